What follows belongs to an exercise in optimizing a design on an open flow for small area, a short achievable clock period and few clock cycles per item; a production flow would make more cautious choices. Where RTL was checked, it was by simulation tests only, not by an equivalence proof against the original. Runs are listed by start time; runs that overlapped did not see each other's results, and the first one shown may already differ from the original design. The series may have gaps, and a smaller design here may also do less where the tests do not look. No functional check of the RTL was part of runs 4, 5, 10 to 12, 15 to 19, 23, 27 to 29 and 37. Power and IR drop assume default switching activity.

File: design.v
`timescale 1ns / 1ps
package bidm_pkg;
  localparam int MAX_SENSORS = 16;
  localparam int IDX_W = (MAX_SENSORS > 1) ? $clog2(MAX_SENSORS) : 1;
  localparam int CNT_W = $clog2(MAX_SENSORS + 1);
  localparam logic [15:0] COMPANY_CODE = 16'h015d;
  localparam logic [7:0]  MIN_PAYLOAD  = 8'd21;
  typedef enum logic [1:0] {
    OP_SIGHTING = 2'd0,
    OP_SCAN     = 2'd1,
    OP_CLEAR    = 2'd2,
    OP_ADD      = 2'd3
  } opcode_t;
  typedef enum logic [3:0] {
    ST_SHORT       = 4'd0,
    ST_FOREIGN     = 4'd1,
    ST_KNOWN_HIT   = 4'd2,
    ST_NEW_HIT     = 4'd3,
    ST_ADDED       = 4'd4,
    ST_FULL        = 4'd5,
    ST_SCAN        = 4'd6,
    ST_CLEARED     = 4'd7,
    ST_KNOWN_ADDED = 4'd8,
    ST_ADD_FULL    = 4'd9
  } status_t;
  typedef enum logic [1:0] {
    S_IDLE,
    S_SEARCH,
    S_FINISH
  } fsm_state_t;
  typedef struct packed {
    opcode_t            opcode;
    logic [7:0]         payload_length;
    logic [15:0]        company_id;
    logic [63:0]        sensor_id;
    logic signed [7:0]  accel_x;
    logic signed [7:0]  accel_y;
    logic signed [7:0]  accel_z;
  } in_item_t;
  typedef struct packed {
    status_t     status;
    logic [3:0]  entry_index;
    logic [6:0]  channel_base;
    logic [7:0]  x_positive;
    logic [7:0]  x_negative;
    logic [7:0]  y_positive;
    logic [7:0]  y_negative;
    logic [7:0]  z_positive;
    logic [7:0]  z_negative;
    logic        send_request;
    logic        all_known_seen;
  } out_item_t;
  function automatic logic [7:0] pos_part(input logic signed [7:0] v);
    logic [7:0] r;
    r = 8'd0;
    if (!v[7] && (v != 8'sd0)) begin
      r = {v[6:0], 1'b0};
    end
    pos_part = r;
  endfunction
  function automatic logic [7:0] neg_part(input logic signed [7:0] v);
    logic [7:0] r;
    r = 8'd0;
    if (v[7]) begin
      r = 8'd0 - {v[6:0], 1'b0};
    end
    neg_part = r;
  endfunction
  function automatic logic [6:0] chan_base(input logic [IDX_W-1:0] idx);
    logic [IDX_W+2:0] p;
    p = {1'b0, idx, 2'b00} + {2'b00, idx, 1'b0};
    chan_base = 7'(p);
  endfunction
  function automatic logic [MAX_SENSORS-1:0] below_mask(input logic [CNT_W-1:0] cnt);
    logic [MAX_SENSORS-1:0] m;
    for (int i = 0; i < MAX_SENSORS; i++) begin
      m[i] = (CNT_W'(i) < cnt);
    end
    below_mask = m;
  endfunction
endpackage
`timescale 1ns / 1ps
module beacon_id_table_to_channel_mapper_unit (
  input  logic         clk,
  input  logic         rst_n,
  input  logic         in_valid,
  output logic         in_ready,
  input  logic [1:0]   in_opcode,
  input  logic [7:0]   in_payload_length,
  input  logic [15:0]  in_company_id,
  input  logic [63:0]  in_sensor_id,
  input  logic [7:0]   in_accel_x,
  input  logic [7:0]   in_accel_y,
  input  logic [7:0]   in_accel_z,
  output logic         out_valid,
  input  logic         out_ready,
  output logic [3:0]   out_status,
  output logic [3:0]   out_entry_index,
  output logic [6:0]   out_channel_base,
  output logic [7:0]   out_x_positive,
  output logic [7:0]   out_x_negative,
  output logic [7:0]   out_y_positive,
  output logic [7:0]   out_y_negative,
  output logic [7:0]   out_z_positive,
  output logic [7:0]   out_z_negative,
  output logic         out_send_request,
  output logic         out_all_known_seen,
  input  logic         cfg_we,
  input  logic         cfg_wdata
);
  bidm_pkg::in_item_t   in_data;
  bidm_pkg::out_item_t  out_data;
  assign in_data = {in_opcode, in_payload_length, in_company_id, in_sensor_id,
                    in_accel_x, in_accel_y, in_accel_z};
  assign {out_status, out_entry_index, out_channel_base, out_x_positive, out_x_negative,
          out_y_positive, out_y_negative, out_z_positive, out_z_negative,
          out_send_request, out_all_known_seen} = out_data;
  localparam int MAX = bidm_pkg::MAX_SENSORS;
  localparam int IW  = bidm_pkg::IDX_W;
  localparam int CW  = bidm_pkg::CNT_W;
  bidm_pkg::fsm_state_t state_r, state_nxt;
  bidm_pkg::in_item_t   item_r;
  bidm_pkg::out_item_t  out_r, out_nxt;
  logic                 out_valid_r;
  logic                 out_en_r;
  logic [CW-1:0]        known_r, known_nxt;
  logic [CW-1:0]        new_r, new_nxt;
  logic [MAX-1:0]       seen_r, seen_nxt;
  logic [CW-1:0]        ptr_r;
  logic                 cmp_vld_r;
  logic [IW-1:0]        cmp_idx_r;
  logic [63:0]          rdata_r;
  logic [63:0]          id_mem [MAX];
  bidm_pkg::status_t    res_status_r;
  logic [IW-1:0]        res_idx_r;
  logic [CW-1:0]        total;
  logic                 accept;
  logic                 fin_go;
  logic                 mem_we;
  logic                 srch_hit;
  logic                 srch_miss;
  bidm_pkg::status_t    cls_status;
  logic [IW-1:0]        cls_idx;
  logic                 cls_search;
  assign total     = CW'({1'b0, known_r} + {1'b0, new_r});
  assign accept    = in_valid && in_ready;
  assign srch_hit  = cmp_vld_r && (rdata_r == item_r.sensor_id);
  assign srch_miss = !cmp_vld_r && (ptr_r == total);
  always_comb begin
    cls_status = bidm_pkg::ST_SHORT;
    cls_idx    = '0;
    cls_search = 1'b0;
    unique case (in_data.opcode)
      bidm_pkg::OP_SIGHTING: begin
        if (in_data.payload_length < bidm_pkg::MIN_PAYLOAD) begin
          cls_status = bidm_pkg::ST_SHORT;
        end else if (in_data.company_id != bidm_pkg::COMPANY_CODE) begin
          cls_status = bidm_pkg::ST_FOREIGN;
        end else if (total == '0) begin
          cls_status = bidm_pkg::ST_ADDED;
        end else begin
          cls_search = 1'b1;
        end
      end
      bidm_pkg::OP_SCAN: begin
        cls_status = bidm_pkg::ST_SCAN;
      end
      bidm_pkg::OP_CLEAR: begin
        cls_status = bidm_pkg::ST_CLEARED;
      end
      bidm_pkg::OP_ADD: begin
        if (known_r < CW'(MAX)) begin
          cls_status = bidm_pkg::ST_KNOWN_ADDED;
          cls_idx    = known_r[IW-1:0];
        end else begin
          cls_status = bidm_pkg::ST_ADD_FULL;
        end
      end
      default: begin
        cls_status = bidm_pkg::ST_SHORT;
      end
    endcase
  end
  always_comb begin
    state_nxt = state_r;
    unique case (state_r)
      bidm_pkg::S_IDLE: begin
        if (accept) begin
          state_nxt = cls_search ? bidm_pkg::S_SEARCH : bidm_pkg::S_FINISH;
        end
      end
      bidm_pkg::S_SEARCH: begin
        if (srch_hit || srch_miss) begin
          state_nxt = bidm_pkg::S_FINISH;
        end
      end
      bidm_pkg::S_FINISH: begin
        if (fin_go) begin
          state_nxt = bidm_pkg::S_IDLE;
        end
      end
      default: begin
        state_nxt = bidm_pkg::S_IDLE;
      end
    endcase
  end
  always_comb begin
    in_ready = 1'b0;
    fin_go   = 1'b0;
    mem_we   = 1'b0;
    unique case (state_r)
      bidm_pkg::S_IDLE: begin
        in_ready = 1'b1;
      end
      bidm_pkg::S_SEARCH: begin
        in_ready = 1'b0;
      end
      bidm_pkg::S_FINISH: begin
        fin_go = !out_valid_r || out_ready;
        mem_we = fin_go && ((res_status_r == bidm_pkg::ST_ADDED) ||
                            (res_status_r == bidm_pkg::ST_KNOWN_ADDED));
      end
      default: begin
        in_ready = 1'b0;
      end
    endcase
  end
  always_comb begin
    known_nxt = known_r;
    new_nxt   = new_r;
    seen_nxt  = seen_r;
    if (fin_go) begin
      unique case (res_status_r)
        bidm_pkg::ST_KNOWN_HIT,
        bidm_pkg::ST_NEW_HIT: begin
          seen_nxt[res_idx_r] = 1'b1;
        end
        bidm_pkg::ST_ADDED: begin
          seen_nxt[res_idx_r] = 1'b1;
          new_nxt             = new_r + 1'b1;
        end
        bidm_pkg::ST_SCAN: begin
          seen_nxt = seen_r & ~bidm_pkg::below_mask(known_r);
        end
        bidm_pkg::ST_CLEARED: begin
          known_nxt = '0;
          new_nxt   = '0;
          seen_nxt  = '0;
        end
        bidm_pkg::ST_KNOWN_ADDED: begin
          seen_nxt[res_idx_r] = 1'b0;
          known_nxt           = known_r + 1'b1;
          new_nxt             = '0;
        end
        default: begin
          known_nxt = known_r;
        end
      endcase
    end
  end
  always_comb begin
    logic has_index;
    logic hit;
    has_index = (res_status_r == bidm_pkg::ST_KNOWN_HIT) ||
                (res_status_r == bidm_pkg::ST_NEW_HIT) ||
                (res_status_r == bidm_pkg::ST_ADDED) ||
                (res_status_r == bidm_pkg::ST_KNOWN_ADDED);
    hit       = (res_status_r == bidm_pkg::ST_KNOWN_HIT) ||
                (res_status_r == bidm_pkg::ST_NEW_HIT);
    out_nxt                = '0;
    out_nxt.status         = res_status_r;
    out_nxt.entry_index    = has_index ? 4'(res_idx_r) : 4'd0;
    out_nxt.channel_base   = has_index ? bidm_pkg::chan_base(res_idx_r) : 7'd0;
    if (hit) begin
      out_nxt.x_positive = bidm_pkg::pos_part(item_r.accel_x);
      out_nxt.x_negative = bidm_pkg::neg_part(item_r.accel_x);
      out_nxt.y_positive = bidm_pkg::pos_part(item_r.accel_y);
      out_nxt.y_negative = bidm_pkg::neg_part(item_r.accel_y);
      out_nxt.z_positive = bidm_pkg::pos_part(item_r.accel_z);
      out_nxt.z_negative = bidm_pkg::neg_part(item_r.accel_z);
    end
    out_nxt.send_request   = (res_status_r == bidm_pkg::ST_KNOWN_HIT) && out_en_r;
    out_nxt.all_known_seen = &(seen_nxt | ~bidm_pkg::below_mask(known_nxt));
  end
  always_ff @(posedge clk) begin
    if (!rst_n) begin
      state_r     <= bidm_pkg::S_IDLE;
      out_valid_r <= 1'b0;
      out_en_r    <= 1'b0;
      known_r     <= '0;
      new_r       <= '0;
      seen_r      <= '0;
      cmp_vld_r   <= 1'b0;
      ptr_r       <= '0;
    end else begin
      state_r <= state_nxt;
      known_r <= known_nxt;
      new_r   <= new_nxt;
      seen_r  <= seen_nxt;
      if (cfg_we) begin
        out_en_r <= cfg_wdata;
      end
      if (fin_go) begin
        out_valid_r <= 1'b1;
      end else if (out_ready) begin
        out_valid_r <= 1'b0;
      end
      if (accept) begin
        ptr_r     <= '0;
        cmp_vld_r <= 1'b0;
      end else if (state_r == bidm_pkg::S_SEARCH) begin
        cmp_vld_r <= (ptr_r < total) && !srch_hit;
        if (ptr_r != total) begin
          ptr_r <= ptr_r + 1'b1;
        end
      end
    end
  end
  always_ff @(posedge clk) begin
    if (accept) begin
      item_r       <= in_data;
      res_status_r <= cls_status;
      res_idx_r    <= cls_idx;
    end else if (state_r == bidm_pkg::S_SEARCH) begin
      cmp_idx_r <= ptr_r[IW-1:0];
      if (srch_hit) begin
        res_status_r <= (CW'(cmp_idx_r) < known_r) ? bidm_pkg::ST_KNOWN_HIT
                                                    : bidm_pkg::ST_NEW_HIT;
        res_idx_r    <= cmp_idx_r;
      end else if (srch_miss) begin
        if (total < CW'(MAX)) begin
          res_status_r <= bidm_pkg::ST_ADDED;
          res_idx_r    <= total[IW-1:0];
        end else begin
          res_status_r <= bidm_pkg::ST_FULL;
          res_idx_r    <= '0;
        end
      end
    end
    if (fin_go) begin
      out_r <= out_nxt;
    end
  end
  always_ff @(posedge clk) begin
    if (mem_we) begin
      id_mem[res_idx_r] <= item_r.sensor_id;
    end
    rdata_r <= id_mem[ptr_r[IW-1:0]];
  end
  assign out_valid = out_valid_r;
  assign out_data  = out_r;
endmodule
File: run.sh
#!/bin/bash
# synth_recipe.tcl (not shown) runs the flow's synth.tcl, then flattens the netlist and writes it again
# the make line also repeats each setting of config.mk as NAME=value (left out here)
make -C /OpenROAD-flow-scripts/flow DESIGN_CONFIG=/design/flow/config.mk WORK_HOME=/design/flow/orfs CLKGATE_MAP_FILE= SYNTH_SCRIPT=/design/flow/synth_recipe.tcl finish
File: config.mk
export PLATFORM = sky130hd
export DESIGN_NAME = beacon_id_table_to_channel_mapper_unit
export DESIGN_NICKNAME = beacon_id_table_to_channel_mapper_unit
export VERILOG_FILES = /design/flow/design.v
export SDC_FILE = /design/flow/constraint.sdc
export NUM_CORES = 4
export LEC_CHECK = 0
export CAP_MARGIN = 20
export CORE_MARGIN = 2
export CORE_UTILIZATION = 40
export SLEW_MARGIN = 20
File: constraint.sdc
create_clock -name core_clock -period 5.0 [get_ports {clk}]
set_input_delay 1.0000 -clock core_clock [delete_from_list [all_inputs] [get_ports {clk}]]
set_output_delay 1.0000 -clock core_clock [all_outputs]
set_load 0.01 [all_outputs]
==> results.tsv, run 1 <==
metric	value	unit
status	complete, no violations	
crit path max fanout	17	
top post-synthesis cells by count	1181 x edfxtp_1, 320 x mux4_2, 100 x dfxtp_1, 79 x nor2_1, 67 x clkbuf_1	
largest net degree at the start of global routing	85	
Synth async-reset ratio	0	%
post-layout min period	3810	ps
Initial Util	40.3	%
Total GRT Usage	18.6	%
GPL Wtd Cong	0.836	
CTS tree	built	
Most used DFF post-synth	edfxtp_1	
Core Region	122000	sq um
global route total overflow	0	
PnR worst setup slack	1190	ps
diodes inserted	0	
actual slew at the worst max-slew pin	979	ps
Worst R2R Path Depth	8	
first-pass GRT wire length	172000	um
Skew-Pair Late Insertion Delay	740	ps
full die area	125000	sq um
pre-CTS setup slack	587	ps
Die Wd	354	um
Avg Vias per Cell	5.47	
Placed Area	53600	sq um
Max VDD drop	343	uV
post-synthesis average cell area	21.3	sq um
Worst path max stage delay	890	ps
proportion of layout cells with a drive suffix above 1	23.4	%
Final #Nets	2755	
slowest stage cell, crit path	edfxtp_1	
mapped cell area	49000	sq um
WL/cell	26.8	um
Worst Path Arrival	4240	ps
setup_tns	0	ps
f_max	262	MHz
routed via count	23700	
Leak	18.2	nW
CTS Root Cell	clkbuf_16	
cell taking the most area after synthesis	edfxtp_1	
part of the Yosys area used for sequential elements	76.5	%
Worst-path clk slew	60	ps
final wirelength	116000	um
final worst-path cycle share	76.3	%
reg2reg setup slack	1190	ps
vias in the first global route	24700	
kind of critical path	flop to flop	
Reg2Reg Launch Point	item_r[73]	
CTS H-Tree Depth	4	
Synth Instances	2299	
Hold-fix buffers, CTS	0	
end of the worst register-to-register path	res_idx_r[1]	
Die Ht	354	um
final instance area	58000	sq um
Critical Path Source Type	flop	
DRT iter0 DRCs	2390	
antenna violations before repair	1	
post-route ant nets	0	
Worst Skew	26.4	ps
Final HPWL DP	72200	um
Min-Delay Path Class	flop to flop	
final setup vio count	0	
Worst setup EP type	flop	
share of the synthesized area in the top cell type	72.4	%
Post-synth EDFFs	1181	
unrepaired setup endpoints after global routing	no	
Pre-antenna DRT Iters	7	
cells along the critical path	xor2_1 > nor4_1 > nand4_1 > nor4_2 > buf_4 > a31oi_1 > o21ai_0 > buf_4	
# DRC	0	
TritonCTS Sinks	1281	
#FFs+latches synth	1281	
Rel. slew slack	34.1	%
Synth cell types	77	
clock buffer count from CTS	138	
multi-input combinational cell area	11000	sq um
Port-buffer cells	179	
Req. time, crit path	5420	ps
Syn-to-layout area delta	18.4	%
Fin. Hold Viols	0	
top post-synthesis cells by area	edfxtp_1 72%, mux4_2 15%, dfxtp_1 4.1%	
Max-Cap Viols	0	
Reg area	37500	sq um
cts repair resizes	0	
Slew Limit Fails	0	
most frequent cell after synthesis	edfxtp_1	
Rows	128	
worst hold endpoint	out_en_r	
yosys warns	1	
# fillers	9901	
maximum clock path buffer count	3	
setup bufs post-CTS	0	
Cell Pwr Density	388	nW/um^2
Min-Delay Path Depth	2	
total I/O pin count	187	
crit-path most repeated cell	buf_4	
min-delay src	out_en_r	
==> sequential cells by signal, indices dropped and copies added, names as in the netlist <==
name / count
known_r: 5
state_r: 2
seen_r: 16
rdata_r: 64
ptr_r: 5
cmp_idx_r: 4
new_r: 5
id_mem: 1024
item_r: 88
res_idx_r: 4
cmp_vld_r: 1
res_status_r: 4
out_r: 57
out_en_r: 1
out_valid_r: 1
==> worst max-delay path: cells and delay by family (launching register included) <==
kind,cells,cell delay [ps]
and+or+nand+nor,3,1700
xor gates and xnor gates,1,180
DFF,1,890
buffers and inverters,2,480
AOI/OAI and AO/OA,2,240
==> routing by layer <==
layer | global-route usage [%] | share of wire [%]
met5 | 0 | 0.0086
met4 | 4.23 | 1.7
met3 | 3.21 | 5.7
met2 | 31.0 | 50
met1 | 25.8 | 43
==> per-stage QoR <==
step / hold WS, ps / utilization [%] / std cells / total power, W
global placement: 474 / 44.0 / 4083 / 0.0127
floorplan: 428 / - / 2305 / 0.0123
CTS: 505 / 47.7 / 4333 / 0.0228
finish: 500 / 47.7 / 4333 / 0.0225
detailed placement: 489 / 44.0 / 4083 / 0.0127
global route: 543 / 47.7 / 4333 / 0.0232
==> power breakdown <==
| part | internal [W] | switching, W | leakage (nW) | total, W |
|---|---|---|---|---|
| Sequential | 0.0118 | 0.000163 | 11.5 | 0.0120 |
| Clock | 0.00596 | 0.00412 | 2.19 | 0.0101 |
| Combinational | 0.000215 | 0.000289 | 4.49 | 0.000503 |
==> cell type report <==
type	instances	area share, %
flip-flops and latches	1281	64.6
multi-input cells	870	19.0
clock buffers	181	6.44
repair buffers	258	4.88
well taps	1625	3.50
clock inverters	69	1.27
inverters	49	0.321
==> layout by cell type (no fill, tap or decap), drive strengths merged, types with 32 or more instances in the layout <==
cell type	n
xor2	41
clkinv	46
clkdlybuf4s50	179
mux4	320
nand2	45
inv	56
nor2	79
dfxtp	100
clkbuf	181
buf	79
a21oi	32
xnor2	38
edfxtp	1181
ha	35
==> cell families (layout without fill, tap and decap cells) <==
kind of cell | count (synthesis) | count (layout) | synth area share (%)
compound gates | 146 | 146 | 2.09
xor+xnor | 79 | 79 | 1.41
fa+ha+maj | 38 | 38 | 0.996
buf+inv | 154 | 557 | 1.27
flops | 1281 | 1281 | 76.5
mux | 325 | 325 | 14.8
other cells | 1 | 7 | 0.00765
simple gates | 275 | 275 | 2.96
==> how the worst max path moves through the flow <==
stage | startpoint | endpoint | slack (ps) | cells after the start
after floorplan | out_ready | id_mem[3][0] | 330 | 8
after global placement | out_ready | id_mem[15][44] | 670 | 7
after detailed placement | out_ready | id_mem[15][57] | 590 | 7
after CTS | item_r[73] | res_idx_r[3] | 1140 | 8
after global routing | item_r[73] | res_idx_r[3] | 1030 | 8
final | item_r[73] | res_idx_r[1] | 1190 | 8
Testbench counts, summed over its fixed seeds: cycles 48,589, items 4,800.
==> run 2, diff against run 1 <==
==> design.v (replaced) <==
`timescale 1ns / 1ps
package bidm_pkg;
  localparam int MAX_SENSORS = 16;
  localparam int IDX_W = (MAX_SENSORS > 1) ? $clog2(MAX_SENSORS) : 1;
  localparam int CNT_W = $clog2(MAX_SENSORS + 1);
  localparam logic [15:0] COMPANY_CODE = 16'h015d;
  localparam logic [7:0]  MIN_PAYLOAD  = 8'd21;
  typedef enum logic [1:0] {
    OP_SIGHTING = 2'd0,
    OP_SCAN     = 2'd1,
    OP_CLEAR    = 2'd2,
    OP_ADD      = 2'd3
  } opcode_t;
  typedef enum logic [3:0] {
    ST_SHORT       = 4'd0,
    ST_FOREIGN     = 4'd1,
    ST_KNOWN_HIT   = 4'd2,
    ST_NEW_HIT     = 4'd3,
    ST_ADDED       = 4'd4,
    ST_FULL        = 4'd5,
    ST_SCAN        = 4'd6,
    ST_CLEARED     = 4'd7,
    ST_KNOWN_ADDED = 4'd8,
    ST_ADD_FULL    = 4'd9
  } status_t;
  typedef enum logic [1:0] {
    S_IDLE,
    S_SEARCH,
    S_FINISH
  } fsm_state_t;
  typedef struct packed {
    opcode_t            opcode;
    logic [7:0]         payload_length;
    logic [15:0]        company_id;
    logic [63:0]        sensor_id;
    logic signed [7:0]  accel_x;
    logic signed [7:0]  accel_y;
    logic signed [7:0]  accel_z;
  } in_item_t;
  typedef struct packed {
    status_t     status;
    logic [3:0]  entry_index;
    logic [6:0]  channel_base;
    logic [7:0]  x_positive;
    logic [7:0]  x_negative;
    logic [7:0]  y_positive;
    logic [7:0]  y_negative;
    logic [7:0]  z_positive;
    logic [7:0]  z_negative;
    logic        send_request;
    logic        all_known_seen;
  } out_item_t;
  function automatic logic [7:0] pos_part(input logic signed [7:0] v);
    logic [7:0] r;
    r = 8'd0;
    if (!v[7] && (v != 8'sd0)) begin
      r = {v[6:0], 1'b0};
    end
    pos_part = r;
  endfunction
  function automatic logic [7:0] neg_part(input logic signed [7:0] v);
    logic [7:0] r;
    r = 8'd0;
    if (v[7]) begin
      r = 8'd0 - {v[6:0], 1'b0};
    end
    neg_part = r;
  endfunction
  function automatic logic [6:0] chan_base(input logic [IDX_W-1:0] idx);
    logic [IDX_W+2:0] p;
    p = {1'b0, idx, 2'b00} + {2'b00, idx, 1'b0};
    chan_base = 7'(p);
  endfunction
  function automatic logic [MAX_SENSORS-1:0] below_mask(input logic [CNT_W-1:0] cnt);
    logic [MAX_SENSORS-1:0] m;
    for (int i = 0; i < MAX_SENSORS; i++) begin
      m[i] = (CNT_W'(i) < cnt);
    end
    below_mask = m;
  endfunction
endpackage
`timescale 1ns / 1ps
module beacon_id_table_to_channel_mapper_unit (
  input  logic         clk,
  input  logic         rst_n,
  input  logic         in_valid,
  output logic         in_ready,
  input  logic [1:0]   in_opcode,
  input  logic [7:0]   in_payload_length,
  input  logic [15:0]  in_company_id,
  input  logic [63:0]  in_sensor_id,
  input  logic [7:0]   in_accel_x,
  input  logic [7:0]   in_accel_y,
  input  logic [7:0]   in_accel_z,
  output logic         out_valid,
  input  logic         out_ready,
  output logic [3:0]   out_status,
  output logic [3:0]   out_entry_index,
  output logic [6:0]   out_channel_base,
  output logic [7:0]   out_x_positive,
  output logic [7:0]   out_x_negative,
  output logic [7:0]   out_y_positive,
  output logic [7:0]   out_y_negative,
  output logic [7:0]   out_z_positive,
  output logic [7:0]   out_z_negative,
  output logic         out_send_request,
  output logic         out_all_known_seen,
  input  logic         cfg_we,
  input  logic         cfg_wdata
);
  localparam int N = 16;
  localparam int RW = 4 + 4 + 7 + 1 + 1 + 1 + 24;
  logic [63:0]   id_mem [N];
  logic [N-1:0]  km_r;       
  logic [N-1:0]  tm_r;       
  logic [N-1:0]  seen_r;
  logic          out_en_r;
  logic          ov_r;
  logic          sk_v_r;
  logic [RW-1:0] sk_r;
  logic [RW-1:0] res;
  logic [3:0]    o_status;
  logic [3:0]    o_idx;
  logic [6:0]    o_base;
  logic [7:0]    o_xp, o_xn, o_yp, o_yn, o_zp, o_zn;
  logic          o_send;
  logic          o_all;
  logic          accept;
  logic          out_free;
  assign in_ready = !sk_v_r;
  assign accept   = in_valid && !sk_v_r;
  assign out_free = !ov_r || out_ready;
  logic          is_sight, is_scan, is_clear, is_add;
  logic          look;
  logic [N-1:0]  match, pre_m, fm;
  logic [N-1:0]  oh_t, oh_k, sel;
  logic          any, khit, full, kfull, hit;
  logic [N-1:0]  missing;
  assign is_sight = (in_opcode == 2'd0);
  assign is_scan  = (in_opcode == 2'd1);
  assign is_clear = (in_opcode == 2'd2);
  assign is_add   = (in_opcode == 2'd3);
  assign look     = is_sight && (in_payload_length >= 8'd21) && (in_company_id == 16'h015d);
  always_comb begin
    for (int i = 0; i < N; i++) begin
      match[i] = tm_r[i] && (id_mem[i] == in_sensor_id);
    end
    pre_m[0] = 1'b0;
    for (int i = 1; i < N; i++) begin
      pre_m[i] = pre_m[i-1] | match[i-1];
    end
    fm = match & ~pre_m;
    oh_t[0] = !tm_r[0];
    oh_k[0] = !km_r[0];
    for (int i = 1; i < N; i++) begin
      oh_t[i] = tm_r[i-1] && !tm_r[i];
      oh_k[i] = km_r[i-1] && !km_r[i];
    end
  end
  assign any     = |match;
  assign khit    = |(match & km_r);
  assign full    = tm_r[N-1];
  assign kfull   = km_r[N-1];
  assign hit     = look && any;
  assign missing = km_r & ~seen_r;
  always_comb begin
    logic [3:0] st;
    logic [3:0] idx;
    logic [6:0] base;
    logic       all;
    st = 4'd0;
    if (is_sight) begin
      if (in_payload_length < 8'd21)        st = 4'd0;
      else if (in_company_id != 16'h015d)   st = 4'd1;
      else if (any)                         st = khit ? 4'd2 : 4'd3;
      else                                  st = full ? 4'd5 : 4'd4;
    end else if (is_scan) begin
      st = 4'd6;
    end else if (is_clear) begin
      st = 4'd7;
    end else begin
      st = kfull ? 4'd9 : 4'd8;
    end
    if (look) sel = any ? fm : oh_t;
    else if (is_add) sel = oh_k;
    else sel = '0;
    idx  = '0;
    base = '0;
    for (int i = 0; i < N; i++) begin
      if (sel[i]) begin
        idx  = idx | 4'(i);
        base = base | 7'(6 * i);
      end
    end
    if (is_sight) all = ~|(missing & ~(hit ? fm : '0));
    else if (is_scan) all = !km_r[0];
    else if (is_clear) all = 1'b1;
    else all = kfull && ~|missing;
    res = {st, idx, base, look && khit && out_en_r, all, hit,
           in_accel_x, in_accel_y, in_accel_z};
  end
  always_ff @(posedge clk) begin
    if (!rst_n) begin
      km_r   <= '0;
      tm_r   <= '0;
      seen_r <= '0;
    end else if (accept) begin
      if (look) begin
        if (any) begin
          seen_r <= seen_r | fm;
        end else if (!full) begin
          seen_r <= seen_r | oh_t;
          tm_r   <= {tm_r[N-2:0], 1'b1};
        end
      end else if (is_scan) begin
        seen_r <= seen_r & ~km_r;
      end else if (is_clear) begin
        km_r   <= '0;
        tm_r   <= '0;
        seen_r <= '0;
      end else if (is_add && !kfull) begin
        seen_r <= seen_r & ~oh_k;
        km_r   <= {km_r[N-2:0], 1'b1};
        tm_r   <= {km_r[N-2:0], 1'b1};
      end
    end
  end
  always_ff @(posedge clk) begin
    for (int i = 0; i < N; i++) begin
      if (accept && (is_add ? oh_k[i] : oh_t[i])) begin
        id_mem[i] <= in_sensor_id;
      end
    end
  end
  always_ff @(posedge clk) begin
    if (!rst_n) begin
      ov_r     <= 1'b0;
      sk_v_r   <= 1'b0;
      out_en_r <= 1'b0;
    end else begin
      if (cfg_we) begin
        out_en_r <= cfg_wdata;
      end
      if (out_free) begin
        ov_r   <= sk_v_r || accept;
        sk_v_r <= 1'b0;
      end else begin
        sk_v_r <= sk_v_r || accept;
      end
    end
  end
  function automatic logic [7:0] pos_part(input logic [7:0] v, input logic h);
    pos_part = (h && !v[7] && (v != 8'd0)) ? {v[6:0], 1'b0} : 8'd0;
  endfunction
  function automatic logic [7:0] neg_part(input logic [7:0] v, input logic h);
    neg_part = (h && v[7]) ? (8'd0 - {v[6:0], 1'b0}) : 8'd0;
  endfunction
  always_ff @(posedge clk) begin
    logic [RW-1:0] r;
    if (!sk_v_r) begin
      sk_r <= res;
    end
    if (out_free) begin
      r = sk_v_r ? sk_r : res;
      o_status <= r[41:38];
      o_idx    <= r[37:34];
      o_base   <= r[33:27];
      o_send   <= r[26];
      o_all    <= r[25];
      o_xp     <= pos_part(r[23:16], r[24]);
      o_xn     <= neg_part(r[23:16], r[24]);
      o_yp     <= pos_part(r[15:8], r[24]);
      o_yn     <= neg_part(r[15:8], r[24]);
      o_zp     <= pos_part(r[7:0], r[24]);
      o_zn     <= neg_part(r[7:0], r[24]);
    end
  end
  assign out_valid          = ov_r;
  assign out_status         = o_status;
  assign out_entry_index    = o_idx;
  assign out_channel_base   = o_base;
  assign out_x_positive     = o_xp;
  assign out_x_negative     = o_xn;
  assign out_y_positive     = o_yp;
  assign out_y_negative     = o_yn;
  assign out_z_positive     = o_zp;
  assign out_z_negative     = o_zn;
  assign out_send_request   = o_send;
  assign out_all_known_seen = o_all;
endmodule
==> run 2 against run 1 <==
Cell count increased by 36%; core utilization increased by 1.2 points; die area up 4.6%; clock power decreased by 5%; design area rose by 7.3%; worst hold slack lost 49 ps; first-iteration DRC count grew 58%; critical endpoint is now o_base[6]; largest power group unchanged; highest routed layer is now met4.
==> results.tsv, run 2 <==
metric	value	unit	change
status	complete, no violations		
final instance area	62300	sq um	+7.3%
Final HPWL DP	128000	um	+78%
actual slew at the worst max-slew pin	1050	ps	+73.1 ps
Core Region	127000	sq um	+4.6%
Largest Register	id_mem		
Leak	20.9	nW	+15%
placed cell count	5647		+38%
post-route ant nets	0		unchanged
WL/cell	30.4	um	+13%
Placed Area	58000	sq um	+8.4%
Rows	131		+2.3%
Switching Power	0.00545	W	+19%
Final Core Density	48.9	%	+1.2 points
Final #Nets	4246		+54%
cell taking the most area after synthesis	edfxtp_1		
sw frac	24.1	%	+3.8 points
Max VDD drop	334	uV	-2.6%
final setup vio count	0		unchanged
Overall Power	0.0227	W	+0.51%
CTS tree	built		
global route total overflow	0		unchanged
Most used DFF post-synth	edfxtp_1		
Synth async-reset ratio	0	%	unchanged
Die Wd	362	um	+2.3%
Worst-path clk slew	60	ps	about the same
CTS Root Cell	clkbuf_16		
Port-buffer cells	180		+0.56%
full die area	131000	sq um	+4.6%
cts repair resizes	0		unchanged
Skew-Pair Late Insertion Delay	770	ps	+30 ps
Clk pwr share	42.3	%	-2.4 points
filler-free cell count of the finished design	5884		+36%
proportion of layout cells with a drive suffix above 1	17.9	%	-5.5 points
Initial Util	40.3	%	about the same
Total GRT Usage	27.1	%	+8.5 points
Cell Pwr Density	364	nW/um^2	-6.3%
antenna violations before repair	3		+2
most common cell after layout, fill and taps aside	edfxtp_1		
DRT iter0 DRCs	3771		+58%
# DRC	0		unchanged
total I/O pin count	187		unchanged
Worst Skew	52.5	ps	+26.1 ps
Avg Vias per Cell	5.65		+3.3%
f_max	210	MHz	-20%
most frequent cell after synthesis	edfxtp_1		
Synth cell types	85		+10%
largest net degree at the start of global routing	65		-24%
post-synthesis average cell area	14.4	sq um	-32%
yosys warns	2		+1
vias in the first global route	31900		+29%
first-pass GRT wire length	250000	um	+46%
Worst Path Arrival	5240	ps	+1000 ps
Rel. slew slack	29.8	%	-4.3 points
Internal	0.0172	W	-4.3%
Syn-to-layout area delta	21.5	%	
top post-synthesis cells by count	1083 x edfxtp_1, 464 x xnor2_1, 354 x xor2_1, 138 x nand4_1, 137 x nor4_1		
Worst setup EP type	flop		
part of the Yosys area used for sequential elements	67.1	%	-9.4 points
TritonCTS Sinks	1176		-8.2%
Hold-fix buffers, CTS	0		unchanged
mapped cell area	51300	sq um	+4.6%
Slew Limit Fails	0		unchanged
unrepaired setup endpoints after global routing	no		
commonest cells after routing, fill and taps aside	1083 x edfxtp_1, 464 x xnor2_1, 354 x xor2_1		
#FFs+latches synth	1176		-8.2%
Die Ht	362	um	+2.3%
max reg flops	1024		unchanged
post-layout min period	4770	ps	+958 ps
CTS H-Tree Depth	4		unchanged
Max-Cap Viols	0		unchanged
crit path max fanout	3		-14
Pre-antenna DRT Iters	8		+1
kind of critical path	primary input to flop		
maximum clock path buffer count	3		unchanged
Critical Path Source Type	primary input		
final worst-path cycle share	95.4	%	+19 points
Post-synth EDFFs	1083		-8.3%
share of the synthesized area in the top cell type	63.4	%	-8.9 points
routed via count	33300		+40%
Synth Instances	3551		+54%
GPL Wtd Cong	0.945		+13%
top flop regs	id_mem (1024), sk_r (42)		
Seq pwr share	49.2	%	-3.9 points
top post-synthesis cells by area	edfxtp_1 63%, xnor2_1 7.9%, xor2_1 6.0%		
Fin. Hold Viols	0		unchanged
setup bufs post-CTS	0		unchanged
clock buffer count from CTS	132		-4.3%
Min-Delay Path Class	flop to flop		
Req. time, crit path	5470	ps	+50 ps
Combinational Power Share	8.6	%	+6.4 points
final wirelength	179000	um	+54%
## run 2: changes by cell type after synthesis, sizes merged, moves of 102 or more
| cell | delta |
|---|---|
| nor4 | +124 |
| mux4 | -320 |
| nand4 | +121 |
| xor2 | +313 |
| xnor2 | +426 |
| buf | +102 |
## run 2: power by group through the flow
stage / sequential (W) / combinational [W] / clock (W)
final: 0.0111 / 0.00195 / 0.00958
after CTS: 0.0111 / 0.00194 / 0.00972
after floorplan: 0.0113 / 0.000899 / 0
after global routing: 0.0112 / 0.00204 / 0.0101
after global placement: 0.0113 / 0.00193 / 0
after detailed placement: 0.0113 / 0.00193 / 0
## run 2: final timing paths
check	startpoint	end	slack (ps)	depth (start not counted)
worst min register to register	sk_r[36]	sk_r[36]	450	2
worst max-delay path	in_sensor_id[54]	o_base[6]	230	13
worst max register to register	id_mem[12][54]	o_base[6]	300	12
worst min-delay path	sk_r[36]	sk_r[36]	450	2
## run 2: layout make-up
| cell class | count | area [sq um] |
|---|---|---|
| Fill cell | 11000 | 65100 |
| Sequential cell | 1176 | 34400 |
| Multi-Input combinational cell | 2089 | 15600 |
| Timing Repair Buffer | 601 | 5600 |
| Clock buffer | 168 | 3500 |
| Tap cell | 1662 | 2080 |
| Clock inverter | 68 | 706 |
| Inverter | 119 | 447 |
| Antenna cell | 1 | 2.50 |
## run 2: critical path: stages
cell      delay (ps)
buf_2            170
xnor2_1          550
nand4_1          340
nor4_2           630
nand4_1          190
nor4_1           590
buf_4            230
or4_1            150
nor4_2            70
a31oi_1          320
o21bai_1         150
or4b_1           530
mux2_4           290
## run 2: cell families after synthesis
family          Yosys count  synth area share (%)
simple gates            838                  9.50
buf+inv                 291                  2.96
mux                      33                 0.671
fa+ha+maj                 7                 0.171
xor+xnor                818                  14.0
flops                  1176                  67.1
compound gates          387                  5.66
other cells               1               0.00731
## run 2: per-stage QoR
| stage | hold WS [ps] | TNS, ps | setup slack [ps] |
|---|---|---|---|
| after floorplan | 418 | 0 | 151 |
| after global placement | 429 | -27030 | -555 |
| after detailed placement | 441 | -20990 | -526 |
| after CTS | 450 | 0 | 220 |
| after global routing | 478 | 0 | 98.4 |
| final | 451 | 0 | 228 |
## run 2: metal layers
layer	up-vias	routed length (um)	track usage, %
li1	14400	-	-
met1	17000	76200	37.3
met2	1563	83800	43.8
met3	296	12000	3.81
met4	0	6870	9.85
met5	-	0	0
Testbench counts for the RTL of run 2, summed over its fixed seeds: cycles 4,808, items 4,800.
==> run 3, diff against run 2 <==
--- a/config.mk
+++ b/config.mk
@@ -8,4 +8,5 @@
 export CAP_MARGIN = 20
 export CORE_MARGIN = 2
 export CORE_UTILIZATION = 40
+export SETUP_SLACK_MARGIN = 2.0
 export SLEW_MARGIN = 20
==> run 3 against run 2 <==
Synthesized cell count unchanged; design area increased by 8.7%; clock-buffer cell count fell by 2; core utilization up 4.2 points; first-iteration DRC count grew 26%; global-route usage up 1.5 points; area after synthesis is the same; critical path type unchanged; largest power group unchanged.
==> results.tsv, run 3 <==
metric	value	unit	change
Largest Register	id_mem		
antenna violations before repair	9		+6
share of the synthesized area in the top cell type	63.4	%	unchanged
mapped cell area	51300	sq um	unchanged
Req. time, crit path	5470	ps	about the same
PnR worst setup slack	1130	ps	+906 ps
Port-buffer cells	180		unchanged
Avg Vias per Cell	5.73		+1.3%
global route total overflow	0		unchanged
Rel. slew slack	5.87	%	-24 points
vias in the first global route	33400		+4.7%
Max VDD drop	368	uV	+10%
slowest stage cell, crit path	or4b_4		
Critical Path Source Type	primary input		
Core Region	127000	sq um	unchanged
Reg area	34400	sq um	about the same
#FFs+latches synth	1176		unchanged
GPL Wtd Cong	0.962		+1.9%
Syn-to-layout area delta	32.0	%	
max reg flops	1024		unchanged
kind of critical path	primary input to flop		
Synth Instances	3551		unchanged
first-pass GRT wire length	263000	um	+5.0%
full die area	131000	sq um	unchanged
cells along the critical path	buf_4 > buf_12 > nor2b_1 > a2111o_1 > nor4_2 > nand4_1 > buf_4 > nor4_4 > buf_12 > nor4_4 > and4_4 > o21a_1 > nor3b_2 > or4b_4 > mux2_4		
largest net degree at the start of global routing	65		unchanged
Worst Skew	65.9	ps	+13.4 ps
final wirelength	191000	um	+6.9%
# DRC	0		unchanged
final worst-path cycle share	77.3	%	-18 points
Slew Limit Fails	0		unchanged
CTS tree	built		
top flop regs	id_mem (1024), sk_r (42)		
post-layout min period	3870	ps	-906 ps
DRT iter0 DRCs	4744		+26%
post-route ant nets	0		unchanged
Fin. Hold Viols	0		unchanged
Post-synth EDFFs	1083		unchanged
WL/cell	31.2	um	+2.5%
CTS H-Tree Depth	4		unchanged
top post-synthesis cells by count	1083 x edfxtp_1, 464 x xnor2_1, 354 x xor2_1, 138 x nand4_1, 137 x nor4_1		
most common cell after layout, fill and taps aside	edfxtp_1		
Die Wd	362	um	unchanged
pre-CTS setup slack	-166	ps	+360 ps
commonest cells after routing, fill and taps aside	1083 x edfxtp_1, 465 x buf_4, 440 x xnor2_1		
Initial Util	40.3	%	unchanged
Pre-antenna DRT Iters	5		-3
Rows	131		unchanged
crit path max fanout	4		+1
Synth cell types	85		unchanged
Most used DFF post-synth	edfxtp_1		
Synth async-reset ratio	0	%	unchanged
cell family with most CP delay	simple AND/OR/NAND/NOR gates		
TritonCTS Sinks	1176		unchanged
f_max	259	MHz	+23%
Overall Power	0.0227	W	about the same
worst hold slack	446	ps	-4.69 ps
Leak	23.4	nW	+12%
unrepaired setup endpoints after global routing	yes		
Final #Nets	4506		+6.1%
Total GRT Usage	28.6	%	+1.5 points
Worst-path clk slew	60	ps	about the same
Cell Pwr Density	335	nW/um^2	-8.0%
yosys warns	2		unchanged
multi-input combinational cell area	17500	sq um	+13%
Worst path max stage delay	500	ps	-130 ps
most frequent cell after synthesis	edfxtp_1		
maximum clock path buffer count	3		unchanged
part of the Yosys area used for sequential elements	67.1	%	unchanged
CTS Root Cell	clkbuf_16		
routed via count	35200		+5.7%
WP buf/inv	4		+2
cell taking the most area after synthesis	edfxtp_1		
total I/O pin count	187		unchanged
actual slew at the worst max-slew pin	1370	ps	+320 ps
Worst setup EP type	flop		
# fillers	10500		-4.8%
proportion of layout cells with a drive suffix above 1	28.7	%	+11 points
Worst Path Arrival	4330	ps	-910 ps
Die Ht	362	um	unchanged
status	complete, no violations		
Max-Cap Viols	0		unchanged
clock buffer count from CTS	130		-1.5%
Min-Delay Path Class	flop to flop		
final setup vio count	0		unchanged
post-synthesis average cell area	14.4	sq um	unchanged
Hold-fix buffers, CTS	0		unchanged
Placed Area	58600	sq um	+0.89%
final instance area	67700	sq um	+8.7%
Final HPWL DP	129000	um	+0.34%
top post-synthesis cells by area	edfxtp_1 63%, xnor2_1 7.9%, xor2_1 6.0%		
Skew-Pair Late Insertion Delay	780	ps	about the same
==> run 3: where the power goes <==
| part | total [W] | switching, W | internal [W] |
|---|---|---|---|
| Combinational | 0.00239 | 0.00141 | 0.000975 |
| Sequential | 0.0111 | 0.000124 | 0.0110 |
| Clock | 0.00913 | 0.00402 | 0.00511 |
==> run 3: worst reg2reg max path, stage by stage (launching register included) <==
cell	delay, ps
edfxtp_1	390
nor2b_4	150
a2111o_1	400
nor4_2	320
nand4_1	170
buf_4	180
nor4_4	380
buf_12	170
nor4_4	60
and4_4	180
o21a_1	150
nor3b_2	210
or4b_4	500
mux2_4	290
==> run 3: cell type report <==
| class | instances | share of cell area, % |
|---|---|---|
| flip-flops and latches | 1176 | 50.8 |
| multi-input cells | 2089 | 25.9 |
| repair buffers | 863 | 13.6 |
| clock buffers | 166 | 5.12 |
| well taps | 1662 | 3.07 |
| inverters | 119 | 0.771 |
| clock inverters | 59 | 0.677 |
| diodes | 4 | 0.0148 |
==> run 3: cells by family after synthesis <==
logic type	count (synthesis)	share of synthesized area, %
AOI/OAI and AO/OA	387	5.66
xor gates and xnor gates	818	14.0
adders and majority gates	7	0.171
buffers and inverters	291	2.96
DFF	1176	67.1
muxes	33	0.671
other	1	0.00731
and+or+nand+nor	838	9.50
==> run 3: repair_timing <==
item	in CTS	in global routing
endpoints found under the setup margin	122	121
setup buffers	162	45
resized for setup	484	161
pin swaps	117	102
gates cloned	13	1
==> run 3: final timing paths <==
path | slack [ps] | cells after the start | end | start
worst min-delay path | 450 | 2 | sk_r[36] | sk_r[36]
worst max-delay path | 1130 | 15 | o_base[6] | in_sensor_id[50]
worst max register to register | 1170 | 13 | o_base[6] | id_mem[11][39]
worst min register to register | 450 | 2 | sk_r[36] | sk_r[36]
==> run 3: through the flow <==
stage,cells,TNS (ps),utilization (%)
after global routing,6135,0,53.1
after global placement,5687,-42310,46.0
after CTS,6088,0,52.2
after detailed placement,5688,-364,46.0
after floorplan,3556,0,-
final,6138,0,53.1
==> run 3: layer usage <==
layer	track usage, %	part of all wire [%]	up-vias
met5	0	0.030	-
met4	10.6	4.3	8
met3	4.72	8.6	368
met2	46.3	47	1923
met1	38.8	40	17900
li1	-	-	14900
==> run 4, diff against run 3 <==
--- a/design.v
+++ b/design.v
@@ -109,42 +109,54 @@
   input  logic         cfg_wdata
 );
   localparam int N = 16;
-  localparam int RW = 4 + 4 + 7 + 1 + 1 + 1 + 24;
+  localparam int RW = 4 + 4 + 1 + 1 + 1 + 24;
   logic [63:0]   id_mem [N];
   logic [N-1:0]  km_r;       
   logic [N-1:0]  tm_r;       
   logic [N-1:0]  seen_r;
   logic          out_en_r;
-  logic          ov_r;
-  logic          sk_v_r;
-  logic [RW-1:0] sk_r;
-  logic [RW-1:0] res;
-  logic [3:0]    o_status;
-  logic [3:0]    o_idx;
-  logic [6:0]    o_base;
-  logic [7:0]    o_xp, o_xn, o_yp, o_yn, o_zp, o_zn;
-  logic          o_send;
-  logic          o_all;
   logic          accept;
-  logic          out_free;
-  assign in_ready = !sk_v_r;
-  assign accept   = in_valid && !sk_v_r;
-  assign out_free = !ov_r || out_ready;
-  logic          is_sight, is_scan, is_clear, is_add;
-  logic          look;
+  logic [N-1:0]  eq;
+  logic          eqp;
+  logic          in_ready_r;
+  assign in_ready = in_ready_r;
+  assign accept   = in_valid && in_ready_r;
+  logic          s2_v;
+  logic [N-1:0]  s2_eq;
+  logic          s2_eqp;
+  logic [63:0]   s2_id;
+  logic [1:0]    s2_op;
+  logic          s2_short, s2_foreign;
+  logic [23:0]   s2_acc;
+  logic [N-1:0]  wp_r;       
+  always_comb begin
+    for (int i = 0; i < N; i++) begin
+      eq[i] = (id_mem[i] == in_sensor_id);
+    end
+    eqp = (s2_id == in_sensor_id);
+  end
+  always_ff @(posedge clk) begin
+    s2_eq      <= eq;
+    s2_eqp     <= eqp;
+    s2_id      <= in_sensor_id;
+    s2_op      <= in_opcode;
+    s2_short   <= (in_payload_length < 8'd21);
+    s2_foreign <= (in_company_id != 16'h015d);
+    s2_acc     <= {in_accel_x, in_accel_y, in_accel_z};
+  end
+  logic          is_sight, is_scan, is_clear, is_add, look;
   logic [N-1:0]  match, pre_m, fm;
-  logic [N-1:0]  oh_t, oh_k, sel;
+  logic [N-1:0]  oh_t, oh_k, sel, we;
   logic          any, khit, full, kfull, hit;
   logic [N-1:0]  missing;
-  assign is_sight = (in_opcode == 2'd0);
-  assign is_scan  = (in_opcode == 2'd1);
-  assign is_clear = (in_opcode == 2'd2);
-  assign is_add   = (in_opcode == 2'd3);
-  assign look     = is_sight && (in_payload_length >= 8'd21) && (in_company_id == 16'h015d);
+  logic [RW-1:0] res;
+  assign is_sight = (s2_op == 2'd0);
+  assign is_scan  = (s2_op == 2'd1);
+  assign is_clear = (s2_op == 2'd2);
+  assign is_add   = (s2_op == 2'd3);
+  assign look     = is_sight && !s2_short && !s2_foreign;
   always_comb begin
-    for (int i = 0; i < N; i++) begin
-      match[i] = tm_r[i] && (id_mem[i] == in_sensor_id);
-    end
+    match = ((s2_eq & ~wp_r) | (wp_r & {N{s2_eqp}})) & tm_r;
     pre_m[0] = 1'b0;
     for (int i = 1; i < N; i++) begin
       pre_m[i] = pre_m[i-1] | match[i-1];
@@ -163,17 +175,17 @@
   assign kfull   = km_r[N-1];
   assign hit     = look && any;
   assign missing = km_r & ~seen_r;
+  assign we      = (s2_v && is_add) ? oh_k : oh_t;
   always_comb begin
     logic [3:0] st;
     logic [3:0] idx;
-    logic [6:0] base;
     logic       all;
     st = 4'd0;
     if (is_sight) begin
-      if (in_payload_length < 8'd21)        st = 4'd0;
-      else if (in_company_id != 16'h015d)   st = 4'd1;
-      else if (any)                         st = khit ? 4'd2 : 4'd3;
-      else                                  st = full ? 4'd5 : 4'd4;
+      if (s2_short)        st = 4'd0;
+      else if (s2_foreign) st = 4'd1;
+      else if (any)        st = khit ? 4'd2 : 4'd3;
+      else                 st = full ? 4'd5 : 4'd4;
     end else if (is_scan) begin
       st = 4'd6;
     end else if (is_clear) begin
@@ -184,27 +196,22 @@
     if (look) sel = any ? fm : oh_t;
     else if (is_add) sel = oh_k;
     else sel = '0;
-    idx  = '0;
-    base = '0;
+    idx = '0;
     for (int i = 0; i < N; i++) begin
-      if (sel[i]) begin
-        idx  = idx | 4'(i);
-        base = base | 7'(6 * i);
-      end
+      if (sel[i]) idx = idx | 4'(i);
     end
     if (is_sight) all = ~|(missing & ~(hit ? fm : '0));
     else if (is_scan) all = !km_r[0];
     else if (is_clear) all = 1'b1;
     else all = kfull && ~|missing;
-    res = {st, idx, base, look && khit && out_en_r, all, hit,
-           in_accel_x, in_accel_y, in_accel_z};
+    res = {st, idx, look && khit && out_en_r, all, hit, s2_acc};
   end
   always_ff @(posedge clk) begin
     if (!rst_n) begin
       km_r   <= '0;
       tm_r   <= '0;
       seen_r <= '0;
-    end else if (accept) begin
+    end else if (s2_v) begin
       if (look) begin
         if (any) begin
           seen_r <= seen_r | fm;
@@ -226,27 +233,49 @@
     end
   end
   always_ff @(posedge clk) begin
+    wp_r <= we;
     for (int i = 0; i < N; i++) begin
-      if (accept && (is_add ? oh_k[i] : oh_t[i])) begin
-        id_mem[i] <= in_sensor_id;
+      if (we[i]) begin
+        id_mem[i] <= s2_id;
       end
     end
   end
+  logic          ov_r;
+  logic [1:0]    skc_r, skc_nxt;
+  logic [RW-1:0] sk0_r, sk1_r;
+  logic          out_free;
+  logic [3:0]    o_status;
+  logic [3:0]    o_idx;
+  logic [6:0]    o_base;
+  logic [7:0]    o_xp, o_xn, o_yp, o_yn, o_zp, o_zn;
+  logic          o_send;
+  logic          o_all;
+  assign out_free = !ov_r || out_ready;
+  always_comb begin
+    skc_nxt = skc_r;
+    if (out_free) begin
+      if (skc_r != 2'd0 && !s2_v) skc_nxt = skc_r - 2'd1;
+    end else if (s2_v) begin
+      skc_nxt = skc_r + 2'd1;
+    end
+  end
   always_ff @(posedge clk) begin
     if (!rst_n) begin
-      ov_r     <= 1'b0;
-      sk_v_r   <= 1'b0;
-      out_en_r <= 1'b0;
+      ov_r       <= 1'b0;
+      skc_r      <= 2'd0;
+      s2_v       <= 1'b0;
+      in_ready_r <= 1'b0;
+      out_en_r   <= 1'b0;
     end else begin
       if (cfg_we) begin
         out_en_r <= cfg_wdata;
       end
       if (out_free) begin
-        ov_r   <= sk_v_r || accept;
-        sk_v_r <= 1'b0;
-      end else begin
-        sk_v_r <= sk_v_r || accept;
+        ov_r <= (skc_r != 2'd0) || s2_v;
       end
+      skc_r      <= skc_nxt;
+      s2_v       <= accept;
+      in_ready_r <= ({1'b0, skc_nxt} + {2'b00, accept}) < 3'd2;
     end
   end
   function automatic logic [7:0] pos_part(input logic [7:0] v, input logic h);
@@ -257,14 +286,18 @@
   endfunction
   always_ff @(posedge clk) begin
     logic [RW-1:0] r;
-    if (!sk_v_r) begin
-      sk_r <= res;
+    if (out_free && skc_r != 2'd0) begin
+      sk0_r <= (skc_r == 2'd2) ? sk1_r : res;
+      sk1_r <= res;
+    end else begin
+      if (skc_r == 2'd0) sk0_r <= res;
+      if (skc_r == 2'd1) sk1_r <= res;
     end
     if (out_free) begin
-      r = sk_v_r ? sk_r : res;
-      o_status <= r[41:38];
-      o_idx    <= r[37:34];
-      o_base   <= r[33:27];
+      r = (skc_r != 2'd0) ? sk0_r : res;
+      o_status <= r[34:31];
+      o_idx    <= r[30:27];
+      o_base   <= 7'({r[30:27], 2'b00} + {r[30:27], 1'b0});
       o_send   <= r[26];
       o_all    <= r[25];
       o_xp     <= pos_part(r[23:16], r[24]);
--- a/config.mk
+++ b/config.mk
@@ -8,5 +8,5 @@
 export CAP_MARGIN = 20
 export CORE_MARGIN = 2
 export CORE_UTILIZATION = 40
-export SETUP_SLACK_MARGIN = 2.0
+export SETUP_SLACK_MARGIN = 2.5
 export SLEW_MARGIN = 20
==> run 4 against run 3 <==
Still clean on timing, DRC and antenna; clock power up 16%; sequential cell count up 154; sequential share of layout area up 4.3 points; maximum frequency up 17%; non-clock buffer count down 222; clock skew down 33 ps; critical endpoint is now o_base[5]; largest cell class unchanged.
==> results.tsv, run 4 <==
metric	value	unit	change
crit path max fanout	8		+4
Worst Path Arrival	3850	ps	-480 ps
Synth cell types	77		-9.4%
Final HPWL DP	129000	um	+0.14%
Final Core Density	50.5	%	-2.7 points
Slew Limit Fails	0		unchanged
status	complete, no violations		
top post-synthesis cells by area	edfxtp_1 62%, xor2_1 17%, dfxtp_1 6.5%		
final worst-path cycle share	66.2	%	-11 points
Fin. Hold Viols	0		unchanged
Critical Path Source Type	flop		
Core Region	137000	sq um	+7.8%
WL/cell	33.5	um	+7.7%
Port-buffer cells	179		-0.56%
max reg flops	1024		unchanged
CTS H-Tree Depth	4		unchanged
unrepaired setup endpoints after global routing	yes		
Total GRT Usage	28.8	%	+0.17 points
Synth Instances	3676		+3.5%
post-synthesis average cell area	15.1	sq um	+4.3%
Cell Pwr Density	393	nW/um^2	+17%
Min-Delay Path Depth	0		-2
kind of critical path	flop to flop		
clock buffer count from CTS	144		+11%
Max-Cap Viols	0		unchanged
top post-synthesis cells by count	1151 x edfxtp_1, 1096 x xor2_1, 296 x nor4_1, 179 x dfxtp_1, 164 x clkbuf_1		
first-pass GRT wire length	278000	um	+5.7%
Initial Util	40.3	%	about the same
Worst setup EP type	flop		
DRT iter0 DRCs	4890		+3.1%
Worst path max stage delay	600	ps	+100 ps
proportion of layout cells with a drive suffix above 1	22.5	%	-6.2 points
Worst R2R Path Depth	12		-1
setup_tns	0	ps	unchanged
post-route ant nets	0		unchanged
largest net degree at the start of global routing	66		+1.5%
post-layout min period	3310	ps	-554 ps
crit-path most repeated cell	nor2_1		
Die Ht	376	um	+3.8%
f_max	302	MHz	+17%
Pre-antenna DRT Iters	8		+3
full die area	141000	sq um	+7.8%
most common cell after layout, fill and taps aside	edfxtp_1		
Post-synth EDFFs	1151		+6.3%
yosys warns	2		unchanged
antenna violations before repair	19		+10
Synth async-reset ratio	0	%	unchanged
routed via count	35700		+1.6%
Most used DFF post-synth	edfxtp_1		
Die Wd	376	um	+3.8%
top flop regs	id_mem (1024), s2_id (64)		
# fillers	11500		+9.8%
TritonCTS Sinks	1330		+13%
Rows	136		+3.8%
Reg2Reg Launch Point	tm_r[0]		
Largest Register	id_mem		
WP buf/inv	1		-3
end of the worst register-to-register path	o_base[5]		
cell taking the most area after synthesis	edfxtp_1		
mapped cell area	55300	sq um	+7.9%
reg2reg setup slack	1690	ps	+520 ps
vias in the first global route	33500		+0.28%
part of the Yosys area used for sequential elements	68.9	%	+1.9 points
CTS Root Cell	clkbuf_16		
Worst Skew	33.2	ps	-32.7 ps
CTS tree	built		
maximum clock path buffer count	3		unchanged
final setup vio count	0		unchanged
#FFs+latches synth	1330		+13%
cell family with most CP delay	simple AND/OR/NAND/NOR gates		
Avg Vias per Cell	5.76		+0.51%
min-delay src	s2_id[6]		
Final #Nets	4422		-1.9%
Syn-to-layout area delta	25.2	%	
cells along the critical path	a222oi_1 > buf_4 > nand4_4 > nor3_4 > a2111o_1 > or4_4 > mux2_4 > ha_4 > a21oi_2 > nor2_1 > nor2_1 > xnor2_1		
Max VDD drop	358	uV	-2.8%
worst hold endpoint	id_mem[8][6]		
Worst-path clk slew	60	ps	about the same
Req. time, crit path	5540	ps	+70 ps
Leak	25.0	nW	+6.4%
final wirelength	208000	um	+8.8%
Rel. slew slack	31.9	%	+26 points
GPL Wtd Cong	0.933		-3.1%
global route total overflow	0		unchanged
most frequent cell after synthesis	edfxtp_1		
worst hold slack	440	ps	-6.09 ps
commonest cells after routing, fill and taps aside	1151 x edfxtp_1, 1093 x xor2_1, 361 x buf_4		
actual slew at the worst max-slew pin	1020	ps	-351 ps
slowest stage cell, crit path	dfxtp_1		
total I/O pin count	187		unchanged
# DRC	0		unchanged
share of the synthesized area in the top cell type	62.5	%	-0.97 points
Min-Delay Path Class	flop to flop		
Skew-Pair Late Insertion Delay	800	ps	+20 ps
run 4: changes by cell type after synthesis, sizes merged, moves of 91 or more:
cell / previous run / this run
inv: 116 / 25
xor2: 354 / 1096
buf: 140 / 20
nor4: 142 / 296
xnor2: 464 / 10
clkbuf: 32 / 164
run 4: layout make-up:
class                           count  area, sq um  area share, %
Antenna cell                        2         5.00        0.00722
Clock buffer                      202         4070           5.87
Timing Repair Buffer              641         6170           8.90
Clock inverter                     63          608          0.878
Tap cell                         1794         2240           3.24
Inverter                           25         93.8          0.135
Sequential cell                  1330        38200           55.1
Multi-Input combinational cell   2145        17900           25.9
run 4: worst max path at each step:
stage | from | to | slack [ps] | cells after the start
5_1_grt | s2_op[0] | o_base[5] | 1560 | 14
6_report | tm_r[0] | o_base[5] | 1690 | 12
3_3_place_gp | in_sensor_id[32] | s2_eq[15] | -600 | 6
4_1_cts | s2_op[0] | o_base[5] | 1710 | 14
2_1_floorplan | s2_eqp | o_base[6] | 1710 | 12
3_5_place_dp | in_sensor_id[32] | s2_eq[15] | 320 | 6
run 4: cell families after synthesis:
family,after synthesis,share of synthesized area (%)
adder cells (fa/ha/maj),15,0.353
AND/OR/NAND/NOR,718,7.38
XOR/XNOR,1106,17.5
flip-flops,1330,68.9
buffers and inverters,209,1.49
other,1,0.00678
multiplexers,91,1.77
AO/OA/AOI/OAI,206,2.56
run 4: layer usage:
metal / global-route usage (%) / routed length (um) / up-vias
met1: 37.8 / 80100 / 18300
li1: - / - / 14700
met2: 45.7 / 95600 / 2202
met3: 5.92 / 20400 / 472
met5: 0 / 34 / -
met4: 13.7 / 11900 / 4
run 4: metrics by stage:
step                instances  setup WS, ps  total power (W)  area [sq um]
floorplan                3682          1710           0.0150         55700
global placement         5718          -598           0.0164         61000
detailed placement       5719           325           0.0165         61000
CTS                      6121          1710           0.0272         68200
global route             6201          1560           0.0279         69300
finish                   6202          1690           0.0272         69300
run 4: power by group:
part	leakage (nW)	internal, W	total (W)	switching [W]
Combinational	10.5	0.00123	0.00340	0.00217
Clock	2.28	0.00611	0.0106	0.00449
Sequential	12.2	0.0129	0.0132	0.000313
run 4: repair_timing:
| item | 4_1_cts | 5_1_grt |
|---|---|---|
| resized for setup | 474 | 141 |
| pin swaps | 67 | 59 |
| endpoints found under the setup margin | 933 | 144 |
| gates cloned | 4 | 4 |
| setup buffers | 133 | 75 |
| hold buffers | 0 | 0 |
run 4: worst reg2reg max path, cell delays in order (launching register included):
cell and delay (ps):
dfxtp_1 600, a222oi_1 210, buf_4 190, nand4_4 150, nor3_4 70, a2111o_1 360, or4_4 550, mux2_4 310
ha_4 220, a21oi_2 110, nor2_1 50, nor2_1 140, xnor2_1 100
==> run 5, diff against run 4 <==
--- a/design.v
+++ b/design.v
@@ -115,48 +115,27 @@
   logic [N-1:0]  tm_r;       
   logic [N-1:0]  seen_r;
   logic          out_en_r;
-  logic          accept;
-  logic [N-1:0]  eq;
-  logic          eqp;
   logic          in_ready_r;
+  logic          accept;
   assign in_ready = in_ready_r;
   assign accept   = in_valid && in_ready_r;
   logic          s2_v;
   logic [N-1:0]  s2_eq;
-  logic          s2_eqp;
-  logic [63:0]   s2_id;
   logic [1:0]    s2_op;
   logic          s2_short, s2_foreign;
   logic [23:0]   s2_acc;
-  logic [N-1:0]  wp_r;       
-  always_comb begin
-    for (int i = 0; i < N; i++) begin
-      eq[i] = (id_mem[i] == in_sensor_id);
-    end
-    eqp = (s2_id == in_sensor_id);
-  end
-  always_ff @(posedge clk) begin
-    s2_eq      <= eq;
-    s2_eqp     <= eqp;
-    s2_id      <= in_sensor_id;
-    s2_op      <= in_opcode;
-    s2_short   <= (in_payload_length < 8'd21);
-    s2_foreign <= (in_company_id != 16'h015d);
-    s2_acc     <= {in_accel_x, in_accel_y, in_accel_z};
-  end
   logic          is_sight, is_scan, is_clear, is_add, look;
   logic [N-1:0]  match, pre_m, fm;
-  logic [N-1:0]  oh_t, oh_k, sel, we;
-  logic          any, khit, full, kfull, hit;
+  logic [N-1:0]  oh_t, oh_k;
+  logic          any, khit, full, kfull, hit, append, grow;
   logic [N-1:0]  missing;
-  logic [RW-1:0] res;
   assign is_sight = (s2_op == 2'd0);
   assign is_scan  = (s2_op == 2'd1);
   assign is_clear = (s2_op == 2'd2);
   assign is_add   = (s2_op == 2'd3);
   assign look     = is_sight && !s2_short && !s2_foreign;
   always_comb begin
-    match = ((s2_eq & ~wp_r) | (wp_r & {N{s2_eqp}})) & tm_r;
+    match = s2_eq & tm_r;
     pre_m[0] = 1'b0;
     for (int i = 1; i < N; i++) begin
       pre_m[i] = pre_m[i-1] | match[i-1];
@@ -174,37 +153,44 @@
   assign full    = tm_r[N-1];
   assign kfull   = km_r[N-1];
   assign hit     = look && any;
+  assign append  = s2_v && look && !any && !full;    
+  assign grow    = s2_v && is_add && !kfull;         
   assign missing = km_r & ~seen_r;
-  assign we      = (s2_v && is_add) ? oh_k : oh_t;
+  logic [3:0]    st_h, idx_h;
+  logic [6:0]    base_h;
+  logic          all_h;
+  logic [RW-1:0] res;
   always_comb begin
-    logic [3:0] st;
-    logic [3:0] idx;
-    logic       all;
-    st = 4'd0;
+    logic [N-1:0] sel;
+    st_h = 4'd0;
     if (is_sight) begin
-      if (s2_short)        st = 4'd0;
-      else if (s2_foreign) st = 4'd1;
-      else if (any)        st = khit ? 4'd2 : 4'd3;
-      else                 st = full ? 4'd5 : 4'd4;
+      if (s2_short)        st_h = 4'd0;
+      else if (s2_foreign) st_h = 4'd1;
+      else if (any)        st_h = khit ? 4'd2 : 4'd3;
+      else                 st_h = full ? 4'd5 : 4'd4;
     end else if (is_scan) begin
-      st = 4'd6;
+      st_h = 4'd6;
     end else if (is_clear) begin
-      st = 4'd7;
+      st_h = 4'd7;
     end else begin
-      st = kfull ? 4'd9 : 4'd8;
+      st_h = kfull ? 4'd9 : 4'd8;
     end
     if (look) sel = any ? fm : oh_t;
     else if (is_add) sel = oh_k;
     else sel = '0;
-    idx = '0;
+    idx_h  = '0;
+    base_h = '0;
     for (int i = 0; i < N; i++) begin
-      if (sel[i]) idx = idx | 4'(i);
+      if (sel[i]) begin
+        idx_h  = idx_h | 4'(i);
+        base_h = base_h | 7'(6 * i);
+      end
     end
-    if (is_sight) all = ~|(missing & ~(hit ? fm : '0));
-    else if (is_scan) all = !km_r[0];
-    else if (is_clear) all = 1'b1;
-    else all = kfull && ~|missing;
-    res = {st, idx, look && khit && out_en_r, all, hit, s2_acc};
+    if (is_sight) all_h = ~|(missing & ~(hit ? fm : '0));
+    else if (is_scan) all_h = !km_r[0];
+    else if (is_clear) all_h = 1'b1;
+    else all_h = kfull && ~|missing;
+    res = {st_h, idx_h, look && khit && out_en_r, all_h, hit, s2_acc};
   end
   always_ff @(posedge clk) begin
     if (!rst_n) begin
@@ -232,14 +218,38 @@
       end
     end
   end
+  logic [N-1:0]  wpos;
+  always_comb begin
+    logic [N-1:0] oh0;
+    oh0 = '0;
+    oh0[0] = 1'b1;
+    if (in_opcode == 2'd3) begin
+      if (s2_v && is_clear) wpos = oh0;
+      else if (grow)        wpos = {oh_k[N-2:0], 1'b0};
+      else                  wpos = oh_k;
+    end else begin
+      if (s2_v && is_clear) wpos = oh0;
+      else if (grow)        wpos = {oh_k[N-2:0], 1'b0};
+      else if (append)      wpos = {oh_t[N-2:0], 1'b0};
+      else                  wpos = oh_t;
+    end
+  end
   always_ff @(posedge clk) begin
-    wp_r <= we;
     for (int i = 0; i < N; i++) begin
-      if (we[i]) begin
-        id_mem[i] <= s2_id;
+      if (accept && wpos[i]) begin
+        id_mem[i] <= in_sensor_id;
       end
     end
   end
+  always_ff @(posedge clk) begin
+    for (int i = 0; i < N; i++) begin
+      s2_eq[i] <= (id_mem[i] == in_sensor_id);
+    end
+    s2_op      <= in_opcode;
+    s2_short   <= (in_payload_length < 8'd21);
+    s2_foreign <= (in_company_id != 16'h015d);
+    s2_acc     <= {in_accel_x, in_accel_y, in_accel_z};
+  end
   logic          ov_r;
   logic [1:0]    skc_r, skc_nxt;
   logic [RW-1:0] sk0_r, sk1_r;
@@ -297,7 +307,7 @@
       r = (skc_r != 2'd0) ? sk0_r : res;
       o_status <= r[34:31];
       o_idx    <= r[30:27];
-      o_base   <= 7'({r[30:27], 2'b00} + {r[30:27], 1'b0});
+      o_base   <= (skc_r != 2'd0) ? 7'({sk0_r[30:27], 2'b00} + {sk0_r[30:27], 1'b0}) : base_h;
       o_send   <= r[26];
       o_all    <= r[25];
       o_xp     <= pos_part(r[23:16], r[24]);
==> run 5 against run 4 <==
Sequential power decreased by 5%; synthesized cell count is 2.6% lower; die area shrank 3.7%; sequential cell count decreased by 81; clock-buffer cell count shrank 39; setup slack improved by 190 ps; maximum frequency grew 6.0%; cell count down 2.8%; sequential share of layout area is 1.4 points lower; routed wire length down 16%; worst hold slack improved by 31 ps; highest routed layer unchanged; core utilization up 1.2 points.
==> results.tsv, run 5 <==
metric	value	unit	change
DRT iter0 DRCs	3569		-27%
crit path max fanout	8		unchanged
Largest Register	id_mem		
Clk pwr share	37.9	%	-1.0 points
crit-path most repeated cell	buf_12		
sw frac	25.7	%	+0.077 points
Worst setup EP type	flop		
unrepaired setup endpoints after global routing	yes		
Internal	0.0195	W	-3.8%
Syn-to-layout area delta	27.9	%	
WL/cell	29.0	um	-14%
final wirelength	175000	um	-16%
Seq pwr share	48.2	%	-0.4 points
Worst Skew	27.6	ps	-5.61 ps
Critical Path Source Type	flop		
final setup vio count	0		unchanged
Max-Cap Viols	0		unchanged
Worst path max stage delay	570	ps	-30 ps
worst hold endpoint	seen_r[4]		
yosys warns	2		unchanged
top post-synthesis cells by area	edfxtp_1 65%, xor2_1 17%, dfxtp_1 3.7%		
max reg flops	1024		unchanged
most frequent cell after synthesis	edfxtp_1		
Reg2Reg Launch Point	s2_op[1]		
Fin. Hold Viols	0		unchanged
top post-synthesis cells by count	1151 x edfxtp_1, 1035 x xor2_1, 281 x nor4_1, 155 x clkbuf_1, 135 x nor2_1		
Leak	24.1	nW	-3.5%
CTS H-Tree Depth	4		unchanged
first-pass GRT wire length	244000	um	-12%
Rel. slew slack	35.0	%	+3.1 points
Core Region	132000	sq um	-4.0%
Synth Instances	3579		-2.6%
full die area	136000	sq um	-3.7%
#FFs+latches synth	1249		-6.1%
share of the synthesized area in the top cell type	64.9	%	+2.4 points
CTS tree	built		
antenna violations before repair	9		-10
filler-free cell count of the finished design	6027		-2.8%
Worst Path Arrival	3660	ps	-190 ps
status	complete, no violations		
Rows	133		-2.2%
Cell Pwr Density	385	nW/um^2	-2.1%
Synth async-reset ratio	0	%	unchanged
total I/O pin count	187		unchanged
Post-synth EDFFs	1151		unchanged
part of the Yosys area used for sequential elements	68.6	%	-0.39 points
Max VDD drop	356	uV	-0.38%
end of the worst register-to-register path	id_mem[14][23]		
commonest cells after routing, fill and taps aside	1151 x edfxtp_1, 1035 x xor2_1, 262 x nor4_1		
cells along the critical path	inv_2 > ha_4 > nor3b_4 > buf_12 > nand4_1 > buf_4 > or4_4 > buf_6 > a211oi_4 > nor4_4 > buf_12 > buf_12 > buf_12 > buf_16		
Die Ht	369	um	-1.9%
proportion of layout cells with a drive suffix above 1	21.6	%	-0.84 points
largest net degree at the start of global routing	59		-11%
Most used DFF post-synth	edfxtp_1		
actual slew at the worst max-slew pin	975	ps	-47.0 ps
f_max	320	MHz	+6.0%
Min-Delay Path Class	flop to flop		
CTS Root Cell	clkbuf_16		
vias in the first global route	31900		-4.9%
Final #Nets	4299		-2.8%
Overall Power	0.0262	W	-3.7%
GPL Wtd Cong	0.851		-8.8%
setup_tns	0	ps	unchanged
Synth cell types	72		-6.5%
worst hold slack	471	ps	+30.6 ps
placed cell count	5532		-3.3%
slowest stage cell, crit path	or4_4		
# DRC	0		unchanged
Worst R2R Path Depth	14		+2
post-synthesis average cell area	14.9	sq um	-1.1%
Final Core Density	51.7	%	+1.2 points
Total GRT Usage	25.3	%	-3.5 points
Req. time, crit path	5530	ps	about the same
routed via count	33100		-7.3%
most common cell after layout, fill and taps aside	edfxtp_1		
Slew Limit Fails	0		unchanged
clock buffer count from CTS	136		-5.6%
Combinational Power Share	13.9	%	+1.4 points
Switching Power	0.00673	W	-3.5%
global route total overflow	0		unchanged
Skew-Pair Late Insertion Delay	780	ps	-20 ps
TritonCTS Sinks	1249		-6.1%
mapped cell area	53300	sq um	-3.7%
final worst-path cycle share	62.5	%	-3.7 points
top flop regs	id_mem (1024), sk0_r (35), sk1_r (35)		
Port-buffer cells	179		unchanged
Min-Delay Path Depth	2		+2
post-layout min period	3130	ps	-187 ps
kind of critical path	flop to flop		
Hold-fix buffers, CTS	0		unchanged
Avg Vias per Cell	5.49		-4.6%
cell taking the most area after synthesis	edfxtp_1		
Pre-antenna DRT Iters	7		-1
min-delay src	seen_r[4]		
post-route ant nets	0		unchanged
Final HPWL DP	107000	um	-17%
Worst-path clk slew	60	ps	about the same
Die Wd	369	um	-1.9%
reg2reg setup slack	1870	ps	+190 ps
Initial Util	40.4	%	+0.13 points
maximum clock path buffer count	3		unchanged
## run 5: cell types whose count changed in the layout (fill, tap and decap cells not counted), moves of 21 or more
cell / previous run / this run
nor4_2: 56 / 11
nor4_1: 224 / 262
buf_4: 361 / 251
dfxtp_1: 159 / 79
buf_16: 3 / 76
buf_12: 54 / 75
xor2_1: 1093 / 1035
nor2_1: 92 / 129
## run 5: how the worst max path moves through the flow
stage                  from             end  slack [ps]  cells past startpoint
6_report           s2_op[1]  id_mem[14][23]        1870                     14
5_1_grt            s2_op[1]  id_mem[14][60]        1820                     14
4_1_cts           s2_eq[10]   id_mem[2][54]        1910                     12
3_5_place_dp   in_opcode[1]    id_mem[7][5]         930                      6
3_3_place_gp   in_opcode[0]   id_mem[15][7]         950                      6
2_1_floorplan       tm_r[2]    id_mem[5][0]         320                      9
## run 5: stage by stage
stage | setup WS (ps) | cell area [sq um]
after floorplan | 319 | 53600
after global routing | 1820 | 68100
after CTS | 1910 | 66900
final | 1870 | 68100
after global placement | 953 | 58400
after detailed placement | 933 | 58400
## run 5: cells by family (layout without fill, tap and decap cells)
kind of cell / Yosys count / count (layout) / share of synthesized area (%)
flops: 1249 / 1249 / 68.6
other cells: 1 / 8 / 0.00704
simple gates: 746 / 749 / 7.87
compound gates: 229 / 229 / 2.86
fa+ha+maj: 15 / 15 / 0.366
mux: 79 / 80 / 1.57
xor+xnor: 1042 / 1042 / 17.1
buf+inv: 218 / 900 / 1.64
## run 5: routing by layer
layer	global-route usage, %	up-vias	share of wire, %
li1	-	14400	-
met1	35.1	17100	43
met2	41.2	1370	47
met3	3.97	258	7.0
met4	7.19	2	2.8
met5	0	-	0.0074
## run 5: final cells by class
| class | count | area, sq um |
|---|---|---|
| Tap cell | 1755 | 2200 |
| Antenna cell | 1 | 2.50 |
| Clock buffer | 163 | 3600 |
| Inverter | 23 | 92.6 |
| Clock inverter | 82 | 774 |
| Sequential cell | 1249 | 36600 |
| Multi-Input combinational cell | 2122 | 16900 |
| Timing Repair Buffer | 632 | 8040 |
| Fill cell | 10900 | 63700 |
## run 5: critical path, delay by kind of cell, from the launching register on
| kind | cells | cell delay (ps) |
|---|---|---|
| buffers and inverters | 8 | 1150 |
| adder cells (fa/ha/maj) | 1 | 130 |
| AND/OR/NAND/NOR | 4 | 1000 |
| AO/OA/AOI/OAI | 1 | 230 |
| flip-flops | 1 | 330 |
## run 5: power groups by stage
stage	combinational [W]	sequential, W	clock, W
floorplan	0.00158	0.0129	0
global placement	0.00298	0.0128	0
detailed placement	0.00300	0.0129	0
CTS	0.00352	0.0126	0.0101
global route	0.00387	0.0127	0.0105
finish	0.00365	0.0126	0.00992
## run 5: timing repair
item / 4_1_cts / 5_1_grt
hold endpoints to repair: 0 / 0
setup endpoints to repair: 1277 / 1149
gates resized for setup: 360 / 137
gates cloned: 75 / 14
setup buffers: 119 / 41
pin swaps: 39 / 32
==> run 6, diff against run 5 <==
--- a/design.v
+++ b/design.v
@@ -114,6 +114,8 @@
   logic [N-1:0]  km_r;       
   logic [N-1:0]  tm_r;       
   logic [N-1:0]  seen_r;
+  logic [N-1:0]  ma_r;       
+  logic [N-1:0]  mb_r;       
   logic          out_en_r;
   logic          in_ready_r;
   logic          accept;
@@ -121,21 +123,34 @@
   assign accept   = in_valid && in_ready_r;
   logic          s2_v;
   logic [N-1:0]  s2_eq;
-  logic [1:0]    s2_op;
-  logic          s2_short, s2_foreign;
+  logic          s2_eqp;
+  logic [63:0]   s2_id;
+  logic          s2_look, s2_short, s2_scan, s2_clear, s2_add;
   logic [23:0]   s2_acc;
-  logic          is_sight, is_scan, is_clear, is_add, look;
+  always_ff @(posedge clk) begin
+    logic sight;
+    sight = (in_opcode == 2'd0);
+    for (int i = 0; i < N; i++) begin
+      s2_eq[i] <= (id_mem[i] == in_sensor_id);
+    end
+    s2_eqp   <= (s2_id == in_sensor_id);
+    s2_id    <= in_sensor_id;
+    s2_look  <= sight && (in_payload_length >= 8'd21) && (in_company_id == 16'h015d);
+    s2_short <= (in_payload_length < 8'd21);
+    s2_scan  <= (in_opcode == 2'd1);
+    s2_clear <= (in_opcode == 2'd2);
+    s2_add   <= (in_opcode == 2'd3);
+    s2_acc   <= {in_accel_x, in_accel_y, in_accel_z};
+  end
+  logic          is_sight;
   logic [N-1:0]  match, pre_m, fm;
-  logic [N-1:0]  oh_t, oh_k;
-  logic          any, khit, full, kfull, hit, append, grow;
-  logic [N-1:0]  missing;
-  assign is_sight = (s2_op == 2'd0);
-  assign is_scan  = (s2_op == 2'd1);
-  assign is_clear = (s2_op == 2'd2);
-  assign is_add   = (s2_op == 2'd3);
-  assign look     = is_sight && !s2_short && !s2_foreign;
+  logic [N-1:0]  oh_t, oh_k, we;
+  logic          any, khit, full, kfull, hit;
+  logic [N-1:0]  missing, low_m;
+  logic          m_zero, m_one;
+  assign is_sight = !s2_scan && !s2_clear && !s2_add;
   always_comb begin
-    match = s2_eq & tm_r;
+    match = (ma_r & s2_eq) | (mb_r & {N{s2_eqp}});
     pre_m[0] = 1'b0;
     for (int i = 1; i < N; i++) begin
       pre_m[i] = pre_m[i-1] | match[i-1];
@@ -147,36 +162,43 @@
       oh_t[i] = tm_r[i-1] && !tm_r[i];
       oh_k[i] = km_r[i-1] && !km_r[i];
     end
-  end
-  assign any     = |match;
-  assign khit    = |(match & km_r);
-  assign full    = tm_r[N-1];
-  assign kfull   = km_r[N-1];
-  assign hit     = look && any;
-  assign append  = s2_v && look && !any && !full;    
-  assign grow    = s2_v && is_add && !kfull;         
-  assign missing = km_r & ~seen_r;
+    missing = km_r & ~seen_r;
+    low_m[0] = 1'b0;
+    for (int i = 1; i < N; i++) begin
+      low_m[i] = low_m[i-1] | missing[i-1];
+    end
+    low_m = ~low_m & ~missing;
+    m_zero = (missing == '0);
+    m_one  = ((missing & (missing - 1'b1)) == '0);
+  end
+  assign any   = |match;
+  assign khit  = |(match & km_r);
+  assign full  = tm_r[N-1];
+  assign kfull = km_r[N-1];
+  assign hit   = s2_look && any;
+  assign we    = (s2_v && s2_add) ? oh_k : oh_t;
   logic [3:0]    st_h, idx_h;
   logic [6:0]    base_h;
   logic          all_h;
   logic [RW-1:0] res;
   always_comb begin
     logic [N-1:0] sel;
+    logic         all_hit;
     st_h = 4'd0;
-    if (is_sight) begin
-      if (s2_short)        st_h = 4'd0;
-      else if (s2_foreign) st_h = 4'd1;
-      else if (any)        st_h = khit ? 4'd2 : 4'd3;
-      else                 st_h = full ? 4'd5 : 4'd4;
-    end else if (is_scan) begin
+    if (s2_look) begin
+      if (any) st_h = khit ? 4'd2 : 4'd3;
+      else     st_h = full ? 4'd5 : 4'd4;
+    end else if (is_sight) begin
+      st_h = s2_short ? 4'd0 : 4'd1;
+    end else if (s2_scan) begin
       st_h = 4'd6;
-    end else if (is_clear) begin
+    end else if (s2_clear) begin
       st_h = 4'd7;
     end else begin
       st_h = kfull ? 4'd9 : 4'd8;
     end
-    if (look) sel = any ? fm : oh_t;
-    else if (is_add) sel = oh_k;
+    if (s2_look) sel = any ? fm : oh_t;
+    else if (s2_add) sel = oh_k;
     else sel = '0;
     idx_h  = '0;
     base_h = '0;
@@ -186,70 +208,51 @@
         base_h = base_h | 7'(6 * i);
       end
     end
-    if (is_sight) all_h = ~|(missing & ~(hit ? fm : '0));
-    else if (is_scan) all_h = !km_r[0];
-    else if (is_clear) all_h = 1'b1;
-    else all_h = kfull && ~|missing;
-    res = {st_h, idx_h, look && khit && out_en_r, all_h, hit, s2_acc};
+    all_hit = m_zero || (m_one && |(match & missing) && !(|(match & low_m)));
+    if (is_sight) all_h = hit ? all_hit : m_zero;
+    else if (s2_scan) all_h = !km_r[0];
+    else if (s2_clear) all_h = 1'b1;
+    else all_h = kfull && m_zero;
+    res = {st_h, idx_h, s2_look && khit && out_en_r, all_h, hit, s2_acc};
   end
   always_ff @(posedge clk) begin
+    logic [N-1:0] tm_n;
+    tm_n = tm_r;
     if (!rst_n) begin
       km_r   <= '0;
-      tm_r   <= '0;
+      tm_n   = '0;
       seen_r <= '0;
     end else if (s2_v) begin
-      if (look) begin
+      if (s2_look) begin
         if (any) begin
           seen_r <= seen_r | fm;
         end else if (!full) begin
           seen_r <= seen_r | oh_t;
-          tm_r   <= {tm_r[N-2:0], 1'b1};
+          tm_n   = {tm_r[N-2:0], 1'b1};
         end
-      end else if (is_scan) begin
+      end else if (s2_scan) begin
         seen_r <= seen_r & ~km_r;
-      end else if (is_clear) begin
+      end else if (s2_clear) begin
         km_r   <= '0;
-        tm_r   <= '0;
+        tm_n   = '0;
         seen_r <= '0;
-      end else if (is_add && !kfull) begin
+      end else if (s2_add && !kfull) begin
         seen_r <= seen_r & ~oh_k;
         km_r   <= {km_r[N-2:0], 1'b1};
-        tm_r   <= {km_r[N-2:0], 1'b1};
+        tm_n   = {km_r[N-2:0], 1'b1};
       end
     end
-  end
-  logic [N-1:0]  wpos;
-  always_comb begin
-    logic [N-1:0] oh0;
-    oh0 = '0;
-    oh0[0] = 1'b1;
-    if (in_opcode == 2'd3) begin
-      if (s2_v && is_clear) wpos = oh0;
-      else if (grow)        wpos = {oh_k[N-2:0], 1'b0};
-      else                  wpos = oh_k;
-    end else begin
-      if (s2_v && is_clear) wpos = oh0;
-      else if (grow)        wpos = {oh_k[N-2:0], 1'b0};
-      else if (append)      wpos = {oh_t[N-2:0], 1'b0};
-      else                  wpos = oh_t;
-    end
+    tm_r <= tm_n;
+    ma_r <= tm_n & ~we;
+    mb_r <= tm_n & we;
   end
   always_ff @(posedge clk) begin
     for (int i = 0; i < N; i++) begin
-      if (accept && wpos[i]) begin
-        id_mem[i] <= in_sensor_id;
+      if (we[i]) begin
+        id_mem[i] <= s2_id;
       end
     end
   end
-  always_ff @(posedge clk) begin
-    for (int i = 0; i < N; i++) begin
-      s2_eq[i] <= (id_mem[i] == in_sensor_id);
-    end
-    s2_op      <= in_opcode;
-    s2_short   <= (in_payload_length < 8'd21);
-    s2_foreign <= (in_company_id != 16'h015d);
-    s2_acc     <= {in_accel_x, in_accel_y, in_accel_z};
-  end
   logic          ov_r;
   logic [1:0]    skc_r, skc_nxt;
   logic [RW-1:0] sk0_r, sk1_r;
==> run 6 against run 5 <==
Still clean on timing, DRC and antenna; critical path depth down 5; power rose by 7.0%; area after synthesis up 5.4%; sequential cell count grew 98; critical endpoint is now o_idx[3]; highest routed layer unchanged.
==> results.tsv, run 6 <==
metric	value	unit	change
Combinational Power Share	13.2	%	-0.7 points
first-pass GRT wire length	249000	um	+2.2%
status	complete, no violations		
Internal	0.0207	W	+6.2%
Die Wd	379	um	+2.6%
Worst Path Arrival	3270	ps	-390 ps
routed via count	34500		+4.2%
most frequent cell after synthesis	edfxtp_1		
GPL Wtd Cong	0.930		+9.3%
#FFs+latches synth	1347		+7.8%
Max-Cap Viols	0		unchanged
actual slew at the worst max-slew pin	1160	ps	+185 ps
Avg Vias per Cell	5.47		-0.40%
cell taking the most area after synthesis	edfxtp_1		
filler-free cell count of the finished design	6305		+4.6%
Total GRT Usage	24.7	%	-0.68 points
Switching Power	0.00736	W	+9.3%
top post-synthesis cells by count	1151 x edfxtp_1, 1097 x xor2_1, 299 x nor4_1, 196 x dfxtp_1, 173 x clkbuf_1		
final wirelength	179000	um	+2.5%
full die area	143000	sq um	+5.4%
Fin. Hold Viols	0		unchanged
post-layout min period	2660	ps	-466 ps
Rows	137		+3.0%
CTS H-Tree Depth	4		unchanged
Pre-antenna DRT Iters	6		-1
worst hold endpoint	in_ready_r		
Port-buffer cells	179		unchanged
total I/O pin count	187		unchanged
part of the Yosys area used for sequential elements	68.5	%	about the same
Synth cell types	73		+1.4%
Worst Skew	29.3	ps	+1.64 ps
maximum clock path buffer count	3		unchanged
final instance area	68100	sq um	about the same
Worst path max stage delay	470	ps	-100 ps
final setup vio count	0		unchanged
f_max	376	MHz	+18%
cell family with most CP delay	simple AND/OR/NAND/NOR gates		
CTS Root Cell	clkbuf_16		
Leak	24.5	nW	+1.8%
Largest Register	id_mem		
Placed Area	61300	sq um	+5.0%
Critical Path Source Type	flop		
Max VDD drop	288	uV	-19%
Cell Pwr Density	412	nW/um^2	+7.0%
Post-synth EDFFs	1151		unchanged
WL/cell	28.4	um	-2.0%
Synth Instances	3855		+7.7%
Worst setup EP type	flop		
most common cell after layout, fill and taps aside	edfxtp_1		
Core Region	139000	sq um	+5.7%
WP buf/inv	3		-5
top post-synthesis cells by area	edfxtp_1 62%, xor2_1 17%, dfxtp_1 7.0%		
commonest cells after routing, fill and taps aside	1151 x edfxtp_1, 1097 x xor2_1, 257 x nor4_1		
vias in the first global route	33200		+4.0%
final worst-path cycle share	53.2	%	-9.3 points
top flop regs	id_mem (1024), s2_id (64)		
Slew Limit Fails	0		unchanged
Syn-to-layout area delta	21.3	%	
TritonCTS Sinks	1347		+7.8%
antenna violations before repair	11		+2
Final HPWL DP	116000	um	+7.8%
sw frac	26.2	%	+0.56 points
Skew-Pair Late Insertion Delay	780	ps	about the same
largest net degree at the start of global routing	67		+14%
Worst-path clk slew	60	ps	about the same
Min-Delay Path Depth	1		-1
end of the worst register-to-register path	o_idx[3]		
post-synthesis average cell area	14.6	sq um	-2.1%
global route total overflow	0		unchanged
unrepaired setup endpoints after global routing	yes		
# DRC	0		unchanged
Req. time, crit path	5610	ps	+80 ps
post-route ant nets	0		unchanged
crit path max fanout	4		-4
Seq pwr share	49.8	%	+1.6 points
crit-path most repeated cell	nor4_4		
Synth async-reset ratio	0	%	unchanged
Reg2Reg Launch Point	s2_eq[1]		
clock buffer count from CTS	145		+6.6%
max reg flops	1024		unchanged
Worst R2R Path Depth	9		-5
proportion of layout cells with a drive suffix above 1	16.9	%	-4.7 points
Min-Delay Path Class	flop to flop		
Most used DFF post-synth	edfxtp_1		
min-delay src	in_ready_r		
kind of critical path	flop to flop		
Final #Nets	4439		+3.3%
Clk pwr share	37.0	%	-0.9 points
reg2reg setup slack	2340	ps	+470 ps
cells along the critical path	a22o_4 > nor4_4 > buf_4 > nand4_1 > buf_6 > nor4_4 > buf_4 > nor4_4 > a31oi_1		
worst hold slack	453	ps	-18.0 ps
Rel. slew slack	22.6	%	-12 points
Levels on crit path	9		-5
placed cell count	5923		+7.1%
Initial Util	40.3	%	-0.12 points
slowest stage cell, crit path	dfxtp_1		
DRT iter0 DRCs	3601		+0.90%
yosys warns	2		unchanged
setup_tns	0	ps	unchanged
mapped cell area	56200	sq um	+5.4%
# fillers	11800		+8.7%
CTS tree	built		
Die Ht	379	um	+2.6%
share of the synthesized area in the top cell type	61.5	%	-3.3 points
-- run 6: cell count changes after synthesis, sizes merged, moves of 13 or more --
cell    previous run  this run
a211oi            31         7
a22oi              8        32
o211ai             2        23
xor2            1035      1097
nand2             50       148
inv               22        43
dfxtp             98       196
clkbuf           155       173
a22o               0        18
buf               40        21
nor4             282       303
o211a              0        13
mux2              38         5
o21ai             39        62
-- run 6: layout make-up --
type	count	area (sq um)	share of cell area, %
clock buffer	208	4080	5.99
timing repair buffer	488	4520	6.63
inverter	43	161	0.237
multi-input combinational	2283	18000	26.5
sequential	1347	38500	56.5
tap	1876	2350	3.45
clock inverter	59	477	0.700
antenna	1	2.50	0.00367
-- run 6: how the worst max path moves through the flow --
stage                      to             start  slack, ps
floorplan               o_all         out_ready       2330
finish               o_idx[3]          s2_eq[1]       2340
global placement    s2_eq[10]  in_sensor_id[17]        910
CTS                 sk0_r[28]            s2_eqp       2270
global route          mb_r[8]            s2_eqp       2310
detailed placement  s2_eq[15]  in_sensor_id[35]        850
-- run 6: per-stage QoR --
| stage | util [%] | setup WS, ps | total power, W |
|---|---|---|---|
| after floorplan | - | 2330 | 0.0160 |
| after global placement | 44.0 | 905 | 0.0176 |
| after detailed placement | 44.0 | 846 | 0.0176 |
| after CTS | 48.3 | 2270 | 0.0281 |
| after global routing | 48.9 | 2310 | 0.0290 |
| final | 48.9 | 2340 | 0.0280 |
-- run 6: worst reg2reg max path, delay by kind of cell (launching register included) --
family / cells / cell delay, ps
compound gates: 2 / 580
buf+inv: 3 / 560
flops: 1 / 470
simple gates: 4 / 890
-- run 6: repair_timing --
item | CTS | global route
setup buffers | 55 | 52
setup endpoints to repair | 722 | 219
gates cloned | 5 | 1
pin swaps | 55 | 54
resized for setup | 377 | 106
hold buffers | 0 | 0
-- run 6: per-layer routing --
metal	vias to the layer above	track usage [%]	part of all wire [%]
met1	17500	33.5	42
met5	-	0	0.026
met4	8	8.88	3.8
li1	15000	-	-
met3	350	4.39	7.6
met2	1617	39.7	47
-- run 6: power by group through the flow --
stage / clock network (W) / logic [W] / registers, W
after floorplan: 0 / 0.00187 / 0.0142
after global placement: 0 / 0.00343 / 0.0141
after detailed placement: 0 / 0.00345 / 0.0142
after CTS: 0.0105 / 0.00359 / 0.0139
after global routing: 0.0110 / 0.00396 / 0.0140
final: 0.0104 / 0.00370 / 0.0139
-- run 6: kinds of logic after synthesis --
logic type	after synthesis	share of synthesized area, %
DFF	1347	68.5
xor gates and xnor gates	1105	17.2
muxes	37	0.671
and+or+nand+nor	824	7.99
other	1	0.00668
AOI/OAI and AO/OA	293	3.62
adders and majority gates	11	0.258
buffers and inverters	237	1.70
Testbench counts for the RTL of run 6, summed over its fixed seeds: cycles 4,816, items 4,800.
==> run 7, diff against run 6 <==
==> flow/run.sh (new file) <==
#!/bin/bash
# The standard layout, except that the port buffers are buf_4 cells: left to itself
# buffer_ports picks a delay cell (clkdlybuf4s50_1) for every input and output port.
set -euo pipefail
export BUFFER_PORTS_ARGS="-buffer_cell sky130_fd_sc_hd__buf_4"
bash standard.sh > standard.log 2>&1
==> standard.sh (new file) <==
#!/bin/bash
# synth_recipe.tcl (not shown) runs the flow's synth.tcl, then flattens the netlist and writes it again
# the make line also repeats each setting of config.mk as NAME=value (left out here)
make -C /OpenROAD-flow-scripts/flow DESIGN_CONFIG=/design/flow/config.mk WORK_HOME=/design/flow/orfs CLKGATE_MAP_FILE= SYNTH_SCRIPT=/design/flow/synth_recipe.tcl "${@:-finish}"
removed: run.sh
==> run 7 against run 6 <==
Still clean; register-to-register slack gained 80 ps; cell count down 1.5%; sequential share of layout area up 0.76 points; clock skew up 7.1 ps; area after synthesis did not move; sequential power is essentially flat; sequential cell count is the same; synthesized cell count unchanged; routed wire length decreased by 0.18%; clock-buffer cell count decreased by 9; critical endpoint is now mb_r[11]; largest power group unchanged.
==> results.tsv, run 7 <==
metric	value	unit	change
status	complete, no violations		
most common cell after layout, fill and taps aside	edfxtp_1		
Slew Limit Fails	0		unchanged
post-synthesis average cell area	14.6	sq um	unchanged
Synth async-reset ratio	0	%	unchanged
maximum clock path buffer count	3		unchanged
#FFs+latches synth	1347		unchanged
CTS Root Cell	clkbuf_16		
GPL Wtd Cong	0.938		+0.80%
Min-Delay Path Class	primary input to flop		
kind of critical path	flop to flop		
full die area	143000	sq um	unchanged
Max VDD drop	414	uV	+44%
Avg Vias per Cell	5.44		-0.60%
worst hold slack	323	ps	-130 ps
Skew-Pair Late Insertion Delay	780	ps	about the same
part of the Yosys area used for sequential elements	68.5	%	unchanged
top post-synthesis cells by area	edfxtp_1 62%, xor2_1 17%, dfxtp_1 7.0%		
proportion of layout cells with a drive suffix above 1	18.7	%	+1.8 points
crit path max fanout	8		+4
Worst Path Arrival	3210	ps	-60 ps
Rows	137		unchanged
Req. time, crit path	5630	ps	+20 ps
Fin. Hold Viols	0		unchanged
Final HPWL DP	113000	um	-2.7%
Total GRT Usage	24.7	%	about the same
WL/cell	28.7	um	+1.3%
Hold-fix buffers, CTS	0		unchanged
TritonCTS Sinks	1347		unchanged
Most used DFF post-synth	edfxtp_1		
Largest Register	id_mem		
Rel. slew slack	33.8	%	+11 points
Final #Nets	4342		-2.2%
final instance area	67200	sq um	-1.3%
f_max	388	MHz	+3.1%
routed via count	33800		-2.0%
total I/O pin count	187		unchanged
Pre-antenna DRT Iters	6		unchanged
post-route ant nets	0		unchanged
# DRC	0		unchanged
Worst setup EP type	flop		
cell taking the most area after synthesis	edfxtp_1		
commonest cells after routing, fill and taps aside	1151 x edfxtp_1, 1097 x xor2_1, 348 x buf_4		
share of the synthesized area in the top cell type	61.5	%	unchanged
CTS H-Tree Depth	4		unchanged
most frequent cell after synthesis	edfxtp_1		
clock buffer count from CTS	147		+1.4%
Die Wd	379	um	unchanged
final wirelength	179000	um	-0.18%
# fillers	12000		+1.2%
Placed Area	60200	sq um	-1.8%
max reg flops	1024		unchanged
Critical Path Source Type	flop		
Initial Util	40.3	%	unchanged
unrepaired setup endpoints after global routing	yes		
filler-free cell count of the finished design	6213		-1.5%
Core Region	139000	sq um	unchanged
yosys warns	2		unchanged
post-layout min period	2580	ps	-79.5 ps
placed cell count	5840		-1.4%
Overall Power	0.0283	W	+1.1%
antenna violations before repair	6		-5
Leak	24.0	nW	-2.0%
Syn-to-layout area delta	19.7	%	
Worst Skew	36.4	ps	+7.10 ps
Die Ht	379	um	unchanged
final setup vio count	0		unchanged
CTS tree	built		
Cell Pwr Density	422	nW/um^2	+2.4%
actual slew at the worst max-slew pin	983	ps	-177 ps
largest net degree at the start of global routing	67		unchanged
top flop regs	id_mem (1024), s2_id (64)		
mapped cell area	56200	sq um	unchanged
Post-synth EDFFs	1151		unchanged
first-pass GRT wire length	248000	um	-0.51%
Worst-path clk slew	60	ps	about the same
Synth Instances	3855		unchanged
Synth cell types	73		unchanged
DRT iter0 DRCs	3428		-4.8%
Port-buffer cells	179		unchanged
vias in the first global route	32200		-3.0%
top post-synthesis cells by count	1151 x edfxtp_1, 1097 x xor2_1, 299 x nor4_1, 196 x dfxtp_1, 173 x clkbuf_1		
setup_tns	0	ps	unchanged
Max-Cap Viols	0		unchanged
global route total overflow	0		unchanged
final worst-path cycle share	51.6	%	-1.6 points
==> run 7: changes by cell type in the layout (fill, tap and decap cells not counted), sizes merged, moves of 3 or more <==
cell,before,now
dlygate4sd2,53,0
clkbuf,216,200
clkdlybuf4s50,71,0
bufinv,4,7
clkinvlp,3,6
inv,52,49
clkdlybuf4s15,33,0
buf,322,390
clkinv,43,54
==> run 7: kinds of logic after synthesis <==
logic type               share of synthesized area, %
AO/OA/AOI/OAI                                    3.62
XOR/XNOR                                         17.2
adder cells (fa/ha/maj)                         0.258
buffers and inverters                            1.70
flip-flops                                       68.5
multiplexers                                    0.671
other                                         0.00668
AND/OR/NAND/NOR                                  7.99
==> run 7: critical path, cell delays in order, from the launching register on <==
cell     delay (ps)
dfxtp_4         370
buf_8           160
a22o_4          250
nor4_4          370
nand3_4         150
buf_6           160
or4_4           530
o221a_1         310
o21ai_4          80
a21oi_1          60
==> run 7: power by group <==
part,switching [W],total (W),internal (W)
registers,0.000450,0.0139,0.0135
logic,0.00239,0.00365,0.00125
clock network,0.00461,0.0108,0.00616
==> run 7: repair_timing <==
item,in CTS,in global routing
pin swaps,39,72
setup buffers,62,32
resized for setup,154,122
setup endpoints to repair,863,388
gates cloned,3,1
==> run 7: layer usage <==
metal | track usage [%] | wire (um)
met5 | 0 | 50
met4 | 7.60 | 5660
met2 | 40.6 | 85700
met1 | 33.3 | 74400
met3 | 4.33 | 12700
==> run 7: final cells by class <==
type	count	area, sq um	area share, %
sequential	1347	38500	57.3
multi-input combinational	2281	18100	27.0
clock buffer	199	4100	6.10
timing repair buffer	391	3260	4.85
tap	1876	2350	3.49
clock inverter	73	696	1.03
inverter	43	165	0.246
antenna	3	7.51	0.0112
==> run 7: path summary, 6_finish.rpt <==
| check | to | cells after the start | slack [ps] | from |
|---|---|---|---|---|
| max | mb_r[11] | 9 | 2420 | s2_eqp |
| min | s2_acc[23] | 1 | 320 | in_accel_x[7] |
| max reg2reg | mb_r[11] | 9 | 2420 | s2_eqp |
| min reg2reg | id_mem[3][52] | 0 | 440 | s2_id[52] |
==> run 7: stage by stage <==
step | setup slack [ps] | utilization (%)
after floorplan | 2330 | -
after global placement | 1340 | 43.2
after detailed placement | 1320 | 43.2
after CTS | 2430 | 47.6
after global routing | 2380 | 48.2
final | 2420 | 48.2
==> run 8, diff against run 7 <==
--- a/config.mk
+++ b/config.mk
@@ -5,8 +5,9 @@
 export SDC_FILE = /design/flow/constraint.sdc
 export NUM_CORES = 4
 export LEC_CHECK = 0
+export ABC_CLOCK_PERIOD_IN_PS = 2000
 export CAP_MARGIN = 20
 export CORE_MARGIN = 2
-export CORE_UTILIZATION = 40
-export SETUP_SLACK_MARGIN = 2.5
+export CORE_UTILIZATION = 60
+export SETUP_SLACK_MARGIN = 3.0
 export SLEW_MARGIN = 20
==> run 8 against run 7 <==
Design area grew 2.0%; routed wire length grew 1.8%; sequential share of layout area shrank 1.1 points; clock-buffer cell count shrank 16; maximum frequency shrank 5.8%; synthesized cell count is the same; core utilization grew 25 points.
==> results.tsv, run 8 <==
metric	value	unit	change
Pre-antenna DRT Iters	6		unchanged
Worst R2R Path Depth	11		+2
end of the worst register-to-register path	o_yn[1]		
Worst path max stage delay	410	ps	-120 ps
Core Region	93000	sq um	-33%
routed via count	35500		+5.1%
Most used DFF post-synth	edfxtp_1		
Avg Vias per Cell	6.33		+16%
pre-CTS setup slack	1010	ps	-301 ps
kind of critical path	flop to flop		
most common cell after layout, fill and taps aside	edfxtp_1		
Post-synth EDFFs	1151		unchanged
Combinational Power Share	13.8	%	+0.9 points
post-route ant nets	0		unchanged
Rel. slew slack	44.6	%	+11 points
simple logic cell fraction of the synthesized area	7.99	%	unchanged
Port-buffer cells	179		unchanged
largest family of logic cells by synthesized area	XOR/XNOR gates		
Req. time, crit path	5490	ps	-140 ps
Synth Instances	3855		unchanged
Adder-Cell Fraction of Synth Area	0.258	%	unchanged
vias in the first global route	35000		+8.8%
Fin. Hold Viols	0		unchanged
unrepaired setup endpoints after global routing	yes		
# DRC	0		unchanged
Internal	0.0212	W	+1.4%
Overall Power	0.0287	W	+1.1%
cell taking the most area after synthesis	edfxtp_1		
Worst-path clk slew	60	ps	about the same
clock buffer count from CTS	137		-6.8%
full die area	96100	sq um	-33%
Switching Power	0.00748	W	+0.36%
top post-synthesis cells by area	edfxtp_1 62%, xor2_1 17%, dfxtp_1 7.0%		
antenna violations before repair	6		unchanged
Synth cell types	73		unchanged
GPL Wtd Cong	0.932		-0.65%
CP endpoint	o_yn[1]		
Final #Nets	4377		+0.81%
Final HPWL DP	112000	um	-0.22%
final setup vio count	0		unchanged
mux share of post-synthesis cell area	0.671	%	unchanged
yosys warns	2		unchanged
# fillers	5702		-52%
part of the Yosys area used for sequential elements	68.5	%	unchanged
CTS tree	built		
final wirelength	182000	um	+1.8%
Die Ht	310	um	-18%
most frequent cell after synthesis	edfxtp_1		
crit-path most repeated cell	buf_6		
Die Wd	310	um	-18%
Reg2Reg Launch Point	s2_eqp		
#FFs+latches synth	1347		unchanged
post-layout min period	2740	ps	+158 ps
top flop regs	id_mem (1024), s2_id (64)		
Skew-Pair Late Insertion Delay	760	ps	-20 ps
xor-xnor portion of the synthesized cell area	17.2	%	unchanged
maximum clock path buffer count	3		unchanged
actual slew at the worst max-slew pin	831	ps	-153 ps
cell family with most CP delay	simple AND/OR/NAND/NOR gates		
global route total overflow	0		unchanged
Critical Path Source Type	flop		
mapped cell area	56200	sq um	unchanged
PnR worst setup slack	2260	ps	-158 ps
Synth async-reset ratio	0	%	unchanged
WP buf/inv	4		+2
Slew Limit Fails	0		unchanged
Max-Cap Viols	0		unchanged
Total GRT Usage	37.6	%	+13 points
Initial Util	60.4	%	+20 points
post-synthesis average cell area	14.6	sq um	unchanged
status	complete, no violations		
max reg flops	1024		unchanged
setup_tns	0	ps	unchanged
DRT iter0 DRCs	4757		+39%
proportion of layout cells with a drive suffix above 1	22.4	%	+3.6 points
crit path max fanout	8		unchanged
Max VDD drop	411	uV	-0.67%
Syn-to-layout area delta	22.0	%	
reg2reg setup slack	2260	ps	-160 ps
total I/O pin count	187		unchanged
final worst-path cycle share	54.8	%	+3.2 points
Seq pwr share	49.0	%	about the same
share of the synthesized area in the top cell type	61.5	%	unchanged
Clk pwr share	37.2	%	-0.8 points
top post-synthesis cells by count	1151 x edfxtp_1, 1097 x xor2_1, 299 x nor4_1, 196 x dfxtp_1, 173 x clkbuf_1		
Min-Delay Path Class	primary input to flop		
cells along the critical path	buf_12 > a22o_4 > nor4_4 > buf_6 > buf_4 > nand3_4 > buf_6 > o211a_4 > or2_4 > nand2_4 > nor2_1		
crit path launch	s2_eqp		
TritonCTS Sinks	1347		unchanged
Worst Path Arrival	3230	ps	+20 ps
Leak	24.7	nW	+2.7%
first-pass GRT wire length	253000	um	+1.8%
Largest Register	id_mem		
compound-gate portion of the synthesized area	3.62	%	unchanged
sw frac	26.1	%	-0.19 points
commonest cells after routing, fill and taps aside	1151 x edfxtp_1, 1087 x xor2_1, 224 x buf_4		
Worst Skew	31.6	ps	-4.75 ps
CTS H-Tree Depth	4		unchanged
WL/cell	32.4	um	+13%
Cell Pwr Density	418	nW/um^2	-0.85%
slowest stage cell, crit path	dfxtp_4		
Worst setup EP type	flop		
f_max	365	MHz	-5.8%
CTS Root Cell	clkbuf_16		
largest net degree at the start of global routing	67		unchanged
Levels on crit path	11		+2
Rows	112		-18%
[run 8: area by class of cell]
type,instances,area [sq um],share of cell area [%]
Timing Repair Buffer,433,4510,6.58
Inverter,43,165,0.241
Multi-Input combinational cell,2284,19100,27.8
Sequential cell,1347,38500,56.2
Tap cell,1254,1570,2.29
Antenna cell,1,2.50,0.00365
Clock buffer,183,3810,5.57
Clock inverter,71,860,1.25
[run 8: how the worst min path moves through the flow]
stage,end,startpoint,cells after the start,slack [ps]
finish,s2_acc[18],in_accel_x[2],1,350
global route,s2_acc[21],in_accel_x[5],1,320
CTS,s2_acc[21],in_accel_x[5],1,310
detailed placement,id_mem[9][32],s2_id[32],0,420
global placement,id_mem[9][32],s2_id[32],0,410
floorplan,sk1_r[0],s2_acc[0],0,430
[run 8: power by group through the flow]
stage / Sequential, W / Combinational (W) / Clock (W)
final: 0.0140 / 0.00396 / 0.0107
after global routing: 0.0141 / 0.00417 / 0.0111
after CTS: 0.0140 / 0.00368 / 0.0107
after detailed placement: 0.0142 / 0.00324 / 0
after global placement: 0.0141 / 0.00314 / 0
after floorplan: 0.0142 / 0.00189 / 0
[run 8: timing repair]
item | CTS | global route
pin swaps | 133 | 90
resized for setup | 482 | 163
endpoints found under the setup margin | 1219 | 530
hold buffers | 0 | 0
cloned | 12 | 1
setup buffers | 112 | 31
[run 8: layer usage]
metal,share of wire [%],vias to the layer above,GRT usage (%)
met3,9.7,551,7.79
li1,-,14900,-
met1,36,17900,48.2
met4,6.2,6,20.6
met2,48,2197,60.6
met5,0.024,-,0
[run 8: logic make-up (layout without fill, tap and decap cells)]
kind of cell             Yosys count  in the layout
XOR/XNOR                        1105           1105
adder cells (fa/ha/maj)           11             11
flip-flops                      1347           1347
multiplexers                      37             37
buffers and inverters            237            730
AO/OA/AOI/OAI                    293            295
other                              1              8
AND/OR/NAND/NOR                  824            829
[run 8: metrics by stage]
step	utilization (%)	instance area [sq um]	hold WS, ps	cells
global route	73.7	68500	321	5615
global placement	63.8	59300	412	5204
CTS	72.6	67500	314	5583
floorplan	-	56500	430	3861
detailed placement	63.8	59400	421	5205
finish	73.7	68500	346	5616
==> run 9, diff against run 8 <==
--- a/config.mk
+++ b/config.mk
@@ -5,9 +5,11 @@
 export SDC_FILE = /design/flow/constraint.sdc
 export NUM_CORES = 4
 export LEC_CHECK = 0
-export ABC_CLOCK_PERIOD_IN_PS = 2000
 export CAP_MARGIN = 20
 export CORE_MARGIN = 2
-export CORE_UTILIZATION = 60
-export SETUP_SLACK_MARGIN = 3.0
+export CORE_UTILIZATION = 40
+export CTS_BUF_LIST = sky130_fd_sc_hd__clkbuf_16
+export CTS_CLUSTER_DIAMETER = 120
+export CTS_CLUSTER_SIZE = 30
+export SETUP_SLACK_MARGIN = 2.5
 export SLEW_MARGIN = 20
==> run 9 against run 8 <==
Core utilization shrank 28 points; non-clock buffer count is 40 lower; first-iteration DRC count decreased by 24%; largest cell class unchanged.
==> results.tsv, run 9 <==
metric	value	unit	change
status	complete, no violations		
vias in the first global route	31400		-10%
full die area	143000	sq um	+49%
largest net degree at the start of global routing	67		unchanged
max reg flops	1024		unchanged
unrepaired setup endpoints after global routing	yes		
crit-path most repeated cell	buf_12		
post-synthesis average cell area	14.6	sq um	unchanged
clock buffer count from CTS	52		-62%
Die Ht	379	um	+22%
Rel. slew slack	29.5	%	-15 points
antenna violations before repair	5		-1
CTS tree	built		
post-layout min period	2690	ps	-49.7 ps
maximum clock path buffer count	3		unchanged
multi-input combinational cell area	18000	sq um	-5.6%
Total GRT Usage	24.0	%	-14 points
Worst Path Arrival	3290	ps	+60 ps
Worst path max stage delay	540	ps	+130 ps
GPL Wtd Cong	0.938		+0.65%
Synth Instances	3855		unchanged
Worst R2R Path Depth	10		-1
Pre-antenna DRT Iters	6		unchanged
actual slew at the worst max-slew pin	1060	ps	+227 ps
final worst-path cycle share	53.8	%	-0.99 points
yosys warns	2		unchanged
Min-Delay Path Class	primary input to flop		
Slew Limit Fails	0		unchanged
share of the synthesized area in the top cell type	61.5	%	unchanged
CTS H-Tree Depth	2		-2
Worst-path clk slew	120	ps	+60 ps
Worst setup EP type	flop		
Overall Power	0.0230	W	-20%
# DRC	0		unchanged
first-pass GRT wire length	243000	um	-3.9%
part of the Yosys area used for sequential elements	68.5	%	unchanged
reg2reg setup slack	2310	ps	+50 ps
Core Region	139000	sq um	+50%
mapped cell area	56200	sq um	unchanged
crit path max fanout	6		-2
commonest cells after routing, fill and taps aside	1151 x edfxtp_1, 1097 x xor2_1, 349 x buf_4		
Final #Nets	4248		-2.9%
Max-Cap Viols	0		unchanged
proportion of layout cells with a drive suffix above 1	15.6	%	-6.8 points
slowest stage cell, crit path	or4_4		
most common cell after layout, fill and taps aside	edfxtp_1		
Most used DFF post-synth	edfxtp_1		
Fin. Hold Viols	0		unchanged
# fillers	12300		+120%
f_max	372	MHz	+1.8%
TritonCTS Sinks	1347		unchanged
Max VDD drop	361	uV	-12%
CTS Root Cell	clkbuf_16		
Synth cell types	73		unchanged
worst hold endpoint	s2_acc[22]		
Die Wd	379	um	+22%
Synth async-reset ratio	0	%	unchanged
Reg area	38500	sq um	about the same
Critical Path Source Type	flop		
Cell Pwr Density	360	nW/um^2	-14%
Leak	22.6	nW	-8.5%
cell taking the most area after synthesis	edfxtp_1		
Syn-to-layout area delta	13.7	%	
Reg2Reg Launch Point	s2_eqp		
Rows	137		+22%
top post-synthesis cells by area	edfxtp_1 62%, xor2_1 17%, dfxtp_1 7.0%		
kind of critical path	flop to flop		
#FFs+latches synth	1347		unchanged
Largest Register	id_mem		
top flop regs	id_mem (1024), s2_id (64)		
Min-Delay Path Depth	1		unchanged
Post-synth EDFFs	1151		unchanged
top post-synthesis cells by count	1151 x edfxtp_1, 1097 x xor2_1, 299 x nor4_1, 196 x dfxtp_1, 173 x clkbuf_1		
Hold-fix buffers, CTS	0		unchanged
most frequent cell after synthesis	edfxtp_1		
cells along the critical path	buf_12 > a22o_4 > nor4_4 > nand3_4 > buf_12 > or4_4 > buf_6 > o211a_1 > o21ai_2 > nor2_1		
final setup vio count	0		unchanged
setup_tns	0	ps	unchanged
post-route ant nets	0		unchanged
final wirelength	174000	um	-4.0%
WL/cell	28.9	um	-11%
DRT iter0 DRCs	3599		-24%
Avg Vias per Cell	5.48		-13%
Skew-Pair Late Insertion Delay	750	ps	about the same
end of the worst register-to-register path	ma_r[7]		
global route total overflow	0		unchanged
Worst Skew	89.1	ps	+57.5 ps
min-delay src	in_accel_x[6]		
Req. time, crit path	5600	ps	+110 ps
Initial Util	40.3	%	-20 points
total I/O pin count	187		unchanged
Port-buffer cells	179		unchanged
routed via count	33100		-6.9%
Final HPWL DP	113000	um	+0.22%
-- run 9: cell counts after synthesis --
Identical to the previous run, type by type.
-- run 9: kinds of logic after synthesis --
group	count (synthesis)	share of synthesized area, %
buf+inv	237	1.70
fa+ha+maj	11	0.258
mux	37	0.671
other cells	1	0.00668
compound gates	293	3.62
simple gates	824	7.99
flops	1347	68.5
xor+xnor	1105	17.2
-- run 9: timing repair --
action,CTS,global route
gates resized for setup,165,93
pin swaps,50,53
endpoints found under the setup margin,853,429
setup buffers,78,18
cloned,3,0
-- run 9: area by class of cell --
cell class / count / area share (%)
diodes: 2 / 0.00783
flip-flops and latches: 1347 / 60.3
well taps: 1876 / 3.67
multi-input cells: 2280 / 28.2
inverters: 43 / 0.253
repair buffers: 393 / 5.12
clock inverters: 45 / 0.429
clock buffers: 52 / 2.04
-- run 9: power breakdown --
part	internal, W	total, W	leakage (nW)	switching, W
Sequential	0.0134	0.0139	12.4	0.000442
Combinational	0.00124	0.00361	9.31	0.00238
Clock	0.00198	0.00550	0.891	0.00352
-- run 9: metal layers --
metal / part of all wire [%] / track usage (%) / vias to the layer above
met5: 0.029 / 0 / -
met4: 3.4 / 7.55 / 8
met3: 6.8 / 3.03 / 211
met2: 48 / 39.6 / 1252
met1: 42 / 33.0 / 17100
li1: - / - / 14500
-- run 9: worst max-delay path by stage --
stage	from	endpoint	slack, ps
2_1_floorplan	out_ready	o_all	2330
3_3_place_gp	s2_eqp	o_base[3]	1340
3_5_place_dp	s2_eqp	sk0_r[28]	1320
4_1_cts	s2_eqp	ma_r[7]	2330
5_1_grt	s2_eqp	o_idx[0]	2260
6_report	s2_eqp	ma_r[7]	2310
-- run 9: worst max-delay path: cells and delay by family (launching register included) --
kind	cells	cell delay, ps
AOI/OAI and AO/OA	3	510
buffers and inverters	3	470
DFF	1	400
and+or+nand+nor	4	1150
-- run 9: stage by stage --
stage | hold slack, ps | std cells | setup WS (ps) | instance area (sq um) | util (%)
after floorplan | 430 | 3861 | 2330 | 56400 | -
after global placement | 411 | 5840 | 1340 | 60200 | 43.2
after detailed placement | 420 | 5840 | 1320 | 60200 | 43.2
after CTS | 310 | 6018 | 2330 | 63300 | 45.4
after global routing | 334 | 6036 | 2260 | 63900 | 45.8
final | 355 | 6038 | 2310 | 63900 | 45.8
==> run 10, diff against run 9 <==
--- a/design.v
+++ b/design.v
@@ -109,6 +109,7 @@
   input  logic         cfg_wdata
 );
   localparam int N = 16;
+  localparam int QN = 3;     
   localparam int RW = 4 + 4 + 1 + 1 + 1 + 24;
   logic [63:0]   id_mem [N];
   logic [N-1:0]  km_r;       
@@ -121,31 +122,50 @@
   logic          accept;
   assign in_ready = in_ready_r;
   assign accept   = in_valid && in_ready_r;
+  logic          s1_v;
+  logic [63:0]   s1_id;
+  logic          s1_look, s1_short, s1_scan, s1_clear, s1_add;
+  logic [23:0]   s1_acc;
+  always_ff @(posedge clk) begin
+    s1_id    <= in_sensor_id;
+    s1_look  <= (in_opcode == 2'd0) && (in_payload_length >= 8'd21) &&
+                (in_company_id == 16'h015d);
+    s1_short <= (in_payload_length < 8'd21);
+    s1_scan  <= (in_opcode == 2'd1);
+    s1_clear <= (in_opcode == 2'd2);
+    s1_add   <= (in_opcode == 2'd3);
+    s1_acc   <= {in_accel_x, in_accel_y, in_accel_z};
+  end
   logic          s2_v;
   logic [N-1:0]  s2_eq;
   logic          s2_eqp;
+  logic          s2_any_t;   
+  logic          s2_any_k;   
   logic [63:0]   s2_id;
   logic          s2_look, s2_short, s2_scan, s2_clear, s2_add;
   logic [23:0]   s2_acc;
+  logic          p_append, p_grow, p_clear;    
   always_ff @(posedge clk) begin
-    logic sight;
-    sight = (in_opcode == 2'd0);
+    logic [N-1:0] eq;
     for (int i = 0; i < N; i++) begin
-      s2_eq[i] <= (id_mem[i] == in_sensor_id);
+      eq[i] = (id_mem[i] == s1_id);
     end
-    s2_eqp   <= (s2_id == in_sensor_id);
-    s2_id    <= in_sensor_id;
-    s2_look  <= sight && (in_payload_length >= 8'd21) && (in_company_id == 16'h015d);
-    s2_short <= (in_payload_length < 8'd21);
-    s2_scan  <= (in_opcode == 2'd1);
-    s2_clear <= (in_opcode == 2'd2);
-    s2_add   <= (in_opcode == 2'd3);
-    s2_acc   <= {in_accel_x, in_accel_y, in_accel_z};
+    s2_eq    <= eq;
+    s2_eqp   <= (s2_id == s1_id);
+    s2_any_t <= |(eq & tm_r);
+    s2_any_k <= |(eq & km_r);
+    s2_id    <= s1_id;
+    s2_look  <= s1_look;
+    s2_short <= s1_short;
+    s2_scan  <= s1_scan;
+    s2_clear <= s1_clear;
+    s2_add   <= s1_add;
+    s2_acc   <= s1_acc;
   end
   logic          is_sight;
   logic [N-1:0]  match, pre_m, fm;
   logic [N-1:0]  oh_t, oh_k, we;
-  logic          any, khit, full, kfull, hit;
+  logic          any, khit, full, kfull, hit, append, grow;
   logic [N-1:0]  missing, low_m;
   logic          m_zero, m_one;
   assign is_sight = !s2_scan && !s2_clear && !s2_add;
@@ -170,13 +190,23 @@
     low_m = ~low_m & ~missing;
     m_zero = (missing == '0);
     m_one  = ((missing & (missing - 1'b1)) == '0);
+    if (p_clear) begin
+      any  = 1'b0;
+      khit = 1'b0;
+    end else if (p_grow) begin
+      any  = s2_any_k || s2_eqp;
+      khit = s2_any_k || s2_eqp;
+    end else begin
+      any  = s2_any_t || (p_append && s2_eqp);
+      khit = s2_any_k;
+    end
   end
-  assign any   = |match;
-  assign khit  = |(match & km_r);
-  assign full  = tm_r[N-1];
-  assign kfull = km_r[N-1];
-  assign hit   = s2_look && any;
-  assign we    = (s2_v && s2_add) ? oh_k : oh_t;
+  assign full   = tm_r[N-1];
+  assign kfull  = km_r[N-1];
+  assign hit    = s2_look && any;
+  assign append = s2_v && s2_look && !any && !full;
+  assign grow   = s2_v && s2_add && !kfull;
+  assign we     = (s2_v && s2_add) ? oh_k : oh_t;
   logic [3:0]    st_h, idx_h;
   logic [6:0]    base_h;
   logic          all_h;
@@ -242,9 +272,12 @@
         tm_n   = {km_r[N-2:0], 1'b1};
       end
     end
-    tm_r <= tm_n;
-    ma_r <= tm_n & ~we;
-    mb_r <= tm_n & we;
+    tm_r     <= tm_n;
+    ma_r     <= tm_n & ~we;
+    mb_r     <= tm_n & we;
+    p_append <= append;
+    p_grow   <= grow;
+    p_clear  <= s2_v && s2_clear;
   end
   always_ff @(posedge clk) begin
     for (int i = 0; i < N; i++) begin
@@ -255,8 +288,8 @@
   end
   logic          ov_r;
   logic [1:0]    skc_r, skc_nxt;
-  logic [RW-1:0] sk0_r, sk1_r;
-  logic          out_free;
+  logic [RW-1:0] sk_r [QN];
+  logic          out_free, pop;
   logic [3:0]    o_status;
   logic [3:0]    o_idx;
   logic [6:0]    o_base;
@@ -264,18 +297,17 @@
   logic          o_send;
   logic          o_all;
   assign out_free = !ov_r || out_ready;
+  assign pop      = out_free && (skc_r != 2'd0);
   always_comb begin
     skc_nxt = skc_r;
-    if (out_free) begin
-      if (skc_r != 2'd0 && !s2_v) skc_nxt = skc_r - 2'd1;
-    end else if (s2_v) begin
-      skc_nxt = skc_r + 2'd1;
-    end
+    if (pop && !s2_v) skc_nxt = skc_r - 2'd1;
+    if (!out_free && s2_v) skc_nxt = skc_r + 2'd1;
   end
   always_ff @(posedge clk) begin
     if (!rst_n) begin
       ov_r       <= 1'b0;
       skc_r      <= 2'd0;
+      s1_v       <= 1'b0;
       s2_v       <= 1'b0;
       in_ready_r <= 1'b0;
       out_en_r   <= 1'b0;
@@ -287,8 +319,9 @@
         ov_r <= (skc_r != 2'd0) || s2_v;
       end
       skc_r      <= skc_nxt;
-      s2_v       <= accept;
-      in_ready_r <= ({1'b0, skc_nxt} + {2'b00, accept}) < 3'd2;
+      s1_v       <= accept;
+      s2_v       <= s1_v;
+      in_ready_r <= ({1'b0, skc_nxt} + {2'b00, accept} + {2'b00, s1_v}) < 3'd3;
     end
   end
   function automatic logic [7:0] pos_part(input logic [7:0] v, input logic h);
@@ -299,18 +332,19 @@
   endfunction
   always_ff @(posedge clk) begin
     logic [RW-1:0] r;
-    if (out_free && skc_r != 2'd0) begin
-      sk0_r <= (skc_r == 2'd2) ? sk1_r : res;
-      sk1_r <= res;
-    end else begin
-      if (skc_r == 2'd0) sk0_r <= res;
-      if (skc_r == 2'd1) sk1_r <= res;
+    for (int j = 0; j < QN; j++) begin
+      if (pop) begin
+        if (j + 1 < QN && skc_r > 2'(j + 1)) sk_r[j] <= sk_r[j + 1];
+        else if (skc_r == 2'(j + 1)) sk_r[j] <= res;
+      end else if (skc_r == 2'(j)) begin
+        sk_r[j] <= res;
+      end
     end
     if (out_free) begin
-      r = (skc_r != 2'd0) ? sk0_r : res;
+      r = pop ? sk_r[0] : res;
       o_status <= r[34:31];
       o_idx    <= r[30:27];
-      o_base   <= (skc_r != 2'd0) ? 7'({sk0_r[30:27], 2'b00} + {sk0_r[30:27], 1'b0}) : base_h;
+      o_base   <= pop ? 7'({sk_r[0][30:27], 2'b00} + {sk_r[0][30:27], 1'b0}) : base_h;
       o_send   <= r[26];
       o_all    <= r[25];
       o_xp     <= pos_part(r[23:16], r[24]);
--- a/config.mk
+++ b/config.mk
@@ -10,6 +10,6 @@
 export CORE_UTILIZATION = 40
 export CTS_BUF_LIST = sky130_fd_sc_hd__clkbuf_16
 export CTS_CLUSTER_DIAMETER = 120
-export CTS_CLUSTER_SIZE = 30
+export CTS_CLUSTER_SIZE = 25
 export SETUP_SLACK_MARGIN = 2.5
 export SLEW_MARGIN = 20
==> run 10 against run 9 <==
Still clean; sequential power increased by 7%; sequential cell count increased by 134; critical path type unchanged; first-iteration DRC count increased by 57%; power increased by 12%; via count increased by 15%.
==> results.tsv, run 10 <==
metric	value	unit	change
post-route ant nets	0		unchanged
total I/O pin count	187		unchanged
top post-synthesis cells by count	1186 x edfxtp_1, 1097 x xor2_1, 297 x nor4_1, 295 x dfxtp_1, 181 x nand2_1		
DRT iter0 DRCs	5665		+57%
post-synthesis average cell area	14.7	sq um	+0.98%
Die Wd	391	um	+3.1%
Synth cell types	68		-6.8%
largest net degree at the start of global routing	67		unchanged
Post-synth EDFFs	1186		+3.0%
kind of critical path	flop to flop		
Cell Pwr Density	362	nW/um^2	+0.62%
Max VDD drop	344	uV	-4.6%
Final #Nets	4697		+11%
Leak	25.4	nW	+13%
Synth Instances	4062		+5.4%
Min-Delay Path Class	flop to flop		
proportion of layout cells with a drive suffix above 1	22.1	%	+6.5 points
antenna violations before repair	19		+14
final wirelength	223000	um	+28%
Rel. slew slack	17.4	%	-12 points
full die area	153000	sq um	+6.3%
Syn-to-layout area delta	19.0	%	
Skew-Pair Late Insertion Delay	730	ps	-20 ps
Final Core Density	48.0	%	+2.2 points
Rows	141		+2.9%
Worst Skew	59.4	ps	-29.7 ps
TritonCTS Sinks	1481		+9.9%
Port-buffer cells	179		unchanged
status	complete, no violations		
f_max	381	MHz	+2.5%
most frequent cell after synthesis	edfxtp_1		
CTS H-Tree Depth	3		+1
global route total overflow	0		unchanged
routed via count	38000		+15%
vias in the first global route	35500		+13%
yosys warns	3		+1
commonest cells after routing, fill and taps aside	1186 x edfxtp_1, 1090 x xor2_1, 490 x buf_4		
setup_tns	0	ps	unchanged
Core Region	148000	sq um	+6.2%
top post-synthesis cells by area	edfxtp_1 60%, xor2_1 16%, dfxtp_1 9.9%		
actual slew at the worst max-slew pin	1240	ps	+180 ps
placed cell count	6206		+6.3%
cell taking the most area after synthesis	edfxtp_1		
clock buffer count from CTS	69		+33%
post-layout min period	2620	ps	-65.0 ps
share of the synthesized area in the top cell type	59.6	%	-1.9 points
first-pass GRT wire length	299000	um	+23%
Worst-path clk slew	110	ps	about the same
crit path max fanout	8		+2
Final HPWL DP	138000	um	+23%
Worst Path Arrival	3280	ps	about the same
part of the Yosys area used for sequential elements	69.5	%	+0.95 points
Die Ht	391	um	+3.1%
Initial Util	40.4	%	+0.071 points
Largest Register	id_mem		
Req. time, crit path	5660	ps	+60 ps
maximum clock path buffer count	3		unchanged
PnR worst setup slack	2380	ps	+65.0 ps
GPL Wtd Cong	0.932		-0.62%
Slew Limit Fails	0		unchanged
Avg Vias per Cell	5.79		+5.8%
Critical Path Source Type	flop		
#FFs+latches synth	1481		+9.9%
Max-Cap Viols	0		unchanged
WL/cell	34.0	um	+18%
final setup vio count	0		unchanged
top flop regs	id_mem (1024), sk_r (105)		
Worst setup EP type	flop		
unrepaired setup endpoints after global routing	yes		
filler-free cell count of the finished design	6554		+8.5%
Most used DFF post-synth	edfxtp_1		
final worst-path cycle share	52.5	%	-1.3 points
Fin. Hold Viols	0		unchanged
CTS Root Cell	clkbuf_16		
CTS tree	built		
pre-CTS setup slack	1210	ps	-101 ps
Total GRT Usage	28.8	%	+4.7 points
Synth async-reset ratio	0	%	unchanged
most common cell after layout, fill and taps aside	edfxtp_1		
mapped cell area	59800	sq um	+6.4%
max reg flops	1024		unchanged
# DRC	0		unchanged
Pre-antenna DRT Iters	7		+1
## run 10: changes by cell type after synthesis, moves of 13 or more
cell      delta
dfxtp_1     +99
buf_2       +66
clkbuf_1    -52
o21ai_0     +38
edfxtp_1    +35
nand2_1     +33
mux2_2      +28
nor2_1      -25
a21oi_1     -17
a22oi_1     +16
nor2b_1     +16
o211a_1     -13
o22ai_1     +13
## run 10: layout make-up
| type | count | area [sq um] |
|---|---|---|
| inverters | 47 | 186 |
| well taps | 1930 | 2410 |
| multi-input cells | 2346 | 18800 |
| clock inverters | 55 | 273 |
| repair buffers | 617 | 5880 |
| diodes | 6 | 15.0 |
| fillers | 12700 | 76900 |
| clock buffers | 72 | 1800 |
| flip-flops and latches | 1481 | 41800 |
## run 10: logic make-up after synthesis
family | share of synthesized area (%)
and+or+nand+nor | 7.64
other | 0.00628
DFF | 69.5
adders and majority gates | 0.339
AOI/OAI and AO/OA | 3.38
muxes | 1.19
buffers and inverters | 1.77
xor gates and xnor gates | 16.2
## run 10: routing by layer
layer	GRT usage [%]	routed length, um	vias up
met5	0	54	-
met4	14.8	14000	8
met3	5.10	23100	490
met2	44.8	100000	2325
met1	38.6	85500	19400
li1	-	-	15700
## run 10: final timing paths
| path | from | end | slack [ps] | depth (start not counted) |
|---|---|---|---|---|
| hold reg to reg | s1_scan | s2_scan | 310 | 0 |
| setup reg to reg | s1_id[33] | s2_any_k | 2380 | 8 |
| hold / removal | s1_scan | s2_scan | 310 | 0 |
| setup / recovery | s1_id[33] | s2_any_k | 2380 | 8 |
## run 10: repair_timing
action | CTS | global route
gates resized for setup | 404 | 78
hold buffers | 0 | 0
pin swaps | 88 | 47
setup buffers | 165 | 43
gates cloned | 6 | 1
endpoints found under the setup margin | 1105 | 383
## run 10: metrics by stage
step / total power [W] / instance area (sq um) / hold WS (ps)
after global routing: 0.0265 / 71100 / 330
after global placement: 0.0187 / 64700 / 311
after floorplan: 0.0170 / 59900 / 310
final: 0.0258 / 71100 / 310
after CTS: 0.0257 / 70300 / 312
after detailed placement: 0.0188 / 64800 / 312
## run 10: worst max-delay path, stage by stage (launching register included)
cell	delay, ps
dfxtp_4	410
xor2_1	180
nor4_2	520
nand4_1	620
nor4_2	340
buf_4	190
a22o_1	130
a221oi_1	50
nand4_1	110
## run 10: where the power goes
part / internal, W / total (W) / leakage [nW] / switching (W)
Clock: 0.00272 / 0.00668 / 1.19 / 0.00397
Sequential: 0.0144 / 0.0149 / 13.5 / 0.000493
Combinational: 0.00151 / 0.00418 / 10.7 / 0.00267
Total: 0.0186 / 0.0258 / 25.4 / 0.00713
==> run 11, diff against run 10 <==
--- a/design.v
+++ b/design.v
@@ -115,8 +115,6 @@
   logic [N-1:0]  km_r;       
   logic [N-1:0]  tm_r;       
   logic [N-1:0]  seen_r;
-  logic [N-1:0]  ma_r;       
-  logic [N-1:0]  mb_r;       
   logic          out_en_r;
   logic          in_ready_r;
   logic          accept;
@@ -138,23 +136,56 @@
   end
   logic          s2_v;
   logic [N-1:0]  s2_eq;
-  logic          s2_eqp;
   logic          s2_any_t;   
   logic          s2_any_k;   
-  logic [63:0]   s2_id;
+  logic          s2_eq_t;    
+  logic          s2_eq_k;    
   logic          s2_look, s2_short, s2_scan, s2_clear, s2_add;
   logic [23:0]   s2_acc;
   logic          p_append, p_grow, p_clear;    
+  logic [N-1:0]  oh_t, oh_k;
+  logic          full, kfull, any, khit, append, grow, clear;
+  always_comb begin
+    oh_t[0] = !tm_r[0];
+    oh_k[0] = !km_r[0];
+    for (int i = 1; i < N; i++) begin
+      oh_t[i] = tm_r[i-1] && !tm_r[i];
+      oh_k[i] = km_r[i-1] && !km_r[i];
+    end
+  end
+  assign full   = tm_r[N-1];
+  assign kfull  = km_r[N-1];
+  assign append = s2_v && s2_look && !any && !full;    
+  assign grow   = s2_v && s2_add && !kfull;            
+  assign clear  = s2_v && s2_clear;
+  logic [N-1:0]  wpos;
+  always_comb begin
+    logic [N-1:0] oh0;
+    oh0 = '0;
+    oh0[0] = 1'b1;
+    if (clear)                  wpos = oh0;
+    else if (grow)              wpos = {oh_k[N-2:0], 1'b0};
+    else if (s1_v && s1_add)    wpos = oh_k;
+    else if (append)            wpos = {oh_t[N-2:0], 1'b0};
+    else                        wpos = oh_t;
+  end
+  always_ff @(posedge clk) begin
+    for (int i = 0; i < N; i++) begin
+      if (wpos[i]) begin
+        id_mem[i] <= s1_id;
+      end
+    end
+  end
   always_ff @(posedge clk) begin
     logic [N-1:0] eq;
     for (int i = 0; i < N; i++) begin
       eq[i] = (id_mem[i] == s1_id);
     end
     s2_eq    <= eq;
-    s2_eqp   <= (s2_id == s1_id);
     s2_any_t <= |(eq & tm_r);
     s2_any_k <= |(eq & km_r);
-    s2_id    <= s1_id;
+    s2_eq_t  <= |(eq & oh_t);
+    s2_eq_k  <= |(eq & oh_k);
     s2_look  <= s1_look;
     s2_short <= s1_short;
     s2_scan  <= s1_scan;
@@ -162,26 +193,18 @@
     s2_add   <= s1_add;
     s2_acc   <= s1_acc;
   end
-  logic          is_sight;
+  logic          is_sight, hit;
   logic [N-1:0]  match, pre_m, fm;
-  logic [N-1:0]  oh_t, oh_k, we;
-  logic          any, khit, full, kfull, hit, append, grow;
   logic [N-1:0]  missing, low_m;
   logic          m_zero, m_one;
   assign is_sight = !s2_scan && !s2_clear && !s2_add;
   always_comb begin
-    match = (ma_r & s2_eq) | (mb_r & {N{s2_eqp}});
+    match = s2_eq & tm_r;
     pre_m[0] = 1'b0;
     for (int i = 1; i < N; i++) begin
       pre_m[i] = pre_m[i-1] | match[i-1];
     end
     fm = match & ~pre_m;
-    oh_t[0] = !tm_r[0];
-    oh_k[0] = !km_r[0];
-    for (int i = 1; i < N; i++) begin
-      oh_t[i] = tm_r[i-1] && !tm_r[i];
-      oh_k[i] = km_r[i-1] && !km_r[i];
-    end
     missing = km_r & ~seen_r;
     low_m[0] = 1'b0;
     for (int i = 1; i < N; i++) begin
@@ -194,19 +217,14 @@
       any  = 1'b0;
       khit = 1'b0;
     end else if (p_grow) begin
-      any  = s2_any_k || s2_eqp;
-      khit = s2_any_k || s2_eqp;
+      any  = s2_any_k || s2_eq_k;
+      khit = s2_any_k || s2_eq_k;
     end else begin
-      any  = s2_any_t || (p_append && s2_eqp);
+      any  = s2_any_t || (p_append && s2_eq_t);
       khit = s2_any_k;
     end
   end
-  assign full   = tm_r[N-1];
-  assign kfull  = km_r[N-1];
-  assign hit    = s2_look && any;
-  assign append = s2_v && s2_look && !any && !full;
-  assign grow   = s2_v && s2_add && !kfull;
-  assign we     = (s2_v && s2_add) ? oh_k : oh_t;
+  assign hit = s2_look && any;
   logic [3:0]    st_h, idx_h;
   logic [6:0]    base_h;
   logic          all_h;
@@ -246,11 +264,9 @@
     res = {st_h, idx_h, s2_look && khit && out_en_r, all_h, hit, s2_acc};
   end
   always_ff @(posedge clk) begin
-    logic [N-1:0] tm_n;
-    tm_n = tm_r;
     if (!rst_n) begin
       km_r   <= '0;
-      tm_n   = '0;
+      tm_r   <= '0;
       seen_r <= '0;
     end else if (s2_v) begin
       if (s2_look) begin
@@ -258,32 +274,30 @@
           seen_r <= seen_r | fm;
         end else if (!full) begin
           seen_r <= seen_r | oh_t;
-          tm_n   = {tm_r[N-2:0], 1'b1};
+          tm_r   <= {tm_r[N-2:0], 1'b1};
         end
       end else if (s2_scan) begin
         seen_r <= seen_r & ~km_r;
       end else if (s2_clear) begin
         km_r   <= '0;
-        tm_n   = '0;
+        tm_r   <= '0;
         seen_r <= '0;
       end else if (s2_add && !kfull) begin
         seen_r <= seen_r & ~oh_k;
         km_r   <= {km_r[N-2:0], 1'b1};
-        tm_n   = {km_r[N-2:0], 1'b1};
+        tm_r   <= {km_r[N-2:0], 1'b1};
       end
     end
-    tm_r     <= tm_n;
-    ma_r     <= tm_n & ~we;
-    mb_r     <= tm_n & we;
-    p_append <= append;
-    p_grow   <= grow;
-    p_clear  <= s2_v && s2_clear;
   end
   always_ff @(posedge clk) begin
-    for (int i = 0; i < N; i++) begin
-      if (we[i]) begin
-        id_mem[i] <= s2_id;
-      end
+    if (!rst_n) begin
+      p_append <= 1'b0;
+      p_grow   <= 1'b0;
+      p_clear  <= 1'b0;
+    end else begin
+      p_append <= append;
+      p_grow   <= grow;
+      p_clear  <= clear;
     end
   end
   logic          ov_r;
==> run 11 against run 10 <==
Still clean; combinational power increased by 12%; area after synthesis decreased by 4.4%; critical path depth unchanged; core utilization increased by 3.0 points; clock-buffer cell count decreased by 4; register-to-register slack got worse by 97 ps; design area increased by 1.8%; worst hold slack improved by 24 ps; critical path type unchanged; critical endpoint is now sk_r[0][27]; largest power group unchanged.
==> results.tsv, run 11 <==
metric	value	unit	change
mapped cell area	57100	sq um	-4.4%
largest net degree at the start of global routing	65		-3.0%
PnR worst setup slack	2280	ps	-97.5 ps
max reg flops	1024		unchanged
full die area	146000	sq um	-4.3%
post-synthesis average cell area	14.7	sq um	+0.16%
Synth Instances	3878		-4.5%
Total GRT Usage	25.5	%	-3.2 points
antenna violations before repair	6		-13
cell taking the most area after synthesis	edfxtp_1		
CTS tree	built		
part of the Yosys area used for sequential elements	69.3	%	-0.15 points
Slew Limit Fails	0		unchanged
Synth async-reset ratio	0	%	unchanged
Initial Util	40.3	%	-0.064 points
#FFs+latches synth	1386		-6.4%
Rows	138		-2.1%
top post-synthesis cells by count	1186 x edfxtp_1, 1035 x xor2_1, 277 x nor4_1, 200 x dfxtp_1, 159 x nand2_1		
DRT iter0 DRCs	4239		-25%
Worst-path clk slew	110	ps	about the same
crit path max fanout	8		unchanged
Synth cell types	70		+2.9%
Worst Skew	56.2	ps	-3.16 ps
WL/cell	29.9	um	-12%
Post-synth EDFFs	1186		unchanged
kind of critical path	flop to flop		
unrepaired setup endpoints after global routing	yes		
Rel. slew slack	32.7	%	+15 points
actual slew at the worst max-slew pin	1010	ps	-228 ps
share of the synthesized area in the top cell type	62.3	%	+2.7 points
top post-synthesis cells by area	edfxtp_1 62%, xor2_1 16%, dfxtp_1 7.0%		
Min-Delay Path Class	flop to flop		
Final #Nets	4703		+0.13%
Final Core Density	51.1	%	+3.0 points
Fin. Hold Viols	0		unchanged
most frequent cell after synthesis	edfxtp_1		
Max VDD drop	399	uV	+16%
placed cell count	5923		-4.6%
Avg Vias per Cell	5.58		-3.6%
GPL Wtd Cong	0.932		about the same
Die Wd	382	um	-2.2%
commonest cells after routing, fill and taps aside	1186 x edfxtp_1, 1031 x xor2_1, 513 x buf_4		
post-layout min period	2720	ps	+97.5 ps
Max-Cap Viols	0		unchanged
Critical Path Source Type	flop		
CTS H-Tree Depth	3		unchanged
Final HPWL DP	107000	um	-22%
vias in the first global route	33500		-5.7%
Die Ht	382	um	-2.2%
Skew-Pair Late Insertion Delay	730	ps	about the same
Most used DFF post-synth	edfxtp_1		
Core Region	142000	sq um	-4.2%
Hold-fix buffers, CTS	0		unchanged
Req. time, crit path	5570	ps	-90 ps
top flop regs	id_mem (1024), sk_r (105), s1_id (64)		
Leak	25.8	nW	+1.5%
Port-buffer cells	179		unchanged
TritonCTS Sinks	1386		-6.4%
Worst setup EP type	flop		
global route total overflow	0		unchanged
yosys warns	3		unchanged
post-route ant nets	0		unchanged
Pre-antenna DRT Iters	6		-1
filler-free cell count of the finished design	6505		-0.75%
proportion of layout cells with a drive suffix above 1	26.8	%	+4.7 points
Cell Pwr Density	347	nW/um^2	-4.2%
status	complete, no violations		
f_max	368	MHz	-3.6%
Worst Path Arrival	3300	ps	+20 ps
# DRC	0		unchanged
Syn-to-layout area delta	26.7	%	
setup_tns	0	ps	unchanged
final worst-path cycle share	54.4	%	+1.9 points
final setup vio count	0		unchanged
total I/O pin count	187		unchanged
routed via count	36300		-4.4%
pre-CTS setup slack	1230	ps	+20.6 ps
first-pass GRT wire length	263000	um	-12%
worst hold slack	333	ps	+23.5 ps
clock buffer count from CTS	66		-4.3%
Largest Register	id_mem		
most common cell after layout, fill and taps aside	edfxtp_1		
final wirelength	194000	um	-13%
maximum clock path buffer count	3		unchanged
CTS Root Cell	clkbuf_16		
==> run 11: cell types whose count changed in the layout (fill, tap and decap cells not counted), moves of 34 or more <==
cell / delta
clkbuf_16: +41
xor2_1: -59
buf_12: +40
buf_16: +56
buf_6: +34
nor3_1: +47
dfxtp_1: -100
==> run 11: worst max-delay path: stages, from the launching register on <==
cell and delay, ps:
dfxtp_4 360, a222oi_1 440, nand4b_4 250, or4b_4 670
o32ai_4 330, buf_6 160, nor4_4 40, nand3_2 160
mux2_2 160
==> run 11: final cells by class <==
type / count / area [sq um]
antenna: 3 / 7.51
multi-input combinational: 2257 / 18000
inverter: 37 / 143
fill: 11700 / 69400
tap: 1890 / 2360
clock buffer: 68 / 1700
timing repair buffer: 820 / 10000
sequential: 1386 / 39900
clock inverter: 44 / 250
==> run 11: path summary, 6_finish.rpt <==
path         startpoint     endpoint  slack, ps  depth (start not counted)
max             tm_r[0]  sk_r[0][27]       2280                          8
min          s1_acc[11]   s2_acc[11]        330                          0
max reg2reg     tm_r[0]  sk_r[0][27]       2280                          8
min reg2reg  s1_acc[11]   s2_acc[11]        330                          0
==> run 11: per-layer routing <==
metal  routed length [um]  global-route usage (%)  up-vias
li1                     -                       -    15500
met1                78200                    35.0    18700
met2                91600                    41.5     1711
met3                16300                    3.96      325
met4                 8380                    8.18        0
met5                    0                       0        -
==> run 11: cell families after synthesis <==
kind of cell,count (synthesis),synth area share [%]
mux,68,1.27
xor+xnor,1042,16.0
compound gates,280,3.37
flops,1386,69.3
simple gates,838,7.83
fa+ha+maj,16,0.372
buf+inv,247,1.85
other cells,1,0.00656
==> run 11: what timing repair did <==
action	4_1_cts	5_1_grt
setup endpoints to repair	1216	1115
cloned	50	53
pin swaps	108	70
setup buffers	297	66
gates resized for setup	378	155
==> run 11: report_power, final <==
| group | internal [W] | total (W) | switching (W) |
|---|---|---|---|
| logic | 0.00202 | 0.00468 | 0.00267 |
| registers | 0.0137 | 0.0142 | 0.000467 |
| clock network | 0.00254 | 0.00629 | 0.00374 |
==> run 11: through the flow <==
step | cell area, sq um | total power, W
2_1_floorplan | 57400 | 0.0164
3_3_place_gp | 61900 | 0.0178
3_5_place_dp | 61900 | 0.0178
4_1_cts | 69800 | 0.0247
5_1_grt | 72400 | 0.0259
6_report | 72400 | 0.0251
==> run 12, diff against run 11 <==
--- a/config.mk
+++ b/config.mk
@@ -13,3 +13,4 @@
 export CTS_CLUSTER_SIZE = 25
 export SETUP_SLACK_MARGIN = 2.5
 export SLEW_MARGIN = 20
+export TNS_END_PERCENT = 0
==> run 12 against run 11 <==
Power is 5.1% lower; setup slack lost 140 ps; clock skew increased by 1.7 ps; clock-buffer cell count fell by 6; sequential power is essentially flat; worst hold slack got worse by 3.6 ps; register-to-register slack lost 140 ps; largest cell class unchanged; first-iteration DRC count is 16% lower; highest routed layer unchanged.
==> results.tsv, run 12 <==
metric	value	unit	change
unrepaired setup endpoints after global routing	yes		
actual slew at the worst max-slew pin	946	ps	-63.9 ps
crit path launch	s1_id[11]		
Die Wd	382	um	unchanged
crit path max fanout	7		-1
Synth cell types	70		unchanged
Initial Util	40.3	%	unchanged
Most used DFF post-synth	edfxtp_1		
CTS tree	built		
largest net degree at the start of global routing	65		unchanged
Synth async-reset ratio	0	%	unchanged
max reg flops	1024		unchanged
final setup vio count	0		unchanged
Max-Cap Viols	0		unchanged
status	complete, no violations		
share of the synthesized area in the top cell type	62.3	%	unchanged
Largest Register	id_mem		
Fin. Hold Viols	0		unchanged
part of the Yosys area used for sequential elements	69.3	%	unchanged
Core Region	142000	sq um	unchanged
# fillers	12200		+4.8%
Worst Path Arrival	3530	ps	+230 ps
Min-Delay Path Class	flop to flop		
total I/O pin count	187		unchanged
Final Core Density	46.7	%	-4.4 points
CP endpoint	s2_eq_t		
Skew-Pair Late Insertion Delay	740	ps	about the same
Cell Pwr Density	360	nW/um^2	+3.7%
GPL Wtd Cong	0.938		+0.70%
CTS H-Tree Depth	2		-1
most frequent cell after synthesis	edfxtp_1		
Max VDD drop	330	uV	-17%
global route total overflow	0		unchanged
Worst Skew	57.9	ps	+1.71 ps
post-route ant nets	0		unchanged
Rows	138		unchanged
Req. time, crit path	5670	ps	+100 ps
end of the worst register-to-register path	s2_eq_t		
Worst path max stage delay	490	ps	-180 ps
setup_tns	0	ps	unchanged
post-layout min period	2860	ps	+139 ps
final wirelength	173000	um	-11%
Total GRT Usage	23.2	%	-2.3 points
Rel. slew slack	36.7	%	+4.0 points
top post-synthesis cells by area	edfxtp_1 62%, xor2_1 16%, dfxtp_1 7.0%		
cell taking the most area after synthesis	edfxtp_1		
full die area	146000	sq um	unchanged
DRT iter0 DRCs	3540		-16%
Overall Power	0.0239	W	-5.1%
clock buffer count from CTS	61		-7.6%
Placed Area	62100	sq um	+0.31%
Final #Nets	4396		-6.5%
final worst-path cycle share	57.2	%	+2.8 points
Critical Path Source Type	flop		
Synth Instances	3878		unchanged
Slew Limit Fails	0		unchanged
CTS Root Cell	clkbuf_16		
Worst-path clk slew	110	ps	about the same
top flop regs	id_mem (1024), sk_r (105), s1_id (64)		
Avg Vias per Cell	5.44		-2.5%
min-delay src	s1_scan		
most common cell after layout, fill and taps aside	edfxtp_1		
mapped cell area	57100	sq um	unchanged
WL/cell	27.8	um	-7.0%
Reg2Reg Launch Point	s1_id[11]		
Final HPWL DP	109000	um	+1.9%
routed via count	33800		-6.9%
top post-synthesis cells by count	1186 x edfxtp_1, 1035 x xor2_1, 277 x nor4_1, 200 x dfxtp_1, 159 x nand2_1		
Leak	23.2	nW	-9.8%
yosys warns	3		unchanged
Pre-antenna DRT Iters	6		unchanged
Syn-to-layout area delta	15.9	%	
Worst R2R Path Depth	9		+1
kind of critical path	flop to flop		
# DRC	0		unchanged
first-pass GRT wire length	242000	um	-7.7%
f_max	350	MHz	-4.9%
Worst setup EP type	flop		
final instance area	66200	sq um	-8.5%
maximum clock path buffer count	3		unchanged
slowest stage cell, crit path	dfxtp_4		
cells along the critical path	buf_4 > xor2_1 > nor4_1 > nand4_1 > nor4_4 > buf_4 > a22oi_1 > and4_1 > nand4_1		
antenna violations before repair	6		unchanged
post-synthesis average cell area	14.7	sq um	unchanged
commonest cells after routing, fill and taps aside	1186 x edfxtp_1, 1035 x xor2_1, 434 x buf_4		
Post-synth EDFFs	1186		unchanged
vias in the first global route	32000		-4.3%
proportion of layout cells with a drive suffix above 1	18.4	%	-8.4 points
reg2reg setup slack	2140	ps	-140 ps
#FFs+latches synth	1386		unchanged
Die Ht	382	um	unchanged
TritonCTS Sinks	1386		unchanged
Port-buffer cells	179		unchanged
==> run 12: critical path, delay by kind of cell (launching register included) <==
kind | cells | cell delay (ps)
flip-flops | 1 | 490
XOR/XNOR | 1 | 90
AND/OR/NAND/NOR | 5 | 1630
AO/OA/AOI/OAI | 1 | 100
buffers and inverters | 2 | 470
==> run 12: power breakdown <==
part	switching, W	leakage (nW)	internal (W)
logic	0.00231	9.50	0.00142
registers	0.000506	12.7	0.0137
clock network	0.00362	1.05	0.00229
==> run 12: through the flow <==
step / instances / setup slack (ps) / hold WS, ps
final: 6210 / 2140 / 330
after floorplan: 3884 / 1390 / 310
after global routing: 6204 / 2130 / 319
after global placement: 5936 / 1150 / 311
after CTS: 6199 / 2270 / 303
after detailed placement: 5936 / 1210 / 312
==> run 12: metal layers <==
metal / vias up / global-route usage (%) / share of wire [%]
met2: 1258 / 38.3 / 48
met5: - / 0 / 0
met3: 189 / 2.46 / 6.3
li1: 14900 / - / -
met4: 0 / 5.63 / 2.6
met1: 17500 / 32.8 / 43
==> run 12: worst min path at each step <==
stage                             to  slack, ps  cells past startpoint
final                        s2_scan        330                      0
after CTS                  s1_id[55]        300                      1
after global placement     s2_acc[5]        310                      0
after detailed placement  s2_acc[21]        310                      0
after floorplan            s2_acc[0]        310                      0
after global routing       s1_id[55]        320                      1
==> run 12: kinds of logic after synthesis <==
| kind of cell | after synthesis | share of synthesized area (%) |
|---|---|---|
| AO/OA/AOI/OAI | 280 | 3.37 |
| XOR/XNOR | 1042 | 16.0 |
| adder cells (fa/ha/maj) | 16 | 0.372 |
| buffers and inverters | 247 | 1.85 |
| flip-flops | 1386 | 69.3 |
| multiplexers | 68 | 1.27 |
| other | 1 | 0.00656 |
| AND/OR/NAND/NOR | 838 | 7.83 |
==> run 12: cell type report <==
class	instances	area, sq um	area share [%]
flip-flops and latches	1386	39900	60.2
multi-input cells	2253	17200	25.9
repair buffers	522	4870	7.36
well taps	1890	2360	3.57
clock buffers	62	1550	2.34
clock inverters	54	250	0.378
inverters	37	145	0.219
diodes	6	15.0	0.0227
==> run 12: repair_timing <==
item,4_1_cts,5_1_grt
resized for setup,155,17
endpoints found under the setup margin,1251,1209
setup buffers,143,4
pin swaps,28,3
gates cloned,4,0
hold buffers,0,0
==> run 13, diff against run 12 <==
==> design.v: back to that of run 6 <==
--- a/config.mk
+++ b/config.mk
@@ -11,6 +11,5 @@
 export CTS_BUF_LIST = sky130_fd_sc_hd__clkbuf_16
 export CTS_CLUSTER_DIAMETER = 120
 export CTS_CLUSTER_SIZE = 25
-export SETUP_SLACK_MARGIN = 2.5
+export SETUP_SLACK_MARGIN = 2.2
 export SLEW_MARGIN = 20
-export TNS_END_PERCENT = 0
==> run 13 against run 12 <==
Maximum frequency is 0.48% higher; synthesized cell count is 0.59% lower; setup slack better by 14 ps; area after synthesis is 1.7% lower; design area is 5.2% lower.
==> results.tsv, run 13 <==
metric	value	unit	change
status	complete, no violations		
top post-synthesis cells by area	edfxtp_1 62%, xor2_1 17%, dfxtp_1 7.0%		
#FFs+latches synth	1347		-2.8%
Pre-antenna DRT Iters	6		unchanged
most frequent cell after synthesis	edfxtp_1		
Final Core Density	45.0	%	-1.7 points
Avg Vias per Cell	5.51		+1.2%
part of the Yosys area used for sequential elements	68.5	%	-0.81 points
Worst R2R Path Depth	9		unchanged
full die area	143000	sq um	-1.7%
GPL Wtd Cong	0.912		-2.8%
share of the synthesized area in the top cell type	61.5	%	-0.79 points
Die Ht	379	um	-0.85%
vias in the first global route	31400		-2.0%
Final HPWL DP	111000	um	+1.6%
CTS Root Cell	clkbuf_16		
Skew-Pair Late Insertion Delay	760	ps	+20 ps
Leak	22.2	nW	-4.4%
setup_tns	0	ps	unchanged
largest net degree at the start of global routing	67		+3.1%
Hold-fix buffers, CTS	0		unchanged
CTS tree	built		
# fillers	12400		+1.1%
Post-synth EDFFs	1151		-3.0%
Cell Pwr Density	371	nW/um^2	+3.0%
post-synthesis average cell area	14.6	sq um	-1.1%
Min-Delay Path Class	primary input to flop		
Worst path max stage delay	790	ps	+300 ps
end of the worst register-to-register path	ma_r[13]		
maximum clock path buffer count	3		unchanged
Synth cell types	73		+4.3%
final setup vio count	0		unchanged
post-layout min period	2850	ps	-13.6 ps
top flop regs	id_mem (1024), s2_id (64)		
Final #Nets	4192		-4.6%
Rel. slew slack	24.4	%	-12 points
Worst setup EP type	flop		
Critical Path Source Type	primary input		
top post-synthesis cells by count	1151 x edfxtp_1, 1097 x xor2_1, 299 x nor4_1, 196 x dfxtp_1, 173 x clkbuf_1		
Core Region	139000	sq um	-1.7%
PnR worst setup slack	2150	ps	+13.6 ps
Port-buffer cells	179		unchanged
cells along the critical path	buf_4 > xor2_1 > nor4_1 > nand4_1 > nor4_1		
Initial Util	40.3	%	about the same
Max-Cap Viols	0		unchanged
Syn-to-layout area delta	11.8	%	
Overall Power	0.0233	W	-2.4%
crit path launch	in_sensor_id[40]		
Max VDD drop	344	uV	+4.1%
clock buffer count from CTS	61		unchanged
Worst Path Arrival	3440	ps	-90 ps
Synth async-reset ratio	0	%	unchanged
final worst-path cycle share	56.9	%	-0.27 points
# DRC	0		unchanged
Die Wd	379	um	-0.85%
Most used DFF post-synth	edfxtp_1		
mapped cell area	56200	sq um	-1.7%
CP endpoint	s2_eq[9]		
antenna violations before repair	12		+6
most common cell after layout, fill and taps aside	edfxtp_1		
crit path max fanout	18		+11
proportion of layout cells with a drive suffix above 1	12.2	%	-6.1 points
TritonCTS Sinks	1347		-2.8%
DRT iter0 DRCs	3835		+8.3%
unrepaired setup endpoints after global routing	yes		
CTS H-Tree Depth	2		unchanged
total I/O pin count	187		unchanged
cell taking the most area after synthesis	edfxtp_1		
Rows	137		-0.72%
Worst-path clk slew	100	ps	about the same
Worst Skew	67.6	ps	+9.65 ps
slowest stage cell, crit path	nor4_1		
crit-path most repeated cell	nor4_1		
final wirelength	174000	um	+1.0%
Reg2Reg Launch Point	s2_eq[0]		
yosys warns	2		-1
max reg flops	1024		unchanged
actual slew at the worst max-slew pin	1120	ps	+178 ps
first-pass GRT wire length	242000	um	about the same
reg2reg setup slack	2230	ps	+90 ps
pre-CTS setup slack	1200	ps	-8.96 ps
Synth Instances	3855		-0.59%
kind of critical path	primary input to flop		
Slew Limit Fails	0		unchanged
Largest Register	id_mem		
Total GRT Usage	23.9	%	+0.77 points
global route total overflow	0		unchanged
routed via count	33000		-2.4%
commonest cells after routing, fill and taps aside	1151 x edfxtp_1, 1097 x xor2_1, 307 x buf_4		
Fin. Hold Viols	0		unchanged
post-route ant nets	0		unchanged
Req. time, crit path	5590	ps	-80 ps
f_max	351	MHz	+0.48%
WL/cell	29.1	um	+4.7%
[run 13: final cells by class]
type / count / area, sq um / area share [%]
sequential: 1347 / 38500 / 61.3
multi-input combinational: 2280 / 17300 / 27.5
timing repair buffer: 328 / 2620 / 4.18
tap: 1876 / 2350 / 3.74
clock buffer: 61 / 1530 / 2.43
clock inverter: 53 / 349 / 0.556
inverter: 43 / 165 / 0.263
antenna: 2 / 5.00 / 0.00797
[run 13: where the power goes]
group	internal [W]	leakage (nW)	total, W	switching (W)
Combinational	0.00113	8.78	0.00339	0.00227
Clock	0.00238	1.07	0.00600	0.00362
Sequential	0.0135	12.4	0.0139	0.000434
[run 13: routing by layer]
metal,wire (um),vias up,share of wire [%],global-route usage (%)
met5,36,-,0.021,0
met4,5100,6,2.9,6.46
met3,12200,230,7.0,3.03
met2,84400,1282,48,40.3
met1,72700,17100,42,32.6
li1,-,14400,-,-
[run 13: stage by stage]
stage	cell area (sq um)	hold WS, ps	std cells
floorplan	56300	430	3861
global placement	60100	448	5828
detailed placement	60100	450	5829
CTS	62400	298	5967
global route	62800	310	5989
finish	62800	341	5990
[run 13: what timing repair did]
action	CTS	global route
setup buffers	21	21
pin swaps	14	13
resized for setup	40	44
endpoints found under the setup margin	574	264
gates cloned	3	0
[run 13: cells by family after synthesis]
group	Yosys count	share of synthesized area [%]
adders and majority gates	11	0.258
xor gates and xnor gates	1105	17.2
and+or+nand+nor	824	7.99
buffers and inverters	237	1.70
other	1	0.00668
AOI/OAI and AO/OA	293	3.62
DFF	1347	68.5
muxes	37	0.671
[run 13: worst min-delay path by stage]
stage	start	endpoint	slack [ps]	depth (start not counted)
after floorplan	s2_acc[0]	sk1_r[0]	430	0
after global placement	seen_r[4]	seen_r[4]	450	2
after detailed placement	s2_acc[17]	sk1_r[17]	450	0
after CTS	in_accel_z[4]	s2_acc[4]	300	1
after global routing	in_accel_x[6]	s2_acc[22]	310	1
final	in_accel_x[2]	s2_acc[18]	340	1
[run 13: critical path: cells and delay by family]
kind                      cells  cell delay [ps]
xor gates and xnor gates      1              140
buffers and inverters         1              460
and+or+nand+nor               3             1790
Testbench counts for the RTL of run 13, summed over its fixed seeds: cycles 4,816, items 4,800.
==> run 14, diff against run 13 <==
--- a/config.mk
+++ b/config.mk
@@ -11,5 +11,6 @@
 export CTS_BUF_LIST = sky130_fd_sc_hd__clkbuf_16
 export CTS_CLUSTER_DIAMETER = 120
 export CTS_CLUSTER_SIZE = 25
-export SETUP_SLACK_MARGIN = 2.2
+export PLACE_DENSITY = 0.8
+export SETUP_SLACK_MARGIN = 2.5
 export SLEW_MARGIN = 20
==> run 14 against run 13 <==
First-iteration DRC count up 5.1%; largest cell class unchanged; global-route usage is 1.9 points lower; sequential power about the same; highest routed layer unchanged; cell count grew 0.48%; via count rose by 2.7%.
==> results.tsv, run 14 <==
metric	value	unit	change
Worst Skew	47.2	ps	-20.4 ps
Synth cell types	73		unchanged
commonest cells after routing, fill and taps aside	1151 x edfxtp_1, 1097 x xor2_1, 316 x buf_4		
slowest stage cell, crit path	o41ai_4		
clock buffer count from CTS	66		+8.2%
max reg flops	1024		unchanged
Req. time, crit path	5580	ps	about the same
Synth Instances	3855		unchanged
most common cell after layout, fill and taps aside	edfxtp_1		
largest net degree at the start of global routing	67		unchanged
top post-synthesis cells by count	1151 x edfxtp_1, 1097 x xor2_1, 299 x nor4_1, 196 x dfxtp_1, 173 x clkbuf_1		
CTS H-Tree Depth	3		+1
Hold-fix buffers, CTS	0		unchanged
proportion of layout cells with a drive suffix above 1	14.4	%	+2.1 points
Initial Util	40.3	%	unchanged
Final #Nets	4218		+0.62%
Max VDD drop	325	uV	-5.6%
setup_tns	0	ps	unchanged
#FFs+latches synth	1347		unchanged
post-route ant nets	0		unchanged
f_max	387	MHz	+10%
Worst-path clk slew	100	ps	about the same
unrepaired setup endpoints after global routing	yes		
status	complete, no violations		
routed via count	33900		+2.7%
WL/cell	26.8	um	-8.1%
actual slew at the worst max-slew pin	1170	ps	+44.8 ps
Most used DFF post-synth	edfxtp_1		
global route total overflow	0		unchanged
Die Wd	379	um	unchanged
Critical Path Source Type	flop		
Min-Delay Path Class	primary input to flop		
first-pass GRT wire length	228000	um	-5.7%
Total GRT Usage	22.0	%	-1.9 points
Worst setup EP type	flop		
mapped cell area	56200	sq um	unchanged
top post-synthesis cells by area	edfxtp_1 62%, xor2_1 17%, dfxtp_1 7.0%		
Pre-antenna DRT Iters	5		-1
Worst Path Arrival	3160	ps	-280 ps
CTS Root Cell	clkbuf_16		
Cell Pwr Density	369	nW/um^2	-0.37%
post-synthesis average cell area	14.6	sq um	unchanged
yosys warns	2		unchanged
DRT iter0 DRCs	4031		+5.1%
Post-synth EDFFs	1151		unchanged
Skew-Pair Late Insertion Delay	710	ps	-50 ps
Synth async-reset ratio	0	%	unchanged
cell taking the most area after synthesis	edfxtp_1		
Die Ht	379	um	unchanged
Worst path max stage delay	670	ps	-120 ps
antenna violations before repair	13		+1
placed cell count	5810		-0.33%
Slew Limit Fails	0		unchanged
Fin. Hold Viols	0		unchanged
Port-buffer cells	179		unchanged
top flop regs	id_mem (1024), s2_id (64)		
CTS tree	built		
Avg Vias per Cell	5.63		+2.2%
full die area	143000	sq um	unchanged
TritonCTS Sinks	1347		unchanged
# DRC	0		unchanged
Max-Cap Viols	0		unchanged
GPL Wtd Cong	0.962		+5.5%
Rows	137		unchanged
Syn-to-layout area delta	13.5	%	
cell family with most CP delay	compound AO/OA/AOI/OAI gates		
final setup vio count	0		unchanged
Leak	22.6	nW	+1.6%
Final HPWL DP	105000	um	-5.5%
WP buf/inv	1		unchanged
final wirelength	161000	um	-7.6%
final worst-path cycle share	51.6	%	-5.3 points
total I/O pin count	187		unchanged
most frequent cell after synthesis	edfxtp_1		
share of the synthesized area in the top cell type	61.5	%	unchanged
filler-free cell count of the finished design	6019		+0.48%
part of the Yosys area used for sequential elements	68.5	%	unchanged
Rel. slew slack	21.4	%	-3.0 points
post-layout min period	2580	ps	-266 ps
Core Region	139000	sq um	unchanged
crit path max fanout	14		-4
kind of critical path	flop to flop		
worst hold slack	396	ps	+54.0 ps
vias in the first global route	32600		+3.8%
cells along the critical path	buf_6 > a22oi_2 > nand4_1 > o41ai_4 > nor4_4 > nand3_2 > mux2_2		
maximum clock path buffer count	3		unchanged
Largest Register	id_mem		
run 14: area by class of cell:
type,count,area [sq um]
multi-input cells,2278,17800
well taps,1876,2350
clock buffers,67,1680
diodes,2,5.00
clock inverters,55,377
flip-flops and latches,1347,38500
fillers,11800,75600
repair buffers,351,2870
inverters,43,168
run 14: metrics by stage:
step | cell area, sq um | util [%] | total power, W | setup WS [ps]
2_1_floorplan | 56400 | - | 0.0160 | 2330
3_3_place_gp | 60000 | 43.0 | 0.0172 | 1270
3_5_place_dp | 60000 | 43.0 | 0.0174 | 1270
4_1_cts | 63100 | 45.2 | 0.0234 | 2480
5_1_grt | 63700 | 45.7 | 0.0243 | 2350
6_report | 63700 | 45.7 | 0.0235 | 2420
run 14: worst register-to-register path: stages (launching register included):
cell and delay [ps]:
dfxtp_4 390, buf_6 170, a22oi_2 390, nand4_1 480, o41ai_4 670, nor4_4 120
nand3_2 110, mux2_2 150
run 14: path summary, 6_finish.rpt:
kind / startpoint / end / slack [ps] / depth (start not counted)
worst min register to register: s2_id[4] / id_mem[3][4] / 440 / 0
worst max register to register: s2_eqp / o_idx[1] / 2420 / 7
worst min-delay path: in_accel_x[4] / s2_acc[20] / 400 / 1
worst max-delay path: s2_eqp / o_idx[1] / 2420 / 7
run 14: cells by family (layout without fill, tap and decap cells):
kind of cell / Yosys count / in the layout / synth area share, %
other: 1 / 9 / 0.00668
AOI/OAI and AO/OA: 293 / 293 / 3.62
xor gates and xnor gates: 1105 / 1105 / 17.2
buffers and inverters: 237 / 516 / 1.70
and+or+nand+nor: 824 / 825 / 7.99
adders and majority gates: 11 / 11 / 0.258
muxes: 37 / 37 / 0.671
DFF: 1347 / 1347 / 68.5
run 14: power breakdown:
group          switching (W)  internal (W)  leakage [nW]
clock network        0.00363       0.00256          1.16
registers           0.000486        0.0135          12.4
logic                0.00221       0.00120          9.05
total                0.00633        0.0172          22.6
run 14: repair_timing:
action                     CTS  global route
resized for setup          121            82
gates cloned                 1             0
pin swaps                   23            36
setup endpoints to repair  929           611
setup buffers               48            36
run 14: per-layer routing:
| metal | vias up | track usage (%) | share of wire [%] |
|---|---|---|---|
| met5 | - | 0 | 0.037 |
| met1 | 17100 | 28.5 | 37 |
| met3 | 382 | 3.98 | 10 |
| met4 | 10 | 9.80 | 4.9 |
| met2 | 1962 | 36.2 | 47 |
| li1 | 14500 | - | - |
==> run 15, diff against run 14 <==
--- a/design.v
+++ b/design.v
@@ -116,6 +116,9 @@
   logic [N-1:0]  seen_r;
   logic [N-1:0]  ma_r;       
   logic [N-1:0]  mb_r;       
+  logic [N-1:0]  mak_r;      
+  logic          mbv_r;      
+  logic          mbk_r;      
   logic          out_en_r;
   logic          in_ready_r;
   logic          accept;
@@ -149,13 +152,18 @@
   logic [N-1:0]  missing, low_m;
   logic          m_zero, m_one;
   assign is_sight = !s2_scan && !s2_clear && !s2_add;
+  logic [N-1:0]  fe;
+  logic          any_a, any_b;
   always_comb begin
     match = (ma_r & s2_eq) | (mb_r & {N{s2_eqp}});
     pre_m[0] = 1'b0;
     for (int i = 1; i < N; i++) begin
-      pre_m[i] = pre_m[i-1] | match[i-1];
+      pre_m[i] = pre_m[i-1] | s2_eq[i-1];
     end
-    fm = match & ~pre_m;
+    fe    = s2_eq & ~pre_m;
+    any_a = |(s2_eq & ma_r);
+    any_b = mbv_r && s2_eqp;
+    fm    = any_a ? fe : (any_b ? mb_r : '0);
     oh_t[0] = !tm_r[0];
     oh_k[0] = !km_r[0];
     for (int i = 1; i < N; i++) begin
@@ -171,8 +179,8 @@
     m_zero = (missing == '0);
     m_one  = ((missing & (missing - 1'b1)) == '0);
   end
-  assign any   = |match;
-  assign khit  = |(match & km_r);
+  assign any   = any_a || any_b;
+  assign khit  = |(s2_eq & mak_r) || (mbk_r && s2_eqp);
   assign full  = tm_r[N-1];
   assign kfull = km_r[N-1];
   assign hit   = s2_look && any;
@@ -216,10 +224,11 @@
     res = {st_h, idx_h, s2_look && khit && out_en_r, all_h, hit, s2_acc};
   end
   always_ff @(posedge clk) begin
-    logic [N-1:0] tm_n;
+    logic [N-1:0] tm_n, km_n;
     tm_n = tm_r;
+    km_n = km_r;
     if (!rst_n) begin
-      km_r   <= '0;
+      km_n   = '0;
       tm_n   = '0;
       seen_r <= '0;
     end else if (s2_v) begin
@@ -233,18 +242,22 @@
       end else if (s2_scan) begin
         seen_r <= seen_r & ~km_r;
       end else if (s2_clear) begin
-        km_r   <= '0;
+        km_n   = '0;
         tm_n   = '0;
         seen_r <= '0;
       end else if (s2_add && !kfull) begin
         seen_r <= seen_r & ~oh_k;
-        km_r   <= {km_r[N-2:0], 1'b1};
+        km_n   = {km_r[N-2:0], 1'b1};
         tm_n   = {km_r[N-2:0], 1'b1};
       end
     end
-    tm_r <= tm_n;
-    ma_r <= tm_n & ~we;
-    mb_r <= tm_n & we;
+    km_r  <= km_n;
+    tm_r  <= tm_n;
+    ma_r  <= tm_n & ~we;
+    mb_r  <= tm_n & we;
+    mak_r <= tm_n & ~we & km_n;
+    mbv_r <= |(tm_n & we);
+    mbk_r <= |(tm_n & we & km_n);
   end
   always_ff @(posedge clk) begin
     for (int i = 0; i < N; i++) begin
==> run 15 against run 14 <==
Cell count increased by 3.5%; setup slack worse by 260 ps; clock power fell by 5.8%; still clean; design area up 2.9%; critical path type unchanged; largest power group unchanged.
==> results.tsv, run 15 <==
metric	value	unit	change
Worst setup EP type	flop		
proportion of layout cells with a drive suffix above 1	16.6	%	+2.2 points
unrepaired setup endpoints after global routing	yes		
commonest cells after routing, fill and taps aside	1151 x edfxtp_1, 1096 x xor2_1, 337 x buf_4		
clock buffer count from CTS	61		-7.6%
Worst-path clk slew	100	ps	about the same
total I/O pin count	187		unchanged
Reg2Reg Launch Point	s2_eq[14]		
Max-Cap Viols	0		unchanged
post-synthesis average cell area	14.3	sq um	-1.8%
Post-synth EDFFs	1151		unchanged
Cell Pwr Density	335	nW/um^2	-9.3%
part of the Yosys area used for sequential elements	67.4	%	-1.1 points
crit path max fanout	6		-8
Worst path max stage delay	400	ps	-270 ps
Synth Instances	4024		+4.4%
Total GRT Usage	23.8	%	+1.8 points
Largest Register	id_mem		
Core Region	143000	sq um	+2.8%
Final Core Density	45.8	%	about the same
Die Ht	383	um	+1.3%
actual slew at the worst max-slew pin	1110	ps	-62.9 ps
Port-buffer cells	179		unchanged
Synth cell types	82		+12%
status	complete, no violations		
largest net degree at the start of global routing	68		+1.5%
Max VDD drop	384	uV	+18%
Final #Nets	4401		+4.3%
mapped cell area	57600	sq um	+2.6%
Min-Delay Path Class	primary input to flop		
Synth async-reset ratio	0	%	unchanged
Critical Path Source Type	flop		
full die area	147000	sq um	+2.5%
routed via count	36400		+7.6%
min-delay src	in_accel_x[0]		
yosys warns	2		unchanged
f_max	352	MHz	-9.3%
cell taking the most area after synthesis	edfxtp_1		
first-pass GRT wire length	252000	um	+10%
reg2reg setup slack	2160	ps	-260 ps
#FFs+latches synth	1365		+1.3%
CTS H-Tree Depth	2		-1
most common cell after layout, fill and taps aside	edfxtp_1		
worst hold endpoint	s2_acc[16]		
Worst Skew	89.4	ps	+42.2 ps
vias in the first global route	34900		+7.1%
final setup vio count	0		unchanged
Final HPWL DP	117000	um	+11%
Skew-Pair Late Insertion Delay	780	ps	+70 ps
Initial Util	40.2	%	-0.11 points
WL/cell	29.1	um	+8.6%
end of the worst register-to-register path	o_base[6]		
kind of critical path	flop to flop		
crit path launch	s2_eq[14]		
CTS Root Cell	clkbuf_16		
# fillers	12300		+3.7%
top post-synthesis cells by count	1151 x edfxtp_1, 1096 x xor2_1, 301 x nor4_1, 214 x dfxtp_1, 172 x clkbuf_1		
global route total overflow	0		unchanged
post-route ant nets	0		unchanged
DRT iter0 DRCs	4692		+16%
pre-CTS setup slack	1500	ps	+236 ps
Rel. slew slack	25.6	%	+4.2 points
max reg flops	1024		unchanged
Fin. Hold Viols	0		unchanged
GPL Wtd Cong	0.963		+0.18%
Slew Limit Fails	0		unchanged
# DRC	0		unchanged
Hold-fix buffers, CTS	0		unchanged
post-layout min period	2840	ps	+263 ps
Leak	23.0	nW	+1.9%
share of the synthesized area in the top cell type	60.0	%	-1.5 points
Rows	139		+1.5%
CTS tree	built		
Avg Vias per Cell	5.85		+3.9%
PnR worst setup slack	2160	ps	-263 ps
final wirelength	181000	um	+12%
setup_tns	0	ps	unchanged
top post-synthesis cells by area	edfxtp_1 60%, xor2_1 17%, dfxtp_1 7.4%		
Worst Path Arrival	3300	ps	+140 ps
TritonCTS Sinks	1365		+1.3%
Req. time, crit path	5460	ps	-120 ps
most frequent cell after synthesis	edfxtp_1		
Die Wd	383	um	+1.3%
maximum clock path buffer count	3		unchanged
slowest stage cell, crit path	dfxtp_4		
Min-Delay Path Depth	1		unchanged
Most used DFF post-synth	edfxtp_1		
top flop regs	id_mem (1024), s2_id (64)		
cells along the critical path	a22oi_2 > nand2_2 > buf_6 > nor4_4 > buf_12 > buf_12 > buf_4 > mux2i_2 > a22oi_2 > buf_4 > nand3_2 > o31a_1		
Worst R2R Path Depth	12		+5
final worst-path cycle share	56.9	%	+5.3 points
Pre-antenna DRT Iters	6		+1
Syn-to-layout area delta	13.8	%	
antenna violations before repair	13		unchanged
run 15: worst max path at each step:
stage	endpoint	slack [ps]	cells after the start
after floorplan	mbk_r	2190	10
after global placement	o_base[2]	1510	8
after detailed placement	o_base[2]	1500	8
after CTS	mbk_r	2290	9
after global routing	sk0_r[28]	2110	12
final	o_base[6]	2160	12
run 15: timing repair:
action,CTS,global route
resized for setup,171,126
setup endpoints to repair,750,280
pin swaps,57,58
setup buffers,47,33
cloned,3,4
run 15: critical path: cells and delay by family, from the launching register on:
family	cells	cell delay [ps]
muxes	1	90
AOI/OAI and AO/OA	3	770
and+or+nand+nor	3	550
DFF	1	400
buffers and inverters	5	710
run 15: logic make-up (layout without fill, tap and decap cells):
group / count (synthesis) / after routing / synth area share (%)
mux: 76 / 76 / 1.40
flops: 1365 / 1365 / 67.4
compound gates: 349 / 349 / 3.98
simple gates: 847 / 850 / 8.21
xor+xnor: 1106 / 1106 / 16.8
other cells: 1 / 12 / 0.00651
fa+ha+maj: 12 / 12 / 0.269
buf+inv: 268 / 557 / 1.88
run 15: final cells by class:
class | instances | area [sq um] | area share (%)
flip-flops and latches | 1365 | 38900 | 59.4
multi-input cells | 2400 | 18900 | 28.8
repair buffers | 385 | 3280 | 5.00
well taps | 1903 | 2380 | 3.63
clock buffers | 61 | 1530 | 2.33
clock inverters | 54 | 312 | 0.475
inverters | 57 | 229 | 0.349
diodes | 5 | 12.5 | 0.0191
run 15: metal layers:
| metal | global-route usage, % | part of all wire (%) |
|---|---|---|
| met5 | 0 | 0.023 |
| met4 | 13.0 | 6.5 |
| met3 | 4.02 | 11 |
| met2 | 38.1 | 46 |
| met1 | 30.9 | 36 |
run 15: per-stage QoR:
stage	std cells	total power, W	area, sq um	hold slack, ps
floorplan	4030	0.0150	57900	424
global placement	6023	0.0160	61700	454
detailed placement	6023	0.0161	61700	453
CTS	6188	0.0218	64600	352
global route	6226	0.0226	65600	361
finish	6230	0.0220	65600	385
run 15: power breakdown:
group          switching [W]  internal [W]  leakage [nW]  total (W)
Clock                0.00355       0.00228          1.06    0.00583
Sequential          0.000325        0.0130          12.5     0.0133
Combinational        0.00178       0.00103          9.49    0.00281
==> run 16, diff against run 15 <==
--- a/design.v
+++ b/design.v
@@ -116,14 +116,11 @@
   logic [N-1:0]  seen_r;
   logic [N-1:0]  ma_r;       
   logic [N-1:0]  mb_r;       
-  logic [N-1:0]  mak_r;      
-  logic          mbv_r;      
-  logic          mbk_r;      
   logic          out_en_r;
-  logic          in_ready_r;
   logic          accept;
-  assign in_ready = in_ready_r;
-  assign accept   = in_valid && in_ready_r;
+  logic          skid_next;
+  assign in_ready = !skid_next;
+  assign accept   = in_valid && !skid_next;
   logic          s2_v;
   logic [N-1:0]  s2_eq;
   logic          s2_eqp;
@@ -152,18 +149,13 @@
   logic [N-1:0]  missing, low_m;
   logic          m_zero, m_one;
   assign is_sight = !s2_scan && !s2_clear && !s2_add;
-  logic [N-1:0]  fe;
-  logic          any_a, any_b;
   always_comb begin
     match = (ma_r & s2_eq) | (mb_r & {N{s2_eqp}});
     pre_m[0] = 1'b0;
     for (int i = 1; i < N; i++) begin
-      pre_m[i] = pre_m[i-1] | s2_eq[i-1];
+      pre_m[i] = pre_m[i-1] | match[i-1];
     end
-    fe    = s2_eq & ~pre_m;
-    any_a = |(s2_eq & ma_r);
-    any_b = mbv_r && s2_eqp;
-    fm    = any_a ? fe : (any_b ? mb_r : '0);
+    fm = match & ~pre_m;
     oh_t[0] = !tm_r[0];
     oh_k[0] = !km_r[0];
     for (int i = 1; i < N; i++) begin
@@ -179,8 +171,8 @@
     m_zero = (missing == '0);
     m_one  = ((missing & (missing - 1'b1)) == '0);
   end
-  assign any   = any_a || any_b;
-  assign khit  = |(s2_eq & mak_r) || (mbk_r && s2_eqp);
+  assign any   = |match;
+  assign khit  = |(match & km_r);
   assign full  = tm_r[N-1];
   assign kfull = km_r[N-1];
   assign hit   = s2_look && any;
@@ -224,11 +216,10 @@
     res = {st_h, idx_h, s2_look && khit && out_en_r, all_h, hit, s2_acc};
   end
   always_ff @(posedge clk) begin
-    logic [N-1:0] tm_n, km_n;
+    logic [N-1:0] tm_n;
     tm_n = tm_r;
-    km_n = km_r;
     if (!rst_n) begin
-      km_n   = '0;
+      km_r   <= '0;
       tm_n   = '0;
       seen_r <= '0;
     end else if (s2_v) begin
@@ -242,22 +233,18 @@
       end else if (s2_scan) begin
         seen_r <= seen_r & ~km_r;
       end else if (s2_clear) begin
-        km_n   = '0;
+        km_r   <= '0;
         tm_n   = '0;
         seen_r <= '0;
       end else if (s2_add && !kfull) begin
         seen_r <= seen_r & ~oh_k;
-        km_n   = {km_r[N-2:0], 1'b1};
+        km_r   <= {km_r[N-2:0], 1'b1};
         tm_n   = {km_r[N-2:0], 1'b1};
       end
     end
-    km_r  <= km_n;
-    tm_r  <= tm_n;
-    ma_r  <= tm_n & ~we;
-    mb_r  <= tm_n & we;
-    mak_r <= tm_n & ~we & km_n;
-    mbv_r <= |(tm_n & we);
-    mbk_r <= |(tm_n & we & km_n);
+    tm_r <= tm_n;
+    ma_r <= tm_n & ~we;
+    mb_r <= tm_n & we;
   end
   always_ff @(posedge clk) begin
     for (int i = 0; i < N; i++) begin
@@ -267,8 +254,8 @@
     end
   end
   logic          ov_r;
-  logic [1:0]    skc_r, skc_nxt;
-  logic [RW-1:0] sk0_r, sk1_r;
+  logic          sk_v_r;
+  logic [RW-1:0] sk_r;
   logic          out_free;
   logic [3:0]    o_status;
   logic [3:0]    o_idx;
@@ -276,32 +263,23 @@
   logic [7:0]    o_xp, o_xn, o_yp, o_yn, o_zp, o_zn;
   logic          o_send;
   logic          o_all;
-  assign out_free = !ov_r || out_ready;
-  always_comb begin
-    skc_nxt = skc_r;
-    if (out_free) begin
-      if (skc_r != 2'd0 && !s2_v) skc_nxt = skc_r - 2'd1;
-    end else if (s2_v) begin
-      skc_nxt = skc_r + 2'd1;
-    end
-  end
+  assign out_free  = !ov_r || out_ready;
+  assign skid_next = out_free ? (sk_v_r && s2_v) : (sk_v_r || s2_v);
   always_ff @(posedge clk) begin
     if (!rst_n) begin
-      ov_r       <= 1'b0;
-      skc_r      <= 2'd0;
-      s2_v       <= 1'b0;
-      in_ready_r <= 1'b0;
-      out_en_r   <= 1'b0;
+      ov_r     <= 1'b0;
+      sk_v_r   <= 1'b0;
+      s2_v     <= 1'b0;
+      out_en_r <= 1'b0;
     end else begin
       if (cfg_we) begin
         out_en_r <= cfg_wdata;
       end
       if (out_free) begin
-        ov_r <= (skc_r != 2'd0) || s2_v;
+        ov_r <= sk_v_r || s2_v;
       end
-      skc_r      <= skc_nxt;
-      s2_v       <= accept;
-      in_ready_r <= ({1'b0, skc_nxt} + {2'b00, accept}) < 3'd2;
+      sk_v_r <= skid_next;
+      s2_v   <= accept;
     end
   end
   function automatic logic [7:0] pos_part(input logic [7:0] v, input logic h);
@@ -312,18 +290,14 @@
   endfunction
   always_ff @(posedge clk) begin
     logic [RW-1:0] r;
-    if (out_free && skc_r != 2'd0) begin
-      sk0_r <= (skc_r == 2'd2) ? sk1_r : res;
-      sk1_r <= res;
-    end else begin
-      if (skc_r == 2'd0) sk0_r <= res;
-      if (skc_r == 2'd1) sk1_r <= res;
+    if (!sk_v_r || out_free) begin
+      sk_r <= res;
     end
     if (out_free) begin
-      r = (skc_r != 2'd0) ? sk0_r : res;
+      r = sk_v_r ? sk_r : res;
       o_status <= r[34:31];
       o_idx    <= r[30:27];
-      o_base   <= (skc_r != 2'd0) ? 7'({sk0_r[30:27], 2'b00} + {sk0_r[30:27], 1'b0}) : base_h;
+      o_base   <= sk_v_r ? 7'({sk_r[30:27], 2'b00} + {sk_r[30:27], 1'b0}) : base_h;
       o_send   <= r[26];
       o_all    <= r[25];
       o_xp     <= pos_part(r[23:16], r[24]);
==> run 16 against run 15 <==
Sequential power is 9.8% lower; global-route usage is 1.5 points higher; clock-buffer cell count is 1 lower; sequential share of layout area is 0.26 points lower.
==> results.tsv, run 16 <==
metric	value	unit	change
status	complete, no violations		
f_max	353	MHz	+0.33%
Fin. Hold Viols	0		unchanged
Die Ht	374	um	-2.5%
CTS tree	built		
routed via count	34900		-4.1%
unrepaired setup endpoints after global routing	yes		
Post-synth EDFFs	1116		-3.0%
GPL Wtd Cong	0.947		-1.6%
maximum clock path buffer count	3		unchanged
Synth cell types	76		-7.3%
Switching Power	0.00461	W	-19%
min-delay src	in_accel_y[6]		
TritonCTS Sinks	1310		-4.0%
antenna violations before repair	12		-1
kind of critical path	flop to flop		
Final Core Density	46.7	%	+0.96 points
WL/cell	31.0	um	+6.8%
Max-Cap Viols	0		unchanged
Req. time, crit path	5470	ps	about the same
# DRC	0		unchanged
proportion of layout cells with a drive suffix above 1	18.6	%	+2.0 points
Final #Nets	4192		-4.7%
global route total overflow	0		unchanged
top post-synthesis cells by area	edfxtp_1 61%, xor2_1 16%, dfxtp_1 7.1%		
Clk pwr share	29.8	%	+3.3 points
CTS Root Cell	clkbuf_16		
top flop regs	id_mem (1024), s2_id (64), sk_r (35)		
vias in the first global route	33000		-5.6%
Total GRT Usage	25.3	%	+1.5 points
Avg Vias per Cell	5.92		+1.3%
#FFs+latches synth	1310		-4.0%
Overall Power	0.0192	W	-12%
mapped cell area	54700	sq um	-5.0%
full die area	140000	sq um	-5.0%
most frequent cell after synthesis	edfxtp_1		
Worst-path clk slew	100	ps	about the same
DRT iter0 DRCs	5144		+9.6%
Hold-fix buffers, CTS	0		unchanged
Port-buffer cells	179		unchanged
Die Wd	374	um	-2.5%
top post-synthesis cells by count	1116 x edfxtp_1, 1025 x xor2_1, 280 x nor4_1, 194 x dfxtp_1, 167 x clkbuf_1		
setup_tns	0	ps	unchanged
share of the synthesized area in the top cell type	61.3	%	+1.3 points
Worst Path Arrival	3300	ps	about the same
cell taking the most area after synthesis	edfxtp_1		
crit path launch	s2_eqp		
post-route ant nets	0		unchanged
sw frac	24.0	%	-1.8 points
Most used DFF post-synth	edfxtp_1		
part of the Yosys area used for sequential elements	68.4	%	+0.92 points
Critical Path Source Type	flop		
Largest Register	id_mem		
final setup vio count	0		unchanged
most common cell after layout, fill and taps aside	edfxtp_1		
Min-Delay Path Class	primary input to flop		
Combinational Power Share	7.6	%	-5.2 points
largest net degree at the start of global routing	67		-1.5%
Seq pwr share	62.6	%	+1.9 points
Pre-antenna DRT Iters	6		unchanged
CTS H-Tree Depth	2		unchanged
Synth Instances	3746		-6.9%
Leak	22.1	nW	-4.0%
max reg flops	1024		unchanged
Initial Util	40.3	%	+0.13 points
final wirelength	183000	um	+1.1%
total I/O pin count	187		unchanged
crit path max fanout	8		+2
Max VDD drop	341	uV	-11%
Reg2Reg Launch Point	s2_eqp		
Final HPWL DP	115000	um	-1.2%
Rel. slew slack	16.6	%	-9.0 points
Slew Limit Fails	0		unchanged
actual slew at the worst max-slew pin	1240	ps	+134 ps
first-pass GRT wire length	252000	um	about the same
yosys warns	2		unchanged
Internal	0.0146	W	-10%
Synth async-reset ratio	0	%	unchanged
Cell Pwr Density	304	nW/um^2	-9.4%
commonest cells after routing, fill and taps aside	1116 x edfxtp_1, 1025 x xor2_1, 336 x buf_4		
Core Region	136000	sq um	-5.4%
Worst Skew	105	ps	+15.6 ps
Skew-Pair Late Insertion Delay	780	ps	about the same
Syn-to-layout area delta	15.8	%	
Worst setup EP type	flop		
post-layout min period	2840	ps	-9.33 ps
post-synthesis average cell area	14.6	sq um	+2.0%
Rows	135		-2.9%
clock buffer count from CTS	60		-1.6%
final worst-path cycle share	56.7	%	-0.19 points
run 16: changes by cell type after synthesis, sizes merged, moves of 18 or more:
cell    before   now
a22o        10    32
and2        21     3
buf         39    21
dfxtp      214   194
edfxtp    1151  1116
mux2        37     8
nor4       303   283
o21ai       96    78
xnor2       10    76
xor2      1096  1025
run 16: stage by stage:
stage	hold slack [ps]	worst slack (ps)	cells	cell area, sq um
after floorplan	408	1720	3752	54900
after global placement	418	1110	5643	58700
final	387	2170	5898	63400
after global routing	369	2180	5896	63400
after CTS	350	2180	5857	62300
after detailed placement	424	1100	5646	58700
run 16: cell type report:
class,instances,area (sq um)
inverter,48,195
multi-input combinational,2208,17800
fill,11400,72300
antenna,2,5.00
clock inverter,54,343
timing repair buffer,435,3840
clock buffer,60,1500
tap,1781,2230
sequential,1310,37400
run 16: routing by layer:
layer  routed length, um  up-vias  part of all wire, %  track usage [%]
li1                    -    14200                    -                -
met1               65000    17400                   36             33.3
met2               81400     2702                   44             39.3
met3               24300      585                   13             5.75
met4               12300       10                  6.7             13.0
met5                  56        -                0.031                0
run 16: kinds of logic after synthesis:
family	count (synthesis)	share of synthesized area, %
other	1	0.00686
XOR/XNOR	1101	17.6
buffers and inverters	237	1.78
multiplexers	34	0.654
adder cells (fa/ha/maj)	10	0.238
AO/OA/AOI/OAI	294	3.60
AND/OR/NAND/NOR	759	7.72
flip-flops	1310	68.4
run 16: timing repair:
action                                  4_1_cts  5_1_grt
endpoints found under the setup margin      878      208
pin swaps                                    81       89
cloned                                        6        2
gates resized for setup                     233      195
setup buffers                                91       37
run 16: power by group through the flow:
stage                     combinational, W  clock [W]  sequential (W)
after global routing               0.00149    0.00609          0.0121
after floorplan                   0.000653          0          0.0123
final                              0.00145    0.00574          0.0120
after CTS                          0.00138    0.00575          0.0120
after detailed placement           0.00134          0          0.0123
after global placement             0.00132          0          0.0123
run 16: path summary, 6_finish.rpt:
kind	cells after the start	slack [ps]	endpoint
setup / recovery	8	2170	o_idx[0]
hold / removal	1	390	s2_acc[14]
setup reg to reg	8	2170	o_idx[0]
hold reg to reg	0	450	sk_r[15]
run 16: critical path, cell delays in order (launching register included):
cell     delay [ps]
dfxtp_4         490
buf_12          180
a22oi_2         110
nand4_1         240
nor4_2          100
nor3_2          320
or4b_4          520
or3_4           350
mux2_4          270
==> run 17, diff against run 16 <==
--- a/config.mk
+++ b/config.mk
@@ -7,7 +7,7 @@
 export LEC_CHECK = 0
 export CAP_MARGIN = 20
 export CORE_MARGIN = 2
-export CORE_UTILIZATION = 40
+export CORE_UTILIZATION = 60
 export CTS_BUF_LIST = sky130_fd_sc_hd__clkbuf_16
 export CTS_CLUSTER_DIAMETER = 120
 export CTS_CLUSTER_SIZE = 25
==> run 17 against run 16 <==
Routed wire length shrank 3.1%; die area fell by 33%; clock skew fell by 75 ps; still clean on timing, DRC and antenna; synthesized cell count is the same; highest routed layer unchanged.
==> results.tsv, run 17 <==
metric	value	unit	change
CTS Root Cell	clkbuf_16		
crit path max fanout	6		-2
Worst setup EP type	flop		
Largest Register	id_mem		
Worst Path Arrival	3410	ps	+110 ps
cells along the critical path	a22o_4 > nor4_2 > buf_4 > buf_12 > a31oi_4 > nor2_4 > or4_4 > or4_4 > mux2_4		
sw frac	23.5	%	-0.42 points
top post-synthesis cells by count	1116 x edfxtp_1, 1025 x xor2_1, 280 x nor4_1, 194 x dfxtp_1, 167 x clkbuf_1		
clock buffer count from CTS	58		-3.3%
maximum clock path buffer count	3		unchanged
yosys warns	2		unchanged
Skew-Pair Late Insertion Delay	690	ps	-90 ps
total I/O pin count	187		unchanged
# DRC	0		unchanged
Worst-path clk slew	100	ps	about the same
slowest stage cell, crit path	dfxtp_1		
full die area	93600	sq um	-33%
Switching Power	0.00448	W	-2.9%
final setup vio count	0		unchanged
Max-Cap Viols	0		unchanged
part of the Yosys area used for sequential elements	68.4	%	unchanged
routed via count	34400		-1.7%
Fin. Hold Viols	0		unchanged
Min-Delay Path Class	primary input to flop		
Post-synth EDFFs	1116		unchanged
final worst-path cycle share	59.4	%	+2.7 points
Core Region	90100	sq um	-34%
Initial Util	60.7	%	+20 points
Rows	110		-19%
Synth Instances	3746		unchanged
Hold-fix buffers, CTS	0		unchanged
Die Ht	306	um	-18%
Pre-antenna DRT Iters	6		unchanged
Max VDD drop	289	uV	-15%
reg2reg setup slack	2030	ps	-130 ps
Slew Limit Fails	0		unchanged
CTS tree	built		
global route total overflow	0		unchanged
Leak	21.5	nW	-2.8%
WL/cell	34.0	um	+9.6%
Die Wd	306	um	-18%
Req. time, crit path	5440	ps	-30 ps
unrepaired setup endpoints after global routing	yes		
Synth async-reset ratio	0	%	unchanged
actual slew at the worst max-slew pin	1280	ps	+36.2 ps
Port-buffer cells	179		unchanged
Cell Pwr Density	310	nW/um^2	+2.1%
cell taking the most area after synthesis	edfxtp_1		
kind of critical path	flop to flop		
crit-path most repeated cell	or4_4		
commonest cells after routing, fill and taps aside	1116 x edfxtp_1, 1025 x xor2_1, 303 x buf_4		
Placed Area	58000	sq um	-1.2%
largest net degree at the start of global routing	67		unchanged
status	complete, no violations		
f_max	337	MHz	-4.5%
post-layout min period	2970	ps	+133 ps
final wirelength	177000	um	-3.1%
filler-free cell count of the finished design	5211		-12%
Rel. slew slack	14.2	%	-2.4 points
Syn-to-layout area delta	12.2	%	
share of the synthesized area in the top cell type	61.3	%	unchanged
GPL Wtd Cong	0.979		+3.3%
Total GRT Usage	37.4	%	+12 points
vias in the first global route	32800		-0.38%
most frequent cell after synthesis	edfxtp_1		
TritonCTS Sinks	1310		unchanged
top post-synthesis cells by area	edfxtp_1 61%, xor2_1 16%, dfxtp_1 7.1%		
proportion of layout cells with a drive suffix above 1	16.1	%	-2.4 points
DRT iter0 DRCs	5514		+7.2%
mapped cell area	54700	sq um	unchanged
#FFs+latches synth	1310		unchanged
Clk pwr share	29.0	%	-0.8 points
Worst path max stage delay	590	ps	+70 ps
most common cell after layout, fill and taps aside	edfxtp_1		
Combinational Power Share	7.6	%	about the same
post-synthesis average cell area	14.6	sq um	unchanged
placed cell count	5040		-11%
CTS H-Tree Depth	2		unchanged
antenna violations before repair	8		-4
Internal	0.0145	W	-0.59%
final instance area	61400	sq um	-3.1%
Worst Skew	30.1	ps	-74.9 ps
Most used DFF post-synth	edfxtp_1		
setup_tns	0	ps	unchanged
Seq pwr share	63.3	%	+0.7 points
Synth cell types	76		unchanged
Avg Vias per Cell	6.59		+11%
max reg flops	1024		unchanged
Critical Path Source Type	flop		
Final #Nets	4111		-1.9%
Final HPWL DP	113000	um	-1.8%
post-route ant nets	0		unchanged
first-pass GRT wire length	245000	um	-2.8%
top flop regs	id_mem (1024), s2_id (64), sk_r (35)		
==> run 17: repair_timing <==
item | 4_1_cts | 5_1_grt
gates cloned | 1 | 3
endpoints found under the setup margin | 748 | 184
pin swaps | 35 | 91
hold endpoints to repair | 0 | 0
resized for setup | 131 | 153
setup buffers | 37 | 17
==> run 17: cell type report <==
| type | count | area (sq um) |
|---|---|---|
| diodes | 4 | 10.0 |
| clock buffers | 59 | 1480 |
| clock inverters | 50 | 219 |
| fillers | 6000 | 28800 |
| inverters | 48 | 188 |
| multi-input cells | 2206 | 17500 |
| flip-flops and latches | 1310 | 37400 |
| well taps | 1176 | 1470 |
| repair buffers | 358 | 3060 |
==> run 17: path summary, 6_finish.rpt <==
check / from / to / cells after the start
max: s2_eq[11] / o_idx[3] / 9
min: in_accel_x[3] / s2_acc[19] / 1
max reg2reg: s2_eq[11] / o_idx[3] / 9
min reg2reg: s2_acc[16] / sk_r[16] / 0
==> run 17: kinds of logic (layout without fill, tap and decap cells) <==
| group | Yosys count | after routing | synth area share (%) |
|---|---|---|---|
| buffers and inverters | 237 | 515 | 1.78 |
| AOI/OAI and AO/OA | 294 | 294 | 3.60 |
| and+or+nand+nor | 759 | 760 | 7.72 |
| adders and majority gates | 10 | 10 | 0.238 |
| muxes | 34 | 34 | 0.654 |
| other | 1 | 11 | 0.00686 |
| xor gates and xnor gates | 1101 | 1101 | 17.6 |
| DFF | 1310 | 1310 | 68.4 |
==> run 17: power by group through the flow <==
stage	registers (W)	clock network [W]	logic, W
6_report	0.0120	0.00552	0.00145
5_1_grt	0.0121	0.00587	0.00148
4_1_cts	0.0120	0.00550	0.00138
3_5_place_dp	0.0123	0	0.00135
3_3_place_gp	0.0123	0	0.00132
2_1_floorplan	0.0123	0	0.000653
==> run 17: critical path, delay by kind of cell (launching register included) <==
kind	cells	cell delay [ps]
DFF	1	590
buffers and inverters	2	270
and+or+nand+nor	4	1160
muxes	1	260
AOI/OAI and AO/OA	2	420
==> run 17: metrics by stage <==
| step | hold slack, ps | util (%) | worst slack (ps) | total power [W] |
|---|---|---|---|---|
| final | 403 | 68.1 | 2030 | 0.0190 |
| after global routing | 388 | 68.1 | 2070 | 0.0194 |
| after CTS | 388 | 67.2 | 2160 | 0.0189 |
| after detailed placement | 422 | 64.3 | 1240 | 0.0136 |
| after global placement | 418 | 64.3 | 1080 | 0.0136 |
| after floorplan | 408 | - | 1720 | 0.0130 |
==> run 17: metal layers <==
metal  share of wire, %  GRT usage, %  vias to the layer above
li1                   -             -                    14100
met3                 14          8.90                      543
met2                 45          57.4                     2611
met5              0.013             0                        -
met4                6.4          19.8                        4
met1                 35          50.1                    17100
==> run 18, diff against run 17 <==
--- a/design.v
+++ b/design.v
@@ -117,10 +117,10 @@
   logic [N-1:0]  ma_r;       
   logic [N-1:0]  mb_r;       
   logic          out_en_r;
+  logic          in_ready_r;
   logic          accept;
-  logic          skid_next;
-  assign in_ready = !skid_next;
-  assign accept   = in_valid && !skid_next;
+  assign in_ready = in_ready_r;
+  assign accept   = in_valid && in_ready_r;
   logic          s2_v;
   logic [N-1:0]  s2_eq;
   logic          s2_eqp;
@@ -149,19 +149,28 @@
   logic [N-1:0]  missing, low_m;
   logic          m_zero, m_one;
   assign is_sight = !s2_scan && !s2_clear && !s2_add;
+  logic [N-1:0]  w, pre_w, fw;
   always_comb begin
+    oh_t[0] = !tm_r[0];
+    oh_k[0] = !km_r[0];
+    for (int i = 1; i < N; i++) begin
+      oh_t[i] = tm_r[i-1] && !tm_r[i];
+      oh_k[i] = km_r[i-1] && !km_r[i];
+    end
     match = (ma_r & s2_eq) | (mb_r & {N{s2_eqp}});
     pre_m[0] = 1'b0;
     for (int i = 1; i < N; i++) begin
       pre_m[i] = pre_m[i-1] | match[i-1];
     end
     fm = match & ~pre_m;
-    oh_t[0] = !tm_r[0];
-    oh_k[0] = !km_r[0];
+    if (s2_look) w = match | oh_t;
+    else if (s2_add) w = oh_k;
+    else w = '0;
+    pre_w[0] = 1'b0;
     for (int i = 1; i < N; i++) begin
-      oh_t[i] = tm_r[i-1] && !tm_r[i];
-      oh_k[i] = km_r[i-1] && !km_r[i];
+      pre_w[i] = pre_w[i-1] | w[i-1];
     end
+    fw = w & ~pre_w;
     missing = km_r & ~seen_r;
     low_m[0] = 1'b0;
     for (int i = 1; i < N; i++) begin
@@ -197,9 +206,7 @@
     end else begin
       st_h = kfull ? 4'd9 : 4'd8;
     end
-    if (s2_look) sel = any ? fm : oh_t;
-    else if (s2_add) sel = oh_k;
-    else sel = '0;
+    sel = fw;
     idx_h  = '0;
     base_h = '0;
     for (int i = 0; i < N; i++) begin
@@ -224,10 +231,8 @@
       seen_r <= '0;
     end else if (s2_v) begin
       if (s2_look) begin
-        if (any) begin
-          seen_r <= seen_r | fm;
-        end else if (!full) begin
-          seen_r <= seen_r | oh_t;
+        seen_r <= seen_r | fw;
+        if (!any && !full) begin
           tm_n   = {tm_r[N-2:0], 1'b1};
         end
       end else if (s2_scan) begin
@@ -254,8 +259,8 @@
     end
   end
   logic          ov_r;
-  logic          sk_v_r;
-  logic [RW-1:0] sk_r;
+  logic [1:0]    skc_r, skc_nxt;
+  logic [RW-1:0] sk0_r, sk1_r;
   logic          out_free;
   logic [3:0]    o_status;
   logic [3:0]    o_idx;
@@ -263,23 +268,32 @@
   logic [7:0]    o_xp, o_xn, o_yp, o_yn, o_zp, o_zn;
   logic          o_send;
   logic          o_all;
-  assign out_free  = !ov_r || out_ready;
-  assign skid_next = out_free ? (sk_v_r && s2_v) : (sk_v_r || s2_v);
+  assign out_free = !ov_r || out_ready;
+  always_comb begin
+    skc_nxt = skc_r;
+    if (out_free) begin
+      if (skc_r != 2'd0 && !s2_v) skc_nxt = skc_r - 2'd1;
+    end else if (s2_v) begin
+      skc_nxt = skc_r + 2'd1;
+    end
+  end
   always_ff @(posedge clk) begin
     if (!rst_n) begin
-      ov_r     <= 1'b0;
-      sk_v_r   <= 1'b0;
-      s2_v     <= 1'b0;
-      out_en_r <= 1'b0;
+      ov_r       <= 1'b0;
+      skc_r      <= 2'd0;
+      s2_v       <= 1'b0;
+      in_ready_r <= 1'b0;
+      out_en_r   <= 1'b0;
     end else begin
       if (cfg_we) begin
         out_en_r <= cfg_wdata;
       end
       if (out_free) begin
-        ov_r <= sk_v_r || s2_v;
+        ov_r <= (skc_r != 2'd0) || s2_v;
       end
-      sk_v_r <= skid_next;
-      s2_v   <= accept;
+      skc_r      <= skc_nxt;
+      s2_v       <= accept;
+      in_ready_r <= ({1'b0, skc_nxt} + {2'b00, accept}) < 3'd2;
     end
   end
   function automatic logic [7:0] pos_part(input logic [7:0] v, input logic h);
@@ -290,14 +304,18 @@
   endfunction
   always_ff @(posedge clk) begin
     logic [RW-1:0] r;
-    if (!sk_v_r || out_free) begin
-      sk_r <= res;
+    if (out_free && skc_r != 2'd0) begin
+      sk0_r <= (skc_r == 2'd2) ? sk1_r : res;
+      sk1_r <= res;
+    end else begin
+      if (skc_r == 2'd0) sk0_r <= res;
+      if (skc_r == 2'd1) sk1_r <= res;
     end
     if (out_free) begin
-      r = sk_v_r ? sk_r : res;
+      r = (skc_r != 2'd0) ? sk0_r : res;
       o_status <= r[34:31];
       o_idx    <= r[30:27];
-      o_base   <= sk_v_r ? 7'({sk_r[30:27], 2'b00} + {sk_r[30:27], 1'b0}) : base_h;
+      o_base   <= (skc_r != 2'd0) ? 7'({sk0_r[30:27], 2'b00} + {sk0_r[30:27], 1'b0}) : base_h;
       o_send   <= r[26];
       o_all    <= r[25];
       o_xp     <= pos_part(r[23:16], r[24]);
--- a/config.mk
+++ b/config.mk
@@ -7,7 +7,7 @@
 export LEC_CHECK = 0
 export CAP_MARGIN = 20
 export CORE_MARGIN = 2
-export CORE_UTILIZATION = 60
+export CORE_UTILIZATION = 40
 export CTS_BUF_LIST = sky130_fd_sc_hd__clkbuf_16
 export CTS_CLUSTER_DIAMETER = 120
 export CTS_CLUSTER_SIZE = 25
==> run 18 against run 17 <==
Core utilization shrank 23 points; power grew 16%; routed wire length up 8.6%; sequential cell count up 37; critical endpoint is now o_all; highest routed layer unchanged.
==> results.tsv, run 18 <==
metric	value	unit	change
status	complete, no violations		
Synth Instances	3770		+0.64%
top post-synthesis cells by area	edfxtp_1 62%, xor2_1 17%, dfxtp_1 7.0%		
Req. time, crit path	5450	ps	about the same
actual slew at the worst max-slew pin	1360	ps	+86.4 ps
Hold-fix buffers, CTS	0		unchanged
PnR worst setup slack	2260	ps	+228 ps
Initial Util	40.2	%	-20 points
Final HPWL DP	118000	um	+4.5%
Synth async-reset ratio	0	%	unchanged
proportion of layout cells with a drive suffix above 1	15.4	%	-0.73 points
Post-synth EDFFs	1151		+3.1%
yosys warns	2		unchanged
antenna violations before repair	6		-2
post-route ant nets	0		unchanged
Fin. Hold Viols	0		unchanged
Leak	22.3	nW	+3.8%
# DRC	0		unchanged
reg2reg setup slack	2260	ps	+230 ps
commonest cells after routing, fill and taps aside	1151 x edfxtp_1, 1099 x xor2_1, 333 x buf_4		
routed via count	36000		+4.7%
vias in the first global route	33900		+3.2%
Rows	137		+25%
Max-Cap Viols	0		unchanged
Largest Register	id_mem		
top post-synthesis cells by count	1151 x edfxtp_1, 1099 x xor2_1, 292 x nor4_1, 196 x dfxtp_1, 154 x clkbuf_1		
Skew-Pair Late Insertion Delay	790	ps	+100 ps
most frequent cell after synthesis	edfxtp_1		
Die Wd	378	um	+24%
Avg Vias per Cell	6.03		-8.5%
met3 WL	28600	um	+17%
Worst-path clk slew	100	ps	about the same
largest net degree at the start of global routing	67		unchanged
cell taking the most area after synthesis	edfxtp_1		
Most used DFF post-synth	edfxtp_1		
TritonCTS Sinks	1347		+2.8%
global route total overflow	0		unchanged
mapped cell area	56100	sq um	+2.5%
max reg flops	1024		unchanged
Worst Path Arrival	3190	ps	-220 ps
part of the Yosys area used for sequential elements	68.6	%	+0.28 points
most common cell after layout, fill and taps aside	edfxtp_1		
metal2 WL	83700	um	+4.7%
setup_tns	0	ps	unchanged
Critical Path Source Type	flop		
Synth cell types	74		-2.6%
top sig layer	met5		
wire length on met1	64800	um	+5.5%
clock buffer count from CTS	61		+5.2%
crit path launch	s2_eqp		
largest family of logic cells by synthesized area	XOR/XNOR gates		
final wirelength	193000	um	+8.6%
Worst Skew	115	ps	+84.4 ps
CTS Root Cell	clkbuf_16		
full die area	143000	sq um	+53%
Syn-to-layout area delta	13.1	%	
Total GRT Usage	26.2	%	-11 points
#FFs+latches synth	1347		+2.8%
pre-CTS setup slack	1340	ps	+100 ps
Adder-Cell Fraction of Synth Area	0.259	%	+0.021 points
CP endpoint	o_all		
simple logic cell fraction of the synthesized area	7.55	%	-0.16 points
maximum clock path buffer count	3		unchanged
Cell Pwr Density	348	nW/um^2	+12%
xor-xnor portion of the synthesized cell area	17.3	%	-0.35 points
end of the worst register-to-register path	o_all		
Max VDD drop	427	uV	+48%
Slew Limit Fails	0		unchanged
Pre-antenna DRT Iters	5		-1
Reg2Reg Launch Point	s2_eqp		
Rel. slew slack	9.06	%	-5.1 points
DRT iter0 DRCs	5821		+5.6%
Die Ht	378	um	+24%
Worst R2R Path Depth	9		unchanged
unrepaired setup endpoints after global routing	yes		
top flop regs	id_mem (1024), s2_id (64)		
Min-Delay Path Class	primary input to flop		
total I/O pin count	187		unchanged
share of the synthesized area in the top cell type	61.6	%	+0.38 points
f_max	365	MHz	+8.3%
CTS tree	built		
kind of critical path	flop to flop		
crit path max fanout	10		+4
final worst-path cycle share	54.8	%	-4.6 points
post-synthesis average cell area	14.9	sq um	+1.9%
post-layout min period	2740	ps	-228 ps
Final #Nets	4158		+1.1%
Port-buffer cells	179		unchanged
mux share of post-synthesis cell area	1.41	%	+0.75 points
WL/cell	32.3	um	-5.1%
CTS H-Tree Depth	2		unchanged
compound-gate portion of the synthesized area	3.28	%	-0.33 points
Worst setup EP type	flop		
GPL Wtd Cong	0.998		+2.0%
first-pass GRT wire length	261000	um	+6.4%
Core Region	139000	sq um	+55%
final setup vio count	0		unchanged
[run 18: cell count changes after synthesis, moves of 13 or more]
cell	before	now
nand2b_1	19	35
nor3_1	45	22
xnor2_1	76	7
mux2_2	6	46
edfxtp_1	1116	1151
a22oi_1	34	7
o21ai_0	67	47
a21boi_0	13	0
clkbuf_1	167	154
xor2_1	1025	1099
[run 18: logic make-up after synthesis]
| kind of cell | count (synthesis) |
|---|---|
| compound gates | 253 |
| other cells | 1 |
| mux | 73 |
| xor+xnor | 1106 |
| buf+inv | 219 |
| simple gates | 760 |
| flops | 1347 |
| fa+ha+maj | 11 |
[run 18: critical path, cell delays in order, from the launching register on]
cell and delay, ps:
dfxtp_4 430, buf_4 200, a22oi_2 240, buf_4 170, o22ai_1 50, or4_1 530, o31a_1 310, nand4_1 120
o31ai_2 110, mux2_2 270
[run 18: area by class of cell]
cell class                      instances  area [sq um]
Inverter                               38           145
Antenna cell                            7          17.5
Fill cell                           11900         75900
Multi-Input combinational cell       2217         17600
Timing Repair Buffer                  362          2940
Sequential cell                      1347         38500
Clock buffer                           61          1530
Tap cell                             1876          2350
Clock inverter                         55           357
[run 18: through the flow]
step	hold WS (ps)	instance area, sq um	util (%)	total power, W	cells
after detailed placement	453	60300	43.3	0.0161	5780
after floorplan	424	56300	-	0.0148	3776
after global routing	382	63400	45.5	0.0226	5956
after global placement	446	60200	43.2	0.0160	5778
after CTS	363	63000	45.2	0.0220	5939
final	410	63400	45.5	0.0221	5963
[run 18: how the worst min path moves through the flow]
stage	start	endpoint	slack, ps	cells after the start
after floorplan	s2_acc[0]	sk1_r[0]	420	0
after global placement	s2_acc[17]	sk1_r[17]	450	0
after detailed placement	s2_acc[6]	sk1_r[6]	450	0
after CTS	in_accel_x[1]	s2_acc[17]	360	1
after global routing	in_accel_z[1]	s2_acc[1]	380	1
final	in_accel_z[5]	s2_acc[5]	410	1
[run 18: repair_timing]
| item | in CTS | in global routing |
|---|---|---|
| cloned | 6 | 2 |
| setup buffers | 37 | 13 |
| resized for setup | 82 | 54 |
| pin swaps | 26 | 14 |
| endpoints found under the setup margin | 1011 | 325 |
[run 18: metal layers]
metal	global-route usage (%)	vias to the layer above
met5	0	-
li1	-	14200
met3	7.16	701
met2	40.0	3193
met4	16.5	2
met1	33.1	17800
[run 18: power breakdown]
part / switching (W) / internal [W] / total [W] / leakage (nW)
Combinational: 0.00199 / 0.00110 / 0.00309 / 8.88
Clock: 0.00358 / 0.00234 / 0.00592 / 1.08
Sequential: 0.000276 / 0.0128 / 0.0131 / 12.3
==> run 19, diff against run 18 <==
--- a/design.v
+++ b/design.v
@@ -117,10 +117,10 @@
   logic [N-1:0]  ma_r;       
   logic [N-1:0]  mb_r;       
   logic          out_en_r;
-  logic          in_ready_r;
   logic          accept;
-  assign in_ready = in_ready_r;
-  assign accept   = in_valid && in_ready_r;
+  logic          skid_next;
+  assign in_ready = !skid_next;
+  assign accept   = in_valid && !skid_next;
   logic          s2_v;
   logic [N-1:0]  s2_eq;
   logic          s2_eqp;
@@ -259,8 +259,8 @@
     end
   end
   logic          ov_r;
-  logic [1:0]    skc_r, skc_nxt;
-  logic [RW-1:0] sk0_r, sk1_r;
+  logic          sk_v_r;
+  logic [RW-1:0] sk_r;
   logic          out_free;
   logic [3:0]    o_status;
   logic [3:0]    o_idx;
@@ -268,32 +268,26 @@
   logic [7:0]    o_xp, o_xn, o_yp, o_yn, o_zp, o_zn;
   logic          o_send;
   logic          o_all;
-  assign out_free = !ov_r || out_ready;
-  always_comb begin
-    skc_nxt = skc_r;
-    if (out_free) begin
-      if (skc_r != 2'd0 && !s2_v) skc_nxt = skc_r - 2'd1;
-    end else if (s2_v) begin
-      skc_nxt = skc_r + 2'd1;
-    end
-  end
+  logic          skn_free, skn_held;
+  assign out_free  = !ov_r || out_ready;
+  assign skn_free  = sk_v_r && s2_v;
+  assign skn_held  = ov_r ? (sk_v_r || s2_v) : skn_free;
+  assign skid_next = out_ready ? skn_free : skn_held;
   always_ff @(posedge clk) begin
     if (!rst_n) begin
-      ov_r       <= 1'b0;
-      skc_r      <= 2'd0;
-      s2_v       <= 1'b0;
-      in_ready_r <= 1'b0;
-      out_en_r   <= 1'b0;
+      ov_r     <= 1'b0;
+      sk_v_r   <= 1'b0;
+      s2_v     <= 1'b0;
+      out_en_r <= 1'b0;
     end else begin
       if (cfg_we) begin
         out_en_r <= cfg_wdata;
       end
       if (out_free) begin
-        ov_r <= (skc_r != 2'd0) || s2_v;
+        ov_r <= sk_v_r || s2_v;
       end
-      skc_r      <= skc_nxt;
-      s2_v       <= accept;
-      in_ready_r <= ({1'b0, skc_nxt} + {2'b00, accept}) < 3'd2;
+      sk_v_r <= skid_next;
+      s2_v   <= accept;
     end
   end
   function automatic logic [7:0] pos_part(input logic [7:0] v, input logic h);
@@ -304,18 +298,14 @@
   endfunction
   always_ff @(posedge clk) begin
     logic [RW-1:0] r;
-    if (out_free && skc_r != 2'd0) begin
-      sk0_r <= (skc_r == 2'd2) ? sk1_r : res;
-      sk1_r <= res;
-    end else begin
-      if (skc_r == 2'd0) sk0_r <= res;
-      if (skc_r == 2'd1) sk1_r <= res;
+    if (!sk_v_r || out_free) begin
+      sk_r <= res;
     end
     if (out_free) begin
-      r = (skc_r != 2'd0) ? sk0_r : res;
+      r = sk_v_r ? sk_r : res;
       o_status <= r[34:31];
       o_idx    <= r[30:27];
-      o_base   <= (skc_r != 2'd0) ? 7'({sk0_r[30:27], 2'b00} + {sk0_r[30:27], 1'b0}) : base_h;
+      o_base   <= sk_v_r ? 7'({sk_r[30:27], 2'b00} + {sk_r[30:27], 1'b0}) : base_h;
       o_send   <= r[26];
       o_all    <= r[25];
       o_xp     <= pos_part(r[23:16], r[24]);
==> run 19 against run 18 <==
Still clean; register-to-register slack gained 120 ps; setup slack gained 98 ps; via count shrank 6.0%; first-iteration DRC count shrank 3.7%; clock power shrank 3%; sequential cell count shrank 37; worst hold slack lost 13 ps; highest routed layer unchanged.
==> results.tsv, run 19 <==
metric	value	unit	change
full die area	139000	sq um	-2.7%
mux share of post-synthesis cell area	0.720	%	-0.69 points
Min-Delay Path Class	primary input to flop		
most common cell after layout, fill and taps aside	edfxtp_1		
Cell Pwr Density	320	nW/um^2	-8.2%
final setup vio count	0		unchanged
Initial Util	40.3	%	about the same
Adder-Cell Fraction of Synth Area	0.239	%	-0.020 points
largest family of logic cells by synthesized area	XOR/XNOR gates		
simple logic cell fraction of the synthesized area	7.64	%	+0.082 points
Fin. Hold Viols	0		unchanged
Final HPWL DP	109000	um	-7.6%
Avg Vias per Cell	5.88		-2.5%
Pre-antenna DRT Iters	6		+1
#FFs+latches synth	1310		-2.7%
Worst-path clk slew	100	ps	about the same
unrepaired setup endpoints after global routing	yes		
Max VDD drop	364	uV	-15%
Worst Path Arrival	1640	ps	-1550 ps
Core Region	135000	sq um	-2.8%
commonest cells after routing, fill and taps aside	1116 x edfxtp_1, 931 x xor2_1, 305 x buf_4		
# DRC	0		unchanged
TritonCTS Sinks	1310		-2.7%
share of the synthesized area in the top cell type	61.4	%	-0.21 points
Rel. slew slack	15.9	%	+6.9 points
Post-synth EDFFs	1116		-3.0%
Hold-fix buffers, CTS	0		unchanged
Total GRT Usage	24.3	%	-2.0 points
part of the Yosys area used for sequential elements	68.6	%	-0.090 points
total I/O pin count	187		unchanged
M2 GR Usage	37.3	%	-2.7 points
antenna violations before repair	15		+9
Slew Limit Fails	0		unchanged
actual slew at the worst max-slew pin	1250	ps	-113 ps
Leak	21.2	nW	-4.9%
final worst-path cycle share	52.8	%	-2.0 points
setup_tns	0	ps	unchanged
# fillers	11700		-2.1%
Most used DFF post-synth	edfxtp_1		
top post-synthesis cells by area	edfxtp_1 61%, xor2_1 15%, dfxtp_1 7.1%		
CTS tree	built		
final instance area	61600	sq um	-2.9%
post-layout min period	2640	ps	-98.0 ps
Synth Instances	3676		-2.5%
Die Ht	373	um	-1.3%
Final #Nets	4041		-2.8%
Syn-to-layout area delta	12.9	%	
Req. time, crit path	4000	ps	-1450 ps
WL/cell	30.7	um	-5.0%
CTS H-Tree Depth	2		unchanged
yosys warns	2		unchanged
Synth cell types	80		+8.1%
Placed Area	58300	sq um	-3.3%
crit path max fanout	2		-8
Worst setup EP type	output port		
vias in the first global route	32200		-5.0%
global routing usage on met3	5.61	%	-1.6 points
Worst Skew	105	ps	-9.95 ps
routed via count	33800		-6.0%
clock buffer count from CTS	60		-1.6%
post-synthesis average cell area	14.8	sq um	-0.22%
top post-synthesis cells by count	1116 x edfxtp_1, 931 x xor2_1, 259 x nor4_1, 194 x dfxtp_1, 163 x xnor2_1		
first-pass GRT wire length	242000	um	-7.4%
maximum clock path buffer count	3		unchanged
most used routing layer	met2		
Critical Path Source Type	flop		
Max-Cap Viols	0		unchanged
top flop regs	id_mem (1024), s2_id (64), sk_r (35)		
cell taking the most area after synthesis	edfxtp_1		
Largest Register	id_mem		
most frequent cell after synthesis	edfxtp_1		
xor-xnor portion of the synthesized cell area	17.6	%	+0.29 points
kind of critical path	flop to output port		
status	complete, no violations		
max reg flops	1024		unchanged
f_max	378	MHz	+3.7%
Die Wd	373	um	-1.3%
CTS Root Cell	clkbuf_16		
final wirelength	176000	um	-8.4%
DRT iter0 DRCs	5608		-3.7%
proportion of layout cells with a drive suffix above 1	14.6	%	-0.78 points
Port-buffer cells	179		unchanged
Synth async-reset ratio	0	%	unchanged
mapped cell area	54600	sq um	-2.7%
global route total overflow	0		unchanged
largest net degree at the start of global routing	67		unchanged
Skew-Pair Late Insertion Delay	770	ps	-20 ps
GPL Wtd Cong	0.962		-3.6%
compound-gate portion of the synthesized area	3.64	%	+0.37 points
post-route ant nets	0		unchanged
Rows	135		-1.5%
routing usage on met1	32.1	%	-1.0 points
## run 19: layout make-up
cell class	count	area (sq um)	area share, %
timing repair buffer	342	2820	4.58
clock buffer	60	1500	2.44
multi-input combinational	2155	17100	27.8
antenna	2	5.00	0.00812
clock inverter	54	333	0.540
sequential	1310	37400	60.8
inverter	43	173	0.280
tap	1781	2230	3.62
## run 19: report_power, final
part           internal (W)  leakage (nW)  switching (W)
clock               0.00226          1.05        0.00352
combinational      0.000502          8.13        0.00116
sequential           0.0121          12.0       0.000154
## run 19: per-stage QoR
step                power (W)  setup slack, ps  hold slack, ps  std cells  utilization [%]
finish                 0.0197             2360             396       5747             45.5
floorplan              0.0133             2440             408       3682                -
detailed placement     0.0141             1560             416       5558             43.1
CTS                    0.0196             2300             340       5712             44.9
global route           0.0201             2300             355       5745             45.5
global placement       0.0140              968             415       5556             43.0
## run 19: what timing repair did
item	4_1_cts	5_1_grt
gates resized for setup	72	112
endpoints found under the setup margin	1080	235
pin swaps	19	45
gates cloned	4	5
setup buffers	36	27
hold endpoints to repair	0	0
## run 19: final timing paths
kind                       from            end  depth (start not counted)  slack, ps
setup / recovery           s2_v       in_ready                          4       2360
hold / removal    in_accel_x[0]     s2_acc[16]                          1        400
setup reg to reg       km_r[11]       o_idx[1]                          7       2380
hold reg to reg       s2_id[62]  id_mem[1][62]                          0        440
## run 19: cells by family (layout without fill, tap and decap cells)
family,count (synthesis),after routing
AO/OA/AOI/OAI,278,281
XOR/XNOR,1094,1094
adder cells (fa/ha/maj),10,10
buffers and inverters,222,499
flip-flops,1310,1310
multiplexers,38,39
other,1,9
AND/OR/NAND/NOR,723,724
## run 19: worst max-delay path, stage by stage (launching register included)
cell and delay [ps]:
dfxtp_4 370, buf_8 110, maj3_2 300, inv_2 70, buf_6 100
## run 19: metal layers
layer	vias to the layer above	share of wire, %
met5	-	0.041
met4	10	6.2
met3	485	14
met2	2531	45
met1	16900	35
li1	13800	-
==> run 20, diff against run 19 <==
--- a/design.v
+++ b/design.v
@@ -268,15 +268,15 @@
   logic [7:0]    o_xp, o_xn, o_yp, o_yn, o_zp, o_zn;
   logic          o_send;
   logic          o_all;
-  logic          skn_free, skn_held;
+  logic          skn_free_r, skn_held_r;
   assign out_free  = !ov_r || out_ready;
-  assign skn_free  = sk_v_r && s2_v;
-  assign skn_held  = ov_r ? (sk_v_r || s2_v) : skn_free;
-  assign skid_next = out_ready ? skn_free : skn_held;
+  assign skid_next = out_ready ? skn_free_r : skn_held_r;
   always_ff @(posedge clk) begin
     if (!rst_n) begin
-      ov_r     <= 1'b0;
-      sk_v_r   <= 1'b0;
+      ov_r       <= 1'b0;
+      sk_v_r     <= 1'b0;
+      skn_free_r <= 1'b0;
+      skn_held_r <= 1'b0;
       s2_v     <= 1'b0;
       out_en_r <= 1'b0;
     end else begin
@@ -286,8 +286,11 @@
       if (out_free) begin
         ov_r <= sk_v_r || s2_v;
       end
-      sk_v_r <= skid_next;
-      s2_v   <= accept;
+      sk_v_r     <= skid_next;
+      s2_v       <= accept;
+      skn_free_r <= skid_next && accept;
+      skn_held_r <= (out_free ? (sk_v_r || s2_v) : ov_r) ? (skid_next || accept)
+                                                           : (skid_next && accept);
     end
   end
   function automatic logic [7:0] pos_part(input logic [7:0] v, input logic h);
==> flow/run.sh (replaced) <==
#!/bin/bash
# The standard layout, except that the port buffers are buf_2 cells: left to itself
# buffer_ports picks a delay cell (clkdlybuf4s50_1) for every input and output port.
set -euo pipefail
export BUFFER_PORTS_ARGS="-buffer_cell sky130_fd_sc_hd__buf_2"
bash standard.sh > standard.log 2>&1
==> run 20 against run 19 <==
Critical endpoint is now s2_eq[12]; area after synthesis barely moved; sequential share of layout area up 0.26 points; core utilization fell by 0.14 points; cell count down 0.10%; global-route usage up 2.3 points; synthesized cell count down 0.63%; die area is essentially flat; setup slack better by 22 ps; register-to-register slack gained 20 ps; design area decreased by 0.30%; clock power is essentially flat; power rose by 0.63%.
==> results.tsv, run 20 <==
metric	value	unit	change
final wirelength	191000	um	+8.3%
Synth async-reset ratio	0	%	unchanged
Worst setup EP type	flop		
final setup vio count	0		unchanged
Rel. slew slack	9.36	%	-6.6 points
#FFs+latches synth	1312		+0.15%
actual slew at the worst max-slew pin	1360	ps	+108 ps
Post-synth EDFFs	1116		unchanged
clock buffer count from CTS	59		-1.7%
Pre-antenna DRT Iters	6		unchanged
Max-Cap Viols	0		unchanged
yosys warns	2		unchanged
# DRC	0		unchanged
Largest Register	id_mem		
DRT iter0 DRCs	6128		+9.3%
status	complete, no violations		
CTS tree	built		
max reg flops	1024		unchanged
reg2reg setup slack	2400	ps	+20 ps
most common cell after layout, fill and taps aside	edfxtp_1		
Min-Delay Path Class	primary input to flop		
mapped cell area	54600	sq um	about the same
# fillers	11600		-0.19%
most frequent cell after synthesis	edfxtp_1		
unrepaired setup endpoints after global routing	yes		
total I/O pin count	187		unchanged
maximum clock path buffer count	3		unchanged
first-pass GRT wire length	259000	um	+7.4%
commonest cells after routing, fill and taps aside	1116 x edfxtp_1, 1099 x xor2_1, 261 x nor4_1		
TritonCTS Sinks	1312		+0.15%
full die area	139000	sq um	about the same
vias in the first global route	32700		+1.7%
WL/cell	33.3	um	+8.4%
antenna violations before repair	11		-4
Die Ht	373	um	about the same
post-synthesis average cell area	14.9	sq um	+0.72%
Critical Path Source Type	primary input		
Initial Util	40.3	%	about the same
Synth cell types	86		+7.5%
proportion of layout cells with a drive suffix above 1	16.3	%	+1.7 points
top post-synthesis cells by area	edfxtp_1 61%, xor2_1 18%, dfxtp_1 7.2%		
top flop regs	id_mem (1024), s2_id (64), sk_r (35)		
Max VDD drop	339	uV	-6.8%
Slew Limit Fails	0		unchanged
cell taking the most area after synthesis	edfxtp_1		
kind of critical path	primary input to flop		
Fin. Hold Viols	0		unchanged
Total GRT Usage	26.5	%	+2.3 points
worst hold slack	403	ps	+7.27 ps
share of the synthesized area in the top cell type	61.4	%	about the same
GPL Wtd Cong	0.997		+3.7%
Most used DFF post-synth	edfxtp_1		
final worst-path cycle share	52.4	%	-0.45 points
CTS Root Cell	clkbuf_16		
Final HPWL DP	123000	um	+13%
Leak	21.6	nW	+1.9%
crit path max fanout	12		+10
post-layout min period	2620	ps	-22.3 ps
Req. time, crit path	5620	ps	+1620 ps
post-route ant nets	0		unchanged
Syn-to-layout area delta	12.5	%	
Rows	135		unchanged
Cell Pwr Density	323	nW/um^2	+0.93%
Final #Nets	4036		-0.12%
Core Region	135000	sq um	unchanged
Skew-Pair Late Insertion Delay	760	ps	about the same
top post-synthesis cells by count	1116 x edfxtp_1, 1099 x xor2_1, 294 x nor4_1, 196 x dfxtp_1, 153 x clkbuf_1		
Synth Instances	3653		-0.63%
Die Wd	373	um	about the same
routed via count	34500		+2.0%
global route total overflow	0		unchanged
part of the Yosys area used for sequential elements	68.6	%	about the same
Worst Path Arrival	3240	ps	+1600 ps
f_max	382	MHz	+0.85%
Final Core Density	45.3	%	-0.14 points
largest net degree at the start of global routing	67		unchanged
Avg Vias per Cell	6.01		+2.1%
Port-buffer cells	179		unchanged
setup_tns	0	ps	unchanged
Worst-path clk slew	100	ps	about the same
CTS H-Tree Depth	2		unchanged
Worst Skew	89.7	ps	-14.9 ps
[run 20: metrics by stage]
| stage | instance area (sq um) | std cells | power, W | setup WS [ps] |
|---|---|---|---|---|
| CTS | 60900 | 5722 | 0.0197 | 2490 |
| global route | 61400 | 5739 | 0.0202 | 2390 |
| finish | 61400 | 5741 | 0.0198 | 2380 |
| detailed placement | 58200 | 5591 | 0.0141 | 1290 |
| global placement | 58200 | 5589 | 0.0141 | 1090 |
| floorplan | 54800 | 3660 | 0.0133 | 2510 |
[run 20: worst paths after layout]
path                          from        end  cells after the start
setup / recovery  in_sensor_id[11]  s2_eq[12]                      6
hold / removal    in_sensor_id[60]  s2_id[60]                      1
setup reg to reg         s2_id[30]     s2_eqp                      4
hold reg to reg         s2_acc[14]   sk_r[14]                      0
[run 20: cells by family (layout without fill, tap and decap cells)]
family	after synthesis	count (layout)	synth area share [%]
DFF	1312	1312	68.6
xor gates and xnor gates	1105	1105	17.7
and+or+nand+nor	720	720	7.57
AOI/OAI and AO/OA	247	248	3.28
buffers and inverters	212	509	1.74
muxes	47	47	0.901
adders and majority gates	9	9	0.220
other	1	10	0.00687
[run 20: worst max-delay path: stages]
cell     delay, ps
buf_4          280
buf_4          290
xor2_1         100
nor4_1         520
nand4_1        530
nor4_4         500
[run 20: layer usage]
layer | track usage [%] | routed length [um] | share of wire [%] | vias up
met4 | 18.7 | 16700 | 8.7 | 6
met5 | 0 | 139 | 0.073 | -
met1 | 33.5 | 63700 | 33 | 17000
met3 | 6.88 | 28200 | 15 | 680
li1 | - | - | - | 13800
met2 | 39.8 | 82300 | 43 | 3052
[run 20: cell type report]
type / count / area, sq um / area share (%)
sequential: 1312 / 37500 / 61.0
multi-input combinational: 2137 / 17200 / 27.9
timing repair buffer: 363 / 2580 / 4.20
tap: 1781 / 2230 / 3.63
clock buffer: 63 / 1580 / 2.57
clock inverter: 49 / 249 / 0.405
inverter: 34 / 148 / 0.240
antenna: 2 / 5.00 / 0.00815
[run 20: repair_timing]
item | 4_1_cts | 5_1_grt
cloned | 1 | 1
setup endpoints to repair | 911 | 257
setup buffers | 18 | 16
pin swaps | 20 | 27
endpoints found under the hold margin | 0 | 0
resized for setup | 156 | 90
hold buffers | 0 | 0
[run 20: power by group]
group / switching [W] / internal, W / leakage, nW
Combinational: 0.00125 / 0.000493 / 8.53
Clock: 0.00347 / 0.00232 / 1.05
Sequential: 0.000175 / 0.0121 / 12.0
Testbench counts for the RTL of run 20, summed over its fixed seeds: cycles 4,816, items 4,800.
==> run 21, diff against run 20 <==
==> flow/run.sh (replaced) <==
#!/bin/bash
# The standard layout, except that the port buffers are buf_4 cells: left to itself
# buffer_ports picks a delay cell (clkdlybuf4s50_1) for every input and output port.
set -euo pipefail
export BUFFER_PORTS_ARGS="-buffer_cell sky130_fd_sc_hd__buf_4"
bash standard.sh > standard.log 2>&1
==> run 21 against run 20 <==
Sequential power barely moved; area after synthesis did not move; core utilization fell by 0.27 points; largest power group unchanged; clock-buffer cell count fell by 4; combinational power barely moved; critical path type is now flop to flop; non-clock buffer count fell by 63; clock skew fell by 5.5 ps; maximum frequency fell by 0.29%; power fell by 0.83%; worst hold slack improved by 2.9 ps; sequential cell count did not move; still clean on timing, DRC and antenna.
==> results.tsv, run 21 <==
metric	value	unit	change
status	complete, no violations		
Die Wd	373	um	unchanged
Skew-Pair Late Insertion Delay	770	ps	about the same
Final #Nets	3972		-1.6%
final setup vio count	0		unchanged
routed via count	34200		-0.73%
Clk pwr share	28.8	%	-0.4 points
global route total overflow	0		unchanged
Worst-path clk slew	110	ps	about the same
kind of critical path	flop to flop		
Hold-fix buffers, CTS	0		unchanged
Worst Skew	84.2	ps	-5.54 ps
commonest cells after routing, fill and taps aside	1116 x edfxtp_1, 1099 x xor2_1, 274 x buf_4		
worst hold slack	406	ps	+2.92 ps
Leak	21.3	nW	-1.2%
slowest stage cell, crit path	dfxtp_1		
clock buffer count from CTS	59		unchanged
unrepaired setup endpoints after global routing	yes		
actual slew at the worst max-slew pin	1170	ps	-184 ps
Post-synth EDFFs	1116		unchanged
CTS H-Tree Depth	2		unchanged
most frequent cell after synthesis	edfxtp_1		
setup_tns	0	ps	unchanged
#FFs+latches synth	1312		unchanged
Syn-to-layout area delta	11.8	%	
Most used DFF post-synth	edfxtp_1		
Synth cell types	86		unchanged
Switching Power	0.00485	W	-0.99%
# DRC	0		unchanged
CTS Root Cell	clkbuf_16		
cells along the critical path	xor2_1 > nor4_1 > nand4_1 > nor4_4		
Seq pwr share	62.5	%	+0.5 points
Min-Delay Path Class	primary input to flop		
Avg Vias per Cell	6.02		+0.28%
Total GRT Usage	25.8	%	-0.68 points
final worst-path cycle share	52.5	%	+0.15 points
top post-synthesis cells by area	edfxtp_1 61%, xor2_1 18%, dfxtp_1 7.2%		
vias in the first global route	32300		-1.3%
TritonCTS Sinks	1312		unchanged
Critical Path Source Type	flop		
cell taking the most area after synthesis	edfxtp_1		
Synth async-reset ratio	0	%	unchanged
part of the Yosys area used for sequential elements	68.6	%	unchanged
DRT iter0 DRCs	5951		-2.9%
Cell Pwr Density	322	nW/um^2	-0.23%
yosys warns	2		unchanged
final wirelength	186000	um	-2.6%
top post-synthesis cells by count	1116 x edfxtp_1, 1099 x xor2_1, 294 x nor4_1, 196 x dfxtp_1, 153 x clkbuf_1		
full die area	139000	sq um	unchanged
Core Region	135000	sq um	unchanged
Max-Cap Viols	0		unchanged
Slew Limit Fails	0		unchanged
maximum clock path buffer count	3		unchanged
Internal	0.0148	W	-0.77%
cell family with most CP delay	simple AND/OR/NAND/NOR gates		
Fin. Hold Viols	0		unchanged
# fillers	11600		-0.38%
Worst Path Arrival	3170	ps	-70 ps
post-synthesis average cell area	14.9	sq um	unchanged
reg2reg setup slack	2370	ps	-30 ps
crit path max fanout	11		-1
Pre-antenna DRT Iters	6		unchanged
post-layout min period	2630	ps	+7.62 ps
WL/cell	32.7	um	-1.6%
Rows	135		unchanged
first-pass GRT wire length	253000	um	-2.4%
Worst path max stage delay	1110	ps	+580 ps
Largest Register	id_mem		
top flop regs	id_mem (1024), s2_id (64), sk_r (35)		
total I/O pin count	187		unchanged
f_max	381	MHz	-0.29%
Synth Instances	3653		unchanged
Req. time, crit path	5550	ps	-70 ps
mapped cell area	54600	sq um	unchanged
largest net degree at the start of global routing	67		unchanged
CTS tree	built		
Initial Util	40.3	%	unchanged
max reg flops	1024		unchanged
GPL Wtd Cong	0.986		-1.1%
Final HPWL DP	112000	um	-8.7%
post-route ant nets	0		unchanged
share of the synthesized area in the top cell type	61.4	%	unchanged
sw frac	24.7	%	-0.040 points
Max VDD drop	393	uV	+16%
Die Ht	373	um	unchanged
Worst setup EP type	flop		
Combinational Power Share	8.7	%	about the same
most common cell after layout, fill and taps aside	edfxtp_1		
Rel. slew slack	21.0	%	+12 points
Port-buffer cells	179		unchanged
proportion of layout cells with a drive suffix above 1	14.4	%	-2.0 points
antenna violations before repair	10		-1
WP buf/inv	0		-2
[run 21: cell counts after synthesis]
Identical to the previous run, type by type.
[run 21: metrics by stage]
step	instance area (sq um)	total power, W	cells	setup WS [ps]	utilization, %
final	61100	0.0197	5683	2370	45.1
after global routing	61000	0.0200	5676	2370	45.1
after CTS	60600	0.0196	5663	2440	44.7
after detailed placement	58300	0.0141	5538	1080	43.0
after global placement	58200	0.0141	5535	349	43.0
after floorplan	54800	0.0133	3660	2510	-
[run 21: area by class of cell]
cell class | count | area, sq um | area share (%)
clock buffers | 59 | 1480 | 2.42
inverters | 34 | 140 | 0.230
well taps | 1781 | 2230 | 3.65
clock inverters | 52 | 294 | 0.482
diodes | 9 | 22.5 | 0.0369
multi-input cells | 2136 | 17000 | 27.8
repair buffers | 300 | 2430 | 3.98
flip-flops and latches | 1312 | 37500 | 61.4
[run 21: cell families after synthesis]
kind of cell / count (synthesis) / share of synthesized area [%]
AND/OR/NAND/NOR: 720 / 7.57
flip-flops: 1312 / 68.6
other: 1 / 0.00687
multiplexers: 47 / 0.901
XOR/XNOR: 1105 / 17.7
buffers and inverters: 212 / 1.74
adder cells (fa/ha/maj): 9 / 0.220
AO/OA/AOI/OAI: 247 / 3.28
[run 21: power by group through the flow]
| stage | clock (W) | combinational, W | sequential, W |
|---|---|---|---|
| floorplan | 0 | 0.000802 | 0.0125 |
| global placement | 0 | 0.00157 | 0.0125 |
| detailed placement | 0 | 0.00160 | 0.0125 |
| CTS | 0.00566 | 0.00163 | 0.0123 |
| global route | 0.00600 | 0.00174 | 0.0123 |
| finish | 0.00566 | 0.00171 | 0.0123 |
[run 21: final timing paths]
path | startpoint | to | cells after the start
max | s2_id[52] | s2_eqp | 4
max reg2reg | s2_id[52] | s2_eqp | 4
min | in_accel_x[0] | s2_acc[16] | 1
min reg2reg | s2_acc[22] | sk_r[22] | 0
[run 21: per-layer routing]
| layer | track usage [%] | part of all wire, % |
|---|---|---|
| met3 | 6.76 | 15 |
| met2 | 39.7 | 44 |
| met4 | 16.1 | 7.7 |
| met5 | 0 | 0.018 |
| met1 | 32.6 | 33 |
[run 21: timing repair]
action,in CTS,in global routing
pin swaps,11,16
resized for setup,81,79
setup buffers,14,9
cloned,0,1
endpoints found under the setup margin,1009,137
==> run 22, diff against run 21 <==
--- a/config.mk
+++ b/config.mk
@@ -7,7 +7,7 @@
 export LEC_CHECK = 0
 export CAP_MARGIN = 20
 export CORE_MARGIN = 2
-export CORE_UTILIZATION = 40
+export CORE_UTILIZATION = 60
 export CTS_BUF_LIST = sky130_fd_sc_hd__clkbuf_16
 export CTS_CLUSTER_DIAMETER = 120
 export CTS_CLUSTER_SIZE = 25
==> run 22 against run 21 <==
Design area down 0.98%; still clean; sequential cell count stayed put; cell count is 10% lower; clock-buffer cell count did not move; critical endpoint unchanged.
==> results.tsv, run 22 <==
metric	value	unit	change
status	complete, no violations		
most common cell after layout, fill and taps aside	edfxtp_1		
Hold-fix buffers, CTS	0		unchanged
sw frac	24.3	%	-0.35 points
Worst path max stage delay	900	ps	-210 ps
Post-synth EDFFs	1116		unchanged
crit path max fanout	11		unchanged
actual slew at the worst max-slew pin	1320	ps	+149 ps
DRT iter0 DRCs	6318		+6.2%
Cell Pwr Density	324	nW/um^2	+0.71%
Max VDD drop	311	uV	-21%
post-route ant nets	0		unchanged
cells along the critical path	xor2_1 > nor4_1 > nand4_1 > nor4_2		
vias in the first global route	32500		+0.59%
Core Region	90100	sq um	-33%
mapped cell area	54600	sq um	unchanged
worst hold slack	377	ps	-29.4 ps
Worst setup EP type	flop		
unrepaired setup endpoints after global routing	yes		
filler-free cell count of the finished design	5099		-10%
Worst Path Arrival	3200	ps	+30 ps
commonest cells after routing, fill and taps aside	1116 x edfxtp_1, 1099 x xor2_1, 298 x buf_4		
final setup vio count	0		unchanged
# DRC	0		unchanged
post-layout min period	2700	ps	+73.2 ps
final worst-path cycle share	54.0	%	+1.5 points
CTS H-Tree Depth	2		unchanged
Skew-Pair Late Insertion Delay	740	ps	-30 ps
Final #Nets	3996		+0.60%
global route total overflow	0		unchanged
Final HPWL DP	111000	um	-1.0%
Combinational Power Share	8.8	%	about the same
Most used DFF post-synth	edfxtp_1		
most frequent cell after synthesis	edfxtp_1		
part of the Yosys area used for sequential elements	68.6	%	unchanged
routed via count	34800		+1.5%
kind of critical path	flop to flop		
#FFs+latches synth	1312		unchanged
Pre-antenna DRT Iters	6		unchanged
Seq pwr share	62.7	%	+0.2 points
Rel. slew slack	11.1	%	-9.9 points
Critical Path Source Type	flop		
cell family with most CP delay	simple AND/OR/NAND/NOR gates		
setup_tns	0	ps	unchanged
first-pass GRT wire length	251000	um	-0.90%
antenna violations before repair	13		+3
f_max	370	MHz	-2.7%
Max-Cap Viols	0		unchanged
TritonCTS Sinks	1312		unchanged
Rows	110		-19%
Synth Instances	3653		unchanged
Initial Util	60.6	%	+20 points
top post-synthesis cells by area	edfxtp_1 61%, xor2_1 18%, dfxtp_1 7.2%		
top post-synthesis cells by count	1116 x edfxtp_1, 1099 x xor2_1, 294 x nor4_1, 196 x dfxtp_1, 153 x clkbuf_1		
GPL Wtd Cong	0.968		-1.8%
Avg Vias per Cell	6.82		+13%
top flop regs	id_mem (1024), s2_id (64), sk_r (35)		
Req. time, crit path	5500	ps	-50 ps
Slew Limit Fails	0		unchanged
placed cell count	4937		-11%
WP buf/inv	0		unchanged
cell taking the most area after synthesis	edfxtp_1		
largest net degree at the start of global routing	67		unchanged
Port-buffer cells	179		unchanged
# fillers	6005		-48%
Clk pwr share	28.5	%	-0.3 points
Worst-path clk slew	100	ps	about the same
share of the synthesized area in the top cell type	61.4	%	unchanged
max reg flops	1024		unchanged
total I/O pin count	187		unchanged
Die Wd	306	um	-18%
Leak	21.4	nW	+0.29%
Switching Power	0.00477	W	-1.7%
Min-Delay Path Class	primary input to flop		
CTS Root Cell	clkbuf_16		
Syn-to-layout area delta	10.7	%	
maximum clock path buffer count	3		unchanged
CTS tree	built		
clock buffer count from CTS	58		-1.7%
final wirelength	185000	um	-0.37%
WL/cell	36.3	um	+11%
Largest Register	id_mem		
full die area	93400	sq um	-33%
Die Ht	306	um	-18%
proportion of layout cells with a drive suffix above 1	14.8	%	+0.45 points
slowest stage cell, crit path	dfxtp_1		
Synth async-reset ratio	0	%	unchanged
Fin. Hold Viols	0		unchanged
Total GRT Usage	39.1	%	+13 points
Final Core Density	67.1	%	+22 points
Worst Skew	68.9	ps	-15.3 ps
post-synthesis average cell area	14.9	sq um	unchanged
yosys warns	2		unchanged
Internal	0.0148	W	+0.18%
Synth cell types	86		unchanged
run 22: cell counts after synthesis:
Identical to the previous run, type by type.
run 22: power groups by stage:
stage                     Combinational (W)  Clock (W)  Sequential (W)
after floorplan                    0.000802          0          0.0125
after global placement              0.00158          0          0.0125
after detailed placement            0.00160          0          0.0125
after CTS                           0.00164    0.00556          0.0123
after global routing                0.00175    0.00589          0.0123
final                               0.00173    0.00559          0.0123
run 22: worst paths after layout:
| kind | start | to | slack, ps | cells past startpoint |
|---|---|---|---|---|
| min reg2reg | s2_acc[6] | sk_r[6] | 440 | 0 |
| min | in_accel_x[6] | s2_acc[22] | 380 | 1 |
| max reg2reg | s2_id[13] | s2_eqp | 2300 | 4 |
| max | s2_id[13] | s2_eqp | 2300 | 4 |
run 22: cell families (layout without fill, tap and decap cells):
family | count (synthesis) | count (layout) | synth area share, %
AOI/OAI and AO/OA | 247 | 249 | 3.28
DFF | 1312 | 1312 | 68.6
muxes | 47 | 49 | 0.901
buffers and inverters | 212 | 464 | 1.74
xor gates and xnor gates | 1105 | 1105 | 17.7
adders and majority gates | 9 | 9 | 0.220
other | 1 | 15 | 0.00687
and+or+nand+nor | 720 | 720 | 7.57
run 22: repair_timing:
item / 4_1_cts / 5_1_grt
gates cloned: 3 / 3
pin swaps: 11 / 27
endpoints found under the setup margin: 987 / 204
gates resized for setup: 71 / 91
setup buffers: 17 / 22
run 22: area by class of cell:
type	count	area (sq um)	share of cell area (%)
inverter	34	136	0.226
clock buffer	59	1480	2.44
antenna	7	17.5	0.0290
timing repair buffer	321	2590	4.28
clock inverter	50	262	0.433
multi-input combinational	2140	17000	28.1
sequential	1312	37500	62.0
tap	1176	1470	2.43
run 22: metal layers:
| metal | share of wire, % | wire [um] | up-vias | GRT usage [%] |
|---|---|---|---|---|
| met5 | 0.070 | 129 | - | 0 |
| met4 | 7.5 | 13900 | 12 | 23.0 |
| met3 | 15 | 28600 | 725 | 10.5 |
| met2 | 44 | 82300 | 3132 | 60.2 |
| met1 | 33 | 60400 | 17200 | 50.2 |
| li1 | - | - | 13700 | - |
run 22: per-stage QoR:
| step | cell area, sq um | power [W] | setup slack, ps |
|---|---|---|---|
| 2_1_floorplan | 54800 | 0.0133 | 2510 |
| 5_1_grt | 60400 | 0.0199 | 2410 |
| 3_3_place_gp | 57500 | 0.0141 | 1270 |
| 3_5_place_dp | 57500 | 0.0141 | 1550 |
| 6_report | 60500 | 0.0196 | 2300 |
| 4_1_cts | 59800 | 0.0195 | 2500 |
run 22: worst register-to-register path, delay by kind of cell, from the launching register on:
kind,cells,cell delay (ps)
simple gates,3,1370
xor+xnor,1,200
flops,1,900
==> run 23, diff against run 22 <==
--- a/design.v
+++ b/design.v
@@ -114,8 +114,6 @@
   logic [N-1:0]  km_r;       
   logic [N-1:0]  tm_r;       
   logic [N-1:0]  seen_r;
-  logic [N-1:0]  ma_r;       
-  logic [N-1:0]  mb_r;       
   logic          out_en_r;
   logic          accept;
   logic          skid_next;
@@ -123,8 +121,6 @@
   assign accept   = in_valid && !skid_next;
   logic          s2_v;
   logic [N-1:0]  s2_eq;
-  logic          s2_eqp;
-  logic [63:0]   s2_id;
   logic          s2_look, s2_short, s2_scan, s2_clear, s2_add;
   logic [23:0]   s2_acc;
   always_ff @(posedge clk) begin
@@ -133,8 +129,6 @@
     for (int i = 0; i < N; i++) begin
       s2_eq[i] <= (id_mem[i] == in_sensor_id);
     end
-    s2_eqp   <= (s2_id == in_sensor_id);
-    s2_id    <= in_sensor_id;
     s2_look  <= sight && (in_payload_length >= 8'd21) && (in_company_id == 16'h015d);
     s2_short <= (in_payload_length < 8'd21);
     s2_scan  <= (in_opcode == 2'd1);
@@ -144,8 +138,8 @@
   end
   logic          is_sight;
   logic [N-1:0]  match, pre_m, fm;
-  logic [N-1:0]  oh_t, oh_k, we;
-  logic          any, khit, full, kfull, hit;
+  logic [N-1:0]  oh_t, oh_k;
+  logic          any, khit, full, kfull, hit, append, grow;
   logic [N-1:0]  missing, low_m;
   logic          m_zero, m_one;
   assign is_sight = !s2_scan && !s2_clear && !s2_add;
@@ -157,7 +151,7 @@
       oh_t[i] = tm_r[i-1] && !tm_r[i];
       oh_k[i] = km_r[i-1] && !km_r[i];
     end
-    match = (ma_r & s2_eq) | (mb_r & {N{s2_eqp}});
+    match = s2_eq & tm_r;
     pre_m[0] = 1'b0;
     for (int i = 1; i < N; i++) begin
       pre_m[i] = pre_m[i-1] | match[i-1];
@@ -185,7 +179,8 @@
   assign full  = tm_r[N-1];
   assign kfull = km_r[N-1];
   assign hit   = s2_look && any;
-  assign we    = (s2_v && s2_add) ? oh_k : oh_t;
+  assign append = s2_v && s2_look && !any && !full;    
+  assign grow   = s2_v && s2_add && !kfull;            
   logic [3:0]    st_h, idx_h;
   logic [6:0]    base_h;
   logic          all_h;
@@ -248,13 +243,22 @@
       end
     end
     tm_r <= tm_n;
-    ma_r <= tm_n & ~we;
-    mb_r <= tm_n & we;
+  end
+  logic [N-1:0]  wpos;
+  always_comb begin
+    logic [N-1:0] oh0;
+    oh0 = '0;
+    oh0[0] = 1'b1;
+    if (s2_v && s2_clear)       wpos = oh0;
+    else if (grow)              wpos = {oh_k[N-2:0], 1'b0};
+    else if (in_opcode == 2'd3) wpos = oh_k;
+    else if (append)            wpos = {oh_t[N-2:0], 1'b0};
+    else                        wpos = oh_t;
   end
   always_ff @(posedge clk) begin
     for (int i = 0; i < N; i++) begin
-      if (we[i]) begin
-        id_mem[i] <= s2_id;
+      if (accept && wpos[i]) begin
+        id_mem[i] <= in_sensor_id;
       end
     end
   end
--- a/config.mk
+++ b/config.mk
@@ -7,7 +7,7 @@
 export LEC_CHECK = 0
 export CAP_MARGIN = 20
 export CORE_MARGIN = 2
-export CORE_UTILIZATION = 60
+export CORE_UTILIZATION = 40
 export CTS_BUF_LIST = sky130_fd_sc_hd__clkbuf_16
 export CTS_CLUSTER_DIAMETER = 120
 export CTS_CLUSTER_SIZE = 25
==> run 23 against run 22 <==
Still clean on timing, DRC and antenna; worst hold slack gained 39 ps; area after synthesis shrank 4.9%; clock-buffer cell count shrank 4; routed wire length shrank 15%; clock power shrank 6.3%; setup slack lost 85 ps; clock skew grew 5.2 ps; power shrank 2.8%; largest cell class unchanged.
==> results.tsv, run 23 <==
metric	value	unit	change
status	complete, no violations		
Worst R2R Path Depth	11		+7
Worst path max stage delay	390	ps	-510 ps
first-pass GRT wire length	216000	um	-14%
cell taking the most area after synthesis	edfxtp_1		
kind of critical path	flop to flop		
Worst Path Arrival	3240	ps	+40 ps
Internal	0.0144	W	-3.1%
Reg2Reg Launch Point	s2_eq[15]		
Initial Util	40.2	%	-20 points
end of the worst register-to-register path	id_mem[8][38]		
Largest Register	id_mem		
total I/O pin count	187		unchanged
part of the Yosys area used for sequential elements	68.4	%	-0.19 points
reg2reg setup slack	2210	ps	-80 ps
Synth Instances	3484		-4.6%
f_max	359	MHz	-3.0%
final wirelength	158000	um	-15%
global route total overflow	0		unchanged
top post-synthesis cells by count	1116 x edfxtp_1, 1032 x xor2_1, 285 x nor4_1, 139 x clkbuf_1, 99 x dfxtp_1		
Most used DFF post-synth	edfxtp_1		
Worst setup EP type	flop		
Pre-antenna DRT Iters	6		unchanged
# DRC	0		unchanged
Leak	21.9	nW	+2.4%
Port-buffer cells	179		unchanged
Synth cell types	85		-1.2%
Cell Pwr Density	305	nW/um^2	-5.9%
GPL Wtd Cong	0.935		-3.4%
actual slew at the worst max-slew pin	1150	ps	-176 ps
slowest stage cell, crit path	dfxtp_2		
Worst Skew	74.1	ps	+5.15 ps
post-route ant nets	0		unchanged
top flop regs	id_mem (1024), sk_r (35), s2_acc (24)		
antenna violations before repair	2		-11
DRT iter0 DRCs	4393		-30%
Rows	132		+20%
most frequent cell after synthesis	edfxtp_1		
Combinational Power Share	11.3	%	+2.5 points
Synth async-reset ratio	0	%	unchanged
pre-CTS setup slack	1080	ps	-479 ps
final instance area	62400	sq um	+3.3%
Rel. slew slack	22.9	%	+12 points
Min-Delay Path Class	primary input to flop		
clock buffer count from CTS	55		-5.2%
Switching Power	0.00467	W	-1.9%
PnR worst setup slack	2210	ps	-84.7 ps
Core Region	129000	sq um	+43%
proportion of layout cells with a drive suffix above 1	19.1	%	+4.3 points
Critical Path Source Type	flop		
final worst-path cycle share	55.7	%	+1.7 points
commonest cells after routing, fill and taps aside	1116 x edfxtp_1, 1032 x xor2_1, 305 x buf_4		
#FFs+latches synth	1215		-7.4%
post-layout min period	2790	ps	+84.7 ps
Req. time, crit path	5460	ps	-40 ps
Slew Limit Fails	0		unchanged
Post-synth EDFFs	1116		unchanged
post-synthesis average cell area	14.9	sq um	-0.31%
TritonCTS Sinks	1215		-7.4%
CTS Root Cell	clkbuf_16		
Final HPWL DP	87700	um	-21%
yosys warns	2		unchanged
max reg flops	1024		unchanged
share of the synthesized area in the top cell type	64.5	%	+3.2 points
cell family with most CP delay	simple AND/OR/NAND/NOR gates		
Min-Delay Path Depth	1		unchanged
Placed Area	55900	sq um	-2.8%
min-delay src	in_accel_y[7]		
top post-synthesis cells by area	edfxtp_1 65%, xor2_1 17%, dfxtp_1 3.8%		
CTS tree	built		
mapped cell area	51900	sq um	-4.9%
worst hold slack	416	ps	+39.3 ps
CTS H-Tree Depth	2		unchanged
Max VDD drop	344	uV	+11%
Seq pwr share	61.2	%	-1.5 points
cells along the critical path	nand2_2 > nand4_1 > nor3_4 > buf_6 > nand3b_4 > buf_4 > o311a_4 > nor4_4 > buf_12 > buf_12 > buf_16		
Clk pwr share	27.5	%	-1.0 points
sw frac	24.5	%	+0.23 points
Avg Vias per Cell	5.79		-15%
routed via count	32700		-5.9%
most common cell after layout, fill and taps aside	edfxtp_1		
unrepaired setup endpoints after global routing	yes		
Overall Power	0.0190	W	-2.8%
full die area	133000	sq um	+42%
Fin. Hold Viols	0		unchanged
Die Ht	364	um	+19%
Die Wd	364	um	+19%
WL/cell	27.9	um	-23%
Final #Nets	4008		+0.30%
Skew-Pair Late Insertion Delay	730	ps	about the same
Max-Cap Viols	0		unchanged
crit path max fanout	8		-3
crit-path most repeated cell	buf_12		
Worst-path clk slew	100	ps	about the same
maximum clock path buffer count	3		unchanged
diodes inserted	0		-7
WP buf/inv	5		+5
setup_tns	0	ps	unchanged
final setup vio count	0		unchanged
Syn-to-layout area delta	20.2	%	
vias in the first global route	30600		-6.0%
Total GRT Usage	22.3	%	-17 points
worst hold endpoint	s2_acc[15]		
largest net degree at the start of global routing	58		-13%
## run 23: cell types whose count changed after synthesis, moves of 17 or more
cell	previous run	this run
buf_1	2	22
buf_2	4	26
dfxtp_1	196	99
a22oi_1	15	37
xor2_1	1099	1032
o21ai_1	3	21
o21ai_0	48	31
nand3_1	15	32
## run 23: metal layers
layer / global-route usage [%] / vias up / part of all wire (%)
met2: 35.5 / 2355 / 46
met4: 8.65 / 0 / 5.3
met5: 0 / - / 0
li1: - / 13600 / -
met1: 30.4 / 16400 / 37
met3: 4.01 / 387 / 12
## run 23: timing repair
item	CTS	global route
pin swaps	24	31
resized for setup	205	134
setup buffers	84	39
endpoints found under the setup margin	1111	1081
cloned	67	39
hold buffers	0	0
## run 23: logic make-up (layout without fill, tap and decap cells)
| kind of cell | after synthesis | in the layout | synth area share, % |
|---|---|---|---|
| mux | 43 | 43 | 0.848 |
| buf+inv | 218 | 631 | 1.70 |
| xor+xnor | 1040 | 1040 | 17.5 |
| simple gates | 710 | 719 | 7.86 |
| compound gates | 248 | 248 | 3.45 |
| other cells | 1 | 8 | 0.00722 |
| flops | 1215 | 1215 | 68.4 |
| fa+ha+maj | 9 | 9 | 0.231 |
## run 23: cell type report
class                   count  area (sq um)
repair buffers            518          6620
clock inverters            36           234
flip-flops and latches   1215         35600
clock buffers              55          1380
well taps                1742          2180
multi-input cells        2067         16400
inverters                  22          87.6
fillers                 10500         66700
## run 23: through the flow
stage / util (%) / instances
global placement: 43.3 / 5335
finish: 48.3 / 5655
detailed placement: 43.3 / 5335
global route: 48.3 / 5655
CTS: 47.1 / 5577
floorplan: - / 3491
## run 23: worst max-delay path by stage
stage / endpoint / startpoint / slack, ps / cells past startpoint
after global routing: id_mem[10][5] / tm_r[2] / 2120 / 14
after global placement: id_mem[7][31] / in_opcode[1] / 1110 / 9
after detailed placement: id_mem[7][44] / in_opcode[1] / 1080 / 9
after CTS: id_mem[11][13] / s2_eq[2] / 2250 / 10
final: id_mem[8][38] / s2_eq[15] / 2210 / 11
after floorplan: id_mem[2][0] / out_ready / 680 / 4
## run 23: power by group through the flow
| stage | Sequential (W) | Combinational, W | Clock (W) |
|---|---|---|---|
| finish | 0.0116 | 0.00216 | 0.00524 |
| global route | 0.0117 | 0.00225 | 0.00558 |
| CTS | 0.0116 | 0.00196 | 0.00526 |
| detailed placement | 0.0119 | 0.00165 | 0 |
| global placement | 0.0119 | 0.00161 | 0 |
| floorplan | 0.0119 | 0.000932 | 0 |
==> run 24, diff against run 23 <==
==> design.v: back to that of run 20 <==
==> flow/run.sh (replaced) <==
#!/bin/bash
# The standard layout, except for the port buffers: left to itself buffer_ports picks a
# delay cell (clkdlybuf4s50_1) for every port. Here every port gets a buf_4, and after global
# placement the input port buffers become buf_8 (flow/ports.tcl), as most input ports fan
# out to the 17 id comparators.
set -euo pipefail
export BUFFER_PORTS_ARGS="-buffer_cell sky130_fd_sc_hd__buf_4"
export POST_GLOBAL_PLACE_TCL="$PWD/flow/ports.tcl"
bash standard.sh > standard.log 2>&1
==> flow/ports.tcl (new file) <==
# after global placement: the input port buffers (buf_4, from buffer_ports) become buf_8,
# as most input ports fan out to the 17 id comparators
set n_up 0
foreach port [get_ports -filter "direction == input"] {
  if {[get_full_name $port] == "clk"} { continue }
  foreach pin [get_pins -of_objects [get_nets [get_full_name $port]] -filter "direction == input"] {
    set inst [get_cells -of_objects $pin]
    if {[get_property $inst ref_name] == "sky130_fd_sc_hd__buf_4"} {
      replace_cell $inst sky130_fd_sc_hd__buf_8
      incr n_up
    }
  }
}
puts "flow/ports.tcl: $n_up input port buffers now buf_8"
==> run 24 against run 23 <==
Via count grew 4.6%; design area fell by 1.0%; register-to-register slack gained 240 ps; maximum frequency increased by 6.5%; cell count rose by 0.42%; clock power grew 8.0%; largest cell class unchanged; worst hold slack got worse by 33 ps; global-route usage rose by 3.6 points.
==> results.tsv, run 24 <==
metric	value	unit	change
Min-Delay Path Depth	1		unchanged
Die Ht	373	um	+2.5%
Hold-fix buffers, CTS	0		unchanged
WL/cell	32.8	um	+18%
antenna violations before repair	7		+5
#FFs+latches synth	1312		+8.0%
Initial Util	40.3	%	+0.11 points
Worst Skew	73.1	ps	-0.995 ps
Synth Instances	3653		+4.9%
Final #Nets	3974		-0.85%
cell family with most CP delay	simple AND/OR/NAND/NOR gates		
final worst-path cycle share	52.3	%	-3.4 points
Worst setup EP type	flop		
worst hold slack	384	ps	-32.6 ps
Internal	0.0149	W	+3.5%
yosys warns	2		unchanged
kind of critical path	primary input to flop		
Die Wd	373	um	+2.5%
Synth async-reset ratio	0	%	unchanged
filler-free cell count of the finished design	5679		+0.42%
Critical Path Source Type	primary input		
global route total overflow	0		unchanged
full die area	139000	sq um	+5.1%
CP endpoint	s2_eq[2]		
Avg Vias per Cell	6.03		+4.2%
routing usage on met1	33.1	%	+2.7 points
reg2reg setup slack	2450	ps	+240 ps
top post-synthesis cells by area	edfxtp_1 61%, xor2_1 18%, dfxtp_1 7.2%		
Port-buffer cells	179		unchanged
Final HPWL DP	113000	um	+29%
# fillers	11500		+10%
Levels on crit path	6		-5
Worst Path Arrival	3160	ps	-80 ps
Min-Delay Path Class	primary input to flop		
setup_tns	0	ps	unchanged
first-pass GRT wire length	255000	um	+18%
DRT iter0 DRCs	6041		+38%
actual slew at the worst max-slew pin	1180	ps	+37.1 ps
Combinational Power Share	9.0	%	-2.3 points
global routing usage on met3	6.00	%	+2.0 points
slowest stage cell, crit path	nor4_1		
sw frac	24.6	%	+0.036 points
Total GRT Usage	25.9	%	+3.6 points
commonest cells after routing, fill and taps aside	1116 x edfxtp_1, 1099 x xor2_1, 278 x nor4_1		
share of the synthesized area in the top cell type	61.4	%	-3.2 points
post-synthesis average cell area	14.9	sq um	+0.31%
cell taking the most area after synthesis	edfxtp_1		
post-route ant nets	0		unchanged
Fin. Hold Viols	0		unchanged
max reg flops	1024		unchanged
TritonCTS Sinks	1312		+8.0%
Syn-to-layout area delta	13.2	%	
total I/O pin count	187		unchanged
Slew Limit Fails	0		unchanged
CTS Root Cell	clkbuf_16		
# DRC	0		unchanged
Worst path max stage delay	610	ps	+220 ps
status	complete, no violations		
M2 GR Usage	40.2	%	+4.7 points
final setup vio count	0		unchanged
CTS H-Tree Depth	2		unchanged
routed via count	34200		+4.6%
cells along the critical path	buf_8 > buf_4 > xor2_1 > nor4_1 > nand4_1 > nor4_1		
Core Region	135000	sq um	+4.9%
Req. time, crit path	5550	ps	+90 ps
mapped cell area	54600	sq um	+5.2%
Synth cell types	86		+1.2%
WP buf/inv	2		-3
multi-input combinational cell area	16900	sq um	+3.0%
CTS tree	built		
Max-Cap Viols	0		unchanged
part of the Yosys area used for sequential elements	68.6	%	+0.19 points
Reg area	37500	sq um	+5.4%
Rows	135		+2.3%
crit path launch	in_sensor_id[33]		
post-layout min period	2610	ps	-171 ps
Switching Power	0.00485	W	+3.7%
maximum clock path buffer count	3		unchanged
crit path max fanout	11		+3
Final Core Density	45.6	%	-2.7 points
Leak	21.6	nW	-1.4%
Clk pwr share	28.7	%	+1.2 points
Worst R2R Path Depth	4		-7
top post-synthesis cells by count	1116 x edfxtp_1, 1099 x xor2_1, 294 x nor4_1, 196 x dfxtp_1, 153 x clkbuf_1		
Pre-antenna DRT Iters	6		unchanged
most frequent cell after synthesis	edfxtp_1		
proportion of layout cells with a drive suffix above 1	14.0	%	-5.1 points
Max VDD drop	347	uV	+0.72%
Rel. slew slack	21.1	%	-1.8 points
most common cell after layout, fill and taps aside	edfxtp_1		
clock buffer count from CTS	59		+7.3%
Worst-path clk slew	100	ps	about the same
f_max	382	MHz	+6.5%
Post-synth EDFFs	1116		unchanged
PnR worst setup slack	2390	ps	+171 ps
final wirelength	186000	um	+18%
pre-CTS setup slack	1290	ps	+213 ps
largest net degree at the start of global routing	67		+16%
Seq pwr share	62.3	%	+1.1 points
end of the worst register-to-register path	s2_eqp		
crit-path most repeated cell	nor4_1		
placed cell count	5538		+3.8%
Most used DFF post-synth	edfxtp_1		
top flop regs	id_mem (1024), s2_id (64), sk_r (35)		
most used routing layer	met2		
vias in the first global route	32400		+6.0%
Skew-Pair Late Insertion Delay	770	ps	+40 ps
Largest Register	id_mem		
unrepaired setup endpoints after global routing	yes		
Reg2Reg Launch Point	s2_id[52]		
Cell Pwr Density	319	nW/um^2	+4.6%
-- run 24: cell types whose count changed in the layout (fill, tap and decap cells not counted), moves of 15 or more --
cell	change
buf_6	-51
buf_12	-39
clkbuf_16	-22
nor3_1	-16
dfxtp_1	+98
buf_8	+102
buf_4	-136
xor2_1	+67
nand3_1	-17
o211a_1	-15
a22oi_1	-25
buf_16	-63
inv_1	+28
-- run 24: cell families (layout without fill, tap and decap cells) --
logic type	Yosys count	in the layout	synth area share (%)
flops	1312	1312	68.6
xor+xnor	1105	1105	17.7
simple gates	720	720	7.57
compound gates	247	247	3.28
buf+inv	212	448	1.74
mux	47	47	0.901
fa+ha+maj	9	9	0.220
other cells	1	10	0.00687
-- run 24: worst min path at each step --
stage,start,to,slack [ps]
2_1_floorplan,s2_acc[0],sk_r[0],410
3_3_place_gp,s2_id[54],id_mem[9][54],410
3_5_place_dp,s2_acc[16],sk_r[16],420
4_1_cts,in_accel_x[7],s2_acc[23],360
5_1_grt,in_accel_x[2],s2_acc[18],360
6_report,in_accel_y[0],s2_acc[8],380
-- run 24: final cells by class --
cell class,instances,area share (%)
flip-flops and latches,1312,60.7
well taps,1781,3.61
clock buffers,59,2.39
repair buffers,302,5.33
inverters,34,0.231
multi-input cells,2136,27.3
diodes,2,0.00810
clock inverters,53,0.480
-- run 24: through the flow --
| step | cell area [sq um] | power, W |
|---|---|---|
| 2_1_floorplan | 54800 | 0.0133 |
| 3_3_place_gp | 58200 | 0.0141 |
| 3_5_place_dp | 59200 | 0.0142 |
| 4_1_cts | 61400 | 0.0196 |
| 5_1_grt | 61800 | 0.0201 |
| 6_report | 61800 | 0.0197 |
-- run 24: metal layers --
layer | vias to the layer above | share of wire, %
met5 | - | 0.029
met4 | 8 | 7.8
met3 | 695 | 14
met2 | 2961 | 44
met1 | 16900 | 34
li1 | 13700 | -
-- run 24: power groups by stage --
| stage | combinational [W] | sequential, W | clock [W] |
|---|---|---|---|
| 2_1_floorplan | 0.000802 | 0.0125 | 0 |
| 3_3_place_gp | 0.00157 | 0.0125 | 0 |
| 3_5_place_dp | 0.00167 | 0.0125 | 0 |
| 4_1_cts | 0.00169 | 0.0123 | 0.00565 |
| 5_1_grt | 0.00180 | 0.0123 | 0.00599 |
| 6_report | 0.00177 | 0.0123 | 0.00566 |
-- run 24: timing repair --
action | CTS | global route
gates resized for setup | 71 | 59
gates cloned | 1 | 0
setup buffers | 14 | 11
endpoints found under the setup margin | 955 | 133
pin swaps | 10 | 12
Testbench counts for the RTL of run 24, summed over its fixed seeds: cycles 4,816, items 4,800.
==> run 25, diff against run 24 <==
==> flow/run.sh (replaced) <==
#!/bin/bash
# The standard layout, except that the port buffers are buf_4 cells: left to itself
# buffer_ports picks a delay cell (clkdlybuf4s50_1) for every input and output port.
set -euo pipefail
export BUFFER_PORTS_ARGS="-buffer_cell sky130_fd_sc_hd__buf_4"
bash standard.sh > standard.log 2>&1
--- a/config.mk
+++ b/config.mk
@@ -12,5 +12,5 @@
 export CTS_CLUSTER_DIAMETER = 120
 export CTS_CLUSTER_SIZE = 25
 export PLACE_DENSITY = 0.8
-export SETUP_SLACK_MARGIN = 2.5
+export SETUP_SLACK_MARGIN = 2.8
 export SLEW_MARGIN = 20
removed: flow/ports.tcl
==> run 25 against run 24 <==
Die area is the same; synthesized cell count is the same; cell count grew 1.8%; non-clock buffer count grew 97; core utilization grew 1.3 points; setup slack gained 38 ps; clock-buffer cell count is the same; critical path type is now flop to flop.
==> results.tsv, run 25 <==
metric	value	unit	change
status	complete, no violations		
WL/cell	33.1	um	+0.85%
most common cell after layout, fill and taps aside	edfxtp_1		
total I/O pin count	187		unchanged
post-route ant nets	0		unchanged
final setup vio count	0		unchanged
cells along the critical path	nor2b_1 > nand2b_1 > a21o_1 > o22ai_1 > o21ai_2 > o211ai_1 > mux2_4		
GPL Wtd Cong	0.983		
Die Wd	373	um	unchanged
# DRC	0		unchanged
Req. time, crit path	5440	ps	-110 ps
CTS Root Cell	clkbuf_16		
most used routing layer	met2		
final instance area	63500	sq um	+2.8%
CTS H-Tree Depth	2		unchanged
Worst-path clk slew	100	ps	about the same
vias in the first global route	33300		+2.7%
setup_tns	0	ps	unchanged
Leak	22.2	nW	+2.6%
full die area	139000	sq um	unchanged
reg2reg setup slack	2420	ps	-30 ps
placed cell count	5541		+0.054%
post-layout min period	2580	ps	-37.7 ps
Worst Skew	115	ps	+41.5 ps
f_max	388	MHz	+1.5%
Post-synth EDFFs	1116		unchanged
final worst-path cycle share	51.5	%	-0.75 points
Worst path max stage delay	620	ps	about the same
Total GRT Usage	26.2	%	+0.26 points
Synth async-reset ratio	0	%	unchanged
Final HPWL DP	115000	um	+1.9%
global route total overflow	0		unchanged
Max VDD drop	330	uV	-4.8%
yosys warns	2		unchanged
Rows	135		unchanged
Synth cell types	86		unchanged
top flop regs	id_mem (1024), s2_id (64), sk_r (35)		
post-synthesis average cell area	14.9	sq um	unchanged
Slew Limit Fails	0		unchanged
Most used DFF post-synth	edfxtp_1		
Worst setup EP type	flop		
CTS tree	built		
commonest cells after routing, fill and taps aside	1116 x edfxtp_1, 1098 x xor2_1, 247 x nor4_1		
largest net degree at the start of global routing	67		unchanged
unrepaired setup endpoints after global routing	yes		
Cell Pwr Density	311	nW/um^2	-2.5%
Synth Instances	3653		unchanged
simple logic cell fraction of the synthesized area	7.57	%	unchanged
Pre-antenna DRT Iters	6		unchanged
Largest Register	id_mem		
top post-synthesis cells by area	edfxtp_1 61%, xor2_1 18%, dfxtp_1 7.2%		
Initial Util	40.3	%	unchanged
TritonCTS Sinks	1312		unchanged
global routing usage on met3	5.68	%	-0.31 points
# fillers	11400		-1.3%
proportion of layout cells with a drive suffix above 1	20.1	%	+6.1 points
Syn-to-layout area delta	16.3	%	
mux share of post-synthesis cell area	0.901	%	unchanged
Min-Delay Path Class	primary input to flop		
max reg flops	1024		unchanged
Max-Cap Viols	0		unchanged
DRT iter0 DRCs	6430		+6.4%
Placed Area	58400	sq um	-1.3%
clock buffer count from CTS	58		-1.7%
Adder-Cell Fraction of Synth Area	0.220	%	unchanged
filler-free cell count of the finished design	5779		+1.8%
mapped cell area	54600	sq um	unchanged
PnR worst setup slack	2420	ps	+37.7 ps
top post-synthesis cells by count	1116 x edfxtp_1, 1099 x xor2_1, 294 x nor4_1, 196 x dfxtp_1, 153 x clkbuf_1		
maximum clock path buffer count	3		unchanged
Critical Path Source Type	flop		
final wirelength	191000	um	+2.6%
Hold-fix buffers, CTS	0		unchanged
antenna violations before repair	9		+2
Rel. slew slack	24.0	%	+2.9 points
routed via count	35300		+3.0%
Avg Vias per Cell	6.10		+1.3%
compound-gate portion of the synthesized area	3.28	%	unchanged
cell taking the most area after synthesis	edfxtp_1		
Port-buffer cells	179		unchanged
actual slew at the worst max-slew pin	1130	ps	-54.5 ps
share of the synthesized area in the top cell type	61.4	%	unchanged
#FFs+latches synth	1312		unchanged
Worst Path Arrival	3010	ps	-150 ps
Skew-Pair Late Insertion Delay	780	ps	about the same
pre-CTS setup slack	1350	ps	+59.6 ps
xor-xnor portion of the synthesized cell area	17.7	%	unchanged
slowest stage cell, crit path	nor2b_1		
first-pass GRT wire length	258000	um	+1.4%
Core Region	135000	sq um	unchanged
Fin. Hold Viols	0		unchanged
Final Core Density	46.9	%	+1.3 points
Final #Nets	4073		+2.5%
Die Ht	373	um	unchanged
part of the Yosys area used for sequential elements	68.6	%	unchanged
most frequent cell after synthesis	edfxtp_1		
largest family of logic cells by synthesized area	XOR/XNOR gates		
kind of critical path	flop to flop		
crit path max fanout	4		-7
routing usage on met1	33.4	%	+0.33 points
M2 GR Usage	40.3	%	+0.13 points
==> run 25: routing by layer <==
metal | part of all wire (%) | routed length (um)
met5 | 0.020 | 38
met4 | 8.4 | 16100
met3 | 14 | 27100
met2 | 44 | 84200
met1 | 33 | 63900
==> run 25: power breakdown <==
part / leakage, nW / internal (W) / switching [W]
Sequential: 12.0 / 0.0121 / 0.000209
Combinational: 9.14 / 0.000561 / 0.00124
Clock: 1.01 / 0.00219 / 0.00345
==> run 25: timing repair <==
action	CTS	global route
setup buffers	78	38
endpoints found under the setup margin	1144	493
gates resized for setup	356	166
pin swaps	87	66
cloned	5	2
==> run 25: path summary, 6_finish.rpt <==
check / from / cells after the start / endpoint
setup / recovery: tm_r[13] / 7 / o_idx[2]
hold / removal: in_accel_z[0] / 1 / s2_acc[0]
setup reg to reg: tm_r[13] / 7 / o_idx[2]
hold reg to reg: s2_acc[23] / 0 / sk_r[23]
==> run 25: cell families (layout without fill, tap and decap cells) <==
group	after synthesis	after routing
flops	1312	1312
xor+xnor	1105	1105
simple gates	720	720
compound gates	247	247
buf+inv	212	543
mux	47	50
fa+ha+maj	9	9
other cells	1	12
==> run 25: through the flow <==
| stage | hold slack, ps | total power, W |
|---|---|---|
| after floorplan | 408 | 0.0134 |
| after global placement | 410 | 0.0141 |
| after detailed placement | 424 | 0.0141 |
| after CTS | 391 | 0.0196 |
| after global routing | 401 | 0.0201 |
| final | 424 | 0.0198 |
==> run 25: final cells by class <==
cell class	count	area, sq um	area share, %
flip-flops and latches	1312	37500	59.1
multi-input cells	2139	18000	28.4
repair buffers	399	3790	5.98
well taps	1781	2230	3.51
clock buffers	59	1480	2.33
clock inverters	51	265	0.418
inverters	34	135	0.213
diodes	4	10.0	0.0158
==> run 25: worst max-delay path: cells and delay by family, from the launching register on <==
family	cells	cell delay, ps
AND/OR/NAND/NOR	2	930
AO/OA/AOI/OAI	4	660
multiplexers	1	280
flip-flops	1	480
==> run 26, diff against run 25 <==
--- a/design.v
+++ b/design.v
@@ -122,6 +122,8 @@
   assign in_ready = !skid_next;
   assign accept   = in_valid && !skid_next;
   logic          s2_v;
+  logic [N-1:0]  s2_eq_lo, s2_eq_hi;    
+  logic          s2_eqp_lo, s2_eqp_hi;
   logic [N-1:0]  s2_eq;
   logic          s2_eqp;
   logic [63:0]   s2_id;
@@ -131,9 +133,11 @@
     logic sight;
     sight = (in_opcode == 2'd0);
     for (int i = 0; i < N; i++) begin
-      s2_eq[i] <= (id_mem[i] == in_sensor_id);
+      s2_eq_lo[i] <= (id_mem[i][31:0] == in_sensor_id[31:0]);
+      s2_eq_hi[i] <= (id_mem[i][63:32] == in_sensor_id[63:32]);
     end
-    s2_eqp   <= (s2_id == in_sensor_id);
+    s2_eqp_lo <= (s2_id[31:0] == in_sensor_id[31:0]);
+    s2_eqp_hi <= (s2_id[63:32] == in_sensor_id[63:32]);
     s2_id    <= in_sensor_id;
     s2_look  <= sight && (in_payload_length >= 8'd21) && (in_company_id == 16'h015d);
     s2_short <= (in_payload_length < 8'd21);
@@ -149,6 +153,8 @@
   logic [N-1:0]  missing, low_m;
   logic          m_zero, m_one;
   assign is_sight = !s2_scan && !s2_clear && !s2_add;
+  assign s2_eq    = s2_eq_lo & s2_eq_hi;
+  assign s2_eqp   = s2_eqp_lo && s2_eqp_hi;
   logic [N-1:0]  w, pre_w, fw;
   always_comb begin
     oh_t[0] = !tm_r[0];
@@ -186,6 +192,20 @@
   assign kfull = km_r[N-1];
   assign hit   = s2_look && any;
   assign we    = (s2_v && s2_add) ? oh_k : oh_t;
+  function automatic logic [3:0] penc16(input logic [15:0] v);
+    logic [3:0] z;
+    logic [1:0] l [4];
+    logic [1:0] hi, lo;
+    for (int g = 0; g < 4; g++) begin
+      z[g]     = (v[4*g +: 4] == 4'd0);
+      l[g][1]  = !v[4*g] && !v[4*g+1];
+      l[g][0]  = !v[4*g] && (v[4*g+1] || !v[4*g+2]);
+    end
+    hi[1] = z[0] && z[1] && !(z[2] && z[3]);
+    hi[0] = (z[0] && !z[1]) || (z[0] && z[1] && z[2] && !z[3]);
+    lo    = !z[0] ? l[0] : (!z[1] ? l[1] : (!z[2] ? l[2] : (!z[3] ? l[3] : 2'd0)));
+    penc16 = {hi, lo};
+  endfunction
   logic [3:0]    st_h, idx_h;
   logic [6:0]    base_h;
   logic          all_h;
@@ -207,11 +227,10 @@
       st_h = kfull ? 4'd9 : 4'd8;
     end
     sel = fw;
-    idx_h  = '0;
+    idx_h  = penc16(w);
     base_h = '0;
     for (int i = 0; i < N; i++) begin
       if (sel[i]) begin
-        idx_h  = idx_h | 4'(i);
         base_h = base_h | 7'(6 * i);
       end
     end
--- a/config.mk
+++ b/config.mk
@@ -12,5 +12,5 @@
 export CTS_CLUSTER_DIAMETER = 120
 export CTS_CLUSTER_SIZE = 25
 export PLACE_DENSITY = 0.8
-export SETUP_SLACK_MARGIN = 2.8
+export SETUP_SLACK_MARGIN = 2.5
 export SLEW_MARGIN = 20
==> run 26 against run 25 <==
Critical path depth up 4; cell count shrank 0.61%; setup slack worse by 30 ps; area after synthesis is 0.63% higher; clock skew shrank 81 ps.
==> results.tsv, run 26 <==
metric	value	unit	change
CTS tree	built		
proportion of layout cells with a drive suffix above 1	14.0	%	-6.1 points
global route total overflow	0		unchanged
most common cell after layout, fill and taps aside	edfxtp_1		
worst hold slack	393	ps	-30.5 ps
mapped cell area	54900	sq um	+0.63%
Post-synth EDFFs	1117		+0.090%
setup_tns	0	ps	unchanged
f_max	384	MHz	-1.2%
Worst path max stage delay	590	ps	-30 ps
post-layout min period	2610	ps	+30.2 ps
vias in the first global route	31400		-5.5%
Cell Pwr Density	317	nW/um^2	+1.8%
Port-buffer cells	179		unchanged
actual slew at the worst max-slew pin	1130	ps	-3.07 ps
yosys warns	3		+1
Rel. slew slack	24.8	%	+0.80 points
Final #Nets	4043		-0.74%
final wirelength	155000	um	-19%
top post-synthesis cells by area	edfxtp_1 61%, xor2_1 18%, dfxtp_1 7.8%		
crit-path most repeated cell	buf_4		
max reg flops	1024		unchanged
PnR worst setup slack	2390	ps	-30.2 ps
metal2 WL	72300	um	-14%
Avg Vias per Cell	5.68		-7.0%
Worst-path clk slew	100	ps	about the same
CTS Root Cell	clkbuf_16		
total I/O pin count	187		unchanged
largest net degree at the start of global routing	67		unchanged
final worst-path cycle share	52.1	%	+0.60 points
#FFs+latches synth	1330		+1.4%
diodes inserted	0		-4
Synth cell types	84		-2.3%
Syn-to-layout area delta	12.4	%	
CTS H-Tree Depth	2		unchanged
full die area	140000	sq um	+0.62%
Max VDD drop	289	uV	-12%
Overall Power	0.0196	W	-0.95%
Worst Skew	33.6	ps	-81.1 ps
Synth Instances	3703		+1.4%
kind of critical path	flop to flop		
first-pass GRT wire length	220000	um	-15%
most frequent cell after synthesis	edfxtp_1		
Min-Delay Path Class	primary input to flop		
cells along the critical path	and2_4 > a32oi_4 > nand4_1 > or4_4 > buf_6 > nor4_4 > buf_4 > o21a_2 > buf_4 > o221ai_2 > nor2b_1		
final setup vio count	0		unchanged
Critical Path Source Type	flop		
cell taking the most area after synthesis	edfxtp_1		
post-synthesis average cell area	14.8	sq um	-0.73%
commonest cells after routing, fill and taps aside	1117 x edfxtp_1, 1099 x xor2_1, 285 x buf_4		
min-delay src	in_accel_y[7]		
top flop regs	id_mem (1024), s2_id (64), sk_r (35)		
# DRC	0		unchanged
Slew Limit Fails	0		unchanged
Skew-Pair Late Insertion Delay	730	ps	-50 ps
Pre-antenna DRT Iters	6		unchanged
top post-synthesis cells by count	1117 x edfxtp_1, 1099 x xor2_1, 275 x nor4_1, 213 x dfxtp_1, 155 x clkbuf_1		
Reg2Reg Launch Point	s2_eqp_hi		
clock buffer count from CTS	59		+1.7%
pre-CTS setup slack	1820	ps	+474 ps
Final Core Density	45.4	%	-1.4 points
unrepaired setup endpoints after global routing	yes		
Final HPWL DP	91700	um	-20%
crit path launch	s2_eqp_hi		
Initial Util	40.4	%	+0.10 points
Core Region	136000	sq um	+0.37%
Worst setup EP type	flop		
post-route ant nets	0		unchanged
crit path max fanout	6		+2
Max-Cap Viols	0		unchanged
Most used DFF post-synth	edfxtp_1		
share of the synthesized area in the top cell type	61.0	%	-0.33 points
antenna violations before repair	16		+7
status	complete, no violations		
part of the Yosys area used for sequential elements	68.8	%	+0.25 points
GPL Wtd Cong	0.916		-6.8%
Largest Register	id_mem		
Worst Path Arrival	3250	ps	+240 ps
maximum clock path buffer count	3		unchanged
Req. time, crit path	5640	ps	+200 ps
TritonCTS Sinks	1330		+1.4%
WL/cell	27.0	um	-19%
DRT iter0 DRCs	4468		-31%
Die Wd	375	um	+0.31%
slowest stage cell, crit path	or4_4		
top sig layer	met5		
Die Ht	375	um	+0.31%
Leak	21.4	nW	-3.3%
wire length on met1	57900	um	-9.3%
Rows	135		unchanged
Total GRT Usage	21.3	%	-4.9 points
Fin. Hold Viols	0		unchanged
Synth async-reset ratio	0	%	unchanged
routed via count	32600		-7.5%
met3 WL	18800	um	-31%
run 26: changes by cell type after synthesis, moves of 10 or more:
cell | previous run | this run
o221ai_2 | 0 | 10
nand2_1 | 73 | 90
and2b_2 | 10 | 0
a21oi_1 | 53 | 41
a22oi_1 | 15 | 2
mux2_2 | 17 | 5
nor4_1 | 294 | 275
o21a_1 | 3 | 15
o221a_2 | 16 | 2
dfxtp_1 | 196 | 213
a22o_1 | 13 | 1
a21boi_0 | 2 | 24
nor2_1 | 102 | 135
run 26: critical path: cells and delay by family (launching register included):
kind	cells	cell delay (ps)
and+or+nand+nor	5	1140
AOI/OAI and AO/OA	3	560
buffers and inverters	3	480
DFF	1	370
run 26: kinds of logic after synthesis:
group,after synthesis,share of synthesized area (%)
flops,1330,68.8
xor+xnor,1106,17.6
simple gates,747,7.57
compound gates,258,3.53
buf+inv,219,1.63
mux,33,0.613
fa+ha+maj,9,0.219
other cells,1,0.00682
run 26: metal layers:
layer / vias up / global-route usage (%)
met1: 16300 / 28.2
li1: 13800 / -
met3: 349 / 4.84
met4: 20 / 6.57
met5: - / 0
met2: 2060 / 34.9
run 26: path summary, 6_finish.rpt:
check | endpoint | slack, ps | cells past startpoint
max | mb_r[9] | 2390 | 11
min | s2_acc[15] | 390 | 1
max reg2reg | mb_r[9] | 2390 | 11
min reg2reg | sk_r[1] | 450 | 0
run 26: what timing repair did:
item	in CTS	in global routing
setup buffers	31	24
cloned	7	2
hold buffers	0	0
pin swaps	23	34
setup endpoints to repair	942	643
resized for setup	99	69
run 26: final cells by class:
class | count | area, sq um
clock buffers | 61 | 1530
repair buffers | 313 | 2550
multi-input cells | 2170 | 17200
inverters | 40 | 155
well taps | 1781 | 2230
flip-flops and latches | 1330 | 37800
fillers | 11500 | 74200
clock inverters | 49 | 239
run 26: power by group:
part | switching [W] | total [W] | internal [W]
registers | 0.000181 | 0.0124 | 0.0123
clock network | 0.00337 | 0.00561 | 0.00225
logic | 0.00103 | 0.00152 | 0.000490
run 26: stage by stage:
stage	instance area (sq um)	cells
after floorplan	55200	3710
after global routing	61800	5744
final	61800	5744
after global placement	58600	5568
after detailed placement	58700	5570
after CTS	61200	5718
Testbench counts for the RTL of run 26, summed over its fixed seeds: cycles 4,816, items 4,800.
==> run 27, diff against run 26 <==
--- a/design.v
+++ b/design.v
@@ -267,8 +267,16 @@
       end
     end
     tm_r <= tm_n;
-    ma_r <= tm_n & ~we;
-    mb_r <= tm_n & we;
+    if (!rst_n || (s2_v && s2_clear)) begin
+      ma_r <= '0;
+      mb_r <= '0;
+    end else if (s2_v && s2_add && !kfull) begin
+      ma_r <= km_r;
+      mb_r <= oh_k;
+    end else begin
+      ma_r <= tm_r;
+      mb_r <= (s2_v && s2_look && !any && !full) ? oh_t : '0;
+    end
   end
   always_ff @(posedge clk) begin
     for (int i = 0; i < N; i++) begin
==> run 27 against run 26 <==
First-iteration DRC count up 0.67%; core utilization about the same; design area up 0.85%.
==> results.tsv, run 27 <==
metric	value	unit	change
post-layout min period	2850	ps	+243 ps
final wirelength	162000	um	+4.6%
post-synthesis average cell area	14.5	sq um	-2.1%
crit path max fanout	8		+2
maximum clock path buffer count	3		unchanged
Max-Cap Viols	0		unchanged
sw frac	24.4	%	+1.1 points
routed via count	33400		+2.3%
#FFs+latches synth	1330		unchanged
Die Ht	375	um	+0.18%
Max VDD drop	322	uV	+11%
antenna violations before repair	19		+3
Min-Delay Path Class	primary input to flop		
Hold-fix buffers, CTS	0		unchanged
Worst path max stage delay	580	ps	about the same
Post-synth EDFFs	1117		unchanged
Req. time, crit path	5610	ps	-30 ps
total I/O pin count	187		unchanged
post-route ant nets	0		unchanged
clock buffer count from CTS	60		+1.7%
crit-path most repeated cell	or4_4		
top flop regs	id_mem (1024), s2_id (64), sk_r (35)		
share of the synthesized area in the top cell type	60.8	%	-0.22 points
placed cell count	5665		+1.7%
top post-synthesis cells by area	edfxtp_1 61%, xor2_1 17%, dfxtp_1 7.7%		
final setup vio count	0		unchanged
setup_tns	0	ps	unchanged
max reg flops	1024		unchanged
Clk pwr share	27.9	%	-0.8 points
slowest stage cell, crit path	or4_4		
cells along the critical path	a32o_2 > or4_4 > or4_4 > o31ai_4 > buf_12 > o311ai_4 > o211a_1		
WL/cell	27.7	um	+2.7%
final worst-path cycle share	57.0	%	+4.9 points
Most used DFF post-synth	edfxtp_1		
Internal	0.0154	W	+2.6%
Cell Pwr Density	327	nW/um^2	+3.2%
DRT iter0 DRCs	4498		+0.67%
Final #Nets	4133		+2.2%
CTS Root Cell	clkbuf_16		
Avg Vias per Cell	5.70		+0.43%
Syn-to-layout area delta	13.0	%	
Largest Register	id_mem		
GPL Wtd Cong	0.917		+0.12%
Rows	136		+0.74%
actual slew at the worst max-slew pin	1170	ps	+40.0 ps
Port-buffer cells	179		unchanged
f_max	351	MHz	-8.5%
Worst Skew	58.8	ps	+25.3 ps
Leak	21.9	nW	+2.3%
vias in the first global route	32000		+1.9%
Pre-antenna DRT Iters	5		-1
Fin. Hold Viols	0		unchanged
global route total overflow	0		unchanged
Worst setup EP type	flop		
Die Wd	375	um	+0.18%
Initial Util	40.2	%	-0.20 points
most common cell after layout, fill and taps aside	edfxtp_1		
Placed Area	59000	sq um	+0.50%
Synth cell types	75		-11%
Total GRT Usage	22.1	%	+0.81 points
# DRC	0		unchanged
top post-synthesis cells by count	1117 x edfxtp_1, 1098 x xor2_1, 280 x nor4_1, 213 x dfxtp_1, 181 x clkbuf_1		
Worst-path clk slew	110	ps	about the same
Worst Path Arrival	3460	ps	+210 ps
cell taking the most area after synthesis	edfxtp_1		
yosys warns	3		unchanged
status	complete, no violations		
Core Region	137000	sq um	+0.87%
cell family with most CP delay	simple AND/OR/NAND/NOR gates		
pre-CTS setup slack	1510	ps	-315 ps
largest net degree at the start of global routing	65		-3.0%
proportion of layout cells with a drive suffix above 1	14.4	%	+0.39 points
Slew Limit Fails	0		unchanged
part of the Yosys area used for sequential elements	68.6	%	-0.25 points
Critical Path Source Type	flop		
Seq pwr share	62.6	%	-1.0 points
Synth Instances	3795		+2.5%
Switching Power	0.00497	W	+8.7%
commonest cells after routing, fill and taps aside	1117 x edfxtp_1, 1098 x xor2_1, 295 x buf_4		
PnR worst setup slack	2150	ps	-243 ps
Skew-Pair Late Insertion Delay	740	ps	about the same
first-pass GRT wire length	227000	um	+3.5%
Synth async-reset ratio	0	%	unchanged
unrepaired setup endpoints after global routing	yes		
final instance area	62300	sq um	+0.85%
CTS H-Tree Depth	2		unchanged
Rel. slew slack	22.3	%	-2.6 points
kind of critical path	flop to flop		
Combinational Power Share	9.5	%	+1.8 points
TritonCTS Sinks	1330		unchanged
mapped cell area	55100	sq um	+0.37%
WP buf/inv	1		-2
filler-free cell count of the finished design	5851		+1.9%
Final HPWL DP	97000	um	+5.7%
full die area	141000	sq um	+0.36%
most frequent cell after synthesis	edfxtp_1		
CTS tree	built		
# fillers	11700		+1.9%
## run 27: changes by cell type in the layout (fill, tap and decap cells not counted), sizes merged, moves of 11 or more
| cell | previous run | this run |
|---|---|---|
| nand3 | 21 | 48 |
| and3 | 10 | 22 |
| a22oi | 2 | 13 |
| a21oi | 41 | 68 |
| o221ai | 14 | 0 |
| o31ai | 5 | 16 |
| o21a | 17 | 4 |
| buf | 313 | 332 |
| inv | 85 | 72 |
| o211a | 1 | 13 |
| nor2b | 49 | 31 |
| nand2 | 90 | 123 |
## run 27: kinds of logic after synthesis
kind of cell               synth area share, %
buffers and inverters                     1.63
adders and majority gates                0.236
other                                  0.00680
AOI/OAI and AO/OA                         3.43
and+or+nand+nor                           8.02
xor gates and xnor gates                  17.5
muxes                                    0.592
DFF                                       68.6
## run 27: worst paths after layout
check,to,from,cells after the start,slack (ps)
max reg2reg,tm_r[13],s2_eq_lo[3],7,2150
min reg2reg,sk_r[1],s2_acc[1],0,440
max,tm_r[13],s2_eq_lo[3],7,2150
min,s2_acc[13],in_accel_y[5],1,380
## run 27: layout make-up
class | count | area [sq um] | area share (%)
flip-flops and latches | 1330 | 37800 | 60.8
repair inverters | 1 | 5.00 | 0.00803
clock inverters | 53 | 274 | 0.440
clock buffers | 61 | 1530 | 2.45
well taps | 1794 | 2240 | 3.60
multi-input cells | 2253 | 17500 | 28.1
diodes | 1 | 2.50 | 0.00402
inverters | 24 | 95.1 | 0.153
repair buffers | 334 | 2780 | 4.46
## run 27: through the flow
step	util [%]	hold slack, ps	total power [W]
final	45.4	384	0.0204
after global routing	45.4	350	0.0209
after CTS	44.9	351	0.0203
after detailed placement	43.0	422	0.0148
after global placement	42.9	418	0.0148
after floorplan	-	408	0.0140
## run 27: worst register-to-register path: stages (launching register included)
cell and delay (ps):
dfxtp_1 470, a32o_2 370, or4_4 530, or4_4 580, o31ai_4 350, buf_12 200
o311ai_4 100, o211a_1 140
## run 27: power by group through the flow
stage,clock [W],sequential [W],combinational (W)
after global placement,0,0.0130,0.00177
final,0.00568,0.0127,0.00194
after global routing,0.00606,0.0128,0.00203
after CTS,0.00571,0.0127,0.00187
after floorplan,0,0.0130,0.00102
after detailed placement,0,0.0130,0.00183
## run 27: what timing repair did
item	4_1_cts	5_1_grt
resized for setup	102	110
endpoints found under the hold margin	0	0
pin swaps	31	45
endpoints found under the setup margin	846	156
setup buffers	32	30
cloned	7	2
## run 27: routing by layer
layer | wire, um | GRT usage [%]
met1 | 61000 | 29.1
met2 | 75700 | 35.9
met3 | 18500 | 4.65
met4 | 6850 | 8.63
met5 | 147 | 0
==> run 28, diff against run 27 <==
--- a/design.v
+++ b/design.v
@@ -109,6 +109,7 @@
   input  logic         cfg_wdata
 );
   localparam int N = 16;
+  localparam int QN = 2;     
   localparam int RW = 4 + 4 + 1 + 1 + 1 + 24;
   logic [63:0]   id_mem [N];
   logic [N-1:0]  km_r;       
@@ -118,26 +119,24 @@
   logic [N-1:0]  mb_r;       
   logic          out_en_r;
   logic          accept;
-  logic          skid_next;
-  assign in_ready = !skid_next;
-  assign accept   = in_valid && !skid_next;
+  logic          ready_free_r, ready_held_r;
+  assign in_ready = out_ready ? ready_free_r : ready_held_r;
+  assign accept   = in_valid && in_ready;
   logic          s2_v;
-  logic [N-1:0]  s2_eq_lo, s2_eq_hi;    
-  logic          s2_eqp_lo, s2_eqp_hi;
-  logic [N-1:0]  s2_eq;
-  logic          s2_eqp;
+  logic [N-1:0]  s2_eq_q [4];    
+  logic [3:0]    s2_eqp_q;
   logic [63:0]   s2_id;
   logic          s2_look, s2_short, s2_scan, s2_clear, s2_add;
   logic [23:0]   s2_acc;
   always_ff @(posedge clk) begin
     logic sight;
     sight = (in_opcode == 2'd0);
-    for (int i = 0; i < N; i++) begin
-      s2_eq_lo[i] <= (id_mem[i][31:0] == in_sensor_id[31:0]);
-      s2_eq_hi[i] <= (id_mem[i][63:32] == in_sensor_id[63:32]);
+    for (int k = 0; k < 4; k++) begin
+      for (int i = 0; i < N; i++) begin
+        s2_eq_q[k][i] <= (id_mem[i][16*k +: 16] == in_sensor_id[16*k +: 16]);
+      end
+      s2_eqp_q[k] <= (s2_id[16*k +: 16] == in_sensor_id[16*k +: 16]);
     end
-    s2_eqp_lo <= (s2_id[31:0] == in_sensor_id[31:0]);
-    s2_eqp_hi <= (s2_id[63:32] == in_sensor_id[63:32]);
     s2_id    <= in_sensor_id;
     s2_look  <= sight && (in_payload_length >= 8'd21) && (in_company_id == 16'h015d);
     s2_short <= (in_payload_length < 8'd21);
@@ -147,15 +146,16 @@
     s2_acc   <= {in_accel_x, in_accel_y, in_accel_z};
   end
   logic          is_sight;
-  logic [N-1:0]  match, pre_m, fm;
+  logic [N-1:0]  s2_eq;
+  logic          s2_eqp;
+  logic [N-1:0]  match, w, pre_w, fw;
   logic [N-1:0]  oh_t, oh_k, we;
   logic          any, khit, full, kfull, hit;
   logic [N-1:0]  missing, low_m;
   logic          m_zero, m_one;
   assign is_sight = !s2_scan && !s2_clear && !s2_add;
-  assign s2_eq    = s2_eq_lo & s2_eq_hi;
-  assign s2_eqp   = s2_eqp_lo && s2_eqp_hi;
-  logic [N-1:0]  w, pre_w, fw;
+  assign s2_eq    = s2_eq_q[0] & s2_eq_q[1] & s2_eq_q[2] & s2_eq_q[3];
+  assign s2_eqp   = &s2_eqp_q;
   always_comb begin
     oh_t[0] = !tm_r[0];
     oh_k[0] = !km_r[0];
@@ -164,11 +164,6 @@
       oh_k[i] = km_r[i-1] && !km_r[i];
     end
     match = (ma_r & s2_eq) | (mb_r & {N{s2_eqp}});
-    pre_m[0] = 1'b0;
-    for (int i = 1; i < N; i++) begin
-      pre_m[i] = pre_m[i-1] | match[i-1];
-    end
-    fm = match & ~pre_m;
     if (s2_look) w = match | oh_t;
     else if (s2_add) w = oh_k;
     else w = '0;
@@ -192,27 +187,10 @@
   assign kfull = km_r[N-1];
   assign hit   = s2_look && any;
   assign we    = (s2_v && s2_add) ? oh_k : oh_t;
-  function automatic logic [3:0] penc16(input logic [15:0] v);
-    logic [3:0] z;
-    logic [1:0] l [4];
-    logic [1:0] hi, lo;
-    for (int g = 0; g < 4; g++) begin
-      z[g]     = (v[4*g +: 4] == 4'd0);
-      l[g][1]  = !v[4*g] && !v[4*g+1];
-      l[g][0]  = !v[4*g] && (v[4*g+1] || !v[4*g+2]);
-    end
-    hi[1] = z[0] && z[1] && !(z[2] && z[3]);
-    hi[0] = (z[0] && !z[1]) || (z[0] && z[1] && z[2] && !z[3]);
-    lo    = !z[0] ? l[0] : (!z[1] ? l[1] : (!z[2] ? l[2] : (!z[3] ? l[3] : 2'd0)));
-    penc16 = {hi, lo};
-  endfunction
-  logic [3:0]    st_h, idx_h;
-  logic [6:0]    base_h;
+  logic [3:0]    st_h;
   logic          all_h;
-  logic [RW-1:0] res;
   always_comb begin
-    logic [N-1:0] sel;
-    logic         all_hit;
+    logic all_hit;
     st_h = 4'd0;
     if (s2_look) begin
       if (any) st_h = khit ? 4'd2 : 4'd3;
@@ -226,20 +204,11 @@
     end else begin
       st_h = kfull ? 4'd9 : 4'd8;
     end
-    sel = fw;
-    idx_h  = penc16(w);
-    base_h = '0;
-    for (int i = 0; i < N; i++) begin
-      if (sel[i]) begin
-        base_h = base_h | 7'(6 * i);
-      end
-    end
     all_hit = m_zero || (m_one && |(match & missing) && !(|(match & low_m)));
     if (is_sight) all_h = hit ? all_hit : m_zero;
     else if (s2_scan) all_h = !km_r[0];
     else if (s2_clear) all_h = 1'b1;
     else all_h = kfull && m_zero;
-    res = {st_h, idx_h, s2_look && khit && out_en_r, all_h, hit, s2_acc};
   end
   always_ff @(posedge clk) begin
     logic [N-1:0] tm_n;
@@ -285,39 +254,77 @@
       end
     end
   end
+  logic          s3_v;
+  logic [N-1:0]  s3_fw;
+  logic [3:0]    s3_st;
+  logic          s3_send, s3_all, s3_hit;
+  logic [23:0]   s3_acc;
+  always_ff @(posedge clk) begin
+    s3_fw   <= fw;
+    s3_st   <= st_h;
+    s3_send <= s2_look && khit && out_en_r;
+    s3_all  <= all_h;
+    s3_hit  <= hit;
+    s3_acc  <= s2_acc;
+  end
+  logic [3:0]    idx_h;
+  logic [6:0]    base_h;
+  logic [RW-1:0] res;
+  always_comb begin
+    idx_h  = '0;
+    base_h = '0;
+    for (int i = 0; i < N; i++) begin
+      if (s3_fw[i]) begin
+        idx_h  = idx_h | 4'(i);
+        base_h = base_h | 7'(6 * i);
+      end
+    end
+    res = {s3_st, idx_h, s3_send, s3_all, s3_hit, s3_acc};
+  end
   logic          ov_r;
-  logic          sk_v_r;
-  logic [RW-1:0] sk_r;
-  logic          out_free;
+  logic [1:0]    skc_r, skc_nxt;
+  logic [RW-1:0] sk_r [QN];
+  logic          out_free, pop, ov_nxt;
   logic [3:0]    o_status;
   logic [3:0]    o_idx;
   logic [6:0]    o_base;
   logic [7:0]    o_xp, o_xn, o_yp, o_yn, o_zp, o_zn;
   logic          o_send;
   logic          o_all;
-  logic          skn_free_r, skn_held_r;
-  assign out_free  = !ov_r || out_ready;
-  assign skid_next = out_ready ? skn_free_r : skn_held_r;
+  assign out_free = !ov_r || out_ready;
+  assign pop      = out_free && (skc_r != 2'd0);
+  always_comb begin
+    skc_nxt = skc_r;
+    if (pop && !s3_v) skc_nxt = skc_r - 2'd1;
+    if (!out_free && s3_v) skc_nxt = skc_r + 2'd1;
+    ov_nxt = out_free ? (pop || s3_v) : ov_r;
+  end
+  function automatic logic room(input logic s2v, input logic s3v, input logic [1:0] skc,
+                                input logic take);
+    logic [2:0] left;
+    if (take) left = (skc != 2'd0) ? {1'b0, skc} - 3'd1 + {2'b00, s3v} : 3'd0;
+    else left = {1'b0, skc} + {2'b00, s3v};
+    room = ({2'b00, s2v} + left) <= 3'd1;
+  endfunction
   always_ff @(posedge clk) begin
     if (!rst_n) begin
-      ov_r       <= 1'b0;
-      sk_v_r     <= 1'b0;
-      skn_free_r <= 1'b0;
-      skn_held_r <= 1'b0;
-      s2_v     <= 1'b0;
-      out_en_r <= 1'b0;
+      ov_r         <= 1'b0;
+      skc_r        <= 2'd0;
+      s2_v         <= 1'b0;
+      s3_v         <= 1'b0;
+      ready_free_r <= 1'b0;
+      ready_held_r <= 1'b0;
+      out_en_r     <= 1'b0;
     end else begin
       if (cfg_we) begin
         out_en_r <= cfg_wdata;
       end
-      if (out_free) begin
-        ov_r <= sk_v_r || s2_v;
-      end
-      sk_v_r     <= skid_next;
-      s2_v       <= accept;
-      skn_free_r <= skid_next && accept;
-      skn_held_r <= (out_free ? (sk_v_r || s2_v) : ov_r) ? (skid_next || accept)
-                                                           : (skid_next && accept);
+      ov_r         <= ov_nxt;
+      skc_r        <= skc_nxt;
+      s2_v         <= accept;
+      s3_v         <= s2_v;
+      ready_free_r <= room(accept, s2_v, skc_nxt, 1'b1);
+      ready_held_r <= room(accept, s2_v, skc_nxt, !ov_nxt);
     end
   end
   function automatic logic [7:0] pos_part(input logic [7:0] v, input logic h);
@@ -328,14 +335,19 @@
   endfunction
   always_ff @(posedge clk) begin
     logic [RW-1:0] r;
-    if (!sk_v_r || out_free) begin
-      sk_r <= res;
+    for (int j = 0; j < QN; j++) begin
+      if (pop) begin
+        if (j + 1 < QN && skc_r > 2'(j + 1)) sk_r[j] <= sk_r[j + 1];
+        else if (skc_r == 2'(j + 1)) sk_r[j] <= res;
+      end else if (skc_r == 2'(j)) begin
+        sk_r[j] <= res;
+      end
     end
     if (out_free) begin
-      r = sk_v_r ? sk_r : res;
+      r = pop ? sk_r[0] : res;
       o_status <= r[34:31];
       o_idx    <= r[30:27];
-      o_base   <= sk_v_r ? 7'({sk_r[30:27], 2'b00} + {sk_r[30:27], 1'b0}) : base_h;
+      o_base   <= pop ? 7'({sk_r[0][30:27], 2'b00} + {sk_r[0][30:27], 1'b0}) : base_h;
       o_send   <= r[26];
       o_all    <= r[25];
       o_xp     <= pos_part(r[23:16], r[24]);
==> run 28 against run 27 <==
Area after synthesis increased by 6.1%; critical endpoint is now seen_r[12]; still clean on timing, DRC and antenna; highest routed layer unchanged; non-clock buffer count decreased by 28; critical path type unchanged; clock power increased by 9.9%; sequential share of layout area increased by 0.87 points.
==> results.tsv, run 28 <==
metric	value	unit	change
Fin. Hold Viols	0		unchanged
global route total overflow	0		unchanged
Worst-path clk slew	100	ps	about the same
top flop regs	id_mem (1024), sk_r (70)		
Worst setup EP type	flop		
Worst path max stage delay	550	ps	-30 ps
post-layout min period	2870	ps	+15.7 ps
antenna violations before repair	4		-15
Largest Register	id_mem		
largest net degree at the start of global routing	65		unchanged
Internal	0.0183	W	+19%
Req. time, crit path	5620	ps	about the same
CTS H-Tree Depth	3		+1
Seq pwr share	59.1	%	-3.5 points
f_max	349	MHz	-0.55%
unrepaired setup endpoints after global routing	yes		
part of the Yosys area used for sequential elements	69.2	%	+0.63 points
Die Ht	386	um	+3.0%
Synth async-reset ratio	0	%	unchanged
cell family with most CP delay	simple AND/OR/NAND/NOR gates		
vias in the first global route	32000		-0.081%
Combinational Power Share	15.6	%	+6.1 points
Max VDD drop	235	uV	-27%
top post-synthesis cells by count	1151 x edfxtp_1, 1095 x xnor2_1, 295 x dfxtp_1, 284 x nand4_1, 177 x clkbuf_1		
final setup vio count	0		unchanged
slowest stage cell, crit path	or4b_4		
Switching Power	0.00635	W	+28%
cell taking the most area after synthesis	edfxtp_1		
Final Core Density	45.2	%	-0.22 points
Clk pwr share	25.3	%	-2.6 points
total I/O pin count	187		unchanged
Critical Path Source Type	flop		
Port-buffer cells	179		unchanged
Final HPWL DP	91800	um	-5.3%
Rel. slew slack	21.9	%	-0.32 points
Leak	20.6	nW	-6.1%
Most used DFF post-synth	edfxtp_1		
actual slew at the worst max-slew pin	1160	ps	-5.94 ps
most frequent cell after synthesis	edfxtp_1		
Syn-to-layout area delta	12.3	%	
Pre-antenna DRT Iters	6		+1
Synth Instances	3959		+4.3%
final instance area	65700	sq um	+5.5%
Cell Pwr Density	375	nW/um^2	+15%
Skew-Pair Late Insertion Delay	710	ps	-30 ps
setup_tns	0	ps	unchanged
Min-Delay Path Class	flop to flop		
proportion of layout cells with a drive suffix above 1	13.9	%	-0.54 points
Slew Limit Fails	0		unchanged
post-synthesis average cell area	14.8	sq um	+1.7%
final wirelength	149000	um	-8.0%
Synth cell types	75		unchanged
crit path max fanout	6		-2
maximum clock path buffer count	3		unchanged
TritonCTS Sinks	1446		+8.7%
Worst Path Arrival	3490	ps	+30 ps
Final #Nets	4286		+3.7%
Post-synth EDFFs	1151		+3.0%
Total GRT Usage	19.6	%	-2.5 points
most common cell after layout, fill and taps aside	edfxtp_1		
clock buffer count from CTS	68		+13%
yosys warns	4		+1
CTS tree	built		
final worst-path cycle share	57.3	%	+0.31 points
share of the synthesized area in the top cell type	59.1	%	-1.7 points
CTS Root Cell	clkbuf_16		
sw frac	25.8	%	+1.4 points
cells along the critical path	and4_4 > a221oi_4 > o22ai_2 > or3_4 > or4b_4 > or3b_4 > buf_6 > o31ai_2		
first-pass GRT wire length	216000	um	-5.0%
Placed Area	62400	sq um	+5.9%
max reg flops	1024		unchanged
routed via count	33500		+0.34%
status	complete, no violations		
Hold-fix buffers, CTS	0		unchanged
# DRC	0		unchanged
WL/cell	24.4	um	-12%
Avg Vias per Cell	5.47		-4.0%
top post-synthesis cells by area	edfxtp_1 59%, xnor2_1 16%, dfxtp_1 10%		
Worst Skew	35.1	ps	-23.7 ps
Overall Power	0.0246	W	+21%
Core Region	145000	sq um	+6.0%
kind of critical path	flop to flop		
post-route ant nets	0		unchanged
Die Wd	386	um	+3.0%
commonest cells after routing, fill and taps aside	1151 x edfxtp_1, 1095 x xnor2_1, 284 x nand4_1		
WP buf/inv	1		unchanged
Max-Cap Viols	0		unchanged
Initial Util	40.2	%	about the same
GPL Wtd Cong	0.937		+2.2%
DRT iter0 DRCs	3894		-13%
#FFs+latches synth	1446		+8.7%
mapped cell area	58500	sq um	+6.1%
full die area	149000	sq um	+6.0%
Rows	140		+2.9%
[run 28: final timing paths]
| path | from | to | cells after the start | slack [ps] |
|---|---|---|---|---|
| hold reg to reg | s2_acc[22] | s3_acc[22] | 0 | 340 |
| setup reg to reg | s2_eqp_q[3] | seen_r[12] | 8 | 2130 |
| setup / recovery | s2_eqp_q[3] | seen_r[12] | 8 | 2130 |
| hold / removal | s2_acc[22] | s3_acc[22] | 0 | 340 |
[run 28: worst reg2reg max path, stage by stage (launching register included)]
cell      delay [ps]
dfxtp_2          360
and4_4           230
a221oi_4         380
o22ai_2          120
or3_4            390
or4b_4           550
or3b_4           450
buf_6            140
o31ai_2          150
[run 28: final cells by class]
type | instances | area (sq um)
clock buffers | 69 | 1730
flip-flops and latches | 1446 | 40500
clock inverters | 55 | 269
well taps | 1917 | 2400
diodes | 1 | 2.50
repair buffers | 306 | 2560
inverters | 34 | 141
multi-input cells | 2290 | 18100
fillers | 12500 | 79700
[run 28: stage by stage]
step	cells	hold slack, ps	setup WS [ps]
2_1_floorplan	3965	310	1510
3_3_place_gp	5932	314	1610
3_5_place_dp	5933	312	1530
4_1_cts	6099	336	2100
5_1_grt	6117	345	2100
6_report	6118	336	2130
[run 28: logic make-up (layout without fill, tap and decap cells)]
kind of cell	after synthesis	in the layout	share of synthesized area (%)
AO/OA/AOI/OAI	247	247	3.03
XOR/XNOR	1105	1105	16.5
adder cells (fa/ha/maj)	22	22	0.475
buffers and inverters	234	464	1.58
flip-flops	1446	1446	69.2
multiplexers	73	74	1.33
other	1	8	0.00641
AND/OR/NAND/NOR	831	835	7.84
[run 28: power groups by stage]
stage          clock network (W)  logic [W]  registers [W]
2_1_floorplan                  0    0.00225         0.0148
3_5_place_dp                   0    0.00339         0.0149
4_1_cts                  0.00633    0.00367         0.0146
3_3_place_gp                   0    0.00332         0.0148
6_report                 0.00624    0.00384         0.0146
5_1_grt                  0.00672    0.00415         0.0147
[run 28: repair_timing]
action | CTS | global route
setup endpoints to repair | 811 | 223
pin swaps | 33 | 33
resized for setup | 111 | 63
setup buffers | 33 | 17
gates cloned | 9 | 0
[run 28: per-layer routing]
layer,global-route usage [%],vias up,routed length (um)
met5,0,-,15
met4,6.66,2,4850
met3,2.65,218,11700
met2,32.6,1565,72500
met1,26.5,17000,60100
li1,-,14700,-
==> run 29, diff against run 28 <==
--- a/design.v
+++ b/design.v
@@ -123,19 +123,19 @@
   assign in_ready = out_ready ? ready_free_r : ready_held_r;
   assign accept   = in_valid && in_ready;
   logic          s2_v;
-  logic [N-1:0]  s2_eq_q [4];    
-  logic [3:0]    s2_eqp_q;
+  logic [N-1:0]  s2_eq_q [2];    
+  logic [1:0]    s2_eqp_q;
   logic [63:0]   s2_id;
   logic          s2_look, s2_short, s2_scan, s2_clear, s2_add;
   logic [23:0]   s2_acc;
   always_ff @(posedge clk) begin
     logic sight;
     sight = (in_opcode == 2'd0);
-    for (int k = 0; k < 4; k++) begin
+    for (int k = 0; k < 2; k++) begin
       for (int i = 0; i < N; i++) begin
-        s2_eq_q[k][i] <= (id_mem[i][16*k +: 16] == in_sensor_id[16*k +: 16]);
+        s2_eq_q[k][i] <= (id_mem[i][32*k +: 32] == in_sensor_id[32*k +: 32]);
       end
-      s2_eqp_q[k] <= (s2_id[16*k +: 16] == in_sensor_id[16*k +: 16]);
+      s2_eqp_q[k] <= (s2_id[32*k +: 32] == in_sensor_id[32*k +: 32]);
     end
     s2_id    <= in_sensor_id;
     s2_look  <= sight && (in_payload_length >= 8'd21) && (in_company_id == 16'h015d);
@@ -154,7 +154,7 @@
   logic [N-1:0]  missing, low_m;
   logic          m_zero, m_one;
   assign is_sight = !s2_scan && !s2_clear && !s2_add;
-  assign s2_eq    = s2_eq_q[0] & s2_eq_q[1] & s2_eq_q[2] & s2_eq_q[3];
+  assign s2_eq    = s2_eq_q[0] & s2_eq_q[1];
   assign s2_eqp   = &s2_eqp_q;
   always_comb begin
     oh_t[0] = !tm_r[0];
==> run 29 against run 28 <==
Worst hold slack got worse by 12 ps; clock-buffer cell count unchanged; power decreased by 1.8%; cell count increased by 0.56%; maximum frequency increased by 12%; still clean; non-clock buffer count increased by 35.
==> results.tsv, run 29 <==
metric	value	unit	change
Rel. slew slack	10.7	%	-11 points
filler-free cell count of the finished design	6152		+0.56%
status	complete, no violations		
Port-buffer cells	179		unchanged
Rows	139		-0.71%
Slew Limit Fails	0		unchanged
actual slew at the worst max-slew pin	1330	ps	+167 ps
Fin. Hold Viols	0		unchanged
multi-input combinational cell area	18000	sq um	-0.83%
Skew-Pair Late Insertion Delay	720	ps	about the same
Critical Path Source Type	flop		
M2 GR Usage	34.3	%	+1.6 points
post-layout min period	2570	ps	-297 ps
cells along the critical path	nand3_1 > a21oi_1 > a2111oi_1 > and4_1 > or4_1 > or4b_4 > a221oi_2		
global route total overflow	0		unchanged
commonest cells after routing, fill and taps aside	1151 x edfxtp_1, 1096 x xor2_1, 316 x buf_4		
Leak	22.8	nW	+11%
top post-synthesis cells by area	edfxtp_1 60%, xor2_1 17%, dfxtp_1 9.0%		
PnR worst setup slack	2430	ps	+297 ps
global routing usage on met3	4.60	%	+2.0 points
#FFs+latches synth	1412		-2.4%
post-synthesis average cell area	14.5	sq um	-1.8%
Avg Vias per Cell	5.60		+2.4%
part of the Yosys area used for sequential elements	68.9	%	-0.31 points
Synth Instances	3982		+0.58%
Cell Pwr Density	372	nW/um^2	-0.90%
Post-synth EDFFs	1151		unchanged
Worst Path Arrival	3160	ps	-330 ps
Hold-fix buffers, CTS	0		unchanged
total I/O pin count	187		unchanged
final setup vio count	0		unchanged
routed via count	34500		+3.0%
Largest Register	id_mem		
Overall Power	0.0242	W	-1.8%
CTS Root Cell	clkbuf_16		
Pre-antenna DRT Iters	6		unchanged
Worst setup EP type	flop		
crit path max fanout	3		-3
TritonCTS Sinks	1412		-2.4%
Final Core Density	45.4	%	+0.21 points
Max-Cap Viols	0		unchanged
# fillers	12200		-2.0%
Min-Delay Path Class	flop to flop		
yosys warns	4		unchanged
first-pass GRT wire length	229000	um	+6.1%
final worst-path cycle share	51.4	%	-5.9 points
Final HPWL DP	96000	um	+4.6%
Total GRT Usage	21.4	%	+1.7 points
vias in the first global route	33400		+4.2%
final wirelength	161000	um	+7.9%
Core Region	143000	sq um	-1.3%
f_max	389	MHz	+12%
top post-synthesis cells by count	1151 x edfxtp_1, 1097 x xor2_1, 280 x nor4_1, 261 x dfxtp_1, 178 x clkbuf_1		
CTS tree	built		
Synth cell types	70		-6.7%
largest net degree at the start of global routing	65		unchanged
max reg flops	1024		unchanged
Worst R2R Path Depth	7		-1
Die Wd	384	um	-0.62%
top flop regs	id_mem (1024), sk_r (70), s2_id (64)		
Worst-path clk slew	100	ps	about the same
DRT iter0 DRCs	4206		+8.0%
Die Ht	384	um	-0.62%
Reg area	39900	sq um	-1.6%
maximum clock path buffer count	3		unchanged
antenna violations before repair	7		+3
placed cell count	5951		+0.30%
Worst Skew	48.5	ps	+13.4 ps
Worst path max stage delay	540	ps	about the same
Most used DFF post-synth	edfxtp_1		
Syn-to-layout area delta	12.8	%	
most common cell after layout, fill and taps aside	edfxtp_1		
routing usage on met1	28.2	%	+1.7 points
Initial Util	40.3	%	about the same
Req. time, crit path	5590	ps	-30 ps
WL/cell	26.2	um	+7.3%
clock buffer count from CTS	67		-1.5%
most used routing layer	met2		
# DRC	0		unchanged
Max VDD drop	413	uV	+75%
Synth async-reset ratio	0	%	unchanged
Final #Nets	4333		+1.1%
slowest stage cell, crit path	or4b_4		
full die area	147000	sq um	-1.2%
proportion of layout cells with a drive suffix above 1	15.0	%	+1.1 points
CTS H-Tree Depth	3		unchanged
Min-Delay Path Depth	0		unchanged
unrepaired setup endpoints after global routing	yes		
GPL Wtd Cong	0.940		+0.31%
post-route ant nets	0		unchanged
mapped cell area	57800	sq um	-1.2%
share of the synthesized area in the top cell type	59.8	%	+0.74 points
cell taking the most area after synthesis	edfxtp_1		
kind of critical path	flop to flop		
setup_tns	0	ps	unchanged
pre-CTS setup slack	1270	ps	-254 ps
most frequent cell after synthesis	edfxtp_1		
## run 29: stage by stage
stage / area [sq um] / hold slack [ps]
2_1_floorplan: 58300 / 310
4_1_cts: 64700 / 326
5_1_grt: 65100 / 331
3_3_place_gp: 61700 / 314
6_report: 65100 / 323
3_5_place_dp: 61800 / 312
## run 29: critical path: cells and delay by family (launching register included)
kind,cells,cell delay (ps)
flip-flops,1,420
AO/OA/AOI/OAI,3,600
AND/OR/NAND/NOR,4,1420
## run 29: cell type report
type,instances,area share [%]
Clock inverter,54,0.507
Inverter,27,0.173
Clock buffer,69,2.65
Multi-Input combinational cell,2344,27.6
Antenna cell,2,0.00768
Tap cell,1903,3.66
Timing Repair Buffer,341,4.24
Sequential cell,1412,61.2
## run 29: final timing paths
kind            startpoint   endpoint  slack, ps
max          s2_eq_q[1][4]     s3_all       2430
min              s2_acc[3]  s3_acc[3]        320
max reg2reg  s2_eq_q[1][4]     s3_all       2430
min reg2reg      s2_acc[3]  s3_acc[3]        320
## run 29: cell families after synthesis
family          synth area share [%]
compound gates                  2.78
xor+xnor                        16.7
fa+ha+maj                      0.446
buf+inv                         1.69
flops                           68.9
mux                             1.22
other cells                  0.00649
simple gates                    8.23
## run 29: power by group
group | switching, W | internal, W
Sequential | 0.000409 | 0.0138
Combinational | 0.00230 | 0.00137
Clock | 0.00371 | 0.00259
## run 29: what timing repair did
action	CTS	global route
setup endpoints to repair	988	312
gates resized for setup	121	72
setup buffers	50	19
cloned	7	0
pin swaps	18	21
## run 29: per-layer routing
layer	routed length, um	part of all wire (%)
met4	6930	4.3
met1	61700	38
met5	66	0.041
met2	74600	46
met3	17700	11
==> run 30, diff against run 29 <==
==> design.v: back to that of run 26 <==
--- a/config.mk
+++ b/config.mk
@@ -11,6 +11,6 @@
 export CTS_BUF_LIST = sky130_fd_sc_hd__clkbuf_16
 export CTS_CLUSTER_DIAMETER = 120
 export CTS_CLUSTER_SIZE = 25
-export PLACE_DENSITY = 0.8
+export PLACE_DENSITY = 0.9
 export SETUP_SLACK_MARGIN = 2.5
 export SLEW_MARGIN = 20
==> run 30 against run 29 <==
Critical path depth up 1; setup slack worse by 93 ps; cell count shrank 6.5%; clock-buffer cell count fell by 9; die area is 4.8% lower; via count down 3.3%; sequential share of layout area up 0.23 points; non-clock buffer count decreased by 25; routed wire length is 2.4% lower; first-iteration DRC count up 12%; core utilization down 0.11 points; largest cell class unchanged; highest routed layer unchanged.
==> results.tsv, run 30 <==
metric	value	unit	change
status	complete, no violations		
Rows	135		-2.9%
largest net degree at the start of global routing	67		+3.1%
xor-xnor portion of the synthesized cell area	17.6	%	+0.89 points
Seq pwr share	63.2	%	+4.4 points
Synth Instances	3703		-7.0%
Final HPWL DP	93200	um	-2.9%
maximum clock path buffer count	3		unchanged
max reg flops	1024		unchanged
# DRC	0		unchanged
most common cell after layout, fill and taps aside	edfxtp_1		
Min-Delay Path Depth	1		+1
CTS Root Cell	clkbuf_16		
min-delay src	in_accel_x[0]		
Synth async-reset ratio	0	%	unchanged
Worst path max stage delay	580	ps	+40 ps
yosys warns	3		-1
sw frac	23.7	%	-2.9 points
largest family of logic cells by synthesized area	XOR/XNOR gates		
Die Ht	375	um	-2.4%
vias in the first global route	32600		-2.2%
part of the Yosys area used for sequential elements	68.8	%	-0.075 points
#FFs+latches synth	1330		-5.8%
compound-gate portion of the synthesized area	3.53	%	+0.74 points
top flop regs	id_mem (1024), s2_id (64), sk_r (35)		
actual slew at the worst max-slew pin	1300	ps	-31.7 ps
Die Wd	375	um	-2.4%
Skew-Pair Late Insertion Delay	740	ps	+20 ps
Worst Path Arrival	3120	ps	-40 ps
post-layout min period	2660	ps	+92.5 ps
Worst Skew	50.7	ps	+2.11 ps
Worst-path clk slew	100	ps	about the same
full die area	140000	sq um	-4.8%
global route total overflow	0		unchanged
Switching Power	0.00465	W	-28%
kind of critical path	flop to flop		
final wirelength	157000	um	-2.4%
post-route ant nets	0		unchanged
crit path max fanout	9		+6
Worst R2R Path Depth	8		+1
Combinational Power Share	7.9	%	-7.3 points
WL/cell	27.3	um	+4.5%
Internal	0.0150	W	-16%
end of the worst register-to-register path	o_status[0]		
first-pass GRT wire length	223000	um	-2.7%
Most used DFF post-synth	edfxtp_1		
Fin. Hold Viols	0		unchanged
Leak	21.4	nW	-6.1%
Reg2Reg Launch Point	s2_eqp_lo		
Reg area	37800	sq um	-5.1%
Overall Power	0.0196	W	-19%
mapped cell area	54900	sq um	-4.9%
Cell Pwr Density	319	nW/um^2	-14%
proportion of layout cells with a drive suffix above 1	13.5	%	-1.5 points
CTS tree	built		
Port-buffer cells	179		unchanged
Slew Limit Fails	0		unchanged
Syn-to-layout area delta	12.1	%	
total I/O pin count	187		unchanged
most frequent cell after synthesis	edfxtp_1		
CTS H-Tree Depth	2		-1
Max VDD drop	319	uV	-23%
Max-Cap Viols	0		unchanged
multi-input combinational cell area	17000	sq um	-5.4%
Largest Register	id_mem		
clock buffer count from CTS	60		-10%
GPL Wtd Cong	0.935		-0.53%
mux share of post-synthesis cell area	0.613	%	-0.61 points
setup_tns	0	ps	unchanged
Total GRT Usage	21.6	%	+0.24 points
worst hold slack	388	ps	+65.1 ps
Clk pwr share	28.8	%	+2.8 points
top post-synthesis cells by area	edfxtp_1 61%, xor2_1 18%, dfxtp_1 7.8%		
post-synthesis average cell area	14.8	sq um	+2.3%
Adder-Cell Fraction of Synth Area	0.219	%	-0.23 points
share of the synthesized area in the top cell type	61.0	%	+1.2 points
Req. time, crit path	5460	ps	-130 ps
cell taking the most area after synthesis	edfxtp_1		
worst hold endpoint	s2_acc[16]		
Initial Util	40.4	%	+0.15 points
Rel. slew slack	13.5	%	+2.8 points
Critical Path Source Type	flop		
top post-synthesis cells by count	1117 x edfxtp_1, 1099 x xor2_1, 275 x nor4_1, 213 x dfxtp_1, 155 x clkbuf_1		
TritonCTS Sinks	1330		-5.8%
commonest cells after routing, fill and taps aside	1117 x edfxtp_1, 1099 x xor2_1, 297 x buf_4		
Worst setup EP type	flop		
reg2reg setup slack	2340	ps	-90 ps
Synth cell types	84		+20%
final worst-path cycle share	53.2	%	+1.9 points
slowest stage cell, crit path	or4_4		
unrepaired setup endpoints after global routing	yes		
Min-Delay Path Class	primary input to flop		
f_max	376	MHz	-3.5%
Avg Vias per Cell	5.80		+3.5%
Core Region	136000	sq um	-5.2%
simple logic cell fraction of the synthesized area	7.57	%	-0.66 points
Pre-antenna DRT Iters	6		unchanged
cells along the critical path	and2_4 > a32oi_4 > nand3_2 > or4_4 > nor2_4 > mux2i_2 > o21ai_2 > mux2_2		
final setup vio count	0		unchanged
Final #Nets	4045		-6.6%
routed via count	33400		-3.3%
DRT iter0 DRCs	4697		+12%
antenna violations before repair	7		unchanged
cell family with most CP delay	simple AND/OR/NAND/NOR gates		
WP buf/inv	0		unchanged
Post-synth EDFFs	1117		-3.0%
# fillers	11200		-8.3%
==> run 30: cell count changes in the layout (fill, tap and decap cells not counted), moves of 18 or more <==
cell      delta
nand2_1     -42
nand3_1     -25
mux2_4      -31
nor2_1      -25
inv_1       +18
edfxtp_1    -34
buf_4       -19
dfxtp_1     -26
a21oi_1     -68
a21boi_0    +23
==> run 30: cell type report <==
cell class	instances	area share, %
Clock inverter	53	0.502
Antenna cell	3	0.0122
Tap cell	1781	3.62
Clock buffer	60	2.44
Timing Repair Buffer	316	4.15
Sequential cell	1330	61.4
Inverter	40	0.252
Multi-Input combinational cell	2168	27.6
==> run 30: cells by family after synthesis <==
group           count (synthesis)
compound gates                258
xor+xnor                     1106
fa+ha+maj                       9
buf+inv                       219
flops                        1330
mux                            33
other cells                     1
simple gates                  747
==> run 30: what timing repair did <==
| action | 4_1_cts | 5_1_grt |
|---|---|---|
| cloned | 7 | 1 |
| pin swaps | 20 | 14 |
| endpoints found under the setup margin | 1007 | 230 |
| resized for setup | 100 | 27 |
| setup buffers | 19 | 30 |
| hold buffers | 0 | 0 |
==> run 30: how the worst max path moves through the flow <==
stage                   start      endpoint  slack (ps)  cells past startpoint
floorplan              s2_add  id_mem[1][0]        1880                      6
global placement    s2_eqp_lo       o_zn[1]        1830                      8
detailed placement  s2_eqp_lo       o_zn[5]        1700                      8
CTS                   km_r[6]     o_base[4]        2380                      8
global route        s2_eqp_lo       ma_r[0]        2320                     10
finish              s2_eqp_lo   o_status[0]        2340                      8
==> run 30: per-stage QoR <==
step / cell area, sq um / utilization [%] / setup WS [ps] / std cells
after floorplan: 55200 / - / 1880 / 3710
after global placement: 58600 / 43.1 / 1830 / 5573
after detailed placement: 58700 / 43.2 / 1700 / 5576
after CTS: 61200 / 45.0 / 2380 / 5715
after global routing: 61600 / 45.3 / 2320 / 5748
final: 61600 / 45.3 / 2340 / 5751
==> run 30: power groups by stage <==
stage                     combinational [W]  clock [W]  sequential, W
after CTS                           0.00151    0.00567         0.0124
after global placement              0.00142          0         0.0127
after detailed placement            0.00147          0         0.0127
after floorplan                    0.000801          0         0.0127
final                               0.00156    0.00567         0.0124
after global routing                0.00162    0.00601         0.0124
==> run 30: per-layer routing <==
metal	up-vias	GRT usage, %	share of wire, %
li1	13800	-	-
met1	16400	27.6	35
met2	2552	34.9	46
met3	534	4.65	13
met4	14	10.6	5.8
met5	-	0	0.051
Testbench counts for the RTL of run 30, summed over its fixed seeds: cycles 4,816, items 4,800.
==> run 31, diff against run 30 <==
--- a/config.mk
+++ b/config.mk
@@ -9,8 +9,8 @@
 export CORE_MARGIN = 2
 export CORE_UTILIZATION = 40
 export CTS_BUF_LIST = sky130_fd_sc_hd__clkbuf_16
-export CTS_CLUSTER_DIAMETER = 120
-export CTS_CLUSTER_SIZE = 25
-export PLACE_DENSITY = 0.9
+export CTS_CLUSTER_DIAMETER = 100
+export CTS_CLUSTER_SIZE = 28
+export PLACE_DENSITY = 0.8
 export SETUP_SLACK_MARGIN = 2.5
 export SLEW_MARGIN = 20
==> run 31 against run 30 <==
Design area about the same; first-iteration DRC count is essentially flat; maximum frequency is 0.56% lower; clock skew down 10 ps; still clean on timing, DRC and antenna; largest cell class unchanged; critical path type unchanged; cell count shrank 0.23%; largest power group unchanged; via count decreased by 2.6%; sequential share of layout area up 0.070 points.
==> results.tsv, run 31 <==
metric	value	unit	change
Avg Vias per Cell	5.66		-2.4%
compound-gate portion of the synthesized area	3.53	%	unchanged
max reg flops	1024		unchanged
Rel. slew slack	23.2	%	+9.7 points
Final #Nets	4041		-0.099%
Min-Delay Path Class	primary input to flop		
Post-synth EDFFs	1117		unchanged
yosys warns	3		unchanged
Die Wd	375	um	unchanged
Die Ht	375	um	unchanged
Max VDD drop	270	uV	-15%
Worst Path Arrival	3230	ps	+110 ps
most frequent cell after synthesis	edfxtp_1		
largest net degree at the start of global routing	67		unchanged
DRT iter0 DRCs	4699		+0.043%
Reg area	37900	sq um	about the same
Worst setup EP type	flop		
Adder-Cell Fraction of Synth Area	0.219	%	unchanged
part of the Yosys area used for sequential elements	68.8	%	unchanged
Clk pwr share	27.8	%	-1.0 points
Max-Cap Viols	0		unchanged
total I/O pin count	187		unchanged
top flop regs	id_mem (1024), s2_id (64), sk_r (35)		
Skew-Pair Late Insertion Delay	710	ps	-30 ps
mapped cell area	54900	sq um	unchanged
Synth cell types	84		unchanged
f_max	374	MHz	-0.56%
Initial Util	40.4	%	unchanged
Rows	135		unchanged
Slew Limit Fails	0		unchanged
Syn-to-layout area delta	12.0	%	about the same
TritonCTS Sinks	1330		unchanged
cell taking the most area after synthesis	edfxtp_1		
simple logic cell fraction of the synthesized area	7.57	%	unchanged
Core Region	136000	sq um	unchanged
full die area	140000	sq um	unchanged
commonest cells after routing, fill and taps aside	1117 x edfxtp_1, 1099 x xor2_1, 291 x buf_4		
clock buffer count from CTS	54		-10%
Worst-path clk slew	110	ps	about the same
CTS Root Cell	clkbuf_16		
setup_tns	0	ps	unchanged
worst hold slack	399	ps	+10.4 ps
min-delay src	in_accel_y[4]		
WL/cell	26.7	um	-2.3%
largest family of logic cells by synthesized area	XOR/XNOR gates		
Req. time, crit path	5550	ps	+90 ps
vias in the first global route	31100		-4.7%
Total GRT Usage	21.1	%	-0.53 points
Seq pwr share	64.4	%	+1.2 points
proportion of layout cells with a drive suffix above 1	13.9	%	+0.32 points
Cell Pwr Density	314	nW/um^2	-1.6%
top post-synthesis cells by area	edfxtp_1 61%, xor2_1 18%, dfxtp_1 7.8%		
Final HPWL DP	91700	um	-1.6%
Switching Power	0.00452	W	-2.8%
Hold-fix buffers, CTS	0		unchanged
Port-buffer cells	179		unchanged
most common cell after layout, fill and taps aside	edfxtp_1		
final setup vio count	0		unchanged
maximum clock path buffer count	3		unchanged
post-synthesis average cell area	14.8	sq um	unchanged
Internal	0.0148	W	-1.3%
crit path launch	s2_eqp_hi		
final worst-path cycle share	53.5	%	+0.30 points
Fin. Hold Viols	0		unchanged
crit path max fanout	6		-3
top post-synthesis cells by count	1117 x edfxtp_1, 1099 x xor2_1, 275 x nor4_1, 213 x dfxtp_1, 155 x clkbuf_1		
first-pass GRT wire length	217000	um	-2.5%
#FFs+latches synth	1330		unchanged
unrepaired setup endpoints after global routing	yes		
# DRC	0		unchanged
Reg2Reg Launch Point	s2_eqp_hi		
CTS tree	built		
placed cell count	5570		-0.11%
post-layout min period	2680	ps	+15.0 ps
Largest Register	id_mem		
global route total overflow	0		unchanged
# fillers	11500		+3.0%
actual slew at the worst max-slew pin	1150	ps	-145 ps
share of the synthesized area in the top cell type	61.0	%	unchanged
Synth async-reset ratio	0	%	unchanged
routed via count	32500		-2.6%
Most used DFF post-synth	edfxtp_1		
sw frac	23.4	%	-0.28 points
Combinational Power Share	7.8	%	about the same
Critical Path Source Type	flop		
final wirelength	153000	um	-2.5%
GPL Wtd Cong	0.916		-2.0%
Overall Power	0.0193	W	-1.6%
Pre-antenna DRT Iters	6		unchanged
xor-xnor portion of the synthesized cell area	17.6	%	unchanged
Leak	21.4	nW	-0.24%
mux share of post-synthesis cell area	0.613	%	unchanged
Synth Instances	3703		unchanged
status	complete, no violations		
filler-free cell count of the finished design	5738		-0.23%
Worst Skew	40.5	ps	-10.1 ps
CTS H-Tree Depth	2		unchanged
multi-input combinational cell area	17100	sq um	+0.60%
antenna violations before repair	13		+6
post-route ant nets	0		unchanged
kind of critical path	flop to flop		
[run 31: cell count changes in the layout (fill, tap and decap cells not counted), sizes merged]
cell    change
buf         +5
inv         -8
clkbuf      -8
diode       -2
[run 31: final timing paths]
| kind | to | slack [ps] | cells after the start |
|---|---|---|---|
| worst max-delay path | o_base[4] | 2320 | 10 |
| worst min-delay path | s2_acc[12] | 400 | 1 |
| worst max register to register | o_base[4] | 2320 | 10 |
| worst min register to register | sk_r[1] | 450 | 0 |
[run 31: repair_timing]
action,4_1_cts,5_1_grt
setup buffers,27,33
pin swaps,16,15
gates resized for setup,97,56
setup endpoints to repair,942,403
cloned,5,2
[run 31: worst max-delay path: stages (launching register included)]
cell and delay, ps:
dfxtp_4 380, and2_4 210, a32oi_4 250, buf_6 140
buf_6 90, a31oi_4 120, or4_4 590, nor3_4 220
nand3_2 160, o211ai_1 180, o41a_1 190
[run 31: per-layer routing]
metal	vias to the layer above	track usage, %	wire length (um)
li1	13800	-	-
met1	16300	28.1	58000
met2	2020	34.4	72200
met3	288	4.68	17900
met4	14	6.25	5050
met5	-	0	88
[run 31: cell families after synthesis]
kind of cell | Yosys count
AOI/OAI and AO/OA | 258
xor gates and xnor gates | 1106
adders and majority gates | 9
buffers and inverters | 219
DFF | 1330
muxes | 33
other | 1
and+or+nand+nor | 747
[run 31: metrics by stage]
step           setup WS, ps  util (%)  area, sq um
2_1_floorplan          1880         -        55200
3_3_place_gp           1860      43.1        58600
3_5_place_dp           1820      43.1        58700
4_1_cts                2380      44.9        61000
5_1_grt                2240      45.3        61600
6_report               2320      45.3        61600
[run 31: area by class of cell]
class,count,area share [%]
multi-input combinational,2168,27.8
timing repair buffer,318,4.23
antenna,1,0.00407
clock inverter,45,0.376
tap,1781,3.62
sequential,1330,61.5
clock buffer,55,2.24
inverter,40,0.252
[run 31: power groups by stage]
stage,clock (W),sequential (W),combinational (W)
after floorplan,0,0.0127,0.000801
after global placement,0,0.0127,0.00141
after detailed placement,0,0.0127,0.00144
after CTS,0.00541,0.0124,0.00147
after global routing,0.00578,0.0125,0.00159
final,0.00537,0.0124,0.00151
==> run 32, diff against run 31 <==
--- a/config.mk
+++ b/config.mk
@@ -9,8 +9,9 @@
 export CORE_MARGIN = 2
 export CORE_UTILIZATION = 40
 export CTS_BUF_LIST = sky130_fd_sc_hd__clkbuf_16
-export CTS_CLUSTER_DIAMETER = 100
-export CTS_CLUSTER_SIZE = 28
+export CTS_CLUSTER_DIAMETER = 120
+export CTS_CLUSTER_SIZE = 25
 export PLACE_DENSITY = 0.8
 export SETUP_SLACK_MARGIN = 2.5
 export SLEW_MARGIN = 20
+export TNS_END_PERCENT = 30
==> run 32 against run 31 <==
Via count increased by 0.53%; combinational power is essentially flat; synthesized cell count unchanged; maximum frequency decreased by 2.7%; cell count about the same; clock power rose by 4.7%; routed wire length is 0.80% higher; critical path depth up 1; first-iteration DRC count shrank 4.6%; clock-buffer cell count increased by 6; core utilization hardly changed; non-clock buffer count fell by 16; critical path type unchanged; largest power group unchanged.
==> results.tsv, run 32 <==
metric	value	unit	change
status	complete, no violations		
Avg Vias per Cell	5.69		+0.60%
Min-Delay Path Depth	1		unchanged
Skew-Pair Late Insertion Delay	730	ps	+20 ps
Most used DFF post-synth	edfxtp_1		
crit path max fanout	9		+3
total I/O pin count	187		unchanged
Port-buffer cells	179		unchanged
Leak	21.4	nW	about the same
cell taking the most area after synthesis	edfxtp_1		
proportion of layout cells with a drive suffix above 1	13.3	%	-0.52 points
kind of critical path	flop to flop		
most frequent cell after synthesis	edfxtp_1		
Max-Cap Viols	0		unchanged
Synth Instances	3703		unchanged
Slew Limit Fails	0		unchanged
global route total overflow	0		unchanged
Synth async-reset ratio	0	%	unchanged
largest net degree at the start of global routing	67		unchanged
Initial Util	40.4	%	unchanged
Largest Register	id_mem		
GPL Wtd Cong	0.916		unchanged
Critical Path Source Type	flop		
Total GRT Usage	21.2	%	+0.15 points
f_max	363	MHz	-2.7%
setup_tns	0	ps	unchanged
PnR worst setup slack	2250	ps	-75.2 ps
Max VDD drop	296	uV	+9.9%
post-route ant nets	0		unchanged
unrepaired setup endpoints after global routing	yes		
Worst Path Arrival	3390	ps	+160 ps
Req. time, crit path	5640	ps	+90 ps
top post-synthesis cells by count	1117 x edfxtp_1, 1099 x xor2_1, 275 x nor4_1, 213 x dfxtp_1, 155 x clkbuf_1		
Worst Skew	37.1	ps	-3.40 ps
# DRC	0		unchanged
Worst-path clk slew	100	ps	about the same
share of the synthesized area in the top cell type	61.0	%	unchanged
max reg flops	1024		unchanged
#FFs+latches synth	1330		unchanged
Final Core Density	45.3	%	about the same
full die area	140000	sq um	unchanged
clock buffer count from CTS	59		+9.3%
Hold-fix buffers, CTS	0		unchanged
Syn-to-layout area delta	12.1	%	about the same
Worst R2R Path Depth	11		+1
Cell Pwr Density	318	nW/um^2	+1.3%
antenna violations before repair	14		+1
top flop regs	id_mem (1024), s2_id (64), sk_r (35)		
final wirelength	154000	um	+0.80%
TritonCTS Sinks	1330		unchanged
Post-synth EDFFs	1117		unchanged
Min-Delay Path Class	primary input to flop		
commonest cells after routing, fill and taps aside	1117 x edfxtp_1, 1099 x xor2_1, 275 x buf_4		
first-pass GRT wire length	219000	um	+0.60%
most common cell after layout, fill and taps aside	edfxtp_1		
Fin. Hold Viols	0		unchanged
mapped cell area	54900	sq um	unchanged
Pre-antenna DRT Iters	6		unchanged
reg2reg setup slack	2250	ps	-80 ps
WL/cell	26.9	um	+0.87%
Final HPWL DP	91700	um	unchanged
final worst-path cycle share	55.0	%	+1.5 points
Rows	135		unchanged
post-layout min period	2750	ps	+75.2 ps
final setup vio count	0		unchanged
routed via count	32700		+0.53%
part of the Yosys area used for sequential elements	68.8	%	unchanged
Final #Nets	4032		-0.22%
maximum clock path buffer count	3		unchanged
vias in the first global route	31300		+0.53%
pre-CTS setup slack	1820	ps	unchanged
top post-synthesis cells by area	edfxtp_1 61%, xor2_1 18%, dfxtp_1 7.8%		
DRT iter0 DRCs	4485		-4.6%
post-synthesis average cell area	14.8	sq um	unchanged
Rel. slew slack	17.2	%	-6.0 points
Worst setup EP type	flop		
placed cell count	5570		unchanged
Synth cell types	84		unchanged
CTS H-Tree Depth	2		unchanged
Die Wd	375	um	unchanged
# fillers	11600		+0.19%
CTS tree	built		
Core Region	136000	sq um	unchanged
Die Ht	375	um	unchanged
actual slew at the worst max-slew pin	1230	ps	+79.5 ps
CTS Root Cell	clkbuf_16		
yosys warns	3		unchanged
filler-free cell count of the finished design	5734		-0.070%
[run 32: per-layer routing]
layer,part of all wire [%],vias up,global-route usage [%]
met5,0.066,-,0
li1,-,13800,-
met2,47,2084,34.6
met1,38,16400,28.3
met4,3.6,16,6.67
met3,12,316,4.65
[run 32: path summary, 6_finish.rpt]
check	start	end
max reg2reg	s2_eqp_lo	mb_r[12]
max	s2_eqp_lo	mb_r[12]
min	in_accel_y[7]	s2_acc[15]
min reg2reg	s2_acc[1]	sk_r[1]
[run 32: final cells by class]
class / count / area (sq um) / area share, %
flip-flops and latches: 1330 / 37800 / 61.5
multi-input cells: 2170 / 17100 / 27.8
repair buffers: 302 / 2450 / 3.99
well taps: 1781 / 2230 / 3.62
clock buffers: 61 / 1530 / 2.48
clock inverters: 49 / 239 / 0.388
inverters: 40 / 155 / 0.252
diodes: 1 / 2.50 / 0.00406
[run 32: cell families after synthesis]
group | Yosys count | synth area share [%]
buf+inv | 219 | 1.63
xor+xnor | 1106 | 17.6
flops | 1330 | 68.8
fa+ha+maj | 9 | 0.219
mux | 33 | 0.613
other cells | 1 | 0.00682
simple gates | 747 | 7.57
compound gates | 258 | 3.53
[run 32: where the power goes]
group          total (W)  switching [W]  internal (W)  leakage (nW)
clock network    0.00562        0.00337       0.00225          1.03
registers         0.0124       0.000182        0.0123          12.2
logic            0.00150        0.00102      0.000486          8.20
[run 32: stage by stage]
stage	hold slack [ps]	power (W)	cell area [sq um]
2_1_floorplan	408	0.0135	55200
3_3_place_gp	417	0.0141	58600
5_1_grt	362	0.0201	61600
6_report	389	0.0196	61600
4_1_cts	348	0.0196	60900
3_5_place_dp	427	0.0141	58700
[run 32: what timing repair did]
| action | CTS | global route |
|---|---|---|
| pin swaps | 8 | 35 |
| endpoints found under the setup margin | 942 | 504 |
| resized for setup | 61 | 83 |
| setup buffers | 8 | 36 |
| cloned | 6 | 3 |
| hold endpoints to repair | 0 | 0 |
[run 32: worst max-delay path, cell delays in order, from the launching register on]
cell and delay, ps:
dfxtp_4 380, and2_4 220, a32oi_4 240, nand4_1 120, or4_4 590, buf_6 150, nor4_4 230, buf_4 170
o21a_4 200, buf_12 130, o221ai_2 120, nor2b_1 130
==> run 33, diff against run 32 <==
--- a/config.mk
+++ b/config.mk
@@ -12,6 +12,6 @@
 export CTS_CLUSTER_DIAMETER = 120
 export CTS_CLUSTER_SIZE = 25
 export PLACE_DENSITY = 0.8
-export SETUP_SLACK_MARGIN = 2.5
+export SETUP_SLACK_MARGIN = 2.65
 export SLEW_MARGIN = 20
 export TNS_END_PERCENT = 30
==> run 33 against run 32 <==
Still clean; global-route usage is 0.15 points higher; core utilization is 0.33 points higher; clock-buffer cell count stayed put; cell count hardly changed; sequential power hardly changed; area after synthesis stayed put; worst hold slack better by 1.7 ps; sequential share of layout area is 0.42 points lower; clock power hardly changed; via count is 0.33% higher; design area is 0.73% higher; largest power group unchanged; highest routed layer unchanged.
==> results.tsv, run 33 <==
metric	value	unit	change
status	complete, no violations		
routed via count	32800		+0.33%
crit path max fanout	11		+2
worst hold slack	391	ps	+1.71 ps
TritonCTS Sinks	1330		unchanged
Req. time, crit path	5470	ps	-170 ps
post-layout min period	2690	ps	-63.2 ps
total I/O pin count	187		unchanged
Worst R2R Path Depth	8		-3
DRT iter0 DRCs	4369		-2.6%
Post-synth EDFFs	1117		unchanged
most common cell after layout, fill and taps aside	edfxtp_1		
most frequent cell after synthesis	edfxtp_1		
Worst setup EP type	flop		
vias in the first global route	31400		+0.42%
cells along the critical path	and2_4 > a32oi_4 > nand4_1 > or4_4 > nor2_4 > mux2i_2 > o21ai_2 > mux2_4		
Fin. Hold Viols	0		unchanged
cell taking the most area after synthesis	edfxtp_1		
Min-Delay Path Class	primary input to flop		
# DRC	0		unchanged
yosys warns	3		unchanged
Skew-Pair Late Insertion Delay	730	ps	about the same
Syn-to-layout area delta	12.9	%	
Most used DFF post-synth	edfxtp_1		
Pre-antenna DRT Iters	6		unchanged
mapped cell area	54900	sq um	unchanged
Leak	21.5	nW	+0.50%
part of the Yosys area used for sequential elements	68.8	%	unchanged
Slew Limit Fails	0		unchanged
Critical Path Source Type	flop		
CTS Root Cell	clkbuf_16		
Cell Pwr Density	316	nW/um^2	-0.64%
final setup vio count	0		unchanged
setup_tns	0	ps	unchanged
clock buffer count from CTS	59		unchanged
Final #Nets	4037		+0.12%
share of the synthesized area in the top cell type	61.0	%	unchanged
global route total overflow	0		unchanged
Avg Vias per Cell	5.71		+0.24%
post-synthesis average cell area	14.8	sq um	unchanged
Die Ht	375	um	unchanged
Worst Skew	32.6	ps	-4.58 ps
Largest Register	id_mem		
Final HPWL DP	91700	um	unchanged
proportion of layout cells with a drive suffix above 1	14.7	%	+1.4 points
f_max	372	MHz	+2.4%
max reg flops	1024		unchanged
final worst-path cycle share	53.8	%	-1.3 points
Worst Path Arrival	3160	ps	-230 ps
top flop regs	id_mem (1024), s2_id (64), sk_r (35)		
commonest cells after routing, fill and taps aside	1117 x edfxtp_1, 1099 x xor2_1, 273 x buf_4		
slowest stage cell, crit path	or4_4		
Die Wd	375	um	unchanged
Synth cell types	84		unchanged
Synth async-reset ratio	0	%	unchanged
Max VDD drop	291	uV	-2.0%
CTS H-Tree Depth	2		unchanged
Rel. slew slack	18.4	%	+1.2 points
routing usage on met1	28.3	%	+0.064 points
Min-Delay Path Depth	1		unchanged
maximum clock path buffer count	3		unchanged
CTS tree	built		
full die area	140000	sq um	unchanged
Max-Cap Viols	0		unchanged
first-pass GRT wire length	220000	um	+0.60%
Initial Util	40.4	%	unchanged
M2 GR Usage	34.8	%	+0.21 points
Core Region	136000	sq um	unchanged
antenna violations before repair	13		-1
Total GRT Usage	21.4	%	+0.15 points
most used routing layer	met2		
global routing usage on met3	4.65	%	about the same
#FFs+latches synth	1330		unchanged
top post-synthesis cells by area	edfxtp_1 61%, xor2_1 18%, dfxtp_1 7.8%		
GPL Wtd Cong	0.916		unchanged
cell family with most CP delay	simple AND/OR/NAND/NOR gates		
Worst-path clk slew	100	ps	about the same
Rows	135		unchanged
actual slew at the worst max-slew pin	1210	ps	-17.5 ps
kind of critical path	flop to flop		
Levels on crit path	8		-3
post-route ant nets	0		unchanged
Synth Instances	3703		unchanged
WL/cell	27.1	um	+0.66%
# fillers	11500		-0.53%
Worst path max stage delay	630	ps	+40 ps
WP buf/inv	0		-3
largest net degree at the start of global routing	67		unchanged
top post-synthesis cells by count	1117 x edfxtp_1, 1099 x xor2_1, 275 x nor4_1, 213 x dfxtp_1, 155 x clkbuf_1		
unrepaired setup endpoints after global routing	yes		
Port-buffer cells	179		unchanged
final wirelength	156000	um	+0.75%
Hold-fix buffers, CTS	0		unchanged
## run 33: layout make-up
| cell class | instances | area [sq um] | area share (%) |
|---|---|---|---|
| clock buffers | 61 | 1530 | 2.46 |
| repair buffers | 306 | 2550 | 4.11 |
| inverters | 40 | 151 | 0.244 |
| well taps | 1781 | 2230 | 3.59 |
| flip-flops and latches | 1330 | 37800 | 61.0 |
| clock inverters | 49 | 239 | 0.385 |
| diodes | 1 | 2.50 | 0.00404 |
| multi-input cells | 2171 | 17500 | 28.2 |
## run 33: where the power goes
group / switching, W / internal [W] / leakage [nW]
sequential: 0.000182 / 0.0123 / 12.2
combinational: 0.00103 / 0.000492 / 8.30
clock: 0.00337 / 0.00225 / 1.03
## run 33: what timing repair did
action                     4_1_cts  5_1_grt
pin swaps                       23       59
setup buffers                   16       32
setup endpoints to repair     1066      773
gates cloned                     8        2
resized for setup               89      138
## run 33: path summary, 6_finish.rpt
path | startpoint | end | slack, ps
setup reg to reg | s2_eqp_hi | o_status[0] | 2310
setup / recovery | s2_eqp_hi | o_status[0] | 2310
hold reg to reg | s2_acc[1] | sk_r[1] | 460
hold / removal | in_accel_y[7] | s2_acc[15] | 390
## run 33: per-stage QoR
stage	power (W)	worst slack, ps	cell area (sq um)	utilization (%)	std cells
final	0.0196	2310	62000	45.6	5739
after global routing	0.0201	2270	62000	45.6	5738
after CTS	0.0196	2370	61100	44.9	5704
after detailed placement	0.0141	1820	58700	43.1	5570
after global placement	0.0141	1860	58600	43.1	5568
after floorplan	0.0135	1880	55200	-	3710
## run 33: cells by family after synthesis
kind of cell / after synthesis / synth area share (%)
adder cells (fa/ha/maj): 9 / 0.219
other: 1 / 0.00682
flip-flops: 1330 / 68.8
AND/OR/NAND/NOR: 747 / 7.57
multiplexers: 33 / 0.613
XOR/XNOR: 1106 / 17.6
buffers and inverters: 219 / 1.63
AO/OA/AOI/OAI: 258 / 3.53
## run 33: routing by layer
layer  wire [um]  part of all wire [%]  up-vias
met2       72900                    47     2110
met3       18100                    12      344
met5         102                 0.066        -
li1            -                     -    13800
met4        5920                   3.8       16
met1       58500                    38    16500
## run 33: worst register-to-register path: stages, from the launching register on
cell and delay [ps]:
dfxtp_4 380, and2_4 230, a32oi_4 260, nand4_1 130, or4_4 630, nor2_4 160, mux2i_2 310, o21ai_2 110
mux2_4 260
==> run 34, diff against run 33 <==
--- a/config.mk
+++ b/config.mk
@@ -11,7 +11,7 @@
 export CTS_BUF_LIST = sky130_fd_sc_hd__clkbuf_16
 export CTS_CLUSTER_DIAMETER = 120
 export CTS_CLUSTER_SIZE = 25
+export GPL_ROUTABILITY_DRIVEN = 0
 export PLACE_DENSITY = 0.8
-export SETUP_SLACK_MARGIN = 2.65
+export SETUP_SLACK_MARGIN = 2.5
 export SLEW_MARGIN = 20
-export TNS_END_PERCENT = 30
==> run 34 against run 33 <==
Critical path type unchanged; sequential power barely moved; sequential cell count did not move; routed wire length fell by 0.43%; clock skew fell by 6.0 ps; die area did not move; setup slack improved by 30 ps; via count rose by 0.12%; worst hold slack got worse by 9.4 ps; critical path depth rose by 2; critical endpoint is now o_zp[6]; design area fell by 0.56%; non-clock buffer count fell by 11.
==> results.tsv, run 34 <==
metric	value	unit	change
top post-synthesis cells by area	edfxtp_1 61%, xor2_1 18%, dfxtp_1 7.8%		
f_max	376	MHz	+1.1%
total I/O pin count	187		unchanged
post-route ant nets	0		unchanged
final wirelength	155000	um	-0.43%
clock buffer count from CTS	59		unchanged
Slew Limit Fails	0		unchanged
Total GRT Usage	21.3	%	-0.045 points
global route total overflow	0		unchanged
cell taking the most area after synthesis	edfxtp_1		
most frequent cell after synthesis	edfxtp_1		
max reg flops	1024		unchanged
top flop regs	id_mem (1024), s2_id (64), sk_r (35)		
DRT iter0 DRCs	4345		-0.55%
top post-synthesis cells by count	1117 x edfxtp_1, 1099 x xor2_1, 275 x nor4_1, 213 x dfxtp_1, 155 x clkbuf_1		
part of the Yosys area used for sequential elements	68.8	%	unchanged
Port-buffer cells	179		unchanged
CP endpoint	o_zp[6]		
Synth Instances	3703		unchanged
TritonCTS Sinks	1330		unchanged
final worst-path cycle share	53.2	%	-0.59 points
Largest Register	id_mem		
post-synthesis average cell area	14.8	sq um	unchanged
Worst Skew	26.6	ps	-5.97 ps
Cell Pwr Density	317	nW/um^2	+0.44%
antenna violations before repair	10		-3
final setup vio count	0		unchanged
proportion of layout cells with a drive suffix above 1	13.8	%	-0.93 points
actual slew at the worst max-slew pin	1260	ps	+52.3 ps
Final Core Density	45.4	%	-0.25 points
commonest cells after routing, fill and taps aside	1117 x edfxtp_1, 1099 x xor2_1, 272 x nor4_1		
end of the worst register-to-register path	o_zp[6]		
Worst R2R Path Depth	10		+2
placed cell count	5572		+0.036%
worst hold slack	382	ps	-9.40 ps
CTS tree	built		
first-pass GRT wire length	220000	um	-0.22%
WL/cell	27.0	um	-0.24%
Syn-to-layout area delta	12.2	%	
Skew-Pair Late Insertion Delay	730	ps	about the same
mapped cell area	54900	sq um	unchanged
crit path max fanout	6		-5
unrepaired setup endpoints after global routing	yes		
Die Ht	375	um	unchanged
Rows	135		unchanged
Initial Util	40.4	%	unchanged
Reg area	37800	sq um	about the same
Final HPWL DP	90000	um	-1.8%
diodes inserted	0		-1
Pre-antenna DRT Iters	9		+3
yosys warns	3		unchanged
#FFs+latches synth	1330		unchanged
Final #Nets	4025		-0.30%
Worst-path clk slew	100	ps	about the same
routed via count	32800		+0.12%
Worst setup EP type	flop		
Leak	21.4	nW	-0.38%
reg2reg setup slack	2340	ps	+30 ps
Die Wd	375	um	unchanged
largest net degree at the start of global routing	67		unchanged
status	complete, no violations		
Synth async-reset ratio	0	%	unchanged
# DRC	0		unchanged
Fin. Hold Viols	0		unchanged
Avg Vias per Cell	5.73		+0.31%
Max VDD drop	285	uV	-1.8%
Min-Delay Path Class	primary input to flop		
Req. time, crit path	5470	ps	about the same
Rel. slew slack	14.9	%	-3.5 points
Worst Path Arrival	3130	ps	-30 ps
maximum clock path buffer count	3		unchanged
CTS Root Cell	clkbuf_16		
filler-free cell count of the finished design	5728		-0.19%
most common cell after layout, fill and taps aside	edfxtp_1		
Reg2Reg Launch Point	s2_eqp_hi		
Max-Cap Viols	0		unchanged
CTS H-Tree Depth	2		unchanged
post-layout min period	2660	ps	-29.7 ps
vias in the first global route	31800		+1.4%
Post-synth EDFFs	1117		unchanged
Synth cell types	84		unchanged
# fillers	11400		-0.63%
full die area	140000	sq um	unchanged
share of the synthesized area in the top cell type	61.0	%	unchanged
Critical Path Source Type	flop		
Core Region	136000	sq um	unchanged
crit path launch	s2_eqp_hi		
kind of critical path	flop to flop		
multi-input combinational cell area	17300	sq um	-1.0%
setup_tns	0	ps	unchanged
Most used DFF post-synth	edfxtp_1		
-- run 34: through the flow --
step	setup slack (ps)	power (W)	instance area, sq um
after floorplan	1880	0.0135	55200
after detailed placement	1460	0.0141	58700
after global placement	1470	0.0141	58600
final	2340	0.0196	61700
after CTS	2320	0.0195	61200
after global routing	2280	0.0201	61700
-- run 34: layout make-up --
type | instances | share of cell area [%]
inverter | 40 | 0.252
multi-input combinational | 2170 | 28.0
clock inverter | 52 | 0.412
tap | 1781 | 3.61
clock buffer | 60 | 2.43
sequential | 1330 | 61.4
timing repair buffer | 295 | 3.88
-- run 34: cells by family after synthesis --
kind of cell / count (synthesis) / share of synthesized area (%)
DFF: 1330 / 68.8
xor gates and xnor gates: 1106 / 17.6
and+or+nand+nor: 747 / 7.57
AOI/OAI and AO/OA: 258 / 3.53
buffers and inverters: 219 / 1.63
muxes: 33 / 0.613
adders and majority gates: 9 / 0.219
other: 1 / 0.00682
-- run 34: how the worst min path moves through the flow --
stage | from | endpoint | slack, ps | cells past startpoint
final | in_accel_z[7] | s2_acc[7] | 380 | 1
after global routing | in_accel_x[0] | s2_acc[16] | 360 | 1
after CTS | in_accel_z[7] | s2_acc[7] | 350 | 1
after detailed placement | s2_id[62] | id_mem[8][62] | 420 | 0
after global placement | s2_id[62] | id_mem[8][62] | 420 | 0
after floorplan | s2_acc[0] | sk_r[0] | 410 | 0
-- run 34: routing by layer --
metal	share of wire, %	global-route usage, %	up-vias
met1	37	27.7	16400
met3	11	4.62	403
met4	4.4	8.01	16
met5	0.057	0	-
li1	-	-	13800
met2	47	35.0	2154
-- run 34: worst max-delay path, cell delays in order (launching register included) --
cell	delay, ps
dfxtp_2	370
and2_4	240
a32oi_4	250
nand4_1	130
or4_4	580
buf_6	150
o21ai_4	150
buf_12	140
o21ai_4	140
nand3_4	200
nor2_1	50
-- run 34: what timing repair did --
action / CTS / global route
setup buffers: 23 / 11
hold buffers: 0 / 0
endpoints found under the setup margin: 1147 / 481
resized for setup: 101 / 83
pin swaps: 27 / 68
gates cloned: 8 / 1
hold endpoints to repair: 0 / 0
-- run 34: power breakdown --
part	leakage [nW]	internal [W]	switching (W)	total, W
clock network	1.03	0.00222	0.00338	0.00560
registers	12.2	0.0123	0.000176	0.0124
logic	8.22	0.000488	0.00104	0.00153
==> run 35, diff against run 34 <==
--- a/config.mk
+++ b/config.mk
@@ -7,11 +7,10 @@
 export LEC_CHECK = 0
 export CAP_MARGIN = 20
 export CORE_MARGIN = 2
-export CORE_UTILIZATION = 40
+export CORE_UTILIZATION = 48
 export CTS_BUF_LIST = sky130_fd_sc_hd__clkbuf_16
 export CTS_CLUSTER_DIAMETER = 120
 export CTS_CLUSTER_SIZE = 25
-export GPL_ROUTABILITY_DRIVEN = 0
 export PLACE_DENSITY = 0.8
 export SETUP_SLACK_MARGIN = 2.5
 export SLEW_MARGIN = 20
==> run 35 against run 34 <==
Core utilization up 8.6 points; sequential share of layout area up 0.18 points; design area down 0.34%; still clean on timing, DRC and antenna; clock power down 0.7%; routed wire length down 3.0%; cell count down 4.2%; via count down 1.2%; synthesized cell count unchanged; area after synthesis unchanged; critical path type unchanged.
==> results.tsv, run 35 <==
metric	value	unit	change
Total GRT Usage	25.1	%	+3.8 points
Initial Util	48.2	%	+7.8 points
vias in the first global route	31000		-2.7%
placed cell count	5309		-4.7%
Max VDD drop	292	uV	+2.5%
unrepaired setup endpoints after global routing	yes		
proportion of layout cells with a drive suffix above 1	13.9	%	+0.10 points
Worst R2R Path Depth	10		unchanged
full die area	117000	sq um	-16%
routed via count	32400		-1.2%
Skew-Pair Late Insertion Delay	730	ps	about the same
Cell Pwr Density	317	nW/um^2	about the same
top post-synthesis cells by count	1117 x edfxtp_1, 1099 x xor2_1, 275 x nor4_1, 213 x dfxtp_1, 155 x clkbuf_1		
Synth cell types	84		unchanged
Placed Area	58400	sq um	-0.44%
cell taking the most area after synthesis	edfxtp_1		
status	complete, no violations		
pre-CTS setup slack	1890	ps	+436 ps
Final HPWL DP	89100	um	-1.0%
Seq pwr share	63.6	%	about the same
most common cell after layout, fill and taps aside	edfxtp_1		
Worst Skew	58.2	ps	+31.6 ps
CTS tree	built		
crit path max fanout	8		+2
WL/cell	27.4	um	+1.2%
global route total overflow	0		unchanged
Leak	21.5	nW	+0.50%
PnR worst setup slack	2360	ps	+19.9 ps
end of the worst register-to-register path	mb_r[1]		
top flop regs	id_mem (1024), s2_id (64), sk_r (35)		
Worst path max stage delay	610	ps	+30 ps
part of the Yosys area used for sequential elements	68.8	%	unchanged
Reg2Reg Launch Point	s2_eqp_lo		
maximum clock path buffer count	3		unchanged
Clk pwr share	28.5	%	about the same
final wirelength	150000	um	-3.0%
CTS H-Tree Depth	2		unchanged
Most used DFF post-synth	edfxtp_1		
Die Wd	342	um	-8.6%
Syn-to-layout area delta	11.9	%	
sw frac	23.3	%	-0.16 points
share of the synthesized area in the top cell type	61.0	%	unchanged
post-synthesis average cell area	14.8	sq um	unchanged
Post-synth EDFFs	1117		unchanged
Avg Vias per Cell	5.91		+3.2%
final instance area	61500	sq um	-0.34%
Switching Power	0.00455	W	-1.1%
Final #Nets	4054		+0.72%
most frequent cell after synthesis	edfxtp_1		
#FFs+latches synth	1330		unchanged
reg2reg setup slack	2360	ps	+20 ps
mapped cell area	54900	sq um	unchanged
Largest Register	id_mem		
Slew Limit Fails	0		unchanged
total I/O pin count	187		unchanged
Worst-path clk slew	120	ps	+20 ps
largest net degree at the start of global routing	67		unchanged
Min-Delay Path Depth	1		unchanged
antenna violations before repair	10		unchanged
post-layout min period	2640	ps	-19.9 ps
Rel. slew slack	25.6	%	+11 points
Max-Cap Viols	0		unchanged
commonest cells after routing, fill and taps aside	1117 x edfxtp_1, 1099 x xor2_1, 303 x buf_4		
post-route ant nets	0		unchanged
Port-buffer cells	179		unchanged
Combinational Power Share	7.8	%	about the same
Synth async-reset ratio	0	%	unchanged
diodes inserted	0		unchanged
final worst-path cycle share	52.8	%	-0.40 points
first-pass GRT wire length	215000	um	-2.3%
yosys warns	3		unchanged
setup_tns	0	ps	unchanged
GPL Wtd Cong	0.964		
clock buffer count from CTS	59		unchanged
Req. time, crit path	5620	ps	+150 ps
Worst setup EP type	flop		
Pre-antenna DRT Iters	7		-2
min-delay src	in_accel_z[2]		
Rows	124		-8.1%
Synth Instances	3703		unchanged
CTS Root Cell	clkbuf_16		
kind of critical path	flop to flop		
# DRC	0		unchanged
Die Ht	342	um	-8.6%
Hold-fix buffers, CTS	0		unchanged
Core Region	114000	sq um	-16%
Critical Path Source Type	flop		
Min-Delay Path Class	primary input to flop		
Final Core Density	54.0	%	+8.6 points
f_max	379	MHz	+0.75%
slowest stage cell, crit path	or4_4		
TritonCTS Sinks	1330		unchanged
Fin. Hold Viols	0		unchanged
worst hold endpoint	s2_acc[2]		
final setup vio count	0		unchanged
cells along the critical path	and2_4 > a32oi_4 > nand4_1 > or4_4 > buf_6 > nor4_4 > o21a_4 > buf_12 > o221ai_4 > nor2b_1		
Worst Path Arrival	3260	ps	+130 ps
Internal	0.0149	W	-0.16%
top post-synthesis cells by area	edfxtp_1 61%, xor2_1 18%, dfxtp_1 7.8%		
DRT iter0 DRCs	4392		+1.1%
max reg flops	1024		unchanged
filler-free cell count of the finished design	5487		-4.2%
actual slew at the worst max-slew pin	1110	ps	-151 ps
-- run 35: cell counts after synthesis --
No cell type changed its count.
-- run 35: worst max-delay path by stage --
stage / startpoint / end / slack [ps] / cells after the start
finish: s2_eqp_lo / mb_r[1] / 2360 / 10
global route: s2_eqp_lo / o_base[4] / 2280 / 9
CTS: s2_eqp_hi / o_base[4] / 2380 / 9
detailed placement: s2_eqp_lo / o_zn[5] / 1890 / 8
global placement: s2_v / id_mem[6][33] / 1950 / 3
floorplan: s2_add / id_mem[1][0] / 1880 / 6
-- run 35: metal layers --
layer	vias to the layer above	wire length, um	GRT usage, %	part of all wire (%)
li1	13900	-	-	-
met1	16300	57400	34.7	38
met2	1996	70600	41.0	47
met3	297	16900	4.21	11
met4	12	5190	7.36	3.5
met5	-	67	0	0.045
-- run 35: what timing repair did --
action                                 in CTS  in global routing
setup buffers                              31                 29
endpoints found under the hold margin       0                  0
gates resized for setup                   101                 52
pin swaps                                  32                 41
setup endpoints to repair                 920                275
gates cloned                                6                  1
-- run 35: area by class of cell --
cell class	instances	area [sq um]
fill	8922	52400
tap	1512	1890
multi-input combinational	2167	17200
timing repair buffer	327	2660
clock inverter	52	249
sequential	1330	37800
clock buffer	59	1480
inverter	40	151
-- run 35: cells by family (layout without fill, tap and decap cells) --
group	after synthesis	in the layout	share of synthesized area [%]
flip-flops	1330	1330	68.8
XOR/XNOR	1106	1106	17.6
AND/OR/NAND/NOR	747	750	7.57
AO/OA/AOI/OAI	258	261	3.53
buffers and inverters	219	478	1.63
multiplexers	33	33	0.613
adder cells (fa/ha/maj)	9	9	0.219
other	1	8	0.00682
-- run 35: stage by stage --
step	hold slack [ps]	total power [W]
after floorplan	408	0.0135
after global placement	419	0.0141
after detailed placement	426	0.0141
after CTS	356	0.0195
after global routing	367	0.0200
final	397	0.0195
-- run 35: power by group through the flow --
stage               Clock (W)  Sequential [W]  Combinational [W]
global route          0.00595          0.0124            0.00161
floorplan                   0          0.0127           0.000801
global placement            0          0.0126            0.00143
CTS                   0.00560          0.0124            0.00149
finish                0.00556          0.0124            0.00153
detailed placement          0          0.0127            0.00147
-- run 35: critical path: cells and delay by family (launching register included) --
kind                   cells  cell delay (ps)
flip-flops                 1              380
AO/OA/AOI/OAI              3              570
buffers and inverters      2              340
AND/OR/NAND/NOR            5             1280
==> run 36, diff against run 35 <==
--- a/config.mk
+++ b/config.mk
@@ -7,8 +7,8 @@
 export LEC_CHECK = 0
 export CAP_MARGIN = 20
 export CORE_MARGIN = 2
-export CORE_UTILIZATION = 48
-export CTS_BUF_LIST = sky130_fd_sc_hd__clkbuf_16
+export CORE_UTILIZATION = 40
+export CTS_BUF_LIST = sky130_fd_sc_hd__clkbuf_8 sky130_fd_sc_hd__clkbuf_16
 export CTS_CLUSTER_DIAMETER = 120
 export CTS_CLUSTER_SIZE = 25
 export PLACE_DENSITY = 0.8
==> run 36 against run 35 <==
Via count grew 0.61%; non-clock buffer count shrank 14; design area grew 0.50%; routed wire length grew 3.2%; largest power group unchanged; still clean.
==> results.tsv, run 36 <==
metric	value	unit	change
status	complete, no violations		
f_max	384	MHz	+1.2%
global route total overflow	0		unchanged
Max VDD drop	289	uV	-1.1%
CTS Root Cell	clkbuf_16		
compound-gate portion of the synthesized area	3.53	%	unchanged
Syn-to-layout area delta	12.4	%	
Initial Util	40.4	%	-7.8 points
unrepaired setup endpoints after global routing	yes		
multi-input combinational cell area	17200	sq um	+0.19%
post-synthesis average cell area	14.8	sq um	unchanged
Post-synth EDFFs	1117		unchanged
crit path launch	s2_eqp_hi		
largest family of logic cells by synthesized area	XOR/XNOR gates		
Rows	135		+8.9%
Reg2Reg Launch Point	s2_eqp_hi		
yosys warns	3		unchanged
simple logic cell fraction of the synthesized area	7.57	%	unchanged
Synth async-reset ratio	0	%	unchanged
Core Region	136000	sq um	+19%
Hold-fix buffers, CTS	0		unchanged
Pre-antenna DRT Iters	6		-1
Synth Instances	3703		unchanged
Fin. Hold Viols	0		unchanged
final setup vio count	0		unchanged
Total GRT Usage	21.3	%	-3.8 points
Reg area	37800	sq um	about the same
TritonCTS Sinks	1330		unchanged
Critical Path Source Type	flop		
min-delay src	in_accel_y[7]		
mux share of post-synthesis cell area	0.613	%	unchanged
top flop regs	id_mem (1024), s2_id (64), sk_r (35)		
GPL Wtd Cong	0.916		-5.0%
xor-xnor portion of the synthesized cell area	17.6	%	unchanged
Avg Vias per Cell	5.68		-3.9%
maximum clock path buffer count	3		unchanged
crit path max fanout	6		-2
post-layout min period	2610	ps	-31.2 ps
Rel. slew slack	24.8	%	-0.81 points
Slew Limit Fails	0		unchanged
vias in the first global route	31400		+1.5%
Cell Pwr Density	317	nW/um^2	about the same
commonest cells after routing, fill and taps aside	1117 x edfxtp_1, 1099 x xor2_1, 285 x buf_4		
DRT iter0 DRCs	4468		+1.7%
Leak	21.4	nW	-0.31%
Die Wd	375	um	+9.4%
Final HPWL DP	91700	um	+2.9%
Final #Nets	4043		-0.27%
final wirelength	155000	um	+3.2%
cells along the critical path	and2_4 > a32oi_4 > nand4_1 > or4_4 > buf_6 > nor4_4 > buf_4 > o21a_2 > buf_4 > o221ai_2 > nor2b_1		
top post-synthesis cells by count	1117 x edfxtp_1, 1099 x xor2_1, 275 x nor4_1, 213 x dfxtp_1, 155 x clkbuf_1		
cell taking the most area after synthesis	edfxtp_1		
WL/cell	27.0	um	-1.4%
mapped cell area	54900	sq um	unchanged
total I/O pin count	187		unchanged
Port-buffer cells	179		unchanged
slowest stage cell, crit path	or4_4		
diodes inserted	0		unchanged
setup_tns	0	ps	unchanged
routed via count	32600		+0.61%
Skew-Pair Late Insertion Delay	730	ps	about the same
Largest Register	id_mem		
top post-synthesis cells by area	edfxtp_1 61%, xor2_1 18%, dfxtp_1 7.8%		
CTS H-Tree Depth	2		unchanged
Die Ht	375	um	+9.4%
WP buf/inv	3		+1
most common cell after layout, fill and taps aside	edfxtp_1		
Worst-path clk slew	100	ps	-20 ps
Min-Delay Path Class	primary input to flop		
part of the Yosys area used for sequential elements	68.8	%	unchanged
#FFs+latches synth	1330		unchanged
full die area	140000	sq um	+20%
max reg flops	1024		unchanged
most frequent cell after synthesis	edfxtp_1		
proportion of layout cells with a drive suffix above 1	14.0	%	+0.093 points
Adder-Cell Fraction of Synth Area	0.219	%	unchanged
Max-Cap Viols	0		unchanged
Most used DFF post-synth	edfxtp_1		
kind of critical path	flop to flop		
actual slew at the worst max-slew pin	1130	ps	+12.1 ps
clock buffer count from CTS	59		unchanged
final instance area	61800	sq um	+0.50%
post-route ant nets	0		unchanged
cell family with most CP delay	simple AND/OR/NAND/NOR gates		
crit-path most repeated cell	buf_4		
largest net degree at the start of global routing	67		unchanged
antenna violations before repair	16		+6
Worst path max stage delay	590	ps	-20 ps
# fillers	11500		+29%
share of the synthesized area in the top cell type	61.0	%	unchanged
Worst Skew	33.6	ps	-24.7 ps
first-pass GRT wire length	220000	um	+2.4%
Worst Path Arrival	3250	ps	about the same
Placed Area	58700	sq um	+0.46%
Req. time, crit path	5640	ps	+20 ps
Worst setup EP type	flop		
# DRC	0		unchanged
CTS tree	built		
Synth cell types	84		unchanged
final worst-path cycle share	52.1	%	-0.62 points
==> run 36: repair_timing <==
action,4_1_cts,5_1_grt
resized for setup,99,69
endpoints found under the setup margin,942,643
pin swaps,23,34
setup buffers,31,24
gates cloned,7,2
==> run 36: logic make-up (layout without fill, tap and decap cells) <==
group | count (synthesis) | in the layout
AO/OA/AOI/OAI | 258 | 264
multiplexers | 33 | 33
AND/OR/NAND/NOR | 747 | 750
buffers and inverters | 219 | 463
flip-flops | 1330 | 1330
XOR/XNOR | 1106 | 1106
adder cells (fa/ha/maj) | 9 | 9
other | 1 | 8
==> run 36: metal layers <==
layer	GRT usage [%]	vias up	part of all wire [%]
li1	-	13800	-
met1	28.2	16300	37
met2	34.9	2060	47
met3	4.84	349	12
met4	6.57	20	3.7
met5	0	-	0.081
==> run 36: cell type report <==
| class | instances | area share, % |
|---|---|---|
| clock buffers | 61 | 2.47 |
| clock inverters | 49 | 0.387 |
| inverters | 40 | 0.251 |
| multi-input cells | 2170 | 27.9 |
| flip-flops and latches | 1330 | 61.3 |
| well taps | 1781 | 3.61 |
| repair buffers | 313 | 4.12 |
==> run 36: stage by stage <==
stage                     cells  util (%)  setup WS (ps)  hold slack [ps]  power (W)
after detailed placement   5570      43.1           1820              427     0.0141
after floorplan            3710         -           1880              408     0.0135
after CTS                  5718      45.0           2400              348     0.0196
final                      5744      45.4           2390              393     0.0196
after global routing       5744      45.4           2310              362     0.0201
after global placement     5568      43.1           1860              417     0.0141
==> run 36: path summary, 6_finish.rpt <==
kind                end  slack, ps  depth (start not counted)
min reg2reg     sk_r[1]        450                          0
min          s2_acc[15]        390                          1
max             mb_r[9]       2390                         11
max reg2reg     mb_r[9]       2390                         11
==> run 36: report_power, final <==
group | switching, W | internal, W
Clock | 0.00337 | 0.00225
Sequential | 0.000181 | 0.0123
Combinational | 0.00103 | 0.000490
Total | 0.00457 | 0.0150
==> run 37, diff against run 36 <==
--- a/design.v
+++ b/design.v
@@ -156,6 +156,8 @@
   assign s2_eq    = s2_eq_lo & s2_eq_hi;
   assign s2_eqp   = s2_eqp_lo && s2_eqp_hi;
   logic [N-1:0]  w, pre_w, fw;
+  logic [N-1:0]  ma_eq, fa, pre_a, w0;
+  logic          any_a, any_b, mbv;
   always_comb begin
     oh_t[0] = !tm_r[0];
     oh_k[0] = !km_r[0];
@@ -164,19 +166,26 @@
       oh_k[i] = km_r[i-1] && !km_r[i];
     end
     match = (ma_r & s2_eq) | (mb_r & {N{s2_eqp}});
+    ma_eq = ma_r & s2_eq;
+    any_a = |ma_eq;
+    any_b = mbv && s2_eqp;
     pre_m[0] = 1'b0;
     for (int i = 1; i < N; i++) begin
       pre_m[i] = pre_m[i-1] | match[i-1];
     end
     fm = match & ~pre_m;
-    if (s2_look) w = match | oh_t;
-    else if (s2_add) w = oh_k;
-    else w = '0;
-    pre_w[0] = 1'b0;
+    pre_a[0] = 1'b0;
     for (int i = 1; i < N; i++) begin
-      pre_w[i] = pre_w[i-1] | w[i-1];
+      pre_a[i] = pre_a[i-1] | ma_eq[i-1];
     end
-    fw = w & ~pre_w;
+    fa = ma_eq & ~pre_a;
+    w0 = any_b ? mb_r : oh_t;
+    if (s2_look) w = any_a ? ma_eq : w0;
+    else if (s2_add) w = oh_k;
+    else w = '0;
+    if (s2_look) fw = any_a ? fa : w0;
+    else if (s2_add) fw = oh_k;
+    else fw = '0;
     missing = km_r & ~seen_r;
     low_m[0] = 1'b0;
     for (int i = 1; i < N; i++) begin
@@ -186,8 +195,9 @@
     m_zero = (missing == '0);
     m_one  = ((missing & (missing - 1'b1)) == '0);
   end
-  assign any   = |match;
-  assign khit  = |(match & km_r);
+  assign mbv   = |mb_r;
+  assign any   = any_a || any_b;
+  assign khit  = |(ma_eq & km_r) || (s2_eqp && |(mb_r & km_r));
   assign full  = tm_r[N-1];
   assign kfull = km_r[N-1];
   assign hit   = s2_look && any;
--- a/config.mk
+++ b/config.mk
@@ -8,7 +8,7 @@
 export CAP_MARGIN = 20
 export CORE_MARGIN = 2
 export CORE_UTILIZATION = 40
-export CTS_BUF_LIST = sky130_fd_sc_hd__clkbuf_8 sky130_fd_sc_hd__clkbuf_16
+export CTS_BUF_LIST = sky130_fd_sc_hd__clkbuf_16
 export CTS_CLUSTER_DIAMETER = 120
 export CTS_CLUSTER_SIZE = 25
 export PLACE_DENSITY = 0.8
==> run 37 against run 36 <==
Cell count grew 5.2%; core utilization grew 0.28 points; setup slack lost 200 ps; non-clock buffer count grew 37; sequential power grew 3%; clock skew grew 27 ps; combinational power grew 32%; clock power grew 2%; register-to-register slack lost 200 ps; sequential cell count is the same; design area grew 2.9%; clock-buffer cell count is the same.
==> results.tsv, run 37 <==
metric	value	unit	change
f_max	356	MHz	-7.1%
commonest cells after routing, fill and taps aside	1117 x edfxtp_1, 1099 x xor2_1, 319 x buf_4		
Rel. slew slack	26.4	%	+1.6 points
#FFs+latches synth	1330		unchanged
crit path max fanout	9		+3
largest net degree at the start of global routing	67		unchanged
Total GRT Usage	23.4	%	+2.1 points
cell taking the most area after synthesis	edfxtp_1		
# fillers	11900		+3.2%
most common cell after layout, fill and taps aside	edfxtp_1		
cells along the critical path	nor2b_2 > or3_4 > a21oi_1 > nor4_2 > o2111ai_1 > a2111o_1 > a32oi_2 > mux2_1		
Largest Register	id_mem		
maximum clock path buffer count	3		unchanged
Worst Skew	60.1	ps	+26.6 ps
global route total overflow	0		unchanged
Port-buffer cells	179		unchanged
proportion of layout cells with a drive suffix above 1	16.4	%	+2.3 points
clock buffer count from CTS	60		+1.7%
CTS H-Tree Depth	2		unchanged
final setup vio count	0		unchanged
Reg area	37900	sq um	about the same
PnR worst setup slack	2190	ps	-198 ps
antenna violations before repair	11		-5
DRT iter0 DRCs	4433		-0.78%
Worst path max stage delay	590	ps	about the same
unrepaired setup endpoints after global routing	yes		
Slew Limit Fails	0		unchanged
Final HPWL DP	106000	um	+15%
top post-synthesis cells by count	1117 x edfxtp_1, 1099 x xor2_1, 279 x nor4_1, 213 x dfxtp_1, 186 x clkbuf_1		
Worst setup EP type	flop		
Final #Nets	4242		+4.9%
final worst-path cycle share	56.1	%	+4.0 points
Post-synth EDFFs	1117		unchanged
Max-Cap Viols	0		unchanged
Die Ht	378	um	+0.83%
Min-Delay Path Depth	1		unchanged
post-layout min period	2810	ps	+198 ps
full die area	143000	sq um	+1.7%
most frequent cell after synthesis	edfxtp_1		
mapped cell area	55900	sq um	+1.7%
slowest stage cell, crit path	dfxtp_2		
Cell Pwr Density	323	nW/um^2	+1.9%
top post-synthesis cells by area	edfxtp_1 60%, xor2_1 17%, dfxtp_1 7.6%		
vias in the first global route	33200		+5.6%
part of the Yosys area used for sequential elements	67.7	%	-1.1 points
Most used DFF post-synth	edfxtp_1		
CTS tree	built		
Critical Path Source Type	flop		
Synth Instances	3899		+5.3%
Req. time, crit path	5600	ps	-40 ps
Max VDD drop	303	uV	+4.8%
Worst Path Arrival	3410	ps	+160 ps
max reg flops	1024		unchanged
total I/O pin count	187		unchanged
Pre-antenna DRT Iters	6		unchanged
pre-CTS setup slack	1530	ps	-295 ps
Worst R2R Path Depth	8		-3
actual slew at the worst max-slew pin	1090	ps	-31.9 ps
GPL Wtd Cong	0.978		+6.8%
Fin. Hold Viols	0		unchanged
placed cell count	5849		+5.0%
Skew-Pair Late Insertion Delay	720	ps	about the same
Avg Vias per Cell	5.71		+0.53%
post-route ant nets	0		unchanged
WL/cell	28.4	um	+5.2%
first-pass GRT wire length	240000	um	+9.2%
Final Core Density	45.7	%	+0.28 points
TritonCTS Sinks	1330		unchanged
Core Region	139000	sq um	+2.2%
top flop regs	id_mem (1024), s2_id (64), sk_r (35)		
post-synthesis average cell area	14.3	sq um	-3.4%
Synth cell types	75		-11%
status	complete, no violations		
# DRC	0		unchanged
Syn-to-layout area delta	13.7	%	
routed via count	34500		+5.8%
kind of critical path	flop to flop		
Worst-path clk slew	110	ps	about the same
Die Wd	378	um	+0.83%
share of the synthesized area in the top cell type	60.0	%	-1.0 points
multi-input combinational cell area	18500	sq um	+7.6%
Synth async-reset ratio	0	%	unchanged
Min-Delay Path Class	primary input to flop		
setup_tns	0	ps	unchanged
Initial Util	40.2	%	-0.22 points
yosys warns	3		unchanged
filler-free cell count of the finished design	6044		+5.2%
CTS Root Cell	clkbuf_16		
Rows	137		+1.5%
final wirelength	172000	um	+11%
Leak	22.2	nW	+3.4%
==> run 37: layout make-up <==
type | count | area share, %
diodes | 3 | 0.0118
clock buffers | 61 | 2.40
clock inverters | 53 | 0.477
inverters | 31 | 0.195
multi-input cells | 2340 | 29.2
flip-flops and latches | 1330 | 59.6
well taps | 1876 | 3.69
repair buffers | 350 | 4.43
==> run 37: timing repair <==
item                                    in CTS  in global routing
cloned                                       4                  0
pin swaps                                   74                 58
endpoints found under the setup margin     839                335
setup buffers                               52                 21
hold buffers                                 0                  0
resized for setup                          223                141
==> run 37: cell families after synthesis <==
family / share of synthesized area, %
fa+ha+maj: 0.235
other cells: 0.00671
mux: 0.880
flops: 67.7
buf+inv: 1.67
simple gates: 8.17
compound gates: 4.05
xor+xnor: 17.3
==> run 37: critical path: cells and delay by family, from the launching register on <==
kind               cells  cell delay, ps
and+or+nand+nor        3            1150
muxes                  1             150
DFF                    1             590
AOI/OAI and AO/OA      4             810
==> run 37: power breakdown <==
group / switching (W) / total (W) / leakage (nW) / internal, W
Clock: 0.00345 / 0.00572 / 1.06 / 0.00227
Combinational: 0.00137 / 0.00201 / 8.86 / 0.000634
Sequential: 0.000244 / 0.0128 / 12.3 / 0.0126
Total: 0.00506 / 0.0205 / 22.2 / 0.0155
==> run 37: final timing paths <==
path / startpoint / endpoint / slack, ps
min: in_accel_y[5] / s2_acc[13] / 370
max reg2reg: km_r[4] / o_all / 2190
max: km_r[4] / o_all / 2190
min reg2reg: s2_acc[6] / sk_r[6] / 450
==> run 37: metal layers <==
layer	vias to the layer above	GRT usage, %	wire, um
li1	14600	-	-
met1	17400	31.2	64900
met2	2196	38.2	80100
met3	375	3.92	18800
met4	12	9.07	7720
met5	-	0	68
==> run 37: per-stage QoR <==
stage	cell area [sq um]	hold slack (ps)	power, W
after floorplan	56100	408	0.0141
after global placement	59700	419	0.0149
after detailed placement	59700	423	0.0149
after CTS	62800	339	0.0205
after global routing	63500	350	0.0211
final	63500	374	0.0205
==> run 38, diff against run 37 <==
--- a/design.v
+++ b/design.v
@@ -156,8 +156,6 @@
   assign s2_eq    = s2_eq_lo & s2_eq_hi;
   assign s2_eqp   = s2_eqp_lo && s2_eqp_hi;
   logic [N-1:0]  w, pre_w, fw;
-  logic [N-1:0]  ma_eq, fa, pre_a, w0;
-  logic          any_a, any_b, mbv;
   always_comb begin
     oh_t[0] = !tm_r[0];
     oh_k[0] = !km_r[0];
@@ -166,26 +164,19 @@
       oh_k[i] = km_r[i-1] && !km_r[i];
     end
     match = (ma_r & s2_eq) | (mb_r & {N{s2_eqp}});
-    ma_eq = ma_r & s2_eq;
-    any_a = |ma_eq;
-    any_b = mbv && s2_eqp;
     pre_m[0] = 1'b0;
     for (int i = 1; i < N; i++) begin
       pre_m[i] = pre_m[i-1] | match[i-1];
     end
     fm = match & ~pre_m;
-    pre_a[0] = 1'b0;
-    for (int i = 1; i < N; i++) begin
-      pre_a[i] = pre_a[i-1] | ma_eq[i-1];
-    end
-    fa = ma_eq & ~pre_a;
-    w0 = any_b ? mb_r : oh_t;
-    if (s2_look) w = any_a ? ma_eq : w0;
+    if (s2_look) w = match | oh_t;
     else if (s2_add) w = oh_k;
     else w = '0;
-    if (s2_look) fw = any_a ? fa : w0;
-    else if (s2_add) fw = oh_k;
-    else fw = '0;
+    pre_w[0] = 1'b0;
+    for (int i = 1; i < N; i++) begin
+      pre_w[i] = pre_w[i-1] | w[i-1];
+    end
+    fw = w & ~pre_w;
     missing = km_r & ~seen_r;
     low_m[0] = 1'b0;
     for (int i = 1; i < N; i++) begin
@@ -195,9 +186,8 @@
     m_zero = (missing == '0);
     m_one  = ((missing & (missing - 1'b1)) == '0);
   end
-  assign mbv   = |mb_r;
-  assign any   = any_a || any_b;
-  assign khit  = |(ma_eq & km_r) || (s2_eqp && |(mb_r & km_r));
+  assign any   = |match;
+  assign khit  = |(match & km_r);
   assign full  = tm_r[N-1];
   assign kfull = km_r[N-1];
   assign hit   = s2_look && any;
--- a/config.mk
+++ b/config.mk
@@ -5,7 +5,7 @@
 export SDC_FILE = /design/flow/constraint.sdc
 export NUM_CORES = 4
 export LEC_CHECK = 0
-export CAP_MARGIN = 20
+export CAP_MARGIN = 5
 export CORE_MARGIN = 2
 export CORE_UTILIZATION = 40
 export CTS_BUF_LIST = sky130_fd_sc_hd__clkbuf_16
@@ -13,4 +13,4 @@
 export CTS_CLUSTER_SIZE = 25
 export PLACE_DENSITY = 0.8
 export SETUP_SLACK_MARGIN = 2.5
-export SLEW_MARGIN = 20
+export SLEW_MARGIN = 5
==> run 38 against run 37 <==
Global-route usage fell by 2.1 points; still clean; highest routed layer unchanged; critical path type unchanged; worst hold slack improved by 7.1 ps; setup slack improved by 140 ps; sequential share of layout area rose by 1.4 points; clock power fell by 2%; combinational power fell by 24%; routed wire length fell by 9.2%; first-iteration DRC count fell by 0.25%.
==> results.tsv, run 38 <==
metric	value	unit	change
Worst path max stage delay	600	ps	about the same
Overall Power	0.0196	W	-4.6%
Worst-path clk slew	100	ps	about the same
kind of critical path	flop to flop		
most frequent cell after synthesis	edfxtp_1		
status	complete, no violations		
share of the synthesized area in the top cell type	61.0	%	+1.0 points
Worst Skew	32.7	ps	-27.4 ps
Die Wd	375	um	-0.82%
slowest stage cell, crit path	or4_4		
Initial Util	40.4	%	+0.22 points
final setup vio count	0		unchanged
final wirelength	156000	um	-9.2%
Post-synth EDFFs	1117		unchanged
Min-Delay Path Class	primary input to flop		
Cell Pwr Density	316	nW/um^2	-2.2%
Final HPWL DP	91500	um	-14%
Synth cell types	84		+12%
Max-Cap Viols	0		unchanged
Leak	21.5	nW	-3.0%
#FFs+latches synth	1330		unchanged
proportion of layout cells with a drive suffix above 1	15.0	%	-1.4 points
Core Region	136000	sq um	-2.2%
multi-input combinational cell area	17400	sq um	-6.2%
Hold-fix buffers, CTS	0		unchanged
Worst setup EP type	flop		
Seq pwr share	63.6	%	+1.2 points
global route total overflow	0		unchanged
Worst R2R Path Depth	9		+1
CTS tree	built		
Reg area	37800	sq um	about the same
routed via count	32800		-5.0%
maximum clock path buffer count	3		unchanged
most common cell after layout, fill and taps aside	edfxtp_1		
full die area	140000	sq um	-1.6%
# fillers	11500		-3.0%
setup_tns	0	ps	unchanged
Req. time, crit path	5470	ps	-130 ps
top sig layer	met5		
Clk pwr share	28.7	%	+0.8 points
Skew-Pair Late Insertion Delay	730	ps	about the same
wire length on met1	58900	um	-9.3%
Min-Delay Path Depth	1		unchanged
mapped cell area	54900	sq um	-1.7%
CTS Root Cell	clkbuf_16		
Largest Register	id_mem		
cell family with most CP delay	simple AND/OR/NAND/NOR gates		
Most used DFF post-synth	edfxtp_1		
Critical Path Source Type	flop		
WL/cell	27.1	um	-4.7%
Final #Nets	4054		-4.4%
sw frac	23.5	%	-1.2 points
Final Core Density	45.6	%	-0.11 points
Slew Limit Fails	0		unchanged
post-route ant nets	0		unchanged
actual slew at the worst max-slew pin	1330	ps	+240 ps
post-layout min period	2670	ps	-137 ps
part of the Yosys area used for sequential elements	68.8	%	+1.1 points
Avg Vias per Cell	5.69		-0.30%
total I/O pin count	187		unchanged
Levels on crit path	9		+1
Fin. Hold Viols	0		unchanged
vias in the first global route	31500		-5.3%
first-pass GRT wire length	220000	um	-8.5%
antenna violations before repair	15		+4
Synth Instances	3703		-5.0%
Rows	135		-1.5%
crit path max fanout	6		-3
filler-free cell count of the finished design	5758		-4.7%
DRT iter0 DRCs	4422		-0.25%
Internal	0.0150	W	-3.1%
f_max	375	MHz	+5.1%
Max VDD drop	276	uV	-8.8%
clock buffer count from CTS	59		-1.7%
Switching Power	0.00460	W	-9.1%
Die Ht	375	um	-0.82%
top flop regs	id_mem (1024), s2_id (64), sk_r (35)		
post-synthesis average cell area	14.8	sq um	+3.6%
unrepaired setup endpoints after global routing	yes		
commonest cells after routing, fill and taps aside	1117 x edfxtp_1, 1099 x xor2_1, 295 x buf_4		
CTS H-Tree Depth	2		unchanged
Port-buffer cells	179		unchanged
Synth async-reset ratio	0	%	unchanged
final worst-path cycle share	53.4	%	-2.7 points
# DRC	0		unchanged
Total GRT Usage	21.4	%	-2.1 points
Combinational Power Share	7.8	%	-2.0 points
top post-synthesis cells by count	1117 x edfxtp_1, 1099 x xor2_1, 275 x nor4_1, 213 x dfxtp_1, 155 x clkbuf_1		
yosys warns	3		unchanged
placed cell count	5568		-4.8%
cells along the critical path	and2_4 > a32oi_4 > nand4_1 > or4_4 > buf_6 > o21ai_4 > buf_4 > o21ai_2 > and3_1		
GPL Wtd Cong	0.916		-6.4%
cell taking the most area after synthesis	edfxtp_1		
Worst Path Arrival	3140	ps	-270 ps
largest net degree at the start of global routing	67		unchanged
TritonCTS Sinks	1330		unchanged
WP buf/inv	2		+2
met3 WL	18500	um	-1.1%
top post-synthesis cells by area	edfxtp_1 61%, xor2_1 18%, dfxtp_1 7.8%		
Pre-antenna DRT Iters	6		unchanged
Syn-to-layout area delta	12.8	%	
max reg flops	1024		unchanged
Rel. slew slack	10.2	%	-16 points
metal2 WL	72700	um	-9.2%
==> run 38: cell count changes in the layout (fill, tap and decap cells not counted), sizes merged, moves of 18 or more <==
| cell | previous run | this run |
|---|---|---|
| buf | 349 | 323 |
| a21oi | 68 | 41 |
| and2 | 30 | 12 |
| a22oi | 33 | 2 |
| o21ai | 89 | 53 |
| nand3b | 29 | 0 |
==> run 38: final timing paths <==
kind	start	to	slack, ps
worst max-delay path	s2_eqp_lo	o_xn[2]	2330
worst min-delay path	in_accel_y[6]	s2_acc[14]	380
worst max register to register	s2_eqp_lo	o_xn[2]	2330
worst min register to register	s2_acc[1]	sk_r[1]	450
==> run 38: stage by stage <==
step / area (sq um) / hold slack (ps) / worst slack, ps
global route: 62000 / 356 / 2310
finish: 62000 / 381 / 2330
floorplan: 55200 / 408 / 1880
global placement: 58600 / 417 / 1860
detailed placement: 58600 / 427 / 1820
CTS: 61200 / 345 / 2400
==> run 38: cell families after synthesis <==
group / Yosys count / synth area share [%]
other: 1 / 0.00682
flip-flops: 1330 / 68.8
AND/OR/NAND/NOR: 747 / 7.57
XOR/XNOR: 1106 / 17.6
multiplexers: 33 / 0.613
AO/OA/AOI/OAI: 258 / 3.53
adder cells (fa/ha/maj): 9 / 0.219
buffers and inverters: 219 / 1.63
==> run 38: layout make-up <==
cell class                      count  share of cell area (%)
Sequential cell                  1330                    61.0
Multi-Input combinational cell   2171                    28.1
Timing Repair Buffer              323                    4.22
Tap cell                         1781                    3.59
Clock buffer                       60                    2.42
Clock inverter                     52                   0.406
Inverter                           40                   0.248
Antenna cell                        1                 0.00404
==> run 38: repair_timing <==
action,4_1_cts,5_1_grt
gates cloned,9,1
endpoints found under the setup margin,944,306
resized for setup,109,107
setup buffers,36,30
pin swaps,26,72
==> run 38: power groups by stage <==
| stage | sequential (W) | clock [W] | combinational, W |
|---|---|---|---|
| floorplan | 0.0127 | 0 | 0.000801 |
| global placement | 0.0127 | 0 | 0.00141 |
| detailed placement | 0.0127 | 0 | 0.00144 |
| CTS | 0.0124 | 0.00564 | 0.00147 |
| global route | 0.0125 | 0.00603 | 0.00160 |
| finish | 0.0124 | 0.00561 | 0.00152 |
==> run 38: layer usage <==
layer | vias to the layer above | GRT usage, %
met1 | 16500 | 28.4
li1 | 13900 | -
met2 | 2100 | 35.0
met3 | 336 | 4.74
met5 | - | 0
met4 | 18 | 6.29
Testbench counts for the RTL of run 38, summed over its fixed seeds: cycles 4,816, items 4,800.

==> port drivers added, routing unchanged <==
In the flow no input, the clock included, has a driving cell. The finished layouts below were timed again as built, in two steps. Step 1 assumes that a clkbuf_16 drives the clock port and a buf_2 every other input. Step 2 adds t to the input delays and takes it off the output delays; t is the mean of the earliest and latest rising clock arrival at the registers after step 1. Input paths then give back, and output paths get back, about the clock's delay inside the block. a / b / c = no drivers / after step 1 / after step 2; a / b = the first two.
run	t (ns)	slack for setup (ns)	latest minus earliest clock arrival (ns)	worst register clock-pin slew, ns
run 1	0.800	1.186 / 1.186 / 0.512	0.030 / 0.030	0.06 / 0.06
run 2	0.811	0.228 / 0.280 / -0.531	0.052 / 0.052	0.07 / 0.07
run 3	0.825	1.134 / 1.150 / 0.325	0.066 / 0.066	0.07 / 0.07
run 4	0.862	1.688 / 1.688 / 1.577	0.034 / 0.034	0.06 / 0.06
run 5	0.855	1.875 / 1.875 / 1.163	0.031 / 0.032	0.07 / 0.07
run 6	0.837	2.340 / 2.340 / 1.658	0.030 / 0.030	0.07 / 0.07
run 7	0.845	2.420 / 2.420 / 1.658	0.037 / 0.037	0.07 / 0.07
run 8	0.823	2.262 / 2.262 / 2.044	0.033 / 0.033	0.07 / 0.07
run 9	0.783	2.311 / 2.311 / 1.703	0.089 / 0.089	0.12 / 0.12
run 10	0.791	2.376 / 2.376 / 2.054	0.060 / 0.060	0.11 / 0.11
run 11	0.776	2.279 / 2.279 / 1.994	0.060 / 0.060	0.11 / 0.11
run 12	0.789	2.140 / 2.140 / 1.702	0.059 / 0.059	0.11 / 0.11
run 13	0.800	2.154 / 2.204 / 1.403	0.067 / 0.067	0.11 / 0.11
run 14	0.768	2.419 / 2.419 / 1.719	0.059 / 0.059	0.11 / 0.11
run 15	0.803	2.156 / 2.156 / 1.569	0.090 / 0.089	0.12 / 0.12
run 16	0.802	2.165 / 2.165 / 1.572	0.109 / 0.109	0.11 / 0.11
run 17	0.746	2.032 / 2.032 / 1.732	0.031 / 0.031	0.11 / 0.11
run 18	0.807	2.260 / 2.260 / 1.533	0.119 / 0.119	0.12 / 0.12
run 19	0.797	2.358 / 2.284 / 1.650	0.107 / 0.108	0.12 / 0.12
run 20	0.794	2.380 / 2.395 / 1.628	0.090 / 0.090	0.11 / 0.11
run 21	0.795	2.373 / 2.373 / 1.633	0.085 / 0.085	0.11 / 0.11
run 22	0.768	2.299 / 2.299 / 1.676	0.071 / 0.071	0.11 / 0.11
run 23	0.778	2.215 / 2.215 / 1.632	0.083 / 0.083	0.12 / 0.12
run 24	0.799	2.385 / 2.392 / 1.593	0.076 / 0.076	0.11 / 0.11
run 25	0.799	2.423 / 2.423 / 1.908	0.116 / 0.116	0.11 / 0.11
run 26	0.785	2.393 / 2.393 / 1.895	0.034 / 0.034	0.12 / 0.12
run 27	0.776	2.150 / 2.150 / 1.969	0.059 / 0.059	0.11 / 0.11
run 28	0.766	2.134 / 2.134 / 1.754	0.037 / 0.037	0.11 / 0.11
run 29	0.778	2.432 / 2.376 / 1.787	0.059 / 0.059	0.11 / 0.11
run 30	0.772	2.339 / 2.339 / 1.769	0.070 / 0.071	0.11 / 0.11
run 31	0.764	2.324 / 2.324 / 1.833	0.043 / 0.043	0.11 / 0.11
run 32	0.786	2.249 / 2.249 / 1.877	0.040 / 0.039	0.12 / 0.12
run 33	0.782	2.312 / 2.312 / 1.918	0.034 / 0.035	0.12 / 0.12
run 34	0.794	2.342 / 2.342 / 1.915	0.030 / 0.029	0.12 / 0.12
run 35	0.768	2.362 / 2.362 / 2.063	0.063 / 0.063	0.12 / 0.12
run 36	0.785	2.393 / 2.393 / 1.895	0.034 / 0.034	0.12 / 0.12
run 37	0.775	2.194 / 2.195 / 1.813	0.076 / 0.075	0.11 / 0.11
run 38	0.788	2.332 / 2.332 / 1.793	0.035 / 0.035	0.12 / 0.12
With both steps, setup timing fails in run 2, where it was met with ideal ports. The setup slack of run 3, which loses most, moves by +0.016 ns with the drivers and by -0.809 ns with both steps.
